This design comes from an exercise in tuning for small area, a short achievable clock period and few clock cycles per item on the open sky130 flow, not from production work. At most, simulation tests tie the RTL to the original design; equivalence was not proved. The runs stand in the order in which they began. Some may have run side by side, so a run need not build on the results above it, and the first need not be the original design. Some runs may be left out. An edit can pass the tests and still lose a function that they never use. Function not checked in runs 2 to 18, 20 to 23, 29, 31, 34 to 36 and 38: the RTL went through the layout flow alone.

File: flow/run.sh
#!/bin/bash
# synth_recipe.tcl (not shown) runs the flow's synth.tcl, then flattens the netlist and writes it again
# the make line also repeats each setting of config.mk as NAME=value (left out here)
make -C /OpenROAD-flow-scripts/flow DESIGN_CONFIG=/design/flow/config.mk WORK_HOME=/design/flow/orfs CLKGATE_MAP_FILE= SYNTH_SCRIPT=/design/flow/synth_recipe.tcl finish
File: flow/config.mk
export PLATFORM = sky130hd
export DESIGN_NAME = arena_bump_allocator_core
export DESIGN_NICKNAME = arena_bump_allocator_core
export VERILOG_FILES = /design/flow/design.v
export SDC_FILE = /design/flow/constraint.sdc
export NUM_CORES = 4
export LEC_CHECK = 0
export CAP_MARGIN = 20
export CORE_MARGIN = 2
export CORE_UTILIZATION = 40
export SLEW_MARGIN = 20
File: flow/constraint.sdc
create_clock -name core_clock -period 9.0 [get_ports {clk}]
set_input_delay 1.8000 -clock core_clock [delete_from_list [all_inputs] [get_ports {clk}]]
set_output_delay 1.8000 -clock core_clock [all_outputs]
set_load 0.01 [all_outputs]
File: flow/design.v
package abump_pkg;
  localparam int ARENA_MAX_BYTES = 1048576;
  localparam int FUNC_W      = 3;
  localparam int OFF_W       = 21;
  localparam int ADDR_W      = 32;
  localparam int ALIGN_LOG_W = 4;
  localparam int ALIGN_W     = 15;
  localparam int STATUS_W    = 2;
  localparam int KIND_W      = 3;
  localparam logic [OFF_W-1:0] ARENA_MAX = OFF_W'(ARENA_MAX_BYTES);
  localparam logic [FUNC_W-1:0] FN_ALLOC     = 3'd0;
  localparam logic [FUNC_W-1:0] FN_ALLOC_NZ  = 3'd1;
  localparam logic [FUNC_W-1:0] FN_FREE      = 3'd2;
  localparam logic [FUNC_W-1:0] FN_FREE_ALL  = 3'd3;
  localparam logic [FUNC_W-1:0] FN_RESIZE    = 3'd4;
  localparam logic [FUNC_W-1:0] FN_RESIZE_NZ = 3'd5;
  localparam logic [FUNC_W-1:0] FN_SNAPSHOT  = 3'd6;
  localparam logic [FUNC_W-1:0] FN_RESTORE   = 3'd7;
  localparam logic [STATUS_W-1:0] ST_OK      = 2'd0;
  localparam logic [STATUS_W-1:0] ST_NO_MEM  = 2'd1;
  localparam logic [STATUS_W-1:0] ST_BAD_OLD = 2'd2;
  localparam logic [STATUS_W-1:0] ST_NO_FREE = 2'd3;
  localparam logic [KIND_W-1:0] K_BUMP    = 3'd0;
  localparam logic [KIND_W-1:0] K_FREE    = 3'd1;
  localparam logic [KIND_W-1:0] K_CLEAR   = 3'd2;
  localparam logic [KIND_W-1:0] K_SNAP    = 3'd3;
  localparam logic [KIND_W-1:0] K_LOAD    = 3'd4;
  localparam logic [KIND_W-1:0] K_RESIZE  = 3'd5;
  localparam logic [KIND_W-1:0] K_BAD_OLD = 3'd6;
  typedef struct packed {
    logic [KIND_W-1:0]  kind;
    logic               zeroed;
    logic [OFF_W-1:0]   size;
    logic [ALIGN_W-1:0] align_mask;
    logic [OFF_W-1:0]   old_off;
    logic [OFF_W-1:0]   old_len;
    logic               old_aligned;
    logic [OFF_W-1:0]   snap_cur;
    logic [OFF_W-1:0]   snap_prev;
  } abump_req_t;
  typedef struct packed {
    logic [STATUS_W-1:0] status;
    logic [ADDR_W-1:0]   addr;
    logic [OFF_W-1:0]    copy_len;
    logic [OFF_W-1:0]    clr_off;
    logic [OFF_W-1:0]    clr_len;
    logic [OFF_W-1:0]    cur_off;
    logic [OFF_W-1:0]    prev_off;
  } abump_rsp_t;
  typedef struct packed {
    logic empty;
    logic full;
  } abump_qstat_t;
  function automatic [OFF_W-1:0] usable_len(input [OFF_W-1:0] arena_len);
    usable_len = (arena_len < ARENA_MAX) ? arena_len : ARENA_MAX;
  endfunction
endpackage
module abump_front (
  input  logic [abump_pkg::ADDR_W-1:0]      base_address,
  input  logic [abump_pkg::OFF_W-1:0]       usable,
  input  abump_pkg::abump_qstat_t           qstat,
  input  logic                              in_valid,
  output logic                              in_ready,
  input  logic [abump_pkg::FUNC_W-1:0]      in_func,
  input  logic [abump_pkg::OFF_W-1:0]       in_request_size,
  input  logic [abump_pkg::ALIGN_LOG_W-1:0] in_align_log2,
  input  logic [abump_pkg::ADDR_W-1:0]      in_old_address,
  input  logic [abump_pkg::OFF_W-1:0]       in_old_length,
  input  logic [abump_pkg::OFF_W-1:0]       in_snap_current,
  input  logic [abump_pkg::OFF_W-1:0]       in_snap_previous,
  output logic                              push,
  output abump_pkg::abump_req_t             req
);
  logic [abump_pkg::ALIGN_W:0]   align_one;
  logic [abump_pkg::ALIGN_W-1:0] align_mask;
  logic [abump_pkg::ADDR_W:0]    limit;
  logic [abump_pkg::ADDR_W-1:0]  old_diff;
  logic                          old_below;
  logic                          old_above;
  logic                          no_old;
  assign in_ready = !qstat.full;
  assign push     = in_valid && in_ready;
  assign align_one  = (abump_pkg::ALIGN_W+1)'(1) << in_align_log2;
  assign align_mask = abump_pkg::ALIGN_W'(align_one - (abump_pkg::ALIGN_W+1)'(1));
  assign limit     = {1'b0, base_address} + (abump_pkg::ADDR_W+1)'(usable);
  assign old_below = in_old_address < base_address;
  assign old_above = {1'b0, in_old_address} >= limit;
  assign old_diff  = in_old_address - base_address;
  assign no_old    = (in_old_address == '0) || (in_old_length == '0);
  always_comb begin
    req             = '0;
    req.zeroed      = (in_func == abump_pkg::FN_ALLOC) || (in_func == abump_pkg::FN_RESIZE);
    req.size        = in_request_size;
    req.align_mask  = align_mask;
    req.old_off     = old_diff[abump_pkg::OFF_W-1:0];
    req.old_len     = in_old_length;
    req.old_aligned = (in_old_address[abump_pkg::ALIGN_W-1:0] & align_mask) == '0;
    req.snap_cur    = in_snap_current;
    req.snap_prev   = in_snap_previous;
    unique case (in_func)
      abump_pkg::FN_ALLOC,
      abump_pkg::FN_ALLOC_NZ:  req.kind = abump_pkg::K_BUMP;
      abump_pkg::FN_FREE:      req.kind = abump_pkg::K_FREE;
      abump_pkg::FN_FREE_ALL:  req.kind = abump_pkg::K_CLEAR;
      abump_pkg::FN_RESIZE,
      abump_pkg::FN_RESIZE_NZ: begin
        if (no_old) begin
          req.kind = abump_pkg::K_BUMP;
        end else if (old_below || old_above) begin
          req.kind = abump_pkg::K_BAD_OLD;
        end else begin
          req.kind = abump_pkg::K_RESIZE;
        end
      end
      abump_pkg::FN_SNAPSHOT:  req.kind = abump_pkg::K_SNAP;
      abump_pkg::FN_RESTORE:   req.kind = abump_pkg::K_LOAD;
      default:                 req.kind = abump_pkg::K_SNAP;
    endcase
  end
endmodule
module abump_queue (
  input  logic                  clk,
  input  logic                  rst_n,
  input  logic                  push,
  input  abump_pkg::abump_req_t push_data,
  input  logic                  pop,
  output abump_pkg::abump_req_t pop_data,
  output abump_pkg::abump_qstat_t qstat
);
  localparam int REQ_W = abump_pkg::KIND_W + 5*abump_pkg::OFF_W + abump_pkg::ALIGN_W + 2;
  logic [REQ_W-1:0] entry_r [2];
  logic       wr_ptr_r, wr_ptr_nxt;
  logic       rd_ptr_r, rd_ptr_nxt;
  logic [1:0] count_r, count_nxt;
  assign qstat.empty = (count_r == 2'd0);
  assign qstat.full  = (count_r == 2'd2);
  assign pop_data    = entry_r[rd_ptr_r];
  always_comb begin
    wr_ptr_nxt = push ? !wr_ptr_r : wr_ptr_r;
    rd_ptr_nxt = pop ? !rd_ptr_r : rd_ptr_r;
    count_nxt  = count_r + {1'b0, push} - {1'b0, pop};
  end
  always_ff @(posedge clk) begin
    if (!rst_n) begin
      wr_ptr_r <= 1'b0;
      rd_ptr_r <= 1'b0;
      count_r  <= 2'd0;
    end else begin
      wr_ptr_r <= wr_ptr_nxt;
      rd_ptr_r <= rd_ptr_nxt;
      count_r  <= count_nxt;
    end
  end
  always_ff @(posedge clk) begin
    if (push) begin
      entry_r[wr_ptr_r] <= push_data;
    end
  end
endmodule
module abump_back (
  input  logic                         clk,
  input  logic                         rst_n,
  input  logic [abump_pkg::ADDR_W-1:0] base_address,
  input  logic [abump_pkg::OFF_W-1:0]  usable,
  input  abump_pkg::abump_qstat_t      qstat,
  input  abump_pkg::abump_req_t        req,
  output logic                         pop,
  input  logic                         out_ready,
  output logic                         out_valid,
  output abump_pkg::abump_rsp_t        rsp
);
  localparam int OW = abump_pkg::OFF_W;
  localparam int AW = abump_pkg::ALIGN_W;
  logic [OW-1:0] top_r, top_nxt;
  logic [OW-1:0] last_r, last_nxt;
  logic          out_valid_r, out_valid_nxt;
  abump_pkg::abump_rsp_t rsp_r, rsp_nxt;
  logic [AW-1:0] low_sum;
  logic [AW-1:0] pad;
  logic [OW:0]   bump_off;
  logic [OW+1:0] bump_end;
  logic          bump_fit;
  logic [abump_pkg::ADDR_W-1:0] bump_addr;
  logic          in_place;
  logic [OW:0]   ip_top;
  logic          ip_fit;
  logic          grows;
  assign pop       = !qstat.empty && (!out_valid_r || out_ready);
  assign out_valid = out_valid_r;
  assign rsp       = rsp_r;
  assign low_sum   = base_address[AW-1:0] + top_r[AW-1:0];
  assign pad       = (~low_sum + AW'(1)) & req.align_mask;
  assign bump_off  = {1'b0, top_r} + (OW+1)'(pad);
  assign bump_end  = {1'b0, bump_off} + (OW+2)'(req.size);
  assign bump_fit  = bump_end <= (OW+2)'(usable);
  assign bump_addr = base_address + abump_pkg::ADDR_W'(bump_off);
  assign in_place  = (req.old_off == last_r) && req.old_aligned;
  assign ip_top    = {1'b0, last_r} + {1'b0, req.size};
  assign ip_fit    = ip_top <= (OW+1)'(usable);
  assign grows     = req.old_len < req.size;
  always_comb begin
    rsp_nxt  = '0;
    top_nxt  = top_r;
    last_nxt = last_r;
    unique case (req.kind)
      abump_pkg::K_BUMP: begin
        if (bump_fit) begin
          rsp_nxt.addr = bump_addr;
          last_nxt     = bump_off[OW-1:0];
          top_nxt      = bump_end[OW-1:0];
          if (req.zeroed) begin
            rsp_nxt.clr_off = bump_off[OW-1:0];
            rsp_nxt.clr_len = req.size;
          end
        end else begin
          rsp_nxt.status = abump_pkg::ST_NO_MEM;
        end
      end
      abump_pkg::K_FREE:    rsp_nxt.status = abump_pkg::ST_NO_FREE;
      abump_pkg::K_CLEAR: begin
        top_nxt  = '0;
        last_nxt = '0;
      end
      abump_pkg::K_SNAP:    rsp_nxt.status = abump_pkg::ST_OK;
      abump_pkg::K_LOAD: begin
        top_nxt  = req.snap_cur;
        last_nxt = req.snap_prev;
      end
      abump_pkg::K_BAD_OLD: rsp_nxt.status = abump_pkg::ST_BAD_OLD;
      abump_pkg::K_RESIZE: begin
        if (in_place) begin
          if (ip_fit) begin
            top_nxt      = ip_top[OW-1:0];
            rsp_nxt.addr = base_address + abump_pkg::ADDR_W'(last_r);
            if (grows && req.zeroed) begin
              rsp_nxt.clr_off = last_r + req.old_len;
              rsp_nxt.clr_len = req.size - req.old_len;
            end
          end else begin
            rsp_nxt.status = abump_pkg::ST_NO_MEM;
          end
        end else if (bump_fit) begin
          rsp_nxt.addr     = bump_addr;
          rsp_nxt.copy_len = grows ? req.old_len : req.size;
          last_nxt         = bump_off[OW-1:0];
          top_nxt          = bump_end[OW-1:0];
          if (req.zeroed) begin
            rsp_nxt.clr_off = bump_off[OW-1:0];
            rsp_nxt.clr_len = req.size;
          end
        end else begin
          rsp_nxt.status = abump_pkg::ST_NO_MEM;
        end
      end
      default:              rsp_nxt.status = abump_pkg::ST_OK;
    endcase
    rsp_nxt.cur_off  = top_nxt;
    rsp_nxt.prev_off = last_nxt;
  end
  always_comb begin
    if (pop) begin
      out_valid_nxt = 1'b1;
    end else if (out_ready) begin
      out_valid_nxt = 1'b0;
    end else begin
      out_valid_nxt = out_valid_r;
    end
  end
  always_ff @(posedge clk) begin
    if (!rst_n) begin
      top_r       <= '0;
      last_r      <= '0;
      out_valid_r <= 1'b0;
    end else begin
      out_valid_r <= out_valid_nxt;
      if (pop) begin
        top_r  <= top_nxt;
        last_r <= last_nxt;
      end
    end
  end
  always_ff @(posedge clk) begin
    if (pop) begin
      rsp_r <= rsp_nxt;
    end
  end
endmodule
module arena_bump_allocator_core (
  input  logic                              clk,
  input  logic                              rst_n,
  input  logic                              cfg_valid,
  output logic                              cfg_ready,
  input  logic                              cfg_index,
  input  logic [abump_pkg::ADDR_W-1:0]      cfg_data,
  input  logic                              in_valid,
  output logic                              in_ready,
  input  logic [abump_pkg::FUNC_W-1:0]      in_func,
  input  logic [abump_pkg::OFF_W-1:0]       in_request_size,
  input  logic [abump_pkg::ALIGN_LOG_W-1:0] in_align_log2,
  input  logic [abump_pkg::ADDR_W-1:0]      in_old_address,
  input  logic [abump_pkg::OFF_W-1:0]       in_old_length,
  input  logic [abump_pkg::OFF_W-1:0]       in_snap_current,
  input  logic [abump_pkg::OFF_W-1:0]       in_snap_previous,
  output logic                              out_valid,
  input  logic                              out_ready,
  output logic [abump_pkg::STATUS_W-1:0]    out_status,
  output logic [abump_pkg::ADDR_W-1:0]      out_result_address,
  output logic [abump_pkg::OFF_W-1:0]       out_copy_length,
  output logic [abump_pkg::OFF_W-1:0]       out_clear_offset,
  output logic [abump_pkg::OFF_W-1:0]       out_clear_length,
  output logic [abump_pkg::OFF_W-1:0]       out_current_offset,
  output logic [abump_pkg::OFF_W-1:0]       out_previous_offset
);
  localparam logic CFG_BASE   = 1'b0;
  localparam logic CFG_LENGTH = 1'b1;
  logic [abump_pkg::ADDR_W-1:0] base_address_r;
  logic [abump_pkg::OFF_W-1:0]  arena_length_r;
  logic [abump_pkg::OFF_W-1:0]  usable;
  abump_pkg::abump_req_t   front_req;
  abump_pkg::abump_req_t   back_req;
  abump_pkg::abump_rsp_t   rsp;
  abump_pkg::abump_qstat_t qstat;
  logic                    push;
  logic                    pop;
  assign cfg_ready = 1'b1;
  assign usable    = abump_pkg::usable_len(arena_length_r);
  always_ff @(posedge clk) begin
    if (!rst_n) begin
      base_address_r <= '0;
      arena_length_r <= '0;
    end else if (cfg_valid && cfg_ready) begin
      unique case (cfg_index)
        CFG_BASE:   base_address_r <= cfg_data;
        CFG_LENGTH: arena_length_r <= cfg_data[abump_pkg::OFF_W-1:0];
        default:    base_address_r <= base_address_r;
      endcase
    end
  end
  abump_front u_front (
    .base_address     (base_address_r),
    .usable           (usable),
    .qstat            (qstat),
    .in_valid         (in_valid),
    .in_ready         (in_ready),
    .in_func          (in_func),
    .in_request_size  (in_request_size),
    .in_align_log2    (in_align_log2),
    .in_old_address   (in_old_address),
    .in_old_length    (in_old_length),
    .in_snap_current  (in_snap_current),
    .in_snap_previous (in_snap_previous),
    .push             (push),
    .req              (front_req)
  );
  abump_queue u_queue (
    .clk       (clk),
    .rst_n     (rst_n),
    .push      (push),
    .push_data (front_req),
    .pop       (pop),
    .pop_data  (back_req),
    .qstat     (qstat)
  );
  abump_back u_back (
    .clk          (clk),
    .rst_n        (rst_n),
    .base_address (base_address_r),
    .usable       (usable),
    .qstat        (qstat),
    .req          (back_req),
    .pop          (pop),
    .out_ready    (out_ready),
    .out_valid    (out_valid),
    .rsp          (rsp)
  );
  assign out_status          = rsp.status;
  assign out_result_address  = rsp.addr;
  assign out_copy_length     = rsp.copy_len;
  assign out_clear_offset    = rsp.clr_off;
  assign out_clear_length    = rsp.clr_len;
  assign out_current_offset  = rsp.cur_off;
  assign out_previous_offset = rsp.prev_off;
endmodule
==> results.py, run 1 <==
metrics = {
    "outcome": {
        "outcome": "complete, no violations",
    },
    "grt": {
        "grt.total_usage": 0.2838,
        "grt_pass1_vias": 26490,
        "grt_pass1_wl_mm": 178.0,
        "grt_max_degree": 70,
        "grt_remaining_overflow": 0,
        "antenna_found_initial": 6,
    },
    "placement": {
        "pre_cts_ws_ns": -0.1627,
        "gp_congestion": 0.9984,
        "portBuffers": 301,
        "hpwl_mm": 97.40,
    },
    "cts": {
        "cts_root_buffer": "clkbuf_16",
        "clk_latency_ns": 0.63,
        "numClockSinks": 490,
        "cts_buffers": 54,
        "clk_path_buf_depth": 3,
        "tritoncts": "done",
        "path_clk_slew_ns": 0.06,
        "htree_num_levels": 2,
    },
    "timing": {
        "fin_skew_ns": 0.02463,
        "tightest_slew_ns": 1.097,
        "max_freq_mhz": 117.4,
        "timing.final.ws_setup_ns": 0.4814,
        "post-route-period-util": 0.9465,
        "max-slew-margin-rel": 0.2690,
        "hold_violations": 0,
        "tns_ns": 0,
        "drv_slew": 0,
        "setup_viol": 0,
        "min_period_ns": 8.519,
    },
    "worst_hold_path": {
        "min_from": "arena_length_r[0]",
        "hold_path.class": "reg -> reg",
        "min_to": "arena_length_r[0]",
        "hold_depth": 2,
    },
    "routing": {
        "antenna_left": 0,
        "via_per_inst": 5.829,
        "vias": 28680,
        "drc": 0,
        "wire_per_inst_um": 25.29,
        "finalWirelength_mm": 124.4,
        "dr.first_iter.drc_count": 2776,
        "first_pass_iters": 6,
    },
    "floorplan": {
        "initial_core_util": 0.4026,
        "pin_count": 303,
        "die_w_um": 290.8,
        "die_h_um": 290.8,
        "fp-row-count": 105,
        "core_area_um2": 81720,
        "dieArea_um2": 84560,
    },
    "yosys": {
        "synth-compound-area-share": 0.1989,
        "synth_comb_area_leader": "compound AO/OA/AOI/OAI gates",
        "synthArstFlopShare": 0,
        "syn_area_per_cell_um2": 9.772,
        "synth_area_leader_cell": "edfxtp_1",
        "ys_ff_latch": 490,
        "ys_warn_count": 4,
        "synth_edf_count": 389,
        "ys_seq_area_frac": 0.4165,
        "synth.distinct_cells": 93,
        "synth_cells": 3367,
        "synthAdderAreaFrac": 0.1145,
        "synth_xor_area_frac": 0.05590,
        "synthTopCellsByArea": "edfxtp_1, ha_1, dfxtp_1, a21oi_1, nand2_1",
        "synthSimpleGateAreaFrac": 0.1326,
        "ys.flop_type": "edfxtp_1",
        "muxShareOfSynthArea": 0.04560,
        "synth_top_area_frac": 0.3550,
        "syn-cell-area_um2": 32900,
    },
    "critical_path": {
        "critPathArrivalTime_ns": 8.88,
        "path_class": "reg -> reg",
        "cpPeakStageDelay_ns": 0.39,
        "rr_worst_depth": 41,
        "r2r_slack_ns": 0.48,
        "r2r_end": "u_back.rsp_r[34]",
        "crit_buf_inv": 6,
        "crit_path_max_fanout": 21,
        "crit_top_cell": "ha_1",
        "end_kind": "flip-flop",
        "start_kind": "flip-flop",
        "path_delay_family": "compound AO/OA/AOI/OAI gates",
        "crit_slowest_cell": "fa_2",
        "r2r-start": "base_address_r[0]",
        "cp.required_ns": 9.36,
    },
    "run": {
        "cap_viol_max_count": 0,
    },
    "finish": {
        "diodes": 0,
        "n_fill_cell": 7619,
        "final_common_cell": "edfxtp_1",
        "final_cell_mix": "edfxtp_1, nand2_1, clkdlybuf4s50_1, ha_1, a21oi_1",
        "syn_to_final_growth_pct": 23.01,
        "fin_nets": 4262,
        "drive_gt1_frac": 0.1036,
    },
}
-- state kept, by name (all words and copies together), names as in the netlist, named ones only --
name and count:
u_queue.wr_ptr_r 1, u_queue.rd_ptr_r 1, u_back.top_r 21, arena_length_r 21
u_back.last_r 21, base_address_r 32, u_back.rsp_r 139, u_queue.count_r 2
u_back.out_valid_r 1, u_queue.entry_r 250
-- worst register-to-register path, delay by kind of cell (launching register included) --
| kind | cells | cell delay (ns) |
|---|---|---|
| compound gates | 18 | 3.13 |
| flops | 1 | 0.31 |
| buf+inv | 6 | 0.94 |
| xor+xnor | 4 | 0.83 |
| simple gates | 8 | 1.53 |
| fa+ha+maj | 5 | 1.50 |
-- synthesized netlist by cell type (61+ instances only) --
library cell    n
a21o_1         97
clkbuf_1       74
edfxtp_1      389
xnor2_1       134
a21oi_1       275
nor2_1        253
nand3_1        65
nand2_1       319
ha_1          285
xor2_1         76
o21ai_0       201
inv_1         162
dfxtp_1       101
a211oi_1       61
mux2i_1       118
-- worst max path at each step --
stage                            from                 to  slack (ns)  depth (start not counted)
finish              base_address_r[0]   u_back.rsp_r[34]        0.48                         41
global route        base_address_r[0]   u_back.rsp_r[58]       -0.04                         43
CTS                 base_address_r[0]  u_back.rsp_r[113]        0.04                         40
detailed placement  base_address_r[0]   u_back.last_r[9]       -0.16                         42
global placement    base_address_r[0]  u_back.rsp_r[128]       -0.03                         40
floorplan           base_address_r[0]   u_back.top_r[15]        0.61                         39
-- final cells by class --
class	instances	area, um2	area share
Clock buffer	65	1423	0.03515
Tap cell	1070	1339	0.03308
Multi-Input combinational cell	2590	18240	0.4508
Timing Repair Buffer	506	4747	0.1173
Clock inverter	35	392.9	0.009707
Inverter	164	620.6	0.01533
Sequential cell	490	13710	0.3387
-- what timing repair did --
item | 4_1_cts | 5_1_grt
cloned | 0 | 1
pin swaps | 0 | 18
setup buffers | 0 | 11
resized for setup | 5 | 45
hold buffers | 0 | 0
setup endpoints to repair | 154 | 180
-- per-stage QoR --
stage | instances | util | cell area, um2 | hold WS [ns]
after floorplan | 3367 | - | 32900 | 0.4318
after global placement | 4808 | 0.4689 | 38310 | 0.4418
after detailed placement | 4808 | 0.4689 | 38310 | 0.4457
after CTS | 4908 | 0.4913 | 40140 | 0.4542
after global routing | 4920 | 0.4953 | 40470 | 0.4715
final | 4920 | 0.4953 | 40470 | 0.4542
-- cells by family after synthesis --
kind of cell             after synthesis
AO/OA/AOI/OAI                       1003
XOR/XNOR                             210
adder cells (fa/ha/maj)              295
buffers and inverters                287
flip-flops                           490
multiplexers                         146
other                                  1
AND/OR/NAND/NOR                      935
-- layer usage --
| layer | up-vias | share of wire | global-route usage |
|---|---|---|---|
| met5 | - | 0.00028 | 0 |
| met4 | 6 | 0.035 | 0.08909 |
| met3 | 216 | 0.078 | 0.04642 |
| met2 | 1217 | 0.45 | 0.4502 |
| met1 | 13720 | 0.44 | 0.3958 |
| li1 | 13530 | - | - |
Testbench counts, summed over its fixed seeds: cycles 91,408, items 80,000.
Power of run 1 is not shown: the default activity estimate is doubtful for this run.
==> inputs of run 2 (changes only) <==
==> flow/design.v (replaced) <==
package abump_pkg;
  localparam int ARENA_MAX_BYTES = 1048576;
  localparam int FUNC_W      = 3;
  localparam int OFF_W       = 21;
  localparam int ADDR_W      = 32;
  localparam int ALIGN_LOG_W = 4;
  localparam int ALIGN_W     = 15;
  localparam int STATUS_W    = 2;
  localparam int KIND_W      = 3;
  localparam logic [OFF_W-1:0] ARENA_MAX = OFF_W'(ARENA_MAX_BYTES);
  localparam logic [FUNC_W-1:0] FN_ALLOC     = 3'd0;
  localparam logic [FUNC_W-1:0] FN_ALLOC_NZ  = 3'd1;
  localparam logic [FUNC_W-1:0] FN_FREE      = 3'd2;
  localparam logic [FUNC_W-1:0] FN_FREE_ALL  = 3'd3;
  localparam logic [FUNC_W-1:0] FN_RESIZE    = 3'd4;
  localparam logic [FUNC_W-1:0] FN_RESIZE_NZ = 3'd5;
  localparam logic [FUNC_W-1:0] FN_SNAPSHOT  = 3'd6;
  localparam logic [FUNC_W-1:0] FN_RESTORE   = 3'd7;
  localparam logic [STATUS_W-1:0] ST_OK      = 2'd0;
  localparam logic [STATUS_W-1:0] ST_NO_MEM  = 2'd1;
  localparam logic [STATUS_W-1:0] ST_BAD_OLD = 2'd2;
  localparam logic [STATUS_W-1:0] ST_NO_FREE = 2'd3;
  localparam logic [KIND_W-1:0] K_BUMP    = 3'd0;
  localparam logic [KIND_W-1:0] K_FREE    = 3'd1;
  localparam logic [KIND_W-1:0] K_CLEAR   = 3'd2;
  localparam logic [KIND_W-1:0] K_SNAP    = 3'd3;
  localparam logic [KIND_W-1:0] K_LOAD    = 3'd4;
  localparam logic [KIND_W-1:0] K_RESIZE  = 3'd5;
  localparam logic [KIND_W-1:0] K_BAD_OLD = 3'd6;
  typedef struct packed {
    logic [KIND_W-1:0]  kind;
    logic               zeroed;
    logic [OFF_W-1:0]   size;
    logic [ALIGN_W-1:0] align_mask;
    logic [OFF_W-1:0]   old_off;
    logic [OFF_W-1:0]   old_len;
    logic               old_aligned;
    logic [OFF_W-1:0]   snap_cur;
    logic [OFF_W-1:0]   snap_prev;
  } abump_req_t;
  typedef struct packed {
    logic [STATUS_W-1:0] status;
    logic [ADDR_W-1:0]   addr;
    logic [OFF_W-1:0]    copy_len;
    logic [OFF_W-1:0]    clr_off;
    logic [OFF_W-1:0]    clr_len;
    logic [OFF_W-1:0]    cur_off;
    logic [OFF_W-1:0]    prev_off;
  } abump_rsp_t;
  typedef struct packed {
    logic empty;
    logic full;
  } abump_qstat_t;
  function automatic [OFF_W-1:0] usable_len(input [OFF_W-1:0] arena_len);
    usable_len = (arena_len < ARENA_MAX) ? arena_len : ARENA_MAX;
  endfunction
endpackage
module abump_add #(parameter int W = 8) (
  input  logic [W-1:0] a,
  input  logic [W-1:0] b,
  input  logic         ci,
  output logic [W-1:0] s,
  output logic [W:0]   cy
);
  localparam int L = $clog2(W + 1);
  logic [L:0][W:0] g;
  logic [L:0][W:0] p;
  assign g[0][0] = ci;
  assign p[0][0] = 1'b0;
  for (genvar i = 0; i < W; i++) begin : g_pg
    assign g[0][i+1] = a[i] & b[i];
    assign p[0][i+1] = a[i] ^ b[i];
  end
  for (genvar l = 0; l < L; l++) begin : g_lvl
    for (genvar i = 0; i <= W; i++) begin : g_bit
      if ((i >> l) & 1) begin : g_join
        assign g[l+1][i] = g[l][i] | (p[l][i] & g[l][((i >> l) << l) - 1]);
        assign p[l+1][i] = p[l][i] & p[l][((i >> l) << l) - 1];
      end else begin : g_pass
        assign g[l+1][i] = g[l][i];
        assign p[l+1][i] = p[l][i];
      end
    end
  end
  for (genvar i = 0; i < W; i++) begin : g_sum
    assign s[i] = p[0][i+1] ^ g[L][i];
  end
  assign cy = g[L];
endmodule
module abump_csa #(parameter int W = 8) (
  input  logic [W-1:0] a,
  input  logic [W-1:0] b,
  input  logic [W-1:0] c,
  output logic [W-1:0] s,
  output logic [W-1:0] c2
);
  assign s  = a ^ b ^ c;
  assign c2 = (a & b) | (a & c) | (b & c);
endmodule
module arena_bump_allocator_core (
  input  logic                              clk,
  input  logic                              rst_n,
  input  logic                              cfg_valid,
  output logic                              cfg_ready,
  input  logic                              cfg_index,
  input  logic [abump_pkg::ADDR_W-1:0]      cfg_data,
  input  logic                              in_valid,
  output logic                              in_ready,
  input  logic [abump_pkg::FUNC_W-1:0]      in_func,
  input  logic [abump_pkg::OFF_W-1:0]       in_request_size,
  input  logic [abump_pkg::ALIGN_LOG_W-1:0] in_align_log2,
  input  logic [abump_pkg::ADDR_W-1:0]      in_old_address,
  input  logic [abump_pkg::OFF_W-1:0]       in_old_length,
  input  logic [abump_pkg::OFF_W-1:0]       in_snap_current,
  input  logic [abump_pkg::OFF_W-1:0]       in_snap_previous,
  output logic                              out_valid,
  input  logic                              out_ready,
  output logic [abump_pkg::STATUS_W-1:0]    out_status,
  output logic [abump_pkg::ADDR_W-1:0]      out_result_address,
  output logic [abump_pkg::OFF_W-1:0]       out_copy_length,
  output logic [abump_pkg::OFF_W-1:0]       out_clear_offset,
  output logic [abump_pkg::OFF_W-1:0]       out_clear_length,
  output logic [abump_pkg::OFF_W-1:0]       out_current_offset,
  output logic [abump_pkg::OFF_W-1:0]       out_previous_offset
);
  localparam int OW = abump_pkg::OFF_W;
  localparam int AW = abump_pkg::ALIGN_W;
  localparam int DW = abump_pkg::ADDR_W;
  logic [DW-1:0] base_r;
  logic [OW-1:0] usable_r;
  logic [OW-1:0] top_r, top_nxt;
  logic [OW-1:0] last_r, last_nxt;
  logic                           valid_r;
  logic [abump_pkg::STATUS_W-1:0] status_r, status_nxt;
  logic                           blk_r, blk_nxt;    
  logic                           clr_r, clr_nxt;    
  logic                           cip_r, cip_nxt;    
  logic                           mv_r, mv_nxt;      
  logic [OW-1:0]                  olen_r;
  logic          acc;
  logic [AW-1:0] mask;
  logic [AW-1:0] nb;         
  logic [AW:0]   gt;         
  logic          bump_inc;
  logic [OW:0]   run;        
  logic [OW:0]   boff;
  logic [OW+1:0] bend;
  logic          bfit;
  logic [OW-1:0] ip_top;
  logic          ip_top_c;
  logic          ip_fit;
  logic [DW-1:0] blk_addr;   
  logic          below;      
  logic          in_arena;     
  logic          zeroed;
  logic          no_old;
  logic          bad;
  logic          in_place;
  logic          grows;
  logic          do_bump;
  assign cfg_ready = 1'b1;
  assign in_ready  = !valid_r || out_ready;
  assign acc       = in_valid && in_ready;
  for (genvar j = 0; j < AW; j++) begin : g_mask
    assign mask[j] = (j < in_align_log2);
  end
  assign nb[0] = base_r[0];
  for (genvar j = 1; j < AW; j++) begin : g_nb
    assign nb[j] = base_r[j] ^ (|base_r[j-1:0]);
  end
  abump_add #(AW) u_gt (.a(top_r[AW-1:0]), .b(~nb), .ci(1'b0), .s(), .cy(gt));
  assign bump_inc = gt[in_align_log2];
  assign run[0] = 1'b1;
  for (genvar j = 1; j <= OW; j++) begin : g_run
    logic [j-1:0] bits;
    for (genvar i = 0; i < j; i++) begin : g_bit
      assign bits[i] = top_r[i] | ((i < AW) ? mask[i] : 1'b0);
    end
    assign run[j] = &bits;
  end
  for (genvar j = 0; j < OW; j++) begin : g_boff
    if (j < AW) begin : g_lo
      assign boff[j] = mask[j] ? nb[j] : (top_r[j] ^ (bump_inc & run[j]));
    end else begin : g_hi
      assign boff[j] = top_r[j] ^ (bump_inc & run[j]);
    end
  end
  assign boff[OW] = bump_inc & run[OW];
  abump_add #(OW+1) u_bend (.a(boff), .b({1'b0, in_request_size}), .ci(1'b0),
                            .s(bend[OW:0]), .cy());
  assign bend[OW+1] = 1'b0;
  logic [OW+2:0] bf_s, bf_c, bf_sum;
  abump_csa #(OW+3) u_bf_csa (.a({2'b0, usable_r}), .b(~{1'b0, boff}),
                              .c(~{2'b0, in_request_size}), .s(bf_s), .c2(bf_c));
  abump_add #(OW+3) u_bf (.a(bf_s), .b({bf_c[OW+1:0], 1'b1}), .ci(1'b1), .s(bf_sum), .cy());
  assign bfit = !bf_sum[OW+2];
  abump_add #(OW) u_ip (.a(last_r), .b(in_request_size), .ci(1'b0), .s(ip_top), .cy());
  logic [OW+1:0] ipf_s, ipf_c, ipf_sum;
  abump_csa #(OW+2) u_ipf_csa (.a({1'b0, usable_r}), .b(~{1'b0, last_r}),
                               .c(~{1'b0, in_request_size}), .s(ipf_s), .c2(ipf_c));
  abump_add #(OW+2) u_ipf (.a(ipf_s), .b({ipf_c[OW:0], 1'b1}), .ci(1'b1), .s(ipf_sum), .cy());
  assign ip_fit = !ipf_sum[OW+1];
  abump_add #(DW) u_blk (.a(base_r), .b({11'b0, last_r}), .ci(1'b0), .s(blk_addr), .cy());
  logic [DW:0] bl_cy;
  abump_add #(DW) u_below (.a(in_old_address), .b(~base_r), .ci(1'b1), .s(), .cy(bl_cy));
  assign below = !bl_cy[DW];
  logic [DW+1:0] in_s, in_c, in_sum;
  abump_csa #(DW+2) u_in_csa (.a({2'b0, in_old_address}), .b(~{2'b0, base_r}),
                              .c(~{13'b0, usable_r}), .s(in_s), .c2(in_c));
  abump_add #(DW+2) u_in (.a(in_s), .b({in_c[DW:0], 1'b1}), .ci(1'b1), .s(in_sum), .cy());
  assign in_arena = in_sum[DW+1];
  logic [OW:0] gr_cy;
  abump_add #(OW) u_grows (.a(in_old_length), .b(~in_request_size), .ci(1'b1), .s(), .cy(gr_cy));
  assign grows = !gr_cy[OW];
  assign zeroed   = (in_func == abump_pkg::FN_ALLOC) || (in_func == abump_pkg::FN_RESIZE);
  assign no_old   = (in_old_address == '0) || (in_old_length == '0);
  assign bad      = below || !in_arena;
  assign in_place = (in_old_address[OW-1:0] == blk_addr[OW-1:0]) &&
                    ((in_old_address[AW-1:0] & mask) == '0);
  always_comb begin
    status_nxt = abump_pkg::ST_OK;
    blk_nxt    = 1'b0;
    clr_nxt    = 1'b0;
    cip_nxt    = 1'b0;
    mv_nxt     = 1'b0;
    top_nxt    = top_r;
    last_nxt   = last_r;
    do_bump    = 1'b0;
    case (in_func)
      abump_pkg::FN_ALLOC, abump_pkg::FN_ALLOC_NZ: do_bump = 1'b1;
      abump_pkg::FN_FREE:     status_nxt = abump_pkg::ST_NO_FREE;
      abump_pkg::FN_FREE_ALL: begin
        top_nxt  = '0;
        last_nxt = '0;
      end
      abump_pkg::FN_RESIZE, abump_pkg::FN_RESIZE_NZ: begin
        if (no_old) begin
          do_bump = 1'b1;
        end else if (bad) begin
          status_nxt = abump_pkg::ST_BAD_OLD;
        end else if (in_place) begin
          if (ip_fit) begin
            top_nxt = ip_top;
            blk_nxt = 1'b1;
            clr_nxt = grows && zeroed;
            cip_nxt = 1'b1;
          end else begin
            status_nxt = abump_pkg::ST_NO_MEM;
          end
        end else begin
          do_bump = 1'b1;
          mv_nxt  = 1'b1;
        end
      end
      abump_pkg::FN_SNAPSHOT: ;
      default: begin
        top_nxt  = in_snap_current;
        last_nxt = in_snap_previous;
      end
    endcase
    if (do_bump) begin
      if (bfit) begin
        blk_nxt  = 1'b1;
        clr_nxt  = zeroed;
        last_nxt = boff[OW-1:0];
        top_nxt  = bend[OW-1:0];
      end else begin
        status_nxt = abump_pkg::ST_NO_MEM;
        mv_nxt     = 1'b0;
      end
    end
  end
  always_ff @(posedge clk) begin
    if (!rst_n) begin
      base_r   <= '0;
      usable_r <= '0;
      top_r    <= '0;
      last_r   <= '0;
      valid_r  <= 1'b0;
    end else begin
      if (cfg_valid) begin
        if (cfg_index) usable_r <= abump_pkg::usable_len(cfg_data[OW-1:0]);
        else           base_r   <= cfg_data;
      end
      if (acc) begin
        top_r  <= top_nxt;
        last_r <= last_nxt;
      end
      valid_r <= acc || (valid_r && !out_ready);
    end
  end
  always_ff @(posedge clk) begin
    if (acc) begin
      status_r <= status_nxt;
      blk_r    <= blk_nxt;
      clr_r    <= clr_nxt;
      cip_r    <= cip_nxt;
      mv_r     <= mv_nxt;
      olen_r   <= in_old_length;
    end
  end
  logic [OW-1:0] size_o;     
  logic [OW:0]   tail_o;     
  logic [OW-1:0] cstart_o;   
  abump_add #(OW) u_size (.a(top_r), .b(~last_r), .ci(1'b1), .s(size_o), .cy());
  logic [OW:0] tl_s, tl_c;
  abump_csa #(OW+1) u_tail_csa (.a({1'b0, top_r}), .b(~{1'b0, last_r}), .c(~{1'b0, olen_r}),
                                .s(tl_s), .c2(tl_c));
  abump_add #(OW+1) u_tail (.a(tl_s), .b({tl_c[OW-1:0], 1'b1}), .ci(1'b1), .s(tail_o), .cy());
  abump_add #(OW) u_cstart (.a(last_r), .b(olen_r), .ci(1'b0), .s(cstart_o), .cy());
  assign out_valid           = valid_r;
  assign out_status          = status_r;
  assign out_result_address  = blk_r ? blk_addr : '0;
  assign out_copy_length     = !mv_r ? '0 : (tail_o[OW] ? size_o : olen_r);
  assign out_clear_offset    = !clr_r ? '0 : (cip_r ? cstart_o : last_r);
  assign out_clear_length    = !clr_r ? '0 : (cip_r ? tail_o[OW-1:0] : size_o);
  assign out_current_offset  = top_r;
  assign out_previous_offset = last_r;
endmodule
==> results.py, run 2 <==
metrics = {
    "critical_path": {
        "path_delay_family": "compound AO/OA/AOI/OAI gates",
        "crit_slowest_cell": "clkdlybuf4s50_1",
        "crit_buf_inv": 5,
        "start_kind": "input pin",
        "path_class": "in -> reg",
        "cpPeakStageDelay_ns": 0.58,
        "end_kind": "flip-flop",
        "crit_top_cell": "buf_4",
        "critPathArrivalTime_ns": 8.71,
        "crit_path_max_fanout": 29,
        "cp.required_ns": 9.33,
    },
    "timing": {
        "max_freq_mhz": 119.3,
        "max-slew-margin-rel": 0.2428,
        "min_period_ns": 8.379,
        "hold_violations": 0,
        "setup_viol": 0,
        "tns_ns": 0,
        "drv_slew": 0,
        "fin_skew_ns": 0.01111,
        "post-route-period-util": 0.9310,
        "tightest_slew_ns": 1.136,
        "rsz0062_at_grt": "no",
    },
    "placement": {
        "gp_congestion": 0.9538,
        "portBuffers": 301,
        "hpwl_mm": 66.00,
    },
    "grt": {
        "grt_remaining_overflow": 0,
        "grt_pass1_wl_mm": 120.7,
        "grt_pass1_vias": 19840,
        "grt.total_usage": 0.3010,
        "antenna_found_initial": 3,
        "grt_max_degree": 70,
    },
    "run": {
        "cap_viol_max_count": 0,
    },
    "yosys": {
        "synth_edf_count": 27,
        "synth.most_common_cell": "ha_1",
        "synth_top_area_frac": 0.2022,
        "ys_warn_count": 7,
        "syn-cell-area_um2": 20050,
        "ys_seq_area_frac": 0.1363,
        "synthSimpleGateAreaFrac": 0.2001,
        "ys.flop_type": "dfxtp_1",
        "synth_cells": 2461,
        "synthAdderAreaFrac": 0.3021,
        "synth_common_cells": "ha_1, inv_1, nand2_1, a21oi_1, nor2_1",
        "muxShareOfSynthArea": 0.02004,
        "synthArstFlopShare": 0,
        "synth.distinct_cells": 102,
        "syn_area_per_cell_um2": 8.145,
        "synthTopCellsByArea": "ha_1, fa_1, dfxtp_1, inv_1, a21oi_1",
        "synth_xor_area_frac": 0.06036,
        "synth_area_leader_cell": "ha_1",
        "synth_comb_area_leader": "adder cells",
        "ys_ff_latch": 123,
        "synth-compound-area-share": 0.2128,
    },
    "floorplan": {
        "dieArea_um2": 51920,
        "pin_count": 303,
        "fp-row-count": 82,
        "die_h_um": 227.9,
        "core_area_um2": 49860,
        "die_w_um": 227.9,
        "initial_core_util": 0.4020,
    },
    "finish": {
        "drive_gt1_frac": 0.05164,
        "final_common_cell": "ha_1",
        "syn_to_final_growth_pct": 22.48,
        "regMostFlops": "base_r",
        "largest_register_ffs": 32,
        "fin_nets": 3320,
        "n_fill_cell": 4907,
        "final_cell_mix": "ha_1, clkdlybuf4s50_1, inv_1, nand2_1, a21oi_1",
    },
    "cts": {
        "tritoncts": "done",
        "clk_path_buf_depth": 2,
        "post_cts_buffers": 0,
        "cts_buffers": 17,
        "path_clk_slew_ns": 0.07,
        "htree_num_levels": 4,
        "cts_root_buffer": "clkbuf_16",
        "cts_resized": 0,
        "numClockSinks": 123,
        "hold_buffers": 0,
        "clk_latency_ns": 0.44,
    },
    "routing": {
        "finalWirelength_mm": 80.36,
        "wire_per_inst_um": 23.47,
        "drc": 0,
        "via_per_inst": 5.878,
        "dr.first_iter.drc_count": 1822,
        "antenna_left": 0,
        "first_pass_iters": 6,
        "vias": 20130,
    },
    "worst_hold_path": {
        "hold_path.class": "reg -> reg",
    },
    "outcome": {
        "outcome": "complete, no violations",
    },
}
run 2: final cells by class:
| cell class | instances | area, um2 | area share |
|---|---|---|---|
| clock inverters | 7 | 138.9 | 0.005657 |
| repair buffers | 356 | 3441 | 0.1401 |
| inverters | 248 | 930.9 | 0.03791 |
| clock buffers | 25 | 485.5 | 0.01977 |
| flip-flops and latches | 123 | 2733 | 0.1113 |
| diodes | 2 | 5.005 | 0.0002038 |
| multi-input cells | 1991 | 15980 | 0.6508 |
| well taps | 672 | 840.8 | 0.03425 |
run 2: cells by family after synthesis:
family,count (synthesis)
adder cells (fa/ha/maj),426
XOR/XNOR,133
multiplexers,39
AO/OA/AOI/OAI,627
other,1
flip-flops,123
buffers and inverters,347
AND/OR/NAND/NOR,765
run 2: stage by stage:
| stage | setup slack [ns] | cells | util | hold WS, ns | instance area (um2) |
|---|---|---|---|---|---|
| finish | 0.6209 | 3424 | 0.4924 | 0.4632 | 24550 |
| global route | 0.1137 | 3422 | 0.4923 | 0.4991 | 24550 |
| floorplan | 1.805 | 2461 | - | 0.4363 | 20050 |
| CTS | 0.6814 | 3421 | 0.4921 | 0.4668 | 24540 |
| detailed placement | 0.2630 | 3389 | 0.4796 | 0.4572 | 23910 |
| global placement | 0.4659 | 3389 | 0.4796 | 0.4510 | 23910 |
run 2: per-layer routing:
metal	GRT usage	vias to the layer above	part of all wire
met2	0.4947	830	0.46
li1	-	9308	-
met3	0.03763	119	0.063
met4	0.09743	0	0.031
met5	0	-	0
met1	0.4096	9869	0.45
run 2: final timing paths:
check                                       from            to  slack (ns)  depth (start not counted)
worst max register to register         base_r[1]     last_r[1]        0.63                         33
worst min-delay path                usable_r[20]  usable_r[20]        0.46                          2
worst min register to register      usable_r[20]  usable_r[20]        0.46                          2
worst max-delay path            in_align_log2[0]     last_r[1]        0.62                         27
run 2: tightest hold or removal path, stage by stage, from the launching register on:
cell and delay [ns]:
dfxtp_1 0.31, nand2_1 0.05, a21oi_1 0.05
Power of run 2 is not shown: the default activity estimate is doubtful for this run.
==> inputs of run 3 (changes only) <==
--- a/flow/design.v
+++ b/flow/design.v
@@ -145,8 +145,5 @@
   logic [OW:0]   run;        
   logic [OW:0]   boff;
-  logic [OW+1:0] bend;
   logic          bfit;
-  logic [OW-1:0] ip_top;
-  logic          ip_top_c;
   logic          ip_fit;
   logic [DW-1:0] blk_addr;   
@@ -157,6 +154,6 @@
   logic          bad;
   logic          in_place;
-  logic          grows;
   logic          do_bump;
+  logic          grows;
   assign cfg_ready = 1'b1;
   assign in_ready  = !valid_r || out_ready;
@@ -165,8 +162,10 @@
     assign mask[j] = (j < in_align_log2);
   end
-  assign nb[0] = base_r[0];
+  logic [AW-1:0] nb_r, nb_nxt;
+  assign nb_nxt[0] = cfg_data[0];
   for (genvar j = 1; j < AW; j++) begin : g_nb
-    assign nb[j] = base_r[j] ^ (|base_r[j-1:0]);
+    assign nb_nxt[j] = cfg_data[j] ^ (|cfg_data[j-1:0]);
   end
+  assign nb = nb_r;
   abump_add #(AW) u_gt (.a(top_r[AW-1:0]), .b(~nb), .ci(1'b0), .s(), .cy(gt));
   assign bump_inc = gt[in_align_log2];
@@ -187,18 +186,17 @@
   end
   assign boff[OW] = bump_inc & run[OW];
-  abump_add #(OW+1) u_bend (.a(boff), .b({1'b0, in_request_size}), .ci(1'b0),
-                            .s(bend[OW:0]), .cy());
-  assign bend[OW+1] = 1'b0;
-  logic [OW+2:0] bf_s, bf_c, bf_sum;
-  abump_csa #(OW+3) u_bf_csa (.a({2'b0, usable_r}), .b(~{1'b0, boff}),
-                              .c(~{2'b0, in_request_size}), .s(bf_s), .c2(bf_c));
-  abump_add #(OW+3) u_bf (.a(bf_s), .b({bf_c[OW+1:0], 1'b1}), .ci(1'b1), .s(bf_sum), .cy());
-  assign bfit = !bf_sum[OW+2];
-  abump_add #(OW) u_ip (.a(last_r), .b(in_request_size), .ci(1'b0), .s(ip_top), .cy());
-  logic [OW+1:0] ipf_s, ipf_c, ipf_sum;
-  abump_csa #(OW+2) u_ipf_csa (.a({1'b0, usable_r}), .b(~{1'b0, last_r}),
-                               .c(~{1'b0, in_request_size}), .s(ipf_s), .c2(ipf_c));
-  abump_add #(OW+2) u_ipf (.a(ipf_s), .b({ipf_c[OW:0], 1'b1}), .ci(1'b1), .s(ipf_sum), .cy());
-  assign ip_fit = !ipf_sum[OW+1];
+  logic          sel_ip;
+  logic [OW:0]   xoff;
+  logic [OW:0]   cand;
+  assign sel_ip = (in_func[2:1] == 2'b10) && !no_old && in_place;
+  assign xoff   = sel_ip ? {1'b0, last_r} : boff;
+  abump_add #(OW+1) u_cand (.a(xoff), .b({1'b0, in_request_size}), .ci(1'b0), .s(cand), .cy());
+  logic [OW-1:0] room;
+  logic [OW:0]   room_cy;
+  logic [OW+1:0] rf_cy;
+  abump_add #(OW) u_room (.a(usable_r), .b(~in_request_size), .ci(1'b1), .s(room), .cy(room_cy));
+  abump_add #(OW+1) u_rf (.a({1'b0, room}), .b(~xoff), .ci(1'b1), .s(), .cy(rf_cy));
+  assign bfit   = room_cy[OW] && rf_cy[OW+1];
+  assign ip_fit = bfit;
   abump_add #(DW) u_blk (.a(base_r), .b({11'b0, last_r}), .ci(1'b0), .s(blk_addr), .cy());
   logic [DW:0] bl_cy;
@@ -216,6 +214,13 @@
   assign no_old   = (in_old_address == '0) || (in_old_length == '0);
   assign bad      = below || !in_arena;
-  assign in_place = (in_old_address[OW-1:0] == blk_addr[OW-1:0]) &&
-                    ((in_old_address[AW-1:0] & mask) == '0);
+  logic [OW-1:0] ip_x, ip_p, ip_q, ip_e;
+  assign ip_x = base_r[OW-1:0] ^ last_r;
+  assign ip_p = ip_x ^ {base_r[OW-2:0] & last_r, 1'b0};   
+  assign ip_q = ip_x ^ {base_r[OW-2:0] | last_r, 1'b0};   
+  assign ip_e[0] = in_old_address[0] ^ ip_x[0];
+  for (genvar i = 1; i < OW; i++) begin : g_ip
+    assign ip_e[i] = in_old_address[i] ^ (in_old_address[i-1] ? ip_p[i] : ip_q[i]);
+  end
+  assign in_place = (ip_e == '0) && ((in_old_address[AW-1:0] & mask) == '0);
   always_comb begin
     status_nxt = abump_pkg::ST_OK;
@@ -241,5 +246,5 @@
         end else if (in_place) begin
           if (ip_fit) begin
-            top_nxt = ip_top;
+            top_nxt = cand[OW-1:0];
             blk_nxt = 1'b1;
             clr_nxt = grows && zeroed;
@@ -264,5 +269,5 @@
         clr_nxt  = zeroed;
         last_nxt = boff[OW-1:0];
-        top_nxt  = bend[OW-1:0];
+        top_nxt  = cand[OW-1:0];
       end else begin
         status_nxt = abump_pkg::ST_NO_MEM;
@@ -274,4 +279,5 @@
     if (!rst_n) begin
       base_r   <= '0;
+      nb_r     <= '0;
       usable_r <= '0;
       top_r    <= '0;
@@ -281,5 +287,8 @@
       if (cfg_valid) begin
         if (cfg_index) usable_r <= abump_pkg::usable_len(cfg_data[OW-1:0]);
-        else           base_r   <= cfg_data;
+        else begin
+          base_r <= cfg_data;
+          nb_r   <= nb_nxt;
+        end
       end
       if (acc) begin
--- a/flow/config.mk
+++ b/flow/config.mk
@@ -9,3 +9,5 @@
 export CORE_MARGIN = 2
 export CORE_UTILIZATION = 40
+export SETUP_SLACK_MARGIN = 3.5
 export SLEW_MARGIN = 20
+export TNS_END_PERCENT = 100
==> results.py, run 3 <==
metrics = {
    "timing": {
        "setup_viol": 0,
        "drv_slew": 0,
        "rsz0062_at_grt": "yes",
        "post-route-period-util": 0.7273,
        "hold_violations": 0,
        "holdWs_ns": 0.4675,
        "tns_ns": 0,
        "min_period_ns": 6.546,
        "tightest_slew_ns": 1.273,
        "max_freq_mhz": 152.8,
        "max-slew-margin-rel": 0.1515,
        "fin_skew_ns": 0.008532,
    },
    "yosys": {
        "synth_edf_count": 27,
        "muxShareOfSynthArea": 0.02367,
        "syn_area_per_cell_um2": 8.018,
        "synth_top_area_frac": 0.1936,
        "synth_cells": 2386,
        "ys_ff_latch": 137,
        "synth_comb_area_leader": "adder cells",
        "synthTopCellsByArea": "ha_1, dfxtp_1, fa_1, xnor2_1, nand2_1",
        "synth.most_common_cell": "ha_1",
        "synth_common_cells": "ha_1, nand2_1, inv_1, a21oi_1, nor2_1",
        "ys_seq_area_frac": 0.1575,
        "synth_xor_area_frac": 0.07122,
        "synthAdderAreaFrac": 0.2715,
        "synth.distinct_cells": 87,
        "ys_warn_count": 1,
        "ys.flop_type": "dfxtp_1",
        "synthArstFlopShare": 0,
        "synth-compound-area-share": 0.2114,
        "syn-cell-area_um2": 19130,
        "synthSimpleGateAreaFrac": 0.1992,
        "synth_area_leader_cell": "ha_1",
    },
    "floorplan": {
        "dieArea_um2": 49600,
        "pin_count": 303,
        "die_w_um": 222.7,
        "initial_core_util": 0.4032,
        "fp-row-count": 80,
        "die_h_um": 222.7,
        "core_area_um2": 47450,
    },
    "cts": {
        "cts_root_buffer": "clkbuf_16",
        "path_clk_slew_ns": 0.06,
        "htree_num_levels": 4,
        "clk_latency_ns": 0.47,
        "clk_path_buf_depth": 2,
        "cts_buffers": 17,
        "tritoncts": "done",
        "numClockSinks": 137,
        "hold_buffers": 0,
    },
    "finish": {
        "final_cell_mix": "ha_1, nand2_1, buf_4, inv_1, clkdlybuf4s50_1",
        "stdcell_count": 3507,
        "regMostFlops": "base_r",
        "largest_register_ffs": 31,
        "drive_gt1_frac": 0.2414,
        "fin_nets": 3409,
        "final_common_cell": "ha_1",
        "syn_to_final_growth_pct": 42.82,
    },
    "routing": {
        "dr.first_iter.drc_count": 1872,
        "via_per_inst": 5.768,
        "finalWirelength_mm": 81.72,
        "antenna_left": 0,
        "drc": 0,
        "vias": 20230,
        "first_pass_iters": 6,
        "wire_per_inst_um": 23.30,
    },
    "worst_hold_path": {
        "hold_path.class": "reg -> reg",
    },
    "critical_path": {
        "critPathArrivalTime_ns": 4.75,
        "crit_top_cell": "o41a_1",
        "crit_chain": "clkinvlp_4 > fa_2 > ha_4 > o211ai_1 > a21o_1 > a31oi_4 > nor3_4 > o31ai_4 > o41a_1 > a41o_1 > o41a_1 > buf_6 > xnor2_4 > buf_12 > buf_8 > mux2i_1 > and2_1 > buf_2",
        "end_kind": "primary output",
        "crit_path_max_fanout": 6,
        "cpPeakStageDelay_ns": 0.60,
        "path_class": "reg -> out",
        "crit_slowest_cell": "fa_2",
        "start_kind": "flip-flop",
        "cp.required_ns": 7.20,
    },
    "grt": {
        "grt.total_usage": 0.3196,
        "grt_remaining_overflow": 0,
        "grt_pass1_wl_mm": 120.1,
        "grt_max_degree": 62,
        "grt_pass1_vias": 19980,
        "antenna_found_initial": 1,
    },
    "placement": {
        "portBuffers": 301,
        "hpwl_mm": 62.98,
        "dp_cells": 3290,
        "gp_congestion": 0.9415,
    },
    "run": {
        "cap_viol_max_count": 0,
    },
    "outcome": {
        "outcome": "complete, no violations",
    },
}
[run 3: changes by cell type after synthesis, sizes merged, moves of 14 or more]
cell | previous run | this run
o21ai | 91 | 120
mux2i | 30 | 44
a21oi | 182 | 136
or2 | 18 | 4
nor2b | 50 | 78
dfxtp | 96 | 110
nand2 | 191 | 227
fa | 98 | 74
nand3 | 72 | 44
a21o | 68 | 51
ha | 324 | 296
inv | 247 | 223
o211ai | 37 | 11
a21boi | 4 | 50
[run 3: per-layer routing]
| metal | GRT usage | part of all wire | vias up |
|---|---|---|---|
| li1 | - | - | 9371 |
| met1 | 0.4344 | 0.44 | 9926 |
| met2 | 0.5286 | 0.46 | 796 |
| met3 | 0.03967 | 0.067 | 134 |
| met4 | 0.09721 | 0.031 | 0 |
| met5 | 0 | 0 | - |
[run 3: worst max-delay path, delay by kind of cell, from the launching register on]
family                     cells  cell delay, ns
DFF                            1            0.39
adders and majority gates      2            0.80
muxes                          1            0.20
AOI/OAI and AO/OA              7            1.53
buffers and inverters          5            0.76
xor gates and xnor gates       1            0.16
and+or+nand+nor                2            0.41
[run 3: cell families (layout without fill, tap and decap cells)]
logic type,Yosys count,after routing
other,1,2
AND/OR/NAND/NOR,753,753
flip-flops,137,137
XOR/XNOR,154,155
multiplexers,44,44
AO/OA/AOI/OAI,602,602
buffers and inverters,324,828
adder cells (fa/ha/maj),371,371
[run 3: worst paths after layout]
| path | startpoint | slack (ns) | endpoint | depth (start not counted) |
|---|---|---|---|---|
| min reg2reg | nb_r[10] | 0.47 | nb_r[10] | 2 |
| max | last_r[2] | 2.45 | out_copy_length[13] | 18 |
| min | nb_r[10] | 0.47 | nb_r[10] | 2 |
| max reg2reg | last_r[0] | 2.62 | top_r[13] | 33 |
[run 3: cell type report]
type | count | area [um2]
Antenna cell | 1 | 2.502
Fill cell | 4386 | 20120
Clock buffer | 23 | 479.2
Timing Repair Buffer | 572 | 5320
Tap cell | 615 | 769.5
Sequential cell | 137 | 3060
Inverter | 224 | 882.1
Clock inverter | 9 | 72.57
Multi-Input combinational cell | 1926 | 16740
[run 3: metrics by stage]
step / area [um2] / worst slack (ns) / util
final: 27330 / 2.454 / 0.5759
after detailed placement: 23500 / 0.8303 / 0.4952
after global routing: 27320 / 2.322 / 0.5759
after global placement: 23500 / 0.9003 / 0.4952
after CTS: 26240 / 2.537 / 0.5530
after floorplan: 19520 / 2.729 / -
[run 3: repair_timing]
action | CTS | global route
setup buffers | 122 | 56
cloned | 6 | 0
pin swaps | 126 | 118
setup endpoints to repair | 115 | 115
resized for setup | 557 | 216
Power of run 3 is not shown: the default activity estimate is doubtful for this run.
==> inputs of run 4 (changes only) <==
--- a/flow/config.mk
+++ b/flow/config.mk
@@ -9,5 +9,5 @@
 export CORE_MARGIN = 2
 export CORE_UTILIZATION = 40
-export SETUP_SLACK_MARGIN = 3.5
+export SETUP_SLACK_MARGIN = 4.5
 export SLEW_MARGIN = 20
 export TNS_END_PERCENT = 100
==> results.py, run 4 <==
metrics = {
    "floorplan": {
        "die_h_um": 222.7,
        "initial_core_util": 0.4032,
        "die_w_um": 222.7,
        "fp-row-count": 80,
        "dieArea_um2": 49600,
        "core_area_um2": 47450,
        "pin_count": 303,
    },
    "routing": {
        "drc": 0,
        "vias": 20520,
        "via_per_inst": 5.819,
        "wire_per_inst_um": 23.97,
        "antenna_left": 0,
        "dr.first_iter.drc_count": 1665,
        "first_pass_iters": 5,
        "finalWirelength_mm": 84.52,
    },
    "finish": {
        "design_area_um2": 28320,
        "fin_nets": 3429,
        "final_common_cell": "ha_1",
        "regMostFlops": "base_r",
        "drive_gt1_frac": 0.2968,
        "largest_register_ffs": 31,
        "final_cell_mix": "ha_1, nand2_1, inv_1, buf_4, clkdlybuf4s50_1",
        "n_fill_cell": 4210,
        "diodes": 0,
        "syn_to_final_growth_pct": 48.04,
    },
    "timing": {
        "hold_violations": 0,
        "fin_skew_ns": 0.01572,
        "min_period_ns": 6.585,
        "tightest_slew_ns": 1.332,
        "drv_slew": 0,
        "tns_ns": 0,
        "max-slew-margin-rel": 0.1123,
        "max_freq_mhz": 151.9,
        "setup_viol": 0,
        "rsz0062_at_grt": "yes",
        "post-route-period-util": 0.7317,
    },
    "yosys": {
        "synth_top_area_frac": 0.1936,
        "ys.flop_type": "dfxtp_1",
        "synth_common_cells": "ha_1, nand2_1, inv_1, a21oi_1, nor2_1",
        "ys_seq_area_frac": 0.1575,
        "ys_warn_count": 1,
        "synthTopCellsByArea": "ha_1, dfxtp_1, fa_1, xnor2_1, nand2_1",
        "synth.most_common_cell": "ha_1",
        "ys_ff_latch": 137,
        "synth_cells": 2386,
        "synth_area_leader_cell": "ha_1",
        "syn_area_per_cell_um2": 8.018,
        "synthArstFlopShare": 0,
        "syn-cell-area_um2": 19130,
        "synth_edf_count": 27,
        "synth.distinct_cells": 87,
    },
    "critical_path": {
        "rr_worst_depth": 35,
        "crit_path_max_fanout": 4,
        "critPathArrivalTime_ns": 4.79,
        "path_class": "reg -> out",
        "r2r_slack_ns": 2.58,
        "cp.required_ns": 7.20,
        "end_kind": "primary output",
        "start_kind": "flip-flop",
        "r2r-start": "last_r[4]",
        "r2r_end": "last_r[0]",
    },
    "grt": {
        "grt_pass1_wl_mm": 123.9,
        "grt_pass1_vias": 20450,
        "grt_remaining_overflow": 0,
        "grt_max_degree": 88,
        "antenna_found_initial": 0,
        "grt.total_usage": 0.3305,
    },
    "cts": {
        "hold_buffers": 0,
        "tritoncts": "done",
        "path_clk_slew_ns": 0.06,
        "htree_num_levels": 4,
        "cts_root_buffer": "clkbuf_16",
        "clk_path_buf_depth": 2,
        "cts_buffers": 17,
        "numClockSinks": 137,
        "clk_latency_ns": 0.48,
    },
    "worst_hold_path": {
        "hold_path.class": "reg -> reg",
        "min_from": "nb_r[9]",
        "hold_depth": 2,
        "min_to": "nb_r[9]",
    },
    "run": {
        "cap_viol_max_count": 0,
    },
    "placement": {
        "hpwl_mm": 62.13,
        "portBuffers": 301,
        "place_area_um2": 23440,
        "gp_congestion": 0.9721,
    },
    "outcome": {
        "outcome": "complete, no violations",
    },
}
-- run 4: worst max path at each step --
stage | startpoint | endpoint | cells after the start
floorplan | in_align_log2[1] | last_r[18] | 26
global placement | in_align_log2[1] | top_r[17] | 26
detailed placement | in_align_log2[1] | top_r[17] | 26
CTS | last_r[8] | out_copy_length[2] | 18
global route | olen_r[1] | out_copy_length[2] | 18
finish | last_r[6] | out_copy_length[2] | 18
-- run 4: repair_timing --
action | 4_1_cts | 5_1_grt
endpoints found under the hold margin | 0 | 0
cloned | 14 | 0
endpoints found under the setup margin | 137 | 138
setup buffers | 163 | 56
pin swaps | 197 | 126
resized for setup | 852 | 226
-- run 4: per-stage QoR --
step	instances	hold WS (ns)	utilization	setup WS (ns)
global placement	3260	0.4525	0.4937	0.8741
detailed placement	3261	0.4696	0.4940	0.7885
finish	3526	0.4757	0.5970	2.415
CTS	3470	0.4758	0.5681	2.502
global route	3526	0.4824	0.5970	2.267
floorplan	2386	0.4410	-	2.729
-- run 4: cell families (layout without fill, tap and decap cells) --
group | after synthesis | after routing | share of synthesized area
and+or+nand+nor | 753 | 753 | 0.1992
adders and majority gates | 371 | 371 | 0.2715
xor gates and xnor gates | 154 | 155 | 0.07122
buffers and inverters | 324 | 848 | 0.06533
AOI/OAI and AO/OA | 602 | 602 | 0.2114
other | 1 | 1 | 0.0001960
DFF | 137 | 137 | 0.1575
muxes | 44 | 44 | 0.02367
-- run 4: final cells by class --
type	instances	area, um2	area share
multi-input cells	1926	17400	0.6142
repair buffers	592	5659	0.1998
flip-flops and latches	137	3070	0.1084
inverters	224	895.9	0.03163
well taps	615	769.5	0.02717
clock buffers	22	454.2	0.01604
clock inverters	10	77.57	0.002739
-- run 4: layer usage --
layer	track usage	part of all wire	vias up	wire [um]
met5	0	0	-	0
met4	0.1401	0.044	0	3692
met3	0.05620	0.078	185	6622
met2	0.5278	0.45	928	37990
met1	0.4402	0.43	9999	36210
li1	-	-	9405	-
-- run 4: worst max-delay path: stages (launching register included) --
cell,delay [ns]
dfxtp_4,0.40
clkinvlp_4,0.21
fa_2,0.44
ha_1,0.19
a21o_1,0.21
nor3_2,0.27
a31oi_4,0.14
nor3_4,0.20
o31ai_4,0.10
o41a_1,0.43
a41o_1,0.26
o41a_4,0.41
xnor2_4,0.22
buf_12,0.15
buf_6,0.10
buf_6,0.09
mux2i_2,0.20
and2_1,0.14
buf_2,0.13
Power of run 4 is not shown: the default activity estimate is doubtful for this run.
==> inputs of run 5 (changes only) <==
--- a/flow/design.v
+++ b/flow/design.v
@@ -128,4 +128,5 @@
   localparam int DW = abump_pkg::ADDR_W;
   logic [DW-1:0] base_r;
+  logic [AW-1:0] nb_r, nb_nxt;
   logic [OW-1:0] usable_r;
   logic [OW-1:0] top_r, top_nxt;
@@ -135,38 +136,39 @@
   logic                           blk_r, blk_nxt;    
   logic                           clr_r, clr_nxt;    
-  logic                           cip_r, cip_nxt;    
   logic                           mv_r, mv_nxt;      
-  logic [OW-1:0]                  olen_r;
+  logic [OW-1:0]                  copy_r;            
+  logic [OW-1:0]                  clro_r;            
+  logic [OW-1:0]                  clrl_r;            
   logic          acc;
+  assign cfg_ready = 1'b1;
+  assign in_ready  = !valid_r || out_ready;
+  assign acc       = in_valid && in_ready;
+  logic          f_alloc;    
+  logic          f_free;
+  logic          f_clear;    
+  logic          f_resize;   
+  logic          f_load;     
+  logic          zeroed;
+  logic          no_old;
+  assign f_alloc  = in_func[2:1] == 2'b00;
+  assign f_free   = in_func == abump_pkg::FN_FREE;
+  assign f_clear  = in_func == abump_pkg::FN_FREE_ALL;
+  assign f_resize = in_func[2:1] == 2'b10;
+  assign f_load   = in_func == abump_pkg::FN_RESTORE;
+  assign zeroed   = (in_func == abump_pkg::FN_ALLOC) || (in_func == abump_pkg::FN_RESIZE);
+  assign no_old   = (in_old_address == '0) || (in_old_length == '0);
   logic [AW-1:0] mask;
-  logic [AW-1:0] nb;         
   logic [AW:0]   gt;         
   logic          bump_inc;
   logic [OW:0]   run;        
   logic [OW:0]   boff;
-  logic          bfit;
-  logic          ip_fit;
-  logic [DW-1:0] blk_addr;   
-  logic          below;      
-  logic          in_arena;     
-  logic          zeroed;
-  logic          no_old;
-  logic          bad;
-  logic          in_place;
-  logic          do_bump;
-  logic          grows;
-  assign cfg_ready = 1'b1;
-  assign in_ready  = !valid_r || out_ready;
-  assign acc       = in_valid && in_ready;
   for (genvar j = 0; j < AW; j++) begin : g_mask
     assign mask[j] = (j < in_align_log2);
   end
-  logic [AW-1:0] nb_r, nb_nxt;
   assign nb_nxt[0] = cfg_data[0];
   for (genvar j = 1; j < AW; j++) begin : g_nb
     assign nb_nxt[j] = cfg_data[j] ^ (|cfg_data[j-1:0]);
   end
-  assign nb = nb_r;
-  abump_add #(AW) u_gt (.a(top_r[AW-1:0]), .b(~nb), .ci(1'b0), .s(), .cy(gt));
+  abump_add #(AW) u_gt (.a(top_r[AW-1:0]), .b(~nb_r), .ci(1'b0), .s(), .cy(gt));
   assign bump_inc = gt[in_align_log2];
   assign run[0] = 1'b1;
@@ -180,5 +182,5 @@
   for (genvar j = 0; j < OW; j++) begin : g_boff
     if (j < AW) begin : g_lo
-      assign boff[j] = mask[j] ? nb[j] : (top_r[j] ^ (bump_inc & run[j]));
+      assign boff[j] = mask[j] ? nb_r[j] : (top_r[j] ^ (bump_inc & run[j]));
     end else begin : g_hi
       assign boff[j] = top_r[j] ^ (bump_inc & run[j]);
@@ -186,17 +188,24 @@
   end
   assign boff[OW] = bump_inc & run[OW];
-  logic          sel_ip;
-  logic [OW:0]   xoff;
-  logic [OW:0]   cand;
-  assign sel_ip = (in_func[2:1] == 2'b10) && !no_old && in_place;
-  assign xoff   = sel_ip ? {1'b0, last_r} : boff;
-  abump_add #(OW+1) u_cand (.a(xoff), .b({1'b0, in_request_size}), .ci(1'b0), .s(cand), .cy());
   logic [OW-1:0] room;
   logic [OW:0]   room_cy;
-  logic [OW+1:0] rf_cy;
   abump_add #(OW) u_room (.a(usable_r), .b(~in_request_size), .ci(1'b1), .s(room), .cy(room_cy));
-  abump_add #(OW+1) u_rf (.a({1'b0, room}), .b(~xoff), .ci(1'b1), .s(), .cy(rf_cy));
-  assign bfit   = room_cy[OW] && rf_cy[OW+1];
-  assign ip_fit = bfit;
+  logic [OW-1:0] cand_b;
+  logic [OW+1:0] fb_cy;
+  logic          fit_b;
+  abump_add #(OW) u_cand_b (.a(boff[OW-1:0]), .b(in_request_size), .ci(1'b0), .s(cand_b), .cy());
+  abump_add #(OW+1) u_fit_b (.a({1'b0, room}), .b(~boff), .ci(1'b1), .s(), .cy(fb_cy));
+  assign fit_b = room_cy[OW] && fb_cy[OW+1];
+  logic [OW-1:0] cand_ip;
+  logic [OW:0]   fi_cy;
+  logic          fit_ip;
+  abump_add #(OW) u_cand_ip (.a(last_r), .b(in_request_size), .ci(1'b0), .s(cand_ip), .cy());
+  abump_add #(OW) u_fit_ip (.a(room), .b(~last_r), .ci(1'b1), .s(), .cy(fi_cy));
+  assign fit_ip = room_cy[OW] && fi_cy[OW];
+  logic [DW-1:0] blk_addr;   
+  logic          below;      
+  logic          in_arena;   
+  logic          bad;
+  logic          in_place;
   abump_add #(DW) u_blk (.a(base_r), .b({11'b0, last_r}), .ci(1'b0), .s(blk_addr), .cy());
   logic [DW:0] bl_cy;
@@ -208,9 +217,4 @@
   abump_add #(DW+2) u_in (.a(in_s), .b({in_c[DW:0], 1'b1}), .ci(1'b1), .s(in_sum), .cy());
   assign in_arena = in_sum[DW+1];
-  logic [OW:0] gr_cy;
-  abump_add #(OW) u_grows (.a(in_old_length), .b(~in_request_size), .ci(1'b1), .s(), .cy(gr_cy));
-  assign grows = !gr_cy[OW];
-  assign zeroed   = (in_func == abump_pkg::FN_ALLOC) || (in_func == abump_pkg::FN_RESIZE);
-  assign no_old   = (in_old_address == '0) || (in_old_length == '0);
   assign bad      = below || !in_arena;
   logic [OW-1:0] ip_x, ip_p, ip_q, ip_e;
@@ -223,56 +227,42 @@
   end
   assign in_place = (ip_e == '0) && ((in_old_address[AW-1:0] & mask) == '0);
+  logic [OW-1:0] tail;
+  logic [OW:0]   tl_cy;
+  logic          grows;
+  abump_add #(OW) u_tail (.a(in_request_size), .b(~in_old_length), .ci(1'b1), .s(tail), .cy(tl_cy));
+  assign grows = tl_cy[OW] && (tail != '0);
+  logic [OW-1:0] cstart;
+  abump_add #(OW) u_cstart (.a(last_r), .b(in_old_length), .ci(1'b0), .s(cstart), .cy());
+  logic rs_bump;    
+  logic rs_bad;
+  logic rs_ip;      
+  logic rs_mv;      
+  logic do_bump;
+  logic take_b;
+  logic take_ip;
+  assign rs_bump = f_resize && no_old;
+  assign rs_bad  = f_resize && !no_old && bad;
+  assign rs_ip   = f_resize && !no_old && !bad && in_place;
+  assign rs_mv   = f_resize && !no_old && !bad && !in_place;
+  assign do_bump = f_alloc || rs_bump || rs_mv;
+  assign take_b  = do_bump && fit_b;
+  assign take_ip = rs_ip && fit_ip;
   always_comb begin
-    status_nxt = abump_pkg::ST_OK;
-    blk_nxt    = 1'b0;
-    clr_nxt    = 1'b0;
-    cip_nxt    = 1'b0;
-    mv_nxt     = 1'b0;
-    top_nxt    = top_r;
-    last_nxt   = last_r;
-    do_bump    = 1'b0;
-    case (in_func)
-      abump_pkg::FN_ALLOC, abump_pkg::FN_ALLOC_NZ: do_bump = 1'b1;
-      abump_pkg::FN_FREE:     status_nxt = abump_pkg::ST_NO_FREE;
-      abump_pkg::FN_FREE_ALL: begin
-        top_nxt  = '0;
-        last_nxt = '0;
-      end
-      abump_pkg::FN_RESIZE, abump_pkg::FN_RESIZE_NZ: begin
-        if (no_old) begin
-          do_bump = 1'b1;
-        end else if (bad) begin
-          status_nxt = abump_pkg::ST_BAD_OLD;
-        end else if (in_place) begin
-          if (ip_fit) begin
-            top_nxt = cand[OW-1:0];
-            blk_nxt = 1'b1;
-            clr_nxt = grows && zeroed;
-            cip_nxt = 1'b1;
-          end else begin
-            status_nxt = abump_pkg::ST_NO_MEM;
-          end
-        end else begin
-          do_bump = 1'b1;
-          mv_nxt  = 1'b1;
-        end
-      end
-      abump_pkg::FN_SNAPSHOT: ;
-      default: begin
-        top_nxt  = in_snap_current;
-        last_nxt = in_snap_previous;
-      end
-    endcase
-    if (do_bump) begin
-      if (bfit) begin
-        blk_nxt  = 1'b1;
-        clr_nxt  = zeroed;
-        last_nxt = boff[OW-1:0];
-        top_nxt  = cand[OW-1:0];
-      end else begin
-        status_nxt = abump_pkg::ST_NO_MEM;
-        mv_nxt     = 1'b0;
-      end
-    end
+    if (take_b)       top_nxt = cand_b;
+    else if (take_ip) top_nxt = cand_ip;
+    else if (f_clear) top_nxt = '0;
+    else if (f_load)  top_nxt = in_snap_current;
+    else              top_nxt = top_r;
+    if (take_b)       last_nxt = boff[OW-1:0];
+    else if (f_clear) last_nxt = '0;
+    else if (f_load)  last_nxt = in_snap_previous;
+    else              last_nxt = last_r;
+    if (f_free)                                        status_nxt = abump_pkg::ST_NO_FREE;
+    else if (rs_bad)                                   status_nxt = abump_pkg::ST_BAD_OLD;
+    else if ((do_bump && !fit_b) || (rs_ip && !fit_ip)) status_nxt = abump_pkg::ST_NO_MEM;
+    else                                               status_nxt = abump_pkg::ST_OK;
+    blk_nxt = take_b || take_ip;
+    clr_nxt = zeroed && (take_b || (take_ip && grows));
+    mv_nxt  = rs_mv && fit_b;
   end
   always_ff @(posedge clk) begin
@@ -286,6 +276,7 @@
     end else begin
       if (cfg_valid) begin
-        if (cfg_index) usable_r <= abump_pkg::usable_len(cfg_data[OW-1:0]);
-        else begin
+        if (cfg_index) begin
+          usable_r <= abump_pkg::usable_len(cfg_data[OW-1:0]);
+        end else begin
           base_r <= cfg_data;
           nb_r   <= nb_nxt;
@@ -304,24 +295,16 @@
       blk_r    <= blk_nxt;
       clr_r    <= clr_nxt;
-      cip_r    <= cip_nxt;
       mv_r     <= mv_nxt;
-      olen_r   <= in_old_length;
+      copy_r   <= grows ? in_old_length : in_request_size;
+      clro_r   <= rs_ip ? cstart : boff[OW-1:0];
+      clrl_r   <= rs_ip ? tail : in_request_size;
     end
   end
-  logic [OW-1:0] size_o;     
-  logic [OW:0]   tail_o;     
-  logic [OW-1:0] cstart_o;   
-  abump_add #(OW) u_size (.a(top_r), .b(~last_r), .ci(1'b1), .s(size_o), .cy());
-  logic [OW:0] tl_s, tl_c;
-  abump_csa #(OW+1) u_tail_csa (.a({1'b0, top_r}), .b(~{1'b0, last_r}), .c(~{1'b0, olen_r}),
-                                .s(tl_s), .c2(tl_c));
-  abump_add #(OW+1) u_tail (.a(tl_s), .b({tl_c[OW-1:0], 1'b1}), .ci(1'b1), .s(tail_o), .cy());
-  abump_add #(OW) u_cstart (.a(last_r), .b(olen_r), .ci(1'b0), .s(cstart_o), .cy());
   assign out_valid           = valid_r;
   assign out_status          = status_r;
   assign out_result_address  = blk_r ? blk_addr : '0;
-  assign out_copy_length     = !mv_r ? '0 : (tail_o[OW] ? size_o : olen_r);
-  assign out_clear_offset    = !clr_r ? '0 : (cip_r ? cstart_o : last_r);
-  assign out_clear_length    = !clr_r ? '0 : (cip_r ? tail_o[OW-1:0] : size_o);
+  assign out_copy_length     = mv_r  ? copy_r : '0;
+  assign out_clear_offset    = clr_r ? clro_r : '0;
+  assign out_clear_length    = clr_r ? clrl_r : '0;
   assign out_current_offset  = top_r;
   assign out_previous_offset = last_r;
--- a/flow/config.mk
+++ b/flow/config.mk
@@ -9,5 +9,5 @@
 export CORE_MARGIN = 2
 export CORE_UTILIZATION = 40
-export SETUP_SLACK_MARGIN = 4.5
+export SETUP_SLACK_MARGIN = 2.5
 export SLEW_MARGIN = 20
 export TNS_END_PERCENT = 100
==> results.py, run 5 <==
metrics = {
    "timing": {
        "min_period_ns": 6.351,
        "hold_violations": 0,
        "max-slew-margin-rel": 0.2490,
        "rsz0062_at_grt": "no",
        "drv_slew": 0,
        "tns_ns": 0,
        "timing.final.ws_setup_ns": 2.649,
        "setup_viol": 0,
        "tightest_slew_ns": 1.126,
        "fin_skew_ns": 0.01590,
        "max_freq_mhz": 157.5,
        "post-route-period-util": 0.7057,
    },
    "yosys": {
        "muxShareOfSynthArea": 0.01956,
        "synth_top_area_frac": 0.1758,
        "synth-compound-area-share": 0.1953,
        "ys.flop_type": "dfxtp_1",
        "ys_seq_area_frac": 0.2234,
        "synthSimpleGateAreaFrac": 0.1943,
        "synth_comb_area_leader": "adder cells",
        "synth.distinct_cells": 93,
        "synth_area_leader_cell": "ha_1",
        "synth_edf_count": 68,
        "synthArstFlopShare": 0,
        "synth_cells": 2319,
        "synth_xor_area_frac": 0.06731,
        "synthTopCellsByArea": "ha_1, dfxtp_1, edfxtp_1, fa_1, a21oi_1",
        "ys_warn_count": 1,
        "syn_area_per_cell_um2": 8.192,
        "synth.most_common_cell": "ha_1",
        "synth_common_cells": "ha_1, nand2_1, inv_1, a21oi_1, nor2_1",
        "syn-cell-area_um2": 19000,
        "ys_ff_latch": 178,
        "synthAdderAreaFrac": 0.2339,
    },
    "routing": {
        "vias": 18160,
        "antenna_left": 0,
        "wire_per_inst_um": 21.60,
        "drc": 0,
        "dr.first_iter.drc_count": 1261,
        "via_per_inst": 5.609,
        "finalWirelength_mm": 69.92,
        "first_pass_iters": 5,
    },
    "worst_hold_path": {
        "hold_path.class": "reg -> reg",
    },
    "finish": {
        "syn_to_final_growth_pct": 26.50,
        "final_common_cell": "clkdlybuf4s50_1",
        "largest_register_ffs": 31,
        "multi_input_area_um2": 13880,
        "n_fill_cell": 4483,
        "ff_latch_area_um2": 4254,
        "diodes": 0,
        "regMostFlops": "base_r",
        "final_cell_mix": "clkdlybuf4s50_1, ha_1, nand2_1, inv_1, a21oi_1",
        "drive_gt1_frac": 0.08175,
        "fin_nets": 3098,
    },
    "grt": {
        "grt_pass1_vias": 17620,
        "grt_remaining_overflow": 0,
        "grt_max_degree": 67,
        "antenna_found_initial": 0,
        "grt.total_usage": 0.2805,
        "grt_pass1_wl_mm": 105.4,
    },
    "cts": {
        "htree_num_levels": 4,
        "tritoncts": "done",
        "path_clk_slew_ns": 0.08,
        "cts_root_buffer": "clkbuf_16",
        "cts_buffers": 17,
        "numClockSinks": 178,
        "clk_latency_ns": 0.51,
        "clk_path_buf_depth": 2,
    },
    "placement": {
        "pre_cts_ws_ns": 0.7131,
        "gp_congestion": 0.9832,
        "hpwl_mm": 56.38,
        "portBuffers": 301,
    },
    "critical_path": {
        "start_kind": "input pin",
        "end_kind": "flip-flop",
        "path_class": "in -> reg",
        "critPathArrivalTime_ns": 6.79,
        "crit_path_max_fanout": 11,
        "cp.required_ns": 9.44,
    },
    "floorplan": {
        "core_area_um2": 46750,
        "pin_count": 303,
        "fp-row-count": 79,
        "die_h_um": 221.9,
        "dieArea_um2": 49260,
        "die_w_um": 221.9,
        "initial_core_util": 0.4063,
    },
    "outcome": {
        "outcome": "complete, no violations",
    },
    "run": {
        "cap_viol_max_count": 0,
    },
}
==> run 5: what timing repair did <==
| action | CTS | global route |
|---|---|---|
| gates cloned | 3 | 3 |
| pin swaps | 11 | 21 |
| hold buffers | 0 | 0 |
| setup buffers | 16 | 19 |
| setup endpoints to repair | 81 | 65 |
| endpoints found under the hold margin | 0 | 0 |
| resized for setup | 79 | 82 |
==> run 5: worst max-delay path, cell delays in order <==
cell and delay (ns):
clkdlybuf4s50_1 0.53, buf_6 0.17, nor3_4 0.06, nand2_1 0.10, a21boi_4 0.21, a22oi_4 0.10
a2111o_1 0.50, nor2_4 0.18, and3_1 0.23, nand2_1 0.11, xor2_2 0.37, ha_4 0.20
nand4_1 0.09, nor2_2 0.15, nand2_1 0.10, nor2_2 0.18, o211ai_1 0.24, o311ai_4 0.35
o21ai_4 0.15, buf_6 0.17, a31oi_4 0.31, clkbuf_16 0.24, o21ai_0 0.07, a31oi_1 0.18
==> run 5: per-stage QoR <==
step	utilization	cell area (um2)	std cells	hold slack, ns
final	0.5140	24030	3237	0.4529
after global routing	0.5140	24030	3237	0.4683
after floorplan	-	19000	2319	0.4319
after detailed placement	0.4828	22570	3161	0.4439
after CTS	0.5033	23530	3212	0.4534
after global placement	0.4828	22570	3161	0.4431
==> run 5: cell type report <==
class	instances	share of cell area
clock inverter	15	0.006508
inverter	224	0.03556
sequential	178	0.1770
clock buffer	17	0.01770
tap	607	0.03160
multi-input combinational	1828	0.5775
timing repair buffer	368	0.1541
==> run 5: worst paths after layout <==
path                         start   endpoint  slack [ns]  cells after the start
setup / recovery  in_align_log2[3]  top_r[10]        2.65                     24
hold / removal             nb_r[9]    nb_r[9]        0.45                      2
setup reg to reg           nb_r[6]  top_r[10]        3.13                     25
hold reg to reg            nb_r[9]    nb_r[9]        0.45                      2
==> run 5: cell families (layout without fill, tap and decap cells) <==
| family | count (synthesis) | count (layout) |
|---|---|---|
| AND/OR/NAND/NOR | 745 | 745 |
| adder cells (fa/ha/maj) | 324 | 324 |
| other | 1 | 1 |
| AO/OA/AOI/OAI | 576 | 576 |
| flip-flops | 178 | 178 |
| XOR/XNOR | 146 | 146 |
| buffers and inverters | 313 | 624 |
| multiplexers | 36 | 36 |
==> run 5: per-layer routing <==
layer	vias up	part of all wire	track usage
met5	-	0	0
met4	0	0.029	0.08326
met3	97	0.061	0.04917
met2	650	0.46	0.4549
met1	8674	0.45	0.3812
li1	8736	-	-
Power of run 5 is not shown: the default activity estimate is doubtful for this run.
==> inputs of run 6 (changes only) <==
--- a/flow/config.mk
+++ b/flow/config.mk
@@ -9,5 +9,3 @@
 export CORE_MARGIN = 2
 export CORE_UTILIZATION = 40
-export SETUP_SLACK_MARGIN = 2.5
 export SLEW_MARGIN = 20
-export TNS_END_PERCENT = 100
==> results.py, run 6 <==
metrics = {
    "outcome": {
        "outcome": "complete, no violations",
    },
    "critical_path": {
        "cpPeakStageDelay_ns": 1.00,
        "crit_top_cell": "a21o_1",
        "path_delay_family": "compound AO/OA/AOI/OAI gates",
        "crit_slowest_cell": "clkdlybuf4s50_1",
        "crit_chain": "clkdlybuf4s50_1 > and2_1 > o2bb2ai_2 > a311oi_1 > a211oi_2 > a22oi_4 > a21o_1 > nor3_1 > nand3_1 > xor2_1 > ha_1 > a21o_1 > a21oi_1 > nor2b_1 > o21ai_0 > nand2b_1 > a221oi_1 > o311ai_4 > o21ai_4 > and3_1 > a22oi_1 > a31oi_1",
        "cp.required_ns": 9.43,
        "crit_buf_inv": 1,
        "path_class": "in -> reg",
        "end_kind": "flip-flop",
        "crit_path_max_fanout": 22,
        "critPathArrivalTime_ns": 8.29,
        "start_kind": "input pin",
    },
    "cts": {
        "tritoncts": "done",
        "numClockSinks": 178,
        "hold_buffers": 0,
        "cts_buffers": 17,
        "clk_path_buf_depth": 2,
        "path_clk_slew_ns": 0.07,
        "post_cts_buffers": 0,
        "cts_root_buffer": "clkbuf_16",
        "clk_latency_ns": 0.51,
        "htree_num_levels": 4,
        "cts_resized": 0,
    },
    "routing": {
        "wire_per_inst_um": 21.25,
        "first_pass_iters": 5,
        "antenna_left": 0,
        "vias": 17790,
        "finalWirelength_mm": 67.90,
        "dr.first_iter.drc_count": 1221,
        "via_per_inst": 5.568,
        "drc": 0,
    },
    "yosys": {
        "synth_cells": 2319,
        "ys_seq_area_frac": 0.2234,
        "ys.flop_type": "dfxtp_1",
        "synth_common_cells": "ha_1, nand2_1, inv_1, a21oi_1, nor2_1",
        "ys_ff_latch": 178,
        "synthTopCellsByArea": "ha_1, dfxtp_1, edfxtp_1, fa_1, a21oi_1",
        "synth.most_common_cell": "ha_1",
        "synthArstFlopShare": 0,
        "syn-cell-area_um2": 19000,
        "synth.distinct_cells": 93,
        "synth_edf_count": 68,
        "synth_area_leader_cell": "ha_1",
        "syn_area_per_cell_um2": 8.192,
        "synth_top_area_frac": 0.1758,
        "ys_warn_count": 1,
    },
    "timing": {
        "tns_ns": 0,
        "hold_violations": 0,
        "post-route-period-util": 0.8726,
        "rsz0062_at_grt": "no",
        "fin_skew_ns": 0.01598,
        "min_period_ns": 7.853,
        "max_freq_mhz": 127.3,
        "max-slew-margin-rel": 0.2570,
        "tightest_slew_ns": 1.111,
        "setup_viol": 0,
        "drv_slew": 0,
    },
    "grt": {
        "grt_pass1_vias": 17400,
        "grt.total_usage": 0.2765,
        "grt_remaining_overflow": 0,
        "antenna_found_initial": 0,
        "grt_pass1_wl_mm": 103.8,
        "grt_max_degree": 67,
    },
    "floorplan": {
        "die_h_um": 221.9,
        "dieArea_um2": 49260,
        "fp-row-count": 79,
        "pin_count": 303,
        "core_area_um2": 46750,
        "die_w_um": 221.9,
        "initial_core_util": 0.4063,
    },
    "finish": {
        "diodes": 0,
        "final_common_cell": "clkdlybuf4s50_1",
        "final_cell_mix": "clkdlybuf4s50_1, ha_1, nand2_1, inv_1, a21oi_1",
        "fin_nets": 3056,
        "largest_register_ffs": 31,
        "syn_to_final_growth_pct": 22.10,
        "regMostFlops": "base_r",
        "drive_gt1_frac": 0.03903,
    },
    "placement": {
        "portBuffers": 301,
        "gp_congestion": 0.9832,
        "hpwl_mm": 56.38,
    },
    "run": {
        "cap_viol_max_count": 0,
    },
    "worst_hold_path": {
        "hold_path.class": "reg -> reg",
    },
}
## run 6: area by class of cell
cell class / instances / area [um2]
inverter: 224 / 840.8
clock inverter: 15 / 156.4
timing repair buffer: 326 / 3241
clock buffer: 17 / 425.4
tap: 607 / 759.5
multi-input combinational: 1828 / 13530
fill: 4538 / 23560
sequential: 178 / 4244
## run 6: metal layers
| layer | global-route usage | wire [um] | vias up |
|---|---|---|---|
| met5 | 0 | 0 | - |
| met4 | 0.08457 | 1781 | 0 |
| met3 | 0.04797 | 3931 | 75 |
| met2 | 0.4426 | 30510 | 571 |
| met1 | 0.3797 | 31670 | 8491 |
| li1 | - | - | 8652 |
## run 6: logic make-up after synthesis
logic type	after synthesis	share of synthesized area
simple gates	745	0.1943
xor+xnor	146	0.06731
other cells	1	0.0001974
compound gates	576	0.1953
mux	36	0.01956
fa+ha+maj	324	0.2339
flops	178	0.2234
buf+inv	313	0.06599
## run 6: through the flow
stage / util / hold slack, ns / cells / area, um2 / worst slack [ns]
floorplan: - / 0.4319 / 2319 / 19000 / 2.501
global placement: 0.4828 / 0.4431 / 3161 / 22570 / 0.9246
detailed placement: 0.4828 / 0.4439 / 3161 / 22570 / 0.7131
CTS: 0.4952 / 0.4534 / 3193 / 23150 / 1.258
global route: 0.4961 / 0.4683 / 3195 / 23200 / 0.7316
finish: 0.4961 / 0.4533 / 3195 / 23200 / 1.147
## run 6: worst min-delay path, cell delays in order, from the launching register on
cell and delay [ns]:
dfxtp_1 0.31, nand2_1 0.05, a21oi_1 0.05
## run 6: worst paths after layout
path	start	endpoint	slack (ns)	cells after the start
setup reg to reg	nb_r[5]	top_r[10]	2.61	23
hold reg to reg	nb_r[9]	nb_r[9]	0.45	2
setup / recovery	in_align_log2[0]	top_r[10]	1.15	22
hold / removal	nb_r[9]	nb_r[9]	0.45	2
Power of run 6 is not shown: the default activity estimate is doubtful for this run.
==> inputs of run 7 (changes only) <==
--- a/flow/design.v
+++ b/flow/design.v
@@ -56,5 +56,5 @@
   endfunction
 endpackage
-module abump_add #(parameter int W = 8) (
+module abump_add #(parameter int W = 8, parameter bit FAST = 1'b0) (
   input  logic [W-1:0] a,
   input  logic [W-1:0] b,
@@ -74,5 +74,8 @@
   for (genvar l = 0; l < L; l++) begin : g_lvl
     for (genvar i = 0; i <= W; i++) begin : g_bit
-      if ((i >> l) & 1) begin : g_join
+      if (FAST && i >= (1 << l)) begin : g_ks
+        assign g[l+1][i] = g[l][i] | (p[l][i] & g[l][i - (1 << l)]);
+        assign p[l+1][i] = p[l][i] & p[l][i - (1 << l)];
+      end else if (!FAST && ((i >> l) & 1)) begin : g_join
         assign g[l+1][i] = g[l][i] | (p[l][i] & g[l][((i >> l) << l) - 1]);
         assign p[l+1][i] = p[l][i] & p[l][((i >> l) << l) - 1];
@@ -188,19 +191,42 @@
   end
   assign boff[OW] = bump_inc & run[OW];
-  logic [OW-1:0] room;
-  logic [OW:0]   room_cy;
-  abump_add #(OW) u_room (.a(usable_r), .b(~in_request_size), .ci(1'b1), .s(room), .cy(room_cy));
+  logic [OW:0]   b0;
+  logic [OW:0]   incv;
+  for (genvar j = 0; j <= OW; j++) begin : g_b0
+    if (j < AW) begin : g_lo
+      assign b0[j] = mask[j] ? nb_r[j] : top_r[j];
+    end else if (j < OW) begin : g_mid
+      assign b0[j] = top_r[j];
+    end else begin : g_hi
+      assign b0[j] = 1'b0;
+    end
+    if (j <= AW) begin : g_inc
+      assign incv[j] = bump_inc && (in_align_log2 == j);
+    end else begin : g_noinc
+      assign incv[j] = 1'b0;
+    end
+  end
   logic [OW-1:0] cand_b;
-  logic [OW+1:0] fb_cy;
+  logic [OW-1:0] cb_s, cb_c;
+  abump_csa #(OW) u_cb_csa (.a(b0[OW-1:0]), .b(in_request_size), .c(incv[OW-1:0]),
+                            .s(cb_s), .c2(cb_c));
+  abump_add #(OW) u_cand_b (.a(cb_s), .b({cb_c[OW-2:0], 1'b0}), .ci(1'b0), .s(cand_b), .cy());
+  localparam int FW = OW + 3;
+  logic [FW-1:0] f1_s, f1_c, f2_s, f2_c, f_sum;
   logic          fit_b;
-  abump_add #(OW) u_cand_b (.a(boff[OW-1:0]), .b(in_request_size), .ci(1'b0), .s(cand_b), .cy());
-  abump_add #(OW+1) u_fit_b (.a({1'b0, room}), .b(~boff), .ci(1'b1), .s(), .cy(fb_cy));
-  assign fit_b = room_cy[OW] && fb_cy[OW+1];
+  abump_csa #(FW) u_f1 (.a({3'b0, usable_r}), .b(~{3'b0, in_request_size}), .c(~{2'b0, b0}),
+                        .s(f1_s), .c2(f1_c));
+  abump_csa #(FW) u_f2 (.a(f1_s), .b({f1_c[FW-2:0], 1'b1}), .c(~{2'b0, incv}),
+                        .s(f2_s), .c2(f2_c));
+  abump_add #(FW) u_fit_b (.a(f2_s), .b({f2_c[FW-2:0], 1'b1}), .ci(1'b1), .s(f_sum), .cy());
+  assign fit_b = !f_sum[FW-1];
   logic [OW-1:0] cand_ip;
-  logic [OW:0]   fi_cy;
+  logic [OW+1:0] fi_s, fi_c, fi_sum;
   logic          fit_ip;
   abump_add #(OW) u_cand_ip (.a(last_r), .b(in_request_size), .ci(1'b0), .s(cand_ip), .cy());
-  abump_add #(OW) u_fit_ip (.a(room), .b(~last_r), .ci(1'b1), .s(), .cy(fi_cy));
-  assign fit_ip = room_cy[OW] && fi_cy[OW];
+  abump_csa #(OW+2) u_fi_csa (.a({2'b0, usable_r}), .b(~{2'b0, in_request_size}),
+                              .c(~{2'b0, last_r}), .s(fi_s), .c2(fi_c));
+  abump_add #(OW+2) u_fit_ip (.a(fi_s), .b({fi_c[OW:0], 1'b1}), .ci(1'b1), .s(fi_sum), .cy());
+  assign fit_ip = !fi_sum[OW+1];
   logic [DW-1:0] blk_addr;   
   logic          below;      
--- a/flow/config.mk
+++ b/flow/config.mk
@@ -9,3 +9,5 @@
 export CORE_MARGIN = 2
 export CORE_UTILIZATION = 40
+export SETUP_SLACK_MARGIN = 2.5
 export SLEW_MARGIN = 20
+export TNS_END_PERCENT = 100
==> results.py, run 7 <==
metrics = {
    "outcome": {
        "outcome": "complete, no violations",
    },
    "routing": {
        "via_per_inst": 5.568,
        "met1_length_mm": 35.01,
        "first_pass_iters": 6,
        "antenna_left": 0,
        "dr.first_iter.drc_count": 1514,
        "met2WireLength_mm": 34.18,
        "vias": 19230,
        "finalWirelength_mm": 76.83,
        "drc": 0,
        "wl_met3_mm": 5.034,
        "wire_per_inst_um": 22.24,
        "dr.max_layer_used": "met5",
    },
    "cts": {
        "clk_latency_ns": 0.51,
        "path_clk_slew_ns": 0.08,
        "cts_root_buffer": "clkbuf_16",
        "clk_path_buf_depth": 2,
        "numClockSinks": 178,
        "tritoncts": "done",
        "cts_buffers": 17,
        "hold_buffers": 0,
        "htree_num_levels": 4,
    },
    "placement": {
        "portBuffers": 301,
        "hpwl_mm": 63.43,
        "gp_congestion": 0.9452,
    },
    "yosys": {
        "synth_area_leader_cell": "ha_1",
        "synthArstFlopShare": 0,
        "ys.flop_type": "dfxtp_1",
        "synth.most_common_cell": "ha_1",
        "ys_warn_count": 1,
        "synth_top_area_frac": 0.1795,
        "synth_cells": 2472,
        "ys_seq_area_frac": 0.2016,
        "syn-cell-area_um2": 21050,
        "synth.distinct_cells": 102,
        "synth_common_cells": "ha_1, inv_1, nand2_1, a21oi_1, nor2_1",
        "synth_edf_count": 68,
        "syn_area_per_cell_um2": 8.516,
        "synthTopCellsByArea": "ha_1, fa_1, dfxtp_1, edfxtp_1, inv_1",
        "ys_ff_latch": 178,
    },
    "run": {
        "cap_viol_max_count": 0,
    },
    "floorplan": {
        "die_w_um": 233.4,
        "initial_core_util": 0.4022,
        "fp-row-count": 84,
        "die_h_um": 233.4,
        "dieArea_um2": 54480,
        "core_area_um2": 52340,
        "pin_count": 303,
    },
    "finish": {
        "ff_latch_area_um2": 4259,
        "regMostFlops": "base_r",
        "fin_nets": 3328,
        "final_common_cell": "ha_1",
        "drive_gt1_frac": 0.06221,
        "n_fill_cell": 5061,
        "multi_input_area_um2": 15580,
        "largest_register_ffs": 31,
        "syn_to_final_growth_pct": 22.63,
        "final_cell_mix": "ha_1, clkdlybuf4s50_1, inv_1, nand2_1, a21oi_1",
    },
    "critical_path": {
        "crit_path_max_fanout": 28,
        "path_class": "in -> reg",
        "cp.required_ns": 9.41,
        "crit_chain": "clkdlybuf4s50_1 > buf_6 > and2_1 > nand2_1 > o21a_1 > fa_1 > inv_1 > fa_1 > inv_1 > ha_1 > a21o_1 > a211oi_1 > nand2_1 > o21ai_2 > a211oi_4 > buf_4 > buf_4 > o21ai_4 > buf_4 > a211oi_1 > a211oi_1",
        "critPathArrivalTime_ns": 6.74,
        "cpPeakStageDelay_ns": 0.53,
        "crit_slowest_cell": "fa_1",
        "end_kind": "flip-flop",
        "crit_buf_inv": 7,
        "start_kind": "input pin",
        "path_delay_family": "compound AO/OA/AOI/OAI gates",
    },
    "grt": {
        "grt_remaining_overflow": 0,
        "grt.total_usage": 0.2844,
        "grt_max_degree": 70,
        "grt_pass1_vias": 19130,
        "grt_pass1_wl_mm": 114.9,
        "antenna_found_initial": 2,
    },
    "timing": {
        "rsz0062_at_grt": "yes",
        "post-route-period-util": 0.7037,
        "max-slew-margin-rel": 0.2505,
        "setup_viol": 0,
        "hold_violations": 0,
        "fin_skew_ns": 0.01466,
        "tns_ns": 0,
        "tightest_slew_ns": 1.121,
        "min_period_ns": 6.333,
        "drv_slew": 0,
        "max_freq_mhz": 157.9,
    },
    "worst_hold_path": {
        "hold_path.class": "reg -> reg",
    },
}
[run 7: cell count changes after synthesis, sizes merged, moves of 9 or more]
cell    before  now
ha         267  302
a21o        63   40
a21oi      182  196
nor2       151  135
or3         20   11
o21ai      122  109
fa          53  112
mux2i       27   45
a31oi       33   12
xnor2       95   85
and3        15   24
inv        224  276
nand2b      19   41
[run 7: what timing repair did]
action / 4_1_cts / 5_1_grt
endpoints found under the setup margin: 73 / 68
pin swaps: 7 / 9
setup buffers: 10 / 14
resized for setup: 39 / 44
gates cloned: 3 / 0
[run 7: cell type report]
cell class                 instances  share of cell area
clock inverter                    11            0.006882
inverter                         276             0.04047
tap                              688             0.03335
clock buffer                      20             0.01692
antenna                            1          0.00009694
sequential                       178              0.1650
timing repair buffer             347              0.1339
multi-input combinational       1933              0.6034
[run 7: cells by family (layout without fill, tap and decap cells)]
logic type               after synthesis  count (layout)  share of synthesized area
AO/OA/AOI/OAI                        545             547                     0.1671
multiplexers                          62              62                    0.03067
flip-flops                           178             178                     0.2016
buffers and inverters                364             654                    0.06811
XOR/XNOR                             136             136                    0.05860
adder cells (fa/ha/maj)              416             416                     0.2870
AND/OR/NAND/NOR                      769             769                     0.1866
other                                  2               4                  0.0003567
[run 7: metal layers]
layer  GRT usage  up-vias
met5           0        -
met4      0.1021        2
met3     0.04175      122
met2      0.4491      719
met1      0.3943     9286
li1            -     9103
[run 7: final timing paths]
kind	start	to	slack [ns]	cells after the start
setup / recovery	in_align_log2[3]	last_r[0]	2.67	21
hold / removal	nb_r[5]	nb_r[5]	0.46	2
setup reg to reg	top_r[1]	last_r[0]	3.31	25
hold reg to reg	nb_r[5]	nb_r[5]	0.46	2
[run 7: tightest hold or removal path, delay by kind of cell, from the launching register on]
kind | cells | cell delay (ns)
and+or+nand+nor | 1 | 0.05
AOI/OAI and AO/OA | 1 | 0.05
DFF | 1 | 0.31
[run 7: per-stage QoR]
stage                     setup WS (ns)  cell area, um2  std cells    util  hold slack (ns)
after floorplan                   2.806           21060       2473       -           0.4319
after global placement            1.118           24700       3394  0.4719           0.4401
after detailed placement         0.9013           24700       3394  0.4719           0.4463
after CTS                         2.494           25540       3438  0.4880           0.4615
after global routing              2.464           25810       3453  0.4932           0.4981
final                             2.667           25810       3454  0.4932           0.4589
Power of run 7 is not shown: the default activity estimate is doubtful for this run.
==> inputs of run 8 (changes only) <==
==> flow/design.v: back to that of run 5 <==
--- a/flow/config.mk
+++ b/flow/config.mk
@@ -9,5 +9,5 @@
 export CORE_MARGIN = 2
 export CORE_UTILIZATION = 40
-export SETUP_SLACK_MARGIN = 2.5
+export SETUP_SLACK_MARGIN = 3.5
 export SLEW_MARGIN = 20
 export TNS_END_PERCENT = 100
==> results.py, run 8 <==
metrics = {
    "placement": {
        "gp_congestion": 0.9783,
        "portBuffers": 301,
        "hpwl_mm": 58.14,
    },
    "yosys": {
        "ys_seq_area_frac": 0.2234,
        "synth_edf_count": 68,
        "synth_top_area_frac": 0.1758,
        "synth.distinct_cells": 93,
        "ys_warn_count": 1,
        "ys_ff_latch": 178,
        "syn_area_per_cell_um2": 8.192,
        "syn-cell-area_um2": 19000,
        "synth_cells": 2319,
        "ys.flop_type": "dfxtp_1",
        "synth_area_leader_cell": "ha_1",
        "synthArstFlopShare": 0,
        "synth_common_cells": "ha_1, nand2_1, inv_1, a21oi_1, nor2_1",
        "synth.most_common_cell": "ha_1",
        "synthTopCellsByArea": "ha_1, dfxtp_1, edfxtp_1, fa_1, a21oi_1",
    },
    "cts": {
        "hold_buffers": 0,
        "clk_latency_ns": 0.51,
        "cts_root_buffer": "clkbuf_16",
        "path_clk_slew_ns": 0.08,
        "cts_buffers": 17,
        "numClockSinks": 178,
        "tritoncts": "done",
        "htree_num_levels": 4,
        "clk_path_buf_depth": 2,
    },
    "routing": {
        "antenna_left": 0,
        "wire_per_inst_um": 22.94,
        "finalWirelength_mm": 75.73,
        "first_pass_iters": 7,
        "drc": 0,
        "vias": 18800,
        "dr.first_iter.drc_count": 1318,
        "via_per_inst": 5.695,
    },
    "critical_path": {
        "cpPeakStageDelay_ns": 0.36,
        "r2r-start": "nb_r[6]",
        "path_class": "in -> reg",
        "start_kind": "input pin",
        "end_kind": "flip-flop",
        "crit_path_max_fanout": 9,
        "r2r_end": "top_r[1]",
        "crit_slowest_cell": "or3_4",
        "cp.required_ns": 9.38,
        "critPathCapture": "top_r[1]",
        "critPathArrivalTime_ns": 6.47,
        "startpoint": "in_request_size[7]",
        "r2r_slack_ns": 3.24,
        "rr_worst_depth": 26,
    },
    "timing": {
        "rsz0062_at_grt": "yes",
        "min_period_ns": 6.091,
        "drv_slew": 0,
        "max_freq_mhz": 164.2,
        "hold_violations": 0,
        "fin_skew_ns": 0.02259,
        "setup_viol": 0,
        "tns_ns": 0,
        "max-slew-margin-rel": 0.2559,
        "post-route-period-util": 0.6768,
        "tightest_slew_ns": 1.104,
    },
    "finish": {
        "fin_nets": 3162,
        "regMostFlops": "base_r",
        "drive_gt1_frac": 0.1674,
        "syn_to_final_growth_pct": 35.18,
        "postLayoutCoreUtil": 0.5493,
        "diodes": 0,
        "final_common_cell": "ha_1",
        "largest_register_ffs": 31,
        "final_cell_mix": "ha_1, clkdlybuf4s50_1, nand2_1, inv_1, a21oi_1",
    },
    "grt": {
        "grt_pass1_wl_mm": 111.4,
        "grt.total_usage": 0.2998,
        "grt_remaining_overflow": 0,
        "antenna_found_initial": 0,
        "grt_pass1_vias": 18440,
        "grt_max_degree": 72,
    },
    "worst_hold_path": {
        "hold_path.class": "reg -> reg",
        "min_from": "nb_r[9]",
    },
    "floorplan": {
        "initial_core_util": 0.4063,
        "die_w_um": 221.9,
        "core_area_um2": 46750,
        "die_h_um": 221.9,
        "pin_count": 303,
        "fp-row-count": 79,
        "dieArea_um2": 49260,
    },
    "run": {
        "cap_viol_max_count": 0,
    },
    "outcome": {
        "outcome": "complete, no violations",
    },
}
==> run 8: cells by family (layout without fill, tap and decap cells) <==
kind of cell	Yosys count	count (layout)	share of synthesized area
mux	36	36	0.01956
simple gates	745	745	0.1943
flops	178	178	0.2234
xor+xnor	146	146	0.06731
compound gates	576	581	0.1953
buf+inv	313	683	0.06599
fa+ha+maj	324	324	0.2339
other cells	1	1	0.0001974
==> run 8: what timing repair did <==
action                                  CTS  global route
resized for setup                       372           125
setup buffers                            69            25
endpoints found under the setup margin  104            90
gates cloned                             11             4
pin swaps                                86            77
==> run 8: per-stage QoR <==
| step | cells | cell area (um2) | worst slack, ns | hold WS [ns] |
|---|---|---|---|---|
| 3_5_place_dp | 3159 | 22720 | 0.8371 | 0.4477 |
| 2_1_floorplan | 2319 | 19240 | 3.018 | 0.4319 |
| 6_report | 3301 | 25680 | 2.909 | 0.4573 |
| 4_1_cts | 3271 | 24950 | 3.040 | 0.4568 |
| 5_1_grt | 3301 | 25680 | 2.756 | 0.4716 |
| 3_3_place_gp | 3159 | 22720 | 1.022 | 0.4452 |
==> run 8: cell type report <==
type                    instances  area, um2
flip-flops and latches        178       4257
repair buffers                427       4389
clock buffers                  24      514.2
fillers                      4298      21070
multi-input cells            1833      14850
clock inverters                 8      50.05
inverters                     224      867.1
well taps                     607      759.5
==> run 8: worst max-delay path, delay by kind of cell <==
kind            cells  cell delay (ns)
compound gates     14             2.57
xor+xnor            1             0.17
fa+ha+maj           2             0.48
buf+inv             8             1.07
simple gates        1             0.36
==> run 8: worst min path at each step <==
| stage | cells past startpoint | slack [ns] | to |
|---|---|---|---|
| after detailed placement | 2 | 0.45 | nb_r[9] |
| after CTS | 2 | 0.46 | nb_r[9] |
| final | 2 | 0.46 | nb_r[9] |
| after floorplan | 2 | 0.43 | nb_r[9] |
| after global routing | 2 | 0.47 | nb_r[9] |
| after global placement | 2 | 0.45 | nb_r[9] |
==> run 8: layer usage <==
metal / global-route usage / part of all wire
met1: 0.3944 / 0.45
met2: 0.4947 / 0.46
met3: 0.04280 / 0.054
met4: 0.1212 / 0.042
met5: 0 / 0
Power of run 8 is not shown: the default activity estimate is doubtful for this run.
==> inputs of run 9 (changes only) <==
--- a/flow/design.v
+++ b/flow/design.v
@@ -130,11 +130,16 @@
   logic [AW-1:0] nb_r, nb_nxt;
   logic [OW-1:0] usable_r;
-  logic [OW-1:0] top_r, top_nxt;
-  logic [OW-1:0] last_r, last_nxt;
+  logic [OW-1:0] top_a_r, top_b_r, top_b_nxt;
+  logic [OW-1:0] last_a_r, last_b_r, last_b_nxt;
+  logic          fit_r;
+  logic [OW-1:0] top_r;
+  logic [OW-1:0] last_r;
   logic                           valid_r;
-  logic [abump_pkg::STATUS_W-1:0] status_r, status_nxt;
-  logic                           blk_r, blk_nxt;    
-  logic                           clr_r, clr_nxt;    
-  logic                           mv_r, mv_nxt;      
+  logic [abump_pkg::STATUS_W-1:0] status_r, status_nxt;   
+  logic                           bump_r;            
+  logic                           ipok_r, ipok_nxt;  
+  logic                           zb_r;              
+  logic                           clrip_r, clrip_nxt;  
+  logic                           mv_r;              
   logic [OW-1:0]                  copy_r;            
   logic [OW-1:0]                  clro_r;            
@@ -208,5 +213,5 @@
   logic          bad;
   logic          in_place;
-  abump_add #(DW) u_blk (.a(base_r), .b({11'b0, last_r}), .ci(1'b0), .s(blk_addr), .cy());
+  abump_add #(DW) u_blk (.a(base_r), .b({11'b0, last_a_r}), .ci(1'b0), .s(blk_addr), .cy());
   logic [DW:0] bl_cy;
   abump_add #(DW) u_below (.a(in_old_address), .b(~base_r), .ci(1'b1), .s(), .cy(bl_cy));
@@ -248,21 +253,20 @@
   assign take_b  = do_bump && fit_b;
   assign take_ip = rs_ip && fit_ip;
+  assign top_r  = fit_r ? top_a_r : top_b_r;
+  assign last_r = fit_r ? last_a_r : last_b_r;
   always_comb begin
-    if (take_b)       top_nxt = cand_b;
-    else if (take_ip) top_nxt = cand_ip;
-    else if (f_clear) top_nxt = '0;
-    else if (f_load)  top_nxt = in_snap_current;
-    else              top_nxt = top_r;
-    if (take_b)       last_nxt = boff[OW-1:0];
-    else if (f_clear) last_nxt = '0;
-    else if (f_load)  last_nxt = in_snap_previous;
-    else              last_nxt = last_r;
-    if (f_free)                                        status_nxt = abump_pkg::ST_NO_FREE;
-    else if (rs_bad)                                   status_nxt = abump_pkg::ST_BAD_OLD;
-    else if ((do_bump && !fit_b) || (rs_ip && !fit_ip)) status_nxt = abump_pkg::ST_NO_MEM;
-    else                                               status_nxt = abump_pkg::ST_OK;
-    blk_nxt = take_b || take_ip;
-    clr_nxt = zeroed && (take_b || (take_ip && grows));
-    mv_nxt  = rs_mv && fit_b;
+    if (take_ip)      top_b_nxt = cand_ip;
+    else if (f_clear) top_b_nxt = '0;
+    else if (f_load)  top_b_nxt = in_snap_current;
+    else              top_b_nxt = top_r;
+    if (f_clear)      last_b_nxt = '0;
+    else if (f_load)  last_b_nxt = in_snap_previous;
+    else              last_b_nxt = last_r;
+    if (f_free)                     status_nxt = abump_pkg::ST_NO_FREE;
+    else if (rs_bad)                status_nxt = abump_pkg::ST_BAD_OLD;
+    else if (rs_ip && !fit_ip)      status_nxt = abump_pkg::ST_NO_MEM;
+    else                            status_nxt = abump_pkg::ST_OK;
+    ipok_nxt  = take_ip;
+    clrip_nxt = take_ip && zeroed && grows;
   end
   always_ff @(posedge clk) begin
@@ -271,6 +275,7 @@
       nb_r     <= '0;
       usable_r <= '0;
-      top_r    <= '0;
-      last_r   <= '0;
+      top_b_r  <= '0;
+      last_b_r <= '0;
+      fit_r    <= 1'b0;
       valid_r  <= 1'b0;
     end else begin
@@ -284,6 +289,7 @@
       end
       if (acc) begin
-        top_r  <= top_nxt;
-        last_r <= last_nxt;
+        top_b_r  <= top_b_nxt;
+        last_b_r <= last_b_nxt;
+        fit_r    <= take_b;
       end
       valid_r <= acc || (valid_r && !out_ready);
@@ -292,8 +298,12 @@
   always_ff @(posedge clk) begin
     if (acc) begin
+      top_a_r  <= cand_b;
+      last_a_r <= rs_ip ? last_r : boff[OW-1:0];
       status_r <= status_nxt;
-      blk_r    <= blk_nxt;
-      clr_r    <= clr_nxt;
-      mv_r     <= mv_nxt;
+      bump_r   <= do_bump;
+      ipok_r   <= ipok_nxt;
+      zb_r     <= zeroed;
+      clrip_r  <= clrip_nxt;
+      mv_r     <= rs_mv;
       copy_r   <= grows ? in_old_length : in_request_size;
       clro_r   <= rs_ip ? cstart : boff[OW-1:0];
@@ -302,9 +312,13 @@
   end
   assign out_valid           = valid_r;
-  assign out_status          = status_r;
-  assign out_result_address  = blk_r ? blk_addr : '0;
-  assign out_copy_length     = mv_r  ? copy_r : '0;
-  assign out_clear_offset    = clr_r ? clro_r : '0;
-  assign out_clear_length    = clr_r ? clrl_r : '0;
+  logic blk_o, clr_o, mv_o;
+  assign blk_o = (bump_r && fit_r) || ipok_r;
+  assign clr_o = (bump_r && fit_r && zb_r) || clrip_r;
+  assign mv_o  = bump_r && fit_r && mv_r;
+  assign out_status          = !bump_r ? status_r : (fit_r ? abump_pkg::ST_OK : abump_pkg::ST_NO_MEM);
+  assign out_result_address  = blk_o ? blk_addr : '0;
+  assign out_copy_length     = mv_o  ? copy_r : '0;
+  assign out_clear_offset    = clr_o ? clro_r : '0;
+  assign out_clear_length    = clr_o ? clrl_r : '0;
   assign out_current_offset  = top_r;
   assign out_previous_offset = last_r;
--- a/flow/config.mk
+++ b/flow/config.mk
@@ -9,5 +9,5 @@
 export CORE_MARGIN = 2
 export CORE_UTILIZATION = 40
-export SETUP_SLACK_MARGIN = 3.5
+export SETUP_SLACK_MARGIN = 3.0
 export SLEW_MARGIN = 20
 export TNS_END_PERCENT = 100
==> results.py, run 9 <==
metrics = {
    "outcome": {
        "outcome": "complete, no violations",
    },
    "routing": {
        "vias": 19700,
        "via_per_inst": 5.639,
        "drc": 0,
        "antenna_left": 0,
        "dr.first_iter.drc_count": 1436,
        "finalWirelength_mm": 81.79,
        "wire_per_inst_um": 23.41,
        "first_pass_iters": 7,
    },
    "timing": {
        "setup_viol": 0,
        "post-route-period-util": 0.6515,
        "min_period_ns": 5.863,
        "timing.final.ws_setup_ns": 3.137,
        "rsz0062_at_grt": "yes",
        "max-slew-margin-rel": 0.2079,
        "hold_violations": 0,
        "tns_ns": 0,
        "fin_skew_ns": 0.02653,
        "max_freq_mhz": 170.6,
        "drv_slew": 0,
        "tightest_slew_ns": 1.177,
    },
    "cts": {
        "numClockSinks": 223,
        "cts_root_buffer": "clkbuf_16",
        "path_clk_slew_ns": 0.05,
        "htree_num_levels": 1,
        "clk_latency_ns": 0.61,
        "tritoncts": "done",
        "clk_path_buf_depth": 3,
        "cts_buffers": 31,
    },
    "grt": {
        "grt_remaining_overflow": 0,
        "grt.total_usage": 0.2854,
        "grt_pass1_vias": 19560,
        "antenna_found_initial": 1,
        "grt_max_degree": 92,
        "grt_pass1_wl_mm": 120.8,
    },
    "yosys": {
        "synth_area_leader_cell": "ha_1",
        "synthArstFlopShare": 0,
        "synth_cells": 2491,
        "synth_xor_area_frac": 0.06618,
        "synthTopCellsByArea": "ha_1, edfxtp_1, dfxtp_1, xnor2_1, inv_1",
        "syn-cell-area_um2": 21440,
        "syn_area_per_cell_um2": 8.607,
        "synth_common_cells": "ha_1, inv_1, nand2_1, nor2_1, a21oi_1",
        "synth_top_area_frac": 0.1687,
        "muxShareOfSynthArea": 0.04184,
        "synth-compound-area-share": 0.1782,
        "synth.most_common_cell": "ha_1",
        "synth.distinct_cells": 93,
        "ys_seq_area_frac": 0.2605,
        "synthSimpleGateAreaFrac": 0.1793,
        "synth_edf_count": 112,
        "ys.flop_type": "edfxtp_1",
        "ys_warn_count": 1,
        "synthAdderAreaFrac": 0.2102,
        "ys_ff_latch": 223,
        "synth_comb_area_leader": "adder cells",
    },
    "finish": {
        "regMostFlops": "base_r",
        "largest_register_ffs": 31,
        "syn_to_final_growth_pct": 25.89,
        "final_cell_mix": "ha_1, clkdlybuf4s50_1, inv_1, nand2_1, nor2_1",
        "drive_gt1_frac": 0.07807,
        "fin_nets": 3275,
        "postLayoutCoreUtil": 0.5116,
        "final_common_cell": "ha_1",
    },
    "critical_path": {
        "end_kind": "primary output",
        "start_kind": "flip-flop",
        "cp.required_ns": 7.20,
        "path_class": "reg -> out",
        "rr_worst_depth": 24,
        "critPathArrivalTime_ns": 4.06,
        "crit_path_max_fanout": 5,
    },
    "placement": {
        "gp_congestion": 0.9489,
        "portBuffers": 301,
        "hpwl_mm": 63.61,
        "pre_cts_ws_ns": 1.323,
    },
    "floorplan": {
        "initial_core_util": 0.4064,
        "die_h_um": 235.5,
        "dieArea_um2": 55470,
        "core_area_um2": 52760,
        "die_w_um": 235.5,
        "pin_count": 303,
        "fp-row-count": 84,
    },
    "run": {
        "cap_viol_max_count": 0,
    },
    "worst_hold_path": {
        "hold_path.class": "reg -> reg",
        "hold_depth": 2,
    },
}
[run 9: kinds of logic after synthesis]
kind of cell             Yosys count
AO/OA/AOI/OAI                    565
XOR/XNOR                         162
other                              1
AND/OR/NAND/NOR                  765
adder cells (fa/ha/maj)          334
flip-flops                       223
buffers and inverters            354
multiplexers                      87
[run 9: repair_timing]
item | CTS | global route
endpoints found under the setup margin | 121 | 70
pin swaps | 10 | 15
gates resized for setup | 81 | 72
cloned | 3 | 2
hold buffers | 0 | 0
setup buffers | 18 | 12
[run 9: routing by layer]
metal	vias to the layer above	global-route usage	part of all wire
met2	615	0.4884	0.48
met3	167	0.03494	0.053
met4	0	0.1174	0.046
li1	9408	-	-
met5	-	0	0
met1	9513	0.3638	0.43
[run 9: critical path, stage by stage (launching register included)]
cell,delay (ns)
edfxtp_1,0.46
ha_1,0.32
a21o_1,0.13
a21o_4,0.14
a2111oi_4,0.09
nor3_2,0.27
nor3_2,0.06
buf_4,0.16
nor4b_4,0.30
o21ai_4,0.11
a2111oi_4,0.29
buf_4,0.21
nand4_1,0.12
xnor2_1,0.16
nor2_1,0.10
clkdlybuf4s50_1,0.54
[run 9: final timing paths]
path / end / slack, ns / startpoint
max reg2reg: top_a_r[20] / 3.24 / fit_r
max: out_result_address[30] / 3.14 / last_a_r[1]
min: nb_r[9] / 0.46 / nb_r[9]
min reg2reg: nb_r[9] / 0.46 / nb_r[9]
[run 9: stage by stage]
stage | hold WS (ns) | std cells | area [um2]
3_3_place_gp | 0.4531 | 3399 | 25100
2_1_floorplan | 0.4410 | 2491 | 21450
4_1_cts | 0.4657 | 3477 | 26590
6_report | 0.4641 | 3494 | 26990
3_5_place_dp | 0.4585 | 3399 | 25110
5_1_grt | 0.4894 | 3494 | 26990
[run 9: final cells by class]
type	count	area [um2]
Multi-Input combinational cell	1917	15000
Antenna cell	1	2.502
Sequential cell	223	5588
Fill cell	5107	25770
Timing Repair Buffer	355	3567
Tap cell	688	860.8
Clock inverter	11	112.6
Inverter	253	957.2
Clock buffer	46	904.6
Power of run 9 is not shown: the default activity estimate is doubtful for this run.
==> inputs of run 10 (changes only) <==
==> flow/design.v: back to that of run 5 <==
--- a/flow/config.mk
+++ b/flow/config.mk
@@ -8,6 +8,6 @@
 export CAP_MARGIN = 20
 export CORE_MARGIN = 2
-export CORE_UTILIZATION = 40
-export SETUP_SLACK_MARGIN = 3.0
+export CORE_UTILIZATION = 60
+export SETUP_SLACK_MARGIN = 2.5
 export SLEW_MARGIN = 20
 export TNS_END_PERCENT = 100
==> results.py, run 10 <==
metrics = {
    "finish": {
        "largest_register_ffs": 31,
        "multi_input_area_um2": 13960,
        "n_fill_cell": 2231,
        "final_common_cell": "clkdlybuf4s50_1",
        "final_cell_mix": "clkdlybuf4s50_1, ha_1, nand2_1, inv_1, a21oi_1",
        "drive_gt1_frac": 0.08162,
        "postLayoutCoreUtil": 0.7558,
        "syn_to_final_growth_pct": 24.88,
        "ff_latch_area_um2": 4254,
        "regMostFlops": "base_r",
        "diodes": 0,
        "fin_nets": 3090,
    },
    "critical_path": {
        "crit_buf_inv": 2,
        "path_delay_family": "compound AO/OA/AOI/OAI gates",
        "end_kind": "flip-flop",
        "cp.required_ns": 9.17,
        "crit_slowest_cell": "nor4_1",
        "crit_chain": "buf_4 > nor2b_2 > o21ai_0 > a311oi_1 > a211oi_2 > a22oi_4 > a2111o_1 > nor2_4 > and3_1 > nand2_1 > xor2_4 > ha_4 > nand4_1 > nor2_2 > nand2_1 > nor2_2 > o211ai_1 > o311ai_4 > buf_4 > o211ai_1 > nor4_1",
        "cpPeakStageDelay_ns": 0.62,
        "path_class": "in -> reg",
        "crit_path_max_fanout": 15,
        "critPathArrivalTime_ns": 6.64,
        "start_kind": "input pin",
    },
    "routing": {
        "met1_length_mm": 26.13,
        "via_per_inst": 6.334,
        "antenna_left": 0,
        "dr.first_iter.drc_count": 1997,
        "first_pass_iters": 6,
        "finalWirelength_mm": 67.19,
        "wire_per_inst_um": 22.22,
        "dr.max_layer_used": "met4",
        "wl_met3_mm": 6.932,
        "vias": 19150,
        "met2WireLength_mm": 30.97,
        "drc": 0,
    },
    "floorplan": {
        "dieArea_um2": 33100,
        "pin_count": 303,
        "core_area_um2": 31390,
        "fp-row-count": 65,
        "die_w_um": 181.9,
        "initial_core_util": 0.6052,
        "die_h_um": 181.9,
    },
    "grt": {
        "grt_pass1_wl_mm": 101.7,
        "grt.total_usage": 0.3979,
        "grt_max_degree": 95,
        "antenna_found_initial": 0,
        "grt_remaining_overflow": 0,
        "grt_pass1_vias": 18580,
    },
    "timing": {
        "max_freq_mhz": 154.5,
        "hold_violations": 0,
        "min_period_ns": 6.471,
        "post-route-period-util": 0.7189,
        "drv_slew": 0,
        "rsz0062_at_grt": "yes",
        "max-slew-margin-rel": 0.2474,
        "tightest_slew_ns": 1.129,
        "fin_skew_ns": 0.01211,
        "tns_ns": 0,
        "setup_viol": 0,
    },
    "yosys": {
        "ys_ff_latch": 178,
        "syn-cell-area_um2": 19000,
        "ys_warn_count": 1,
        "synthArstFlopShare": 0,
        "synth_edf_count": 68,
        "syn_area_per_cell_um2": 8.192,
        "synth_cells": 2319,
        "synth_common_cells": "ha_1, nand2_1, inv_1, a21oi_1, nor2_1",
        "ys.flop_type": "dfxtp_1",
        "synthTopCellsByArea": "ha_1, dfxtp_1, edfxtp_1, fa_1, a21oi_1",
        "synth.distinct_cells": 93,
        "synth_top_area_frac": 0.1758,
        "synth.most_common_cell": "ha_1",
        "ys_seq_area_frac": 0.2234,
        "synth_area_leader_cell": "ha_1",
    },
    "cts": {
        "path_clk_slew_ns": 0.08,
        "htree_num_levels": 4,
        "clk_latency_ns": 0.47,
        "tritoncts": "done",
        "numClockSinks": 178,
        "hold_buffers": 0,
        "cts_root_buffer": "clkbuf_16",
        "clk_path_buf_depth": 2,
        "cts_buffers": 17,
    },
    "placement": {
        "gp_congestion": 0.9762,
        "portBuffers": 301,
        "hpwl_mm": 51.56,
    },
    "worst_hold_path": {
        "hold_path.class": "reg -> reg",
    },
    "outcome": {
        "outcome": "complete, no violations",
    },
    "run": {
        "cap_viol_max_count": 0,
    },
}
run 10: timing repair:
item / CTS / global route
gates cloned: 5 / 1
setup buffers: 18 / 14
resized for setup: 95 / 66
pin swaps: 14 / 26
setup endpoints to repair: 84 / 69
run 10: cells by family (layout without fill, tap and decap cells):
| family | after synthesis | after routing | share of synthesized area |
|---|---|---|---|
| flops | 178 | 178 | 0.2234 |
| buf+inv | 313 | 614 | 0.06599 |
| compound gates | 576 | 578 | 0.1953 |
| simple gates | 745 | 745 | 0.1943 |
| other cells | 1 | 1 | 0.0001974 |
| mux | 36 | 36 | 0.01956 |
| xor+xnor | 146 | 146 | 0.06731 |
| fa+ha+maj | 324 | 324 | 0.2339 |
run 10: worst reg2reg max path, cell delays in order, from the launching register on:
cell and delay [ns]:
dfxtp_1 0.48, inv_1 0.09, ha_1 0.33, nand2_1 0.06
o21ai_0 0.31, o21ai_1 0.16, o221ai_1 0.24, o211ai_2 0.15
buf_4 0.20, a2111o_1 0.51, nor2_4 0.20, and3_1 0.25
nand2_1 0.16, xor2_4 0.23, ha_4 0.31, nand4_1 0.09
nor2_2 0.14, nand2_1 0.11, nor2_2 0.15, o211ai_1 0.21
o311ai_4 0.34, buf_4 0.17, o211ai_1 0.15, nor4_1 0.63
run 10: routing by layer:
layer / GRT usage / vias to the layer above
met5: 0 / -
li1: - / 8725
met4: 0.1910 / 0
met2: 0.6535 / 1202
met3: 0.07601 / 215
met1: 0.5053 / 9011
run 10: area by class of cell:
type	count	area share
repair buffers	357	0.1499
flip-flops and latches	178	0.1793
multi-input cells	1830	0.5885
inverters	224	0.03591
well taps	402	0.02120
clock inverters	13	0.006592
clock buffers	19	0.01825
repair inverters	1	0.0003164
run 10: worst paths after layout:
path                     from       to  slack (ns)  depth (start not counted)
min reg2reg           nb_r[9]  nb_r[9]        0.47                          2
min                   nb_r[9]  nb_r[9]        0.47                          2
max          in_align_log2[0]     mv_r        2.53                         21
max reg2reg           nb_r[5]     mv_r        3.01                         23
run 10: stage by stage:
| stage | hold slack, ns | setup slack (ns) | instances | instance area, um2 |
|---|---|---|---|---|
| after floorplan | 0.4319 | 2.501 | 2319 | 19000 |
| after global placement | 0.4445 | 0.7806 | 2954 | 22280 |
| after detailed placement | 0.4659 | 0.6071 | 2954 | 22280 |
| after CTS | 0.4751 | 2.504 | 3009 | 23330 |
| after global routing | 0.5063 | 2.398 | 3024 | 23730 |
| final | 0.4747 | 2.529 | 3024 | 23730 |
Power of run 10 is not shown: the default activity estimate is doubtful for this run.
==> inputs of run 11 (changes only) <==
==> flow/flow/run.sh (new file) <==
#!/bin/bash
# Standard layout, with the port buffers made as buf_2 cells instead of the
# delay-cell buffers buffer_ports picks by default.
cp standard.sh standard_sh.txt
export BUFFER_PORTS_ARGS="-buffer_cell sky130_fd_sc_hd__buf_2"
bash standard.sh > standard.log 2>&1
==> flow/standard.sh (new file) <==
#!/bin/bash
# synth_recipe.tcl (not shown) runs the flow's synth.tcl, then flattens the netlist and writes it again
# the make line also repeats each setting of config.mk as NAME=value (left out here)
make -C /OpenROAD-flow-scripts/flow DESIGN_CONFIG=/design/flow/config.mk WORK_HOME=/design/flow/orfs CLKGATE_MAP_FILE= SYNTH_SCRIPT=/design/flow/synth_recipe.tcl "${@:-finish}"
--- a/flow/config.mk
+++ b/flow/config.mk
@@ -8,5 +8,5 @@
 export CAP_MARGIN = 20
 export CORE_MARGIN = 2
-export CORE_UTILIZATION = 60
+export CORE_UTILIZATION = 40
 export SETUP_SLACK_MARGIN = 2.5
 export SLEW_MARGIN = 20
removed: flow/run.sh
==> results.py, run 11 <==
metrics = {
    "timing": {
        "fin_skew_ns": 0.01938,
        "tns_ns": 0,
        "max-slew-margin-rel": 0.4232,
        "drv_slew": 0,
        "setup_viol": 0,
        "max_freq_mhz": 157.7,
        "holdWs_ns": 0.4585,
        "post-route-period-util": 0.7047,
        "tightest_slew_ns": 0.8435,
        "hold_violations": 0,
        "rsz0062_at_grt": "yes",
        "min_period_ns": 6.342,
    },
    "routing": {
        "first_pass_iters": 6,
        "antenna_left": 0,
        "vias": 18200,
        "dr.first_iter.drc_count": 1583,
        "drc": 0,
        "wire_per_inst_um": 21.62,
        "via_per_inst": 5.636,
        "finalWirelength_mm": 69.83,
    },
    "critical_path": {
        "cp.required_ns": 7.20,
        "r2r-start": "nb_r[6]",
        "start_kind": "flip-flop",
        "crit_slowest_cell": "dfxtp_4",
        "crit_chain": "ha_1 > fa_1 > a31o_2 > a31o_2 > a31o_2 > a31o_2 > a31o_2 > a31oi_2 > o21ai_2 > a31o_2 > and3_1 > and3_1 > nand4_1 > xnor2_1 > and2_1 > buf_2",
        "path_delay_family": "compound AO/OA/AOI/OAI gates",
        "end_kind": "primary output",
        "cpPeakStageDelay_ns": 0.40,
        "startpoint": "last_r[1]",
        "crit_buf_inv": 1,
        "critPathArrivalTime_ns": 4.54,
        "r2r_slack_ns": 3.04,
        "r2r_end": "top_r[10]",
        "rr_worst_depth": 28,
        "crit_top_cell": "a31o_2",
        "crit_path_max_fanout": 6,
        "path_class": "reg -> out",
    },
    "floorplan": {
        "fp-row-count": 79,
        "initial_core_util": 0.4063,
        "die_w_um": 221.9,
        "pin_count": 303,
        "core_area_um2": 46750,
        "die_h_um": 221.9,
        "dieArea_um2": 49260,
    },
    "finish": {
        "regMostFlops": "base_r",
        "final_cell_mix": "buf_2, ha_1, nand2_1, inv_1, a21oi_1",
        "fin_nets": 3091,
        "syn_to_final_growth_pct": 18.53,
        "largest_register_ffs": 31,
        "drive_gt1_frac": 0.1872,
        "n_fill_cell": 4624,
        "final_common_cell": "buf_2",
        "diodes": 0,
    },
    "grt": {
        "grt_pass1_vias": 17610,
        "grt.total_usage": 0.2785,
        "grt_remaining_overflow": 0,
        "antenna_found_initial": 1,
        "grt_pass1_wl_mm": 104.2,
        "grt_max_degree": 66,
    },
    "yosys": {
        "synth.distinct_cells": 93,
        "synthArstFlopShare": 0,
        "syn_area_per_cell_um2": 8.192,
        "synth_common_cells": "ha_1, nand2_1, inv_1, a21oi_1, nor2_1",
        "synth_top_area_frac": 0.1758,
        "ys_warn_count": 1,
        "syn-cell-area_um2": 19000,
        "ys.flop_type": "dfxtp_1",
        "ys_seq_area_frac": 0.2234,
        "synth_edf_count": 68,
        "synth_area_leader_cell": "ha_1",
        "synth.most_common_cell": "ha_1",
        "ys_ff_latch": 178,
        "synth_cells": 2319,
        "synthTopCellsByArea": "ha_1, dfxtp_1, edfxtp_1, fa_1, a21oi_1",
    },
    "worst_hold_path": {
        "hold_depth": 2,
        "hold_path.class": "reg -> reg",
        "min_from": "nb_r[9]",
        "min_to": "nb_r[9]",
    },
    "cts": {
        "cts_root_buffer": "clkbuf_16",
        "clk_path_buf_depth": 2,
        "cts_buffers": 17,
        "numClockSinks": 178,
        "htree_num_levels": 4,
        "tritoncts": "done",
        "clk_latency_ns": 0.51,
        "path_clk_slew_ns": 0.08,
    },
    "run": {
        "cap_viol_max_count": 0,
    },
    "outcome": {
        "outcome": "complete, no violations",
    },
    "placement": {
        "portBuffers": 301,
        "hpwl_mm": 55.69,
        "gp_congestion": 0.9695,
    },
}
run 11: cell counts after synthesis:
No cell type changed its count.
run 11: through the flow:
| step | std cells | cell area, um2 | util | setup WS (ns) |
|---|---|---|---|---|
| after floorplan | 2319 | 19000 | - | 2.501 |
| after global placement | 3153 | 20990 | 0.4490 | 1.006 |
| after detailed placement | 3153 | 21000 | 0.4491 | 0.8897 |
| after CTS | 3214 | 22030 | 0.4711 | 2.441 |
| after global routing | 3230 | 22520 | 0.4817 | 2.454 |
| final | 3230 | 22520 | 0.4817 | 2.658 |
run 11: cells by family (layout without fill, tap and decap cells):
kind of cell,Yosys count,after routing,synth area share
and+or+nand+nor,745,745,0.1943
AOI/OAI and AO/OA,576,581,0.1953
adders and majority gates,324,324,0.2339
buffers and inverters,313,612,0.06599
DFF,178,178,0.2234
xor gates and xnor gates,146,146,0.06731
muxes,36,36,0.01956
other,1,1,0.0001974
run 11: cell type report:
class	count	area (um2)	area share
Clock buffer	17	425.4	0.01889
Clock inverter	15	193.9	0.008612
Inverter	224	848.3	0.03767
Multi-Input combinational cell	1833	13940	0.6192
Sequential cell	178	4254	0.1889
Tap cell	607	759.5	0.03373
Timing Repair Buffer	356	2093	0.09295
run 11: metal layers:
metal  part of all wire  GRT usage  vias to the layer above
li1                   -          -                     8747
met1               0.45     0.3757                     8664
met2               0.45     0.4436                      661
met3              0.062    0.04665                      131
met4              0.039     0.1107                        0
met5                  0          0                        -
run 11: how the worst max path moves through the flow:
stage / cells past startpoint / end
after detailed placement: 22 / last_r[4]
after CTS: 25 / last_r[4]
final: 16 / out_result_address[31]
after global routing: 25 / top_r[16]
after floorplan: 26 / top_r[7]
after global placement: 21 / last_r[0]
run 11: worst register-to-register path: cells and delay by family (launching register included):
| kind | cells | cell delay [ns] |
|---|---|---|
| AO/OA/AOI/OAI | 11 | 2.47 |
| AND/OR/NAND/NOR | 8 | 1.20 |
| buffers and inverters | 6 | 0.85 |
| adder cells (fa/ha/maj) | 2 | 0.70 |
| flip-flops | 1 | 0.44 |
| XOR/XNOR | 1 | 0.22 |
run 11: timing repair:
action                                 4_1_cts  5_1_grt
hold buffers                                 0        0
endpoints found under the hold margin        0        0
gates resized for setup                     44       58
pin swaps                                   10       18
setup buffers                               24       11
setup endpoints to repair                   74       71
cloned                                       5        3
Power of run 11 is not shown: the default activity estimate is doubtful for this run.
==> inputs of run 12 (changes only) <==
--- a/flow/config.mk
+++ b/flow/config.mk
@@ -9,5 +9,5 @@
 export CORE_MARGIN = 2
 export CORE_UTILIZATION = 40
-export SETUP_SLACK_MARGIN = 2.5
+export SETUP_SLACK_MARGIN = 3.5
 export SLEW_MARGIN = 20
 export TNS_END_PERCENT = 100
==> results.py, run 12 <==
metrics = {
    "outcome": {
        "outcome": "complete, no violations",
    },
    "grt": {
        "grt_pass1_wl_mm": 112.7,
        "grt_remaining_overflow": 0,
        "grt_pass1_vias": 19000,
        "grt.total_usage": 0.3000,
        "antenna_found_initial": 5,
        "grt_max_degree": 95,
    },
    "cts": {
        "htree_num_levels": 4,
        "clk_path_buf_depth": 2,
        "clk_latency_ns": 0.51,
        "cts_buffers": 17,
        "numClockSinks": 178,
        "tritoncts": "done",
        "path_clk_slew_ns": 0.08,
        "cts_root_buffer": "clkbuf_16",
    },
    "critical_path": {
        "r2r-start": "nb_r[6]",
        "r2r_slack_ns": 3.31,
        "path_class": "in -> reg",
        "crit_path_max_fanout": 7,
        "rr_worst_depth": 29,
        "crit_top_cell": "buf_12",
        "crit_slowest_cell": "or3_4",
        "start_kind": "input pin",
        "end_kind": "flip-flop",
        "critPathArrivalTime_ns": 6.43,
        "cpPeakStageDelay_ns": 0.35,
        "cp.required_ns": 9.40,
        "r2r_end": "top_r[12]",
    },
    "yosys": {
        "ys_seq_area_frac": 0.2234,
        "muxShareOfSynthArea": 0.01956,
        "synthTopCellsByArea": "ha_1, dfxtp_1, edfxtp_1, fa_1, a21oi_1",
        "synthAdderAreaFrac": 0.2339,
        "synth_edf_count": 68,
        "synth_area_leader_cell": "ha_1",
        "synth-compound-area-share": 0.1953,
        "synth_top_area_frac": 0.1758,
        "synthArstFlopShare": 0,
        "syn_area_per_cell_um2": 8.192,
        "ys_ff_latch": 178,
        "ys.flop_type": "dfxtp_1",
        "synth.distinct_cells": 93,
        "synthSimpleGateAreaFrac": 0.1943,
        "ys_warn_count": 1,
        "synth.most_common_cell": "ha_1",
        "synth_common_cells": "ha_1, nand2_1, inv_1, a21oi_1, nor2_1",
        "synth_comb_area_leader": "adder cells",
        "syn-cell-area_um2": 19000,
        "synth_cells": 2319,
        "synth_xor_area_frac": 0.06731,
    },
    "floorplan": {
        "die_w_um": 221.9,
        "fp-row-count": 79,
        "dieArea_um2": 49260,
        "pin_count": 303,
        "die_h_um": 221.9,
        "core_area_um2": 46750,
        "initial_core_util": 0.4063,
    },
    "timing": {
        "min_period_ns": 6.036,
        "tightest_slew_ns": 1.211,
        "post-route-period-util": 0.6706,
        "max-slew-margin-rel": 0.1838,
        "holdWs_ns": 0.4689,
        "fin_skew_ns": 0.01559,
        "tns_ns": 0,
        "max_freq_mhz": 165.7,
        "setup_viol": 0,
        "drv_slew": 0,
        "rsz0062_at_grt": "yes",
        "hold_violations": 0,
    },
    "routing": {
        "vias": 18970,
        "via_per_inst": 5.710,
        "first_pass_iters": 5,
        "wire_per_inst_um": 22.44,
        "antenna_left": 0,
        "dr.first_iter.drc_count": 1656,
        "drc": 0,
        "finalWirelength_mm": 74.56,
    },
    "placement": {
        "portBuffers": 301,
        "hpwl_mm": 56.16,
        "gp_congestion": 0.9852,
    },
    "worst_hold_path": {
        "hold_depth": 2,
        "min_to": "nb_r[9]",
        "min_from": "nb_r[9]",
        "hold_path.class": "reg -> reg",
    },
    "run": {
        "cap_viol_max_count": 0,
    },
    "finish": {
        "drive_gt1_frac": 0.2803,
        "regMostFlops": "base_r",
        "final_common_cell": "buf_2",
        "syn_to_final_growth_pct": 30.06,
        "n_fill_cell": 4395,
        "multi_input_area_um2": 15020,
        "final_cell_mix": "buf_2, ha_1, nand2_1, inv_1, a21oi_1",
        "largest_register_ffs": 31,
        "ff_latch_area_um2": 4257,
        "postLayoutCoreUtil": 0.5285,
        "fin_nets": 3183,
    },
}
## run 12: timing repair
action,in CTS,in global routing
pin swaps,115,96
gates resized for setup,247,115
setup buffers,93,26
hold endpoints to repair,0,0
setup endpoints to repair,86,83
cloned,15,1
hold buffers,0,0
## run 12: layer usage
layer | track usage | wire, um | vias up
met5 | 0 | 52 | -
met4 | 0.1319 | 3089 | 8
met3 | 0.05645 | 5062 | 172
met2 | 0.4962 | 34700 | 772
met1 | 0.3811 | 31660 | 9090
li1 | - | - | 8931
## run 12: layout make-up
cell class,count,area share
multi-input combinational,1833,0.6080
timing repair buffer,447,0.1308
timing repair inverter,1,0.0003038
antenna,1,0.0001013
tap,607,0.03074
inverter,224,0.03494
clock buffer,17,0.01722
clock inverter,15,0.005621
sequential,178,0.1723
## run 12: critical path, delay by kind of cell
| family | cells | cell delay (ns) |
|---|---|---|
| AO/OA/AOI/OAI | 14 | 2.72 |
| buffers and inverters | 7 | 0.75 |
| AND/OR/NAND/NOR | 3 | 0.52 |
| adder cells (fa/ha/maj) | 2 | 0.47 |
| XOR/XNOR | 1 | 0.16 |
## run 12: per-stage QoR
| step | setup WS, ns | cell area, um2 | std cells |
|---|---|---|---|
| after global routing | 2.821 | 24710 | 3322 |
| after global placement | 1.480 | 21180 | 3153 |
| after floorplan | 3.018 | 19240 | 2319 |
| after CTS | 3.098 | 23890 | 3293 |
| after detailed placement | 1.239 | 21180 | 3153 |
| final | 2.964 | 24710 | 3323 |
## run 12: how the worst max path moves through the flow
stage	slack [ns]	cells past startpoint	startpoint	endpoint
2_1_floorplan	3.02	25	in_align_log2[0]	top_r[16]
3_3_place_gp	1.48	22	in_align_log2[1]	last_r[4]
3_5_place_dp	1.24	22	in_align_log2[1]	last_r[4]
4_1_cts	3.10	27	in_request_size[1]	top_r[12]
5_1_grt	2.82	28	in_align_log2[0]	last_r[9]
6_report	2.96	27	in_request_size[1]	top_r[12]
## run 12: cell families (layout without fill, tap and decap cells)
family,Yosys count,in the layout
AO/OA/AOI/OAI,576,580
XOR/XNOR,146,146
adder cells (fa/ha/maj),324,324
buffers and inverters,313,704
flip-flops,178,178
multiplexers,36,36
other,1,2
AND/OR/NAND/NOR,745,746
Power of run 12 is not shown: the default activity estimate is doubtful for this run.
==> inputs of run 13 (changes only) <==
--- a/flow/config.mk
+++ b/flow/config.mk
@@ -9,5 +9,5 @@
 export CORE_MARGIN = 2
 export CORE_UTILIZATION = 40
-export SETUP_SLACK_MARGIN = 3.5
+export SETUP_SLACK_MARGIN = 3.0
 export SLEW_MARGIN = 20
 export TNS_END_PERCENT = 100
==> results.py, run 13 <==
metrics = {
    "outcome": {
        "outcome": "complete, no violations",
    },
    "timing": {
        "setup_viol": 0,
        "rsz0062_at_grt": "yes",
        "min_period_ns": 6.001,
        "tns_ns": 0,
        "max_freq_mhz": 166.6,
        "max-slew-margin-rel": 0.3005,
        "hold_violations": 0,
        "post-route-period-util": 0.6668,
        "tightest_slew_ns": 1.049,
        "drv_slew": 0,
        "fin_skew_ns": 0.01786,
    },
    "grt": {
        "antenna_found_initial": 1,
        "grt.total_usage": 0.2830,
        "grt_pass1_vias": 17950,
        "grt_remaining_overflow": 0,
        "grt_pass1_wl_mm": 106.2,
        "grt_max_degree": 95,
    },
    "critical_path": {
        "crit_path_max_fanout": 5,
        "cpPeakStageDelay_ns": 0.44,
        "path_delay_family": "compound AO/OA/AOI/OAI gates",
        "crit_buf_inv": 7,
        "end_kind": "flip-flop",
        "crit_slowest_cell": "a2111oi_4",
        "crit_top_cell": "buf_12",
        "cp.required_ns": 9.44,
        "critPathArrivalTime_ns": 6.44,
        "path_class": "in -> reg",
        "start_kind": "input pin",
    },
    "yosys": {
        "ys_seq_area_frac": 0.2234,
        "ys_warn_count": 1,
        "synthTopCellsByArea": "ha_1, dfxtp_1, edfxtp_1, fa_1, a21oi_1",
        "ys_ff_latch": 178,
        "synth_cells": 2319,
        "ys.flop_type": "dfxtp_1",
        "synth_edf_count": 68,
        "synth_common_cells": "ha_1, nand2_1, inv_1, a21oi_1, nor2_1",
        "synth.distinct_cells": 93,
        "synth.most_common_cell": "ha_1",
        "synthArstFlopShare": 0,
        "synth_top_area_frac": 0.1758,
        "syn_area_per_cell_um2": 8.192,
        "syn-cell-area_um2": 19000,
        "synth_area_leader_cell": "ha_1",
    },
    "cts": {
        "htree_num_levels": 4,
        "clk_latency_ns": 0.51,
        "hold_buffers": 0,
        "cts_root_buffer": "clkbuf_16",
        "clk_path_buf_depth": 2,
        "tritoncts": "done",
        "cts_buffers": 17,
        "numClockSinks": 178,
        "path_clk_slew_ns": 0.08,
    },
    "floorplan": {
        "die_h_um": 221.9,
        "core_area_um2": 46750,
        "fp-row-count": 79,
        "dieArea_um2": 49260,
        "initial_core_util": 0.4063,
        "die_w_um": 221.9,
        "pin_count": 303,
    },
    "worst_hold_path": {
        "hold_path.class": "reg -> reg",
    },
    "run": {
        "cap_viol_max_count": 0,
    },
    "routing": {
        "finalWirelength_mm": 72.40,
        "first_pass_iters": 5,
        "dr.first_iter.drc_count": 1580,
        "drc": 0,
        "antenna_left": 0,
        "vias": 18620,
        "wire_per_inst_um": 22.05,
        "dr.max_layer_used": "met5",
        "met2WireLength_mm": 33.33,
        "via_per_inst": 5.670,
        "wl_met3_mm": 4.355,
        "met1_length_mm": 32.23,
    },
    "finish": {
        "drive_gt1_frac": 0.2407,
        "largest_register_ffs": 31,
        "fin_nets": 3144,
        "diodes": 0,
        "syn_to_final_growth_pct": 25.38,
        "final_common_cell": "buf_2",
        "n_fill_cell": 4502,
        "regMostFlops": "base_r",
        "final_cell_mix": "buf_2, ha_1, nand2_1, inv_1, a21oi_1",
    },
    "placement": {
        "hpwl_mm": 56.48,
        "portBuffers": 301,
        "gp_congestion": 0.9271,
    },
}
[run 13: path summary, 6_finish.rpt]
check / from / end / slack [ns] / depth (start not counted)
worst min register to register: nb_r[8] / nb_r[8] / 0.46 / 2
worst max register to register: nb_r[6] / top_r[3] / 3.32 / 26
worst min-delay path: nb_r[8] / nb_r[8] / 0.46 / 2
worst max-delay path: in_request_size[1] / top_r[3] / 3.00 / 28
[run 13: worst register-to-register path, stage by stage, from the launching register on]
cell and delay, ns:
dfxtp_1 0.49, inv_1 0.09, ha_1 0.44, nand2_1 0.08
o21ai_0 0.36, o21ai_1 0.15, o221ai_1 0.31, o211ai_4 0.19
a21o_1 0.28, nor3_4 0.30, nand3_2 0.14, xor2_2 0.21
ha_1 0.31, a21o_1 0.20, a21oi_2 0.13, nor2b_1 0.05
o21ai_1 0.11, nand2b_1 0.11, a221oi_4 0.32, o311ai_4 0.18
o21ai_4 0.27, buf_12 0.17, a31oi_4 0.11, buf_12 0.18
clkbuf_16 0.17, o211ai_1 0.11, a21oi_1 0.10
[run 13: final cells by class]
cell class / count / area (um2) / area share
multi-input cells: 1832 / 14550 / 0.6110
repair buffers: 409 / 2784 / 0.1169
repair inverters: 1 / 7.507 / 0.0003152
flip-flops and latches: 178 / 4255 / 0.1786
clock buffers: 18 / 429.2 / 0.01802
well taps: 607 / 759.5 / 0.03188
clock inverters: 14 / 165.2 / 0.006933
inverters: 224 / 865.8 / 0.03635
[run 13: metrics by stage]
stage	setup slack [ns]	utilization	hold slack, ns	std cells	cell area [um2]
3_3_place_gp	1.547	0.4516	0.4420	3155	21110
3_5_place_dp	1.322	0.4517	0.4503	3155	21120
5_1_grt	2.825	0.5095	0.4754	3283	23820
4_1_cts	2.995	0.4804	0.4605	3222	22460
6_report	2.999	0.5095	0.4599	3283	23820
2_1_floorplan	3.006	-	0.4319	2319	19150
[run 13: what timing repair did]
action / in CTS / in global routing
gates cloned: 7 / 8
setup buffers: 28 / 51
pin swaps: 24 / 80
hold endpoints to repair: 0 / 0
setup endpoints to repair: 85 / 71
gates resized for setup: 79 / 171
[run 13: cells by family (layout without fill, tap and decap cells)]
family | count (synthesis) | count (layout) | synth area share
XOR/XNOR | 146 | 146 | 0.06731
multiplexers | 36 | 36 | 0.01956
flip-flops | 178 | 178 | 0.2234
AO/OA/AOI/OAI | 576 | 579 | 0.1953
other | 1 | 1 | 0.0001974
adder cells (fa/ha/maj) | 324 | 324 | 0.2339
buffers and inverters | 313 | 666 | 0.06599
AND/OR/NAND/NOR | 745 | 746 | 0.1943
[run 13: per-layer routing]
layer / vias to the layer above / GRT usage
li1: 8855 / -
met4: 2 / 0.1031
met3: 128 / 0.04651
met1: 8935 / 0.3771
met2: 695 / 0.4616
met5: - / 0
Power of run 13 is not shown: the default activity estimate is doubtful for this run.
==> inputs of run 14 (changes only) <==
==> flow/design.v: back to that of run 9 <==
--- a/flow/config.mk
+++ b/flow/config.mk
@@ -9,5 +9,5 @@
 export CORE_MARGIN = 2
 export CORE_UTILIZATION = 40
-export SETUP_SLACK_MARGIN = 3.0
+export SETUP_SLACK_MARGIN = 3.5
 export SLEW_MARGIN = 20
 export TNS_END_PERCENT = 100
==> results.py, run 14 <==
metrics = {
    "critical_path": {
        "crit_chain": "buf_12 > clkinvlp_4 > ha_4 > nor2b_4 > o21a_1 > or2_2 > fa_1 > xnor2_2 > inv_1 > ha_1 > a21o_1 > a21oi_1 > o21ai_1 > a211oi_2 > o21a_1 > a2bb2oi_2 > nand3b_1 > nand3_4 > buf_12 > clkbuf_16 > o2111ai_2 > o211ai_1",
        "cpPeakStageDelay_ns": 0.47,
        "critPathArrivalTime_ns": 6.09,
        "crit_slowest_cell": "fa_1",
        "path_class": "in -> reg",
        "cp.required_ns": 9.52,
        "end_kind": "flip-flop",
        "crit_path_max_fanout": 8,
        "start_kind": "input pin",
    },
    "timing": {
        "max_freq_mhz": 179.5,
        "max-slew-margin-rel": 0.1232,
        "tightest_slew_ns": 1.303,
        "hold_violations": 0,
        "drv_slew": 0,
        "setup_viol": 0,
        "post-route-period-util": 0.6191,
        "rsz0062_at_grt": "yes",
        "fin_skew_ns": 0.02311,
        "min_period_ns": 5.572,
        "tns_ns": 0,
    },
    "finish": {
        "ff_latch_area_um2": 5590,
        "largest_register_ffs": 31,
        "n_fill_cell": 5040,
        "stdcell_count": 3551,
        "fin_nets": 3328,
        "design_area_um2": 26860,
        "syn_to_final_growth_pct": 25.29,
        "final_cell_mix": "buf_2, ha_1, inv_1, nand2_1, nor2_1",
        "regMostFlops": "base_r",
        "final_common_cell": "buf_2",
        "multi_input_area_um2": 15690,
        "drive_gt1_frac": 0.2285,
    },
    "routing": {
        "dr.first_iter.drc_count": 1584,
        "vias": 20130,
        "via_per_inst": 5.670,
        "antenna_left": 0,
        "first_pass_iters": 5,
        "finalWirelength_mm": 83.56,
        "wire_per_inst_um": 23.53,
        "drc": 0,
    },
    "floorplan": {
        "die_h_um": 235.5,
        "die_w_um": 235.5,
        "pin_count": 303,
        "dieArea_um2": 55470,
        "fp-row-count": 84,
        "initial_core_util": 0.4064,
        "core_area_um2": 52760,
    },
    "yosys": {
        "synth_edf_count": 112,
        "syn_area_per_cell_um2": 8.607,
        "synthTopCellsByArea": "ha_1, edfxtp_1, dfxtp_1, xnor2_1, inv_1",
        "synth.most_common_cell": "ha_1",
        "synthArstFlopShare": 0,
        "ys_seq_area_frac": 0.2605,
        "synth_area_leader_cell": "ha_1",
        "synth_common_cells": "ha_1, inv_1, nand2_1, nor2_1, a21oi_1",
        "synth_top_area_frac": 0.1687,
        "synth.distinct_cells": 93,
        "ys.flop_type": "edfxtp_1",
        "synth_cells": 2491,
        "ys_warn_count": 1,
        "syn-cell-area_um2": 21440,
        "ys_ff_latch": 223,
    },
    "cts": {
        "cts_root_buffer": "clkbuf_16",
        "tritoncts": "done",
        "path_clk_slew_ns": 0.06,
        "clk_latency_ns": 0.60,
        "hold_buffers": 0,
        "htree_num_levels": 1,
        "numClockSinks": 223,
        "cts_buffers": 31,
        "clk_path_buf_depth": 3,
    },
    "outcome": {
        "outcome": "complete, no violations",
    },
    "grt": {
        "grt.total_usage": 0.2806,
        "grt_pass1_vias": 19480,
        "antenna_found_initial": 5,
        "grt_max_degree": 97,
        "grt_remaining_overflow": 0,
        "grt_pass1_wl_mm": 119.7,
    },
    "placement": {
        "portBuffers": 301,
        "gp_congestion": 0.9568,
        "hpwl_mm": 62.82,
        "place_area_um2": 23680,
        "dp_cells": 3396,
    },
    "run": {
        "cap_viol_max_count": 0,
    },
    "worst_hold_path": {
        "hold_path.class": "reg -> reg",
    },
}
-- run 14: logic make-up after synthesis --
group / Yosys count / share of synthesized area
AO/OA/AOI/OAI: 565 / 0.1782
XOR/XNOR: 162 / 0.06618
adder cells (fa/ha/maj): 334 / 0.2102
buffers and inverters: 354 / 0.06355
flip-flops: 223 / 0.2605
multiplexers: 87 / 0.04184
other: 1 / 0.0001749
AND/OR/NAND/NOR: 765 / 0.1793
-- run 14: metrics by stage --
step,util,hold slack [ns],setup slack (ns)
5_1_grt,0.5090,0.4940,3.311
6_report,0.5092,0.4659,3.428
3_3_place_gp,0.4485,0.4576,1.804
3_5_place_dp,0.4488,0.4607,1.674
2_1_floorplan,-,0.4410,3.385
4_1_cts,0.4838,0.4660,3.428
-- run 14: path summary, 6_finish.rpt --
check	to	slack, ns	startpoint	cells after the start
worst max-delay path	top_b_r[15]	3.43	in_request_size[1]	22
worst min-delay path	nb_r[9]	0.47	nb_r[9]	2
worst max register to register	top_b_r[11]	3.49	fit_r	17
worst min register to register	nb_r[9]	0.47	nb_r[9]	2
-- run 14: per-layer routing --
metal  vias up  part of all wire  GRT usage
li1       9525                 -          -
met1      9789              0.42     0.3523
met2       645              0.48     0.4905
met3       174             0.055    0.03788
met4         0             0.044     0.1017
met5         -                 0          0
-- run 14: layout make-up --
cell class / instances / share of cell area
Sequential cell: 223 / 0.2081
Inverter: 253 / 0.03605
Antenna cell: 5 / 0.0004658
Clock buffer: 41 / 0.03177
Multi-Input combinational cell: 1916 / 0.5841
Timing Repair Buffer: 409 / 0.09879
Tap cell: 688 / 0.03204
Clock inverter: 16 / 0.008710
-- run 14: worst max-delay path: cells and delay by family --
kind,cells,cell delay (ns)
and+or+nand+nor,4,0.69
AOI/OAI and AO/OA,9,1.68
buffers and inverters,5,0.63
xor gates and xnor gates,1,0.22
adders and majority gates,3,1.00
-- run 14: what timing repair did --
item / 4_1_cts / 5_1_grt
gates resized for setup: 86 / 138
setup endpoints to repair: 122 / 79
pin swaps: 29 / 94
cloned: 2 / 9
endpoints found under the hold margin: 0 / 0
setup buffers: 37 / 43
Power of run 14 is not shown: the default activity estimate is doubtful for this run.
==> inputs of run 15 (changes only) <==
--- a/flow/config.mk
+++ b/flow/config.mk
@@ -9,5 +9,5 @@
 export CORE_MARGIN = 2
 export CORE_UTILIZATION = 40
-export SETUP_SLACK_MARGIN = 3.5
+export SETUP_SLACK_MARGIN = 2.5
 export SLEW_MARGIN = 20
 export TNS_END_PERCENT = 100
==> results.py, run 15 <==
metrics = {
    "outcome": {
        "outcome": "complete, no violations",
    },
    "critical_path": {
        "rr_worst_depth": 23,
        "path_class": "in -> reg",
        "cp.required_ns": 9.35,
        "critPathArrivalTime_ns": 6.71,
        "r2r_end": "top_a_r[20]",
        "startpoint": "in_align_log2[0]",
        "r2r_slack_ns": 2.74,
        "start_kind": "input pin",
        "critPathCapture": "top_a_r[20]",
        "r2r-start": "fit_r",
        "end_kind": "flip-flop",
        "crit_path_max_fanout": 13,
    },
    "routing": {
        "vias": 19450,
        "first_pass_iters": 8,
        "wire_per_inst_um": 22.86,
        "finalWirelength_mm": 78.97,
        "antenna_left": 0,
        "dr.first_iter.drc_count": 1492,
        "drc": 0,
        "via_per_inst": 5.632,
    },
    "finish": {
        "final_common_cell": "buf_2",
        "drive_gt1_frac": 0.1537,
        "largest_register_ffs": 31,
        "fin_nets": 3236,
        "stdcell_count": 3454,
        "n_fill_cell": 5250,
        "syn_to_final_growth_pct": 15.18,
        "regMostFlops": "base_r",
        "postLayoutCoreUtil": 0.4681,
        "final_cell_mix": "buf_2, ha_1, inv_1, nand2_1, nor2_1",
    },
    "floorplan": {
        "die_w_um": 235.5,
        "pin_count": 303,
        "die_h_um": 235.5,
        "dieArea_um2": 55470,
        "fp-row-count": 84,
        "initial_core_util": 0.4064,
        "core_area_um2": 52760,
    },
    "grt": {
        "antenna_found_initial": 1,
        "grt_max_degree": 109,
        "grt_pass1_wl_mm": 118.1,
        "grt_pass1_vias": 19100,
        "grt.total_usage": 0.2765,
        "grt_remaining_overflow": 0,
    },
    "timing": {
        "fin_skew_ns": 0.02205,
        "max-slew-margin-rel": 0.2817,
        "max_freq_mhz": 157.3,
        "post-route-period-util": 0.7063,
        "drv_slew": 0,
        "tns_ns": 0,
        "rsz0062_at_grt": "yes",
        "min_period_ns": 6.356,
        "hold_violations": 0,
        "tightest_slew_ns": 1.075,
        "setup_viol": 0,
    },
    "placement": {
        "hpwl_mm": 63.20,
        "portBuffers": 301,
        "dp_cells": 3396,
        "gp_congestion": 0.9487,
    },
    "yosys": {
        "synth_top_area_frac": 0.1687,
        "ys_warn_count": 1,
        "synth.distinct_cells": 93,
        "synthTopCellsByArea": "ha_1, edfxtp_1, dfxtp_1, xnor2_1, inv_1",
        "syn_area_per_cell_um2": 8.607,
        "synthArstFlopShare": 0,
        "synth.most_common_cell": "ha_1",
        "syn-cell-area_um2": 21440,
        "synth_cells": 2491,
        "synth_edf_count": 112,
        "ys.flop_type": "edfxtp_1",
        "ys_ff_latch": 223,
        "synth_common_cells": "ha_1, inv_1, nand2_1, nor2_1, a21oi_1",
        "synth_area_leader_cell": "ha_1",
        "ys_seq_area_frac": 0.2605,
    },
    "cts": {
        "path_clk_slew_ns": 0.06,
        "htree_num_levels": 1,
        "numClockSinks": 223,
        "cts_buffers": 30,
        "tritoncts": "done",
        "clk_path_buf_depth": 3,
        "clk_latency_ns": 0.60,
        "cts_root_buffer": "clkbuf_16",
    },
    "run": {
        "cap_viol_max_count": 0,
    },
    "worst_hold_path": {
        "hold_path.class": "reg -> reg",
    },
}
[run 15: cell count changes in the layout (fill, tap and decap cells not counted), moves of 12 or more]
cell     previous run  this run
buf_4              84        18
a21oi_1           129       142
ha_1              273       289
inv_1             237       251
nor3_1             31        43
ha_4               14         0
[run 15: worst min-delay path by stage]
stage / from / to / slack [ns] / cells past startpoint
final: nb_r[5] / nb_r[5] / 0.47 / 2
after global routing: last_b_r[4] / last_b_r[4] / 0.51 / 1
after CTS: nb_r[5] / nb_r[5] / 0.48 / 2
after detailed placement: nb_r[5] / nb_r[5] / 0.47 / 2
after global placement: nb_r[9] / nb_r[9] / 0.46 / 2
after floorplan: nb_r[5] / nb_r[5] / 0.44 / 2
[run 15: area by class of cell]
class | instances | area [um2] | area share
inverters | 253 | 954.7 | 0.03866
diodes | 1 | 2.502 | 0.0001013
multi-input cells | 1914 | 14630 | 0.5925
well taps | 688 | 860.8 | 0.03486
repair buffers | 320 | 1673 | 0.06774
flip-flops and latches | 223 | 5589 | 0.2263
clock buffers | 40 | 818.3 | 0.03314
clock inverters | 15 | 163.9 | 0.006637
[run 15: repair_timing]
item,CTS,global route
setup buffers,0,1
pin swaps,0,1
resized for setup,6,18
hold buffers,0,0
setup endpoints to repair,16,35
[run 15: stage by stage]
step	worst slack [ns]	cell area, um2	hold slack [ns]
floorplan	2.969	21440	0.4410
global placement	1.902	23580	0.4575
detailed placement	1.773	23580	0.4707
CTS	2.431	24590	0.4793
global route	2.335	24690	0.5094
finish	2.644	24690	0.4745
[run 15: cell families (layout without fill, tap and decap cells)]
| family | count (synthesis) | after routing | share of synthesized area |
|---|---|---|---|
| XOR/XNOR | 162 | 162 | 0.06618 |
| flip-flops | 223 | 223 | 0.2605 |
| multiplexers | 87 | 87 | 0.04184 |
| AO/OA/AOI/OAI | 565 | 565 | 0.1782 |
| adder cells (fa/ha/maj) | 334 | 334 | 0.2102 |
| buffers and inverters | 354 | 628 | 0.06355 |
| AND/OR/NAND/NOR | 765 | 765 | 0.1793 |
| other | 1 | 2 | 0.0001749 |
[run 15: routing by layer]
metal / vias to the layer above / part of all wire / GRT usage / wire length, um
met3: 125 / 0.050 / 0.03283 / 3961
li1: 9316 / - / - / -
met4: 0 / 0.033 / 0.09149 / 2633
met2: 547 / 0.49 / 0.4863 / 38850
met1: 9466 / 0.42 / 0.3509 / 33520
met5: - / 0 / 0 / 0
[run 15: critical path, stage by stage]
cell and delay (ns):
buf_2 0.28, inv_1 0.25, o2111ai_1 0.34, o21bai_1 0.16, nand4_1 0.23, nor4_4 0.53, nand2_1 0.19, nand2_1 0.11
xnor2_1 0.08, o31ai_2 0.32, ha_1 0.33, a21o_1 0.22, a211oi_2 0.34, o31ai_1 0.18, o221ai_2 0.27, nand4b_1 0.18
a31oi_1 0.15, a21o_1 0.24, a21o_1 0.21, a21oi_1 0.18, xnor2_1 0.08
Power of run 15 is not shown: the default activity estimate is doubtful for this run.
==> inputs of run 16 (changes only) <==
--- a/flow/design.v
+++ b/flow/design.v
@@ -56,5 +56,5 @@
   endfunction
 endpackage
-module abump_add #(parameter int W = 8) (
+module abump_add #(parameter int W = 8, parameter bit FAST = 1'b0) (
   input  logic [W-1:0] a,
   input  logic [W-1:0] b,
@@ -74,5 +74,8 @@
   for (genvar l = 0; l < L; l++) begin : g_lvl
     for (genvar i = 0; i <= W; i++) begin : g_bit
-      if ((i >> l) & 1) begin : g_join
+      if (FAST && i >= (1 << l)) begin : g_ks
+        assign g[l+1][i] = g[l][i] | (p[l][i] & g[l][i - (1 << l)]);
+        assign p[l+1][i] = p[l][i] & p[l][i - (1 << l)];
+      end else if (!FAST && ((i >> l) & 1)) begin : g_join
         assign g[l+1][i] = g[l][i] | (p[l][i] & g[l][((i >> l) << l) - 1]);
         assign p[l+1][i] = p[l][i] & p[l][((i >> l) << l) - 1];
@@ -137,8 +140,6 @@
   logic                           valid_r;
   logic [abump_pkg::STATUS_W-1:0] status_r, status_nxt;   
-  logic                           bump_r;            
-  logic                           ipok_r, ipok_nxt;  
-  logic                           zb_r;              
-  logic                           clrip_r, clrip_nxt;  
+  logic                           grow_r;            
+  logic                           clr_r;             
   logic                           mv_r;              
   logic [OW-1:0]                  copy_r;            
@@ -195,5 +196,5 @@
   logic [OW-1:0] room;
   logic [OW:0]   room_cy;
-  abump_add #(OW) u_room (.a(usable_r), .b(~in_request_size), .ci(1'b1), .s(room), .cy(room_cy));
+  abump_add #(OW, 1) u_room (.a(usable_r), .b(~in_request_size), .ci(1'b1), .s(room), .cy(room_cy));
   logic [OW-1:0] cand_b;
   logic [OW+1:0] fb_cy;
@@ -217,9 +218,11 @@
   abump_add #(DW) u_below (.a(in_old_address), .b(~base_r), .ci(1'b1), .s(), .cy(bl_cy));
   assign below = !bl_cy[DW];
-  logic [DW+1:0] in_s, in_c, in_sum;
-  abump_csa #(DW+2) u_in_csa (.a({2'b0, in_old_address}), .b(~{2'b0, base_r}),
-                              .c(~{13'b0, usable_r}), .s(in_s), .c2(in_c));
-  abump_add #(DW+2) u_in (.a(in_s), .b({in_c[DW:0], 1'b1}), .ci(1'b1), .s(in_sum), .cy());
-  assign in_arena = in_sum[DW+1];
+  logic [DW-1:0] limit;
+  logic [DW:0]   lim_cy;
+  logic [DW+1:0] in_cy;
+  abump_add #(DW) u_limit (.a(base_r), .b({11'b0, usable_r}), .ci(1'b0), .s(limit), .cy(lim_cy));
+  abump_add #(DW+1) u_in (.a({1'b0, in_old_address}), .b(~{lim_cy[DW], limit}), .ci(1'b1),
+                          .s(), .cy(in_cy));
+  assign in_arena = !in_cy[DW+1];
   assign bad      = below || !in_arena;
   logic [OW-1:0] ip_x, ip_p, ip_q, ip_e;
@@ -256,6 +259,5 @@
   assign last_r = fit_r ? last_a_r : last_b_r;
   always_comb begin
-    if (take_ip)      top_b_nxt = cand_ip;
-    else if (f_clear) top_b_nxt = '0;
+    if (f_clear)      top_b_nxt = '0;
     else if (f_load)  top_b_nxt = in_snap_current;
     else              top_b_nxt = top_r;
@@ -265,8 +267,5 @@
     if (f_free)                     status_nxt = abump_pkg::ST_NO_FREE;
     else if (rs_bad)                status_nxt = abump_pkg::ST_BAD_OLD;
-    else if (rs_ip && !fit_ip)      status_nxt = abump_pkg::ST_NO_MEM;
     else                            status_nxt = abump_pkg::ST_OK;
-    ipok_nxt  = take_ip;
-    clrip_nxt = take_ip && zeroed && grows;
   end
   always_ff @(posedge clk) begin
@@ -291,5 +290,5 @@
         top_b_r  <= top_b_nxt;
         last_b_r <= last_b_nxt;
-        fit_r    <= take_b;
+        fit_r    <= take_b || take_ip;
       end
       valid_r <= acc || (valid_r && !out_ready);
@@ -298,11 +297,9 @@
   always_ff @(posedge clk) begin
     if (acc) begin
-      top_a_r  <= cand_b;
+      top_a_r  <= rs_ip ? cand_ip : cand_b;
       last_a_r <= rs_ip ? last_r : boff[OW-1:0];
       status_r <= status_nxt;
-      bump_r   <= do_bump;
-      ipok_r   <= ipok_nxt;
-      zb_r     <= zeroed;
-      clrip_r  <= clrip_nxt;
+      grow_r   <= do_bump || rs_ip;
+      clr_r    <= zeroed && (!rs_ip || grows);
       mv_r     <= rs_mv;
       copy_r   <= grows ? in_old_length : in_request_size;
@@ -313,8 +310,8 @@
   assign out_valid           = valid_r;
   logic blk_o, clr_o, mv_o;
-  assign blk_o = (bump_r && fit_r) || ipok_r;
-  assign clr_o = (bump_r && fit_r && zb_r) || clrip_r;
-  assign mv_o  = bump_r && fit_r && mv_r;
-  assign out_status          = !bump_r ? status_r : (fit_r ? abump_pkg::ST_OK : abump_pkg::ST_NO_MEM);
+  assign blk_o = fit_r;
+  assign clr_o = fit_r && clr_r;
+  assign mv_o  = fit_r && mv_r;
+  assign out_status          = !grow_r ? status_r : (fit_r ? abump_pkg::ST_OK : abump_pkg::ST_NO_MEM);
   assign out_result_address  = blk_o ? blk_addr : '0;
   assign out_copy_length     = mv_o  ? copy_r : '0;
--- a/flow/config.mk
+++ b/flow/config.mk
@@ -9,5 +9,5 @@
 export CORE_MARGIN = 2
 export CORE_UTILIZATION = 40
-export SETUP_SLACK_MARGIN = 2.5
+export SETUP_SLACK_MARGIN = 3.5
 export SLEW_MARGIN = 20
 export TNS_END_PERCENT = 100
==> results.py, run 16 <==
metrics = {
    "outcome": {
        "outcome": "complete, no violations",
    },
    "placement": {
        "gp_congestion": 0.9424,
        "hpwl_mm": 65.51,
        "pre_cts_ws_ns": 1.538,
        "portBuffers": 301,
    },
    "timing": {
        "post-route-period-util": 0.6489,
        "drv_slew": 0,
        "min_period_ns": 5.840,
        "max-slew-margin-rel": 0.3107,
        "timing.final.ws_setup_ns": 3.160,
        "hold_violations": 0,
        "fin_skew_ns": 0.03882,
        "tightest_slew_ns": 1.034,
        "rsz0062_at_grt": "yes",
        "tns_ns": 0,
        "setup_viol": 0,
        "max_freq_mhz": 171.2,
    },
    "yosys": {
        "synthSimpleGateAreaFrac": 0.1823,
        "synth_edf_count": 110,
        "synth-compound-area-share": 0.2043,
        "synth.distinct_cells": 89,
        "syn_area_per_cell_um2": 8.527,
        "synth_xor_area_frac": 0.07234,
        "ys_ff_latch": 221,
        "synth_cells": 2570,
        "muxShareOfSynthArea": 0.03923,
        "synthAdderAreaFrac": 0.1931,
        "ys_warn_count": 1,
        "synth_top_area_frac": 0.1707,
        "ys.flop_type": "dfxtp_1",
        "synthTopCellsByArea": "ha_1, edfxtp_1, dfxtp_1, xnor2_1, nand2_1",
        "syn-cell-area_um2": 21910,
        "synth.most_common_cell": "ha_1",
        "ys_seq_area_frac": 0.2521,
        "synthArstFlopShare": 0,
        "synth_common_cells": "ha_1, nand2_1, inv_1, a21oi_1, o21ai_0",
        "synth_comb_area_leader": "compound AO/OA/AOI/OAI gates",
        "synth_area_leader_cell": "ha_1",
    },
    "routing": {
        "first_pass_iters": 6,
        "antenna_left": 0,
        "finalWirelength_mm": 89.06,
        "via_per_inst": 5.830,
        "dr.first_iter.drc_count": 1519,
        "drc": 0,
        "wire_per_inst_um": 24.22,
        "vias": 21440,
    },
    "floorplan": {
        "fp-row-count": 85,
        "die_h_um": 238.1,
        "die_w_um": 238.1,
        "dieArea_um2": 56670,
        "core_area_um2": 54030,
        "pin_count": 303,
        "initial_core_util": 0.4056,
    },
    "grt": {
        "antenna_found_initial": 2,
        "grt_remaining_overflow": 0,
        "grt_pass1_vias": 20480,
        "grt_max_degree": 88,
        "grt_pass1_wl_mm": 128.5,
        "grt.total_usage": 0.2994,
    },
    "cts": {
        "numClockSinks": 221,
        "htree_num_levels": 1,
        "cts_root_buffer": "clkbuf_16",
        "clk_path_buf_depth": 3,
        "clk_latency_ns": 0.62,
        "cts_buffers": 29,
        "tritoncts": "done",
        "path_clk_slew_ns": 0.06,
    },
    "finish": {
        "fin_nets": 3443,
        "syn_to_final_growth_pct": 28.16,
        "regMostFlops": "base_r",
        "largest_register_ffs": 31,
        "diodes": 0,
        "drive_gt1_frac": 0.2623,
        "final_cell_mix": "buf_2, ha_1, nand2_1, inv_1, a21oi_1",
        "final_common_cell": "buf_2",
    },
    "critical_path": {
        "start_kind": "flip-flop",
        "rr_worst_depth": 25,
        "critPathArrivalTime_ns": 4.04,
        "r2r_end": "top_a_r[20]",
        "r2r_slack_ns": 3.40,
        "end_kind": "primary output",
        "cp.required_ns": 7.20,
        "crit_path_max_fanout": 7,
        "r2r-start": "usable_r[0]",
        "path_class": "reg -> out",
    },
    "worst_hold_path": {
        "min_to": "nb_r[2]",
        "min_from": "nb_r[2]",
        "hold_depth": 2,
        "hold_path.class": "reg -> reg",
    },
    "run": {
        "cap_viol_max_count": 0,
    },
}
## run 16: cell types whose count changed after synthesis, moves of 31 or more
cell     change
nand2_1     +33
nor2_1      -31
o21ai_0     +36
inv_1       -47
and3_1      +64
nor2b_1     -44
## run 16: routing by layer
metal	global-route usage	wire [um]	up-vias
li1	-	-	10090
met1	0.3854	37820	10410
met2	0.5078	42350	766
met3	0.04107	5028	163
met4	0.1170	3835	4
met5	0	24	-
## run 16: repair_timing
action | CTS | global route
setup endpoints to repair | 131 | 125
cloned | 12 | 6
gates resized for setup | 189 | 236
setup buffers | 74 | 54
hold buffers | 0 | 0
pin swaps | 77 | 78
## run 16: logic make-up after synthesis
group | count (synthesis)
AND/OR/NAND/NOR | 788
AO/OA/AOI/OAI | 656
adder cells (fa/ha/maj) | 324
buffers and inverters | 316
flip-flops | 221
XOR/XNOR | 181
multiplexers | 83
other | 1
## run 16: through the flow
step	cell area (um2)	hold slack [ns]	instances	util
after CTS	26650	0.4837	3616	0.4932
final	28080	0.4771	3677	0.5198
after global routing	28080	0.5104	3677	0.5198
after global placement	24020	0.4569	3477	0.4447
after floorplan	21940	0.4435	2570	-
after detailed placement	24030	0.4752	3477	0.4447
## run 16: worst max-delay path by stage
stage                           from                     end  slack, ns  depth (start not counted)
floorplan           in_align_log2[1]             top_a_r[20]       3.17                         19
detailed placement  in_align_log2[1]             top_a_r[20]       1.54                         23
global route             last_a_r[1]  out_result_address[25]       2.99                         14
CTS                      last_a_r[1]  out_result_address[28]       3.14                         14
finish                   last_a_r[1]  out_result_address[27]       3.16                         14
global placement    in_align_log2[1]             top_a_r[20]       1.66                         23
## run 16: layout make-up
| cell class | instances | area [um2] |
|---|---|---|
| Fill cell | 5127 | 25940 |
| Multi-Input combinational cell | 2043 | 16670 |
| Sequential cell | 221 | 5540 |
| Timing Repair Buffer | 459 | 3321 |
| Tap cell | 696 | 870.8 |
| Inverter | 205 | 788.3 |
| Clock buffer | 36 | 762.0 |
| Clock inverter | 17 | 135.1 |
## run 16: critical path, cell delays in order (launching register included)
cell and delay, ns:
edfxtp_1 0.44, ha_1 0.30, a21o_1 0.15, a21o_1 0.21
a2111oi_4 0.47, o21ai_2 0.15, o311a_1 0.37, o211ai_1 0.31
a21bo_2 0.23, a211oi_4 0.12, nor2_4 0.19, buf_12 0.14
o21ai_2 0.04, a21boi_1 0.15, buf_2 0.15
Power of run 16 is not shown: the default activity estimate is doubtful for this run.
==> inputs of run 17 (changes only) <==
==> flow/design.v: back to that of run 5 <==
==> flow/flow/run.sh (replaced) <==
#!/bin/bash
# Standard layout, with the port buffers made as buf_1 cells instead of the
# delay-cell buffers buffer_ports picks by default.
cp standard.sh standard_sh.txt
export BUFFER_PORTS_ARGS="-buffer_cell sky130_fd_sc_hd__buf_1"
bash standard.sh > standard.log 2>&1
--- a/flow/config.mk
+++ b/flow/config.mk
@@ -9,5 +9,5 @@
 export CORE_MARGIN = 2
 export CORE_UTILIZATION = 40
-export SETUP_SLACK_MARGIN = 3.5
+export SETUP_SLACK_MARGIN = 2.5
 export SLEW_MARGIN = 20
 export TNS_END_PERCENT = 100
==> results.py, run 17 <==
metrics = {
    "timing": {
        "post-route-period-util": 0.7048,
        "tightest_slew_ns": 1.131,
        "tns_ns": 0,
        "hold_violations": 0,
        "fin_skew_ns": 0.01490,
        "max_freq_mhz": 157.6,
        "rsz0062_at_grt": "yes",
        "drv_slew": 0,
        "max-slew-margin-rel": 0.2356,
        "setup_viol": 0,
        "min_period_ns": 6.343,
    },
    "routing": {
        "drc": 0,
        "wire_per_inst_um": 21.79,
        "vias": 18290,
        "antenna_left": 0,
        "via_per_inst": 5.663,
        "dr.first_iter.drc_count": 1523,
        "finalWirelength_mm": 70.40,
        "first_pass_iters": 5,
    },
    "yosys": {
        "ys_seq_area_frac": 0.2234,
        "syn_area_per_cell_um2": 8.192,
        "ys.flop_type": "dfxtp_1",
        "synth_area_leader_cell": "ha_1",
        "synth_common_cells": "ha_1, nand2_1, inv_1, a21oi_1, nor2_1",
        "synth_edf_count": 68,
        "ys_ff_latch": 178,
        "synth_cells": 2319,
        "synth_top_area_frac": 0.1758,
        "synth.distinct_cells": 93,
        "synthTopCellsByArea": "ha_1, dfxtp_1, edfxtp_1, fa_1, a21oi_1",
        "synthArstFlopShare": 0,
        "ys_warn_count": 1,
        "syn-cell-area_um2": 19000,
        "synth.most_common_cell": "ha_1",
    },
    "critical_path": {
        "crit_slowest_cell": "fa_1",
        "crit_path_max_fanout": 22,
        "cpPeakStageDelay_ns": 0.38,
        "end_kind": "flip-flop",
        "start_kind": "input pin",
        "critPathArrivalTime_ns": 6.73,
        "path_class": "in -> reg",
        "crit_top_cell": "a21oi_1",
        "cp.required_ns": 9.39,
    },
    "finish": {
        "final_cell_mix": "buf_1, ha_1, nand2_1, inv_1, a21oi_1",
        "largest_register_ffs": 31,
        "drive_gt1_frac": 0.07205,
        "syn_to_final_growth_pct": 15.68,
        "regMostFlops": "base_r",
        "final_common_cell": "buf_1",
        "diodes": 0,
        "fin_nets": 3091,
    },
    "cts": {
        "htree_num_levels": 4,
        "cts_buffers": 17,
        "cts_root_buffer": "clkbuf_16",
        "hold_buffers": 0,
        "path_clk_slew_ns": 0.08,
        "clk_path_buf_depth": 2,
        "numClockSinks": 178,
        "tritoncts": "done",
        "clk_latency_ns": 0.51,
    },
    "floorplan": {
        "dieArea_um2": 49260,
        "pin_count": 303,
        "initial_core_util": 0.4063,
        "die_w_um": 221.9,
        "die_h_um": 221.9,
        "fp-row-count": 79,
        "core_area_um2": 46750,
    },
    "grt": {
        "grt.total_usage": 0.2827,
        "grt_max_degree": 95,
        "grt_pass1_wl_mm": 105.5,
        "grt_remaining_overflow": 0,
        "antenna_found_initial": 1,
        "grt_pass1_vias": 17710,
    },
    "placement": {
        "gp_congestion": 0.9489,
        "hpwl_mm": 55.92,
        "portBuffers": 301,
    },
    "run": {
        "cap_viol_max_count": 0,
    },
    "worst_hold_path": {
        "hold_path.class": "reg -> reg",
    },
    "outcome": {
        "outcome": "complete, no violations",
    },
}
[run 17: changes by cell type after synthesis, sizes merged, moves of 37 or more]
cell    before  now
edfxtp     110   68
o211a       45    2
nand3       88   44
a21boi      55    9
and3        80   15
and2        34   98
mux2i       80   27
o211ai      55   18
[run 17: worst paths after layout]
kind | from | end | slack (ns) | cells after the start
worst max-delay path | in_align_log2[0] | top_r[16] | 2.66 | 27
worst min-delay path | nb_r[9] | nb_r[9] | 0.46 | 2
worst max register to register | nb_r[6] | top_r[20] | 3.03 | 26
worst min register to register | nb_r[9] | nb_r[9] | 0.46 | 2
[run 17: area by class of cell]
cell class                      instances  area [um2]
Tap cell                              607       759.5
Multi-Input combinational cell       1833       13860
Sequential cell                       178        4254
Timing Repair Buffer                  356        1709
Clock inverter                         13       111.4
Fill cell                            4741       24780
Clock buffer                           19       432.9
Inverter                              224       849.6
[run 17: cells by family after synthesis]
| group | count (synthesis) | synth area share |
|---|---|---|
| simple gates | 745 | 0.1943 |
| compound gates | 576 | 0.1953 |
| fa+ha+maj | 324 | 0.2339 |
| buf+inv | 313 | 0.06599 |
| flops | 178 | 0.2234 |
| xor+xnor | 146 | 0.06731 |
| mux | 36 | 0.01956 |
| other cells | 1 | 0.0001974 |
[run 17: worst max-delay path: cells and delay by family]
family	cells	cell delay, ns
AO/OA/AOI/OAI	14	2.49
AND/OR/NAND/NOR	6	0.97
adder cells (fa/ha/maj)	2	0.70
buffers and inverters	3	0.44
XOR/XNOR	2	0.31
[run 17: per-layer routing]
metal / vias up / wire length [um] / share of wire / global-route usage
met5: - / 11 / 0.00016 / 0
met4: 2 / 2635 / 0.037 / 0.1072
met3: 127 / 4179 / 0.059 / 0.04161
met2: 679 / 32140 / 0.46 / 0.4642
met1: 8741 / 31430 / 0.45 / 0.3755
li1: 8741 / - / - / -
[run 17: repair_timing]
item,CTS,global route
cloned,6,1
setup buffers,11,21
pin swaps,4,15
setup endpoints to repair,78,70
gates resized for setup,48,55
[run 17: stage by stage]
stage,area [um2],hold WS (ns),setup WS (ns),instances,utilization
after floorplan,19000,0.4319,2.501,2319,-
after global placement,20670,0.4429,1.059,3158,0.4420
after detailed placement,20670,0.4464,0.8596,3158,0.4420
after CTS,21540,0.4574,2.446,3207,0.4607
after global routing,21980,0.4801,2.415,3230,0.4701
final,21980,0.4571,2.657,3230,0.4701
Power of run 17 is not shown: the default activity estimate is doubtful for this run.
==> inputs of run 18 (changes only) <==
--- a/flow/design.v
+++ b/flow/design.v
@@ -128,5 +128,5 @@
   localparam int DW = abump_pkg::ADDR_W;
   logic [DW-1:0] base_r;
-  logic [AW-1:0] nb_r, nb_nxt;
+  logic [AW-1:0] nb;         
   logic [OW-1:0] usable_r;
   logic [OW-1:0] top_r, top_nxt;
@@ -137,6 +137,6 @@
   logic                           clr_r, clr_nxt;    
   logic                           mv_r, mv_nxt;      
+  logic                           ip_r;              
   logic [OW-1:0]                  copy_r;            
-  logic [OW-1:0]                  clro_r;            
   logic [OW-1:0]                  clrl_r;            
   logic          acc;
@@ -166,9 +166,9 @@
     assign mask[j] = (j < in_align_log2);
   end
-  assign nb_nxt[0] = cfg_data[0];
+  assign nb[0] = base_r[0];
   for (genvar j = 1; j < AW; j++) begin : g_nb
-    assign nb_nxt[j] = cfg_data[j] ^ (|cfg_data[j-1:0]);
+    assign nb[j] = base_r[j] ^ (|base_r[j-1:0]);
   end
-  abump_add #(AW) u_gt (.a(top_r[AW-1:0]), .b(~nb_r), .ci(1'b0), .s(), .cy(gt));
+  abump_add #(AW) u_gt (.a(top_r[AW-1:0]), .b(~nb), .ci(1'b0), .s(), .cy(gt));
   assign bump_inc = gt[in_align_log2];
   assign run[0] = 1'b1;
@@ -182,5 +182,5 @@
   for (genvar j = 0; j < OW; j++) begin : g_boff
     if (j < AW) begin : g_lo
-      assign boff[j] = mask[j] ? nb_r[j] : (top_r[j] ^ (bump_inc & run[j]));
+      assign boff[j] = mask[j] ? nb[j] : (top_r[j] ^ (bump_inc & run[j]));
     end else begin : g_hi
       assign boff[j] = top_r[j] ^ (bump_inc & run[j]);
@@ -232,6 +232,4 @@
   abump_add #(OW) u_tail (.a(in_request_size), .b(~in_old_length), .ci(1'b1), .s(tail), .cy(tl_cy));
   assign grows = tl_cy[OW] && (tail != '0);
-  logic [OW-1:0] cstart;
-  abump_add #(OW) u_cstart (.a(last_r), .b(in_old_length), .ci(1'b0), .s(cstart), .cy());
   logic rs_bump;    
   logic rs_bad;
@@ -269,5 +267,4 @@
     if (!rst_n) begin
       base_r   <= '0;
-      nb_r     <= '0;
       usable_r <= '0;
       top_r    <= '0;
@@ -280,5 +277,4 @@
         end else begin
           base_r <= cfg_data;
-          nb_r   <= nb_nxt;
         end
       end
@@ -296,6 +292,6 @@
       clr_r    <= clr_nxt;
       mv_r     <= mv_nxt;
-      copy_r   <= grows ? in_old_length : in_request_size;
-      clro_r   <= rs_ip ? cstart : boff[OW-1:0];
+      ip_r     <= rs_ip;
+      copy_r   <= (grows || rs_ip) ? in_old_length : in_request_size;
       clrl_r   <= rs_ip ? tail : in_request_size;
     end
@@ -305,5 +301,7 @@
   assign out_result_address  = blk_r ? blk_addr : '0;
   assign out_copy_length     = mv_r  ? copy_r : '0;
-  assign out_clear_offset    = clr_r ? clro_r : '0;
+  logic [OW-1:0] cstart;
+  abump_add #(OW) u_cstart (.a(last_r), .b(copy_r), .ci(1'b0), .s(cstart), .cy());
+  assign out_clear_offset    = !clr_r ? '0 : (ip_r ? cstart : last_r);
   assign out_clear_length    = clr_r ? clrl_r : '0;
   assign out_current_offset  = top_r;
==> results.py, run 18 <==
metrics = {
    "timing": {
        "tightest_slew_ns": 0.9758,
        "drv_slew": 0,
        "max-slew-margin-rel": 0.3441,
        "min_period_ns": 6.410,
        "setup_viol": 0,
        "hold_violations": 0,
        "tns_ns": 0,
        "max_freq_mhz": 156.0,
        "fin_skew_ns": 0.01154,
        "rsz0062_at_grt": "yes",
        "post-route-period-util": 0.7122,
    },
    "yosys": {
        "synthAdderAreaFrac": 0.2405,
        "synth_top_area_frac": 0.1787,
        "synth-compound-area-share": 0.1997,
        "synth_edf_count": 48,
        "ys_ff_latch": 144,
        "synth_cells": 2253,
        "synth_xor_area_frac": 0.07307,
        "muxShareOfSynthArea": 0.03410,
        "synth_area_leader_cell": "ha_1",
        "synth_comb_area_leader": "adder cells",
        "synthSimpleGateAreaFrac": 0.2033,
        "ys.flop_type": "dfxtp_1",
        "synth_common_cells": "ha_1, inv_1, nand2_1, a21oi_1, nor2_1",
        "syn-cell-area_um2": 18200,
        "synth.most_common_cell": "ha_1",
        "synthTopCellsByArea": "ha_1, dfxtp_1, edfxtp_1, fa_1, xnor2_1",
        "synth.distinct_cells": 97,
        "synthArstFlopShare": 0,
        "ys_warn_count": 1,
        "syn_area_per_cell_um2": 8.079,
        "ys_seq_area_frac": 0.1848,
    },
    "routing": {
        "met2WireLength_mm": 32.80,
        "vias": 18220,
        "via_per_inst": 5.668,
        "drc": 0,
        "wl_met3_mm": 4.427,
        "finalWirelength_mm": 70.04,
        "met1_length_mm": 29.41,
        "antenna_left": 0,
        "dr.first_iter.drc_count": 1364,
        "wire_per_inst_um": 21.79,
        "first_pass_iters": 8,
        "dr.max_layer_used": "met4",
    },
    "grt": {
        "grt.total_usage": 0.2886,
        "grt_max_degree": 69,
        "grt_pass1_vias": 17440,
        "antenna_found_initial": 5,
        "grt_pass1_wl_mm": 102.8,
        "grt_remaining_overflow": 0,
    },
    "cts": {
        "clk_path_buf_depth": 2,
        "clk_latency_ns": 0.49,
        "htree_num_levels": 4,
        "tritoncts": "done",
        "cts_buffers": 17,
        "path_clk_slew_ns": 0.07,
        "hold_buffers": 0,
        "numClockSinks": 144,
        "cts_root_buffer": "clkbuf_16",
    },
    "placement": {
        "hpwl_mm": 54.54,
        "portBuffers": 301,
        "gp_congestion": 0.9958,
        "dp_cells": 3104,
    },
    "critical_path": {
        "path_class": "reg -> out",
        "cp.required_ns": 7.20,
        "critPathArrivalTime_ns": 4.61,
        "end_kind": "primary output",
        "crit_path_max_fanout": 4,
        "start_kind": "flip-flop",
    },
    "outcome": {
        "outcome": "complete, no violations",
    },
    "worst_hold_path": {
        "hold_path.class": "reg -> reg",
    },
    "finish": {
        "fin_nets": 3070,
        "regMostFlops": "base_r",
        "largest_register_ffs": 32,
        "drive_gt1_frac": 0.1253,
        "final_cell_mix": "buf_1, ha_1, nand2_1, inv_1, a21oi_1",
        "final_common_cell": "buf_1",
        "stdcell_count": 3215,
        "syn_to_final_growth_pct": 21.85,
    },
    "floorplan": {
        "die_w_um": 217.3,
        "die_h_um": 217.3,
        "dieArea_um2": 47230,
        "fp-row-count": 78,
        "initial_core_util": 0.4028,
        "core_area_um2": 45190,
        "pin_count": 303,
    },
    "run": {
        "cap_viol_max_count": 0,
    },
}
## run 18: layer usage
| metal | vias up | global-route usage |
|---|---|---|
| met5 | - | 0 |
| met4 | 0 | 0.1420 |
| met1 | 8719 | 0.3651 |
| met3 | 157 | 0.05003 |
| met2 | 700 | 0.4742 |
| li1 | 8647 | - |
## run 18: area by class of cell
cell class	instances	area, um2
Fill cell	4386	23010
Multi-Input combinational cell	1805	14530
Sequential cell	144	3378
Timing Repair Buffer	404	2063
Inverter	224	855.8
Tap cell	600	750.7
Clock buffer	23	479.2
Clock inverter	9	108.9
Antenna cell	6	15.01
## run 18: logic make-up (layout without fill, tap and decap cells)
| logic type | after synthesis | in the layout |
|---|---|---|
| AO/OA/AOI/OAI | 555 | 556 |
| flip-flops | 144 | 144 |
| XOR/XNOR | 151 | 151 |
| multiplexers | 60 | 60 |
| adder cells (fa/ha/maj) | 319 | 319 |
| other | 1 | 7 |
| buffers and inverters | 305 | 660 |
| AND/OR/NAND/NOR | 718 | 718 |
## run 18: stage by stage
stage,setup WS (ns),utilization,hold WS (ns),cell area (um2)
finish,2.590,0.4908,0.4842,22180
global route,2.395,0.4908,0.5080,22180
CTS,2.501,0.4686,0.4787,21170
detailed placement,0.8697,0.4434,0.4702,20040
global placement,1.015,0.4434,0.4663,20040
floorplan,2.520,-,0.4530,18230
## run 18: worst max-delay path, stage by stage (launching register included)
cell and delay (ns):
dfxtp_4 0.38, ha_2 0.20, fa_2 0.33, a31o_4 0.23, a31o_4 0.26, a31o_4 0.23, a31o_4 0.25, a31o_4 0.24
a31oi_4 0.23, o31ai_4 0.08, a31o_2 0.29, a31oi_4 0.22, and3b_1 0.22, o211a_4 0.26, and4_4 0.21, and3_1 0.18
o21a_1 0.16, buf_1 0.12
## run 18: final timing paths
path	cells after the start	end	slack [ns]	start
worst max-delay path	17	out_result_address[30]	2.59	last_r[1]
worst max register to register	27	top_r[15]	2.65	base_r[0]
worst min register to register	2	base_r[19]	0.48	base_r[19]
worst min-delay path	2	base_r[19]	0.48	base_r[19]
## run 18: what timing repair did
| action | CTS | global route |
|---|---|---|
| pin swaps | 17 | 49 |
| resized for setup | 79 | 124 |
| setup buffers | 26 | 42 |
| cloned | 2 | 3 |
| setup endpoints to repair | 86 | 74 |
Power of run 18 is not shown: the default activity estimate is doubtful for this run.
==> inputs of run 19 (changes only) <==
--- a/flow/design.v
+++ b/flow/design.v
@@ -63,5 +63,5 @@
   output logic [W:0]   cy
 );
-  localparam int L = $clog2(W + 1);
+  localparam int L = (W < 2) ? 1 : (W < 4) ? 2 : (W < 8) ? 3 : (W < 16) ? 4 : (W < 32) ? 5 : 6;
   logic [L:0][W:0] g;
   logic [L:0][W:0] p;
@@ -128,5 +128,5 @@
   localparam int DW = abump_pkg::ADDR_W;
   logic [DW-1:0] base_r;
-  logic [AW-1:0] nb;         
+  logic [AW-1:0] nb_r, nb_nxt;
   logic [OW-1:0] usable_r;
   logic [OW-1:0] top_r, top_nxt;
@@ -137,6 +137,6 @@
   logic                           clr_r, clr_nxt;    
   logic                           mv_r, mv_nxt;      
-  logic                           ip_r;              
   logic [OW-1:0]                  copy_r;            
+  logic [OW-1:0]                  clro_r;            
   logic [OW-1:0]                  clrl_r;            
   logic          acc;
@@ -166,9 +166,9 @@
     assign mask[j] = (j < in_align_log2);
   end
-  assign nb[0] = base_r[0];
+  assign nb_nxt[0] = cfg_data[0];
   for (genvar j = 1; j < AW; j++) begin : g_nb
-    assign nb[j] = base_r[j] ^ (|base_r[j-1:0]);
+    assign nb_nxt[j] = cfg_data[j] ^ (|cfg_data[j-1:0]);
   end
-  abump_add #(AW) u_gt (.a(top_r[AW-1:0]), .b(~nb), .ci(1'b0), .s(), .cy(gt));
+  abump_add #(AW) u_gt (.a(top_r[AW-1:0]), .b(~nb_r), .ci(1'b0), .s(), .cy(gt));
   assign bump_inc = gt[in_align_log2];
   assign run[0] = 1'b1;
@@ -182,5 +182,5 @@
   for (genvar j = 0; j < OW; j++) begin : g_boff
     if (j < AW) begin : g_lo
-      assign boff[j] = mask[j] ? nb[j] : (top_r[j] ^ (bump_inc & run[j]));
+      assign boff[j] = mask[j] ? nb_r[j] : (top_r[j] ^ (bump_inc & run[j]));
     end else begin : g_hi
       assign boff[j] = top_r[j] ^ (bump_inc & run[j]);
@@ -232,4 +232,6 @@
   abump_add #(OW) u_tail (.a(in_request_size), .b(~in_old_length), .ci(1'b1), .s(tail), .cy(tl_cy));
   assign grows = tl_cy[OW] && (tail != '0);
+  logic [OW-1:0] cstart;
+  abump_add #(OW) u_cstart (.a(last_r), .b(in_old_length), .ci(1'b0), .s(cstart), .cy());
   logic rs_bump;    
   logic rs_bad;
@@ -267,4 +269,5 @@
     if (!rst_n) begin
       base_r   <= '0;
+      nb_r     <= '0;
       usable_r <= '0;
       top_r    <= '0;
@@ -277,4 +280,5 @@
         end else begin
           base_r <= cfg_data;
+          nb_r   <= nb_nxt;
         end
       end
@@ -292,6 +296,6 @@
       clr_r    <= clr_nxt;
       mv_r     <= mv_nxt;
-      ip_r     <= rs_ip;
-      copy_r   <= (grows || rs_ip) ? in_old_length : in_request_size;
+      copy_r   <= grows ? in_old_length : in_request_size;
+      clro_r   <= rs_ip ? cstart : boff[OW-1:0];
       clrl_r   <= rs_ip ? tail : in_request_size;
     end
@@ -301,7 +305,5 @@
   assign out_result_address  = blk_r ? blk_addr : '0;
   assign out_copy_length     = mv_r  ? copy_r : '0;
-  logic [OW-1:0] cstart;
-  abump_add #(OW) u_cstart (.a(last_r), .b(copy_r), .ci(1'b0), .s(cstart), .cy());
-  assign out_clear_offset    = !clr_r ? '0 : (ip_r ? cstart : last_r);
+  assign out_clear_offset    = clr_r ? clro_r : '0;
   assign out_clear_length    = clr_r ? clrl_r : '0;
   assign out_current_offset  = top_r;
==> results.py, run 19 <==
metrics = {
    "finish": {
        "final_common_cell": "buf_1",
        "drive_gt1_frac": 0.07205,
        "largest_register_ffs": 31,
        "diodes": 0,
        "postLayoutCoreUtil": 0.4701,
        "fin_nets": 3091,
        "regMostFlops": "base_r",
        "syn_to_final_growth_pct": 15.68,
        "final_cell_mix": "buf_1, ha_1, nand2_1, inv_1, a21oi_1",
    },
    "routing": {
        "via_per_inst": 5.663,
        "finalWirelength_mm": 70.40,
        "drc": 0,
        "vias": 18290,
        "antenna_left": 0,
        "dr.first_iter.drc_count": 1523,
        "first_pass_iters": 5,
        "wire_per_inst_um": 21.79,
    },
    "outcome": {
        "outcome": "complete, no violations",
    },
    "floorplan": {
        "die_w_um": 221.9,
        "pin_count": 303,
        "fp-row-count": 79,
        "initial_core_util": 0.4063,
        "core_area_um2": 46750,
        "dieArea_um2": 49260,
        "die_h_um": 221.9,
    },
    "yosys": {
        "syn_area_per_cell_um2": 8.192,
        "synth.distinct_cells": 93,
        "ys_seq_area_frac": 0.2234,
        "ys_warn_count": 1,
        "synthTopCellsByArea": "ha_1, dfxtp_1, edfxtp_1, fa_1, a21oi_1",
        "synth_area_leader_cell": "ha_1",
        "synth_edf_count": 68,
        "syn-cell-area_um2": 19000,
        "synth_cells": 2319,
        "ys_ff_latch": 178,
        "synthArstFlopShare": 0,
        "synth.most_common_cell": "ha_1",
        "synth_common_cells": "ha_1, nand2_1, inv_1, a21oi_1, nor2_1",
        "ys.flop_type": "dfxtp_1",
        "synth_top_area_frac": 0.1758,
    },
    "critical_path": {
        "start_kind": "input pin",
        "r2r-start": "nb_r[6]",
        "path_class": "in -> reg",
        "cp.required_ns": 9.39,
        "critPathArrivalTime_ns": 6.73,
        "crit_path_max_fanout": 22,
        "end_kind": "flip-flop",
        "startpoint": "in_align_log2[0]",
    },
    "grt": {
        "grt.total_usage": 0.2827,
        "grt_remaining_overflow": 0,
        "grt_max_degree": 95,
        "antenna_found_initial": 1,
        "grt_pass1_wl_mm": 105.5,
        "grt_pass1_vias": 17710,
    },
    "worst_hold_path": {
        "hold_path.class": "reg -> reg",
        "min_from": "nb_r[9]",
    },
    "timing": {
        "post-route-period-util": 0.7048,
        "tightest_slew_ns": 1.131,
        "rsz0062_at_grt": "yes",
        "timing.final.ws_setup_ns": 2.657,
        "max-slew-margin-rel": 0.2356,
        "drv_slew": 0,
        "fin_skew_ns": 0.01490,
        "max_freq_mhz": 157.6,
        "hold_violations": 0,
        "tns_ns": 0,
        "setup_viol": 0,
        "min_period_ns": 6.343,
    },
    "cts": {
        "clk_latency_ns": 0.51,
        "path_clk_slew_ns": 0.08,
        "htree_num_levels": 4,
        "hold_buffers": 0,
        "cts_root_buffer": "clkbuf_16",
        "tritoncts": "done",
        "clk_path_buf_depth": 2,
        "cts_buffers": 17,
        "numClockSinks": 178,
    },
    "placement": {
        "portBuffers": 301,
        "gp_congestion": 0.9489,
        "hpwl_mm": 55.92,
        "pre_cts_ws_ns": 0.8596,
    },
    "run": {
        "cap_viol_max_count": 0,
    },
}
## run 19: through the flow
step	hold slack (ns)	area, um2	std cells
after floorplan	0.4319	19000	2319
after global placement	0.4429	20670	3158
after detailed placement	0.4464	20670	3158
after CTS	0.4574	21540	3207
after global routing	0.4801	21980	3230
final	0.4571	21980	3230
## run 19: per-layer routing
metal / GRT usage / wire length, um / up-vias
met1: 0.3755 / 31430 / 8741
met4: 0.1072 / 2635 / 2
li1: - / - / 8741
met5: 0 / 11 / -
met3: 0.04161 / 4179 / 127
met2: 0.4642 / 32140 / 679
## run 19: worst paths after layout
kind / end / slack [ns] / cells past startpoint
setup / recovery: top_r[16] / 2.66 / 27
hold / removal: nb_r[9] / 0.46 / 2
setup reg to reg: top_r[20] / 3.03 / 26
hold reg to reg: nb_r[9] / 0.46 / 2
## run 19: logic make-up after synthesis
logic type / share of synthesized area
multiplexers: 0.01956
AND/OR/NAND/NOR: 0.1943
flip-flops: 0.2234
adder cells (fa/ha/maj): 0.2339
buffers and inverters: 0.06599
other: 0.0001974
XOR/XNOR: 0.06731
AO/OA/AOI/OAI: 0.1953
## run 19: worst max-delay path: stages
cell and delay [ns]:
buf_6 0.19, nor2b_4 0.19, o21ai_0 0.11, a311oi_2 0.34
a211oi_2 0.11, buf_4 0.16, a21oi_1 0.15, a21boi_2 0.09
o21a_1 0.13, xnor2_1 0.15, nand2_1 0.11, o21ai_4 0.13
inv_1 0.09, ha_1 0.32, o2111ai_1 0.13, o221a_2 0.32
a21oi_1 0.20, o2111a_2 0.26, o21a_1 0.19, nor3_1 0.09
or3_1 0.37, nor2b_1 0.16, fa_1 0.38, xor2_1 0.16
nor2_1 0.05, a221oi_1 0.22, a21oi_1 0.11
## run 19: layout make-up
type                    count  area (um2)
fillers                  4741       24780
clock inverters            13       111.4
repair buffers            356        1709
well taps                 607       759.5
flip-flops and latches    178        4254
multi-input cells        1833       13860
clock buffers              19       432.9
inverters                 224       849.6
## run 19: repair_timing
item / 4_1_cts / 5_1_grt
endpoints found under the setup margin: 78 / 70
pin swaps: 4 / 15
endpoints found under the hold margin: 0 / 0
gates resized for setup: 48 / 55
gates cloned: 6 / 1
setup buffers: 11 / 21
Testbench counts for the RTL of run 19, summed over its fixed seeds: cycles 91,397, items 80,000.
Power of run 19 is not shown: the default activity estimate is doubtful for this run.
==> inputs of run 20 (changes only) <==
--- a/flow/design.v
+++ b/flow/design.v
@@ -128,5 +128,5 @@
   localparam int DW = abump_pkg::ADDR_W;
   logic [DW-1:0] base_r;
-  logic [AW-1:0] nb_r, nb_nxt;
+  logic [AW-1:0] nb;         
   logic [OW-1:0] usable_r;
   logic [OW-1:0] top_r, top_nxt;
@@ -137,6 +137,6 @@
   logic                           clr_r, clr_nxt;    
   logic                           mv_r, mv_nxt;      
+  logic                           ip_r;              
   logic [OW-1:0]                  copy_r;            
-  logic [OW-1:0]                  clro_r;            
   logic [OW-1:0]                  clrl_r;            
   logic          acc;
@@ -166,9 +166,9 @@
     assign mask[j] = (j < in_align_log2);
   end
-  assign nb_nxt[0] = cfg_data[0];
+  assign nb[0] = base_r[0];
   for (genvar j = 1; j < AW; j++) begin : g_nb
-    assign nb_nxt[j] = cfg_data[j] ^ (|cfg_data[j-1:0]);
+    assign nb[j] = base_r[j] ^ (|base_r[j-1:0]);
   end
-  abump_add #(AW) u_gt (.a(top_r[AW-1:0]), .b(~nb_r), .ci(1'b0), .s(), .cy(gt));
+  abump_add #(AW) u_gt (.a(top_r[AW-1:0]), .b(~nb), .ci(1'b0), .s(), .cy(gt));
   assign bump_inc = gt[in_align_log2];
   assign run[0] = 1'b1;
@@ -182,5 +182,5 @@
   for (genvar j = 0; j < OW; j++) begin : g_boff
     if (j < AW) begin : g_lo
-      assign boff[j] = mask[j] ? nb_r[j] : (top_r[j] ^ (bump_inc & run[j]));
+      assign boff[j] = mask[j] ? nb[j] : (top_r[j] ^ (bump_inc & run[j]));
     end else begin : g_hi
       assign boff[j] = top_r[j] ^ (bump_inc & run[j]);
@@ -191,16 +191,13 @@
   logic [OW:0]   room_cy;
   abump_add #(OW) u_room (.a(usable_r), .b(~in_request_size), .ci(1'b1), .s(room), .cy(room_cy));
-  logic [OW-1:0] cand_b;
-  logic [OW+1:0] fb_cy;
-  logic          fit_b;
-  abump_add #(OW) u_cand_b (.a(boff[OW-1:0]), .b(in_request_size), .ci(1'b0), .s(cand_b), .cy());
-  abump_add #(OW+1) u_fit_b (.a({1'b0, room}), .b(~boff), .ci(1'b1), .s(), .cy(fb_cy));
-  assign fit_b = room_cy[OW] && fb_cy[OW+1];
-  logic [OW-1:0] cand_ip;
-  logic [OW:0]   fi_cy;
-  logic          fit_ip;
-  abump_add #(OW) u_cand_ip (.a(last_r), .b(in_request_size), .ci(1'b0), .s(cand_ip), .cy());
-  abump_add #(OW) u_fit_ip (.a(room), .b(~last_r), .ci(1'b1), .s(), .cy(fi_cy));
-  assign fit_ip = room_cy[OW] && fi_cy[OW];
+  logic          sel_ip;
+  logic [OW:0]   xoff;
+  logic [OW-1:0] cand;
+  logic [OW+1:0] fx_cy;
+  logic          fit;
+  assign xoff = sel_ip ? {1'b0, last_r} : boff;
+  abump_add #(OW) u_cand (.a(xoff[OW-1:0]), .b(in_request_size), .ci(1'b0), .s(cand), .cy());
+  abump_add #(OW+1) u_fit (.a({1'b0, room}), .b(~xoff), .ci(1'b1), .s(), .cy(fx_cy));
+  assign fit = room_cy[OW] && fx_cy[OW+1];
   logic [DW-1:0] blk_addr;   
   logic          below;      
@@ -209,12 +206,11 @@
   logic          in_place;
   abump_add #(DW) u_blk (.a(base_r), .b({11'b0, last_r}), .ci(1'b0), .s(blk_addr), .cy());
-  logic [DW:0] bl_cy;
-  abump_add #(DW) u_below (.a(in_old_address), .b(~base_r), .ci(1'b1), .s(), .cy(bl_cy));
-  assign below = !bl_cy[DW];
-  logic [DW+1:0] in_s, in_c, in_sum;
-  abump_csa #(DW+2) u_in_csa (.a({2'b0, in_old_address}), .b(~{2'b0, base_r}),
-                              .c(~{13'b0, usable_r}), .s(in_s), .c2(in_c));
-  abump_add #(DW+2) u_in (.a(in_s), .b({in_c[DW:0], 1'b1}), .ci(1'b1), .s(in_sum), .cy());
-  assign in_arena = in_sum[DW+1];
+  logic [DW-1:0] d;
+  logic [DW:0]   d_cy;
+  logic [OW:0]   du_cy;
+  abump_add #(DW) u_d (.a(in_old_address), .b(~base_r), .ci(1'b1), .s(d), .cy(d_cy));
+  assign below = !d_cy[DW];
+  abump_add #(OW) u_du (.a(d[OW-1:0]), .b(~usable_r), .ci(1'b1), .s(), .cy(du_cy));
+  assign in_arena = (d[DW-1:OW] == '0) && !du_cy[OW];
   assign bad      = below || !in_arena;
   logic [OW-1:0] ip_x, ip_p, ip_q, ip_e;
@@ -232,6 +228,4 @@
   abump_add #(OW) u_tail (.a(in_request_size), .b(~in_old_length), .ci(1'b1), .s(tail), .cy(tl_cy));
   assign grows = tl_cy[OW] && (tail != '0);
-  logic [OW-1:0] cstart;
-  abump_add #(OW) u_cstart (.a(last_r), .b(in_old_length), .ci(1'b0), .s(cstart), .cy());
   logic rs_bump;    
   logic rs_bad;
@@ -241,4 +235,5 @@
   logic take_b;
   logic take_ip;
+  assign sel_ip  = f_resize && !no_old && in_place;
   assign rs_bump = f_resize && no_old;
   assign rs_bad  = f_resize && !no_old && bad;
@@ -246,9 +241,8 @@
   assign rs_mv   = f_resize && !no_old && !bad && !in_place;
   assign do_bump = f_alloc || rs_bump || rs_mv;
-  assign take_b  = do_bump && fit_b;
-  assign take_ip = rs_ip && fit_ip;
+  assign take_b  = do_bump && fit;
+  assign take_ip = rs_ip && fit;
   always_comb begin
-    if (take_b)       top_nxt = cand_b;
-    else if (take_ip) top_nxt = cand_ip;
+    if (take_b || take_ip) top_nxt = cand;
     else if (f_clear) top_nxt = '0;
     else if (f_load)  top_nxt = in_snap_current;
@@ -260,14 +254,13 @@
     if (f_free)                                        status_nxt = abump_pkg::ST_NO_FREE;
     else if (rs_bad)                                   status_nxt = abump_pkg::ST_BAD_OLD;
-    else if ((do_bump && !fit_b) || (rs_ip && !fit_ip)) status_nxt = abump_pkg::ST_NO_MEM;
+    else if ((do_bump || rs_ip) && !fit)               status_nxt = abump_pkg::ST_NO_MEM;
     else                                               status_nxt = abump_pkg::ST_OK;
     blk_nxt = take_b || take_ip;
     clr_nxt = zeroed && (take_b || (take_ip && grows));
-    mv_nxt  = rs_mv && fit_b;
+    mv_nxt  = rs_mv && fit;
   end
   always_ff @(posedge clk) begin
     if (!rst_n) begin
       base_r   <= '0;
-      nb_r     <= '0;
       usable_r <= '0;
       top_r    <= '0;
@@ -280,5 +273,4 @@
         end else begin
           base_r <= cfg_data;
-          nb_r   <= nb_nxt;
         end
       end
@@ -296,6 +288,6 @@
       clr_r    <= clr_nxt;
       mv_r     <= mv_nxt;
-      copy_r   <= grows ? in_old_length : in_request_size;
-      clro_r   <= rs_ip ? cstart : boff[OW-1:0];
+      ip_r     <= rs_ip;
+      copy_r   <= (grows || rs_ip) ? in_old_length : in_request_size;
       clrl_r   <= rs_ip ? tail : in_request_size;
     end
@@ -305,5 +297,7 @@
   assign out_result_address  = blk_r ? blk_addr : '0;
   assign out_copy_length     = mv_r  ? copy_r : '0;
-  assign out_clear_offset    = clr_r ? clro_r : '0;
+  logic [OW-1:0] cstart;
+  abump_add #(OW) u_cstart (.a(last_r), .b(copy_r), .ci(1'b0), .s(cstart), .cy());
+  assign out_clear_offset    = !clr_r ? '0 : (ip_r ? cstart : last_r);
   assign out_clear_length    = clr_r ? clrl_r : '0;
   assign out_current_offset  = top_r;
==> results.py, run 20 <==
metrics = {
    "critical_path": {
        "critPathArrivalTime_ns": 7.03,
        "crit_slowest_cell": "a2111o_2",
        "path_class": "reg -> reg",
        "cpPeakStageDelay_ns": 0.61,
        "crit_path_max_fanout": 7,
        "cp.required_ns": 9.34,
        "rr_worst_depth": 32,
        "start_kind": "flip-flop",
        "end_kind": "flip-flop",
    },
    "routing": {
        "via_per_inst": 5.849,
        "antenna_left": 0,
        "dr.first_iter.drc_count": 1716,
        "vias": 17550,
        "drc": 0,
        "finalWirelength_mm": 70.59,
        "first_pass_iters": 5,
        "wire_per_inst_um": 23.53,
    },
    "worst_hold_path": {
        "hold_path.class": "reg -> reg",
        "hold_depth": 2,
    },
    "timing": {
        "tns_ns": 0,
        "holdWs_ns": 0.4844,
        "setup_viol": 0,
        "hold_violations": 0,
        "max_freq_mhz": 149.4,
        "rsz0062_at_grt": "yes",
        "min_period_ns": 6.691,
        "max-slew-margin-rel": 0.1483,
        "drv_slew": 0,
        "fin_skew_ns": 0.01190,
        "tightest_slew_ns": 1.245,
        "post-route-period-util": 0.7435,
    },
    "yosys": {
        "syn_area_per_cell_um2": 7.974,
        "synth_cells": 2110,
        "synth_edf_count": 48,
        "synth_area_leader_cell": "ha_1",
        "synthArstFlopShare": 0,
        "ys_seq_area_frac": 0.1999,
        "ys.flop_type": "dfxtp_1",
        "synthTopCellsByArea": "ha_1, dfxtp_1, edfxtp_1, a21oi_1, nand2_1",
        "ys_ff_latch": 144,
        "synth_common_cells": "nand2_1, ha_1, a21oi_1, inv_1, dfxtp_1",
        "synth.distinct_cells": 84,
        "ys_warn_count": 1,
        "synth.most_common_cell": "nand2_1",
        "syn-cell-area_um2": 16830,
        "synth_top_area_frac": 0.1569,
    },
    "outcome": {
        "outcome": "complete, no violations",
    },
    "floorplan": {
        "die_h_um": 209.1,
        "die_w_um": 209.1,
        "dieArea_um2": 43720,
        "initial_core_util": 0.4029,
        "pin_count": 303,
        "fp-row-count": 75,
        "core_area_um2": 41760,
    },
    "grt": {
        "grt_max_degree": 90,
        "grt_remaining_overflow": 0,
        "grt_pass1_wl_mm": 100.6,
        "grt_pass1_vias": 16350,
        "antenna_found_initial": 2,
        "grt.total_usage": 0.3074,
    },
    "cts": {
        "htree_num_levels": 4,
        "tritoncts": "done",
        "path_clk_slew_ns": 0.07,
        "cts_root_buffer": "clkbuf_16",
        "cts_buffers": 17,
        "numClockSinks": 144,
        "clk_path_buf_depth": 2,
        "clk_latency_ns": 0.48,
    },
    "finish": {
        "final_common_cell": "buf_1",
        "regMostFlops": "base_r",
        "diodes": 0,
        "drive_gt1_frac": 0.1443,
        "largest_register_ffs": 32,
        "syn_to_final_growth_pct": 25.16,
        "fin_nets": 2855,
        "final_cell_mix": "buf_1, nand2_1, ha_1, inv_1, a21oi_1",
    },
    "placement": {
        "gp_congestion": 1.009,
        "portBuffers": 301,
        "hpwl_mm": 55.11,
    },
    "run": {
        "cap_viol_max_count": 0,
    },
}
run 20: cell types whose count changed after synthesis, sizes merged, moves of 20 or more:
| cell | before | now |
|---|---|---|
| nor2 | 151 | 94 |
| ha | 267 | 211 |
| inv | 224 | 173 |
| o21ai | 122 | 81 |
| a21boi | 9 | 43 |
| nor2b | 28 | 62 |
| and2 | 98 | 78 |
| edfxtp | 68 | 48 |
| o311a | 0 | 20 |
run 20: final timing paths:
kind	start	end	slack [ns]
min reg2reg	base_r[28]	base_r[28]	0.48
max reg2reg	base_r[1]	last_r[7]	2.31
min	base_r[28]	base_r[28]	0.48
max	base_r[1]	last_r[7]	2.31
run 20: cell type report:
cell class,count,area (um2)
Inverter,175,665.6
Multi-Input combinational cell,1708,13630
Sequential cell,144,3367
Clock inverter,11,148.9
Timing Repair Buffer,402,2096
Tap cell,539,674.4
Fill cell,4064,20700
Clock buffer,21,481.7
run 20: cell families after synthesis:
logic type	share of synthesized area
buffers and inverters	0.06038
other	0.0002229
multiplexers	0.02796
adder cells (fa/ha/maj)	0.1985
XOR/XNOR	0.07399
AND/OR/NAND/NOR	0.2163
AO/OA/AOI/OAI	0.2227
flip-flops	0.1999
run 20: metal layers:
metal,GRT usage,up-vias,wire length (um)
li1,-,8222,-
met1,0.4114,8303,29890
met2,0.4729,868,31080
met3,0.05756,154,6083
met4,0.1567,0,3536
met5,0,-,0
run 20: critical path: cells and delay by family (launching register included):
kind | cells | cell delay, ns
and+or+nand+nor | 11 | 1.85
adders and majority gates | 3 | 0.75
DFF | 1 | 0.33
buffers and inverters | 5 | 0.72
AOI/OAI and AO/OA | 11 | 2.45
xor gates and xnor gates | 2 | 0.44
run 20: per-stage QoR:
step           instance area [um2]  setup WS, ns  cells    util
4_1_cts                      19970         2.355   2955  0.4783
3_3_place_gp                 18520        0.5453   2891  0.4434
2_1_floorplan                16860         2.479   2110       -
3_5_place_dp                 18520        0.5182   2891  0.4434
6_report                     21060         2.309   3000  0.5043
5_1_grt                      21060         2.098   3000  0.5043
run 20: what timing repair did:
item / CTS / global route
hold buffers: 0 / 0
gates cloned: 2 / 6
setup buffers: 30 / 38
resized for setup: 133 / 134
endpoints found under the setup margin: 93 / 93
pin swaps: 53 / 61
Power of run 20 is not shown: the default activity estimate is doubtful for this run.
==> inputs of run 21 (changes only) <==
--- a/flow/design.v
+++ b/flow/design.v
@@ -56,5 +56,5 @@
   endfunction
 endpackage
-module abump_add #(parameter int W = 8) (
+module abump_add #(parameter int W = 8, parameter bit FAST = 1'b0) (
   input  logic [W-1:0] a,
   input  logic [W-1:0] b,
@@ -74,5 +74,8 @@
   for (genvar l = 0; l < L; l++) begin : g_lvl
     for (genvar i = 0; i <= W; i++) begin : g_bit
-      if ((i >> l) & 1) begin : g_join
+      if (FAST && i >= (1 << l)) begin : g_ks
+        assign g[l+1][i] = g[l][i] | (p[l][i] & g[l][i - (1 << l)]);
+        assign p[l+1][i] = p[l][i] & p[l][i - (1 << l)];
+      end else if (!FAST && ((i >> l) & 1)) begin : g_join
         assign g[l+1][i] = g[l][i] | (p[l][i] & g[l][((i >> l) << l) - 1]);
         assign p[l+1][i] = p[l][i] & p[l][((i >> l) << l) - 1];
@@ -190,5 +193,5 @@
   logic [OW-1:0] room;
   logic [OW:0]   room_cy;
-  abump_add #(OW) u_room (.a(usable_r), .b(~in_request_size), .ci(1'b1), .s(room), .cy(room_cy));
+  abump_add #(OW, 1) u_room (.a(usable_r), .b(~in_request_size), .ci(1'b1), .s(room), .cy(room_cy));
   logic          sel_ip;
   logic [OW:0]   xoff;
@@ -197,6 +200,6 @@
   logic          fit;
   assign xoff = sel_ip ? {1'b0, last_r} : boff;
-  abump_add #(OW) u_cand (.a(xoff[OW-1:0]), .b(in_request_size), .ci(1'b0), .s(cand), .cy());
-  abump_add #(OW+1) u_fit (.a({1'b0, room}), .b(~xoff), .ci(1'b1), .s(), .cy(fx_cy));
+  abump_add #(OW, 1) u_cand (.a(xoff[OW-1:0]), .b(in_request_size), .ci(1'b0), .s(cand), .cy());
+  abump_add #(OW+1, 1) u_fit (.a({1'b0, room}), .b(~xoff), .ci(1'b1), .s(), .cy(fx_cy));
   assign fit = room_cy[OW] && fx_cy[OW+1];
   logic [DW-1:0] blk_addr;   
==> results.py, run 21 <==
metrics = {
    "grt": {
        "grt_pass1_vias": 18480,
        "antenna_found_initial": 3,
        "grt_pass1_wl_mm": 115.9,
        "grt_remaining_overflow": 0,
        "grt.total_usage": 0.3340,
        "grt_max_degree": 93,
    },
    "yosys": {
        "synth_cells": 2242,
        "synth_common_cells": "ha_1, a21oi_1, nand2_1, inv_1, nor2_1",
        "ys_ff_latch": 144,
        "synth.distinct_cells": 95,
        "ys_seq_area_frac": 0.1904,
        "synthTopCellsByArea": "ha_1, dfxtp_1, edfxtp_1, a21oi_1, xnor2_1",
        "synth_top_area_frac": 0.1516,
        "synth.most_common_cell": "ha_1",
        "syn_area_per_cell_um2": 7.878,
        "synthArstFlopShare": 0,
        "ys_warn_count": 1,
        "synth_area_leader_cell": "ha_1",
        "synth_edf_count": 48,
        "syn-cell-area_um2": 17660,
        "ys.flop_type": "dfxtp_1",
    },
    "placement": {
        "portBuffers": 301,
        "hpwl_mm": 63.33,
        "gp_congestion": 0.9956,
    },
    "critical_path": {
        "r2r-start": "base_r[4]",
        "r2r_end": "top_r[3]",
        "start_kind": "input pin",
        "crit_top_cell": "buf_12",
        "startpoint": "in_align_log2[1]",
        "critPathArrivalTime_ns": 7.25,
        "end_kind": "flip-flop",
        "cp.required_ns": 9.38,
        "cpPeakStageDelay_ns": 0.49,
        "rr_worst_depth": 31,
        "crit_slowest_cell": "or4b_4",
        "path_class": "in -> reg",
        "r2r_slack_ns": 2.29,
        "critPathCapture": "top_r[3]",
        "crit_path_max_fanout": 5,
    },
    "worst_hold_path": {
        "hold_depth": 2,
        "hold_path.class": "reg -> reg",
    },
    "routing": {
        "first_pass_iters": 8,
        "via_per_inst": 6.008,
        "wire_per_inst_um": 24.86,
        "antenna_left": 0,
        "vias": 19500,
        "dr.first_iter.drc_count": 1579,
        "finalWirelength_mm": 80.68,
        "drc": 0,
    },
    "timing": {
        "fin_skew_ns": 0.01386,
        "max_freq_mhz": 145.5,
        "hold_violations": 0,
        "rsz0062_at_grt": "yes",
        "tightest_slew_ns": 1.104,
        "tns_ns": 0,
        "setup_viol": 0,
        "min_period_ns": 6.874,
        "post-route-period-util": 0.7638,
        "drv_slew": 0,
        "max-slew-margin-rel": 0.2638,
    },
    "cts": {
        "clk_latency_ns": 0.47,
        "cts_root_buffer": "clkbuf_16",
        "hold_buffers": 0,
        "cts_buffers": 17,
        "numClockSinks": 144,
        "clk_path_buf_depth": 2,
        "tritoncts": "done",
        "path_clk_slew_ns": 0.07,
        "htree_num_levels": 4,
    },
    "floorplan": {
        "initial_core_util": 0.4073,
        "die_w_um": 214.1,
        "die_h_um": 214.1,
        "fp-row-count": 76,
        "pin_count": 303,
        "core_area_um2": 43360,
        "dieArea_um2": 45850,
    },
    "finish": {
        "final_common_cell": "buf_1",
        "regMostFlops": "base_r",
        "final_cell_mix": "buf_1, ha_1, nand2_1, a21oi_1, inv_1",
        "largest_register_ffs": 32,
        "fin_nets": 3048,
        "syn_to_final_growth_pct": 28.14,
        "drive_gt1_frac": 0.1633,
    },
    "run": {
        "cap_viol_max_count": 0,
    },
    "outcome": {
        "outcome": "complete, no violations",
    },
}
[run 21: final cells by class]
type                    instances  area [um2]
multi-input cells            1828       14290
repair buffers                480        2983
diodes                          2       5.005
fillers                      4274       20730
clock inverters                15       166.4
well taps                     585       732.0
flip-flops and latches        144        3371
inverters                     174       658.1
clock buffers                  17       425.4
[run 21: critical path, delay by kind of cell]
kind / cells / cell delay [ns]
buffers and inverters: 8 / 1.00
AOI/OAI and AO/OA: 10 / 1.77
and+or+nand+nor: 10 / 2.40
adders and majority gates: 1 / 0.25
[run 21: worst min path at each step]
stage                     from    endpoint
CTS                 base_r[21]  base_r[21]
global route        base_r[21]  base_r[21]
floorplan           base_r[21]  base_r[21]
detailed placement  base_r[21]  base_r[21]
finish              base_r[21]  base_r[21]
global placement    base_r[22]  base_r[22]
[run 21: routing by layer]
metal | up-vias | wire length, um | track usage
met4 | 2 | 3290 | 0.1241
met1 | 9369 | 33790 | 0.4379
li1 | 8945 | - | -
met2 | 1003 | 37050 | 0.5501
met3 | 177 | 6535 | 0.05688
met5 | - | 10 | 0
[run 21: cell families after synthesis]
kind of cell             after synthesis  share of synthesized area
flip-flops                           144                     0.1904
other                                  1                  0.0002123
multiplexers                          44                    0.02522
XOR/XNOR                             157                    0.07785
AND/OR/NAND/NOR                      748                     0.2206
buffers and inverters                273                    0.06234
AO/OA/AOI/OAI                        633                     0.2401
adder cells (fa/ha/maj)              242                     0.1833
[run 21: repair_timing]
item | CTS | global route
setup endpoints to repair | 97 | 91
pin swaps | 65 | 50
hold endpoints to repair | 0 | 0
resized for setup | 179 | 91
setup buffers | 87 | 28
cloned | 12 | 5
[run 21: per-stage QoR]
stage               worst slack (ns)  hold slack, ns    util  cells  cell area (um2)
finish                         2.126          0.4722  0.5220   3245            22630
global route                   1.959          0.4870  0.5219   3243            22630
CTS                            2.258          0.4689  0.5059   3210            21940
detailed placement            0.9038          0.4598  0.4526   3079            19620
global placement              0.8857          0.4474  0.4526   3079            19620
floorplan                      2.340          0.4363       -   2242            17900
Power of run 21 is not shown: the default activity estimate is doubtful for this run.
==> inputs of run 22 (changes only) <==
--- a/flow/design.v
+++ b/flow/design.v
@@ -56,5 +56,5 @@
   endfunction
 endpackage
-module abump_add #(parameter int W = 8, parameter bit FAST = 1'b0) (
+module abump_add #(parameter int W = 8) (
   input  logic [W-1:0] a,
   input  logic [W-1:0] b,
@@ -74,8 +74,5 @@
   for (genvar l = 0; l < L; l++) begin : g_lvl
     for (genvar i = 0; i <= W; i++) begin : g_bit
-      if (FAST && i >= (1 << l)) begin : g_ks
-        assign g[l+1][i] = g[l][i] | (p[l][i] & g[l][i - (1 << l)]);
-        assign p[l+1][i] = p[l][i] & p[l][i - (1 << l)];
-      end else if (!FAST && ((i >> l) & 1)) begin : g_join
+      if ((i >> l) & 1) begin : g_join
         assign g[l+1][i] = g[l][i] | (p[l][i] & g[l][((i >> l) << l) - 1]);
         assign p[l+1][i] = p[l][i] & p[l][((i >> l) << l) - 1];
@@ -193,14 +190,45 @@
   logic [OW-1:0] room;
   logic [OW:0]   room_cy;
-  abump_add #(OW, 1) u_room (.a(usable_r), .b(~in_request_size), .ci(1'b1), .s(room), .cy(room_cy));
+  abump_add #(OW) u_room (.a(usable_r), .b(~in_request_size), .ci(1'b1), .s(room), .cy(room_cy));
+  localparam int FW = OW + 3;
   logic          sel_ip;
-  logic [OW:0]   xoff;
+  logic          inc_e;
+  logic [OW:0]   x0;
+  logic [OW-1:0] incv;       
+  logic [FW-1:0] negv;       
   logic [OW-1:0] cand;
-  logic [OW+1:0] fx_cy;
   logic          fit;
-  assign xoff = sel_ip ? {1'b0, last_r} : boff;
-  abump_add #(OW, 1) u_cand (.a(xoff[OW-1:0]), .b(in_request_size), .ci(1'b0), .s(cand), .cy());
-  abump_add #(OW+1, 1) u_fit (.a({1'b0, room}), .b(~xoff), .ci(1'b1), .s(), .cy(fx_cy));
-  assign fit = room_cy[OW] && fx_cy[OW+1];
+  assign inc_e = bump_inc && !sel_ip;
+  for (genvar j = 0; j <= OW; j++) begin : g_x0
+    if (j < AW) begin : g_lo
+      assign x0[j] = sel_ip ? last_r[j] : (mask[j] ? nb[j] : top_r[j]);
+    end else if (j < OW) begin : g_mid
+      assign x0[j] = sel_ip ? last_r[j] : top_r[j];
+    end else begin : g_hi
+      assign x0[j] = 1'b0;
+    end
+  end
+  for (genvar j = 0; j < FW; j++) begin : g_incv
+    if (j < AW) begin : g_lo
+      assign incv[j] = inc_e && (in_align_log2 == j);
+      assign negv[j] = inc_e && !mask[j];
+    end else if (j < OW) begin : g_mid
+      if (j == AW) begin : g_k15
+        assign incv[j] = inc_e && (in_align_log2 == j);
+      end else begin : g_none
+        assign incv[j] = 1'b0;
+      end
+      assign negv[j] = inc_e;
+    end else begin : g_hi
+      assign negv[j] = inc_e;
+    end
+  end
+  logic [OW-1:0] cd_s, cd_c;
+  abump_csa #(OW) u_cd_csa (.a(x0[OW-1:0]), .b(in_request_size), .c(incv), .s(cd_s), .c2(cd_c));
+  abump_add #(OW) u_cand (.a(cd_s), .b({cd_c[OW-2:0], 1'b0}), .ci(1'b0), .s(cand), .cy());
+  logic [FW-1:0] ft_s, ft_c, ft_sum;
+  abump_csa #(FW) u_ft_csa (.a({3'b0, room}), .b(~{2'b0, x0}), .c(negv), .s(ft_s), .c2(ft_c));
+  abump_add #(FW) u_fit (.a(ft_s), .b({ft_c[FW-2:0], 1'b0}), .ci(1'b1), .s(ft_sum), .cy());
+  assign fit = room_cy[OW] && !ft_sum[FW-1];
   logic [DW-1:0] blk_addr;   
   logic          below;      
==> results.py, run 22 <==
metrics = {
    "outcome": {
        "outcome": "complete, no violations",
    },
    "yosys": {
        "ys_seq_area_frac": 0.1873,
        "syn_area_per_cell_um2": 8.122,
        "ys.flop_type": "dfxtp_1",
        "synth_edf_count": 48,
        "ys_ff_latch": 144,
        "synth.most_common_cell": "nand2_1",
        "synth_top_area_frac": 0.1498,
        "ys_warn_count": 1,
        "synthArstFlopShare": 0,
        "synthTopCellsByArea": "ha_1, dfxtp_1, fa_1, edfxtp_1, nand2_1",
        "synth_common_cells": "nand2_1, inv_1, ha_1, nor2_1, a21oi_1",
        "synth_cells": 2211,
        "syn-cell-area_um2": 17960,
        "synth.distinct_cells": 81,
        "synth_area_leader_cell": "ha_1",
    },
    "routing": {
        "finalWirelength_mm": 72.43,
        "vias": 18150,
        "antenna_left": 0,
        "via_per_inst": 5.673,
        "dr.first_iter.drc_count": 1443,
        "first_pass_iters": 7,
        "drc": 0,
        "wire_per_inst_um": 22.64,
    },
    "critical_path": {
        "end_kind": "flip-flop",
        "r2r-start": "base_r[1]",
        "start_kind": "input pin",
        "path_class": "in -> reg",
        "crit_slowest_cell": "fa_1",
        "cpPeakStageDelay_ns": 0.49,
        "cp.required_ns": 9.37,
        "r2r_end": "last_r[5]",
        "crit_path_max_fanout": 5,
        "r2r_slack_ns": 2.25,
        "rr_worst_depth": 36,
        "critPathArrivalTime_ns": 7.34,
    },
    "grt": {
        "globalRouteMet2Util": 0.5013,
        "grt_remaining_overflow": 0,
        "grt.busiest_layer": "met2",
        "antenna_found_initial": 1,
        "grt.total_usage": 0.3048,
        "grt_util_met1": 0.3945,
        "grt_pass1_wl_mm": 107.2,
        "grt_pass1_vias": 17820,
        "grt_max_degree": 82,
        "use_met3": 0.04975,
    },
    "finish": {
        "final_cell_mix": "buf_1, nand2_1, inv_1, ha_1, nor2_1",
        "drive_gt1_frac": 0.1643,
        "postLayoutCoreUtil": 0.5190,
        "syn_to_final_growth_pct": 27.81,
        "fin_nets": 3040,
        "largest_register_ffs": 32,
        "regMostFlops": "base_r",
        "final_common_cell": "buf_1",
    },
    "cts": {
        "path_clk_slew_ns": 0.07,
        "clk_latency_ns": 0.49,
        "cts_buffers": 17,
        "clk_path_buf_depth": 2,
        "htree_num_levels": 4,
        "cts_root_buffer": "clkbuf_16",
        "numClockSinks": 144,
        "tritoncts": "done",
    },
    "timing": {
        "hold_violations": 0,
        "fin_skew_ns": 0.01703,
        "tightest_slew_ns": 0.9902,
        "post-route-period-util": 0.7739,
        "min_period_ns": 6.965,
        "drv_slew": 0,
        "tns_ns": 0,
        "max_freq_mhz": 143.6,
        "setup_viol": 0,
        "max-slew-margin-rel": 0.3391,
        "rsz0062_at_grt": "yes",
    },
    "floorplan": {
        "initial_core_util": 0.4061,
        "pin_count": 303,
        "die_w_um": 215.9,
        "fp-row-count": 77,
        "die_h_um": 215.9,
        "core_area_um2": 44220,
        "dieArea_um2": 46610,
    },
    "worst_hold_path": {
        "min_to": "base_r[27]",
        "hold_path.class": "reg -> reg",
        "min_from": "base_r[27]",
        "hold_depth": 2,
    },
    "placement": {
        "gp_congestion": 0.9306,
        "portBuffers": 301,
        "hpwl_mm": 55.38,
    },
    "run": {
        "cap_viol_max_count": 0,
    },
}
[run 22: changes by cell type after synthesis, moves of 29 or more]
cell      delta
fa_1        +44
nand2_1     +63
a311oi_1    -35
o21ai_0     +35
a21boi_0    +58
a21oi_1     -88
nor2_1      -33
inv_1       +44
o21ai_1     -29
[run 22: kinds of logic after synthesis]
logic type               count (synthesis)  share of synthesized area
AO/OA/AOI/OAI                          524                     0.2027
XOR/XNOR                               152                    0.07455
buffers and inverters                  297                    0.06333
multiplexers                            53                    0.03003
flip-flops                             144                     0.1873
AND/OR/NAND/NOR                        752                     0.2116
adder cells (fa/ha/maj)                287                     0.2301
other                                    2                  0.0004182
[run 22: critical path: cells and delay by family]
family / cells / cell delay, ns
simple gates: 4 / 1.35
fa+ha+maj: 2 / 0.76
buf+inv: 2 / 0.29
compound gates: 17 / 3.12
[run 22: cell type report]
cell class / count / area (um2)
inverter: 217 / 827.0
sequential: 144 / 3369
fill: 4289 / 21270
antenna: 2 / 5.005
tap: 592 / 740.7
clock inverter: 11 / 80.08
timing repair buffer: 433 / 2613
multi-input combinational: 1779 / 14850
clock buffer: 21 / 471.7
[run 22: worst max-delay path by stage]
stage / from / end / slack [ns] / cells past startpoint
floorplan: in_old_address[8] / last_r[11] / 1.93 / 27
global placement: in_old_address[8] / last_r[4] / 0.81 / 22
detailed placement: in_align_log2[1] / top_r[0] / 0.65 / 21
CTS: in_old_address[4] / copy_r[0] / 2.07 / 25
global route: in_old_address[4] / last_r[5] / 1.91 / 25
finish: in_old_address[4] / last_r[5] / 2.04 / 25
[run 22: metrics by stage]
stage                     area, um2  setup slack, ns  std cells  hold slack [ns]
after floorplan               18370            1.934       2212           0.4435
after global placement        20040           0.8075       3059           0.4544
after detailed placement      20040           0.6468       3059           0.4590
after CTS                     22300            2.067       3165           0.4694
after global routing          22950            1.911       3198           0.5047
final                         22950            2.035       3199           0.4671
[run 22: layer usage]
layer / vias to the layer above / part of all wire
met5: - / 0
met4: 0 / 0.045
met3: 129 / 0.064
met2: 663 / 0.46
met1: 8806 / 0.43
li1: 8549 / -
[run 22: timing repair]
action,in CTS,in global routing
hold buffers,0,0
gates resized for setup,229,93
setup buffers,60,28
cloned,14,3
setup endpoints to repair,92,98
pin swaps,68,53
Power of run 22 is not shown: the default activity estimate is doubtful for this run.
==> inputs of run 23 (changes only) <==
--- a/flow/design.v
+++ b/flow/design.v
@@ -128,5 +128,5 @@
   localparam int DW = abump_pkg::ADDR_W;
   logic [DW-1:0] base_r;
-  logic [AW-1:0] nb;         
+  logic [AW-1:0] nb_r, nb_nxt;
   logic [OW-1:0] usable_r;
   logic [OW-1:0] top_r, top_nxt;
@@ -137,6 +137,6 @@
   logic                           clr_r, clr_nxt;    
   logic                           mv_r, mv_nxt;      
-  logic                           ip_r;              
   logic [OW-1:0]                  copy_r;            
+  logic [OW-1:0]                  clro_r;            
   logic [OW-1:0]                  clrl_r;            
   logic          acc;
@@ -166,9 +166,9 @@
     assign mask[j] = (j < in_align_log2);
   end
-  assign nb[0] = base_r[0];
+  assign nb_nxt[0] = cfg_data[0];
   for (genvar j = 1; j < AW; j++) begin : g_nb
-    assign nb[j] = base_r[j] ^ (|base_r[j-1:0]);
+    assign nb_nxt[j] = cfg_data[j] ^ (|cfg_data[j-1:0]);
   end
-  abump_add #(AW) u_gt (.a(top_r[AW-1:0]), .b(~nb), .ci(1'b0), .s(), .cy(gt));
+  abump_add #(AW) u_gt (.a(top_r[AW-1:0]), .b(~nb_r), .ci(1'b0), .s(), .cy(gt));
   assign bump_inc = gt[in_align_log2];
   assign run[0] = 1'b1;
@@ -182,5 +182,5 @@
   for (genvar j = 0; j < OW; j++) begin : g_boff
     if (j < AW) begin : g_lo
-      assign boff[j] = mask[j] ? nb[j] : (top_r[j] ^ (bump_inc & run[j]));
+      assign boff[j] = mask[j] ? nb_r[j] : (top_r[j] ^ (bump_inc & run[j]));
     end else begin : g_hi
       assign boff[j] = top_r[j] ^ (bump_inc & run[j]);
@@ -192,43 +192,46 @@
   abump_add #(OW) u_room (.a(usable_r), .b(~in_request_size), .ci(1'b1), .s(room), .cy(room_cy));
   localparam int FW = OW + 3;
-  logic          sel_ip;
-  logic          inc_e;
-  logic [OW:0]   x0;
-  logic [OW-1:0] incv;       
+  logic [OW:0]   b0;
+  logic [OW-1:0] incv;
   logic [FW-1:0] negv;       
-  logic [OW-1:0] cand;
-  logic          fit;
-  assign inc_e = bump_inc && !sel_ip;
-  for (genvar j = 0; j <= OW; j++) begin : g_x0
+  for (genvar j = 0; j <= OW; j++) begin : g_b0
     if (j < AW) begin : g_lo
-      assign x0[j] = sel_ip ? last_r[j] : (mask[j] ? nb[j] : top_r[j]);
+      assign b0[j] = mask[j] ? nb_r[j] : top_r[j];
     end else if (j < OW) begin : g_mid
-      assign x0[j] = sel_ip ? last_r[j] : top_r[j];
+      assign b0[j] = top_r[j];
     end else begin : g_hi
-      assign x0[j] = 1'b0;
+      assign b0[j] = 1'b0;
     end
   end
   for (genvar j = 0; j < FW; j++) begin : g_incv
     if (j < AW) begin : g_lo
-      assign incv[j] = inc_e && (in_align_log2 == j);
-      assign negv[j] = inc_e && !mask[j];
+      assign incv[j] = bump_inc && (in_align_log2 == j);
+      assign negv[j] = bump_inc && !mask[j];
     end else if (j < OW) begin : g_mid
       if (j == AW) begin : g_k15
-        assign incv[j] = inc_e && (in_align_log2 == j);
+        assign incv[j] = bump_inc && (in_align_log2 == j);
       end else begin : g_none
         assign incv[j] = 1'b0;
       end
-      assign negv[j] = inc_e;
+      assign negv[j] = bump_inc;
     end else begin : g_hi
-      assign negv[j] = inc_e;
+      assign negv[j] = bump_inc;
     end
   end
+  logic [OW-1:0] cand_b;
   logic [OW-1:0] cd_s, cd_c;
-  abump_csa #(OW) u_cd_csa (.a(x0[OW-1:0]), .b(in_request_size), .c(incv), .s(cd_s), .c2(cd_c));
-  abump_add #(OW) u_cand (.a(cd_s), .b({cd_c[OW-2:0], 1'b0}), .ci(1'b0), .s(cand), .cy());
+  abump_csa #(OW) u_cd_csa (.a(b0[OW-1:0]), .b(in_request_size), .c(incv), .s(cd_s), .c2(cd_c));
+  abump_add #(OW) u_cand_b (.a(cd_s), .b({cd_c[OW-2:0], 1'b0}), .ci(1'b0), .s(cand_b), .cy());
   logic [FW-1:0] ft_s, ft_c, ft_sum;
-  abump_csa #(FW) u_ft_csa (.a({3'b0, room}), .b(~{2'b0, x0}), .c(negv), .s(ft_s), .c2(ft_c));
-  abump_add #(FW) u_fit (.a(ft_s), .b({ft_c[FW-2:0], 1'b0}), .ci(1'b1), .s(ft_sum), .cy());
-  assign fit = room_cy[OW] && !ft_sum[FW-1];
+  logic          fit_b;
+  abump_csa #(FW) u_ft_csa (.a({3'b0, room}), .b(~{2'b0, b0}), .c(negv), .s(ft_s), .c2(ft_c));
+  abump_add #(FW) u_fit_b (.a(ft_s), .b({ft_c[FW-2:0], 1'b0}), .ci(1'b1), .s(ft_sum), .cy());
+  assign fit_b = room_cy[OW] && !ft_sum[FW-1];
+  logic [OW-1:0] cand_ip;
+  logic [OW:0]   fi_cy;
+  logic          fit_ip;
+  abump_add #(OW) u_cand_ip (.a(last_r), .b(in_request_size), .ci(1'b0), .s(cand_ip), .cy());
+  abump_add #(OW) u_fit_ip (.a(room), .b(~last_r), .ci(1'b1), .s(), .cy(fi_cy));
+  assign fit_ip = room_cy[OW] && fi_cy[OW];
   logic [DW-1:0] blk_addr;   
   logic          below;      
@@ -237,11 +240,12 @@
   logic          in_place;
   abump_add #(DW) u_blk (.a(base_r), .b({11'b0, last_r}), .ci(1'b0), .s(blk_addr), .cy());
-  logic [DW-1:0] d;
-  logic [DW:0]   d_cy;
-  logic [OW:0]   du_cy;
-  abump_add #(DW) u_d (.a(in_old_address), .b(~base_r), .ci(1'b1), .s(d), .cy(d_cy));
-  assign below = !d_cy[DW];
-  abump_add #(OW) u_du (.a(d[OW-1:0]), .b(~usable_r), .ci(1'b1), .s(), .cy(du_cy));
-  assign in_arena = (d[DW-1:OW] == '0) && !du_cy[OW];
+  logic [DW:0] bl_cy;
+  abump_add #(DW) u_below (.a(in_old_address), .b(~base_r), .ci(1'b1), .s(), .cy(bl_cy));
+  assign below = !bl_cy[DW];
+  logic [DW+1:0] in_s, in_c, in_sum;
+  abump_csa #(DW+2) u_in_csa (.a({2'b0, in_old_address}), .b(~{2'b0, base_r}),
+                              .c(~{13'b0, usable_r}), .s(in_s), .c2(in_c));
+  abump_add #(DW+2) u_in (.a(in_s), .b({in_c[DW:0], 1'b1}), .ci(1'b1), .s(in_sum), .cy());
+  assign in_arena = in_sum[DW+1];
   assign bad      = below || !in_arena;
   logic [OW-1:0] ip_x, ip_p, ip_q, ip_e;
@@ -259,4 +263,6 @@
   abump_add #(OW) u_tail (.a(in_request_size), .b(~in_old_length), .ci(1'b1), .s(tail), .cy(tl_cy));
   assign grows = tl_cy[OW] && (tail != '0);
+  logic [OW-1:0] cstart;
+  abump_add #(OW) u_cstart (.a(last_r), .b(in_old_length), .ci(1'b0), .s(cstart), .cy());
   logic rs_bump;    
   logic rs_bad;
@@ -266,5 +272,4 @@
   logic take_b;
   logic take_ip;
-  assign sel_ip  = f_resize && !no_old && in_place;
   assign rs_bump = f_resize && no_old;
   assign rs_bad  = f_resize && !no_old && bad;
@@ -272,8 +277,9 @@
   assign rs_mv   = f_resize && !no_old && !bad && !in_place;
   assign do_bump = f_alloc || rs_bump || rs_mv;
-  assign take_b  = do_bump && fit;
-  assign take_ip = rs_ip && fit;
+  assign take_b  = do_bump && fit_b;
+  assign take_ip = rs_ip && fit_ip;
   always_comb begin
-    if (take_b || take_ip) top_nxt = cand;
+    if (take_b)       top_nxt = cand_b;
+    else if (take_ip) top_nxt = cand_ip;
     else if (f_clear) top_nxt = '0;
     else if (f_load)  top_nxt = in_snap_current;
@@ -285,13 +291,14 @@
     if (f_free)                                        status_nxt = abump_pkg::ST_NO_FREE;
     else if (rs_bad)                                   status_nxt = abump_pkg::ST_BAD_OLD;
-    else if ((do_bump || rs_ip) && !fit)               status_nxt = abump_pkg::ST_NO_MEM;
+    else if ((do_bump && !fit_b) || (rs_ip && !fit_ip)) status_nxt = abump_pkg::ST_NO_MEM;
     else                                               status_nxt = abump_pkg::ST_OK;
     blk_nxt = take_b || take_ip;
     clr_nxt = zeroed && (take_b || (take_ip && grows));
-    mv_nxt  = rs_mv && fit;
+    mv_nxt  = rs_mv && fit_b;
   end
   always_ff @(posedge clk) begin
     if (!rst_n) begin
       base_r   <= '0;
+      nb_r     <= '0;
       usable_r <= '0;
       top_r    <= '0;
@@ -304,4 +311,5 @@
         end else begin
           base_r <= cfg_data;
+          nb_r   <= nb_nxt;
         end
       end
@@ -319,6 +327,6 @@
       clr_r    <= clr_nxt;
       mv_r     <= mv_nxt;
-      ip_r     <= rs_ip;
-      copy_r   <= (grows || rs_ip) ? in_old_length : in_request_size;
+      copy_r   <= grows ? in_old_length : in_request_size;
+      clro_r   <= rs_ip ? cstart : boff[OW-1:0];
       clrl_r   <= rs_ip ? tail : in_request_size;
     end
@@ -328,7 +336,5 @@
   assign out_result_address  = blk_r ? blk_addr : '0;
   assign out_copy_length     = mv_r  ? copy_r : '0;
-  logic [OW-1:0] cstart;
-  abump_add #(OW) u_cstart (.a(last_r), .b(copy_r), .ci(1'b0), .s(cstart), .cy());
-  assign out_clear_offset    = !clr_r ? '0 : (ip_r ? cstart : last_r);
+  assign out_clear_offset    = clr_r ? clro_r : '0;
   assign out_clear_length    = clr_r ? clrl_r : '0;
   assign out_current_offset  = top_r;
==> results.py, run 23 <==
metrics = {
    "yosys": {
        "ys_ff_latch": 178,
        "synth_edf_count": 68,
        "syn-cell-area_um2": 20790,
        "synth_top_area_frac": 0.1667,
        "synth.distinct_cells": 102,
        "synth-compound-area-share": 0.1836,
        "synth_area_leader_cell": "ha_1",
        "synthSimpleGateAreaFrac": 0.1984,
        "synth_cells": 2513,
        "ys.flop_type": "dfxtp_1",
        "ys_seq_area_frac": 0.2042,
        "synthAdderAreaFrac": 0.2553,
        "synthArstFlopShare": 0,
        "synth_xor_area_frac": 0.06079,
        "synth_comb_area_leader": "adder cells",
        "syn_area_per_cell_um2": 8.272,
        "synth_common_cells": "inv_1, ha_1, nand2_1, a21oi_1, nor2_1",
        "synth.most_common_cell": "inv_1",
        "muxShareOfSynthArea": 0.02323,
        "synthTopCellsByArea": "ha_1, dfxtp_1, edfxtp_1, fa_1, inv_1",
        "ys_warn_count": 1,
    },
    "critical_path": {
        "start_kind": "input pin",
        "critPathArrivalTime_ns": 6.85,
        "r2r-start": "top_r[2]",
        "path_delay_family": "compound AO/OA/AOI/OAI gates",
        "path_class": "in -> reg",
        "end_kind": "flip-flop",
        "cpPeakStageDelay_ns": 0.49,
        "rr_worst_depth": 23,
        "r2r_end": "top_r[18]",
        "crit_path_max_fanout": 6,
        "cp.required_ns": 9.40,
        "crit_slowest_cell": "fa_1",
        "r2r_slack_ns": 3.06,
        "crit_buf_inv": 4,
    },
    "floorplan": {
        "dieArea_um2": 53810,
        "pin_count": 303,
        "die_h_um": 232.0,
        "initial_core_util": 0.4052,
        "die_w_um": 232.0,
        "core_area_um2": 51300,
        "fp-row-count": 83,
    },
    "timing": {
        "post-route-period-util": 0.7172,
        "tightest_slew_ns": 1.130,
        "hold_violations": 0,
        "min_period_ns": 6.454,
        "tns_ns": 0,
        "rsz0062_at_grt": "yes",
        "fin_skew_ns": 0.01565,
        "max_freq_mhz": 154.9,
        "holdWs_ns": 0.4623,
        "max-slew-margin-rel": 0.2468,
        "setup_viol": 0,
        "drv_slew": 0,
    },
    "routing": {
        "wire_per_inst_um": 23.22,
        "drc": 0,
        "dr.first_iter.drc_count": 1476,
        "finalWirelength_mm": 82.00,
        "antenna_left": 0,
        "vias": 20230,
        "first_pass_iters": 6,
        "via_per_inst": 5.726,
    },
    "finish": {
        "largest_register_ffs": 31,
        "syn_to_final_growth_pct": 16.80,
        "design_area_um2": 24280,
        "final_common_cell": "buf_1",
        "stdcell_count": 3532,
        "diodes": 0,
        "fin_nets": 3368,
        "regMostFlops": "base_r",
        "final_cell_mix": "buf_1, ha_1, inv_1, nand2_1, a21oi_1",
        "drive_gt1_frac": 0.09327,
    },
    "worst_hold_path": {
        "hold_depth": 2,
        "min_from": "nb_r[11]",
        "hold_path.class": "reg -> reg",
        "min_to": "nb_r[11]",
    },
    "cts": {
        "clk_latency_ns": 0.51,
        "cts_buffers": 17,
        "htree_num_levels": 4,
        "clk_path_buf_depth": 2,
        "numClockSinks": 178,
        "path_clk_slew_ns": 0.07,
        "cts_root_buffer": "clkbuf_16",
        "tritoncts": "done",
    },
    "placement": {
        "hpwl_mm": 66.05,
        "portBuffers": 301,
        "gp_congestion": 0.9678,
        "dp_cells": 3436,
        "place_area_um2": 22620,
    },
    "grt": {
        "grt.total_usage": 0.3033,
        "grt_max_degree": 85,
        "grt_pass1_wl_mm": 121.0,
        "grt_pass1_vias": 20000,
        "antenna_found_initial": 3,
        "grt_remaining_overflow": 0,
    },
    "outcome": {
        "outcome": "complete, no violations",
    },
    "run": {
        "cap_viol_max_count": 0,
    },
}
run 23: kinds of logic (layout without fill, tap and decap cells):
group,Yosys count,after routing
buffers and inverters,375,709
AND/OR/NAND/NOR,818,820
XOR/XNOR,134,134
AO/OA/AOI/OAI,589,591
multiplexers,47,47
flip-flops,178,178
other,2,3
adder cells (fa/ha/maj),370,370
run 23: final cells by class:
| cell class | instances | area (um2) |
|---|---|---|
| clock inverters | 13 | 135.1 |
| inverters | 283 | 1096 |
| well taps | 680 | 850.8 |
| repair buffers | 394 | 2043 |
| multi-input cells | 1965 | 15480 |
| flip-flops and latches | 178 | 4245 |
| fillers | 5197 | 27020 |
| clock buffers | 19 | 432.9 |
run 23: how the worst max path moves through the flow:
| stage | from | to | slack [ns] | cells past startpoint |
|---|---|---|---|---|
| finish | in_request_size[1] | last_r[0] | 2.55 | 25 |
| floorplan | in_request_size[1] | top_r[19] | 2.49 | 26 |
| CTS | in_request_size[1] | top_r[3] | 2.49 | 26 |
| detailed placement | in_align_log2[1] | top_r[3] | 0.78 | 24 |
| global placement | in_align_log2[1] | last_r[18] | 0.92 | 23 |
| global route | in_request_size[1] | last_r[16] | 2.38 | 25 |
run 23: repair_timing:
action	CTS	global route
resized for setup	62	74
pin swaps	16	29
setup buffers	28	28
hold buffers	0	0
setup endpoints to repair	68	61
cloned	6	1
run 23: stage by stage:
| step | utilization | setup WS [ns] |
|---|---|---|
| after floorplan | - | 2.494 |
| after global placement | 0.4408 | 0.9202 |
| after detailed placement | 0.4408 | 0.7785 |
| after CTS | 0.4629 | 2.494 |
| after global routing | 0.4733 | 2.377 |
| final | 0.4733 | 2.546 |
run 23: layer usage:
layer | part of all wire | vias to the layer above | GRT usage
met5 | 0.00026 | - | 0
met2 | 0.46 | 792 | 0.4937
met3 | 0.073 | 145 | 0.05869
li1 | - | 9481 | -
met1 | 0.43 | 9803 | 0.3959
met4 | 0.038 | 4 | 0.1170
run 23: worst register-to-register path: stages (launching register included):
cell	delay [ns]
dfxtp_1	0.44
ha_1	0.36
and4b_1	0.25
o2111ai_1	0.20
a31oi_1	0.28
o22ai_1	0.14
a41oi_2	0.20
buf_6	0.20
and2_4	0.23
nand2_4	0.06
fa_1	0.47
inv_1	0.05
ha_1	0.20
fa_2	0.36
a21o_1	0.20
a221o_1	0.37
o211ai_1	0.31
a21boi_2	0.14
a221o_1	0.43
a311oi_2	0.35
buf_4	0.17
xnor2_1	0.10
nor2_1	0.05
o311a_1	0.27
Power of run 23 is not shown: the default activity estimate is doubtful for this run.
==> inputs of run 24 (changes only) <==
--- a/flow/design.v
+++ b/flow/design.v
@@ -191,41 +191,10 @@
   logic [OW:0]   room_cy;
   abump_add #(OW) u_room (.a(usable_r), .b(~in_request_size), .ci(1'b1), .s(room), .cy(room_cy));
-  localparam int FW = OW + 3;
-  logic [OW:0]   b0;
-  logic [OW-1:0] incv;
-  logic [FW-1:0] negv;       
-  for (genvar j = 0; j <= OW; j++) begin : g_b0
-    if (j < AW) begin : g_lo
-      assign b0[j] = mask[j] ? nb_r[j] : top_r[j];
-    end else if (j < OW) begin : g_mid
-      assign b0[j] = top_r[j];
-    end else begin : g_hi
-      assign b0[j] = 1'b0;
-    end
-  end
-  for (genvar j = 0; j < FW; j++) begin : g_incv
-    if (j < AW) begin : g_lo
-      assign incv[j] = bump_inc && (in_align_log2 == j);
-      assign negv[j] = bump_inc && !mask[j];
-    end else if (j < OW) begin : g_mid
-      if (j == AW) begin : g_k15
-        assign incv[j] = bump_inc && (in_align_log2 == j);
-      end else begin : g_none
-        assign incv[j] = 1'b0;
-      end
-      assign negv[j] = bump_inc;
-    end else begin : g_hi
-      assign negv[j] = bump_inc;
-    end
-  end
   logic [OW-1:0] cand_b;
-  logic [OW-1:0] cd_s, cd_c;
-  abump_csa #(OW) u_cd_csa (.a(b0[OW-1:0]), .b(in_request_size), .c(incv), .s(cd_s), .c2(cd_c));
-  abump_add #(OW) u_cand_b (.a(cd_s), .b({cd_c[OW-2:0], 1'b0}), .ci(1'b0), .s(cand_b), .cy());
-  logic [FW-1:0] ft_s, ft_c, ft_sum;
+  logic [OW+1:0] fb_cy;
   logic          fit_b;
-  abump_csa #(FW) u_ft_csa (.a({3'b0, room}), .b(~{2'b0, b0}), .c(negv), .s(ft_s), .c2(ft_c));
-  abump_add #(FW) u_fit_b (.a(ft_s), .b({ft_c[FW-2:0], 1'b0}), .ci(1'b1), .s(ft_sum), .cy());
-  assign fit_b = room_cy[OW] && !ft_sum[FW-1];
+  abump_add #(OW) u_cand_b (.a(boff[OW-1:0]), .b(in_request_size), .ci(1'b0), .s(cand_b), .cy());
+  abump_add #(OW+1) u_fit_b (.a({1'b0, room}), .b(~boff), .ci(1'b1), .s(), .cy(fb_cy));
+  assign fit_b = room_cy[OW] && fb_cy[OW+1];
   logic [OW-1:0] cand_ip;
   logic [OW:0]   fi_cy;
--- a/flow/config.mk
+++ b/flow/config.mk
@@ -8,5 +8,5 @@
 export CAP_MARGIN = 20
 export CORE_MARGIN = 2
-export CORE_UTILIZATION = 40
+export CORE_UTILIZATION = 55
 export SETUP_SLACK_MARGIN = 2.5
 export SLEW_MARGIN = 20
==> results.py, run 24 <==
metrics = {
    "finish": {
        "syn_to_final_growth_pct": 14.36,
        "diodes": 0,
        "regMostFlops": "base_r",
        "stdcell_count": 3068,
        "ff_latch_area_um2": 4247,
        "largest_register_ffs": 31,
        "final_cell_mix": "buf_1, ha_1, nand2_1, inv_1, a21oi_1",
        "final_common_cell": "buf_1",
        "multi_input_area_um2": 13840,
        "n_fill_cell": 3180,
        "fin_nets": 3081,
        "drive_gt1_frac": 0.07195,
        "postLayoutCoreUtil": 0.6337,
    },
    "routing": {
        "via_per_inst": 5.927,
        "drc": 0,
        "vias": 18180,
        "finalWirelength_mm": 63.03,
        "wire_per_inst_um": 20.54,
        "dr.first_iter.drc_count": 1232,
        "antenna_left": 0,
        "first_pass_iters": 5,
    },
    "yosys": {
        "synth_edf_count": 68,
        "ys.flop_type": "dfxtp_1",
        "ys_ff_latch": 178,
        "ys_seq_area_frac": 0.2234,
        "synthArstFlopShare": 0,
        "synth.most_common_cell": "ha_1",
        "synth_top_area_frac": 0.1758,
        "syn_area_per_cell_um2": 8.192,
        "synth.distinct_cells": 93,
        "syn-cell-area_um2": 19000,
        "synthTopCellsByArea": "ha_1, dfxtp_1, edfxtp_1, fa_1, a21oi_1",
        "synth_area_leader_cell": "ha_1",
        "synth_common_cells": "ha_1, nand2_1, inv_1, a21oi_1, nor2_1",
        "synth_cells": 2319,
        "ys_warn_count": 1,
    },
    "cts": {
        "cts_root_buffer": "clkbuf_16",
        "path_clk_slew_ns": 0.07,
        "numClockSinks": 178,
        "clk_path_buf_depth": 2,
        "clk_latency_ns": 0.47,
        "cts_buffers": 17,
        "tritoncts": "done",
        "htree_num_levels": 4,
    },
    "timing": {
        "rsz0062_at_grt": "no",
        "drv_slew": 0,
        "holdWs_ns": 0.4606,
        "max-slew-margin-rel": 0.2732,
        "setup_viol": 0,
        "max_freq_mhz": 157.9,
        "post-route-period-util": 0.7036,
        "tightest_slew_ns": 1.090,
        "tns_ns": 0,
        "fin_skew_ns": 0.01937,
        "min_period_ns": 6.332,
        "hold_violations": 0,
    },
    "floorplan": {
        "dieArea_um2": 36040,
        "die_h_um": 189.9,
        "initial_core_util": 0.5541,
        "core_area_um2": 34290,
        "fp-row-count": 68,
        "die_w_um": 189.9,
        "pin_count": 303,
    },
    "outcome": {
        "outcome": "complete, no violations",
    },
    "worst_hold_path": {
        "hold_path.class": "reg -> reg",
        "min_from": "nb_r[8]",
        "hold_depth": 2,
        "min_to": "nb_r[8]",
    },
    "critical_path": {
        "start_kind": "input pin",
        "r2r_end": "top_r[6]",
        "cpPeakStageDelay_ns": 0.38,
        "end_kind": "flip-flop",
        "critPathArrivalTime_ns": 6.63,
        "crit_path_max_fanout": 8,
        "r2r-start": "nb_r[2]",
        "path_class": "in -> reg",
        "rr_worst_depth": 27,
        "crit_slowest_cell": "ha_1",
        "r2r_slack_ns": 3.16,
        "cp.required_ns": 9.30,
        "crit_top_cell": "a21oi_2",
    },
    "grt": {
        "grt_pass1_wl_mm": 95.53,
        "grt.total_usage": 0.3445,
        "grt_max_degree": 95,
        "antenna_found_initial": 1,
        "grt_pass1_vias": 17280,
        "grt_remaining_overflow": 0,
    },
    "run": {
        "cap_viol_max_count": 0,
    },
    "placement": {
        "gp_congestion": 0.9986,
        "portBuffers": 301,
        "dp_cells": 3005,
        "hpwl_mm": 50.55,
    },
}
run 24: critical path: cells and delay by family:
kind            cells  cell delay (ns)
compound gates     14             2.38
simple gates        2             0.49
fa+ha+maj           2             0.66
xor+xnor            1             0.16
buf+inv             7             1.11
run 24: timing repair:
item                       4_1_cts  5_1_grt
resized for setup               54       64
hold buffers                     0        0
setup buffers                   11       15
gates cloned                     2        3
pin swaps                        6       22
setup endpoints to repair       77       70
run 24: layout make-up:
class | instances | area share
Clock buffer | 19 | 0.01993
Clock inverter | 13 | 0.005874
Inverter | 224 | 0.03933
Multi-Input combinational cell | 1829 | 0.6370
Sequential cell | 178 | 0.1955
Tap cell | 455 | 0.02620
Timing Repair Buffer | 349 | 0.07584
Timing Repair inverter | 1 | 0.0003455
run 24: through the flow:
step	instance area [um2]	worst slack, ns
2_1_floorplan	19000	2.501
3_3_place_gp	20450	1.035
3_5_place_dp	20450	0.7986
4_1_cts	21260	2.506
5_1_grt	21730	2.485
6_report	21730	2.668
run 24: worst max path at each step:
stage,startpoint,to
finish,in_request_size[4],top_r[3]
global route,in_request_size[4],top_r[3]
CTS,in_old_address[8],top_r[0]
detailed placement,in_align_log2[0],top_r[13]
global placement,in_request_size[1],top_r[13]
floorplan,in_request_size[1],top_r[7]
run 24: cells by family after synthesis:
family                   count (synthesis)  synth area share
AO/OA/AOI/OAI                          576            0.1953
flip-flops                             178            0.2234
buffers and inverters                  313           0.06599
AND/OR/NAND/NOR                        745            0.1943
adder cells (fa/ha/maj)                324            0.2339
other                                    1         0.0001974
multiplexers                            36           0.01956
XOR/XNOR                               146           0.06731
run 24: layer usage:
layer | wire length (um) | vias to the layer above | share of wire | track usage
met3 | 4643 | 141 | 0.074 | 0.04888
met2 | 27860 | 814 | 0.44 | 0.5456
met1 | 27780 | 8514 | 0.44 | 0.4717
met5 | 14 | - | 0.00022 | 0
met4 | 2723 | 2 | 0.043 | 0.1437
li1 | - | 8713 | - | -
Testbench counts for the RTL of run 24, summed over its fixed seeds: cycles 91,397, items 80,000.
Power of run 24 is not shown: the default activity estimate is doubtful for this run.
==> inputs of run 25 (changes only) <==
--- a/flow/config.mk
+++ b/flow/config.mk
@@ -8,5 +8,6 @@
 export CAP_MARGIN = 20
 export CORE_MARGIN = 2
-export CORE_UTILIZATION = 55
+export CORE_UTILIZATION = 40
+export PLACE_DENSITY = 0.75
 export SETUP_SLACK_MARGIN = 2.5
 export SLEW_MARGIN = 20
==> results.py, run 25 <==
metrics = {
    "timing": {
        "hold_violations": 0,
        "rsz0062_at_grt": "no",
        "min_period_ns": 6.391,
        "fin_skew_ns": 0.01398,
        "tns_ns": 0,
        "drv_slew": 0,
        "max-slew-margin-rel": 0.3029,
        "tightest_slew_ns": 1.031,
        "max_freq_mhz": 156.5,
        "setup_viol": 0,
        "post-route-period-util": 0.7101,
    },
    "yosys": {
        "synth_area_leader_cell": "ha_1",
        "ys_ff_latch": 178,
        "synth.distinct_cells": 93,
        "synth_cells": 2319,
        "synthTopCellsByArea": "ha_1, dfxtp_1, edfxtp_1, fa_1, a21oi_1",
        "ys_warn_count": 1,
        "synth_top_area_frac": 0.1758,
        "synthArstFlopShare": 0,
        "synth_edf_count": 68,
        "syn-cell-area_um2": 19000,
        "synth.most_common_cell": "ha_1",
        "synth_common_cells": "ha_1, nand2_1, inv_1, a21oi_1, nor2_1",
        "ys.flop_type": "dfxtp_1",
        "syn_area_per_cell_um2": 8.192,
        "ys_seq_area_frac": 0.2234,
    },
    "floorplan": {
        "initial_core_util": 0.4063,
        "core_area_um2": 46750,
        "die_w_um": 221.9,
        "dieArea_um2": 49260,
        "pin_count": 303,
        "fp-row-count": 79,
        "die_h_um": 221.9,
    },
    "critical_path": {
        "r2r-start": "top_r[8]",
        "critPathArrivalTime_ns": 6.66,
        "cp.required_ns": 9.27,
        "cpPeakStageDelay_ns": 0.43,
        "crit_buf_inv": 2,
        "crit_chain": "buf_1 > inv_1 > ha_1 > nor2b_1 > o21a_1 > o21a_1 > o21ai_1 > a21boi_1 > o2111ai_1 > a31oi_1 > a41o_1 > nor2_1 > fa_1 > xor2_1 > nand4_1 > nor3_1 > nand3_1 > nor4_4 > a31o_4 > mux2i_1",
        "path_delay_family": "compound AO/OA/AOI/OAI gates",
        "crit_path_max_fanout": 12,
        "crit_slowest_cell": "fa_1",
        "end_kind": "flip-flop",
        "crit_top_cell": "o21a_1",
        "startpoint": "in_old_length[1]",
        "path_class": "in -> reg",
        "start_kind": "input pin",
    },
    "finish": {
        "fin_nets": 3085,
        "regMostFlops": "base_r",
        "final_common_cell": "buf_1",
        "syn_to_final_growth_pct": 15.23,
        "diodes": 0,
        "final_cell_mix": "buf_1, ha_1, nand2_1, inv_1, a21oi_1",
        "drive_gt1_frac": 0.06649,
        "largest_register_ffs": 31,
    },
    "cts": {
        "path_clk_slew_ns": 0.07,
        "hold_buffers": 0,
        "cts_buffers": 17,
        "cts_root_buffer": "clkbuf_16",
        "numClockSinks": 178,
        "htree_num_levels": 4,
        "tritoncts": "done",
        "clk_latency_ns": 0.51,
        "clk_path_buf_depth": 2,
    },
    "grt": {
        "grt_pass1_wl_mm": 100.5,
        "grt_pass1_vias": 17360,
        "grt_max_degree": 68,
        "antenna_found_initial": 3,
        "grt.total_usage": 0.2686,
        "grt_remaining_overflow": 0,
    },
    "routing": {
        "via_per_inst": 5.711,
        "finalWirelength_mm": 67.26,
        "vias": 18410,
        "antenna_left": 0,
        "first_pass_iters": 7,
        "drc": 0,
        "dr.first_iter.drc_count": 1986,
        "wire_per_inst_um": 20.86,
    },
    "worst_hold_path": {
        "min_from": "nb_r[9]",
        "hold_path.class": "reg -> reg",
    },
    "placement": {
        "portBuffers": 301,
        "gp_congestion": 0.9482,
        "hpwl_mm": 53.63,
    },
    "outcome": {
        "outcome": "complete, no violations",
    },
    "run": {
        "cap_viol_max_count": 0,
    },
}
run 25: cell counts after synthesis:
No cell type changed its count.
run 25: metrics by stage:
step / worst slack (ns) / instances / util / hold WS, ns / cell area (um2)
5_1_grt: 2.426 / 3224 / 0.4682 / 0.4662 / 21890
4_1_cts: 2.479 / 3203 / 0.4591 / 0.4604 / 21460
6_report: 2.609 / 3224 / 0.4682 / 0.4634 / 21890
3_5_place_dp: 0.9106 / 3157 / 0.4418 / 0.4517 / 20650
3_3_place_gp: 1.150 / 3157 / 0.4418 / 0.4404 / 20650
2_1_floorplan: 2.501 / 2319 / - / 0.4319 / 19000
run 25: cell type report:
type	instances	area, um2
fillers	4652	24860
multi-input cells	1833	13820
flip-flops and latches	178	4253
repair buffers	349	1630
inverters	224	853.3
well taps	607	759.5
clock buffers	23	478.0
clock inverters	9	93.84
repair inverters	1	7.507
run 25: kinds of logic (layout without fill, tap and decap cells):
family,Yosys count,in the layout,share of synthesized area
muxes,36,36,0.01956
xor gates and xnor gates,146,146,0.06731
other,1,1,0.0001974
buffers and inverters,313,606,0.06599
adders and majority gates,324,324,0.2339
DFF,178,178,0.2234
and+or+nand+nor,745,745,0.1943
AOI/OAI and AO/OA,576,581,0.1953
run 25: worst reg2reg max path, stage by stage (launching register included):
cell and delay [ns]:
dfxtp_1 0.55, ha_1 0.34, a211o_1 0.31, a21oi_1 0.21, a211o_1 0.13, o211ai_1 0.08, buf_4 0.16, a22oi_4 0.30
a21o_1 0.17, a31o_1 0.26, inv_1 0.13, ha_2 0.40, o2111ai_1 0.11, o221a_2 0.32, a21oi_2 0.16, o2111a_1 0.24
o21a_1 0.22, nor3_1 0.09, or3_1 0.37, nor2b_1 0.16, fa_1 0.37, xor2_1 0.15, nor2_1 0.05, a221oi_1 0.22
a21oi_1 0.11
run 25: timing repair:
action / in CTS / in global routing
pin swaps: 6 / 23
setup buffers: 8 / 17
gates resized for setup: 40 / 54
gates cloned: 6 / 2
setup endpoints to repair: 70 / 68
run 25: final timing paths:
kind | end | slack, ns | cells past startpoint
worst max-delay path | copy_r[11] | 2.61 | 20
worst min-delay path | nb_r[9] | 0.46 | 2
worst max register to register | top_r[16] | 3.28 | 24
worst min register to register | nb_r[9] | 0.46 | 2
run 25: routing by layer:
layer	vias up	wire, um	share of wire	GRT usage
met5	-	41	0.00061	0
met1	8529	27730	0.41	0.3474
met3	155	6800	0.10	0.06785
met4	6	2831	0.042	0.1066
li1	8732	-	-	-
met2	991	29850	0.44	0.4286
Power of run 25 is not shown: the default activity estimate is doubtful for this run.
==> inputs of run 26 (changes only) <==
--- a/flow/config.mk
+++ b/flow/config.mk
@@ -8,7 +8,6 @@
 export CAP_MARGIN = 20
 export CORE_MARGIN = 2
-export CORE_UTILIZATION = 40
-export PLACE_DENSITY = 0.75
-export SETUP_SLACK_MARGIN = 2.5
+export CORE_UTILIZATION = 55
+export SETUP_SLACK_MARGIN = 2.75
 export SLEW_MARGIN = 20
 export TNS_END_PERCENT = 100
==> results.py, run 26 <==
metrics = {
    "grt": {
        "antenna_found_initial": 0,
        "grt_remaining_overflow": 0,
        "grt_pass1_wl_mm": 98.33,
        "grt_max_degree": 95,
        "grt.total_usage": 0.3572,
        "grt_pass1_vias": 17570,
    },
    "finish": {
        "drive_gt1_frac": 0.1032,
        "multi_input_area_um2": 14160,
        "final_cell_mix": "buf_1, ha_1, nand2_1, inv_1, a21oi_1",
        "diodes": 0,
        "final_common_cell": "buf_1",
        "fin_nets": 3124,
        "n_fill_cell": 3078,
        "ff_latch_area_um2": 4254,
        "syn_to_final_growth_pct": 18.80,
        "regMostFlops": "base_r",
        "design_area_um2": 22570,
        "largest_register_ffs": 31,
    },
    "floorplan": {
        "die_h_um": 189.9,
        "initial_core_util": 0.5541,
        "pin_count": 303,
        "die_w_um": 189.9,
        "dieArea_um2": 36040,
        "fp-row-count": 68,
        "core_area_um2": 34290,
    },
    "timing": {
        "rsz0062_at_grt": "yes",
        "max_freq_mhz": 159.8,
        "post-route-period-util": 0.6953,
        "tns_ns": 0,
        "holdWs_ns": 0.4569,
        "setup_viol": 0,
        "hold_violations": 0,
        "tightest_slew_ns": 1.141,
        "fin_skew_ns": 0.01505,
        "max-slew-margin-rel": 0.2395,
        "min_period_ns": 6.257,
        "drv_slew": 0,
    },
    "yosys": {
        "ys_warn_count": 1,
        "synth.most_common_cell": "ha_1",
        "syn_area_per_cell_um2": 8.192,
        "ys_ff_latch": 178,
        "synth.distinct_cells": 93,
        "syn-cell-area_um2": 19000,
        "ys_seq_area_frac": 0.2234,
        "synthArstFlopShare": 0,
        "synth_cells": 2319,
        "synth_edf_count": 68,
        "synth_common_cells": "ha_1, nand2_1, inv_1, a21oi_1, nor2_1",
        "ys.flop_type": "dfxtp_1",
        "synth_area_leader_cell": "ha_1",
        "synth_top_area_frac": 0.1758,
        "synthTopCellsByArea": "ha_1, dfxtp_1, edfxtp_1, fa_1, a21oi_1",
    },
    "cts": {
        "cts_buffers": 17,
        "cts_root_buffer": "clkbuf_16",
        "clk_latency_ns": 0.47,
        "htree_num_levels": 4,
        "path_clk_slew_ns": 0.08,
        "tritoncts": "done",
        "numClockSinks": 178,
        "clk_path_buf_depth": 2,
    },
    "routing": {
        "vias": 18660,
        "dr.max_layer_used": "met4",
        "antenna_left": 0,
        "wl_met3_mm": 5.145,
        "first_pass_iters": 6,
        "finalWirelength_mm": 66.33,
        "wire_per_inst_um": 21.32,
        "dr.first_iter.drc_count": 1422,
        "drc": 0,
        "via_per_inst": 5.997,
        "met2WireLength_mm": 29.53,
        "met1_length_mm": 28.04,
    },
    "placement": {
        "gp_congestion": 0.9548,
        "place_area_um2": 20460,
        "portBuffers": 301,
        "hpwl_mm": 50.28,
    },
    "critical_path": {
        "path_class": "in -> reg",
        "end_kind": "flip-flop",
        "r2r_slack_ns": 3.13,
        "crit_path_max_fanout": 9,
        "r2r-start": "nb_r[6]",
        "start_kind": "input pin",
        "cp.required_ns": 9.30,
        "critPathArrivalTime_ns": 6.56,
        "startpoint": "in_request_size[1]",
    },
    "worst_hold_path": {
        "hold_path.class": "reg -> reg",
        "min_from": "nb_r[9]",
    },
    "outcome": {
        "outcome": "complete, no violations",
    },
    "run": {
        "cap_viol_max_count": 0,
    },
}
-- run 26: cell counts after synthesis --
No cell type changed its count.
-- run 26: final timing paths --
| path | to | cells past startpoint |
|---|---|---|
| max | last_r[15] | 27 |
| min | nb_r[9] | 2 |
| max reg2reg | last_r[15] | 28 |
| min reg2reg | nb_r[9] | 2 |
-- run 26: critical path: stages --
cell and delay (ns):
buf_12 0.11, clkinv_8 0.07, ha_4 0.23, nor2b_2 0.15, o21a_1 0.20, o21ai_2 0.17, a21oi_2 0.09, a41o_2 0.31
or3_4 0.41, a31oi_4 0.21, inv_2 0.07, a21oi_4 0.16, xnor2_2 0.11, ha_1 0.35, a21o_1 0.23, a21oi_2 0.16
o21ai_1 0.10, a221oi_2 0.34, o311ai_4 0.17, o21ai_4 0.23, buf_6 0.14, buf_12 0.12, buf_12 0.13, clkinvlp_4 0.13
buf_12 0.17, nand2_1 0.09, a311oi_2 0.11
-- run 26: layer usage --
metal / vias to the layer above / GRT usage
li1: 8820 / -
met1: 8725 / 0.4774
met2: 906 / 0.5613
met3: 207 / 0.06051
met4: 0 / 0.1720
met5: - / 0
-- run 26: cells by family after synthesis --
kind of cell,Yosys count,synth area share
flops,178,0.2234
compound gates,576,0.1953
other cells,1,0.0001974
simple gates,745,0.1943
mux,36,0.01956
buf+inv,313,0.06599
fa+ha+maj,324,0.2339
xor+xnor,146,0.06731
-- run 26: layout make-up --
type                       count  area share
multi-input combinational   1833      0.6273
sequential                   178      0.1885
timing repair buffer         389     0.09496
inverter                     224     0.03825
tap                          455     0.02522
clock buffer                  20     0.01935
clock inverter                12    0.006486
-- run 26: repair_timing --
action                     4_1_cts  5_1_grt
setup buffers                   27       31
pin swaps                       17       47
setup endpoints to repair       82       70
cloned                           9        4
gates resized for setup         82      104
hold buffers                     0        0
-- run 26: stage by stage --
| stage | cells | utilization | setup slack, ns |
|---|---|---|---|
| floorplan | 2319 | - | 2.791 |
| global placement | 3005 | 0.5967 | 1.062 |
| detailed placement | 3005 | 0.5967 | 0.7633 |
| CTS | 3073 | 0.6332 | 2.752 |
| global route | 3111 | 0.6583 | 2.559 |
| finish | 3111 | 0.6583 | 2.743 |
Power of run 26 is not shown: the default activity estimate is doubtful for this run.
==> inputs of run 27 (changes only) <==
--- a/flow/config.mk
+++ b/flow/config.mk
@@ -9,5 +9,6 @@
 export CORE_MARGIN = 2
 export CORE_UTILIZATION = 55
-export SETUP_SLACK_MARGIN = 2.75
+export CTS_BUF_LIST = sky130_fd_sc_hd__clkbuf_4 sky130_fd_sc_hd__clkbuf_8
+export SETUP_SLACK_MARGIN = 2.5
 export SLEW_MARGIN = 20
 export TNS_END_PERCENT = 100
==> results.py, run 27 <==
metrics = {
    "timing": {
        "drv_slew": 0,
        "setup_viol": 0,
        "min_period_ns": 6.327,
        "rsz0062_at_grt": "yes",
        "max-slew-margin-rel": 0.2598,
        "max_freq_mhz": 158.1,
        "fin_skew_ns": 0.02700,
        "post-route-period-util": 0.7030,
        "tightest_slew_ns": 1.110,
        "tns_ns": 0,
        "hold_violations": 0,
        "holdWs_ns": 0.4655,
    },
    "finish": {
        "fin_nets": 3077,
        "drive_gt1_frac": 0.06899,
        "design_area_um2": 21410,
        "final_cell_mix": "buf_1, ha_1, nand2_1, inv_1, a21oi_1",
        "multi_input_area_um2": 13780,
        "regMostFlops": "base_r",
        "syn_to_final_growth_pct": 12.70,
        "largest_register_ffs": 31,
        "final_common_cell": "buf_1",
        "ff_latch_area_um2": 4249,
        "n_fill_cell": 3213,
        "diodes": 0,
    },
    "floorplan": {
        "fp-row-count": 68,
        "die_w_um": 189.9,
        "pin_count": 303,
        "dieArea_um2": 36040,
        "core_area_um2": 34290,
        "die_h_um": 189.9,
        "initial_core_util": 0.5541,
    },
    "yosys": {
        "synth_xor_area_frac": 0.06731,
        "synthAdderAreaFrac": 0.2339,
        "syn-cell-area_um2": 19000,
        "synth_top_area_frac": 0.1758,
        "ys_warn_count": 1,
        "synthArstFlopShare": 0,
        "syn_area_per_cell_um2": 8.192,
        "synth.most_common_cell": "ha_1",
        "synth_cells": 2319,
        "ys_ff_latch": 178,
        "synthSimpleGateAreaFrac": 0.1943,
        "ys.flop_type": "dfxtp_1",
        "synthTopCellsByArea": "ha_1, dfxtp_1, edfxtp_1, fa_1, a21oi_1",
        "synth.distinct_cells": 93,
        "ys_seq_area_frac": 0.2234,
        "synth_area_leader_cell": "ha_1",
        "synth_common_cells": "ha_1, nand2_1, inv_1, a21oi_1, nor2_1",
        "synth_comb_area_leader": "adder cells",
        "muxShareOfSynthArea": 0.01956,
        "synth_edf_count": 68,
        "synth-compound-area-share": 0.1953,
    },
    "cts": {
        "numClockSinks": 178,
        "clk_path_buf_depth": 2,
        "path_clk_slew_ns": 0.10,
        "cts_buffers": 17,
        "clk_latency_ns": 0.53,
        "cts_root_buffer": "clkbuf_8",
        "htree_num_levels": 4,
        "tritoncts": "done",
    },
    "routing": {
        "wire_per_inst_um": 20.52,
        "drc": 0,
        "via_per_inst": 5.917,
        "wl_met3_mm": 4.678,
        "dr.max_layer_used": "met5",
        "antenna_left": 0,
        "first_pass_iters": 10,
        "met2WireLength_mm": 28.08,
        "met1_length_mm": 27.69,
        "finalWirelength_mm": 62.88,
        "vias": 18130,
        "dr.first_iter.drc_count": 1342,
    },
    "grt": {
        "grt_pass1_wl_mm": 95.05,
        "grt.total_usage": 0.3432,
        "grt_max_degree": 95,
        "grt_pass1_vias": 17180,
        "antenna_found_initial": 1,
        "grt_remaining_overflow": 0,
    },
    "placement": {
        "portBuffers": 301,
        "gp_congestion": 0.9986,
        "place_area_um2": 20450,
        "hpwl_mm": 50.55,
    },
    "worst_hold_path": {
        "min_to": "nb_r[8]",
        "hold_path.class": "reg -> reg",
        "min_from": "nb_r[8]",
        "hold_depth": 2,
    },
    "run": {
        "cap_viol_max_count": 0,
    },
    "critical_path": {
        "r2r_end": "top_r[18]",
        "cp.required_ns": 9.28,
        "startpoint": "in_old_length[1]",
        "path_class": "in -> reg",
        "r2r_slack_ns": 3.12,
        "start_kind": "input pin",
        "rr_worst_depth": 26,
        "end_kind": "flip-flop",
        "r2r-start": "nb_r[2]",
        "crit_path_max_fanout": 11,
        "critPathArrivalTime_ns": 6.60,
    },
    "outcome": {
        "outcome": "complete, no violations",
    },
}
## run 27: area by class of cell
cell class                      instances  area share
Clock buffer                           19     0.01163
Clock inverter                         13    0.005960
Inverter                              224     0.03979
Multi-Input combinational cell       1829      0.6438
Sequential cell                       178      0.1984
Tap cell                              455     0.02659
Timing Repair Buffer                  345     0.07345
Timing Repair inverter                  1   0.0003506
## run 27: per-layer routing
layer  global-route usage  vias up
met5                    0        -
met4               0.1366        2
met3              0.04741      137
met2               0.5484      787
met1               0.4694     8510
li1                     -     8695
## run 27: worst max-delay path: stages
cell       delay, ns
buf_1           0.23
inv_1           0.16
ha_1            0.29
nor2b_1         0.12
o21a_1          0.14
o21a_1          0.11
o21ai_1         0.08
a21boi_1        0.28
o2111ai_1       0.21
a31oi_1         0.29
a41o_1          0.28
nor2_1          0.08
fa_1            0.46
xor2_2          0.31
nand4_1         0.12
nor3_1          0.29
nand3_1         0.26
nor4_4          0.36
a31o_4          0.33
mux2_2          0.36
## run 27: metrics by stage
stage	std cells	util	setup slack (ns)
after floorplan	2319	-	2.501
after global placement	3005	0.5964	1.035
after detailed placement	3005	0.5964	0.7986
after CTS	3049	0.6140	2.511
after global routing	3064	0.6245	2.412
final	3064	0.6245	2.673
## run 27: repair_timing
action	in CTS	in global routing
gates resized for setup	49	56
pin swaps	6	14
endpoints found under the setup margin	76	70
gates cloned	2	3
hold buffers	0	0
setup buffers	10	12
## run 27: worst max-delay path by stage
stage                     cells after the start        end
after floorplan                              26   top_r[7]
after global placement                       25  top_r[13]
after detailed placement                     23  top_r[13]
after CTS                                    25  top_r[16]
after global routing                         25  top_r[20]
final                                        20  copy_r[0]
## run 27: cell families after synthesis
group,count (synthesis)
flip-flops,178
XOR/XNOR,146
adder cells (fa/ha/maj),324
AO/OA/AOI/OAI,576
other,1
multiplexers,36
buffers and inverters,313
AND/OR/NAND/NOR,745
Power of run 27 is not shown: the default activity estimate is doubtful for this run.
==> inputs of run 28 (changes only) <==
--- a/flow/config.mk
+++ b/flow/config.mk
@@ -9,6 +9,5 @@
 export CORE_MARGIN = 2
 export CORE_UTILIZATION = 55
-export CTS_BUF_LIST = sky130_fd_sc_hd__clkbuf_4 sky130_fd_sc_hd__clkbuf_8
-export SETUP_SLACK_MARGIN = 2.5
+export SETUP_SLACK_MARGIN = 2.25
 export SLEW_MARGIN = 20
 export TNS_END_PERCENT = 100
==> results.py, run 28 <==
metrics = {
    "timing": {
        "tns_ns": 0,
        "setup_viol": 0,
        "max_freq_mhz": 152.0,
        "fin_skew_ns": 0.02134,
        "min_period_ns": 6.580,
        "drv_slew": 0,
        "rsz0062_at_grt": "yes",
        "max-slew-margin-rel": 0.2534,
        "hold_violations": 0,
        "tightest_slew_ns": 1.115,
        "post-route-period-util": 0.7311,
    },
    "critical_path": {
        "r2r-start": "nb_r[2]",
        "critPathArrivalTime_ns": 6.97,
        "cp.required_ns": 9.39,
        "r2r_slack_ns": 3.02,
        "path_class": "in -> reg",
        "crit_path_max_fanout": 33,
        "rr_worst_depth": 26,
        "end_kind": "flip-flop",
        "start_kind": "input pin",
        "r2r_end": "top_r[20]",
    },
    "yosys": {
        "ys_warn_count": 1,
        "ys_seq_area_frac": 0.2234,
        "syn-cell-area_um2": 19000,
        "synth_common_cells": "ha_1, nand2_1, inv_1, a21oi_1, nor2_1",
        "synthArstFlopShare": 0,
        "synth.most_common_cell": "ha_1",
        "ys_ff_latch": 178,
        "synth_area_leader_cell": "ha_1",
        "ys.flop_type": "dfxtp_1",
        "synth_top_area_frac": 0.1758,
        "synth_edf_count": 68,
        "synth.distinct_cells": 93,
        "synth_cells": 2319,
        "syn_area_per_cell_um2": 8.192,
        "synthTopCellsByArea": "ha_1, dfxtp_1, edfxtp_1, fa_1, a21oi_1",
    },
    "run": {
        "cap_viol_max_count": 0,
    },
    "cts": {
        "tritoncts": "done",
        "cts_root_buffer": "clkbuf_16",
        "numClockSinks": 178,
        "hold_buffers": 0,
        "htree_num_levels": 4,
        "clk_latency_ns": 0.47,
        "path_clk_slew_ns": 0.08,
        "cts_buffers": 17,
        "clk_path_buf_depth": 2,
    },
    "floorplan": {
        "die_w_um": 189.9,
        "pin_count": 303,
        "initial_core_util": 0.5541,
        "fp-row-count": 68,
        "core_area_um2": 34290,
        "dieArea_um2": 36040,
        "die_h_um": 189.9,
    },
    "finish": {
        "stdcell_count": 3050,
        "drive_gt1_frac": 0.05549,
        "final_common_cell": "buf_1",
        "fin_nets": 3063,
        "diodes": 0,
        "regMostFlops": "base_r",
        "syn_to_final_growth_pct": 12.18,
        "largest_register_ffs": 31,
        "final_cell_mix": "buf_1, ha_1, nand2_1, inv_1, a21oi_1",
    },
    "routing": {
        "drc": 0,
        "vias": 18010,
        "via_per_inst": 5.906,
        "wire_per_inst_um": 20.44,
        "dr.first_iter.drc_count": 1275,
        "finalWirelength_mm": 62.35,
        "first_pass_iters": 6,
        "antenna_left": 0,
    },
    "worst_hold_path": {
        "hold_path.class": "reg -> reg",
        "min_to": "nb_r[8]",
        "hold_depth": 2,
        "min_from": "nb_r[8]",
    },
    "grt": {
        "grt_pass1_wl_mm": 95.14,
        "grt_max_degree": 95,
        "antenna_found_initial": 1,
        "grt_pass1_vias": 17220,
        "grt.total_usage": 0.3432,
        "grt_remaining_overflow": 0,
    },
    "placement": {
        "gp_congestion": 0.9986,
        "portBuffers": 301,
        "dp_cells": 3005,
        "hpwl_mm": 50.55,
    },
    "outcome": {
        "outcome": "complete, no violations",
    },
}
-- run 28: changes by cell type in the layout (fill, tap and decap cells not counted), sizes merged --
cell,previous run,this run
and3,15,16
clkbuf,28,22
inv,226,227
clkinvlp,7,6
buf,336,327
-- run 28: worst max path at each step --
| stage | startpoint | end | slack (ns) |
|---|---|---|---|
| floorplan | in_request_size[1] | top_r[7] | 2.50 |
| global placement | in_request_size[1] | top_r[13] | 1.03 |
| detailed placement | in_align_log2[0] | top_r[13] | 0.80 |
| CTS | in_request_size[1] | top_r[3] | 2.26 |
| global route | in_request_size[1] | top_r[15] | 2.23 |
| finish | in_request_size[12] | top_r[20] | 2.42 |
-- run 28: cell type report --
type / instances / area, um2
inverters: 224 / 848.3
multi-input cells: 1830 / 13680
clock inverters: 13 / 127.6
repair inverters: 1 / 7.507
well taps: 455 / 569.3
clock buffers: 19 / 432.9
flip-flops and latches: 178 / 4247
fillers: 3208 / 12970
repair buffers: 330 / 1398
-- run 28: through the flow --
step	hold WS [ns]	util	setup slack [ns]	cell area, um2
after CTS	0.4629	0.6173	2.257	21170
after global placement	0.4424	0.5964	1.035	20450
final	0.4613	0.6216	2.420	21310
after detailed placement	0.4535	0.5964	0.7986	20450
after global routing	0.4780	0.6216	2.231	21310
after floorplan	0.4319	-	2.501	19000
-- run 28: cell families (layout without fill, tap and decap cells) --
family	Yosys count	count (layout)	share of synthesized area
other	1	1	0.0001974
XOR/XNOR	146	146	0.06731
AO/OA/AOI/OAI	576	577	0.1953
AND/OR/NAND/NOR	745	746	0.1943
buffers and inverters	313	587	0.06599
flip-flops	178	178	0.2234
adder cells (fa/ha/maj)	324	324	0.2339
multiplexers	36	36	0.01956
-- run 28: what timing repair did --
| action | 4_1_cts | 5_1_grt |
|---|---|---|
| setup buffers | 6 | 4 |
| resized for setup | 36 | 30 |
| setup endpoints to repair | 58 | 69 |
| gates cloned | 2 | 1 |
| pin swaps | 4 | 7 |
-- run 28: critical path, cell delays in order --
cell,delay [ns]
buf_1,0.27
inv_1,0.19
ha_1,0.40
a21o_1,0.21
a21o_1,0.21
or3_1,0.33
o221ai_2,0.30
a211oi_1,0.15
and2_1,0.20
o21ai_0,0.19
a211oi_2,0.12
ha_1,0.30
nand2_1,0.07
nor2_2,0.17
nand2_1,0.09
nor2_1,0.19
o211ai_1,0.21
o311ai_4,0.38
o21ai_4,0.12
buf_4,0.16
buf_4,0.15
a31oi_2,0.19
buf_12,0.22
o21ai_0,0.11
a41oi_1,0.22
-- run 28: per-layer routing --
metal,vias to the layer above,wire length (um),GRT usage
met4,2,2513,0.1470
met5,-,14,0
met3,137,4742,0.04593
li1,8676,-,-
met1,8421,27460,0.4719
met2,778,27620,0.5414
Power of run 28 is not shown: the default activity estimate is doubtful for this run.
==> inputs of run 29 (changes only) <==
--- a/flow/design.v
+++ b/flow/design.v
@@ -128,5 +128,5 @@
   localparam int DW = abump_pkg::ADDR_W;
   logic [DW-1:0] base_r;
-  logic [AW-1:0] nb_r, nb_nxt;
+  logic [AW-1:0] nb;         
   logic [OW-1:0] usable_r;
   logic [OW-1:0] top_r, top_nxt;
@@ -137,6 +137,6 @@
   logic                           clr_r, clr_nxt;    
   logic                           mv_r, mv_nxt;      
+  logic                           ip_r;              
   logic [OW-1:0]                  copy_r;            
-  logic [OW-1:0]                  clro_r;            
   logic [OW-1:0]                  clrl_r;            
   logic          acc;
@@ -166,9 +166,9 @@
     assign mask[j] = (j < in_align_log2);
   end
-  assign nb_nxt[0] = cfg_data[0];
+  assign nb[0] = base_r[0];
   for (genvar j = 1; j < AW; j++) begin : g_nb
-    assign nb_nxt[j] = cfg_data[j] ^ (|cfg_data[j-1:0]);
+    assign nb[j] = base_r[j] ^ (|base_r[j-1:0]);
   end
-  abump_add #(AW) u_gt (.a(top_r[AW-1:0]), .b(~nb_r), .ci(1'b0), .s(), .cy(gt));
+  abump_add #(AW) u_gt (.a(top_r[AW-1:0]), .b(~nb), .ci(1'b0), .s(), .cy(gt));
   assign bump_inc = gt[in_align_log2];
   assign run[0] = 1'b1;
@@ -182,5 +182,5 @@
   for (genvar j = 0; j < OW; j++) begin : g_boff
     if (j < AW) begin : g_lo
-      assign boff[j] = mask[j] ? nb_r[j] : (top_r[j] ^ (bump_inc & run[j]));
+      assign boff[j] = mask[j] ? nb[j] : (top_r[j] ^ (bump_inc & run[j]));
     end else begin : g_hi
       assign boff[j] = top_r[j] ^ (bump_inc & run[j]);
@@ -232,6 +232,4 @@
   abump_add #(OW) u_tail (.a(in_request_size), .b(~in_old_length), .ci(1'b1), .s(tail), .cy(tl_cy));
   assign grows = tl_cy[OW] && (tail != '0);
-  logic [OW-1:0] cstart;
-  abump_add #(OW) u_cstart (.a(last_r), .b(in_old_length), .ci(1'b0), .s(cstart), .cy());
   logic rs_bump;    
   logic rs_bad;
@@ -269,5 +267,4 @@
     if (!rst_n) begin
       base_r   <= '0;
-      nb_r     <= '0;
       usable_r <= '0;
       top_r    <= '0;
@@ -280,5 +277,4 @@
         end else begin
           base_r <= cfg_data;
-          nb_r   <= nb_nxt;
         end
       end
@@ -296,6 +292,6 @@
       clr_r    <= clr_nxt;
       mv_r     <= mv_nxt;
-      copy_r   <= grows ? in_old_length : in_request_size;
-      clro_r   <= rs_ip ? cstart : boff[OW-1:0];
+      ip_r     <= rs_ip;
+      copy_r   <= (grows || rs_ip) ? in_old_length : in_request_size;
       clrl_r   <= rs_ip ? tail : in_request_size;
     end
@@ -305,5 +301,7 @@
   assign out_result_address  = blk_r ? blk_addr : '0;
   assign out_copy_length     = mv_r  ? copy_r : '0;
-  assign out_clear_offset    = clr_r ? clro_r : '0;
+  logic [OW-1:0] cstart;
+  abump_add #(OW) u_cstart (.a(last_r), .b(copy_r), .ci(1'b0), .s(cstart), .cy());
+  assign out_clear_offset    = !clr_r ? '0 : (ip_r ? cstart : last_r);
   assign out_clear_length    = clr_r ? clrl_r : '0;
   assign out_current_offset  = top_r;
--- a/flow/config.mk
+++ b/flow/config.mk
@@ -9,5 +9,5 @@
 export CORE_MARGIN = 2
 export CORE_UTILIZATION = 55
-export SETUP_SLACK_MARGIN = 2.25
+export SETUP_SLACK_MARGIN = 2.5
 export SLEW_MARGIN = 20
 export TNS_END_PERCENT = 100
==> results.py, run 29 <==
metrics = {
    "grt": {
        "grt_pass1_vias": 16860,
        "grt_pass1_wl_mm": 95.08,
        "grt.busiest_layer": "met2",
        "use_met3": 0.05107,
        "grt_remaining_overflow": 0,
        "grt.total_usage": 0.3633,
        "globalRouteMet2Util": 0.5923,
        "grt_util_met1": 0.4769,
        "antenna_found_initial": 1,
        "grt_max_degree": 68,
    },
    "yosys": {
        "synth_edf_count": 48,
        "synth_top_area_frac": 0.1787,
        "synth.distinct_cells": 97,
        "syn_area_per_cell_um2": 8.079,
        "ys_seq_area_frac": 0.1848,
        "synth_cells": 2253,
        "synth.most_common_cell": "ha_1",
        "synth_area_leader_cell": "ha_1",
        "syn-cell-area_um2": 18200,
        "synth_common_cells": "ha_1, inv_1, nand2_1, a21oi_1, nor2_1",
        "ys.flop_type": "dfxtp_1",
        "synthTopCellsByArea": "ha_1, dfxtp_1, edfxtp_1, fa_1, xnor2_1",
        "synthArstFlopShare": 0,
        "ys_warn_count": 1,
        "ys_ff_latch": 144,
    },
    "floorplan": {
        "die_w_um": 185.9,
        "die_h_um": 185.9,
        "pin_count": 303,
        "fp-row-count": 66,
        "dieArea_um2": 34560,
        "core_area_um2": 32540,
        "initial_core_util": 0.5594,
    },
    "timing": {
        "post-route-period-util": 0.7140,
        "fin_skew_ns": 0.01355,
        "max-slew-margin-rel": 0.2574,
        "rsz0062_at_grt": "yes",
        "hold_violations": 0,
        "max_freq_mhz": 155.6,
        "setup_viol": 0,
        "tns_ns": 0,
        "min_period_ns": 6.426,
        "tightest_slew_ns": 1.111,
        "drv_slew": 0,
    },
    "routing": {
        "dr.first_iter.drc_count": 1430,
        "drc": 0,
        "wire_per_inst_um": 21.37,
        "vias": 18300,
        "antenna_left": 0,
        "via_per_inst": 5.983,
        "first_pass_iters": 5,
        "finalWirelength_mm": 65.36,
    },
    "placement": {
        "hpwl_mm": 49.11,
        "gp_congestion": 0.9746,
        "portBuffers": 301,
    },
    "cts": {
        "cts_root_buffer": "clkbuf_16",
        "cts_buffers": 17,
        "htree_num_levels": 4,
        "numClockSinks": 144,
        "hold_buffers": 0,
        "clk_latency_ns": 0.46,
        "path_clk_slew_ns": 0.06,
        "tritoncts": "done",
        "clk_path_buf_depth": 2,
    },
    "critical_path": {
        "critPathArrivalTime_ns": 4.63,
        "start_kind": "flip-flop",
        "path_class": "reg -> out",
        "end_kind": "primary output",
        "crit_path_max_fanout": 6,
        "cp.required_ns": 7.20,
    },
    "finish": {
        "final_cell_mix": "buf_1, ha_1, inv_1, nand2_1, a21oi_1",
        "drive_gt1_frac": 0.1265,
        "regMostFlops": "base_r",
        "n_fill_cell": 2851,
        "largest_register_ffs": 32,
        "fin_nets": 3077,
        "syn_to_final_growth_pct": 20.68,
        "final_common_cell": "buf_1",
    },
    "run": {
        "cap_viol_max_count": 0,
    },
    "outcome": {
        "outcome": "complete, no violations",
    },
    "worst_hold_path": {
        "hold_path.class": "reg -> reg",
    },
}
==> run 29: changes by cell type after synthesis, sizes merged, moves of 10 or more <==
| cell | change |
|---|---|
| a21o | -21 |
| a21oi | -22 |
| a311oi | +13 |
| a31oi | -16 |
| and2 | -18 |
| buf | -16 |
| dfxtp | -14 |
| edfxtp | -20 |
| mux2i | +23 |
| nand2 | -12 |
| nor2 | -22 |
| nor2b | +10 |
| o21ai | +16 |
==> run 29: worst paths after layout <==
kind | end | cells past startpoint | slack, ns | from
setup / recovery | out_result_address[30] | 17 | 2.57 | last_r[1]
hold / removal | base_r[15] | 2 | 0.48 | base_r[15]
hold reg to reg | base_r[15] | 2 | 0.48 | base_r[15]
setup reg to reg | top_r[8] | 32 | 2.58 | base_r[0]
==> run 29: kinds of logic after synthesis <==
group                    synth area share
AND/OR/NAND/NOR                    0.2033
AO/OA/AOI/OAI                      0.1997
adder cells (fa/ha/maj)            0.2405
buffers and inverters             0.06434
XOR/XNOR                          0.07307
flip-flops                         0.1848
multiplexers                      0.03410
other                           0.0002060
==> run 29: metal layers <==
layer  share of wire  wire (um)
met5               0          0
met2            0.46      29900
met4           0.044       2871
met1            0.42      27590
met3           0.076       4998
==> run 29: stage by stage <==
stage	util	cell area, um2	hold WS (ns)	setup WS (ns)	std cells
2_1_floorplan	-	18230	0.4530	2.520	2253
3_5_place_dp	0.6088	19810	0.4702	1.045	2943
5_1_grt	0.6751	21970	0.5048	2.367	3059
3_3_place_gp	0.6088	19810	0.4653	1.191	2943
4_1_cts	0.6463	21030	0.4785	2.496	3013
6_report	0.6751	21970	0.4799	2.574	3059
==> run 29: critical path, stage by stage (launching register included) <==
cell	delay (ns)
dfxtp_4	0.37
ha_1	0.21
fa_1	0.35
a31o_2	0.25
a31o_4	0.25
a31o_4	0.25
a31o_4	0.26
a31o_4	0.24
a31oi_4	0.23
o31ai_4	0.09
a31o_4	0.25
a31oi_4	0.21
and3b_2	0.25
o211a_4	0.28
and4_4	0.21
and3_1	0.18
o21a_1	0.16
clkbuf_2	0.12
==> run 29: repair_timing <==
| action | CTS | global route |
|---|---|---|
| endpoints found under the setup margin | 83 | 76 |
| cloned | 4 | 5 |
| resized for setup | 82 | 116 |
| pin swaps | 22 | 58 |
| setup buffers | 34 | 39 |
| endpoints found under the hold margin | 0 | 0 |
==> run 29: layout make-up <==
class	count	area [um2]	share of cell area
inverters	224	850.8	0.03873
well taps	442	553.0	0.02518
clock buffers	23	471.7	0.02147
multi-input cells	1809	14590	0.6643
flip-flops and latches	144	3379	0.1539
repair buffers	407	2054	0.09353
diodes	1	2.502	0.0001139
clock inverters	9	61.31	0.002791
Power of run 29 is not shown: the default activity estimate is doubtful for this run.
==> inputs of run 30 (changes only) <==
==> flow/design.v: back to that of run 19 <==
--- a/flow/config.mk
+++ b/flow/config.mk
@@ -9,4 +9,5 @@
 export CORE_MARGIN = 2
 export CORE_UTILIZATION = 55
+export CTS_BUF_LIST = sky130_fd_sc_hd__clkbuf_8
 export SETUP_SLACK_MARGIN = 2.5
 export SLEW_MARGIN = 20
==> results.py, run 30 <==
metrics = {
    "floorplan": {
        "pin_count": 303,
        "die_w_um": 189.9,
        "initial_core_util": 0.5541,
        "dieArea_um2": 36040,
        "die_h_um": 189.9,
        "core_area_um2": 34290,
        "fp-row-count": 68,
    },
    "critical_path": {
        "start_kind": "input pin",
        "cpPeakStageDelay_ns": 0.34,
        "crit_slowest_cell": "a41o_1",
        "critPathArrivalTime_ns": 6.86,
        "r2r_slack_ns": 3.04,
        "r2r-start": "nb_r[2]",
        "crit_buf_inv": 5,
        "path_class": "in -> reg",
        "crit_top_cell": "buf_4",
        "path_delay_family": "compound AO/OA/AOI/OAI gates",
        "end_kind": "flip-flop",
        "cp.required_ns": 9.46,
        "crit_path_max_fanout": 16,
        "startpoint": "in_request_size[1]",
    },
    "finish": {
        "drive_gt1_frac": 0.06639,
        "final_common_cell": "buf_1",
        "final_cell_mix": "buf_1, ha_1, nand2_1, inv_1, a21oi_1",
        "fin_nets": 3074,
        "regMostFlops": "base_r",
        "syn_to_final_growth_pct": 12.31,
        "largest_register_ffs": 31,
        "diodes": 0,
    },
    "grt": {
        "grt.total_usage": 0.3433,
        "grt_remaining_overflow": 0,
        "grt_pass1_vias": 17180,
        "grt_max_degree": 95,
        "grt_pass1_wl_mm": 95.04,
        "antenna_found_initial": 1,
    },
    "routing": {
        "wire_per_inst_um": 20.38,
        "finalWirelength_mm": 62.38,
        "vias": 18050,
        "dr.first_iter.drc_count": 1470,
        "antenna_left": 0,
        "first_pass_iters": 6,
        "drc": 0,
        "via_per_inst": 5.896,
    },
    "placement": {
        "portBuffers": 301,
        "gp_congestion": 0.9986,
        "hpwl_mm": 50.55,
    },
    "timing": {
        "max-slew-margin-rel": 0.2678,
        "tightest_slew_ns": 1.098,
        "hold_violations": 0,
        "fin_skew_ns": 0.02517,
        "max_freq_mhz": 156.3,
        "post-route-period-util": 0.7108,
        "tns_ns": 0,
        "drv_slew": 0,
        "setup_viol": 0,
        "rsz0062_at_grt": "yes",
        "min_period_ns": 6.397,
    },
    "cts": {
        "numClockSinks": 178,
        "clk_latency_ns": 0.53,
        "path_clk_slew_ns": 0.11,
        "tritoncts": "done",
        "cts_root_buffer": "clkbuf_8",
        "cts_buffers": 17,
        "hold_buffers": 0,
        "htree_num_levels": 4,
        "clk_path_buf_depth": 2,
    },
    "yosys": {
        "synth_edf_count": 68,
        "synth.most_common_cell": "ha_1",
        "synth_cells": 2319,
        "synthTopCellsByArea": "ha_1, dfxtp_1, edfxtp_1, fa_1, a21oi_1",
        "synth_common_cells": "ha_1, nand2_1, inv_1, a21oi_1, nor2_1",
        "ys.flop_type": "dfxtp_1",
        "synth_top_area_frac": 0.1758,
        "synth_area_leader_cell": "ha_1",
        "syn_area_per_cell_um2": 8.192,
        "synthArstFlopShare": 0,
        "ys_ff_latch": 178,
        "syn-cell-area_um2": 19000,
        "ys_seq_area_frac": 0.2234,
        "ys_warn_count": 1,
        "synth.distinct_cells": 93,
    },
    "worst_hold_path": {
        "hold_path.class": "reg -> reg",
        "min_from": "nb_r[8]",
    },
    "run": {
        "cap_viol_max_count": 0,
    },
    "outcome": {
        "outcome": "complete, no violations",
    },
}
## run 30: changes by cell type in the layout (fill, tap and decap cells not counted), moves of 16 or more
| cell | delta |
|---|---|
| a21oi_1 | +34 |
| clkbuf_16 | -18 |
| a21o_1 | +21 |
| edfxtp_1 | +20 |
| dfxtp_1 | +17 |
| nand2_1 | +16 |
| buf_4 | -55 |
| and2_1 | +21 |
| mux2i_1 | -20 |
| a31oi_1 | +16 |
| nor2_1 | +25 |
## run 30: through the flow
| step | setup slack [ns] | utilization | cell area (um2) | hold WS (ns) | instances |
|---|---|---|---|---|---|
| after floorplan | 2.501 | - | 19000 | 0.4319 | 2319 |
| after global placement | 1.035 | 0.5964 | 20450 | 0.4424 | 3005 |
| after detailed placement | 0.7986 | 0.5964 | 20450 | 0.4535 | 3005 |
| after CTS | 2.514 | 0.6138 | 21050 | 0.4665 | 3049 |
| after global routing | 2.461 | 0.6223 | 21340 | 0.4818 | 3061 |
| final | 2.603 | 0.6223 | 21340 | 0.4655 | 3061 |
## run 30: cells by family after synthesis
logic type | count (synthesis) | synth area share
flops | 178 | 0.2234
xor+xnor | 146 | 0.06731
mux | 36 | 0.01956
simple gates | 745 | 0.1943
compound gates | 576 | 0.1953
other cells | 1 | 0.0001974
buf+inv | 313 | 0.06599
fa+ha+maj | 324 | 0.2339
## run 30: final cells by class
class                      count  area (um2)
sequential                   178        4249
multi-input combinational   1829       13770
tap                          455       569.3
timing repair inverter         1       7.507
clock inverter                15       135.1
inverter                     224       852.1
clock buffer                  17       234.0
timing repair buffer         342        1523
fill                        3214       12950
## run 30: final timing paths
path,to,cells after the start
setup reg to reg,top_r[18],26
setup / recovery,top_r[18],27
hold / removal,nb_r[8],2
hold reg to reg,nb_r[8],2
## run 30: worst register-to-register path, delay by kind of cell, from the launching register on
| family | cells | cell delay [ns] |
|---|---|---|
| xor+xnor | 1 | 0.19 |
| fa+ha+maj | 2 | 0.67 |
| flops | 1 | 0.45 |
| compound gates | 12 | 2.88 |
| buf+inv | 4 | 0.62 |
| simple gates | 7 | 1.08 |
## run 30: layer usage
metal | vias up | track usage | share of wire
met5 | - | 0 | 0.00018
li1 | 8690 | - | -
met3 | 131 | 0.04741 | 0.076
met4 | 2 | 0.1366 | 0.038
met2 | 762 | 0.5484 | 0.45
met1 | 8464 | 0.4696 | 0.44
## run 30: repair_timing
item	CTS	global route
setup buffers	10	11
hold endpoints to repair	0	0
endpoints found under the setup margin	76	70
gates cloned	2	1
resized for setup	49	51
pin swaps	6	14
Testbench counts for the RTL of run 30, summed over its fixed seeds: cycles 91,397, items 80,000.
Power of run 30 is not shown: the default activity estimate is doubtful for this run.
==> inputs of run 31 (changes only) <==
--- a/flow/design.v
+++ b/flow/design.v
@@ -56,5 +56,5 @@
   endfunction
 endpackage
-module abump_add #(parameter int W = 8) (
+module abump_add #(parameter int W = 8, parameter bit FAST = 1'b0) (
   input  logic [W-1:0] a,
   input  logic [W-1:0] b,
@@ -74,5 +74,8 @@
   for (genvar l = 0; l < L; l++) begin : g_lvl
     for (genvar i = 0; i <= W; i++) begin : g_bit
-      if ((i >> l) & 1) begin : g_join
+      if (FAST && i >= (1 << l)) begin : g_ks
+        assign g[l+1][i] = g[l][i] | (p[l][i] & g[l][i - (1 << l)]);
+        assign p[l+1][i] = p[l][i] & p[l][i - (1 << l)];
+      end else if (!FAST && ((i >> l) & 1)) begin : g_join
         assign g[l+1][i] = g[l][i] | (p[l][i] & g[l][((i >> l) << l) - 1]);
         assign p[l+1][i] = p[l][i] & p[l][((i >> l) << l) - 1];
@@ -190,10 +193,10 @@
   logic [OW-1:0] room;
   logic [OW:0]   room_cy;
-  abump_add #(OW) u_room (.a(usable_r), .b(~in_request_size), .ci(1'b1), .s(room), .cy(room_cy));
+  abump_add #(OW, 1) u_room (.a(usable_r), .b(~in_request_size), .ci(1'b1), .s(room), .cy(room_cy));
   logic [OW-1:0] cand_b;
   logic [OW+1:0] fb_cy;
   logic          fit_b;
   abump_add #(OW) u_cand_b (.a(boff[OW-1:0]), .b(in_request_size), .ci(1'b0), .s(cand_b), .cy());
-  abump_add #(OW+1) u_fit_b (.a({1'b0, room}), .b(~boff), .ci(1'b1), .s(), .cy(fb_cy));
+  abump_add #(OW+1, 1) u_fit_b (.a({1'b0, room}), .b(~boff), .ci(1'b1), .s(), .cy(fb_cy));
   assign fit_b = room_cy[OW] && fb_cy[OW+1];
   logic [OW-1:0] cand_ip;
@@ -201,5 +204,5 @@
   logic          fit_ip;
   abump_add #(OW) u_cand_ip (.a(last_r), .b(in_request_size), .ci(1'b0), .s(cand_ip), .cy());
-  abump_add #(OW) u_fit_ip (.a(room), .b(~last_r), .ci(1'b1), .s(), .cy(fi_cy));
+  abump_add #(OW, 1) u_fit_ip (.a(room), .b(~last_r), .ci(1'b1), .s(), .cy(fi_cy));
   assign fit_ip = room_cy[OW] && fi_cy[OW];
   logic [DW-1:0] blk_addr;   
--- a/flow/config.mk
+++ b/flow/config.mk
@@ -9,5 +9,4 @@
 export CORE_MARGIN = 2
 export CORE_UTILIZATION = 55
-export CTS_BUF_LIST = sky130_fd_sc_hd__clkbuf_8
 export SETUP_SLACK_MARGIN = 2.5
 export SLEW_MARGIN = 20
==> results.py, run 31 <==
metrics = {
    "outcome": {
        "outcome": "complete, no violations",
    },
    "floorplan": {
        "core_area_um2": 34710,
        "pin_count": 303,
        "die_w_um": 192.3,
        "die_h_um": 192.3,
        "fp-row-count": 68,
        "initial_core_util": 0.5615,
        "dieArea_um2": 36960,
    },
    "timing": {
        "post-route-period-util": 0.7097,
        "max-slew-margin-rel": 0.2940,
        "drv_slew": 0,
        "tightest_slew_ns": 1.048,
        "setup_viol": 0,
        "fin_skew_ns": 0.01470,
        "hold_violations": 0,
        "tns_ns": 0,
        "holdWs_ns": 0.4773,
        "min_period_ns": 6.387,
        "max_freq_mhz": 156.6,
        "rsz0062_at_grt": "no",
    },
    "worst_hold_path": {
        "min_from": "nb_r[10]",
        "hold_path.class": "reg -> reg",
        "hold_depth": 2,
        "min_to": "nb_r[10]",
    },
    "grt": {
        "antenna_found_initial": 1,
        "grt_pass1_vias": 17910,
        "grt_remaining_overflow": 0,
        "grt.total_usage": 0.3591,
        "grt_max_degree": 89,
        "grt_pass1_wl_mm": 100.7,
    },
    "critical_path": {
        "r2r_slack_ns": 3.08,
        "crit_top_cell": "a21o_1",
        "crit_slowest_cell": "or3_4",
        "cpPeakStageDelay_ns": 0.43,
        "path_class": "in -> reg",
        "crit_path_max_fanout": 8,
        "path_delay_family": "compound AO/OA/AOI/OAI gates",
        "crit_buf_inv": 4,
        "end_kind": "flip-flop",
        "r2r_end": "top_r[20]",
        "start_kind": "input pin",
        "critPathArrivalTime_ns": 6.75,
        "rr_worst_depth": 23,
        "cp.required_ns": 9.36,
        "r2r-start": "top_r[6]",
    },
    "yosys": {
        "ys_warn_count": 1,
        "syn-cell-area_um2": 19490,
        "synth.distinct_cells": 103,
        "synth_top_area_frac": 0.1759,
        "ys_ff_latch": 178,
        "synth_cells": 2358,
        "synth_area_leader_cell": "ha_1",
        "synthArstFlopShare": 0,
        "synth.most_common_cell": "ha_1",
        "synth_common_cells": "ha_1, nand2_1, inv_1, a21oi_1, o21ai_0",
        "synthTopCellsByArea": "ha_1, dfxtp_1, edfxtp_1, fa_1, nand2_1",
        "synth_edf_count": 68,
        "ys.flop_type": "dfxtp_1",
        "ys_seq_area_frac": 0.2177,
        "syn_area_per_cell_um2": 8.267,
    },
    "routing": {
        "wire_per_inst_um": 21.42,
        "first_pass_iters": 6,
        "via_per_inst": 5.990,
        "vias": 18750,
        "drc": 0,
        "dr.first_iter.drc_count": 1416,
        "antenna_left": 0,
        "finalWirelength_mm": 67.07,
    },
    "run": {
        "cap_viol_max_count": 0,
    },
    "finish": {
        "final_cell_mix": "buf_1, ha_1, nand2_1, inv_1, a21oi_1",
        "ff_latch_area_um2": 4244,
        "syn_to_final_growth_pct": 16.28,
        "regMostFlops": "base_r",
        "largest_register_ffs": 31,
        "diodes": 0,
        "multi_input_area_um2": 14500,
        "n_fill_cell": 3098,
        "drive_gt1_frac": 0.09155,
        "final_common_cell": "buf_1",
        "fin_nets": 3147,
    },
    "cts": {
        "cts_root_buffer": "clkbuf_16",
        "hold_buffers": 0,
        "numClockSinks": 178,
        "cts_buffers": 17,
        "clk_latency_ns": 0.47,
        "tritoncts": "done",
        "path_clk_slew_ns": 0.07,
        "htree_num_levels": 4,
        "clk_path_buf_depth": 2,
    },
    "placement": {
        "portBuffers": 301,
        "gp_congestion": 0.9491,
        "hpwl_mm": 52.29,
    },
}
==> run 31: cell count changes in the layout (fill, tap and decap cells not counted), sizes merged, moves of 16 or more <==
cell    before  now
o21ai      123  160
a21oi      182  149
buf        334  360
a21o        63   43
a21boi       9   50
nor2       151  103
nand2      231  249
nand3       44   28
==> run 31: worst max-delay path by stage <==
stage	cells after the start	to	slack (ns)	start
final	27	top_r[20]	2.61	in_request_size[0]
after detailed placement	23	top_r[20]	0.77	in_request_size[1]
after global routing	27	top_r[20]	2.43	in_request_size[0]
after global placement	23	top_r[20]	1.00	in_request_size[1]
after CTS	24	top_r[16]	2.52	in_align_log2[0]
after floorplan	22	clr_r	2.53	in_request_size[1]
==> run 31: layout make-up <==
class | count | share of cell area
well taps | 455 | 0.02512
clock buffers | 25 | 0.02247
clock inverters | 7 | 0.003257
multi-input cells | 1860 | 0.6398
repair buffers | 371 | 0.08252
flip-flops and latches | 178 | 0.1872
inverters | 235 | 0.03963
==> run 31: cell families after synthesis <==
| logic type | Yosys count | share of synthesized area |
|---|---|---|
| adder cells (fa/ha/maj) | 327 | 0.2286 |
| multiplexers | 41 | 0.02170 |
| other | 1 | 0.0001924 |
| XOR/XNOR | 153 | 0.06913 |
| AO/OA/AOI/OAI | 616 | 0.2084 |
| flip-flops | 178 | 0.2177 |
| AND/OR/NAND/NOR | 719 | 0.1877 |
| buffers and inverters | 323 | 0.06656 |
==> run 31: routing by layer <==
layer  wire length (um)  track usage
met3               4765      0.04292
met2              30300       0.5796
met4               2627       0.1418
met1              29370       0.4902
met5                 12            0
==> run 31: tightest hold or removal path, delay by kind of cell, from the launching register on <==
family / cells / cell delay (ns)
flops: 1 / 0.32
simple gates: 1 / 0.05
compound gates: 1 / 0.06
==> run 31: through the flow <==
step | area [um2] | utilization | cells | worst slack, ns
after floorplan | 19510 | - | 2358 | 2.532
after global placement | 20950 | 0.6034 | 3045 | 1.004
after detailed placement | 20960 | 0.6037 | 3045 | 0.7698
after CTS | 22030 | 0.6346 | 3099 | 2.522
after global routing | 22670 | 0.6530 | 3131 | 2.425
final | 22670 | 0.6530 | 3131 | 2.613
==> run 31: timing repair <==
action / CTS / global route
pin swaps: 9 / 37
endpoints found under the setup margin: 67 / 63
setup buffers: 19 / 27
cloned: 3 / 3
gates resized for setup: 58 / 74
Power of run 31 is not shown: the default activity estimate is doubtful for this run.
==> inputs of run 32 (changes only) <==
--- a/flow/design.v
+++ b/flow/design.v
@@ -56,5 +56,5 @@
   endfunction
 endpackage
-module abump_add #(parameter int W = 8, parameter bit FAST = 1'b0) (
+module abump_add #(parameter int W = 8) (
   input  logic [W-1:0] a,
   input  logic [W-1:0] b,
@@ -74,8 +74,5 @@
   for (genvar l = 0; l < L; l++) begin : g_lvl
     for (genvar i = 0; i <= W; i++) begin : g_bit
-      if (FAST && i >= (1 << l)) begin : g_ks
-        assign g[l+1][i] = g[l][i] | (p[l][i] & g[l][i - (1 << l)]);
-        assign p[l+1][i] = p[l][i] & p[l][i - (1 << l)];
-      end else if (!FAST && ((i >> l) & 1)) begin : g_join
+      if ((i >> l) & 1) begin : g_join
         assign g[l+1][i] = g[l][i] | (p[l][i] & g[l][((i >> l) << l) - 1]);
         assign p[l+1][i] = p[l][i] & p[l][((i >> l) << l) - 1];
@@ -193,10 +190,10 @@
   logic [OW-1:0] room;
   logic [OW:0]   room_cy;
-  abump_add #(OW, 1) u_room (.a(usable_r), .b(~in_request_size), .ci(1'b1), .s(room), .cy(room_cy));
+  abump_add #(OW) u_room (.a(usable_r), .b(~in_request_size), .ci(1'b1), .s(room), .cy(room_cy));
   logic [OW-1:0] cand_b;
   logic [OW+1:0] fb_cy;
   logic          fit_b;
   abump_add #(OW) u_cand_b (.a(boff[OW-1:0]), .b(in_request_size), .ci(1'b0), .s(cand_b), .cy());
-  abump_add #(OW+1, 1) u_fit_b (.a({1'b0, room}), .b(~boff), .ci(1'b1), .s(), .cy(fb_cy));
+  abump_add #(OW+1) u_fit_b (.a({1'b0, room}), .b(~boff), .ci(1'b1), .s(), .cy(fb_cy));
   assign fit_b = room_cy[OW] && fb_cy[OW+1];
   logic [OW-1:0] cand_ip;
@@ -204,5 +201,5 @@
   logic          fit_ip;
   abump_add #(OW) u_cand_ip (.a(last_r), .b(in_request_size), .ci(1'b0), .s(cand_ip), .cy());
-  abump_add #(OW, 1) u_fit_ip (.a(room), .b(~last_r), .ci(1'b1), .s(), .cy(fi_cy));
+  abump_add #(OW) u_fit_ip (.a(room), .b(~last_r), .ci(1'b1), .s(), .cy(fi_cy));
   assign fit_ip = room_cy[OW] && fi_cy[OW];
   logic [DW-1:0] blk_addr;   
--- a/flow/config.mk
+++ b/flow/config.mk
@@ -11,3 +11,3 @@
 export SETUP_SLACK_MARGIN = 2.5
 export SLEW_MARGIN = 20
-export TNS_END_PERCENT = 100
+export TNS_END_PERCENT = 10
==> results.py, run 32 <==
metrics = {
    "critical_path": {
        "crit_path_max_fanout": 11,
        "cp.required_ns": 9.22,
        "rr_worst_depth": 26,
        "critPathArrivalTime_ns": 6.60,
        "path_class": "in -> reg",
        "start_kind": "input pin",
        "cpPeakStageDelay_ns": 0.46,
        "crit_top_cell": "o21a_1",
        "crit_cells": 20,
        "crit_chain": "buf_1 > inv_1 > ha_1 > nor2b_1 > o21a_1 > o21a_1 > o21ai_1 > a21boi_1 > o2111ai_1 > a31oi_2 > a41o_1 > nor2_1 > fa_1 > xor2_2 > nand4_1 > nor3_1 > nand3_1 > nor4_4 > a31o_4 > mux2_2",
        "crit_slowest_cell": "fa_1",
        "end_kind": "flip-flop",
        "crit_buf_inv": 2,
        "path_delay_family": "compound AO/OA/AOI/OAI gates",
    },
    "timing": {
        "post-route-period-util": 0.7089,
        "fin_skew_ns": 0.01714,
        "max-slew-margin-rel": 0.2524,
        "max_freq_mhz": 156.7,
        "tightest_slew_ns": 1.121,
        "hold_violations": 0,
        "tns_ns": 0,
        "timing.final.ws_setup_ns": 2.619,
        "setup_viol": 0,
        "drv_slew": 0,
        "min_period_ns": 6.381,
        "rsz0062_at_grt": "yes",
    },
    "finish": {
        "ff_latch_area_um2": 4247,
        "final_cell_mix": "buf_1, ha_1, nand2_1, inv_1, a21oi_1",
        "largest_register_ffs": 31,
        "drive_gt1_frac": 0.06940,
        "fin_nets": 3076,
        "diodes": 0,
        "multi_input_area_um2": 13820,
        "postLayoutCoreUtil": 0.6299,
        "syn_to_final_growth_pct": 13.68,
        "final_common_cell": "buf_1",
        "regMostFlops": "base_r",
        "n_fill_cell": 3199,
        "stdcell_count": 3063,
    },
    "routing": {
        "finalWirelength_mm": 62.67,
        "dr.first_iter.drc_count": 1325,
        "via_per_inst": 5.899,
        "first_pass_iters": 16,
        "vias": 18070,
        "wire_per_inst_um": 20.46,
        "drc": 0,
        "antenna_left": 0,
    },
    "floorplan": {
        "die_w_um": 189.9,
        "dieArea_um2": 36040,
        "fp-row-count": 68,
        "pin_count": 303,
        "initial_core_util": 0.5541,
        "die_h_um": 189.9,
        "core_area_um2": 34290,
    },
    "yosys": {
        "synth_area_leader_cell": "ha_1",
        "synthTopCellsByArea": "ha_1, dfxtp_1, edfxtp_1, fa_1, a21oi_1",
        "synth_common_cells": "ha_1, nand2_1, inv_1, a21oi_1, nor2_1",
        "synthArstFlopShare": 0,
        "synth_edf_count": 68,
        "syn-cell-area_um2": 19000,
        "ys_seq_area_frac": 0.2234,
        "synth.distinct_cells": 93,
        "ys.flop_type": "dfxtp_1",
        "synth_cells": 2319,
        "ys_warn_count": 1,
        "synth_top_area_frac": 0.1758,
        "ys_ff_latch": 178,
        "synth.most_common_cell": "ha_1",
        "syn_area_per_cell_um2": 8.192,
    },
    "grt": {
        "antenna_found_initial": 1,
        "use_met3": 0.04649,
        "grt_pass1_vias": 17280,
        "grt_remaining_overflow": 0,
        "grt.busiest_layer": "met2",
        "grt.total_usage": 0.3441,
        "grt_util_met1": 0.4723,
        "grt_pass1_wl_mm": 95.42,
        "globalRouteMet2Util": 0.5469,
        "grt_max_degree": 95,
    },
    "cts": {
        "path_clk_slew_ns": 0.07,
        "htree_num_levels": 4,
        "clk_latency_ns": 0.47,
        "cts_root_buffer": "clkbuf_16",
        "hold_buffers": 0,
        "tritoncts": "done",
        "cts_buffers": 17,
        "clk_path_buf_depth": 2,
        "numClockSinks": 178,
    },
    "placement": {
        "hpwl_mm": 50.55,
        "dp_cells": 3005,
        "pre_cts_ws_ns": 0.7986,
        "portBuffers": 301,
        "gp_congestion": 0.9986,
    },
    "worst_hold_path": {
        "hold_path.class": "reg -> reg",
        "hold_depth": 2,
    },
    "outcome": {
        "outcome": "complete, no violations",
    },
    "run": {
        "cap_viol_max_count": 0,
    },
}
==> run 32: path summary, 6_finish.rpt <==
| path | start | end | slack [ns] |
|---|---|---|---|
| worst max register to register | nb_r[6] | top_r[20] | 3.13 |
| worst min-delay path | nb_r[8] | nb_r[8] | 0.46 |
| worst max-delay path | in_old_length[1] | copy_r[0] | 2.62 |
| worst min register to register | nb_r[8] | nb_r[8] | 0.46 |
==> run 32: cell families after synthesis <==
family,share of synthesized area
adders and majority gates,0.2339
muxes,0.01956
xor gates and xnor gates,0.06731
DFF,0.2234
buffers and inverters,0.06599
and+or+nand+nor,0.1943
other,0.0001974
AOI/OAI and AO/OA,0.1953
==> run 32: area by class of cell <==
type | instances | area share
multi-input cells | 1829 | 0.6400
flip-flops and latches | 178 | 0.1966
repair buffers | 344 | 0.07126
inverters | 224 | 0.03945
well taps | 455 | 0.02636
clock buffers | 19 | 0.02005
clock inverters | 13 | 0.005909
repair inverters | 1 | 0.0003476
==> run 32: metrics by stage <==
step | instance area, um2 | hold slack (ns)
6_report | 21600 | 0.4617
5_1_grt | 21600 | 0.4780
3_3_place_gp | 20450 | 0.4424
4_1_cts | 21230 | 0.4629
3_5_place_dp | 20450 | 0.4535
2_1_floorplan | 19000 | 0.4319
==> run 32: timing repair <==
action                                  in CTS  in global routing
endpoints found under the setup margin      77                 72
setup buffers                                9                 14
cloned                                       2                  1
resized for setup                           49                 62
pin swaps                                    6                 17
==> run 32: worst register-to-register path, stage by stage (launching register included) <==
cell and delay, ns:
dfxtp_1 0.46, inv_1 0.08, ha_1 0.40, nand4_1 0.13, a21oi_1 0.26, o21ai_1 0.14, o221ai_1 0.24, o211ai_2 0.29
a2111o_1 0.58, nor2_4 0.19, and3_1 0.23, nand2_1 0.10, xor2_2 0.20, ha_4 0.32, nand4_1 0.09, nor2_2 0.17
nand2_1 0.11, a21oi_1 0.27, o211ai_1 0.16, a21oi_2 0.25, o21ai_4 0.12, buf_4 0.16, buf_4 0.15, a31oi_4 0.25
buf_12 0.19, o21ai_1 0.08, a41oi_1 0.20
==> run 32: routing by layer <==
layer  routed length, um  vias up
li1                    -     8698
met1               27570     8452
met2               27970      786
met3                4684      132
met4                2437        2
met5                  14        -
Testbench counts for the RTL of run 32, summed over its fixed seeds: cycles 91,397, items 80,000.
Power of run 32 is not shown: the default activity estimate is doubtful for this run.
==> inputs of run 33 (changes only) <==
--- a/flow/design.v
+++ b/flow/design.v
@@ -128,5 +128,5 @@
   localparam int DW = abump_pkg::ADDR_W;
   logic [DW-1:0] base_r;
-  logic [AW-1:0] nb_r, nb_nxt;
+  logic [AW-1:0] nb_r;       
   logic [OW-1:0] usable_r;
   logic [OW-1:0] top_r, top_nxt;
@@ -166,7 +166,7 @@
     assign mask[j] = (j < in_align_log2);
   end
-  assign nb_nxt[0] = cfg_data[0];
+  assign nb_r[0] = base_r[0];
   for (genvar j = 1; j < AW; j++) begin : g_nb
-    assign nb_nxt[j] = cfg_data[j] ^ (|cfg_data[j-1:0]);
+    assign nb_r[j] = base_r[j] ^ (|base_r[j-1:0]);
   end
   abump_add #(AW) u_gt (.a(top_r[AW-1:0]), .b(~nb_r), .ci(1'b0), .s(), .cy(gt));
@@ -269,5 +269,4 @@
     if (!rst_n) begin
       base_r   <= '0;
-      nb_r     <= '0;
       usable_r <= '0;
       top_r    <= '0;
@@ -280,5 +279,4 @@
         end else begin
           base_r <= cfg_data;
-          nb_r   <= nb_nxt;
         end
       end
--- a/flow/config.mk
+++ b/flow/config.mk
@@ -11,3 +11,3 @@
 export SETUP_SLACK_MARGIN = 2.5
 export SLEW_MARGIN = 20
-export TNS_END_PERCENT = 10
+export TNS_END_PERCENT = 100
==> results.py, run 33 <==
metrics = {
    "timing": {
        "hold_violations": 0,
        "timing.final.ws_setup_ns": 2.687,
        "max_freq_mhz": 158.4,
        "drv_slew": 0,
        "setup_viol": 0,
        "min_period_ns": 6.313,
        "tns_ns": 0,
        "tightest_slew_ns": 1.040,
        "fin_skew_ns": 0.01288,
        "rsz0062_at_grt": "no",
        "post-route-period-util": 0.7014,
        "max-slew-margin-rel": 0.3066,
    },
    "grt": {
        "grt.total_usage": 0.3595,
        "grt_max_degree": 70,
        "grt_pass1_wl_mm": 98.46,
        "antenna_found_initial": 0,
        "grt_remaining_overflow": 0,
        "grt_pass1_vias": 17680,
    },
    "critical_path": {
        "end_kind": "flip-flop",
        "r2r-start": "base_r[0]",
        "path_delay_family": "compound AO/OA/AOI/OAI gates",
        "crit_slowest_cell": "ha_1",
        "rr_worst_depth": 32,
        "cpPeakStageDelay_ns": 0.35,
        "startpoint": "in_align_log2[1]",
        "critPathArrivalTime_ns": 6.70,
        "crit_top_cell": "o21ai_0",
        "r2r_slack_ns": 2.75,
        "r2r_end": "top_r[3]",
        "crit_buf_inv": 6,
        "path_class": "in -> reg",
        "start_kind": "input pin",
        "crit_path_max_fanout": 17,
        "cp.required_ns": 9.39,
    },
    "placement": {
        "portBuffers": 301,
        "gp_congestion": 0.9730,
        "pre_cts_ws_ns": 0.8320,
        "hpwl_mm": 51.83,
    },
    "cts": {
        "path_clk_slew_ns": 0.07,
        "cts_root_buffer": "clkbuf_16",
        "clk_latency_ns": 0.47,
        "cts_buffers": 17,
        "hold_buffers": 0,
        "tritoncts": "done",
        "htree_num_levels": 4,
        "numClockSinks": 164,
        "clk_path_buf_depth": 2,
    },
    "finish": {
        "final_common_cell": "buf_1",
        "largest_register_ffs": 32,
        "postLayoutCoreUtil": 0.6455,
        "diodes": 0,
        "fin_nets": 3045,
        "n_fill_cell": 2976,
        "regMostFlops": "base_r",
        "drive_gt1_frac": 0.09249,
        "syn_to_final_growth_pct": 15.83,
        "final_cell_mix": "buf_1, ha_1, nand2_1, inv_1, a21oi_1",
    },
    "floorplan": {
        "die_w_um": 188.3,
        "core_area_um2": 33530,
        "die_h_um": 188.3,
        "fp-row-count": 67,
        "dieArea_um2": 35470,
        "pin_count": 303,
        "initial_core_util": 0.5573,
    },
    "yosys": {
        "synth_cells": 2281,
        "synth_top_area_frac": 0.1741,
        "synthArstFlopShare": 0,
        "syn_area_per_cell_um2": 8.193,
        "synth.most_common_cell": "ha_1",
        "ys.flop_type": "dfxtp_1",
        "synth.distinct_cells": 101,
        "ys_warn_count": 1,
        "synth_area_leader_cell": "ha_1",
        "syn-cell-area_um2": 18690,
        "synthTopCellsByArea": "ha_1, edfxtp_1, dfxtp_1, fa_1, a21oi_1",
        "synth_edf_count": 68,
        "ys_ff_latch": 164,
        "ys_seq_area_frac": 0.2121,
        "synth_common_cells": "ha_1, nand2_1, inv_1, a21oi_1, o21ai_0",
    },
    "worst_hold_path": {
        "min_from": "base_r[1]",
        "hold_depth": 2,
        "hold_path.class": "reg -> reg",
        "min_to": "base_r[1]",
    },
    "routing": {
        "dr.first_iter.drc_count": 1340,
        "first_pass_iters": 7,
        "wire_per_inst_um": 21.51,
        "finalWirelength_mm": 65.23,
        "drc": 0,
        "vias": 18580,
        "via_per_inst": 6.127,
        "antenna_left": 0,
    },
    "run": {
        "cap_viol_max_count": 0,
    },
    "outcome": {
        "outcome": "complete, no violations",
    },
}
[run 33: cell count changes in the layout (fill, tap and decap cells not counted), moves of 18 or more]
cell | previous run | this run
a21o_1 | 63 | 43
a32oi_1 | 1 | 21
dfxtp_1 | 108 | 89
mux2i_1 | 27 | 9
nor2_1 | 148 | 95
o21ai_0 | 103 | 143
[run 33: area by class of cell]
cell class / count / area (um2) / share of cell area
tap: 448 / 560.5 / 0.02590
timing repair buffer: 360 / 1670 / 0.07717
multi-input combinational: 1818 / 14060 / 0.6496
sequential: 164 / 3980 / 0.1839
clock buffer: 20 / 436.7 / 0.02017
inverter: 210 / 808.3 / 0.03734
clock inverter: 12 / 128.9 / 0.005954
[run 33: cells by family (layout without fill, tap and decap cells)]
kind of cell,count (synthesis),after routing,share of synthesized area
and+or+nand+nor,721,722,0.2004
AOI/OAI and AO/OA,599,599,0.2055
adders and majority gates,321,321,0.2352
buffers and inverters,300,602,0.06193
DFF,164,164,0.2121
xor gates and xnor gates,155,155,0.07305
muxes,20,20,0.01165
other,1,1,0.0002007
[run 33: stage by stage]
stage / cell area [um2] / hold slack (ns) / std cells
finish: 21650 / 0.4898 / 3032
global placement: 20250 / 0.4619 / 2970
detailed placement: 20250 / 0.4712 / 2970
global route: 21650 / 0.5050 / 3032
floorplan: 18690 / 0.4530 / 2281
CTS: 21170 / 0.4808 / 3018
[run 33: worst min-delay path, cell delays in order (launching register included)]
cell and delay, ns:
dfxtp_2 0.35, nand2_1 0.06, a21oi_1 0.05
[run 33: what timing repair did]
action	CTS	global route
gates cloned	0	2
setup endpoints to repair	80	75
setup buffers	16	11
resized for setup	63	84
pin swaps	11	22
[run 33: how the worst max path moves through the flow]
stage / endpoint / slack [ns] / depth (start not counted)
after floorplan: top_r[20] / 2.61 / 24
after global placement: top_r[0] / 0.85 / 23
after detailed placement: top_r[15] / 0.83 / 23
after CTS: top_r[20] / 2.50 / 30
after global routing: top_r[20] / 2.50 / 31
final: top_r[3] / 2.69 / 26
[run 33: per-layer routing]
metal / wire (um) / up-vias / GRT usage / share of wire
met2: 29860 / 884 / 0.5947 / 0.46
met3: 5153 / 156 / 0.04731 / 0.079
met1: 27560 / 8843 / 0.4771 / 0.42
li1: - / 8694 / - / -
met4: 2654 / 0 / 0.1424 / 0.041
met5: 0 / - / 0 / 0
Testbench counts for the RTL of run 33, summed over its fixed seeds: cycles 91,397, items 80,000.
Power of run 33 is not shown: the default activity estimate is doubtful for this run.
==> inputs of run 34 (changes only) <==
--- a/flow/design.v
+++ b/flow/design.v
@@ -128,5 +128,5 @@
   localparam int DW = abump_pkg::ADDR_W;
   logic [DW-1:0] base_r;
-  logic [AW-1:0] nb_r;       
+  logic [AW-1:0] nb;         
   logic [OW-1:0] usable_r;
   logic [OW-1:0] top_r, top_nxt;
@@ -137,6 +137,6 @@
   logic                           clr_r, clr_nxt;    
   logic                           mv_r, mv_nxt;      
+  logic                           ip_r;              
   logic [OW-1:0]                  copy_r;            
-  logic [OW-1:0]                  clro_r;            
   logic [OW-1:0]                  clrl_r;            
   logic          acc;
@@ -166,9 +166,9 @@
     assign mask[j] = (j < in_align_log2);
   end
-  assign nb_r[0] = base_r[0];
+  assign nb[0] = base_r[0];
   for (genvar j = 1; j < AW; j++) begin : g_nb
-    assign nb_r[j] = base_r[j] ^ (|base_r[j-1:0]);
+    assign nb[j] = base_r[j] ^ (|base_r[j-1:0]);
   end
-  abump_add #(AW) u_gt (.a(top_r[AW-1:0]), .b(~nb_r), .ci(1'b0), .s(), .cy(gt));
+  abump_add #(AW) u_gt (.a(top_r[AW-1:0]), .b(~nb), .ci(1'b0), .s(), .cy(gt));
   assign bump_inc = gt[in_align_log2];
   assign run[0] = 1'b1;
@@ -182,5 +182,5 @@
   for (genvar j = 0; j < OW; j++) begin : g_boff
     if (j < AW) begin : g_lo
-      assign boff[j] = mask[j] ? nb_r[j] : (top_r[j] ^ (bump_inc & run[j]));
+      assign boff[j] = mask[j] ? nb[j] : (top_r[j] ^ (bump_inc & run[j]));
     end else begin : g_hi
       assign boff[j] = top_r[j] ^ (bump_inc & run[j]);
@@ -191,16 +191,13 @@
   logic [OW:0]   room_cy;
   abump_add #(OW) u_room (.a(usable_r), .b(~in_request_size), .ci(1'b1), .s(room), .cy(room_cy));
-  logic [OW-1:0] cand_b;
-  logic [OW+1:0] fb_cy;
-  logic          fit_b;
-  abump_add #(OW) u_cand_b (.a(boff[OW-1:0]), .b(in_request_size), .ci(1'b0), .s(cand_b), .cy());
-  abump_add #(OW+1) u_fit_b (.a({1'b0, room}), .b(~boff), .ci(1'b1), .s(), .cy(fb_cy));
-  assign fit_b = room_cy[OW] && fb_cy[OW+1];
-  logic [OW-1:0] cand_ip;
-  logic [OW:0]   fi_cy;
-  logic          fit_ip;
-  abump_add #(OW) u_cand_ip (.a(last_r), .b(in_request_size), .ci(1'b0), .s(cand_ip), .cy());
-  abump_add #(OW) u_fit_ip (.a(room), .b(~last_r), .ci(1'b1), .s(), .cy(fi_cy));
-  assign fit_ip = room_cy[OW] && fi_cy[OW];
+  logic          sel_ip;
+  logic [OW:0]   xoff;
+  logic [OW-1:0] cand;
+  logic [OW+1:0] fx_cy;
+  logic          fit;
+  assign xoff = sel_ip ? {1'b0, last_r} : boff;
+  abump_add #(OW) u_cand (.a(xoff[OW-1:0]), .b(in_request_size), .ci(1'b0), .s(cand), .cy());
+  abump_add #(OW+1) u_fit (.a({1'b0, room}), .b(~xoff), .ci(1'b1), .s(), .cy(fx_cy));
+  assign fit = room_cy[OW] && fx_cy[OW+1];
   logic [DW-1:0] blk_addr;   
   logic          below;      
@@ -232,6 +229,4 @@
   abump_add #(OW) u_tail (.a(in_request_size), .b(~in_old_length), .ci(1'b1), .s(tail), .cy(tl_cy));
   assign grows = tl_cy[OW] && (tail != '0);
-  logic [OW-1:0] cstart;
-  abump_add #(OW) u_cstart (.a(last_r), .b(in_old_length), .ci(1'b0), .s(cstart), .cy());
   logic rs_bump;    
   logic rs_bad;
@@ -241,4 +236,5 @@
   logic take_b;
   logic take_ip;
+  assign sel_ip  = f_resize && !no_old && in_place;
   assign rs_bump = f_resize && no_old;
   assign rs_bad  = f_resize && !no_old && bad;
@@ -246,9 +242,8 @@
   assign rs_mv   = f_resize && !no_old && !bad && !in_place;
   assign do_bump = f_alloc || rs_bump || rs_mv;
-  assign take_b  = do_bump && fit_b;
-  assign take_ip = rs_ip && fit_ip;
+  assign take_b  = do_bump && fit;
+  assign take_ip = rs_ip && fit;
   always_comb begin
-    if (take_b)       top_nxt = cand_b;
-    else if (take_ip) top_nxt = cand_ip;
+    if (take_b || take_ip) top_nxt = cand;
     else if (f_clear) top_nxt = '0;
     else if (f_load)  top_nxt = in_snap_current;
@@ -260,9 +255,9 @@
     if (f_free)                                        status_nxt = abump_pkg::ST_NO_FREE;
     else if (rs_bad)                                   status_nxt = abump_pkg::ST_BAD_OLD;
-    else if ((do_bump && !fit_b) || (rs_ip && !fit_ip)) status_nxt = abump_pkg::ST_NO_MEM;
+    else if ((do_bump || rs_ip) && !fit)               status_nxt = abump_pkg::ST_NO_MEM;
     else                                               status_nxt = abump_pkg::ST_OK;
     blk_nxt = take_b || take_ip;
     clr_nxt = zeroed && (take_b || (take_ip && grows));
-    mv_nxt  = rs_mv && fit_b;
+    mv_nxt  = rs_mv && fit;
   end
   always_ff @(posedge clk) begin
@@ -294,6 +289,6 @@
       clr_r    <= clr_nxt;
       mv_r     <= mv_nxt;
-      copy_r   <= grows ? in_old_length : in_request_size;
-      clro_r   <= rs_ip ? cstart : boff[OW-1:0];
+      ip_r     <= rs_ip;
+      copy_r   <= (grows || rs_ip) ? in_old_length : in_request_size;
       clrl_r   <= rs_ip ? tail : in_request_size;
     end
@@ -303,5 +298,7 @@
   assign out_result_address  = blk_r ? blk_addr : '0;
   assign out_copy_length     = mv_r  ? copy_r : '0;
-  assign out_clear_offset    = clr_r ? clro_r : '0;
+  logic [OW-1:0] cstart;
+  abump_add #(OW) u_cstart (.a(last_r), .b(copy_r), .ci(1'b0), .s(cstart), .cy());
+  assign out_clear_offset    = !clr_r ? '0 : (ip_r ? cstart : last_r);
   assign out_clear_length    = clr_r ? clrl_r : '0;
   assign out_current_offset  = top_r;
==> results.py, run 34 <==
metrics = {
    "finish": {
        "syn_to_final_growth_pct": 19.46,
        "diodes": 0,
        "n_fill_cell": 2678,
        "fin_nets": 2896,
        "final_cell_mix": "buf_1, ha_1, nand2_1, inv_1, a21oi_1",
        "largest_register_ffs": 32,
        "regMostFlops": "base_r",
        "final_common_cell": "buf_1",
        "drive_gt1_frac": 0.1027,
    },
    "routing": {
        "met2WireLength_mm": 28.74,
        "via_per_inst": 6.191,
        "wire_per_inst_um": 22.43,
        "vias": 17710,
        "dr.first_iter.drc_count": 1817,
        "wl_met3_mm": 5.760,
        "drc": 0,
        "finalWirelength_mm": 64.14,
        "dr.max_layer_used": "met4",
        "first_pass_iters": 8,
        "antenna_left": 0,
        "met1_length_mm": 26.73,
    },
    "timing": {
        "min_period_ns": 7.014,
        "setup_viol": 0,
        "rsz0062_at_grt": "yes",
        "max-slew-margin-rel": 0.2517,
        "fin_skew_ns": 0.01156,
        "hold_violations": 0,
        "post-route-period-util": 0.7794,
        "tns_ns": 0,
        "max_freq_mhz": 142.6,
        "tightest_slew_ns": 1.118,
        "drv_slew": 0,
    },
    "grt": {
        "grt.total_usage": 0.3809,
        "grt_max_degree": 78,
        "grt_pass1_wl_mm": 96.34,
        "grt_pass1_vias": 16890,
        "antenna_found_initial": 1,
        "grt_remaining_overflow": 0,
    },
    "yosys": {
        "synth_area_leader_cell": "ha_1",
        "synth_common_cells": "ha_1, nand2_1, inv_1, a21oi_1, nor2_1",
        "synth.distinct_cells": 91,
        "synth_edf_count": 48,
        "synth_cells": 2120,
        "ys_seq_area_frac": 0.1964,
        "ys_warn_count": 1,
        "synthArstFlopShare": 0,
        "syn-cell-area_um2": 17120,
        "synth_top_area_frac": 0.1703,
        "ys_ff_latch": 144,
        "ys.flop_type": "dfxtp_1",
        "synthTopCellsByArea": "ha_1, dfxtp_1, edfxtp_1, fa_1, nand2_1",
        "syn_area_per_cell_um2": 8.076,
        "synth.most_common_cell": "ha_1",
    },
    "floorplan": {
        "dieArea_um2": 32560,
        "pin_count": 303,
        "die_w_um": 180.4,
        "initial_core_util": 0.5597,
        "core_area_um2": 30590,
        "die_h_um": 180.4,
        "fp-row-count": 64,
    },
    "cts": {
        "htree_num_levels": 4,
        "cts_buffers": 17,
        "clk_path_buf_depth": 2,
        "numClockSinks": 144,
        "path_clk_slew_ns": 0.07,
        "cts_root_buffer": "clkbuf_16",
        "tritoncts": "done",
        "clk_latency_ns": 0.46,
    },
    "critical_path": {
        "path_class": "reg -> reg",
        "crit_slowest_cell": "or4_4",
        "cp.required_ns": 9.38,
        "critPathArrivalTime_ns": 7.39,
        "start_kind": "flip-flop",
        "cpPeakStageDelay_ns": 0.64,
        "end_kind": "flip-flop",
        "crit_path_max_fanout": 7,
    },
    "outcome": {
        "outcome": "complete, no violations",
    },
    "run": {
        "cap_viol_max_count": 0,
    },
    "placement": {
        "gp_congestion": 0.9937,
        "hpwl_mm": 49.82,
        "portBuffers": 301,
    },
    "worst_hold_path": {
        "hold_path.class": "reg -> reg",
    },
}
## run 34: changes by cell type in the layout (fill, tap and decap cells not counted), sizes merged, moves of 19 or more
cell / previous run / this run
buf: 355 / 391
a32oi: 21 / 1
o211ai: 8 / 27
nor2b: 26 / 58
o22ai: 6 / 25
o21ai: 155 / 82
ha: 260 / 233
a21oi: 194 / 125
xor2: 62 / 43
a21boi: 6 / 36
edfxtp: 68 / 48
## run 34: final timing paths
check               end  cells past startpoint  startpoint  slack (ns)
min          base_r[15]                      2  base_r[15]        0.48
min reg2reg  base_r[15]                      2  base_r[15]        0.48
max reg2reg   top_r[11]                     34   base_r[0]        1.99
max           top_r[11]                     34   base_r[0]        1.99
## run 34: through the flow
step,instance area [um2],instances,setup WS [ns],utilization,hold slack (ns)
after CTS,19990,2837,2.016,0.6535,0.4883
after floorplan,17360,2120,2.534,-,0.4530
after global routing,20450,2860,1.794,0.6686,0.5211
final,20450,2860,1.986,0.6686,0.4847
after global placement,18830,2767,1.049,0.6155,0.4740
after detailed placement,18830,2767,0.8112,0.6155,0.4783
## run 34: timing repair
item	CTS	global route
hold buffers	0	0
resized for setup	69	64
setup endpoints to repair	50	67
setup buffers	37	21
pin swaps	47	56
gates cloned	2	0
## run 34: critical path, delay by kind of cell, from the launching register on
family / cells / cell delay, ns
flip-flops: 1 / 0.35
adder cells (fa/ha/maj): 3 / 0.79
AND/OR/NAND/NOR: 14 / 3.65
buffers and inverters: 4 / 0.42
AO/OA/AOI/OAI: 11 / 1.44
XOR/XNOR: 2 / 0.25
## run 34: kinds of logic (layout without fill, tap and decap cells)
group	after synthesis	in the layout	synth area share
adders and majority gates	285	285	0.2299
AOI/OAI and AO/OA	507	507	0.1986
xor gates and xnor gates	131	131	0.06870
buffers and inverters	279	621	0.06205
and+or+nand+nor	740	742	0.2244
DFF	144	144	0.1964
muxes	33	33	0.01966
other	1	1	0.0002190
## run 34: area by class of cell
cell class	count	area, um2	share of cell area
clock buffer	21	473.0	0.02312
multi-input combinational	1699	13320	0.6510
sequential	144	3369	0.1647
timing repair buffer	394	1958	0.09574
clock inverter	10	100.1	0.004894
tap	396	495.5	0.02423
inverter	196	740.7	0.03622
## run 34: metal layers
metal / vias up / global-route usage
li1: 8180 / -
met1: 8395 / 0.5086
met2: 968 / 0.6087
met3: 162 / 0.07437
met4: 0 / 0.1468
met5: - / 0
Power of run 34 is not shown: the default activity estimate is doubtful for this run.
==> inputs of run 35 (changes only) <==
--- a/flow/design.v
+++ b/flow/design.v
@@ -128,5 +128,5 @@
   localparam int DW = abump_pkg::ADDR_W;
   logic [DW-1:0] base_r;
-  logic [AW-1:0] nb;         
+  logic [AW-1:0] nb_r;       
   logic [OW-1:0] usable_r;
   logic [OW-1:0] top_r, top_nxt;
@@ -137,6 +137,6 @@
   logic                           clr_r, clr_nxt;    
   logic                           mv_r, mv_nxt;      
-  logic                           ip_r;              
   logic [OW-1:0]                  copy_r;            
+  logic [OW-1:0]                  clro_r;            
   logic [OW-1:0]                  clrl_r;            
   logic          acc;
@@ -166,9 +166,9 @@
     assign mask[j] = (j < in_align_log2);
   end
-  assign nb[0] = base_r[0];
+  assign nb_r[0] = base_r[0];
   for (genvar j = 1; j < AW; j++) begin : g_nb
-    assign nb[j] = base_r[j] ^ (|base_r[j-1:0]);
+    assign nb_r[j] = base_r[j] ^ (|base_r[j-1:0]);
   end
-  abump_add #(AW) u_gt (.a(top_r[AW-1:0]), .b(~nb), .ci(1'b0), .s(), .cy(gt));
+  abump_add #(AW) u_gt (.a(top_r[AW-1:0]), .b(~nb_r), .ci(1'b0), .s(), .cy(gt));
   assign bump_inc = gt[in_align_log2];
   assign run[0] = 1'b1;
@@ -182,5 +182,5 @@
   for (genvar j = 0; j < OW; j++) begin : g_boff
     if (j < AW) begin : g_lo
-      assign boff[j] = mask[j] ? nb[j] : (top_r[j] ^ (bump_inc & run[j]));
+      assign boff[j] = mask[j] ? nb_r[j] : (top_r[j] ^ (bump_inc & run[j]));
     end else begin : g_hi
       assign boff[j] = top_r[j] ^ (bump_inc & run[j]);
@@ -188,16 +188,18 @@
   end
   assign boff[OW] = bump_inc & run[OW];
+  logic [OW:0]   room_d;
   logic [OW-1:0] room;
-  logic [OW:0]   room_cy;
-  abump_add #(OW) u_room (.a(usable_r), .b(~in_request_size), .ci(1'b1), .s(room), .cy(room_cy));
-  logic          sel_ip;
-  logic [OW:0]   xoff;
-  logic [OW-1:0] cand;
-  logic [OW+1:0] fx_cy;
-  logic          fit;
-  assign xoff = sel_ip ? {1'b0, last_r} : boff;
-  abump_add #(OW) u_cand (.a(xoff[OW-1:0]), .b(in_request_size), .ci(1'b0), .s(cand), .cy());
-  abump_add #(OW+1) u_fit (.a({1'b0, room}), .b(~xoff), .ci(1'b1), .s(), .cy(fx_cy));
-  assign fit = room_cy[OW] && fx_cy[OW+1];
+  logic          room_ok;
+  assign room_d  = {1'b0, usable_r} - {1'b0, in_request_size};
+  assign room    = room_d[OW-1:0];
+  assign room_ok = !room_d[OW];
+  logic [OW-1:0] cand_b;
+  logic          fit_b;
+  abump_add #(OW) u_cand_b (.a(boff[OW-1:0]), .b(in_request_size), .ci(1'b0), .s(cand_b), .cy());
+  assign fit_b = room_ok && (boff <= {1'b0, room});
+  logic [OW-1:0] cand_ip;
+  logic          fit_ip;
+  abump_add #(OW) u_cand_ip (.a(last_r), .b(in_request_size), .ci(1'b0), .s(cand_ip), .cy());
+  assign fit_ip = room_ok && (last_r <= room);
   logic [DW-1:0] blk_addr;   
   logic          below;      
@@ -229,4 +231,6 @@
   abump_add #(OW) u_tail (.a(in_request_size), .b(~in_old_length), .ci(1'b1), .s(tail), .cy(tl_cy));
   assign grows = tl_cy[OW] && (tail != '0);
+  logic [OW-1:0] cstart;
+  abump_add #(OW) u_cstart (.a(last_r), .b(in_old_length), .ci(1'b0), .s(cstart), .cy());
   logic rs_bump;    
   logic rs_bad;
@@ -236,5 +240,4 @@
   logic take_b;
   logic take_ip;
-  assign sel_ip  = f_resize && !no_old && in_place;
   assign rs_bump = f_resize && no_old;
   assign rs_bad  = f_resize && !no_old && bad;
@@ -242,8 +245,9 @@
   assign rs_mv   = f_resize && !no_old && !bad && !in_place;
   assign do_bump = f_alloc || rs_bump || rs_mv;
-  assign take_b  = do_bump && fit;
-  assign take_ip = rs_ip && fit;
+  assign take_b  = do_bump && fit_b;
+  assign take_ip = rs_ip && fit_ip;
   always_comb begin
-    if (take_b || take_ip) top_nxt = cand;
+    if (take_b)       top_nxt = cand_b;
+    else if (take_ip) top_nxt = cand_ip;
     else if (f_clear) top_nxt = '0;
     else if (f_load)  top_nxt = in_snap_current;
@@ -255,9 +259,9 @@
     if (f_free)                                        status_nxt = abump_pkg::ST_NO_FREE;
     else if (rs_bad)                                   status_nxt = abump_pkg::ST_BAD_OLD;
-    else if ((do_bump || rs_ip) && !fit)               status_nxt = abump_pkg::ST_NO_MEM;
+    else if ((do_bump && !fit_b) || (rs_ip && !fit_ip)) status_nxt = abump_pkg::ST_NO_MEM;
     else                                               status_nxt = abump_pkg::ST_OK;
     blk_nxt = take_b || take_ip;
     clr_nxt = zeroed && (take_b || (take_ip && grows));
-    mv_nxt  = rs_mv && fit;
+    mv_nxt  = rs_mv && fit_b;
   end
   always_ff @(posedge clk) begin
@@ -289,6 +293,6 @@
       clr_r    <= clr_nxt;
       mv_r     <= mv_nxt;
-      ip_r     <= rs_ip;
-      copy_r   <= (grows || rs_ip) ? in_old_length : in_request_size;
+      copy_r   <= grows ? in_old_length : in_request_size;
+      clro_r   <= rs_ip ? cstart : boff[OW-1:0];
       clrl_r   <= rs_ip ? tail : in_request_size;
     end
@@ -298,7 +302,5 @@
   assign out_result_address  = blk_r ? blk_addr : '0;
   assign out_copy_length     = mv_r  ? copy_r : '0;
-  logic [OW-1:0] cstart;
-  abump_add #(OW) u_cstart (.a(last_r), .b(copy_r), .ci(1'b0), .s(cstart), .cy());
-  assign out_clear_offset    = !clr_r ? '0 : (ip_r ? cstart : last_r);
+  assign out_clear_offset    = clr_r ? clro_r : '0;
   assign out_clear_length    = clr_r ? clrl_r : '0;
   assign out_current_offset  = top_r;
==> results.py, run 35 <==
metrics = {
    "run": {
        "cap_viol_max_count": 0,
    },
    "grt": {
        "grt_pass1_wl_mm": 103.2,
        "grt.total_usage": 0.3757,
        "grt_max_degree": 99,
        "grt_pass1_vias": 18270,
        "grt_remaining_overflow": 0,
        "antenna_found_initial": 1,
    },
    "cts": {
        "path_clk_slew_ns": 0.09,
        "cts_root_buffer": "clkbuf_16",
        "htree_num_levels": 4,
        "clk_path_buf_depth": 2,
        "cts_buffers": 17,
        "numClockSinks": 164,
        "tritoncts": "done",
        "clk_latency_ns": 0.48,
    },
    "yosys": {
        "syn_area_per_cell_um2": 8.169,
        "synth_common_cells": "ha_1, nand2_1, inv_1, a21oi_1, o21ai_0",
        "synth_top_area_frac": 0.1826,
        "syn-cell-area_um2": 18910,
        "synthTopCellsByArea": "ha_1, edfxtp_1, dfxtp_1, fa_1, nand2_1",
        "synthArstFlopShare": 0,
        "ys_seq_area_frac": 0.2096,
        "ys_warn_count": 1,
        "ys.flop_type": "dfxtp_1",
        "synth_edf_count": 68,
        "synth_area_leader_cell": "ha_1",
        "synth.most_common_cell": "ha_1",
        "synth_cells": 2315,
        "ys_ff_latch": 164,
        "synth.distinct_cells": 84,
    },
    "routing": {
        "finalWirelength_mm": 68.69,
        "drc": 0,
        "via_per_inst": 6.051,
        "first_pass_iters": 6,
        "dr.first_iter.drc_count": 1533,
        "wire_per_inst_um": 22.02,
        "vias": 18870,
        "antenna_left": 0,
    },
    "placement": {
        "hpwl_mm": 52.67,
        "portBuffers": 301,
        "gp_congestion": 0.9878,
    },
    "critical_path": {
        "cp.required_ns": 9.39,
        "end_kind": "flip-flop",
        "path_class": "reg -> reg",
        "critPathArrivalTime_ns": 6.90,
        "crit_slowest_cell": "or4_4",
        "crit_path_max_fanout": 7,
        "start_kind": "flip-flop",
        "cpPeakStageDelay_ns": 0.48,
    },
    "finish": {
        "largest_register_ffs": 32,
        "final_cell_mix": "buf_1, ha_1, nand2_1, inv_1, a21oi_1",
        "drive_gt1_frac": 0.1146,
        "final_common_cell": "buf_1",
        "diodes": 0,
        "syn_to_final_growth_pct": 19.58,
        "fin_nets": 3146,
        "regMostFlops": "base_r",
    },
    "timing": {
        "tns_ns": 0,
        "setup_viol": 0,
        "hold_violations": 0,
        "post-route-period-util": 0.7235,
        "min_period_ns": 6.511,
        "holdWs_ns": 0.4963,
        "max_freq_mhz": 153.6,
        "max-slew-margin-rel": 0.2584,
        "fin_skew_ns": 0.02129,
        "rsz0062_at_grt": "yes",
        "drv_slew": 0,
        "tightest_slew_ns": 1.112,
    },
    "floorplan": {
        "dieArea_um2": 35880,
        "core_area_um2": 33700,
        "pin_count": 303,
        "die_w_um": 189.4,
        "fp-row-count": 67,
        "initial_core_util": 0.5612,
        "die_h_um": 189.4,
    },
    "outcome": {
        "outcome": "complete, no violations",
    },
    "worst_hold_path": {
        "hold_path.class": "reg -> reg",
    },
}
run 35: timing repair:
action | 4_1_cts | 5_1_grt
gates resized for setup | 115 | 76
hold buffers | 0 | 0
setup buffers | 45 | 29
pin swaps | 44 | 56
gates cloned | 7 | 2
setup endpoints to repair | 47 | 67
run 35: cell families after synthesis:
family | synth area share
muxes | 0.02051
and+or+nand+nor | 0.1969
buffers and inverters | 0.06305
DFF | 0.2096
AOI/OAI and AO/OA | 0.1955
other | 0.0001983
xor gates and xnor gates | 0.07714
adders and majority gates | 0.2371
run 35: cell type report:
type | instances | area [um2]
well taps | 448 | 560.5
fillers | 2872 | 11080
multi-input cells | 1847 | 14490
flip-flops and latches | 164 | 3969
inverters | 220 | 830.8
repair buffers | 408 | 2168
clock inverters | 15 | 172.7
clock buffers | 17 | 425.4
run 35: per-stage QoR:
step | instances | worst slack, ns | util | instance area [um2]
floorplan | 2315 | 2.531 | - | 18930
global placement | 3002 | 1.037 | 0.6066 | 20440
detailed placement | 3002 | 0.8992 | 0.6066 | 20440
CTS | 3086 | 2.474 | 0.6530 | 22000
global route | 3119 | 2.288 | 0.6711 | 22620
finish | 3119 | 2.489 | 0.6711 | 22620
run 35: layer usage:
layer,part of all wire,GRT usage
met5,0.00010,0
met4,0.054,0.1828
met1,0.40,0.4752
met2,0.46,0.6169
met3,0.089,0.07044
run 35: path summary, 6_finish.rpt:
kind,startpoint,to,slack [ns],depth (start not counted)
min reg2reg,base_r[14],base_r[14],0.50,2
max reg2reg,base_r[0],last_r[17],2.49,34
min,base_r[14],base_r[14],0.50,2
max,base_r[0],last_r[17],2.49,34
run 35: worst max-delay path, delay by kind of cell (launching register included):
kind | cells | cell delay, ns
AOI/OAI and AO/OA | 14 | 2.57
xor gates and xnor gates | 2 | 0.21
adders and majority gates | 3 | 0.59
buffers and inverters | 5 | 0.53
DFF | 1 | 0.36
and+or+nand+nor | 10 | 2.14
Power of run 35 is not shown: the default activity estimate is doubtful for this run.
==> inputs of run 36 (changes only) <==
--- a/flow/design.v
+++ b/flow/design.v
@@ -188,18 +188,16 @@
   end
   assign boff[OW] = bump_inc & run[OW];
-  logic [OW:0]   room_d;
   logic [OW-1:0] room;
-  logic          room_ok;
-  assign room_d  = {1'b0, usable_r} - {1'b0, in_request_size};
-  assign room    = room_d[OW-1:0];
-  assign room_ok = !room_d[OW];
-  logic [OW-1:0] cand_b;
-  logic          fit_b;
-  abump_add #(OW) u_cand_b (.a(boff[OW-1:0]), .b(in_request_size), .ci(1'b0), .s(cand_b), .cy());
-  assign fit_b = room_ok && (boff <= {1'b0, room});
-  logic [OW-1:0] cand_ip;
-  logic          fit_ip;
-  abump_add #(OW) u_cand_ip (.a(last_r), .b(in_request_size), .ci(1'b0), .s(cand_ip), .cy());
-  assign fit_ip = room_ok && (last_r <= room);
+  logic [OW:0]   room_cy;
+  abump_add #(OW) u_room (.a(usable_r), .b(~in_request_size), .ci(1'b1), .s(room), .cy(room_cy));
+  logic          sel_ip;
+  logic [OW:0]   xoff;
+  logic [OW-1:0] cand;
+  logic [OW+1:0] fx_cy;
+  logic          fit;
+  assign xoff = sel_ip ? {1'b0, last_r} : boff;
+  abump_add #(OW) u_cand (.a(xoff[OW-1:0]), .b(in_request_size), .ci(1'b0), .s(cand), .cy());
+  abump_add #(OW+1) u_fit (.a({1'b0, room}), .b(~xoff), .ci(1'b1), .s(), .cy(fx_cy));
+  assign fit = room_cy[OW] && fx_cy[OW+1];
   logic [DW-1:0] blk_addr;   
   logic          below;      
@@ -240,4 +238,5 @@
   logic take_b;
   logic take_ip;
+  assign sel_ip  = f_resize && !no_old && in_place;
   assign rs_bump = f_resize && no_old;
   assign rs_bad  = f_resize && !no_old && bad;
@@ -245,9 +244,8 @@
   assign rs_mv   = f_resize && !no_old && !bad && !in_place;
   assign do_bump = f_alloc || rs_bump || rs_mv;
-  assign take_b  = do_bump && fit_b;
-  assign take_ip = rs_ip && fit_ip;
+  assign take_b  = do_bump && fit;
+  assign take_ip = rs_ip && fit;
   always_comb begin
-    if (take_b)       top_nxt = cand_b;
-    else if (take_ip) top_nxt = cand_ip;
+    if (take_b || take_ip) top_nxt = cand;
     else if (f_clear) top_nxt = '0;
     else if (f_load)  top_nxt = in_snap_current;
@@ -259,9 +257,9 @@
     if (f_free)                                        status_nxt = abump_pkg::ST_NO_FREE;
     else if (rs_bad)                                   status_nxt = abump_pkg::ST_BAD_OLD;
-    else if ((do_bump && !fit_b) || (rs_ip && !fit_ip)) status_nxt = abump_pkg::ST_NO_MEM;
+    else if ((do_bump || rs_ip) && !fit)               status_nxt = abump_pkg::ST_NO_MEM;
     else                                               status_nxt = abump_pkg::ST_OK;
     blk_nxt = take_b || take_ip;
     clr_nxt = zeroed && (take_b || (take_ip && grows));
-    mv_nxt  = rs_mv && fit_b;
+    mv_nxt  = rs_mv && fit;
   end
   always_ff @(posedge clk) begin
==> results.py, run 36 <==
metrics = {
    "floorplan": {
        "die_w_um": 185.4,
        "dieArea_um2": 34360,
        "die_h_um": 185.4,
        "pin_count": 303,
        "core_area_um2": 32450,
        "fp-row-count": 66,
        "initial_core_util": 0.5574,
    },
    "critical_path": {
        "cp.required_ns": 9.35,
        "crit_slowest_cell": "a221o_1",
        "path_class": "reg -> reg",
        "critPathArrivalTime_ns": 6.90,
        "start_kind": "flip-flop",
        "crit_path_max_fanout": 7,
        "end_kind": "flip-flop",
        "cpPeakStageDelay_ns": 0.37,
    },
    "timing": {
        "setup_viol": 0,
        "tightest_slew_ns": 1.099,
        "max_freq_mhz": 152.8,
        "max-slew-margin-rel": 0.2675,
        "min_period_ns": 6.544,
        "rsz0062_at_grt": "yes",
        "drv_slew": 0,
        "fin_skew_ns": 0.01467,
        "tns_ns": 0,
        "hold_violations": 0,
        "post-route-period-util": 0.7271,
    },
    "finish": {
        "final_cell_mix": "buf_1, nand2_1, ha_1, inv_1, a21oi_1",
        "regMostFlops": "base_r",
        "largest_register_ffs": 32,
        "syn_to_final_growth_pct": 17.64,
        "n_fill_cell": 2870,
        "multi_input_area_um2": 13690,
        "fin_nets": 2901,
        "ff_latch_area_um2": 3969,
        "drive_gt1_frac": 0.1024,
        "final_common_cell": "buf_1",
        "diodes": 0,
    },
    "yosys": {
        "synth_xor_area_frac": 0.07345,
        "syn_area_per_cell_um2": 8.422,
        "synth_edf_count": 68,
        "ys_seq_area_frac": 0.2191,
        "synth_common_cells": "nand2_1, ha_1, inv_1, a21oi_1, and2_1",
        "ys_ff_latch": 164,
        "synth_comb_area_leader": "adder cells",
        "synth-compound-area-share": 0.1926,
        "synthTopCellsByArea": "ha_1, edfxtp_1, dfxtp_1, fa_1, nand2_1",
        "synth.distinct_cells": 91,
        "syn-cell-area_um2": 18090,
        "synth_area_leader_cell": "ha_1",
        "synth.most_common_cell": "nand2_1",
        "synthArstFlopShare": 0,
        "muxShareOfSynthArea": 0.02379,
        "synth_top_area_frac": 0.1611,
        "ys.flop_type": "dfxtp_1",
        "synth_cells": 2148,
        "synthAdderAreaFrac": 0.2176,
        "ys_warn_count": 1,
        "synthSimpleGateAreaFrac": 0.2127,
    },
    "cts": {
        "cts_buffers": 17,
        "hold_buffers": 0,
        "cts_root_buffer": "clkbuf_16",
        "htree_num_levels": 4,
        "path_clk_slew_ns": 0.07,
        "clk_path_buf_depth": 2,
        "tritoncts": "done",
        "numClockSinks": 164,
        "clk_latency_ns": 0.46,
    },
    "placement": {
        "gp_congestion": 0.9495,
        "portBuffers": 301,
        "hpwl_mm": 49.10,
    },
    "grt": {
        "grt.busiest_layer": "met2",
        "use_met3": 0.05191,
        "globalRouteMet2Util": 0.5796,
        "grt_pass1_wl_mm": 93.30,
        "grt_max_degree": 86,
        "grt.total_usage": 0.3627,
        "grt_util_met1": 0.4939,
        "grt_pass1_vias": 16150,
        "antenna_found_initial": 0,
        "grt_remaining_overflow": 0,
    },
    "routing": {
        "vias": 17370,
        "via_per_inst": 5.964,
        "finalWirelength_mm": 64.12,
        "antenna_left": 0,
        "dr.first_iter.drc_count": 1544,
        "drc": 0,
        "wire_per_inst_um": 22.02,
        "first_pass_iters": 6,
    },
    "outcome": {
        "outcome": "complete, no violations",
    },
    "worst_hold_path": {
        "hold_path.class": "reg -> reg",
    },
    "run": {
        "cap_viol_max_count": 0,
    },
}
-- run 36: cell families (layout without fill, tap and decap cells) --
logic type | Yosys count | after routing
fa+ha+maj | 285 | 285
simple gates | 743 | 748
other cells | 1 | 1
flops | 164 | 164
compound gates | 500 | 501
mux | 42 | 42
buf+inv | 275 | 591
xor+xnor | 138 | 138
-- run 36: path summary, 6_finish.rpt --
path         startpoint        end  slack, ns  cells past startpoint
max           base_r[0]  top_r[20]       2.46                     35
min           base_r[1]  base_r[1]       0.49                      2
max reg2reg   base_r[0]  top_r[20]       2.46                     35
min reg2reg   base_r[1]  base_r[1]       0.49                      2
-- run 36: routing by layer --
metal  vias to the layer above  routed length (um)
li1                       8204                   -
met1                      8248               27830
met2                       784               28480
met3                       132                5225
met4                         0                2580
met5                         -                   0
-- run 36: area by class of cell --
type | count | area share
Multi-Input combinational cell | 1715 | 0.6433
Clock inverter | 12 | 0.005526
Sequential cell | 164 | 0.1865
Timing Repair Buffer | 373 | 0.08389
Clock buffer | 20 | 0.02199
Tap cell | 442 | 0.02598
Inverter | 186 | 0.03280
-- run 36: critical path: cells and delay by family, from the launching register on --
| kind | cells | cell delay [ns] |
|---|---|---|
| AOI/OAI and AO/OA | 12 | 2.29 |
| and+or+nand+nor | 12 | 1.83 |
| adders and majority gates | 3 | 0.78 |
| buffers and inverters | 4 | 0.50 |
| xor gates and xnor gates | 3 | 0.37 |
| DFF | 1 | 0.36 |
| muxes | 1 | 0.32 |
-- run 36: repair_timing --
| action | in CTS | in global routing |
|---|---|---|
| gates resized for setup | 57 | 85 |
| endpoints found under the hold margin | 0 | 0 |
| cloned | 5 | 3 |
| pin swaps | 30 | 64 |
| endpoints found under the setup margin | 53 | 74 |
| setup buffers | 30 | 24 |
-- run 36: through the flow --
stage          setup slack, ns  instances  hold WS [ns]  utilization  area [um2]
6_report                 2.456       2912        0.4884       0.6558       21280
5_1_grt                  2.193       2912        0.5001       0.6558       21280
4_1_cts                  2.354       2885        0.4935       0.6375       20690
3_5_place_dp             1.257       2818        0.4843       0.6029       19570
3_3_place_gp             1.396       2817        0.4752       0.6024       19550
2_1_floorplan            2.489       2148        0.4603            -       18120
Power of run 36 is not shown: the default activity estimate is doubtful for this run.
==> inputs of run 37 (changes only) <==
==> flow/design.v: back to that of run 33 <==
--- a/flow/config.mk
+++ b/flow/config.mk
@@ -8,5 +8,5 @@
 export CAP_MARGIN = 20
 export CORE_MARGIN = 2
-export CORE_UTILIZATION = 55
+export CORE_UTILIZATION = 65
 export SETUP_SLACK_MARGIN = 2.5
 export SLEW_MARGIN = 20
==> results.py, run 37 <==
metrics = {
    "grt": {
        "grt.total_usage": 0.4101,
        "grt_pass1_wl_mm": 97.26,
        "grt_max_degree": 90,
        "antenna_found_initial": 0,
        "grt_remaining_overflow": 0,
        "grt_pass1_vias": 17970,
    },
    "cts": {
        "cts_root_buffer": "clkbuf_16",
        "cts_buffers": 17,
        "numClockSinks": 164,
        "tritoncts": "done",
        "path_clk_slew_ns": 0.08,
        "clk_latency_ns": 0.46,
        "htree_num_levels": 4,
        "clk_path_buf_depth": 2,
        "hold_buffers": 0,
    },
    "floorplan": {
        "core_area_um2": 28470,
        "initial_core_util": 0.6564,
        "die_w_um": 173.6,
        "pin_count": 303,
        "die_h_um": 173.6,
        "fp-row-count": 62,
        "dieArea_um2": 30120,
    },
    "critical_path": {
        "r2r_end": "top_r[16]",
        "crit_cells": 20,
        "critPathArrivalTime_ns": 6.56,
        "crit_chain": "buf_1 > inv_1 > ha_1 > nor2b_1 > o21ai_0 > a21boi_0 > o21ai_0 > a211oi_2 > nor3_1 > nor4_2 > nor3_1 > fa_1 > xor2_1 > nand4_1 > nor3_1 > nor4b_2 > nand4_1 > o21ai_4 > buf_12 > mux2_2",
        "path_delay_family": "simple AND/OR/NAND/NOR gates",
        "path_class": "in -> reg",
        "end_kind": "flip-flop",
        "crit_buf_inv": 3,
        "start_kind": "input pin",
        "rr_worst_depth": 27,
        "cp.required_ns": 9.20,
        "critPathCapture": "copy_r[0]",
        "cpPeakStageDelay_ns": 0.45,
        "r2r_slack_ns": 2.79,
        "startpoint": "in_request_size[0]",
        "crit_path_max_fanout": 7,
        "crit_slowest_cell": "fa_1",
        "crit_top_cell": "nor3_1",
        "r2r-start": "base_r[0]",
    },
    "yosys": {
        "synth.most_common_cell": "ha_1",
        "synth_top_area_frac": 0.1741,
        "ys_seq_area_frac": 0.2121,
        "syn_area_per_cell_um2": 8.193,
        "synth_edf_count": 68,
        "ys.flop_type": "dfxtp_1",
        "syn-cell-area_um2": 18690,
        "synth_common_cells": "ha_1, nand2_1, inv_1, a21oi_1, o21ai_0",
        "synthTopCellsByArea": "ha_1, edfxtp_1, dfxtp_1, fa_1, a21oi_1",
        "ys_warn_count": 1,
        "ys_ff_latch": 164,
        "synthArstFlopShare": 0,
        "synth_cells": 2281,
        "synth_area_leader_cell": "ha_1",
        "synth.distinct_cells": 101,
    },
    "worst_hold_path": {
        "hold_path.class": "reg -> reg",
        "hold_depth": 2,
        "min_from": "base_r[19]",
    },
    "finish": {
        "final_common_cell": "buf_1",
        "syn_to_final_growth_pct": 15.06,
        "largest_register_ffs": 32,
        "drive_gt1_frac": 0.08753,
        "fin_nets": 3043,
        "regMostFlops": "base_r",
        "final_cell_mix": "buf_1, ha_1, nand2_1, inv_1, a21oi_1",
        "diodes": 0,
        "postLayoutCoreUtil": 0.7553,
        "n_fill_cell": 2082,
        "design_area_um2": 21500,
    },
    "timing": {
        "min_period_ns": 6.360,
        "max_freq_mhz": 157.2,
        "setup_viol": 0,
        "fin_skew_ns": 0.01496,
        "max-slew-margin-rel": 0.1462,
        "post-route-period-util": 0.7066,
        "tightest_slew_ns": 1.264,
        "rsz0062_at_grt": "yes",
        "tns_ns": 0,
        "drv_slew": 0,
        "hold_violations": 0,
    },
    "placement": {
        "gp_congestion": 0.9693,
        "portBuffers": 301,
        "place_area_um2": 20100,
        "hpwl_mm": 49.87,
    },
    "routing": {
        "vias": 19000,
        "finalWirelength_mm": 64.17,
        "dr.first_iter.drc_count": 1959,
        "wire_per_inst_um": 21.63,
        "via_per_inst": 6.407,
        "drc": 0,
        "antenna_left": 0,
        "first_pass_iters": 9,
    },
    "run": {
        "cap_viol_max_count": 0,
    },
    "outcome": {
        "outcome": "complete, no violations",
    },
}
[run 37: changes by cell type after synthesis, sizes merged, moves of 18 or more]
cell / change
ha: +27
a32oi: +21
nand2: -31
a21oi: +76
a211oi: -18
o21ai: +66
inv: +23
a21boi: -49
xnor2: +22
mux2i: -22
[run 37: metal layers]
| metal | track usage | vias to the layer above | wire (um) |
|---|---|---|---|
| li1 | - | 8704 | - |
| met1 | 0.5389 | 8977 | 25590 |
| met2 | 0.6668 | 1132 | 29390 |
| met3 | 0.07522 | 189 | 6363 |
| met4 | 0.1698 | 0 | 2818 |
| met5 | 0 | - | 0 |
[run 37: metrics by stage]
step | hold slack, ns | cells | setup slack (ns)
floorplan | 0.4530 | 2281 | 2.610
global route | 0.5141 | 2966 | 2.465
detailed placement | 0.4771 | 2897 | 0.8806
CTS | 0.4878 | 2945 | 2.515
global placement | 0.4643 | 2897 | 1.204
finish | 0.4932 | 2966 | 2.640
[run 37: cell families (layout without fill, tap and decap cells)]
group / after synthesis / after routing / share of synthesized area
flops: 164 / 164 / 0.2121
compound gates: 599 / 599 / 0.2055
mux: 20 / 20 / 0.01165
xor+xnor: 155 / 155 / 0.07305
buf+inv: 300 / 601 / 0.06193
fa+ha+maj: 321 / 321 / 0.2352
simple gates: 721 / 721 / 0.2004
other cells: 1 / 1 / 0.0002007
[run 37: worst min-delay path by stage]
stage            endpoint
2_1_floorplan  base_r[15]
3_3_place_gp    base_r[1]
3_5_place_dp   base_r[19]
4_1_cts        base_r[19]
5_1_grt        base_r[17]
6_report       base_r[19]
[run 37: area by class of cell]
class | count | area, um2 | area share
inverter | 210 | 810.8 | 0.03771
tap | 384 | 480.5 | 0.02234
multi-input combinational | 1817 | 13960 | 0.6492
sequential | 164 | 3974 | 0.1848
timing repair inverter | 1 | 7.507 | 0.0003491
timing repair buffer | 358 | 1698 | 0.07896
clock inverter | 13 | 140.1 | 0.006517
clock buffer | 19 | 432.9 | 0.02013
[run 37: what timing repair did]
action | 4_1_cts | 5_1_grt
gates cloned | 0 | 3
setup buffers | 16 | 16
pin swaps | 8 | 12
gates resized for setup | 49 | 69
endpoints found under the setup margin | 77 | 70
[run 37: tightest hold or removal path: cells and delay by family, from the launching register on]
| family | cells | cell delay (ns) |
|---|---|---|
| AND/OR/NAND/NOR | 1 | 0.06 |
| flip-flops | 1 | 0.33 |
| AO/OA/AOI/OAI | 1 | 0.06 |
Testbench counts for the RTL of run 37, summed over its fixed seeds: cycles 91,397, items 80,000.
Power of run 37 is not shown: the default activity estimate is doubtful for this run.
==> inputs of run 38 (changes only) <==
==> flow/design.v: back to that of run 36 <==
==> results.py, run 38 <==
metrics = {
    "critical_path": {
        "r2r_slack_ns": 2.41,
        "crit_path_max_fanout": 5,
        "crit_slowest_cell": "ha_1",
        "r2r-start": "base_r[1]",
        "start_kind": "flip-flop",
        "r2r_end": "last_r[20]",
        "path_delay_family": "compound AO/OA/AOI/OAI gates",
        "crit_buf_inv": 4,
        "path_class": "reg -> reg",
        "crit_cells": 36,
        "critPathCapture": "last_r[20]",
        "end_kind": "flip-flop",
        "critPathArrivalTime_ns": 6.95,
        "cpPeakStageDelay_ns": 0.37,
        "cp.required_ns": 9.36,
        "startpoint": "base_r[1]",
        "rr_worst_depth": 36,
    },
    "cts": {
        "numClockSinks": 164,
        "tritoncts": "done",
        "clk_latency_ns": 0.48,
        "path_clk_slew_ns": 0.08,
        "cts_buffers": 17,
        "clk_path_buf_depth": 2,
        "cts_root_buffer": "clkbuf_16",
        "htree_num_levels": 4,
    },
    "finish": {
        "drive_gt1_frac": 0.1074,
        "largest_register_ffs": 32,
        "n_fill_cell": 2087,
        "final_cell_mix": "buf_1, nand2_1, ha_1, inv_1, a21oi_1",
        "regMostFlops": "base_r",
        "syn_to_final_growth_pct": 18.03,
        "design_area_um2": 21350,
        "diodes": 0,
        "multi_input_area_um2": 13690,
        "final_common_cell": "buf_1",
        "ff_latch_area_um2": 3969,
        "fin_nets": 2908,
    },
    "timing": {
        "timing.final.ws_setup_ns": 2.406,
        "drv_slew": 0,
        "rsz0062_at_grt": "yes",
        "hold_violations": 0,
        "fin_skew_ns": 0.02498,
        "post-route-period-util": 0.7326,
        "setup_viol": 0,
        "min_period_ns": 6.594,
        "max_freq_mhz": 151.7,
        "tns_ns": 0,
        "tightest_slew_ns": 1.130,
        "max-slew-margin-rel": 0.2440,
    },
    "yosys": {
        "muxShareOfSynthArea": 0.02379,
        "synth_area_leader_cell": "ha_1",
        "synth_xor_area_frac": 0.07345,
        "synth.distinct_cells": 91,
        "synthArstFlopShare": 0,
        "synth_top_area_frac": 0.1611,
        "synth_common_cells": "nand2_1, ha_1, inv_1, a21oi_1, and2_1",
        "synth-compound-area-share": 0.1926,
        "syn_area_per_cell_um2": 8.422,
        "synthTopCellsByArea": "ha_1, edfxtp_1, dfxtp_1, fa_1, nand2_1",
        "ys.flop_type": "dfxtp_1",
        "synth_cells": 2148,
        "synthSimpleGateAreaFrac": 0.2127,
        "synth_edf_count": 68,
        "synth_comb_area_leader": "adder cells",
        "syn-cell-area_um2": 18090,
        "ys_warn_count": 1,
        "synthAdderAreaFrac": 0.2176,
        "ys_ff_latch": 164,
        "ys_seq_area_frac": 0.2191,
        "synth.most_common_cell": "nand2_1",
    },
    "floorplan": {
        "initial_core_util": 0.6548,
        "fp-row-count": 61,
        "core_area_um2": 27630,
        "dieArea_um2": 29180,
        "die_w_um": 170.8,
        "pin_count": 303,
        "die_h_um": 170.8,
    },
    "worst_hold_path": {
        "min_from": "base_r[14]",
        "hold_path.class": "reg -> reg",
    },
    "grt": {
        "grt.total_usage": 0.4184,
        "antenna_found_initial": 0,
        "grt_remaining_overflow": 0,
        "grt_pass1_wl_mm": 92.27,
        "grt_pass1_vias": 16400,
        "grt_max_degree": 99,
    },
    "placement": {
        "pre_cts_ws_ns": 1.349,
        "portBuffers": 301,
        "gp_congestion": 0.9968,
        "place_area_um2": 19470,
        "hpwl_mm": 46.58,
    },
    "routing": {
        "dr.first_iter.drc_count": 1926,
        "drc": 0,
        "antenna_left": 0,
        "first_pass_iters": 6,
        "wire_per_inst_um": 22.01,
        "vias": 17970,
        "finalWirelength_mm": 62.84,
        "via_per_inst": 6.293,
    },
    "outcome": {
        "outcome": "complete, no violations",
    },
    "run": {
        "cap_viol_max_count": 0,
    },
}
==> run 38: how the worst min path moves through the flow <==
stage	endpoint	slack [ns]	depth (start not counted)
after floorplan	base_r[14]	0.46	2
after detailed placement	base_r[14]	0.48	2
after global placement	base_r[17]	0.48	2
after global routing	base_r[25]	0.53	2
after CTS	base_r[14]	0.49	2
final	base_r[14]	0.50	2
==> run 38: worst register-to-register path, delay by kind of cell, from the launching register on <==
family | cells | cell delay [ns]
flip-flops | 1 | 0.33
XOR/XNOR | 1 | 0.19
adder cells (fa/ha/maj) | 3 | 0.75
AO/OA/AOI/OAI | 13 | 2.52
buffers and inverters | 4 | 0.53
AND/OR/NAND/NOR | 15 | 2.18
==> run 38: layer usage <==
layer  up-vias  track usage  wire (um)
met4         0       0.1997       3597
met1      8450       0.5566      25020
li1       8215            -          -
met5         -            0          0
met2      1085       0.6568      27760
met3       217      0.07911       6459
==> run 38: kinds of logic (layout without fill, tap and decap cells) <==
group           count (synthesis)  in the layout
mux                            42             42
fa+ha+maj                     285            285
simple gates                  743            748
compound gates                500            500
flops                         164            164
other cells                     1              1
xor+xnor                      138            138
buf+inv                       275            599
==> run 38: timing repair <==
action,CTS,global route
pin swaps,52,51
hold buffers,0,0
setup endpoints to repair,53,75
setup buffers,39,22
gates cloned,6,1
resized for setup,78,73
==> run 38: layout make-up <==
type	instances	area share
Inverter	186	0.03281
Clock buffer	17	0.01992
Clock inverter	15	0.009024
Sequential cell	164	0.1859
Tap cell	378	0.02215
Timing Repair Buffer	381	0.08912
Multi-Input combinational cell	1714	0.6411
==> run 38: per-stage QoR <==
| stage | util | hold slack (ns) | cells |
|---|---|---|---|
| detailed placement | 0.7047 | 0.4828 | 2753 |
| global placement | 0.7047 | 0.4750 | 2753 |
| global route | 0.7728 | 0.5307 | 2855 |
| finish | 0.7728 | 0.4950 | 2855 |
| floorplan | - | 0.4603 | 2148 |
| CTS | 0.7532 | 0.4944 | 2830 |
Power of run 38 is not shown: the default activity estimate is doubtful for this run.

afterwards: timing with drivers on the ports:
Ports are ideal in the flow. The routed layouts listed here were re-timed in OpenROAD.
Step 1 sets driving cells, clkbuf_16 on the clock port and buf_2 on the other inputs (assumed; they add their load-dependent delay and slew).
Step 2 also shifts input and output timing later by t, the mid clock arrival at the registers, as if the neighbouring blocks saw the same clock.
Three values: no drivers, after step 1, after step 2; two values: the first two.
run	t, ns	setup slack, ns	worst hold slack (ns)
run 1	0.690	0.481 / 0.481 / 0.481	0.454 / 0.454 / 0.454
run 2	0.490	0.621 / 0.626 / 0.159	0.463 / 0.463 / 0.463
run 3	0.522	2.454 / 2.400 / 2.014	0.467 / 0.467 / 0.467
run 4	0.528	2.415 / 2.360 / 2.012	0.476 / 0.476 / 0.476
run 5	0.562	2.649 / 2.633 / 2.117	0.453 / 0.453 / 0.453
run 6	0.557	1.147 / 1.164 / 0.607	0.453 / 0.453 / 0.453
run 7	0.557	2.667 / 2.670 / 2.144	0.459 / 0.459 / 0.459
run 8	0.560	2.909 / 2.944 / 2.383	0.457 / 0.457 / 0.457
run 9	0.651	3.137 / 3.083 / 2.565	0.464 / 0.464 / 0.464
run 10	0.516	2.529 / 2.559 / 2.043	0.475 / 0.475 / 0.475
run 11	0.561	2.658 / 2.601 / 2.118	0.458 / 0.458 / 0.458
run 12	0.567	2.964 / 2.919 / 2.353	0.469 / 0.469 / 0.469
run 13	0.565	2.999 / 2.993 / 2.429	0.460 / 0.460 / 0.460
run 14	0.645	3.428 / 3.424 / 2.778	0.466 / 0.466 / 0.466
run 15	0.648	2.644 / 2.677 / 2.029	0.474 / 0.474 / 0.474
run 16	0.657	3.160 / 3.099 / 2.696	0.477 / 0.477 / 0.477
run 17	0.558	2.657 / 2.630 / 2.108	0.457 / 0.457 / 0.457
run 18	0.544	2.590 / 2.535 / 2.081	0.484 / 0.484 / 0.484
run 19	0.558	2.657 / 2.630 / 2.108	0.457 / 0.457 / 0.457
run 20	0.529	2.309 / 2.309 / 1.847	0.484 / 0.484 / 0.484
run 21	0.515	2.126 / 2.126 / 1.611	0.472 / 0.472 / 0.472
run 22	0.538	2.035 / 2.019 / 1.481	0.467 / 0.467 / 0.467
run 23	0.555	2.546 / 2.563 / 2.008	0.462 / 0.462 / 0.462
run 24	0.514	2.668 / 2.662 / 2.183	0.461 / 0.461 / 0.461
run 25	0.552	2.609 / 2.618 / 2.067	0.463 / 0.463 / 0.463
run 26	0.518	2.743 / 2.729 / 2.210	0.457 / 0.457 / 0.457
run 27	0.568	2.673 / 2.632 / 2.133	0.466 / 0.466 / 0.466
run 28	0.513	2.420 / 2.443 / 1.936	0.461 / 0.461 / 0.461
run 29	0.506	2.574 / 2.519 / 2.110	0.480 / 0.480 / 0.480
run 30	0.570	2.603 / 2.629 / 2.059	0.465 / 0.466 / 0.466
run 31	0.514	2.613 / 2.623 / 2.109	0.477 / 0.477 / 0.477
run 32	0.516	2.619 / 2.649 / 2.133	0.462 / 0.462 / 0.462
run 33	0.514	2.687 / 2.666 / 2.203	0.490 / 0.490 / 0.490
run 34	0.504	1.986 / 1.986 / 1.552	0.485 / 0.485 / 0.485
run 35	0.520	2.489 / 2.489 / 2.085	0.496 / 0.496 / 0.496
run 36	0.508	2.456 / 2.456 / 1.966	0.488 / 0.488 / 0.488
run 37	0.506	2.640 / 2.622 / 2.162	0.493 / 0.493 / 0.493
run 38	0.526	2.406 / 2.406 / 1.975	0.495 / 0.495 / 0.495
After both steps setup and hold are still met in every run listed. The setup slack of run 14, which loses most, moves by -0.004 ns with the drivers and by -0.650 ns with both steps.
